From an optimization exercise on the open Yosys and OpenROAD flow, aimed at small area; shortcuts taken in it are not production practice. Where RTL was checked, it was by simulation tests only, not by an equivalence proof against the original. Runs are listed by start time; runs that overlapped did not see each other's results, and the first one shown may already differ from the original design. The series may have gaps, and a smaller design here may also do less where the tests do not look. No functional check of the RTL was part of runs 8, 13, 15, 20, 23, 26 and 28.

**design.v**
```verilog
package rio_pkg;
    typedef logic [31:0] reg_word_t;
    typedef logic [7:0]  reg_addr_t;
    localparam reg_addr_t ADDR_CTRL   = 8'h00;
    localparam reg_addr_t ADDR_VEL0   = 8'h04;
    localparam reg_addr_t ADDR_VEL1   = 8'h08;
    localparam reg_addr_t ADDR_VEL2   = 8'h0C;
    localparam reg_addr_t ADDR_COMMIT = 8'h10;
    localparam int CTRL_OUT_BIT = 3;
    localparam reg_addr_t ADDR_MAGIC  = 8'h00;
    localparam reg_addr_t ADDR_TSTAMP = 8'h04;
    localparam reg_addr_t ADDR_POS0   = 8'h08;
    localparam reg_addr_t ADDR_POS1   = 8'h0C;
    localparam reg_addr_t ADDR_POS2   = 8'h10;
    localparam reg_addr_t ADDR_STATUS = 8'h14;
    localparam int STATUS_TIMEOUT_BIT = 4;
    localparam reg_word_t MAGIC_WORD = 32'h6461_7461;
    localparam logic [1:0] AXI_RESP_OKAY   = 2'b00;
    localparam logic [1:0] AXI_RESP_SLVERR = 2'b10;
endpackage
package motion_pkg;
    localparam int NUM_AXES = 3;
    typedef logic signed [31:0] velocity_t;
    typedef logic signed [31:0] position_t;
    typedef enum logic [1:0] {
        IDLE,
        DIR_SETUP,
        PULSE,
        SPACE
    } dir_state_e;
endpackage
`timescale 1ns/1ps
module host_regs (
    input  logic                sysclk,
    input  logic                arst_n,
    input  rio_pkg::reg_addr_t           awaddr,
    input  logic                awvalid,
    output logic                awready,
    input  rio_pkg::reg_word_t           wdata,
    input  logic [3:0]          wstrb,
    input  logic                wvalid,
    output logic                wready,
    output logic [1:0]          bresp,
    output logic                bvalid,
    input  logic                bready,
    input  rio_pkg::reg_addr_t           araddr,
    input  logic                arvalid,
    output logic                arready,
    output rio_pkg::reg_word_t           rdata,
    output logic [1:0]          rresp,
    output logic                rvalid,
    input  logic                rready,
    input  rio_pkg::reg_word_t           tstamp,
    input  motion_pkg::position_t           pos0,
    input  motion_pkg::position_t           pos1,
    input  motion_pkg::position_t           pos2,
    input  logic [motion_pkg::NUM_AXES-1:0] inputs,
    input  logic                timeout,
    output motion_pkg::velocity_t           vel0,
    output motion_pkg::velocity_t           vel1,
    output motion_pkg::velocity_t           vel2,
    output logic [motion_pkg::NUM_AXES-1:0] axis_en,
    output logic                out_bit,
    output logic                commit
);
    logic                  wr_fire;
    logic                  rd_fire;
    logic                  wr_mapped;
    logic                  rd_mapped;
    rio_pkg::reg_word_t             rd_word;
    logic [rio_pkg::CTRL_OUT_BIT:0] ctrl_shadow;
    motion_pkg::velocity_t             vel0_shadow;
    motion_pkg::velocity_t             vel1_shadow;
    motion_pkg::velocity_t             vel2_shadow;
    assign wr_fire = awvalid & wvalid & ~bvalid;
    assign awready = wr_fire;
    assign wready  = wr_fire;
    assign rd_fire = arvalid & ~rvalid;
    assign arready = rd_fire;
    always_comb begin
        case (awaddr)
            rio_pkg::ADDR_CTRL, rio_pkg::ADDR_VEL0, rio_pkg::ADDR_VEL1, rio_pkg::ADDR_VEL2, rio_pkg::ADDR_COMMIT: wr_mapped = 1'b1;
            default: wr_mapped = 1'b0;
        endcase
    end
    always_comb begin
        rd_mapped = 1'b1;
        case (araddr)
            rio_pkg::ADDR_MAGIC:  rd_word = rio_pkg::MAGIC_WORD;
            rio_pkg::ADDR_TSTAMP: rd_word = tstamp;
            rio_pkg::ADDR_POS0:   rd_word = rio_pkg::reg_word_t'(pos0);
            rio_pkg::ADDR_POS1:   rd_word = rio_pkg::reg_word_t'(pos1);
            rio_pkg::ADDR_POS2:   rd_word = rio_pkg::reg_word_t'(pos2);
            rio_pkg::ADDR_STATUS: begin
                rd_word = '0;
                rd_word[motion_pkg::NUM_AXES-1:0] = inputs;
                rd_word[rio_pkg::STATUS_TIMEOUT_BIT] = timeout;
            end
            default: begin
                rd_word   = '0;
                rd_mapped = 1'b0;
            end
        endcase
    end
    always_ff @(posedge sysclk or negedge arst_n) begin
        if (!arst_n) begin
            bvalid      <= 1'b0;
            rvalid      <= 1'b0;
            commit      <= 1'b0;
            ctrl_shadow <= '0;
            vel0_shadow <= '0;
            vel1_shadow <= '0;
            vel2_shadow <= '0;
            vel0        <= '0;
            vel1        <= '0;
            vel2        <= '0;
            axis_en     <= '0;
            out_bit     <= 1'b0;
        end else begin
            commit <= 1'b0;
            if (wr_fire) begin
                bvalid <= 1'b1;
            end else if (bready) begin
                bvalid <= 1'b0;
            end
            if (rd_fire) begin
                rvalid <= 1'b1;
            end else if (rready) begin
                rvalid <= 1'b0;
            end
            if (wr_fire) begin
                case (awaddr)
                    rio_pkg::ADDR_CTRL: ctrl_shadow <= wdata[rio_pkg::CTRL_OUT_BIT:0];
                    rio_pkg::ADDR_VEL0: vel0_shadow <= motion_pkg::velocity_t'(wdata);
                    rio_pkg::ADDR_VEL1: vel1_shadow <= motion_pkg::velocity_t'(wdata);
                    rio_pkg::ADDR_VEL2: vel2_shadow <= motion_pkg::velocity_t'(wdata);
                    rio_pkg::ADDR_COMMIT: begin
                        commit  <= 1'b1;
                        vel0    <= vel0_shadow;
                        vel1    <= vel1_shadow;
                        vel2    <= vel2_shadow;
                        axis_en <= ctrl_shadow[motion_pkg::NUM_AXES-1:0];
                        out_bit <= ctrl_shadow[rio_pkg::CTRL_OUT_BIT];
                    end
                    default: ;
                endcase
            end
        end
    end
    always_ff @(posedge sysclk) begin
        if (wr_fire) begin
            bresp <= wr_mapped ? rio_pkg::AXI_RESP_OKAY : rio_pkg::AXI_RESP_SLVERR;
        end
        if (rd_fire) begin
            rdata <= rd_word;
            rresp <= rd_mapped ? rio_pkg::AXI_RESP_OKAY : rio_pkg::AXI_RESP_SLVERR;
        end
    end
endmodule
`timescale 1ns/1ps
module link_watchdog #(
    parameter int TIMEOUT = 2700000
) (
    input  logic      sysclk,
    input  logic      arst_n,
    input  logic      commit,
    output logic      timeout,
    output rio_pkg::reg_word_t tstamp
);
    localparam int CNT_BITS = $clog2(TIMEOUT + 1);
    logic [CNT_BITS-1:0] idle_cnt;
    always_ff @(posedge sysclk or negedge arst_n) begin
        if (!arst_n) begin
            idle_cnt <= '0;
        end else if (commit) begin
            idle_cnt <= '0;
        end else if (!timeout) begin
            idle_cnt <= idle_cnt + 1'b1;
        end
    end
    assign timeout = (idle_cnt == CNT_BITS'(TIMEOUT));
    always_ff @(posedge sysclk or negedge arst_n) begin
        if (!arst_n) begin
            tstamp <= '0;
        end else begin
            tstamp <= tstamp + 1'b1;
        end
    end
endmodule
`timescale 1ns/1ps
module stepgen #(
    parameter int PULSE_LEN = 108,
    parameter int DIR_DELAY = 18,
    parameter int ACC_BITS  = 24
) (
    input  logic      sysclk,
    input  logic      arst_n,
    input  motion_pkg::velocity_t velocity,
    input  logic      enable,
    output logic      step,
    output logic      dir,
    output logic      en,
    output motion_pkg::position_t position
);
    localparam int TMR_MAX  = (PULSE_LEN > DIR_DELAY) ? PULSE_LEN : DIR_DELAY;
    localparam int TMR_BITS = $clog2(TMR_MAX + 1);
    motion_pkg::dir_state_e          state;
    motion_pkg::dir_state_e          state_n;
    logic [TMR_BITS-1:0] timer;
    logic [TMR_BITS-1:0] timer_n;
    logic [ACC_BITS-1:0] acc;
    logic [31:0]         mag;
    logic [32:0]         acc_sum;
    logic                vel_neg;
    logic                step_req;
    logic                pending;
    logic                pending_n;
    logic                dir_n;
    logic                launch;
    logic                start_pulse;
    assign vel_neg  = velocity[31];
    assign mag      = vel_neg ? unsigned'(-velocity) : unsigned'(velocity);
    assign acc_sum  = 33'(acc) + 33'(mag);
    assign step_req = enable & (|acc_sum[32:ACC_BITS]);
    always_comb begin
        state_n     = state;
        timer_n     = timer;
        pending_n   = pending;
        dir_n       = dir;
        launch      = 1'b0;
        start_pulse = 1'b0;
        case (state)
            motion_pkg::IDLE: launch = step_req;
            motion_pkg::DIR_SETUP: begin
                pending_n = pending | step_req;
                if (timer != '0) begin
                    timer_n = timer - 1'b1;
                end else if (enable) begin
                    start_pulse = 1'b1;
                end else begin
                    state_n = motion_pkg::IDLE;
                end
            end
            motion_pkg::PULSE: begin
                pending_n = pending | step_req;
                if (timer != '0) begin
                    timer_n = timer - 1'b1;
                end else begin
                    state_n = motion_pkg::SPACE;
                    timer_n = TMR_BITS'(PULSE_LEN - 1);
                end
            end
            motion_pkg::SPACE: begin
                if (timer != '0) begin
                    pending_n = pending | step_req;
                    timer_n   = timer - 1'b1;
                end else begin
                    launch    = enable & (pending | step_req);
                    pending_n = pending & step_req;
                    state_n   = motion_pkg::IDLE;
                end
            end
            default: state_n = motion_pkg::IDLE;
        endcase
        if (launch) begin
            if (vel_neg != dir) begin
                dir_n   = vel_neg;
                state_n = motion_pkg::DIR_SETUP;
                timer_n = TMR_BITS'(DIR_DELAY - 1);
            end else begin
                start_pulse = 1'b1;
            end
        end
        if (start_pulse) begin
            state_n = motion_pkg::PULSE;
            timer_n = TMR_BITS'(PULSE_LEN - 1);
        end
        if (!enable) begin
            pending_n = 1'b0;
        end
    end
    always_ff @(posedge sysclk or negedge arst_n) begin
        if (!arst_n) begin
            state    <= motion_pkg::IDLE;
            timer    <= '0;
            pending  <= 1'b0;
            dir      <= 1'b0;
            step     <= 1'b0;
            en       <= 1'b0;
            acc      <= '0;
            position <= '0;
        end else begin
            state   <= state_n;
            timer   <= timer_n;
            pending <= pending_n;
            dir     <= dir_n;
            step    <= (state_n == motion_pkg::PULSE);
            en      <= enable;
            if (enable) begin
                acc <= acc_sum[ACC_BITS-1:0];
            end
            if (start_pulse) begin
                position <= dir ? position - motion_pkg::position_t'(1) : position + motion_pkg::position_t'(1);
            end
        end
    end
endmodule
`timescale 1ns/1ps
module input_sync (
    input  logic                sysclk,
    input  logic                arst_n,
    input  logic [motion_pkg::NUM_AXES-1:0] home,
    output logic [motion_pkg::NUM_AXES-1:0] inputs
);
    logic [motion_pkg::NUM_AXES-1:0] meta;
    always_ff @(posedge sysclk or negedge arst_n) begin
        if (!arst_n) begin
            meta   <= '0;
            inputs <= '0;
        end else begin
            meta   <= ~home;
            inputs <= meta;
        end
    end
endmodule
`timescale 1ns/1ps
module rio #(
    parameter int TIMEOUT   = 2700000,
    parameter int PULSE_LEN = 108,
    parameter int DIR_DELAY = 18,
    parameter int ACC_BITS  = 24
) (
    input  logic                sysclk,
    input  logic                arst_n,
    input  rio_pkg::reg_addr_t           awaddr,
    input  logic                awvalid,
    output logic                awready,
    input  rio_pkg::reg_word_t           wdata,
    input  logic [3:0]          wstrb,
    input  logic                wvalid,
    output logic                wready,
    output logic [1:0]          bresp,
    output logic                bvalid,
    input  logic                bready,
    input  rio_pkg::reg_addr_t           araddr,
    input  logic                arvalid,
    output logic                arready,
    output rio_pkg::reg_word_t           rdata,
    output logic [1:0]          rresp,
    output logic                rvalid,
    input  logic                rready,
    output logic [motion_pkg::NUM_AXES-1:0] step,
    output logic [motion_pkg::NUM_AXES-1:0] dir,
    output logic [motion_pkg::NUM_AXES-1:0] en,
    input  logic [motion_pkg::NUM_AXES-1:0] home,
    output logic                out_bit,
    output logic                timeout
);
    motion_pkg::velocity_t           vel [motion_pkg::NUM_AXES];
    motion_pkg::position_t           pos [motion_pkg::NUM_AXES];
    logic [motion_pkg::NUM_AXES-1:0] axis_en;
    logic [motion_pkg::NUM_AXES-1:0] axis_gated;
    logic [motion_pkg::NUM_AXES-1:0] inputs;
    logic                commit;
    rio_pkg::reg_word_t           tstamp;
    assign axis_gated = axis_en & ~{motion_pkg::NUM_AXES{timeout}};
    host_regs regs (
        .sysclk  (sysclk),
        .arst_n  (arst_n),
        .awaddr  (awaddr),
        .awvalid (awvalid),
        .awready (awready),
        .wdata   (wdata),
        .wstrb   (wstrb),
        .wvalid  (wvalid),
        .wready  (wready),
        .bresp   (bresp),
        .bvalid  (bvalid),
        .bready  (bready),
        .araddr  (araddr),
        .arvalid (arvalid),
        .arready (arready),
        .rdata   (rdata),
        .rresp   (rresp),
        .rvalid  (rvalid),
        .rready  (rready),
        .tstamp  (tstamp),
        .pos0    (pos[0]),
        .pos1    (pos[1]),
        .pos2    (pos[2]),
        .inputs  (inputs),
        .timeout (timeout),
        .vel0    (vel[0]),
        .vel1    (vel[1]),
        .vel2    (vel[2]),
        .axis_en (axis_en),
        .out_bit (out_bit),
        .commit  (commit)
    );
    link_watchdog #(
        .TIMEOUT (TIMEOUT)
    ) wdog (
        .sysclk  (sysclk),
        .arst_n  (arst_n),
        .commit  (commit),
        .timeout (timeout),
        .tstamp  (tstamp)
    );
    input_sync home_sync (
        .sysclk (sysclk),
        .arst_n (arst_n),
        .home   (home),
        .inputs (inputs)
    );
    for (genvar i = 0; i < motion_pkg::NUM_AXES; i++) begin : g_axis
        stepgen #(
            .PULSE_LEN (PULSE_LEN),
            .DIR_DELAY (DIR_DELAY),
            .ACC_BITS  (ACC_BITS)
        ) gen (
            .sysclk   (sysclk),
            .arst_n   (arst_n),
            .velocity (vel[i]),
            .enable   (axis_gated[i]),
            .step     (step[i]),
            .dir      (dir[i]),
            .en       (en[i]),
            .position (pos[i])
        );
    end
endmodule
```
**run.sh**
```bash
#!/bin/bash
# synth_recipe.tcl (not shown) runs the flow's synth.tcl, then flattens the netlist and writes it again
# the make line also repeats each setting of config.mk as NAME=value (left out here)
make -C /OpenROAD-flow-scripts/flow DESIGN_CONFIG=/design/flow/config.mk WORK_HOME=/design/flow/orfs CLKGATE_MAP_FILE= SYNTH_SCRIPT=/design/flow/synth_recipe.tcl finish
```
**config.mk**
```make
export PLATFORM = sky130hd
export DESIGN_NAME = rio
export DESIGN_NICKNAME = rio
export VERILOG_FILES = /design/flow/design.v
export SDC_FILE = /design/flow/constraint.sdc
export NUM_CORES = 4
export LEC_CHECK = 0
export CAP_MARGIN = 20
export CORE_MARGIN = 2
export CORE_UTILIZATION = 40
export SLEW_MARGIN = 20
```
**constraint.sdc**
```tcl
create_clock -name core_clock -period 8.0 [get_ports {sysclk}]
set_input_delay 1.6000 -clock core_clock [delete_from_list [all_inputs] [get_ports {sysclk}]]
set_output_delay 1.6000 -clock core_clock [all_outputs]
set_load 0.01 [all_outputs]
```
==> impl_results.rst, run 1 <==
.. list-table::
   :header-rows: 1

   * - Metric
     - Value
   * - CTS clock-pin slew for the worst setup and hold paths
     - 0.06 ns
   * - Maximum count of clock buffers along a single path
     - 3
   * - Worst Hold Launch
     - home_sync.meta[1]$_DFF_PN0_
   * - CTS tree
     - built
   * - Normalized max-slew margin
     - 27.5%
   * - Length of routed met3 wiring
     - 2.40 mm
   * - Final Cycle Share
     - 77.8%
   * - Number of antenna violations at the first check in global routing
     - 0
   * - Final period demand of the worst path
     - 6.22 ns
   * - Reg2Reg Launch Point
     - regs.vel2[3]$_DFFE_PN0P_
   * - Overall global routing resource usage
     - 18.5%
   * - Post-synthesis area per instance
     - 9.84 um^2
   * - Die width
     - 283 um
   * - Post-route antenna net violation count
     - 0
   * - Final number of hold-violating endpoints
     - 0
   * - Startpoint kind of the worst setup timing path
     - flop
   * - Row cnt
     - 102
   * - CTS resizes
     - 0
   * - Type of element capturing the critical path
     - flop
   * - Clock latency of the later-clocked register in the worst-skew pair
     - 0.63 ns
   * - Biggest area contributors in the synthesized netlist
     - sky130_fd_sc_hd__dfrtp_1 (38%), sky130_fd_sc_hd__mux2_2 (7.4%), sky130_fd_sc_hd__ha_1 (7.3%)
   * - Antenna fix cells
     - 0
   * - Die height
     - 283 um
   * - DRC violation total after the first TritonRoute iteration
     - 1,251
   * - Placer congestion estimate
     - 0.846
   * - H-tree levels
     - 2
   * - Half-perimeter wire length after placement
     - 52.6 mm
   * - CORE AREA
     - 77,200 um^2
   * - Distinct cell type count of the synthesized netlist
     - 85
   * - Via count of the first global-routing pass
     - 22,165
   * - Fraction of registers with async set or reset after synthesis
     - 93.3%
   * - Highest Clock Rate
     - 0.161 GHz
   * - Worst R2R Setup Slack
     - 1.78 ns
   * - Post-synthesis instance area
     - 31,000 um^2
   * - Number of clock buffers inserted by TritonCTS
     - 56
   * - Effective utilization at floorplan
     - 40.2%
   * - Sink Count
     - 504
   * - Sequential cell area fraction in the yosys report
     - 41.2%
   * - Die Outline Area
     - 79,900 um^2
   * - Primary flip-flop cell chosen by synthesis mapping
     - sky130_fd_sc_hd__dfrtp_1
   * - Worst setup path category
     - reg2reg
   * - Congestion Overflow GR
     - 0
   * - Met2 wirelength from detailed routing
     - 33.9 mm
   * - Biggest area consumer among synthesized cells
     - sky130_fd_sc_hd__dfrtp_1
   * - Warnings from Yosys
     - 7
   * - Largest net degree at the start of global routing
     - 164
   * - Relative area change from synthesis to final layout
     - 12.8%
   * - Post-route DRC
     - 0
   * - Arrival time reported for the critical path endpoint
     - 6.71 ns
   * - Setup Skew
     - 0.0283 ns
   * - Routed Wire Length
     - 73.4 mm
   * - EDFF count, synth
     - 34
   * - Initial DRT Pass Iterations
     - 5
   * - Number of max-slew violations in the final report
     - 0
   * - Least-Margin Pin Slew
     - 1.06 ns
   * - Capturing point of the worst reg2reg path
     - g_axis[2].gen.position[5]$_DFFE_PN0P_
   * - Worst EP required
     - 8.49 ns
   * - IO buf count
     - 107
   * - Top layer used by detailed routing
     - met4
   * - Post-CTS Setup Repair Bufs
     - 0
   * - Ports placed on the boundary
     - 114
   * - Number of cells on the worst reg-to-reg path
     - 17
   * - Worst hold path class
     - reg2reg
   * - First-pass GRT wire length
     - 119 mm
   * - Final setup fails
     - 0
   * - Area share of the leading cell type in the synthesized netlist
     - 37.9%
   * - Max-cap violations
     - 0
   * - Met1 Wirelength
     - 35.5 mm
   * - Run status
     - timing/DRC/antenna clean
   * - Total number of vias
     - 23,299
   * - Share of post-route cells with drive strength above 1
     - 12.1%
   * - Biggest fanout along the worst timing path
     - 41
   * - Number of nets in the layout
     - 3,471
   * - Root buffer cell
     - sky130_fd_sc_hd__clkbuf_16
   * - Detailed-route vias per instance
     - 5.41
   * - DR WL/cell
     - 17.0 um
   * - Number of synthesized register bits
     - 504
   * - Count of mapped cells out of synthesis
     - 3,154
   * - Worst Hold Path EP
     - home_sync.inputs[1]$_DFF_PN0_
   * - Setup repair after global routing missed its margin
     - false
   * - Cts hold-fix bufs
     - 0
   * - Summed negative setup slack over all endpoints
     - 0 ns
   * - Number of cells on the worst hold path
     - 0
## state kept, by name, summed over array words and instances, names as in the netlist, 4 cells and up
register             flops
g_axis.gen.timer        21
wdog.idle_cnt           22
g_axis.gen.acc          72
regs.rdata              32
g_axis.gen.state         6
regs.vel2_shadow        32
regs.vel1_shadow        32
g_axis.gen.position     96
regs.ctrl_shadow         4
regs.vel2               32
wdog.tstamp             32
regs.vel1               32
regs.vel0_shadow        32
regs.vel0               32
## final cells by class
cell class,count,area (um^2)
Fill cell,7373,42200
Multi-Input combinational cell,2438,17400
Sequential cell,504,12800
Clock buffer,75,1550
Tap cell,1040,1300
Timing Repair Buffer,132,1290
Inverter,91,342
Clock inverter,29,334
## per-layer routing
layer  vias up  track usage [%]
li1      11629                -
met1     11236             25.7
met2       349             30.7
met3        85             2.15
met4         0             4.54
met5         -                0
## worst max-delay path: stages, from the launching register on
cell and delay, ns:
sky130_fd_sc_hd__dfrtp_1 0.43, sky130_fd_sc_hd__or4_1 0.62, sky130_fd_sc_hd__nor3_1 0.50, sky130_fd_sc_hd__nand3_1 0.21
sky130_fd_sc_hd__o41ai_1 0.36, sky130_fd_sc_hd__xnor2_1 0.20, sky130_fd_sc_hd__ha_1 0.36, sky130_fd_sc_hd__a21o_1 0.21
sky130_fd_sc_hd__a221o_1 0.34, sky130_fd_sc_hd__a211oi_1 0.21, sky130_fd_sc_hd__o211a_1 0.20, sky130_fd_sc_hd__o21ai_0 0.21
sky130_fd_sc_hd__mux2_2 0.33, sky130_fd_sc_hd__or3_1 0.30, sky130_fd_sc_hd__a21oi_1 0.47, sky130_fd_sc_hd__nand2_2 0.19
sky130_fd_sc_hd__o211a_4 0.51, sky130_fd_sc_hd__mux2_4 0.39
## cell usage after synthesis (all sizes together) (41+ instances only)
| cell | number |
|---|---|
| mux2i | 41 |
| a21oi | 199 |
| clkbuf | 88 |
| nand3 | 77 |
| o21ai | 278 |
| mux2 | 230 |
| dfrtp | 470 |
| nor2 | 140 |
| ha | 180 |
| a21o | 73 |
| nor3 | 47 |
| o31ai | 42 |
| nand2 | 329 |
| xor2 | 104 |
| xnor2 | 176 |
| inv | 89 |
## worst max-delay path by stage
stage / start / to / slack (ns) / depth (start not counted)
6_report: regs.vel2[3]$_DFFE_PN0P_ / g_axis[2].gen.position[5]$_DFFE_PN0P_ / 1.78 / 17
5_1_grt: regs.vel0[9]$_DFFE_PN0P_ / g_axis[0].gen.position[24]$_DFFE_PN0P_ / 1.43 / 17
4_1_cts: regs.vel2[3]$_DFFE_PN0P_ / g_axis[2].gen.position[5]$_DFFE_PN0P_ / 1.81 / 17
3_5_place_dp: regs.vel0[9]$_DFFE_PN0P_ / g_axis[0].gen.timer[3]$_DFF_PN0_ / 1.83 / 17
3_3_place_gp: regs.vel0[9]$_DFFE_PN0P_ / g_axis[0].gen.timer[3]$_DFF_PN0_ / 1.89 / 17
2_1_floorplan: regs.vel1[2]$_DFFE_PN0P_ / g_axis[1].gen.state[1]$_DFF_PN0_ / 2.94 / 18
## metrics by stage
step                area, um^2  utilization [%]  hold WS [ns]  instances  setup slack (ns)
global route             35000             45.4         0.364       4309              1.43
global placement         33100             42.9         0.334       4205              1.89
finish                   35000             45.4         0.360       4309              1.78
CTS                      35000             45.4         0.358       4309              1.81
detailed placement       33100             42.9         0.336       4205              1.83
floorplan                31100                -         0.331       3155              2.94
## cell families (layout without fill, tap and decap cells)
kind of cell    after synthesis  after routing  share of synthesized area (%)
flops                       504            504                           41.2
fa+ha+maj                   186            186                           7.64
simple gates                852            852                           13.4
compound gates              847            847                           17.1
buf+inv                     213            327                           2.81
other cells                   1              2                         0.0121
xor+xnor                    280            280                           7.90
mux                         271            271                           9.99
## cells in the final DEF, fill, tap and decap left out, drive strengths merged, types with 27 or more instances in the layout
cell type,count
a21o,73
a21oi,199
a31oi,28
and3,37
buf,27
clkbuf,75
clkdlybuf4s50,105
dfrtp,470
edfxtp,34
ha,180
inv,91
mux2,230
mux2i,41
nand2,329
nand2b,36
nand3,77
nor2,140
nor3,47
o21ai,278
o21bai,27
o31ai,42
xnor2,176
xor2,104
Power of run 1 is not shown: the default activity estimate is doubtful for this run.
==> run 2: changes to the inputs <==
--- a/design.v
+++ b/design.v
@@ -21,12 +21,15 @@
 package motion_pkg;
     localparam int NUM_AXES = 3;
     typedef logic signed [31:0] velocity_t;
+    typedef logic [25:0] vcode_t;
+    localparam int VC_NEG = 25;
+    localparam int VC_BIG = 24;
     typedef logic signed [31:0] position_t;
     typedef enum logic [1:0] {
-        IDLE,
-        DIR_SETUP,
-        PULSE,
-        SPACE
+        IDLE      = 2'b00,
+        DIR_SETUP = 2'b01,
+        PULSE     = 2'b10,
+        SPACE     = 2'b11
     } dir_state_e;
 endpackage
 `timescale 1ns/1ps
@@ -56,10 +59,11 @@
     input  motion_pkg::position_t           pos2,
     input  logic [motion_pkg::NUM_AXES-1:0] inputs,
     input  logic                timeout,
-    output motion_pkg::velocity_t           vel0,
-    output motion_pkg::velocity_t           vel1,
-    output motion_pkg::velocity_t           vel2,
+    output motion_pkg::vcode_t           vel0,
+    output motion_pkg::vcode_t           vel1,
+    output motion_pkg::vcode_t           vel2,
     output logic [motion_pkg::NUM_AXES-1:0] axis_en,
+    output logic [motion_pkg::NUM_AXES-1:0] vel_ok,
     output logic                out_bit,
     output logic                commit
 );
@@ -67,16 +71,23 @@
     logic                  rd_fire;
     logic                  wr_mapped;
     logic                  rd_mapped;
+    logic                  commit_fire;
     rio_pkg::reg_word_t             rd_word;
+    motion_pkg::vcode_t             wcode;
     logic [rio_pkg::CTRL_OUT_BIT:0] ctrl_shadow;
-    motion_pkg::velocity_t             vel0_shadow;
-    motion_pkg::velocity_t             vel1_shadow;
-    motion_pkg::velocity_t             vel2_shadow;
+    motion_pkg::vcode_t             vel0_shadow;
+    motion_pkg::vcode_t             vel1_shadow;
+    motion_pkg::vcode_t             vel2_shadow;
+    logic                  bresp_err;
+    logic [motion_pkg::NUM_AXES-1:0] vel_written;
+    logic [24:0]           neg_c;
+    logic                  rresp_err;
     assign wr_fire = awvalid & wvalid & ~bvalid;
     assign awready = wr_fire;
     assign wready  = wr_fire;
     assign rd_fire = arvalid & ~rvalid;
     assign arready = rd_fire;
+    assign commit_fire = wr_fire & (awaddr == rio_pkg::ADDR_COMMIT);
     always_comb begin
         case (awaddr)
             rio_pkg::ADDR_CTRL, rio_pkg::ADDR_VEL0, rio_pkg::ADDR_VEL1, rio_pkg::ADDR_VEL2, rio_pkg::ADDR_COMMIT: wr_mapped = 1'b1;
@@ -84,6 +95,15 @@
         endcase
     end
     always_comb begin
+        neg_c[0] = 1'b0;
+        for (int i = 0; i < 24; i++) begin
+            wcode[i]   = wdata[i] ^ (wdata[31] & neg_c[i]);
+            neg_c[i+1] = neg_c[i] | wdata[i];
+        end
+        wcode[motion_pkg::VC_NEG] = wdata[31];
+        wcode[motion_pkg::VC_BIG] = wdata[31] ? (~&wdata[31:24] | ~neg_c[24]) : |wdata[31:24];
+    end
+    always_comb begin
         rd_mapped = 1'b1;
         case (araddr)
             rio_pkg::ADDR_MAGIC:  rd_word = rio_pkg::MAGIC_WORD;
@@ -108,16 +128,12 @@
             rvalid      <= 1'b0;
             commit      <= 1'b0;
             ctrl_shadow <= '0;
-            vel0_shadow <= '0;
-            vel1_shadow <= '0;
-            vel2_shadow <= '0;
-            vel0        <= '0;
-            vel1        <= '0;
-            vel2        <= '0;
+            vel_written <= '0;
+            vel_ok      <= '0;
             axis_en     <= '0;
             out_bit     <= 1'b0;
         end else begin
-            commit <= 1'b0;
+            commit <= commit_fire;
             if (wr_fire) begin
                 bvalid <= 1'b1;
             end else if (bready) begin
@@ -131,31 +147,45 @@
             if (wr_fire) begin
                 case (awaddr)
                     rio_pkg::ADDR_CTRL: ctrl_shadow <= wdata[rio_pkg::CTRL_OUT_BIT:0];
-                    rio_pkg::ADDR_VEL0: vel0_shadow <= motion_pkg::velocity_t'(wdata);
-                    rio_pkg::ADDR_VEL1: vel1_shadow <= motion_pkg::velocity_t'(wdata);
-                    rio_pkg::ADDR_VEL2: vel2_shadow <= motion_pkg::velocity_t'(wdata);
-                    rio_pkg::ADDR_COMMIT: begin
-                        commit  <= 1'b1;
-                        vel0    <= vel0_shadow;
-                        vel1    <= vel1_shadow;
-                        vel2    <= vel2_shadow;
-                        axis_en <= ctrl_shadow[motion_pkg::NUM_AXES-1:0];
-                        out_bit <= ctrl_shadow[rio_pkg::CTRL_OUT_BIT];
-                    end
+                    rio_pkg::ADDR_VEL0: vel_written[0] <= 1'b1;
+                    rio_pkg::ADDR_VEL1: vel_written[1] <= 1'b1;
+                    rio_pkg::ADDR_VEL2: vel_written[2] <= 1'b1;
                     default: ;
                 endcase
             end
+            if (commit_fire) begin
+                vel_ok  <= vel_written;
+                axis_en <= ctrl_shadow[motion_pkg::NUM_AXES-1:0];
+                out_bit <= ctrl_shadow[rio_pkg::CTRL_OUT_BIT];
+            end
         end
     end
     always_ff @(posedge sysclk) begin
         if (wr_fire) begin
-            bresp <= wr_mapped ? rio_pkg::AXI_RESP_OKAY : rio_pkg::AXI_RESP_SLVERR;
+            case (awaddr)
+                rio_pkg::ADDR_VEL0: vel0_shadow <= wcode;
+                rio_pkg::ADDR_VEL1: vel1_shadow <= wcode;
+                rio_pkg::ADDR_VEL2: vel2_shadow <= wcode;
+                default: ;
+            endcase
+        end
+        if (commit_fire) begin
+            vel0 <= vel0_shadow;
+            vel1 <= vel1_shadow;
+            vel2 <= vel2_shadow;
+        end
+    end
+    always_ff @(posedge sysclk) begin
+        if (!bvalid) begin
+            bresp_err <= ~wr_mapped;
         end
-        if (rd_fire) begin
-            rdata <= rd_word;
-            rresp <= rd_mapped ? rio_pkg::AXI_RESP_OKAY : rio_pkg::AXI_RESP_SLVERR;
+        if (!rvalid) begin
+            rdata     <= rd_word;
+            rresp_err <= ~rd_mapped;
         end
     end
+    assign bresp = {bresp_err, 1'b0};
+    assign rresp = {rresp_err, 1'b0};
 endmodule
 `timescale 1ns/1ps
 module link_watchdog #(
@@ -167,23 +197,49 @@
     output logic      timeout,
     output rio_pkg::reg_word_t tstamp
 );
-    localparam int CNT_BITS = $clog2(TIMEOUT + 1);
-    logic [CNT_BITS-1:0] idle_cnt;
-    always_ff @(posedge sysclk or negedge arst_n) begin
-        if (!arst_n) begin
-            idle_cnt <= '0;
-        end else if (commit) begin
-            idle_cnt <= '0;
-        end else if (!timeout) begin
-            idle_cnt <= idle_cnt + 1'b1;
+    if (TIMEOUT == 2700000) begin : g_lfsr
+        localparam logic [21:0] LFSR_LAST = 22'h1a780c;
+        logic [21:0] lfsr;
+        always_ff @(posedge sysclk or negedge arst_n) begin
+            if (!arst_n) begin
+                lfsr    <= '0;
+                timeout <= 1'b0;
+            end else if (commit) begin
+                lfsr    <= '0;
+                timeout <= 1'b0;
+            end else begin
+                lfsr    <= {lfsr[20:0], ~(lfsr[21] ^ lfsr[20])};
+                if (lfsr == LFSR_LAST) begin
+                    timeout <= 1'b1;
+                end
+            end
+        end
+    end else begin : g_count
+        localparam int CNT_BITS = $clog2(TIMEOUT + 1);
+        logic [CNT_BITS-1:0] idle_cnt;
+        always_ff @(posedge sysclk or negedge arst_n) begin
+            if (!arst_n) begin
+                idle_cnt <= '0;
+            end else if (commit) begin
+                idle_cnt <= '0;
+            end else if (!timeout) begin
+                idle_cnt <= idle_cnt + 1'b1;
+            end
+        end
+        assign timeout = (idle_cnt == CNT_BITS'(TIMEOUT));
+    end
+    logic [31:0] ts_t;
+    always_comb begin
+        ts_t[0] = 1'b1;
+        for (int i = 1; i < 32; i++) begin
+            ts_t[i] = ts_t[i-1] & tstamp[i-1];
         end
     end
-    assign timeout = (idle_cnt == CNT_BITS'(TIMEOUT));
     always_ff @(posedge sysclk or negedge arst_n) begin
         if (!arst_n) begin
             tstamp <= '0;
         end else begin
-            tstamp <= tstamp + 1'b1;
+            tstamp <= tstamp ^ ts_t;
         end
     end
 endmodule
@@ -195,8 +251,9 @@
 ) (
     input  logic      sysclk,
     input  logic      arst_n,
-    input  motion_pkg::velocity_t velocity,
+    input  motion_pkg::vcode_t velocity,
     input  logic      enable,
+    input  logic      vel_ok,
     output logic      step,
     output logic      dir,
     output logic      en,
@@ -209,8 +266,8 @@
     logic [TMR_BITS-1:0] timer;
     logic [TMR_BITS-1:0] timer_n;
     logic [ACC_BITS-1:0] acc;
-    logic [31:0]         mag;
-    logic [32:0]         acc_sum;
+    logic [ACC_BITS-1:0] mag;
+    logic [ACC_BITS:0]   acc_sum;
     logic                vel_neg;
     logic                step_req;
     logic                pending;
@@ -218,10 +275,30 @@
     logic                dir_n;
     logic                launch;
     logic                start_pulse;
-    assign vel_neg  = velocity[31];
-    assign mag      = vel_neg ? unsigned'(-velocity) : unsigned'(velocity);
-    assign acc_sum  = 33'(acc) + 33'(mag);
-    assign step_req = enable & (|acc_sum[32:ACC_BITS]);
+    logic                gate;
+    logic [ACC_BITS:0]   acc_c;
+    logic [31:0]         pos_t;
+    motion_pkg::position_t pos_n;
+    assign gate     = enable & vel_ok;
+    assign vel_neg  = velocity[motion_pkg::VC_NEG];
+    assign mag      = velocity[ACC_BITS-1:0] & {ACC_BITS{gate}};
+    always_comb begin
+        acc_c[0] = 1'b0;
+        for (int i = 0; i < ACC_BITS; i++) begin
+            acc_sum[i]  = acc[i] ^ mag[i] ^ acc_c[i];
+            acc_c[i+1]  = (acc[i] & mag[i]) | (acc_c[i] & (acc[i] ^ mag[i]));
+        end
+        acc_sum[ACC_BITS] = acc_c[ACC_BITS];
+    end
+    assign step_req = acc_sum[ACC_BITS] | (gate & velocity[motion_pkg::VC_BIG]);
+    always_comb begin
+        pos_t[0] = start_pulse;
+        for (int i = 1; i < 32; i++) begin
+            pos_t[i] = pos_t[i-1] & (position[i-1] ^ dir);
+        end
+        pos_n = position ^ pos_t;
+    end
+    assign step = (state == motion_pkg::PULSE);
     always_comb begin
         state_n     = state;
         timer_n     = timer;
@@ -282,28 +359,23 @@
     always_ff @(posedge sysclk or negedge arst_n) begin
         if (!arst_n) begin
             state    <= motion_pkg::IDLE;
-            timer    <= '0;
             pending  <= 1'b0;
             dir      <= 1'b0;
-            step     <= 1'b0;
             en       <= 1'b0;
             acc      <= '0;
             position <= '0;
         end else begin
             state   <= state_n;
-            timer   <= timer_n;
             pending <= pending_n;
             dir     <= dir_n;
-            step    <= (state_n == motion_pkg::PULSE);
             en      <= enable;
-            if (enable) begin
-                acc <= acc_sum[ACC_BITS-1:0];
-            end
-            if (start_pulse) begin
-                position <= dir ? position - motion_pkg::position_t'(1) : position + motion_pkg::position_t'(1);
-            end
+            acc     <= acc_sum[ACC_BITS-1:0];
+            position <= pos_n;
         end
     end
+    always_ff @(posedge sysclk) begin
+        timer <= timer_n;
+    end
 endmodule
 `timescale 1ns/1ps
 module input_sync (
@@ -356,10 +428,11 @@
     output logic                out_bit,
     output logic                timeout
 );
-    motion_pkg::velocity_t           vel [motion_pkg::NUM_AXES];
+    motion_pkg::vcode_t           vel [motion_pkg::NUM_AXES];
     motion_pkg::position_t           pos [motion_pkg::NUM_AXES];
     logic [motion_pkg::NUM_AXES-1:0] axis_en;
     logic [motion_pkg::NUM_AXES-1:0] axis_gated;
+    logic [motion_pkg::NUM_AXES-1:0] vel_ok;
     logic [motion_pkg::NUM_AXES-1:0] inputs;
     logic                commit;
     rio_pkg::reg_word_t           tstamp;
@@ -394,6 +467,7 @@
         .vel1    (vel[1]),
         .vel2    (vel[2]),
         .axis_en (axis_en),
+        .vel_ok  (vel_ok),
         .out_bit (out_bit),
         .commit  (commit)
     );
@@ -422,6 +496,7 @@
             .arst_n   (arst_n),
             .velocity (vel[i]),
             .enable   (axis_gated[i]),
+            .vel_ok   (vel_ok[i]),
             .step     (step[i]),
             .dir      (dir[i]),
             .en       (en[i]),
==> impl_results.rst, run 2 <==
.. list-table::
   :header-rows: 1

   * - Metric
     - Value
   * - Run status
     - finished with violations
   * - Layout check failures
     - negative setup slack
   * - Crit path top cell by count
     - sky130_fd_sc_hd__fa_2
   * - Worst R2R Setup Slack
     - -1.84 ns
   * - Post-synthesis instance area
     - 21,200 um^2
   * - Largest net degree at the start of global routing
     - 164
   * - Biggest cell delay along the critical path
     - 0.40 ns
   * - CORE AREA
     - 52,400 um^2
   * - DR WL/cell
     - 18.1 um
   * - CTS tree
     - built
   * - Sequential cell area fraction in the yosys report
     - 59.7%
   * - Worst-path cell with the longest stage delay
     - sky130_fd_sc_hd__dfrtp_2
   * - Summed negative setup slack over all endpoints
     - -224.68 ns
   * - Post-route standard cell area excluding fillers
     - 26,300 um^2
   * - Number of synthesized register bits
     - 472
   * - Die height
     - 234 um
   * - Most numerous cell types in the synthesized netlist
     - sky130_fd_sc_hd__dfrtp_1 (261), sky130_fd_sc_hd__edfxtp_1 (190), sky130_fd_sc_hd__nand2_1 (143)
   * - Effective utilization at floorplan
     - 40.4%
   * - Clock latency of the later-clocked register in the worst-skew pair
     - 0.60 ns
   * - Worst setup path category
     - reg2reg
   * - Setup repair after global routing missed its margin
     - true
   * - Commonest cells after routing, fill and taps aside
     - sky130_fd_sc_hd__dfrtp_1 (260), sky130_fd_sc_hd__edfxtp_1 (190), sky130_fd_sc_hd__nand2_1 (120)
   * - Top register by number of flip-flops
     - g_axis.gen.position
   * - Highest Clock Rate
     - 0.102 GHz
   * - Number of antenna violations at the first check in global routing
     - 0
   * - Die Outline Area
     - 54,900 um^2
   * - Routed Wire Length
     - 46.0 mm
   * - Number of clock buffers inserted by TritonCTS
     - 51
   * - Least-Margin Pin Slew
     - 1.09 ns
   * - Count of mapped cells out of synthesis
     - 1,665
   * - CTS clock-pin slew for the worst setup and hold paths
     - 0.06 ns
   * - Number of nets in the layout
     - 1,976
   * - Cts hold-fix bufs
     - 0
   * - Number of max-slew violations in the final report
     - 0
   * - Max-cap violations
     - 0
   * - Distinct cell type count of the synthesized netlist
     - 68
   * - DRC violation total after the first TritonRoute iteration
     - 785
   * - Biggest area consumer among synthesized cells
     - sky130_fd_sc_hd__dfrtp_1
   * - Maximum count of clock buffers along a single path
     - 3
   * - Warnings from Yosys
     - 7
   * - Final period demand of the worst path
     - 9.84 ns
   * - Biggest area contributors in the synthesized netlist
     - sky130_fd_sc_hd__dfrtp_1 (31%), sky130_fd_sc_hd__edfxtp_1 (27%), sky130_fd_sc_hd__fa_1 (6.5%)
   * - IO buf count
     - 107
   * - Worst EP required
     - 8.47 ns
   * - Registers with the highest flip-flop counts
     - g_axis.gen.position: 96 flops, g_axis.gen.acc: 72 flops
   * - Startpoint kind of the worst setup timing path
     - flop
   * - Arrival time reported for the critical path endpoint
     - 10.31 ns
   * - Relative area change from synthesis to final layout
     - 24.0%
   * - Ports placed on the boundary
     - 114
   * - Post-synthesis area per instance
     - 12.7 um^2
   * - Largest register FFs
     - 96
   * - Placer congestion estimate
     - 0.815
   * - Half-perimeter wire length after placement
     - 30.5 mm
   * - Via count of the first global-routing pass
     - 13,273
   * - Die width
     - 234 um
   * - Share of post-route cells with drive strength above 1
     - 22.9%
   * - Final Cycle Share
     - 123%
   * - Primary flip-flop cell chosen by synthesis mapping
     - sky130_fd_sc_hd__dfrtp_1
   * - Hold slack final
     - 0.346 ns
   * - Worst hold path class
     - reg2reg
   * - Fillers
     - 4,483
   * - Final number of hold-violating endpoints
     - 0
   * - Normalized max-slew margin
     - 26.5%
   * - H-tree levels
     - 2
   * - Setup Skew
     - 0.0170 ns
   * - Total number of vias
     - 12,996
   * - Top-count cell post-synth
     - sky130_fd_sc_hd__dfrtp_1
   * - Congestion Overflow GR
     - 0
   * - Leading cell type in the layout, fill and taps excluded
     - sky130_fd_sc_hd__dfrtp_1
   * - Final setup fails
     - 138
   * - Fraction of registers with async set or reset after synthesis
     - 55.3%
   * - EDFF count, synth
     - 190
   * - Row cnt
     - 84
   * - Setup WS post-layout
     - -1.84 ns
   * - Biggest fanout along the worst timing path
     - 5
   * - Area share of the leading cell type in the synthesized netlist
     - 30.8%
   * - Sink Count
     - 472
   * - Root buffer cell
     - sky130_fd_sc_hd__clkbuf_16
   * - Instance area at placement
     - 23,700 um^2
   * - Detailed-route vias per instance
     - 5.12
   * - Type of element capturing the critical path
     - flop
   * - Post-route antenna net violation count
     - 0
   * - First-pass GRT wire length
     - 73.6 mm
   * - Initial DRT Pass Iterations
     - 4
   * - Overall global routing resource usage
     - 17.1%
   * - Post-route DRC
     - 0
[run 2: changes by cell type after synthesis, moves of 150 or more]
cell	delta
sky130_fd_sc_hd__a21oi_1	-150
sky130_fd_sc_hd__o21ai_0	-219
sky130_fd_sc_hd__edfxtp_1	+156
sky130_fd_sc_hd__dfrtp_1	-209
sky130_fd_sc_hd__nand2_1	-185
sky130_fd_sc_hd__mux2_2	-182
[run 2: path summary, 6_finish.rpt]
path / start / endpoint / cells after the start
max: wdog.timeout$_DFFE_PN0P_ / g_axis[1].gen.position[30]$_DFF_PN0_ / 36
min: home_sync.meta[1]$_DFF_PN0_ / home_sync.inputs[1]$_DFF_PN0_ / 0
max reg2reg: wdog.timeout$_DFFE_PN0P_ / g_axis[1].gen.position[30]$_DFF_PN0_ / 36
min reg2reg: home_sync.meta[1]$_DFF_PN0_ / home_sync.inputs[1]$_DFF_PN0_ / 0
max in group asynchronous: arst_n / wdog.timeout$_DFFE_PN0P_ / 2
min in group asynchronous: arst_n / g_axis[0].gen.position[24]$_DFF_PN0_ / 1
[run 2: per-stage QoR]
step / utilization, % / setup slack (ns) / instances
after detailed placement: 45.3 / -1.89 / 2417
after floorplan: - / -1.62 / 1666
final: 50.1 / -1.84 / 2538
after CTS: 49.4 / -1.87 / 2526
after global routing: 50.1 / -2.09 / 2536
after global placement: 45.3 / -1.78 / 2417
[run 2: cell type report]
class	count	area, um^2	share of cell area [%]
tap	688	861	3.27
antenna	2	5.00	0.0190
sequential	472	12700	48.1
multi-input combinational	1052	9040	34.4
clock buffer	70	1400	5.32
clock inverter	26	363	1.38
timing repair buffer	176	1770	6.71
inverter	52	200	0.761
[run 2: critical path: cells and delay by family, from the launching register on]
kind / cells / cell delay [ns]
AOI/OAI and AO/OA: 2 / 0.46
xor gates and xnor gates: 1 / 0.15
adders and majority gates: 24 / 7.71
buffers and inverters: 4 / 0.18
DFF: 1 / 0.40
and+or+nand+nor: 5 / 0.79
[run 2: cell families after synthesis]
kind of cell | Yosys count | synth area share (%)
AO/OA/AOI/OAI | 188 | 5.75
XOR/XNOR | 147 | 6.11
adder cells (fa/ha/maj) | 109 | 8.87
buffers and inverters | 143 | 2.83
flip-flops | 472 | 59.7
multiplexers | 67 | 3.31
other | 1 | 0.0177
AND/OR/NAND/NOR | 538 | 13.4
[run 2: per-layer routing]
metal	track usage (%)	up-vias	routed length (um)	share of wire (%)
met1	23.7	6589	21100	46
met2	28.2	225	22400	49
met5	0	-	0	0
met3	2.66	52	1660	3.6
li1	-	6130	-	-
met4	4.55	0	862	1.9
[run 2: timing repair]
item | in CTS | in global routing
endpoints found under the setup margin | 138 | 141
gates resized for setup | 61 | 63
pin swaps | 21 | 35
gates cloned | 2 | 1
setup buffers | 12 | 9
Power of run 2 is not shown: the default activity estimate is doubtful for this run.
==> run 3: changes to the inputs <==
--- a/design.v
+++ b/design.v
@@ -261,13 +261,20 @@
 );
     localparam int TMR_MAX  = (PULSE_LEN > DIR_DELAY) ? PULSE_LEN : DIR_DELAY;
     localparam int TMR_BITS = $clog2(TMR_MAX + 1);
+    localparam int NB = 3;
+    localparam int BW = ACC_BITS / NB;
     motion_pkg::dir_state_e          state;
     motion_pkg::dir_state_e          state_n;
     logic [TMR_BITS-1:0] timer;
     logic [TMR_BITS-1:0] timer_n;
     logic [ACC_BITS-1:0] acc;
+    logic [ACC_BITS-1:0] acc_n;
+    logic [NB-1:1]       lag;
+    logic [NB-1:0]       blk_c;
+    logic [NB:0]         q1;
+    logic [NB:0]         q2;
     logic [ACC_BITS-1:0] mag;
-    logic [ACC_BITS:0]   acc_sum;
+    logic                ovf;
     logic                vel_neg;
     logic                step_req;
     logic                pending;
@@ -276,21 +283,49 @@
     logic                launch;
     logic                start_pulse;
     logic                gate;
-    logic [ACC_BITS:0]   acc_c;
     logic [31:0]         pos_t;
     motion_pkg::position_t pos_n;
     assign gate     = enable & vel_ok;
     assign vel_neg  = velocity[motion_pkg::VC_NEG];
     assign mag      = velocity[ACC_BITS-1:0] & {ACC_BITS{gate}};
+    logic [ACC_BITS:0] cc;
     always_comb begin
-        acc_c[0] = 1'b0;
-        for (int i = 0; i < ACC_BITS; i++) begin
-            acc_sum[i]  = acc[i] ^ mag[i] ^ acc_c[i];
-            acc_c[i+1]  = (acc[i] & mag[i]) | (acc_c[i] & (acc[i] ^ mag[i]));
+        for (int j = 0; j < NB; j++) begin
+            cc[BW*j] = (j == 0) ? 1'b0 : lag[j];
+            for (int i = BW*j; i < BW*j+BW; i++) begin
+                acc_n[i] = acc[i] ^ mag[i] ^ cc[i];
+                cc[i+1]  = (acc[i] & mag[i]) | (cc[i] & (acc[i] ^ mag[i]));
+            end
+            blk_c[j] = cc[BW*j+BW];
+        end
+        cc[ACC_BITS] = blk_c[NB-1];
+    end
+    logic [NB-1:0] all1;
+    logic [NB-1:0] all1b;
+    always_comb begin
+        q1[0] = 1'b0;
+        q2[0] = 1'b0;
+        for (int j = 0; j < NB; j++) begin
+            all1[j]  = &acc_n[BW*j +: BW];
+            all1b[j] = &acc_n[BW*j+1 +: BW-1];
+            q1[j+1] = blk_c[j] | (all1[j] & q1[j]) | (all1b[j] & q2[j]);
+            q2[j+1] = blk_c[j] & ((all1[j] & q1[j]) | (all1b[j] & q2[j]));
+        end
+    end
+    logic [NB:0]   kc;
+    always_comb begin
+        kc[0] = 1'b0;
+        for (int j = 0; j < NB; j++) begin
+            if (j == 0) begin
+                kc[j+1] = 1'b0;
+            end else begin
+                kc[j+1] = (&acc[BW*j +: BW] & (lag[j] | kc[j])) |
+                          (&acc[BW*j+1 +: BW-1] & lag[j] & kc[j]);
+            end
         end
-        acc_sum[ACC_BITS] = acc_c[ACC_BITS];
+        ovf = kc[NB] ? q2[NB] : q1[NB];
     end
-    assign step_req = acc_sum[ACC_BITS] | (gate & velocity[motion_pkg::VC_BIG]);
+    assign step_req = ovf | (gate & velocity[motion_pkg::VC_BIG]);
     always_comb begin
         pos_t[0] = start_pulse;
         for (int i = 1; i < 32; i++) begin
@@ -363,13 +398,15 @@
             dir      <= 1'b0;
             en       <= 1'b0;
             acc      <= '0;
+            lag      <= '0;
             position <= '0;
         end else begin
             state   <= state_n;
             pending <= pending_n;
             dir     <= dir_n;
             en      <= enable;
-            acc     <= acc_sum[ACC_BITS-1:0];
+            acc     <= acc_n;
+            lag     <= blk_c[NB-2:0];
             position <= pos_n;
         end
     end
--- a/config.mk
+++ b/config.mk
@@ -8,4 +8,7 @@
 export CAP_MARGIN = 20
 export CORE_MARGIN = 2
 export CORE_UTILIZATION = 40
+export CTS_BUF_LIST = sky130_fd_sc_hd__clkbuf_8
+export CTS_CLUSTER_DIAMETER = 60
+export CTS_CLUSTER_SIZE = 16
 export SLEW_MARGIN = 20
==> impl_results.rst, run 3 <==
.. list-table::
   :header-rows: 1

   * - Metric
     - Value
   * - Root buffer cell
     - sky130_fd_sc_hd__clkbuf_8
   * - DR WL/cell
     - 17.7 um
   * - Number of clock buffers inserted by TritonCTS
     - 42
   * - CTS resizes
     - 0
   * - Number of max-slew violations in the final report
     - 0
   * - Post-route antenna net violation count
     - 0
   * - Worst EP required
     - 8.53 ns
   * - Cells traversed along the worst timing path
     - nand2b_1 -> inv_1 -> and2_1 -> nand2_1 -> fa_1 -> fa_1 -> fa_1 -> fa_1 -> fa_1 -> inv_1 -> fa_1 -> inv_1 -> fa_1 -> fa_1 -> nor3_1 -> nand4_1 -> o22a_1 -> maj3_2 -> a21oi_1 -> o22ai_2 -> a2111oi_0 -> xor2_1
   * - Pre-CTS WS
     - 0.500 ns
   * - Utilization of the core after routing
     - 45.4%
   * - Commonest cells after routing, fill and taps aside
     - sky130_fd_sc_hd__dfrtp_1 (267), sky130_fd_sc_hd__edfxtp_1 (190), sky130_fd_sc_hd__inv_1 (170)
   * - Startpoint kind of the worst setup timing path
     - flop
   * - CTS tree
     - built
   * - Number of nets in the layout
     - 2,118
   * - Biggest area consumer among synthesized cells
     - sky130_fd_sc_hd__dfrtp_1
   * - Arrival time reported for the critical path endpoint
     - 7.97 ns
   * - Biggest cell delay along the critical path
     - 0.61 ns
   * - CORE AREA
     - 55,100 um^2
   * - Max-cap violations
     - 0
   * - Number of cells on the worst hold path
     - 0
   * - Normalized max-slew margin
     - 27.2%
   * - Congestion Overflow GR
     - 0
   * - Top-count cell post-synth
     - sky130_fd_sc_hd__dfrtp_1
   * - Via count of the first global-routing pass
     - 14,104
   * - Setup WS post-layout
     - 0.556 ns
   * - Number of antenna violations at the first check in global routing
     - 0
   * - Worst R2R Setup Slack
     - 0.56 ns
   * - Largest register FFs
     - 96
   * - Row cnt
     - 86
   * - Post-synthesis area per instance
     - 12.0 um^2
   * - Placed Cells incl. Taps
     - 2,651
   * - Final Instance Count excl. Fillers
     - 2,729
   * - Least-Margin Pin Slew
     - 1.09 ns
   * - H-tree levels
     - 2
   * - Overall global routing resource usage
     - 17.2%
   * - Cts hold-fix bufs
     - 0
   * - Leading cell type in the layout, fill and taps excluded
     - sky130_fd_sc_hd__dfrtp_1
   * - Placer congestion estimate
     - 0.840
   * - Maximum count of clock buffers along a single path
     - 3
   * - Highest Clock Rate
     - 0.134 GHz
   * - DRC violation total after the first TritonRoute iteration
     - 932
   * - Sequential cell area fraction in the yosys report
     - 57.4%
   * - Die Outline Area
     - 57,700 um^2
   * - Warnings from Yosys
     - 7
   * - Worst Hold Launch
     - home_sync.meta[0]$_DFF_PN0_
   * - Capturing point of the worst reg2reg path
     - g_axis[0].gen.position[23]$_DFF_PN0_
   * - Distinct cell type count of the synthesized netlist
     - 79
   * - Share of post-route cells with drive strength above 1
     - 7.87%
   * - Final period demand of the worst path
     - 7.44 ns
   * - Ports placed on the boundary
     - 114
   * - Fraction of registers with async set or reset after synthesis
     - 55.9%
   * - Post-CTS Setup Repair Bufs
     - 0
   * - Die height
     - 240 um
   * - Half-perimeter wire length after placement
     - 33.9 mm
   * - Worst setup path category
     - reg2reg
   * - Worst hold path class
     - reg2reg
   * - Antenna fix cells
     - 0
   * - Total number of vias
     - 14,036
   * - Number of synthesized register bits
     - 478
   * - Summed negative setup slack over all endpoints
     - 0 ns
   * - Setup Skew
     - 0.0376 ns
   * - Area share of the leading cell type in the synthesized netlist
     - 29.9%
   * - Primary flip-flop cell chosen by synthesis mapping
     - sky130_fd_sc_hd__dfrtp_1
   * - Die width
     - 240 um
   * - Largest net degree at the start of global routing
     - 162
   * - Number of cells on the worst reg-to-reg path
     - 22
   * - Detailed-route vias per instance
     - 5.14
   * - Relative area change from synthesis to final layout
     - 12.0%
   * - First-pass GRT wire length
     - 78.0 mm
   * - Worst-path cell with the longest stage delay
     - sky130_fd_sc_hd__a2111oi_0
   * - Top register by number of flip-flops
     - g_axis.gen.position
   * - Post-route DRC
     - 0
   * - Sink Count
     - 478
   * - Biggest fanout along the worst timing path
     - 19
   * - Run status
     - timing/DRC/antenna clean
   * - Type of element capturing the critical path
     - flop
   * - Effective utilization at floorplan
     - 40.5%
   * - Most numerous cell types in the synthesized netlist
     - sky130_fd_sc_hd__dfrtp_1 (267), sky130_fd_sc_hd__edfxtp_1 (190), sky130_fd_sc_hd__inv_1 (154)
   * - Post-synthesis instance area
     - 22,300 um^2
   * - Count of mapped cells out of synthesis
     - 1,867
   * - Clock latency of the later-clocked register in the worst-skew pair
     - 0.64 ns
   * - Biggest area contributors in the synthesized netlist
     - sky130_fd_sc_hd__dfrtp_1 (30%), sky130_fd_sc_hd__edfxtp_1 (26%), sky130_fd_sc_hd__fa_1 (6.2%)
   * - IO buf count
     - 107
   * - Initial DRT Pass Iterations
     - 7
   * - Crit path top cell by count
     - sky130_fd_sc_hd__fa_1
   * - EDFF count, synth
     - 190
   * - Final setup fails
     - 0
   * - Final number of hold-violating endpoints
     - 0
   * - Setup repair after global routing missed its margin
     - false
   * - CTS clock-pin slew for the worst setup and hold paths
     - 0.10 ns
   * - Final Cycle Share
     - 93.1%
   * - Registers with the highest flip-flop counts
     - g_axis.gen.position: 96 flops, g_axis.gen.acc: 72 flops
   * - Reg2Reg Launch Point
     - wdog.timeout$_DFFE_PN0P_
   * - Routed Wire Length
     - 48.4 mm
   * - Worst Hold Path EP
     - home_sync.inputs[0]$_DFF_PN0_
## run 3: area by class of cell
cell class / instances / area [um^2]
Fill cell: 5059 / 30100
Sequential cell: 478 / 12800
Multi-Input combinational cell: 1133 / 8510
Timing Repair Buffer: 137 / 1310
Tap cell: 748 / 936
Clock buffer: 46 / 633
Inverter: 155 / 582
Clock inverter: 32 / 220
## run 3: cells by family after synthesis
| logic type | after synthesis | share of synthesized area, % |
|---|---|---|
| other | 1 | 0.0168 |
| xor gates and xnor gates | 150 | 5.89 |
| buffers and inverters | 257 | 4.65 |
| DFF | 478 | 57.4 |
| and+or+nand+nor | 515 | 12.2 |
| adders and majority gates | 112 | 8.57 |
| muxes | 30 | 1.42 |
| AOI/OAI and AO/OA | 324 | 9.86 |
## run 3: worst max path at each step
stage                             startpoint  slack (ns)                                   end
finish              wdog.timeout$_DFFE_PN0P_        0.56  g_axis[0].gen.position[23]$_DFF_PN0_
global route        wdog.timeout$_DFFE_PN0P_        0.02  g_axis[0].gen.position[25]$_DFF_PN0_
CTS                 wdog.timeout$_DFFE_PN0P_        0.39  g_axis[0].gen.position[18]$_DFF_PN0_
detailed placement  wdog.timeout$_DFFE_PN0P_        0.50  g_axis[0].gen.position[18]$_DFF_PN0_
global placement    wdog.timeout$_DFFE_PN0P_        0.74  g_axis[0].gen.position[19]$_DFF_PN0_
floorplan           wdog.timeout$_DFFE_PN0P_        1.21  g_axis[0].gen.position[23]$_DFF_PN0_
## run 3: metal layers
metal	track usage (%)	part of all wire [%]	wire length [um]	vias up
met5	0	0	0	-
met4	5.18	2.6	1240	0
met3	2.72	4.8	2320	78
met2	29.3	49	23800	338
met1	22.8	43	21000	6948
li1	-	-	-	6672
## run 3: worst max-delay path, delay by kind of cell (launching register included)
kind / cells / cell delay [ns]
AOI/OAI and AO/OA: 4 / 1.56
xor gates and xnor gates: 1 / 0.20
adders and majority gates: 9 / 3.59
buffers and inverters: 3 / 0.45
DFF: 1 / 0.42
and+or+nand+nor: 5 / 1.10
## run 3: metrics by stage
stage,hold slack [ns],cell area [um^2]
2_1_floorplan,0.331,22300
3_3_place_gp,0.335,24100
3_5_place_dp,0.336,24100
4_1_cts,0.354,25000
5_1_grt,0.364,25000
6_report,0.351,25000
Power of run 3 is not shown: the default activity estimate is doubtful for this run.
==> run 4: changes to the inputs <==
--- a/design.v
+++ b/design.v
@@ -73,6 +73,7 @@
     logic                  rd_mapped;
     logic                  commit_fire;
     rio_pkg::reg_word_t             rd_word;
+    rio_pkg::reg_word_t             rd_next;
     motion_pkg::vcode_t             wcode;
     logic [rio_pkg::CTRL_OUT_BIT:0] ctrl_shadow;
     motion_pkg::vcode_t             vel0_shadow;
@@ -97,7 +98,7 @@
     always_comb begin
         neg_c[0] = 1'b0;
         for (int i = 0; i < 24; i++) begin
-            wcode[i]   = wdata[i] ^ (wdata[31] & neg_c[i]);
+            wcode[i]   = ~(wdata[i] ^ (wdata[31] & neg_c[i]));
             neg_c[i+1] = neg_c[i] | wdata[i];
         end
         wcode[motion_pkg::VC_NEG] = wdata[31];
@@ -180,10 +181,11 @@
             bresp_err <= ~wr_mapped;
         end
         if (!rvalid) begin
-            rdata     <= rd_word;
             rresp_err <= ~rd_mapped;
         end
+        rdata <= rd_next;
     end
+    assign rd_next = ({32{rvalid}} & rdata) | ({32{~rvalid}} & rd_word);
     assign bresp = {bresp_err, 1'b0};
     assign rresp = {rresp_err, 1'b0};
 endmodule
@@ -261,12 +263,17 @@
 );
     localparam int TMR_MAX  = (PULSE_LEN > DIR_DELAY) ? PULSE_LEN : DIR_DELAY;
     localparam int TMR_BITS = $clog2(TMR_MAX + 1);
+    localparam bit USE_LFSR = (PULSE_LEN == 108) && (DIR_DELAY == 18);
+    localparam logic [TMR_BITS-1:0] TMR_PULSE = USE_LFSR ? TMR_BITS'(7'h3d) : TMR_BITS'(PULSE_LEN - 1);
+    localparam logic [TMR_BITS-1:0] TMR_DIR   = USE_LFSR ? TMR_BITS'(7'h23) : TMR_BITS'(DIR_DELAY - 1);
     localparam int NB = 3;
     localparam int BW = ACC_BITS / NB;
     motion_pkg::dir_state_e          state;
     motion_pkg::dir_state_e          state_n;
     logic [TMR_BITS-1:0] timer;
     logic [TMR_BITS-1:0] timer_n;
+    logic [TMR_BITS-1:0] tmr_step;
+    logic                tmr_done;
     logic [ACC_BITS-1:0] acc;
     logic [ACC_BITS-1:0] acc_n;
     logic [NB-1:1]       lag;
@@ -287,7 +294,7 @@
     motion_pkg::position_t pos_n;
     assign gate     = enable & vel_ok;
     assign vel_neg  = velocity[motion_pkg::VC_NEG];
-    assign mag      = velocity[ACC_BITS-1:0] & {ACC_BITS{gate}};
+    assign mag      = ~velocity[ACC_BITS-1:0] & {ACC_BITS{gate}};
     logic [ACC_BITS:0] cc;
     always_comb begin
         for (int j = 0; j < NB; j++) begin
@@ -334,6 +341,9 @@
         pos_n = position ^ pos_t;
     end
     assign step = (state == motion_pkg::PULSE);
+    assign tmr_done = (timer == '0);
+    assign tmr_step = USE_LFSR ? {timer[TMR_BITS-2:0], ~(timer[TMR_BITS-1] ^ timer[TMR_BITS-2])}
+                               : timer - 1'b1;
     always_comb begin
         state_n     = state;
         timer_n     = timer;
@@ -345,8 +355,8 @@
             motion_pkg::IDLE: launch = step_req;
             motion_pkg::DIR_SETUP: begin
                 pending_n = pending | step_req;
-                if (timer != '0) begin
-                    timer_n = timer - 1'b1;
+                if (!tmr_done) begin
+                    timer_n = tmr_step;
                 end else if (enable) begin
                     start_pulse = 1'b1;
                 end else begin
@@ -355,17 +365,17 @@
             end
             motion_pkg::PULSE: begin
                 pending_n = pending | step_req;
-                if (timer != '0) begin
-                    timer_n = timer - 1'b1;
+                if (!tmr_done) begin
+                    timer_n = tmr_step;
                 end else begin
                     state_n = motion_pkg::SPACE;
-                    timer_n = TMR_BITS'(PULSE_LEN - 1);
+                    timer_n = TMR_PULSE;
                 end
             end
             motion_pkg::SPACE: begin
-                if (timer != '0) begin
+                if (!tmr_done) begin
                     pending_n = pending | step_req;
-                    timer_n   = timer - 1'b1;
+                    timer_n   = tmr_step;
                 end else begin
                     launch    = enable & (pending | step_req);
                     pending_n = pending & step_req;
@@ -378,14 +388,14 @@
             if (vel_neg != dir) begin
                 dir_n   = vel_neg;
                 state_n = motion_pkg::DIR_SETUP;
-                timer_n = TMR_BITS'(DIR_DELAY - 1);
+                timer_n = TMR_DIR;
             end else begin
                 start_pulse = 1'b1;
             end
         end
         if (start_pulse) begin
             state_n = motion_pkg::PULSE;
-            timer_n = TMR_BITS'(PULSE_LEN - 1);
+            timer_n = TMR_PULSE;
         end
         if (!enable) begin
             pending_n = 1'b0;
==> flow/run.sh (new file) <==
#!/bin/bash
# Layout flow: the standard ORFS flow (standard.sh), with
#  - the port buffers made of the smallest buffer cell,
#  - the combinational logic re-mapped for area by OpenROAD's restructure
#    after floorplanning (flops untouched), using a copy of the library
#    without the platform's don't-use cells,
#  - power/area recovery (downsizing off-critical cells) after global route.
# Each tool's output goes to a log file of its own in this folder.
set -o pipefail
W=$(pwd)
LIB=$FLOW_HOME/platforms/sky130hd/lib/sky130_fd_sc_hd__tt_025C_1v80.lib
mkdir -p $W/rmp
python3 $W/flow/filter_lib.py $LIB $W/rmp/area.lib > filter_lib.log 2>&1
cat > $W/post_floorplan.tcl <<EOT
restructure -target area -liberty_file $W/rmp/area.lib -tielo_port sky130_fd_sc_hd__conb_1/LO -tiehi_port sky130_fd_sc_hd__conb_1/HI -work_dir $W/rmp -abc_logfile $W/rmp_abc.log
EOT
export BUFFER_PORTS_ARGS="-buffer_cell sky130_fd_sc_hd__buf_1"
export POST_FLOORPLAN_TCL=$W/post_floorplan.tcl
export RECOVER_POWER=100
bash standard.sh finish > standard.log 2>&1
==> flow/filter_lib.py (new file) <==
# Copy a liberty file, leaving out the cells the platform marks don't-use
# (lpflow_* and probe*), so that restructure's ABC run cannot pick them.
import re, sys
src, dst = sys.argv[1], sys.argv[2]
text = open(src).read()
out = []
pos = 0
drop = re.compile(r'sky130_fd_sc_hd__(lpflow_|probe)')
n = 0
for m in re.finditer(r'\n\s*cell\s*\(\s*"?([A-Za-z0-9_]+)"?\s*\)\s*\{', text):
    if m.start() < pos:
        continue
    name = m.group(1)
    # find the end of this cell block by brace matching
    i = m.end(); depth = 1
    while depth:
        c = text[i]
        if c == '{': depth += 1
        elif c == '}': depth -= 1
        i += 1
    if drop.match(name):
        out.append(text[pos:m.start()])
        pos = i
        n += 1
out.append(text[pos:])
open(dst, 'w').write(''.join(out))
print("dropped", n, "cells")
==> standard.sh (new file) <==
#!/bin/bash
# synth_recipe.tcl (not shown) runs the flow's synth.tcl, then flattens the netlist and writes it again
# the make line also repeats each setting of config.mk as NAME=value (left out here)
make -C /OpenROAD-flow-scripts/flow DESIGN_CONFIG=/design/flow/config.mk WORK_HOME=/design/flow/orfs CLKGATE_MAP_FILE= SYNTH_SCRIPT=/design/flow/synth_recipe.tcl "${@:-finish}"
removed: run.sh
==> impl_results.rst, run 4 <==
.. list-table::
   :header-rows: 1

   * - Metric
     - Value
   * - Crit path top cell by count
     - sky130_fd_sc_hd__nor2_1
   * - Number of nets in the layout
     - 2,268
   * - Placer congestion estimate
     - 0.816
   * - Row cnt
     - 85
   * - Final Instance Count excl. Fillers
     - 2,934
   * - Worst setup path start
     - wdog.timeout$_DFFE_PN0P_
   * - Type of element capturing the critical path
     - flop
   * - Die width
     - 236 um
   * - Placed Cells incl. Taps
     - 2,856
   * - Run status
     - finished with violations
   * - Number of antenna violations at the first check in global routing
     - 1
   * - Capture point of the critical path
     - g_axis[2].gen.position[31]$_DFF_PN0_
   * - Post-synthesis area per instance
     - 12.2 um^2
   * - Final Cycle Share
     - 88.7%
   * - Relative area change from synthesis to final layout
     - 8.96%
   * - Initial DRT Pass Iterations
     - 6
   * - First-pass GRT wire length
     - 77.7 mm
   * - Instance area at placement
     - 22,600 um^2
   * - Largest register FFs
     - 96
   * - Setup Skew
     - 0.0424 ns
   * - Top-count cell post-synth
     - sky130_fd_sc_hd__dfrtp_1
   * - CTS clock-pin slew for the worst setup and hold paths
     - 0.10 ns
   * - Startpoint kind of the worst setup timing path
     - flop
   * - Max-cap violations
     - 9
   * - Capturing point of the worst reg2reg path
     - g_axis[2].gen.position[31]$_DFF_PN0_
   * - Via count of the first global-routing pass
     - 15,086
   * - Ports placed on the boundary
     - 114
   * - Area share of the leading cell type in the synthesized netlist
     - 30.9%
   * - Die Outline Area
     - 55,900 um^2
   * - Half-perimeter wire length after placement
     - 33.2 mm
   * - H-tree levels
     - 2
   * - Commonest cells after routing, fill and taps aside
     - sky130_fd_sc_hd__nor2_1 (297), sky130_fd_sc_hd__clkinv_1 (285), sky130_fd_sc_hd__dfrtp_1 (267)
   * - Final number of hold-violating endpoints
     - 0
   * - Leading cell type in the layout, fill and taps excluded
     - sky130_fd_sc_hd__nor2_1
   * - IO buf count
     - 107
   * - DRC violation total after the first TritonRoute iteration
     - 1,242
   * - CTS tree
     - built
   * - Biggest fanout along the worst timing path
     - 17
   * - Root buffer cell
     - sky130_fd_sc_hd__clkbuf_8
   * - Distinct cell type count of the synthesized netlist
     - 76
   * - Post-route antenna net violation count
     - 0
   * - Share of post-route cells with drive strength above 1
     - 4.60%
   * - Biggest area contributors in the synthesized netlist
     - sky130_fd_sc_hd__dfrtp_1 (31%), sky130_fd_sc_hd__edfxtp_1 (26%), sky130_fd_sc_hd__fa_1 (6.4%)
   * - Post-route standard cell area excluding fillers
     - 23,500 um^2
   * - CORE AREA
     - 53,600 um^2
   * - Highest Clock Rate
     - 0.141 GHz
   * - Sink Count
     - 478
   * - Worst-path cell with the longest stage delay
     - sky130_fd_sc_hd__dfrtp_1
   * - Final setup fails
     - 0
   * - Least-Margin Pin Slew
     - 3.43 ns
   * - Count of mapped cells out of synthesis
     - 1,765
   * - Worst R2R Setup Slack
     - 0.90 ns
   * - Worst EP required
     - 8.55 ns
   * - Layout check failures
     - max-capacitance violations, max-slew violations
   * - Primary flip-flop cell chosen by synthesis mapping
     - sky130_fd_sc_hd__dfrtp_1
   * - Biggest cell delay along the critical path
     - 0.36 ns
   * - Number of synthesized register bits
     - 478
   * - Overall global routing resource usage
     - 17.3%
   * - Cts hold-fix bufs
     - 0
   * - Sequential cell area fraction in the yosys report
     - 59.3%
   * - DR WL/cell
     - 16.5 um
   * - EDFF count, synth
     - 190
   * - Post-synthesis instance area
     - 21,600 um^2
   * - Arrival time reported for the critical path endpoint
     - 7.65 ns
   * - Number of clock buffers inserted by TritonCTS
     - 42
   * - Top register by number of flip-flops
     - g_axis.gen.position
   * - Total number of vias
     - 15,806
   * - Number of cells on the worst hold path
     - 0
   * - Routed Wire Length
     - 48.4 mm
   * - Largest net degree at the start of global routing
     - 147
   * - Congestion Overflow GR
     - 0
   * - Fraction of registers with async set or reset after synthesis
     - 55.9%
   * - Post-route DRC
     - 0
   * - Registers with the highest flip-flop counts
     - g_axis.gen.position: 96 flops, g_axis.gen.acc: 72 flops, wdog.tstamp: 32 flops
   * - Reg2Reg Launch Point
     - wdog.timeout$_DFFE_PN0P_
   * - Normalized max-slew margin
     - -129%
   * - Detailed-route vias per instance
     - 5.39
   * - Die height
     - 236 um
   * - Hold slack final
     - 0.353 ns
   * - Worst setup path category
     - reg2reg
   * - Most numerous cell types in the synthesized netlist
     - sky130_fd_sc_hd__dfrtp_1 (267), sky130_fd_sc_hd__edfxtp_1 (190), sky130_fd_sc_hd__inv_1 (142)
   * - Worst hold path class
     - reg2reg
   * - Clock latency of the later-clocked register in the worst-skew pair
     - 0.64 ns
   * - Setup repair after global routing missed its margin
     - false
   * - Effective utilization at floorplan
     - 40.3%
   * - Number of cells on the worst reg-to-reg path
     - 41
   * - Biggest area consumer among synthesized cells
     - sky130_fd_sc_hd__dfrtp_1
   * - Warnings from Yosys
     - 7
   * - Final period demand of the worst path
     - 7.10 ns
   * - Maximum count of clock buffers along a single path
     - 3
   * - Number of max-slew violations in the final report
     - 461
==> run 4: routing by layer <==
layer	vias to the layer above	track usage (%)	routed length (um)
met3	55	3.42	2630
li1	7696	-	-
met1	7694	23.8	22900
met2	361	27.9	22000
met5	-	0	0
met4	0	4.41	878
==> run 4: what timing repair did <==
action | in CTS | in global routing
pin swaps | 0 | 4
endpoints found under the hold margin | 0 | 0
setup endpoints to repair | 3 | 46
setup buffers | 0 | 2
resized for setup | 1 | 32
==> run 4: kinds of logic (layout without fill, tap and decap cells) <==
logic type                 Yosys count  in the layout  share of synthesized area [%]
adders and majority gates          106              0                           8.50
other                                1              5                         0.0174
buffers and inverters              224            500                           4.14
xor gates and xnor gates           150             84                           6.08
and+or+nand+nor                    541            589                           13.2
AOI/OAI and AO/OA                  240            582                           7.47
muxes                               25              0                           1.26
DFF                                478            478                           59.3
==> run 4: metrics by stage <==
stage | worst slack, ns | utilization, % | TNS (ns)
global placement | 0.298 | 42.2 | 0
detailed placement | -0.0442 | 42.2 | -0.0736
global route | 0.0239 | 43.9 | 0
floorplan | 1.11 | - | 0
finish | 0.901 | 43.9 | 0
CTS | 0.0490 | 43.8 | 0
==> run 4: final cells by class <==
| class | count | area, um^2 |
|---|---|---|
| inverter | 288 | 1080 |
| tap | 696 | 871 |
| fill | 5107 | 30100 |
| clock inverter | 30 | 249 |
| clock buffer | 45 | 619 |
| sequential | 478 | 12800 |
| timing repair buffer | 137 | 574 |
| antenna | 1 | 2.50 |
| multi-input combinational | 1259 | 7330 |
==> run 4: critical path: cells and delay by family, from the launching register on <==
| family | cells | cell delay (ns) |
|---|---|---|
| AO/OA/AOI/OAI | 20 | 4.15 |
| buffers and inverters | 7 | 1.14 |
| flip-flops | 1 | 0.36 |
| AND/OR/NAND/NOR | 14 | 1.35 |
==> run 4: how the worst min path moves through the flow <==
stage	from	to	slack, ns
2_1_floorplan	home_sync.meta[0]$_DFF_PN0_	home_sync.inputs[0]$_DFF_PN0_	0.33
4_1_cts	home_sync.meta[2]$_DFF_PN0_	home_sync.inputs[2]$_DFF_PN0_	0.36
3_3_place_gp	home_sync.meta[1]$_DFF_PN0_	home_sync.inputs[1]$_DFF_PN0_	0.34
3_5_place_dp	home_sync.meta[0]$_DFF_PN0_	home_sync.inputs[0]$_DFF_PN0_	0.34
6_report	home_sync.meta[2]$_DFF_PN0_	home_sync.inputs[2]$_DFF_PN0_	0.35
5_1_grt	home_sync.meta[1]$_DFF_PN0_	home_sync.inputs[1]$_DFF_PN0_	0.36
Power of run 4 is not shown: the default activity estimate is doubtful for this run.
==> run 5: changes to the inputs <==
--- a/flow/run.sh
+++ b/flow/run.sh
@@ -4,7 +4,7 @@
 #  - the combinational logic re-mapped for area by OpenROAD's restructure
 #    after floorplanning (flops untouched), using a copy of the library
 #    without the platform's don't-use cells,
-#  - power/area recovery (downsizing off-critical cells) after global route.
+
 # Each tool's output goes to a log file of its own in this folder.
 set -o pipefail
 W=$(pwd)
@@ -16,5 +16,4 @@
 EOT
 export BUFFER_PORTS_ARGS="-buffer_cell sky130_fd_sc_hd__buf_1"
 export POST_FLOORPLAN_TCL=$W/post_floorplan.tcl
-export RECOVER_POWER=100
 bash standard.sh finish > standard.log 2>&1
==> impl_results.rst, run 5 <==
.. list-table::
   :header-rows: 1

   * - Metric
     - Value
   * - Detailed-route vias per instance
     - 5.40
   * - CTS tree
     - built
   * - Primary flip-flop cell chosen by synthesis mapping
     - sky130_fd_sc_hd__dfrtp_1
   * - Arrival time reported for the critical path endpoint
     - 7.59 ns
   * - Setup WS post-layout
     - 0.920 ns
   * - Maximum count of clock buffers along a single path
     - 3
   * - Largest net degree at the start of global routing
     - 147
   * - Congestion Overflow GR
     - 0
   * - Placed Cells incl. Taps
     - 2,856
   * - Most numerous cell types in the synthesized netlist
     - sky130_fd_sc_hd__dfrtp_1 (267), sky130_fd_sc_hd__edfxtp_1 (190), sky130_fd_sc_hd__inv_1 (142)
   * - Post-route antenna net violation count
     - 0
   * - Row cnt
     - 85
   * - Startpoint kind of the worst setup timing path
     - flop
   * - Capture point of the critical path
     - g_axis[2].gen.position[30]$_DFF_PN0_
   * - Root buffer cell
     - sky130_fd_sc_hd__clkbuf_8
   * - Placer congestion estimate
     - 0.816
   * - Via count of the first global-routing pass
     - 15,086
   * - Post-route DRC
     - 0
   * - Die Outline Area
     - 55,900 um^2
   * - Number of cells on the worst reg-to-reg path
     - 41
   * - Total number of vias
     - 15,849
   * - Effective utilization at floorplan
     - 40.3%
   * - Area share of the leading cell type in the synthesized netlist
     - 30.9%
   * - DRC violation total after the first TritonRoute iteration
     - 1,220
   * - Reg2Reg Launch Point
     - wdog.timeout$_DFFE_PN0P_
   * - Routed Wire Length
     - 48.3 mm
   * - Largest register FFs
     - 96
   * - Crit path top cell by count
     - sky130_fd_sc_hd__nor2_1
   * - Instance area at placement
     - 22,600 um^2
   * - Registers with the highest flip-flop counts
     - g_axis.gen.position: 96 flops, g_axis.gen.acc: 72 flops, wdog.tstamp: 32 flops
   * - Worst-path cell with the longest stage delay
     - sky130_fd_sc_hd__dfrtp_1
   * - H-tree levels
     - 2
   * - Initial DRT Pass Iterations
     - 6
   * - Biggest fanout along the worst timing path
     - 17
   * - Pre-CTS WS
     - -0.0442 ns
   * - Type of element capturing the critical path
     - flop
   * - Leading cell type in the layout, fill and taps excluded
     - sky130_fd_sc_hd__nor2_1
   * - Biggest cell delay along the critical path
     - 0.37 ns
   * - Setup Skew
     - 0.0430 ns
   * - EDFF count, synth
     - 190
   * - Number of clock buffers inserted by TritonCTS
     - 42
   * - Final number of hold-violating endpoints
     - 0
   * - CORE AREA
     - 53,600 um^2
   * - Setup repair after global routing missed its margin
     - false
   * - Biggest area contributors in the synthesized netlist
     - sky130_fd_sc_hd__dfrtp_1 (31%), sky130_fd_sc_hd__edfxtp_1 (26%), sky130_fd_sc_hd__fa_1 (6.4%)
   * - Sink Count
     - 478
   * - IO buf count
     - 107
   * - Top register by number of flip-flops
     - g_axis.gen.position
   * - Post-synthesis instance area
     - 21,600 um^2
   * - Sequential cell area fraction in the yosys report
     - 59.3%
   * - Biggest area consumer among synthesized cells
     - sky130_fd_sc_hd__dfrtp_1
   * - Relative area change from synthesis to final layout
     - 9.30%
   * - Final Instance Count excl. Fillers
     - 2,934
   * - Run status
     - timing/DRC/antenna clean
   * - Overall global routing resource usage
     - 17.3%
   * - Worst setup path category
     - reg2reg
   * - Capturing point of the worst reg2reg path
     - g_axis[2].gen.position[30]$_DFF_PN0_
   * - First-pass GRT wire length
     - 77.7 mm
   * - Normalized max-slew margin
     - 27.6%
   * - Commonest cells after routing, fill and taps aside
     - sky130_fd_sc_hd__nor2_1 (297), sky130_fd_sc_hd__clkinv_1 (285), sky130_fd_sc_hd__dfrtp_1 (267)
   * - Utilization of the core after routing
     - 44.0%
   * - Count of mapped cells out of synthesis
     - 1,765
   * - Worst R2R Setup Slack
     - 0.92 ns
   * - Top-count cell post-synth
     - sky130_fd_sc_hd__dfrtp_1
   * - Post-synthesis area per instance
     - 12.2 um^2
   * - Warnings from Yosys
     - 7
   * - Flip-flop and latch area
     - 12,800 um^2
   * - Die width
     - 236 um
   * - Worst EP required
     - 8.51 ns
   * - Max-cap violations
     - 0
   * - Fraction of registers with async set or reset after synthesis
     - 55.9%
   * - Number of antenna violations at the first check in global routing
     - 1
   * - Least-Margin Pin Slew
     - 1.08 ns
   * - CTS clock-pin slew for the worst setup and hold paths
     - 0.10 ns
   * - Footprint of the multi-input gates
     - 7330 um^2
   * - Die height
     - 236 um
   * - Distinct cell type count of the synthesized netlist
     - 76
   * - Clock latency of the later-clocked register in the worst-skew pair
     - 0.64 ns
   * - Final period demand of the worst path
     - 7.08 ns
   * - Number of nets in the layout
     - 2,268
   * - Final setup fails
     - 0
   * - Number of synthesized register bits
     - 478
   * - Final Cycle Share
     - 88.5%
   * - Cts hold-fix bufs
     - 0
   * - Worst hold path class
     - reg2reg
   * - DR WL/cell
     - 16.5 um
   * - Number of max-slew violations in the final report
     - 0
   * - Fillers
     - 5,090
   * - Post-route standard cell area excluding fillers
     - 23,600 um^2
   * - Ports placed on the boundary
     - 114
   * - Highest Clock Rate
     - 0.141 GHz
   * - Share of post-route cells with drive strength above 1
     - 5.32%
   * - Worst setup path start
     - wdog.timeout$_DFFE_PN0P_
   * - Half-perimeter wire length after placement
     - 33.2 mm
run 5: stage by stage:
stage / TNS [ns] / hold WS (ns)
after floorplan: 0 / 0.331
after global placement: 0 / 0.339
after detailed placement: -0.0736 / 0.345
after CTS: 0 / 0.355
after global routing: 0 / 0.359
final: 0 / 0.353
run 5: cells by family (layout without fill, tap and decap cells):
group,Yosys count,in the layout,synth area share (%)
adders and majority gates,106,0,8.50
buffers and inverters,224,500,4.14
AOI/OAI and AO/OA,240,582,7.47
xor gates and xnor gates,150,84,6.08
other,1,5,0.0174
muxes,25,0,1.26
DFF,478,478,59.3
and+or+nand+nor,541,589,13.2
run 5: final cells by class:
type                            instances  area share [%]
Sequential cell                       478            54.3
Multi-Input combinational cell       1259            31.1
Inverter                              288            4.58
Tap cell                              696            3.69
Timing Repair Buffer                  137            2.72
Clock buffer                           45            2.62
Clock inverter                         30            1.05
Antenna cell                            1          0.0106
run 5: routing by layer:
metal / routed length, um / GRT usage, %
met1: 22400 / 23.8
met2: 22100 / 27.9
met3: 2940 / 3.42
met4: 879 / 4.41
met5: 0 / 0
run 5: critical path, delay by kind of cell (launching register included):
family / cells / cell delay (ns)
DFF: 1 / 0.37
and+or+nand+nor: 15 / 1.45
AOI/OAI and AO/OA: 19 / 3.99
buffers and inverters: 7 / 1.15
run 5: worst min path at each step:
stage	cells past startpoint	end	slack (ns)	startpoint
final	0	home_sync.inputs[1]$_DFF_PN0_	0.35	home_sync.meta[1]$_DFF_PN0_
after detailed placement	0	home_sync.inputs[0]$_DFF_PN0_	0.34	home_sync.meta[0]$_DFF_PN0_
after global routing	0	home_sync.inputs[1]$_DFF_PN0_	0.36	home_sync.meta[1]$_DFF_PN0_
after floorplan	0	home_sync.inputs[0]$_DFF_PN0_	0.33	home_sync.meta[0]$_DFF_PN0_
after CTS	0	home_sync.inputs[2]$_DFF_PN0_	0.36	home_sync.meta[2]$_DFF_PN0_
after global placement	0	home_sync.inputs[1]$_DFF_PN0_	0.34	home_sync.meta[1]$_DFF_PN0_
run 5: timing repair:
item / CTS / global route
gates resized for setup: 1 / 32
pin swaps: 0 / 4
endpoints found under the setup margin: 3 / 46
setup buffers: 0 / 2
Power of run 5 is not shown: the default activity estimate is doubtful for this run.
==> run 6: changes to the inputs <==
--- a/flow/run.sh
+++ b/flow/run.sh
@@ -4,6 +4,8 @@
 #  - the combinational logic re-mapped for area by OpenROAD's restructure
 #    after floorplanning (flops untouched), using a copy of the library
 #    without the platform's don't-use cells,
+#  - clock tree synthesis without dummy loads (the same options as the
+#    standard flow otherwise, from config.mk),
 
 # Each tool's output goes to a log file of its own in this folder.
 set -o pipefail
@@ -16,4 +18,5 @@
 EOT
 export BUFFER_PORTS_ARGS="-buffer_cell sky130_fd_sc_hd__buf_1"
 export POST_FLOORPLAN_TCL=$W/post_floorplan.tcl
+export CTS_ARGS="-sink_clustering_enable -repair_clock_nets -sink_clustering_size 16 -sink_clustering_max_diameter 60 -buf_list sky130_fd_sc_hd__clkbuf_8 -dont_use_dummy_load"
 bash standard.sh finish > standard.log 2>&1
==> impl_results.rst, run 6 <==
.. list-table::
   :header-rows: 1

   * - Metric
     - Value
   * - Largest net degree at the start of global routing
     - 147
   * - Biggest fanout along the worst timing path
     - 17
   * - Relative area change from synthesis to final layout
     - 7.93%
   * - Arrival time reported for the critical path endpoint
     - 7.58 ns
   * - Die width
     - 236 um
   * - Number of antenna violations at the first check in global routing
     - 1
   * - CTS clock-pin slew for the worst setup and hold paths
     - 0.09 ns
   * - Number of max-slew violations in the final report
     - 0
   * - Initial DRT Pass Iterations
     - 7
   * - Sink Count
     - 478
   * - Biggest cell delay along the critical path
     - 0.37 ns
   * - DRC violation total after the first TritonRoute iteration
     - 1,206
   * - Setup Skew
     - 0.0941 ns
   * - Biggest area contributors in the synthesized netlist
     - sky130_fd_sc_hd__dfrtp_1 (31%), sky130_fd_sc_hd__edfxtp_1 (26%), sky130_fd_sc_hd__fa_1 (6.4%)
   * - Warnings from Yosys
     - 7
   * - Post-synthesis instance area
     - 21,600 um^2
   * - Congestion Overflow GR
     - 0
   * - Run status
     - timing/DRC/antenna clean
   * - Highest Clock Rate
     - 0.140 GHz
   * - Routed Wire Length
     - 48.1 mm
   * - DR WL/cell
     - 16.6 um
   * - Least-Margin Pin Slew
     - 1.06 ns
   * - Overall global routing resource usage
     - 17.2%
   * - H-tree levels
     - 2
   * - Normalized max-slew margin
     - 28.9%
   * - Clock latency of the later-clocked register in the worst-skew pair
     - 0.63 ns
   * - Placer congestion estimate
     - 0.816
   * - Largest register FFs
     - 96
   * - Die height
     - 236 um
   * - Final setup fails
     - 0
   * - Share of post-route cells with drive strength above 1
     - 4.49%
   * - CTS tree
     - built
   * - Type of element capturing the critical path
     - flop
   * - Half-perimeter wire length after placement
     - 33.2 mm
   * - Total number of vias
     - 15,685
   * - Final number of hold-violating endpoints
     - 0
   * - Primary flip-flop cell chosen by synthesis mapping
     - sky130_fd_sc_hd__dfrtp_1
   * - Registers with the highest flip-flop counts
     - g_axis.gen.position: 96 flops, g_axis.gen.acc: 72 flops, wdog.tstamp: 32 flops
   * - Number of synthesized register bits
     - 478
   * - Count of mapped cells out of synthesis
     - 1,765
   * - Max-cap violations
     - 0
   * - Number of cells on the worst reg-to-reg path
     - 41
   * - Worst EP required
     - 8.45 ns
   * - Post-route standard cell area excluding fillers
     - 23,300 um^2
   * - Ports placed on the boundary
     - 114
   * - Sequential cell area fraction in the yosys report
     - 59.3%
   * - Worst R2R Setup Slack
     - 0.87 ns
   * - Final period demand of the worst path
     - 7.13 ns
   * - Most numerous cell types in the synthesized netlist
     - sky130_fd_sc_hd__dfrtp_1 (267), sky130_fd_sc_hd__edfxtp_1 (190), sky130_fd_sc_hd__inv_1 (142)
   * - Worst setup path category
     - reg2reg
   * - Worst-path cell with the longest stage delay
     - sky130_fd_sc_hd__o22ai_1
   * - Setup repair after global routing missed its margin
     - false
   * - Number of nets in the layout
     - 2,268
   * - CORE AREA
     - 53,600 um^2
   * - Detailed-route vias per instance
     - 5.41
   * - Area share of the leading cell type in the synthesized netlist
     - 30.9%
   * - Post-route antenna net violation count
     - 0
   * - Reg2Reg Launch Point
     - wdog.timeout$_DFFE_PN0P_
   * - Biggest area consumer among synthesized cells
     - sky130_fd_sc_hd__dfrtp_1
   * - Number of clock buffers inserted by TritonCTS
     - 42
   * - Top register by number of flip-flops
     - g_axis.gen.position
   * - Cts hold-fix bufs
     - 0
   * - Worst hold path class
     - reg2reg
   * - IO buf count
     - 107
   * - Worst setup path start
     - wdog.timeout$_DFFE_PN0P_
   * - Maximum count of clock buffers along a single path
     - 3
   * - Hold slack final
     - 0.333 ns
   * - Post-route DRC
     - 0
   * - Crit path top cell by count
     - sky130_fd_sc_hd__nor2_1
   * - Capture point of the critical path
     - g_axis[2].gen.position[30]$_DFF_PN0_
   * - Fillers
     - 5,115
   * - EDFF count, synth
     - 190
   * - Footprint of the multi-input gates
     - 7330 um^2
   * - Die Outline Area
     - 55,900 um^2
   * - Via count of the first global-routing pass
     - 14,980
   * - Post-synthesis area per instance
     - 12.2 um^2
   * - Capturing point of the worst reg2reg path
     - g_axis[2].gen.position[30]$_DFF_PN0_
   * - Root buffer cell
     - sky130_fd_sc_hd__clkbuf_8
   * - Distinct cell type count of the synthesized netlist
     - 76
   * - Fraction of registers with async set or reset after synthesis
     - 55.9%
   * - Instance area at placement
     - 22,600 um^2
   * - Flip-flop and latch area
     - 12,800 um^2
   * - Effective utilization at floorplan
     - 40.3%
   * - First-pass GRT wire length
     - 77.3 mm
   * - Leading cell type in the layout, fill and taps excluded
     - sky130_fd_sc_hd__nor2_1
   * - Startpoint kind of the worst setup timing path
     - flop
   * - Commonest cells after routing, fill and taps aside
     - sky130_fd_sc_hd__nor2_1 (297), sky130_fd_sc_hd__clkinv_1 (284), sky130_fd_sc_hd__dfrtp_1 (267)
   * - Row cnt
     - 85
   * - Final Cycle Share
     - 89.1%
   * - Top-count cell post-synth
     - sky130_fd_sc_hd__dfrtp_1
run 6: cell types whose count changed in the layout (fill, tap and decap cells not counted), sizes merged:
cell	change
bufinv	-2
clkbuf	-3
clkinv	-6
inv	-21
clkinvlp	-1
run 6: cells by family after synthesis:
family,count (synthesis),synth area share [%]
AND/OR/NAND/NOR,541,13.2
XOR/XNOR,150,6.08
other,1,0.0174
flip-flops,478,59.3
adder cells (fa/ha/maj),106,8.50
AO/OA/AOI/OAI,240,7.47
multiplexers,25,1.26
buffers and inverters,224,4.14
run 6: worst min-delay path by stage:
stage / start / end / slack (ns) / depth (start not counted)
final: home_sync.meta[1]$_DFF_PN0_ / home_sync.inputs[1]$_DFF_PN0_ / 0.33 / 0
after global routing: home_sync.meta[1]$_DFF_PN0_ / home_sync.inputs[1]$_DFF_PN0_ / 0.34 / 0
after CTS: home_sync.meta[1]$_DFF_PN0_ / home_sync.inputs[1]$_DFF_PN0_ / 0.34 / 0
after detailed placement: home_sync.meta[0]$_DFF_PN0_ / home_sync.inputs[0]$_DFF_PN0_ / 0.34 / 0
after global placement: home_sync.meta[1]$_DFF_PN0_ / home_sync.inputs[1]$_DFF_PN0_ / 0.34 / 0
after floorplan: home_sync.meta[0]$_DFF_PN0_ / home_sync.inputs[0]$_DFF_PN0_ / 0.33 / 0
run 6: layer usage:
metal  part of all wire, %  track usage (%)  vias to the layer above
met2                    46             27.5                      367
met5                     0                0                        -
met3                   5.6             3.41                       54
met4                   1.8             4.41                        0
met1                    47             23.9                     7603
li1                      -                -                     7661
run 6: repair_timing:
item                                    4_1_cts  5_1_grt
endpoints found under the setup margin        3       46
setup buffers                                 0        2
resized for setup                             1       31
pin swaps                                     0        4
run 6: final cells by class:
type / instances / share of cell area, %
Sequential cell: 478 / 54.9
Multi-Input combinational cell: 1259 / 31.4
Timing Repair Buffer: 137 / 2.76
Inverter: 288 / 4.64
Clock buffer: 42 / 2.48
Tap cell: 696 / 3.74
Antenna cell: 1 / 0.0107
run 6: per-stage QoR:
stage	setup WS, ns	utilization, %	cells	TNS (ns)
after floorplan	1.11	-	1766	0
after global placement	0.298	42.2	2856	0
after detailed placement	-0.0442	42.2	2856	-0.0736
after CTS	0.0127	43.2	2898	0
after global routing	0.0124	43.5	2901	0
final	0.872	43.5	2901	0
run 6: worst max-delay path: cells and delay by family (launching register included):
family                 cells  cell delay, ns
AOI/OAI and AO/OA         19            4.03
and+or+nand+nor           15            1.45
buffers and inverters      7            1.16
DFF                        1            0.36
Power of run 6 is not shown: the default activity estimate is doubtful for this run.
==> run 7: changes to the inputs <==
--- a/flow/run.sh
+++ b/flow/run.sh
@@ -18,5 +18,5 @@
 EOT
 export BUFFER_PORTS_ARGS="-buffer_cell sky130_fd_sc_hd__buf_1"
 export POST_FLOORPLAN_TCL=$W/post_floorplan.tcl
-export CTS_ARGS="-sink_clustering_enable -repair_clock_nets -sink_clustering_size 16 -sink_clustering_max_diameter 60 -buf_list sky130_fd_sc_hd__clkbuf_8 -dont_use_dummy_load"
+export CTS_ARGS="-sink_clustering_enable -repair_clock_nets -sink_clustering_size 10 -sink_clustering_max_diameter 40 -buf_list sky130_fd_sc_hd__clkbuf_4 -dont_use_dummy_load"
 bash standard.sh finish > standard.log 2>&1
--- a/config.mk
+++ b/config.mk
@@ -8,7 +8,7 @@
 export CAP_MARGIN = 20
 export CORE_MARGIN = 2
 export CORE_UTILIZATION = 40
-export CTS_BUF_LIST = sky130_fd_sc_hd__clkbuf_8
-export CTS_CLUSTER_DIAMETER = 60
-export CTS_CLUSTER_SIZE = 16
+export CTS_BUF_LIST = sky130_fd_sc_hd__clkbuf_4
+export CTS_CLUSTER_DIAMETER = 40
+export CTS_CLUSTER_SIZE = 10
 export SLEW_MARGIN = 20
==> impl_results.rst, run 7 <==
.. list-table::
   :header-rows: 1

   * - Metric
     - Value
   * - Run status
     - timing/DRC/antenna clean
   * - Number of cells on the worst hold path
     - 0
   * - Via count of the first global-routing pass
     - 15,316
   * - Root buffer cell
     - sky130_fd_sc_hd__clkbuf_4
   * - Post-route DRC
     - 0
   * - Number of buffers and inverters on the critical path
     - 6
   * - Worst Hold Path EP
     - regs.vel1[11]$_DFFE_PP_
   * - Final setup fails
     - 0
   * - CTS tree
     - built
   * - Maximum count of clock buffers along a single path
     - 3
   * - Registers with the highest flip-flop counts
     - g_axis.gen.position: 96 flops, g_axis.gen.acc: 72 flops, wdog.tstamp: 32 flops
   * - Primary flip-flop cell chosen by synthesis mapping
     - sky130_fd_sc_hd__dfrtp_1
   * - Number of cells on the worst reg-to-reg path
     - 37
   * - Half-perimeter wire length after placement
     - 33.2 mm
   * - Compound-gate portion of the synthesized area
     - 7.47%
   * - GR met2 Demand/Resource
     - 27.6%
   * - Least-Margin Pin Slew
     - 1.07 ns
   * - Initial DRT Pass Iterations
     - 5
   * - Number of synthesized register bits
     - 478
   * - Arrival time reported for the critical path endpoint
     - 7.67 ns
   * - EDFF count, synth
     - 190
   * - Worst R2R Setup Slack
     - 0.91 ns
   * - Area share of the leading cell type in the synthesized netlist
     - 30.9%
   * - Crit path top cell by count
     - sky130_fd_sc_hd__nor2_1
   * - Post-synthesis mux area share
     - 1.26%
   * - Share of post-route cells with drive strength above 1
     - 5.98%
   * - Pre-CTS WS
     - -0.0442 ns
   * - Biggest cell delay along the critical path
     - 0.49 ns
   * - Fraction of the mapped netlist area in adder cells
     - 8.50%
   * - Final Cycle Share
     - 88.6%
   * - Warnings from Yosys
     - 7
   * - Post-synthesis area per instance
     - 12.2 um^2
   * - Post-synthesis share of cell area spent on and, or, nand and nor gates
     - 13.2%
   * - Utilization of the core after routing
     - 43.5%
   * - Highest Clock Rate
     - 0.141 GHz
   * - Leading cell type in the layout, fill and taps excluded
     - sky130_fd_sc_hd__nor2_1
   * - Placer congestion estimate
     - 0.816
   * - Detailed-route vias per instance
     - 5.41
   * - Met1 usage in global routing
     - 23.9%
   * - DR WL/cell
     - 16.5 um
   * - Effective utilization at floorplan
     - 40.3%
   * - Routed Wire Length
     - 48.4 mm
   * - Normalized max-slew margin
     - 28.5%
   * - Row cnt
     - 85
   * - Number of antenna violations at the first check in global routing
     - 2
   * - Commonest cells after routing, fill and taps aside
     - sky130_fd_sc_hd__nor2_1 (297), sky130_fd_sc_hd__clkinv_1 (284), sky130_fd_sc_hd__dfrtp_1 (267)
   * - Met3 Resource Use GR
     - 3.71%
   * - Top register by number of flip-flops
     - g_axis.gen.position
   * - Count of mapped cells out of synthesis
     - 1,765
   * - Number of clock buffers inserted by TritonCTS
     - 77
   * - Max-cap violations
     - 0
   * - Relative area change from synthesis to final layout
     - 7.94%
   * - Top-count cell post-synth
     - sky130_fd_sc_hd__dfrtp_1
   * - First-pass GRT wire length
     - 78.1 mm
   * - Worst-path cell with the longest stage delay
     - sky130_fd_sc_hd__or4_1
   * - IO buf count
     - 107
   * - Sequential cell area fraction in the yosys report
     - 59.3%
   * - Busiest layer in global routing
     - met2
   * - Final number of hold-violating endpoints
     - 0
   * - DRC violation total after the first TritonRoute iteration
     - 1,166
   * - CORE AREA
     - 53,600 um^2
   * - Fraction of registers with async set or reset after synthesis
     - 55.9%
   * - Total number of vias
     - 15,892
   * - Largest register FFs
     - 96
   * - Post-synthesis xor/xnor area fraction
     - 6.08%
   * - Combinational family with the most area after synthesis
     - simple AND/OR/NAND/NOR gates
   * - Worst hold path class
     - reg2reg
   * - Worst Hold Launch
     - regs.vel1_shadow[11]$_DFFE_PP_
   * - Ports placed on the boundary
     - 114
   * - Setup WS post-layout
     - 0.909 ns
   * - Die height
     - 236 um
   * - Overall global routing resource usage
     - 17.4%
   * - Congestion Overflow GR
     - 0
   * - Clock latency of the later-clocked register in the worst-skew pair
     - 0.84 ns
   * - Biggest area consumer among synthesized cells
     - sky130_fd_sc_hd__dfrtp_1
   * - Fillers
     - 5,154
   * - Setup Skew
     - 0.166 ns
   * - Most numerous cell types in the synthesized netlist
     - sky130_fd_sc_hd__dfrtp_1 (267), sky130_fd_sc_hd__edfxtp_1 (190), sky130_fd_sc_hd__inv_1 (142)
   * - Biggest fanout along the worst timing path
     - 15
   * - Final period demand of the worst path
     - 7.09 ns
   * - Post-synthesis instance area
     - 21,600 um^2
   * - Largest net degree at the start of global routing
     - 147
   * - Worst EP required
     - 8.58 ns
   * - H-tree levels
     - 3
   * - Capturing point of the worst reg2reg path
     - g_axis[0].gen.position[25]$_DFF_PN0_
   * - Reg2Reg Launch Point
     - regs.axis_en[0]$_DFFE_PN0P_
   * - Hold slack final
     - 0.376 ns
   * - Die width
     - 236 um
   * - Number of max-slew violations in the final report
     - 0
   * - Distinct cell type count of the synthesized netlist
     - 76
   * - Cell family with most CP delay
     - simple AND/OR/NAND/NOR gates
   * - CTS clock-pin slew for the worst setup and hold paths
     - 0.10 ns
   * - Post-route antenna net violation count
     - 0
   * - Biggest area contributors in the synthesized netlist
     - sky130_fd_sc_hd__dfrtp_1 (31%), sky130_fd_sc_hd__edfxtp_1 (26%), sky130_fd_sc_hd__fa_1 (6.4%)
   * - Type of element capturing the critical path
     - flop
   * - Startpoint kind of the worst setup timing path
     - flop
   * - Number of nets in the layout
     - 2,303
   * - Sink Count
     - 478
   * - Worst setup path category
     - reg2reg
   * - Die Outline Area
     - 55,900 um^2
-- run 7: cell counts after synthesis --
Identical to the previous run, type by type.
-- run 7: layout make-up --
class	count	area (um^2)	share of cell area [%]
Sequential cell	478	12800	54.9
Multi-Input combinational cell	1259	7330	31.4
Inverter	288	1080	4.64
Tap cell	696	871	3.74
Timing Repair Buffer	137	643	2.76
Clock buffer	77	578	2.48
Antenna cell	2	5.00	0.0215
-- run 7: timing repair --
| item | CTS | global route |
|---|---|---|
| setup buffers | 0 | 2 |
| gates resized for setup | 1 | 31 |
| setup endpoints to repair | 2 | 46 |
| hold buffers | 0 | 0 |
| pin swaps | 0 | 4 |
-- run 7: cells by family after synthesis --
kind of cell / after synthesis
simple gates: 541
other cells: 1
fa+ha+maj: 106
compound gates: 240
mux: 25
flops: 478
xor+xnor: 150
buf+inv: 224
-- run 7: per-stage QoR --
stage               TNS (ns)  cell area [um^2]  std cells
finish                     0             23300       2937
global route        -0.00202             23300       2936
CTS                        0             23200       2933
detailed placement   -0.0736             22600       2856
global placement           0             22600       2856
floorplan                  0             21600       1766
-- run 7: worst reg2reg max path: cells and delay by family, from the launching register on --
kind            cells  cell delay [ns]
buf+inv             6             0.95
compound gates     13             2.47
flops               1             0.33
simple gates       18             3.17
-- run 7: how the worst max path moves through the flow --
stage	from	end	slack, ns	cells past startpoint
6_report	regs.axis_en[0]$_DFFE_PN0P_	g_axis[0].gen.position[25]$_DFF_PN0_	0.91	37
4_1_cts	regs.axis_en[0]$_DFFE_PN0P_	g_axis[0].gen.position[25]$_DFF_PN0_	0.06	35
2_1_floorplan	wdog.timeout$_DFFE_PN0P_	g_axis[1].gen.position[13]$_DFF_PN0_	1.11	23
3_3_place_gp	regs.axis_en[0]$_DFFE_PN0P_	g_axis[0].gen.position[31]$_DFF_PN0_	0.30	36
3_5_place_dp	wdog.timeout$_DFFE_PN0P_	g_axis[2].gen.position[31]$_DFF_PN0_	-0.04	42
5_1_grt	wdog.timeout$_DFFE_PN0P_	g_axis[2].gen.position[31]$_DFF_PN0_	-0.002	43
-- run 7: per-layer routing --
metal,vias up,share of wire [%]
li1,7766,-
met3,71,5.7
met5,-,0
met2,378,46
met1,7677,47
met4,0,1.9
Power of run 7 is not shown: the default activity estimate is doubtful for this run.
==> run 8: changes to the inputs <==
--- a/design.v
+++ b/design.v
@@ -275,6 +275,8 @@
     logic [TMR_BITS-1:0] tmr_step;
     logic                tmr_done;
     logic [ACC_BITS-1:0] acc;
+    logic [ACC_BITS-1:0] nacc;       
+    motion_pkg::position_t npos;     
     logic [ACC_BITS-1:0] acc_n;
     logic [NB-1:1]       lag;
     logic [NB-1:0]       blk_c;
@@ -292,6 +294,8 @@
     logic                gate;
     logic [31:0]         pos_t;
     motion_pkg::position_t pos_n;
+    assign acc      = ~nacc;
+    assign position = ~npos;
     assign gate     = enable & vel_ok;
     assign vel_neg  = velocity[motion_pkg::VC_NEG];
     assign mag      = ~velocity[ACC_BITS-1:0] & {ACC_BITS{gate}};
@@ -407,17 +411,17 @@
             pending  <= 1'b0;
             dir      <= 1'b0;
             en       <= 1'b0;
-            acc      <= '0;
+            nacc     <= '1;
             lag      <= '0;
-            position <= '0;
+            npos     <= '1;
         end else begin
             state   <= state_n;
             pending <= pending_n;
             dir     <= dir_n;
             en      <= enable;
-            acc     <= acc_n;
+            nacc    <= ~acc_n;
             lag     <= blk_c[NB-2:0];
-            position <= pos_n;
+            npos     <= ~pos_n;
         end
     end
     always_ff @(posedge sysclk) begin
--- a/flow/run.sh
+++ b/flow/run.sh
@@ -18,5 +18,5 @@
 EOT
 export BUFFER_PORTS_ARGS="-buffer_cell sky130_fd_sc_hd__buf_1"
 export POST_FLOORPLAN_TCL=$W/post_floorplan.tcl
-export CTS_ARGS="-sink_clustering_enable -repair_clock_nets -sink_clustering_size 10 -sink_clustering_max_diameter 40 -buf_list sky130_fd_sc_hd__clkbuf_4 -dont_use_dummy_load"
+export CTS_ARGS="-sink_clustering_enable -repair_clock_nets -sink_clustering_size 16 -sink_clustering_max_diameter 60 -buf_list sky130_fd_sc_hd__clkbuf_8 -dont_use_dummy_load"
 bash standard.sh finish > standard.log 2>&1
==> config.mk (replaced) <==
export PLATFORM = sky130hd
export DESIGN_NAME = rio
export DESIGN_NICKNAME = rio
export VERILOG_FILES = /design/flow/design.v
export SDC_FILE = /design/flow/constraint.sdc
export NUM_CORES = 4
export LEC_CHECK = 0
export CAP_MARGIN = 20
export CORE_MARGIN = 2
export CORE_UTILIZATION = 60
export CTS_BUF_LIST = sky130_fd_sc_hd__clkbuf_8
export CTS_CLUSTER_DIAMETER = 60
export CTS_CLUSTER_SIZE = 16
export SLEW_MARGIN = 20
==> impl_results.rst, run 8 <==
.. list-table::
   :header-rows: 1

   * - Metric
     - Value
   * - Ports placed on the boundary
     - 114
   * - Post-route antenna net violation count
     - 0
   * - Worst hold path class
     - reg2reg
   * - Root buffer cell
     - sky130_fd_sc_hd__clkbuf_8
   * - Die width
     - 195 um
   * - Distinct cell type count of the synthesized netlist
     - 72
   * - Area share of the leading cell type in the synthesized netlist
     - 26.0%
   * - Relative area change from synthesis to final layout
     - 4.41%
   * - Overall global routing resource usage
     - 25.0%
   * - Biggest area contributors in the synthesized netlist
     - sky130_fd_sc_hd__edfxtp_1 (26%), sky130_fd_sc_hd__dfstp_2 (20%), sky130_fd_sc_hd__dfrtp_1 (11%)
   * - Run status
     - timing/DRC/antenna clean
   * - Final number of hold-violating endpoints
     - 0
   * - DRC violation total after the first TritonRoute iteration
     - 1,306
   * - Number of nets in the layout
     - 2,255
   * - Sink Count
     - 478
   * - Number of synthesized register bits
     - 478
   * - Largest net degree at the start of global routing
     - 152
   * - Max-cap violations
     - 0
   * - EDFF count, synth
     - 190
   * - Die height
     - 195 um
   * - Total number of vias
     - 15,594
   * - Final Instance Count excl. Fillers
     - 2,659
   * - Routed Wire Length
     - 47.1 mm
   * - Antenna fix cells
     - 0
   * - Setup repair after global routing missed its margin
     - false
   * - Clock latency of the later-clocked register in the worst-skew pair
     - 0.61 ns
   * - Placer congestion estimate
     - 0.835
   * - Hold slack final
     - 0.356 ns
   * - Initial DRT Pass Iterations
     - 9
   * - Registers with the highest flip-flop counts
     - g_axis.gen.npos: 96 flops, g_axis.gen.nacc: 72 flops, wdog.tstamp: 32 flops
   * - Biggest area consumer among synthesized cells
     - sky130_fd_sc_hd__edfxtp_1
   * - Type of element capturing the critical path
     - flop
   * - Leading cell type in the layout, fill and taps excluded
     - sky130_fd_sc_hd__nor2_1
   * - Final period demand of the worst path
     - 7.19 ns
   * - Top-count cell post-synth
     - sky130_fd_sc_hd__edfxtp_1
   * - Share of post-route cells with drive strength above 1
     - 12.1%
   * - Half-perimeter wire length after placement
     - 32.2 mm
   * - Highest Clock Rate
     - 0.139 GHz
   * - CTS tree
     - built
   * - Via count of the first global-routing pass
     - 14,638
   * - Top register by number of flip-flops
     - g_axis.gen.npos
   * - Setup WS post-layout
     - 0.809 ns
   * - Maximum count of clock buffers along a single path
     - 3
   * - H-tree levels
     - 2
   * - Fillers
     - 2,974
   * - Post-route DRC
     - 0
   * - Largest register FFs
     - 96
   * - Row cnt
     - 70
   * - First-pass GRT wire length
     - 75.3 mm
   * - Startpoint kind of the worst setup timing path
     - flop
   * - Sequential cell area fraction in the yosys report
     - 59.2%
   * - CTS clock-pin slew for the worst setup and hold paths
     - 0.10 ns
   * - Final setup fails
     - 0
   * - Number of max-slew violations in the final report
     - 0
   * - Post-synthesis instance area
     - 22,000 um^2
   * - Worst setup path category
     - reg2reg
   * - Summed negative setup slack over all endpoints
     - 0 ns
   * - Final Cycle Share
     - 89.9%
   * - Detailed-route vias per instance
     - 5.86
   * - Biggest cell delay along the critical path
     - 0.47 ns
   * - Pre-CTS WS
     - 0.232 ns
   * - Worst EP required
     - 8.51 ns
   * - Arrival time reported for the critical path endpoint
     - 7.70 ns
   * - Count of mapped cells out of synthesis
     - 1,813
   * - Fraction of registers with async set or reset after synthesis
     - 55.9%
   * - Cts hold-fix bufs
     - 0
   * - CORE AREA
     - 36,300 um^2
   * - Congestion Overflow GR
     - 0
   * - DR WL/cell
     - 17.7 um
   * - Warnings from Yosys
     - 7
   * - Post-synthesis area per instance
     - 12.1 um^2
   * - Number of clock buffers inserted by TritonCTS
     - 39
   * - Most numerous cell types in the synthesized netlist
     - sky130_fd_sc_hd__edfxtp_1 (190), sky130_fd_sc_hd__dfstp_2 (168), sky130_fd_sc_hd__inv_1 (154)
   * - Worst-path cell with the longest stage delay
     - sky130_fd_sc_hd__dfrtp_2
   * - IO buf count
     - 107
   * - Die Outline Area
     - 38,200 um^2
   * - Primary flip-flop cell chosen by synthesis mapping
     - sky130_fd_sc_hd__edfxtp_1
   * - Biggest fanout along the worst timing path
     - 10
   * - Normalized max-slew margin
     - 26.4%
   * - Placed Cells incl. Taps
     - 2,618
   * - Effective utilization at floorplan
     - 60.5%
   * - Least-Margin Pin Slew
     - 1.10 ns
   * - Setup Skew
     - 0.0530 ns
   * - Commonest cells after routing, fill and taps aside
     - sky130_fd_sc_hd__nor2_1 (373), sky130_fd_sc_hd__clkinv_1 (236), sky130_fd_sc_hd__edfxtp_1 (190)
   * - Number of antenna violations at the first check in global routing
     - 2
-- run 8: final cells by class --
class                   count  area (um^2)  area share [%]
flip-flops and latches    478        13000            56.7
well taps                 468          586            2.55
repair buffers            146          743            3.24
inverters                 237          891            3.88
clock buffers              39          537            2.34
multi-input cells        1291         7170            31.3
-- run 8: repair_timing --
action                                  4_1_cts  5_1_grt
endpoints found under the setup margin        0       25
setup buffers                                 0        1
resized for setup                             0       15
-- run 8: per-stage QoR --
stage	utilization (%)	cell area (um^2)
final	63.1	22900
after floorplan	-	22000
after detailed placement	61.4	22300
after global routing	63.1	22900
after global placement	61.4	22300
after CTS	62.8	22800
-- run 8: cell families (layout without fill, tap and decap cells) --
logic type                 after synthesis  count (layout)  share of synthesized area, %
xor gates and xnor gates               152              57                          6.06
DFF                                    478             478                          59.2
and+or+nand+nor                        542             668                          12.9
AOI/OAI and AO/OA                      252             562                          7.08
buffers and inverters                  239             422                          4.34
adders and majority gates              104               0                          8.27
other                                    1               4                        0.0171
muxes                                   45               0                          2.13
-- run 8: worst paths after layout --
| kind | to | startpoint | depth (start not counted) | slack, ns |
|---|---|---|---|---|
| max | g_axis[0].gen.npos[31]$_DFF_PN1_ | wdog.timeout$_DFFE_PN0P_ | 35 | 0.81 |
| min | home_sync.inputs[1]$_DFF_PN0_ | home_sync.meta[1]$_DFF_PN0_ | 0 | 0.36 |
| max reg2reg | g_axis[0].gen.npos[31]$_DFF_PN1_ | wdog.timeout$_DFFE_PN0P_ | 35 | 0.81 |
| min reg2reg | home_sync.inputs[1]$_DFF_PN0_ | home_sync.meta[1]$_DFF_PN0_ | 0 | 0.36 |
| max in group asynchronous | wdog.timeout$_DFFE_PN0P_ | arst_n | 2 | 5.52 |
| min in group asynchronous | g_axis[1].gen.lag[2]$_DFF_PN0_ | arst_n | 1 | 1.16 |
-- run 8: critical path: cells and delay by family, from the launching register on --
family / cells / cell delay (ns)
simple gates: 11 / 1.50
flops: 1 / 0.47
compound gates: 18 / 4.14
buf+inv: 6 / 0.96
-- run 8: metal layers --
metal,GRT usage [%],part of all wire (%),vias to the layer above
met5,0,0,-
met4,8.31,2.4,0
met3,3.49,5.4,74
met2,38.7,45,403
met1,36.7,47,7453
li1,-,-,7664
Power of run 8 is not shown: the default activity estimate is doubtful for this run.
==> run 9: changes to the inputs <==
--- a/design.v
+++ b/design.v
@@ -275,8 +275,6 @@
     logic [TMR_BITS-1:0] tmr_step;
     logic                tmr_done;
     logic [ACC_BITS-1:0] acc;
-    logic [ACC_BITS-1:0] nacc;       
-    motion_pkg::position_t npos;     
     logic [ACC_BITS-1:0] acc_n;
     logic [NB-1:1]       lag;
     logic [NB-1:0]       blk_c;
@@ -294,8 +292,6 @@
     logic                gate;
     logic [31:0]         pos_t;
     motion_pkg::position_t pos_n;
-    assign acc      = ~nacc;
-    assign position = ~npos;
     assign gate     = enable & vel_ok;
     assign vel_neg  = velocity[motion_pkg::VC_NEG];
     assign mag      = ~velocity[ACC_BITS-1:0] & {ACC_BITS{gate}};
@@ -411,17 +407,17 @@
             pending  <= 1'b0;
             dir      <= 1'b0;
             en       <= 1'b0;
-            nacc     <= '1;
+            acc      <= '0;
             lag      <= '0;
-            npos     <= '1;
+            position <= '0;
         end else begin
             state   <= state_n;
             pending <= pending_n;
             dir     <= dir_n;
             en      <= enable;
-            nacc    <= ~acc_n;
+            acc     <= acc_n;
             lag     <= blk_c[NB-2:0];
-            npos     <= ~pos_n;
+            position <= pos_n;
         end
     end
     always_ff @(posedge sysclk) begin
--- a/config.mk
+++ b/config.mk
@@ -5,10 +5,10 @@
 export SDC_FILE = /design/flow/constraint.sdc
 export NUM_CORES = 4
 export LEC_CHECK = 0
-export CAP_MARGIN = 20
+export CAP_MARGIN = 0
 export CORE_MARGIN = 2
 export CORE_UTILIZATION = 60
 export CTS_BUF_LIST = sky130_fd_sc_hd__clkbuf_8
 export CTS_CLUSTER_DIAMETER = 60
 export CTS_CLUSTER_SIZE = 16
-export SLEW_MARGIN = 20
+export SLEW_MARGIN = 0
==> impl_results.rst, run 9 <==
.. list-table::
   :header-rows: 1

   * - Metric
     - Value
   * - Run status
     - timing/DRC/antenna clean
   * - Effective utilization at floorplan
     - 60.9%
   * - H-tree levels
     - 2
   * - Via count of the first global-routing pass
     - 14,727
   * - Final Cycle Share
     - 89.4%
   * - Final setup fails
     - 0
   * - Ports placed on the boundary
     - 114
   * - Distinct cell type count of the synthesized netlist
     - 76
   * - Routed Wire Length
     - 45.9 mm
   * - DR WL/cell
     - 17.2 um
   * - Top register by number of flip-flops
     - g_axis.gen.position
   * - Hold slack final
     - 0.351 ns
   * - CTS tree
     - built
   * - Normalized max-slew margin
     - 18.4%
   * - Area share of the leading cell type in the synthesized netlist
     - 30.9%
   * - Max-cap violations
     - 0
   * - Biggest area contributors in the synthesized netlist
     - sky130_fd_sc_hd__dfrtp_1 (31%), sky130_fd_sc_hd__edfxtp_1 (26%), sky130_fd_sc_hd__fa_1 (6.4%)
   * - Least-Margin Pin Slew
     - 1.22 ns
   * - Startpoint kind of the worst setup timing path
     - flop
   * - Worst-path cell with the longest stage delay
     - sky130_fd_sc_hd__dfrtp_2
   * - Pre-CTS WS
     - -0.0121 ns
   * - Count of mapped cells out of synthesis
     - 1,765
   * - Number of nets in the layout
     - 2,268
   * - Die Outline Area
     - 37,500 um^2
   * - Leading cell type in the layout, fill and taps excluded
     - sky130_fd_sc_hd__nor2_1
   * - IO buf count
     - 107
   * - Initial DRT Pass Iterations
     - 5
   * - Share of post-route cells with drive strength above 1
     - 4.22%
   * - Number of antenna violations at the first check in global routing
     - 0
   * - Biggest cell delay along the critical path
     - 0.50 ns
   * - Sequential cell area fraction in the yosys report
     - 59.3%
   * - Clock latency of the later-clocked register in the worst-skew pair
     - 0.59 ns
   * - Antenna fix cells
     - 0
   * - Post-route DRC
     - 0
   * - Number of synthesized register bits
     - 478
   * - Half-perimeter wire length after placement
     - 32.0 mm
   * - Fraction of registers with async set or reset after synthesis
     - 55.9%
   * - Warnings from Yosys
     - 7
   * - Commonest cells after routing, fill and taps aside
     - sky130_fd_sc_hd__nor2_1 (295), sky130_fd_sc_hd__clkinv_1 (284), sky130_fd_sc_hd__dfrtp_1 (266)
   * - Post-synthesis instance area
     - 21,600 um^2
   * - Reg2Reg Launch Point
     - wdog.timeout$_DFFE_PN0P_
   * - Sink Count
     - 478
   * - Setup WS post-layout
     - 0.846 ns
   * - Highest Clock Rate
     - 0.140 GHz
   * - Root buffer cell
     - sky130_fd_sc_hd__clkbuf_8
   * - Arrival time reported for the critical path endpoint
     - 7.62 ns
   * - Final number of hold-violating endpoints
     - 0
   * - Most numerous cell types in the synthesized netlist
     - sky130_fd_sc_hd__dfrtp_1 (267), sky130_fd_sc_hd__edfxtp_1 (190), sky130_fd_sc_hd__inv_1 (142)
   * - Row cnt
     - 69
   * - Number of max-slew violations in the final report
     - 0
   * - Die height
     - 194 um
   * - Worst Hold Launch
     - home_sync.meta[2]$_DFF_PN0_
   * - Maximum count of clock buffers along a single path
     - 3
   * - Largest net degree at the start of global routing
     - 138
   * - Post-synthesis area per instance
     - 12.2 um^2
   * - Relative area change from synthesis to final layout
     - 6.09%
   * - Die width
     - 194 um
   * - Detailed-route vias per instance
     - 5.82
   * - Setup repair after global routing missed its margin
     - false
   * - Biggest area consumer among synthesized cells
     - sky130_fd_sc_hd__dfrtp_1
   * - EDFF count, synth
     - 190
   * - Total number of vias
     - 15,501
   * - Final period demand of the worst path
     - 7.15 ns
   * - CORE AREA
     - 35,500 um^2
   * - Placer congestion estimate
     - 0.843
   * - DRC violation total after the first TritonRoute iteration
     - 857
   * - Worst hold path class
     - reg2reg
   * - Registers with the highest flip-flop counts
     - g_axis.gen.position: 96 flops, g_axis.gen.acc: 72 flops, wdog.tstamp: 32 flops
   * - Crit path top cell by count
     - sky130_fd_sc_hd__o21ai_0
   * - Worst setup path category
     - reg2reg
   * - Worst EP required
     - 8.47 ns
   * - First-pass GRT wire length
     - 74.9 mm
   * - Congestion Overflow GR
     - 0
   * - Overall global routing resource usage
     - 24.7%
   * - Cts hold-fix bufs
     - 0
   * - Type of element capturing the critical path
     - flop
   * - Post-route antenna net violation count
     - 0
   * - Post-CTS Setup Repair Bufs
     - 0
   * - Primary flip-flop cell chosen by synthesis mapping
     - sky130_fd_sc_hd__dfrtp_1
   * - Setup Skew
     - 0.0636 ns
   * - Biggest fanout along the worst timing path
     - 8
   * - Number of clock buffers inserted by TritonCTS
     - 39
   * - Worst setup path start
     - wdog.timeout$_DFFE_PN0P_
   * - Top-count cell post-synth
     - sky130_fd_sc_hd__dfrtp_1
   * - CTS clock-pin slew for the worst setup and hold paths
     - 0.10 ns
   * - Largest register FFs
     - 96
-- run 9: final cells by class --
cell class,count,area (um^2)
repair buffers,140,667
multi-input cells,1259,7240
fillers,2816,12600
well taps,461,577
flip-flops and latches,478,12800
clock buffers,39,537
inverters,288,1080
-- run 9: metrics by stage --
step / TNS, ns / cells / utilization, % / area, um^2
floorplan: 0 / 1766 / - / 21600
global placement: 0 / 2626 / 63.0 / 22300
detailed placement: -0.0121 / 2626 / 63.0 / 22300
CTS: 0 / 2665 / 64.5 / 22900
global route: 0 / 2665 / 64.6 / 22900
finish: 0 / 2665 / 64.6 / 22900
-- run 9: final timing paths --
| check | end | slack (ns) | depth (start not counted) |
|---|---|---|---|
| setup / recovery | g_axis[2].gen.position[30]$_DFF_PN0_ | 0.85 | 40 |
| hold / removal | home_sync.inputs[2]$_DFF_PN0_ | 0.35 | 0 |
| setup reg to reg | g_axis[2].gen.position[30]$_DFF_PN0_ | 0.85 | 40 |
| hold reg to reg | home_sync.inputs[2]$_DFF_PN0_ | 0.35 | 0 |
| max in group asynchronous | regs.rvalid$_DFFE_PN0P_ | 5.33 | 2 |
| min in group asynchronous | g_axis[0].gen.acc[2]$_DFF_PN0_ | 1.11 | 1 |
-- run 9: repair_timing --
action	in CTS	in global routing
setup endpoints to repair	6	51
resized for setup	1	25
pin swaps	0	0
-- run 9: cells by family (layout without fill, tap and decap cells) --
logic type,count (synthesis),after routing,synth area share (%)
AND/OR/NAND/NOR,541,589,13.2
flip-flops,478,478,59.3
AO/OA/AOI/OAI,240,582,7.47
buffers and inverters,224,467,4.14
XOR/XNOR,150,84,6.08
adder cells (fa/ha/maj),106,0,8.50
multiplexers,25,0,1.26
other,1,4,0.0174
-- run 9: worst max-delay path, delay by kind of cell (launching register included) --
family	cells	cell delay, ns
XOR/XNOR	1	0.23
buffers and inverters	7	0.87
AND/OR/NAND/NOR	11	2.25
AO/OA/AOI/OAI	21	3.17
flip-flops	1	0.50
-- run 9: per-layer routing --
metal  up-vias  wire length [um]  global-route usage [%]
met4         0              1010                    6.45
met5         -                 0                       0
met1      7423             20200                    32.8
li1       7664                 -                       -
met3        80              1780                    3.18
met2       334             22900                    43.1
Power of run 9 is not shown: the default activity estimate is doubtful for this run.
==> run 10: changes to the inputs <==
--- a/config.mk
+++ b/config.mk
@@ -5,10 +5,10 @@
 export SDC_FILE = /design/flow/constraint.sdc
 export NUM_CORES = 4
 export LEC_CHECK = 0
-export CAP_MARGIN = 0
+export CAP_MARGIN = 20
 export CORE_MARGIN = 2
 export CORE_UTILIZATION = 60
 export CTS_BUF_LIST = sky130_fd_sc_hd__clkbuf_8
 export CTS_CLUSTER_DIAMETER = 60
 export CTS_CLUSTER_SIZE = 16
-export SLEW_MARGIN = 0
+export SLEW_MARGIN = 20
==> impl_results.rst, run 10 <==
.. list-table::
   :header-rows: 1

   * - Metric
     - Value
   * - Post-route standard cell area excluding fillers
     - 22,900 um^2
   * - Final Cycle Share
     - 89.4%
   * - Placer congestion estimate
     - 0.843
   * - Met2 wirelength from detailed routing
     - 22.9 mm
   * - Max-cap violations
     - 0
   * - Number of clock buffers inserted by TritonCTS
     - 39
   * - Instance area at placement
     - 22,300 um^2
   * - Run status
     - timing/DRC/antenna clean
   * - Number of cells on the worst reg-to-reg path
     - 40
   * - Die Outline Area
     - 37,500 um^2
   * - Overall global routing resource usage
     - 24.7%
   * - Top layer used by detailed routing
     - met4
   * - Least-Margin Pin Slew
     - 0.933 ns
   * - Setup Skew
     - 0.0631 ns
   * - Reg2Reg Launch Point
     - wdog.timeout$_DFFE_PN0P_
   * - Worst Hold Launch
     - home_sync.meta[2]$_DFF_PN0_
   * - Final setup fails
     - 0
   * - Number of max-slew violations in the final report
     - 0
   * - DRC violation total after the first TritonRoute iteration
     - 857
   * - Flip-flop and latch area
     - 12,800 um^2
   * - Detailed-route vias per instance
     - 5.81
   * - Post-route antenna net violation count
     - 0
   * - Warnings from Yosys
     - 7
   * - Highest Clock Rate
     - 0.140 GHz
   * - Root buffer cell
     - sky130_fd_sc_hd__clkbuf_8
   * - Congestion Overflow GR
     - 0
   * - EDFF count, synth
     - 190
   * - Met1 Wirelength
     - 20.2 mm
   * - Post-synthesis area per instance
     - 12.2 um^2
   * - Post-route DRC
     - 0
   * - Worst Hold Path EP
     - home_sync.inputs[2]$_DFF_PN0_
   * - Final number of hold-violating endpoints
     - 0
   * - Die height
     - 194 um
   * - Commonest cells after routing, fill and taps aside
     - sky130_fd_sc_hd__nor2_1 (295), sky130_fd_sc_hd__clkinv_1 (283), sky130_fd_sc_hd__dfrtp_1 (266)
   * - Number of cells on the worst hold path
     - 0
   * - Biggest cell delay along the critical path
     - 0.50 ns
   * - Cts hold-fix bufs
     - 0
   * - Area share of the leading cell type in the synthesized netlist
     - 30.9%
   * - Worst EP required
     - 8.47 ns
   * - Maximum count of clock buffers along a single path
     - 3
   * - Distinct cell type count of the synthesized netlist
     - 76
   * - Worst-path cell with the longest stage delay
     - sky130_fd_sc_hd__dfrtp_2
   * - Number of antenna violations at the first check in global routing
     - 0
   * - Hold slack final
     - 0.351 ns
   * - Largest register FFs
     - 96
   * - Primary flip-flop cell chosen by synthesis mapping
     - sky130_fd_sc_hd__dfrtp_1
   * - Biggest fanout along the worst timing path
     - 8
   * - Type of element capturing the critical path
     - flop
   * - H-tree levels
     - 2
   * - Number of nets in the layout
     - 2,268
   * - Crit path top cell by count
     - sky130_fd_sc_hd__o21ai_0
   * - Fillers
     - 2,815
   * - IO buf count
     - 107
   * - Top-count cell post-synth
     - sky130_fd_sc_hd__dfrtp_1
   * - Via count of the first global-routing pass
     - 14,727
   * - First-pass GRT wire length
     - 74.9 mm
   * - Normalized max-slew margin
     - 37.8%
   * - Startpoint kind of the worst setup timing path
     - flop
   * - Cell family with most CP delay
     - compound AO/OA/AOI/OAI gates
   * - Clock latency of the later-clocked register in the worst-skew pair
     - 0.59 ns
   * - Registers with the highest flip-flop counts
     - g_axis.gen.position: 96 flops, g_axis.gen.acc: 72 flops, wdog.tstamp: 32 flops
   * - Final period demand of the worst path
     - 7.15 ns
   * - Worst setup path category
     - reg2reg
   * - Biggest area consumer among synthesized cells
     - sky130_fd_sc_hd__dfrtp_1
   * - Worst hold path class
     - reg2reg
   * - Placed Cells incl. Taps
     - 2,626
   * - Number of synthesized register bits
     - 478
   * - Relative area change from synthesis to final layout
     - 6.11%
   * - Footprint of the multi-input gates
     - 7240 um^2
   * - Post-synthesis instance area
     - 21,600 um^2
   * - Ports placed on the boundary
     - 114
   * - Initial DRT Pass Iterations
     - 5
   * - Setup repair after global routing missed its margin
     - false
   * - Capturing point of the worst reg2reg path
     - g_axis[2].gen.position[30]$_DFF_PN0_
   * - CORE AREA
     - 35,500 um^2
   * - Biggest area contributors in the synthesized netlist
     - sky130_fd_sc_hd__dfrtp_1 (31%), sky130_fd_sc_hd__edfxtp_1 (26%), sky130_fd_sc_hd__fa_1 (6.4%)
   * - Top register by number of flip-flops
     - g_axis.gen.position
   * - Antenna fix cells
     - 0
   * - Largest net degree at the start of global routing
     - 138
   * - Final Instance Count excl. Fillers
     - 2,665
   * - CTS tree
     - built
   * - Arrival time reported for the critical path endpoint
     - 7.62 ns
   * - Worst R2R Setup Slack
     - 0.85 ns
   * - Number of buffers and inverters on the critical path
     - 7
   * - Leading cell type in the layout, fill and taps excluded
     - sky130_fd_sc_hd__nor2_1
   * - Half-perimeter wire length after placement
     - 32.0 mm
   * - Fraction of registers with async set or reset after synthesis
     - 55.9%
   * - Routed Wire Length
     - 45.9 mm
   * - Sink Count
     - 478
   * - Utilization of the core after routing
     - 64.6%
   * - DR WL/cell
     - 17.2 um
   * - Length of routed met3 wiring
     - 1.80 mm
   * - Share of post-route cells with drive strength above 1
     - 4.26%
   * - CTS clock-pin slew for the worst setup and hold paths
     - 0.10 ns
   * - Post-CTS Setup Repair Bufs
     - 0
   * - Most numerous cell types in the synthesized netlist
     - sky130_fd_sc_hd__dfrtp_1 (267), sky130_fd_sc_hd__edfxtp_1 (190), sky130_fd_sc_hd__inv_1 (142)
   * - Row cnt
     - 69
   * - Effective utilization at floorplan
     - 60.9%
   * - Die width
     - 194 um
   * - Total number of vias
     - 15,496
   * - Sequential cell area fraction in the yosys report
     - 59.3%
   * - Count of mapped cells out of synthesis
     - 1,765
## run 10: cell counts after synthesis
Identical to the previous run, type by type.
## run 10: through the flow
| step | setup WS, ns | setup TNS, ns |
|---|---|---|
| finish | 0.846 | 0 |
| global route | 0.0162 | 0 |
| CTS | 0.138 | 0 |
| detailed placement | -0.0121 | -0.0121 |
| global placement | 0.242 | 0 |
| floorplan | 1.11 | 0 |
## run 10: layout make-up
cell class / instances / area share, %
clock buffers: 39 / 2.34
multi-input cells: 1259 / 31.6
flip-flops and latches: 478 / 55.9
well taps: 461 / 2.52
inverters: 288 / 4.72
repair buffers: 140 / 2.93
## run 10: layer usage
layer | up-vias | track usage, %
li1 | 7666 | -
met1 | 7407 | 32.8
met2 | 343 | 43.1
met3 | 80 | 3.18
met4 | 0 | 6.45
met5 | - | 0
## run 10: worst max-delay path by stage
stage / start / to / depth (start not counted)
global placement: wdog.timeout$_DFFE_PN0P_ / g_axis[0].gen.position[22]$_DFF_PN0_ / 34
global route: wdog.timeout$_DFFE_PN0P_ / g_axis[2].gen.position[31]$_DFF_PN0_ / 42
finish: wdog.timeout$_DFFE_PN0P_ / g_axis[2].gen.position[30]$_DFF_PN0_ / 40
detailed placement: wdog.timeout$_DFFE_PN0P_ / g_axis[0].gen.position[30]$_DFF_PN0_ / 33
floorplan: wdog.timeout$_DFFE_PN0P_ / g_axis[1].gen.position[13]$_DFF_PN0_ / 23
CTS: wdog.timeout$_DFFE_PN0P_ / g_axis[0].gen.position[30]$_DFF_PN0_ / 33
## run 10: logic make-up after synthesis
| family | count (synthesis) | share of synthesized area (%) |
|---|---|---|
| DFF | 478 | 59.3 |
| muxes | 25 | 1.26 |
| AOI/OAI and AO/OA | 240 | 7.47 |
| xor gates and xnor gates | 150 | 6.08 |
| and+or+nand+nor | 541 | 13.2 |
| adders and majority gates | 106 | 8.50 |
| other | 1 | 0.0174 |
| buffers and inverters | 224 | 4.14 |
## run 10: repair_timing
item	4_1_cts	5_1_grt
pin swaps	0	0
hold endpoints to repair	0	0
setup endpoints to repair	6	51
gates resized for setup	1	25
Power of run 10 is not shown: the default activity estimate is doubtful for this run.
==> run 11: changes to the inputs <==
--- a/flow/run.sh
+++ b/flow/run.sh
@@ -18,5 +18,5 @@
 EOT
 export BUFFER_PORTS_ARGS="-buffer_cell sky130_fd_sc_hd__buf_1"
 export POST_FLOORPLAN_TCL=$W/post_floorplan.tcl
-export CTS_ARGS="-sink_clustering_enable -repair_clock_nets -sink_clustering_size 16 -sink_clustering_max_diameter 60 -buf_list sky130_fd_sc_hd__clkbuf_8 -dont_use_dummy_load"
+export CTS_ARGS="-sink_clustering_enable -repair_clock_nets -sink_clustering_size 30 -sink_clustering_max_diameter 80 -buf_list sky130_fd_sc_hd__clkbuf_16 -dont_use_dummy_load"
 bash standard.sh finish > standard.log 2>&1
==> impl_results.rst, run 11 <==
.. list-table::
   :header-rows: 1

   * - Metric
     - Value
   * - DRC violation total after the first TritonRoute iteration
     - 902
   * - Count of mapped cells out of synthesis
     - 1,765
   * - Biggest area consumer among synthesized cells
     - sky130_fd_sc_hd__dfrtp_1
   * - Number of max-slew violations in the final report
     - 0
   * - EDFF count, synth
     - 190
   * - Root buffer cell
     - sky130_fd_sc_hd__clkbuf_16
   * - Number of clock buffers inserted by TritonCTS
     - 23
   * - Final number of hold-violating endpoints
     - 0
   * - CTS tree
     - built
   * - Largest net degree at the start of global routing
     - 138
   * - Die height
     - 194 um
   * - CORE AREA
     - 35,500 um^2
   * - Overall global routing resource usage
     - 24.4%
   * - Worst setup path category
     - reg2reg
   * - Registers with the highest flip-flop counts
     - g_axis.gen.position: 96 flops, g_axis.gen.acc: 72 flops, wdog.tstamp: 32 flops
   * - Top-count cell post-synth
     - sky130_fd_sc_hd__dfrtp_1
   * - Max-cap violations
     - 0
   * - Setup repair after global routing missed its margin
     - false
   * - Worst hold path class
     - reg2reg
   * - Routed Wire Length
     - 45.7 mm
   * - Congestion Overflow GR
     - 0
   * - Placer congestion estimate
     - 0.843
   * - Ports placed on the boundary
     - 114
   * - Post-CTS Setup Repair Bufs
     - 0
   * - Utilization of the core after routing
     - 64.7%
   * - Final Cycle Share
     - 88.6%
   * - Worst-path cell with the longest stage delay
     - sky130_fd_sc_hd__dfrtp_2
   * - Leading cell type in the layout, fill and taps excluded
     - sky130_fd_sc_hd__nor2_1
   * - Crit path top cell by count
     - sky130_fd_sc_hd__o21ai_0
   * - Type of element capturing the critical path
     - flop
   * - Initial DRT Pass Iterations
     - 6
   * - Post-route antenna net violation count
     - 0
   * - Post-synthesis area per instance
     - 12.2 um^2
   * - Fraction of registers with async set or reset after synthesis
     - 55.9%
   * - H-tree levels
     - 1
   * - Commonest cells after routing, fill and taps aside
     - sky130_fd_sc_hd__nor2_1 (295), sky130_fd_sc_hd__clkinv_1 (283), sky130_fd_sc_hd__dfrtp_1 (266)
   * - CTS clock-pin slew for the worst setup and hold paths
     - 0.11 ns
   * - Row cnt
     - 69
   * - Total number of vias
     - 15,330
   * - IO buf count
     - 107
   * - Sequential cell area fraction in the yosys report
     - 59.3%
   * - First-pass GRT wire length
     - 74.6 mm
   * - Area share of the leading cell type in the synthesized netlist
     - 30.9%
   * - Top register by number of flip-flops
     - g_axis.gen.position
   * - Distinct cell type count of the synthesized netlist
     - 76
   * - Number of synthesized register bits
     - 478
   * - Via count of the first global-routing pass
     - 14,652
   * - Effective utilization at floorplan
     - 60.9%
   * - Biggest fanout along the worst timing path
     - 8
   * - Largest register FFs
     - 96
   * - Final setup fails
     - 0
   * - Fillers
     - 2,780
   * - Maximum count of clock buffers along a single path
     - 3
   * - Post-route DRC
     - 0
   * - Sink Count
     - 478
   * - Number of antenna violations at the first check in global routing
     - 1
   * - Final period demand of the worst path
     - 7.09 ns
   * - Worst EP required
     - 8.43 ns
   * - Primary flip-flop cell chosen by synthesis mapping
     - sky130_fd_sc_hd__dfrtp_1
   * - Run status
     - timing/DRC/antenna clean
   * - Highest Clock Rate
     - 0.141 GHz
   * - Detailed-route vias per instance
     - 5.78
   * - Post-synthesis instance area
     - 21,600 um^2
   * - Warnings from Yosys
     - 7
   * - DR WL/cell
     - 17.2 um
   * - Most numerous cell types in the synthesized netlist
     - sky130_fd_sc_hd__dfrtp_1 (267), sky130_fd_sc_hd__edfxtp_1 (190), sky130_fd_sc_hd__inv_1 (142)
   * - Die width
     - 194 um
   * - Die Outline Area
     - 37,500 um^2
   * - Half-perimeter wire length after placement
     - 32.0 mm
   * - Relative area change from synthesis to final layout
     - 6.30%
   * - Arrival time reported for the critical path endpoint
     - 7.52 ns
   * - Biggest area contributors in the synthesized netlist
     - sky130_fd_sc_hd__dfrtp_1 (31%), sky130_fd_sc_hd__edfxtp_1 (26%), sky130_fd_sc_hd__fa_1 (6.4%)
   * - Share of post-route cells with drive strength above 1
     - 3.56%
   * - Setup Skew
     - 0.0534 ns
   * - Startpoint kind of the worst setup timing path
     - flop
   * - Clock latency of the later-clocked register in the worst-skew pair
     - 0.57 ns
   * - Normalized max-slew margin
     - 38.3%
   * - Least-Margin Pin Slew
     - 0.925 ns
   * - Biggest cell delay along the critical path
     - 0.50 ns
   * - Number of nets in the layout
     - 2,252
run 11: routing by layer:
metal | wire length (um) | track usage, %
met3 | 1800 | 2.42
met4 | 1000 | 5.32
met5 | 0 | 0
met1 | 19900 | 32.5
met2 | 23000 | 43.6
run 11: worst paths after layout:
path	startpoint	endpoint	slack (ns)	cells after the start
setup / recovery	wdog.timeout$_DFFE_PN0P_	g_axis[2].gen.position[29]$_DFF_PN0_	0.91	40
hold / removal	home_sync.meta[2]$_DFF_PN0_	home_sync.inputs[2]$_DFF_PN0_	0.34	0
setup reg to reg	wdog.timeout$_DFFE_PN0P_	g_axis[2].gen.position[29]$_DFF_PN0_	0.91	40
hold reg to reg	home_sync.meta[2]$_DFF_PN0_	home_sync.inputs[2]$_DFF_PN0_	0.34	0
max in group asynchronous	arst_n	wdog.tstamp[23]$_DFF_PN0_	5.61	2
min in group asynchronous	arst_n	g_axis[2].gen.acc[2]$_DFF_PN0_	1.16	1
run 11: timing repair:
action | 4_1_cts | 5_1_grt
endpoints found under the setup margin | 8 | 52
hold buffers | 0 | 0
resized for setup | 1 | 26
run 11: worst max-delay path, delay by kind of cell, from the launching register on:
| family | cells | cell delay [ns] |
|---|---|---|
| xor gates and xnor gates | 1 | 0.23 |
| DFF | 1 | 0.50 |
| and+or+nand+nor | 11 | 2.25 |
| buffers and inverters | 7 | 0.89 |
| AOI/OAI and AO/OA | 21 | 3.11 |
run 11: kinds of logic after synthesis:
| logic type | synth area share (%) |
|---|---|
| buffers and inverters | 4.14 |
| adders and majority gates | 8.50 |
| xor gates and xnor gates | 6.08 |
| DFF | 59.3 |
| AOI/OAI and AO/OA | 7.47 |
| and+or+nand+nor | 13.2 |
| muxes | 1.26 |
| other | 0.0174 |
run 11: per-stage QoR:
stage	setup slack [ns]	hold slack (ns)	instances	instance area, um^2	TNS [ns]
detailed placement	-0.0121	0.340	2626	22300	-0.0121
global route	0.0110	0.356	2650	23000	0
CTS	0.138	0.346	2649	22900	0
global placement	0.242	0.335	2626	22300	0
floorplan	1.11	0.331	1766	21600	0
finish	0.910	0.342	2650	23000	0
run 11: layout make-up:
class,instances,area (um^2),share of cell area (%)
clock buffer,23,576,2.51
inverter,288,1080,4.71
multi-input combinational,1259,7240,31.5
tap,461,577,2.51
sequential,478,12800,55.8
timing repair buffer,140,671,2.92
antenna,1,2.50,0.0109
Power of run 11 is not shown: the default activity estimate is doubtful for this run.
==> run 12: changes to the inputs <==
--- a/flow/run.sh
+++ b/flow/run.sh
@@ -18,5 +18,5 @@
 EOT
 export BUFFER_PORTS_ARGS="-buffer_cell sky130_fd_sc_hd__buf_1"
 export POST_FLOORPLAN_TCL=$W/post_floorplan.tcl
-export CTS_ARGS="-sink_clustering_enable -repair_clock_nets -sink_clustering_size 30 -sink_clustering_max_diameter 80 -buf_list sky130_fd_sc_hd__clkbuf_16 -dont_use_dummy_load"
+export CTS_ARGS="-sink_clustering_enable -repair_clock_nets -sink_clustering_size 24 -sink_clustering_max_diameter 70 -buf_list {sky130_fd_sc_hd__clkbuf_8 sky130_fd_sc_hd__clkbuf_16} -dont_use_dummy_load"
 bash standard.sh finish > standard.log 2>&1
==> impl_results.rst, run 12 <==
.. list-table::
   :header-rows: 1

   * - Metric
     - Value
   * - Run status
     - timing/DRC/antenna clean
   * - Post-synthesis share of cell area spent on and, or, nand and nor gates
     - 13.2%
   * - Clock latency of the later-clocked register in the worst-skew pair
     - 0.60 ns
   * - Registers with the highest flip-flop counts
     - g_axis.gen.position: 96 flops, g_axis.gen.acc: 72 flops, wdog.tstamp: 32 flops
   * - Largest net degree at the start of global routing
     - 138
   * - Number of antenna violations at the first check in global routing
     - 1
   * - Routed Wire Length
     - 45.8 mm
   * - Congestion Overflow GR
     - 0
   * - Maximum count of clock buffers along a single path
     - 3
   * - Half-perimeter wire length after placement
     - 32.0 mm
   * - Distinct cell type count of the synthesized netlist
     - 76
   * - Relative area change from synthesis to final layout
     - 7.00%
   * - Biggest area consumer among synthesized cells
     - sky130_fd_sc_hd__dfrtp_1
   * - Die Outline Area
     - 37,500 um^2
   * - Primary flip-flop cell chosen by synthesis mapping
     - sky130_fd_sc_hd__dfrtp_1
   * - Worst hold path class
     - reg2reg
   * - Via count of the first global-routing pass
     - 14,754
   * - Biggest fanout along the worst timing path
     - 8
   * - Post-route antenna net violation count
     - 0
   * - Fraction of registers with async set or reset after synthesis
     - 55.9%
   * - Flip-flop and latch area
     - 12,800 um^2
   * - Startpoint kind of the worst setup timing path
     - flop
   * - CTS clock-pin slew for the worst setup and hold paths
     - 0.09 ns
   * - Setup Skew
     - 0.0547 ns
   * - Fraction of the mapped netlist area in adder cells
     - 8.50%
   * - Die height
     - 194 um
   * - Ports placed on the boundary
     - 114
   * - Number of buffers and inverters on the critical path
     - 7
   * - Largest register FFs
     - 96
   * - Biggest cell delay along the critical path
     - 0.49 ns
   * - Most numerous cell types in the synthesized netlist
     - sky130_fd_sc_hd__dfrtp_1 (267), sky130_fd_sc_hd__edfxtp_1 (190), sky130_fd_sc_hd__inv_1 (142)
   * - Worst EP required
     - 8.50 ns
   * - DR WL/cell
     - 17.2 um
   * - Number of nets in the layout
     - 2,258
   * - Row cnt
     - 69
   * - Combinational family with the most area after synthesis
     - simple AND/OR/NAND/NOR gates
   * - Fillers
     - 2,773
   * - Setup repair after global routing missed its margin
     - false
   * - Placer congestion estimate
     - 0.843
   * - Post-synthesis area per instance
     - 12.2 um^2
   * - Hold slack final
     - 0.363 ns
   * - Post-synthesis xor/xnor area fraction
     - 6.08%
   * - Number of max-slew violations in the final report
     - 0
   * - Worst-path cell with the longest stage delay
     - sky130_fd_sc_hd__dfrtp_2
   * - Post-synthesis mux area share
     - 1.26%
   * - Cell family with most CP delay
     - compound AO/OA/AOI/OAI gates
   * - Die width
     - 194 um
   * - Number of clock buffers inserted by TritonCTS
     - 29
   * - Warnings from Yosys
     - 7
   * - Commonest cells after routing, fill and taps aside
     - sky130_fd_sc_hd__nor2_1 (295), sky130_fd_sc_hd__clkinv_1 (283), sky130_fd_sc_hd__dfrtp_1 (266)
   * - Final number of hold-violating endpoints
     - 0
   * - Post-synthesis instance area
     - 21,600 um^2
   * - Count of mapped cells out of synthesis
     - 1,765
   * - Sink Count
     - 478
   * - Final Cycle Share
     - 89.9%
   * - Area share of the leading cell type in the synthesized netlist
     - 30.9%
   * - Normalized max-slew margin
     - 37.3%
   * - Top register by number of flip-flops
     - g_axis.gen.position
   * - Least-Margin Pin Slew
     - 0.940 ns
   * - Summed negative setup slack over all endpoints
     - 0 ns
   * - EDFF count, synth
     - 190
   * - Number of synthesized register bits
     - 478
   * - Crit path top cell by count
     - sky130_fd_sc_hd__o21ai_0
   * - Effective utilization at floorplan
     - 60.9%
   * - Compound-gate portion of the synthesized area
     - 7.47%
   * - Initial DRT Pass Iterations
     - 5
   * - Detailed-route vias per instance
     - 5.78
   * - CORE AREA
     - 35,500 um^2
   * - Post-route DRC
     - 0
   * - Highest Clock Rate
     - 0.139 GHz
   * - IO buf count
     - 107
   * - Overall global routing resource usage
     - 24.5%
   * - Arrival time reported for the critical path endpoint
     - 7.69 ns
   * - Worst setup path category
     - reg2reg
   * - Leading cell type in the layout, fill and taps excluded
     - sky130_fd_sc_hd__nor2_1
   * - Root buffer cell
     - sky130_fd_sc_hd__clkbuf_16
   * - Type of element capturing the critical path
     - flop
   * - Biggest area contributors in the synthesized netlist
     - sky130_fd_sc_hd__dfrtp_1 (31%), sky130_fd_sc_hd__edfxtp_1 (26%), sky130_fd_sc_hd__fa_1 (6.4%)
   * - Sequential cell area fraction in the yosys report
     - 59.3%
   * - Share of post-route cells with drive strength above 1
     - 3.83%
   * - CTS tree
     - built
   * - Footprint of the multi-input gates
     - 7240 um^2
   * - Total number of vias
     - 15,343
   * - Max-cap violations
     - 0
   * - Final period demand of the worst path
     - 7.19 ns
   * - First-pass GRT wire length
     - 74.9 mm
   * - Final setup fails
     - 0
   * - Top-count cell post-synth
     - sky130_fd_sc_hd__dfrtp_1
   * - H-tree levels
     - 1
   * - DRC violation total after the first TritonRoute iteration
     - 931
## run 12: final timing paths
path	start	to	slack (ns)	cells past startpoint
max reg2reg	wdog.timeout$_DFFE_PN0P_	g_axis[2].gen.position[29]$_DFF_PN0_	0.81	40
min in group asynchronous	arst_n	g_axis[0].gen.acc[2]$_DFF_PN0_	1.12	1
max	wdog.timeout$_DFFE_PN0P_	g_axis[2].gen.position[29]$_DFF_PN0_	0.81	40
min	home_sync.meta[1]$_DFF_PN0_	home_sync.inputs[1]$_DFF_PN0_	0.36	0
max in group asynchronous	arst_n	g_axis[2].gen.position[13]$_DFF_PN0_	5.61	2
min reg2reg	home_sync.meta[1]$_DFF_PN0_	home_sync.inputs[1]$_DFF_PN0_	0.36	0
## run 12: final cells by class
class	count	area share [%]
multi-input cells	1259	31.3
diodes	1	0.0108
repair buffers	140	2.90
inverters	288	4.68
flip-flops and latches	478	55.4
clock buffers	29	3.14
well taps	461	2.50
## run 12: what timing repair did
item / in CTS / in global routing
setup buffers: 0 / 0
hold buffers: 0 / 0
setup endpoints to repair: 9 / 54
gates cloned: 0 / 0
gates resized for setup: 1 / 25
## run 12: kinds of logic after synthesis
family | after synthesis
buffers and inverters | 224
DFF | 478
adders and majority gates | 106
xor gates and xnor gates | 150
and+or+nand+nor | 541
AOI/OAI and AO/OA | 240
other | 1
muxes | 25
## run 12: stage by stage
stage          area (um^2)  setup slack [ns]  utilization [%]  instances
2_1_floorplan        21600              1.11                -       1766
3_3_place_gp         22300             0.242             63.0       2626
3_5_place_dp         22300           -0.0121             63.0       2626
4_1_cts              23100            0.0976             65.0       2655
5_1_grt              23100            0.0111             65.1       2656
6_report             23100             0.809             65.1       2656
## run 12: per-layer routing
metal,vias up,wire (um),share of wire [%],GRT usage (%)
met5,-,0,0,0
met4,0,1030,2.2,5.94
met3,70,1660,3.6,2.73
met2,312,22900,50,43.6
met1,7308,20200,44,32.4
li1,7653,-,-,-
Power of run 12 is not shown: the default activity estimate is doubtful for this run.
==> run 13: changes to the inputs <==
--- a/design.v
+++ b/design.v
@@ -319,25 +319,21 @@
             q2[j+1] = blk_c[j] & ((all1[j] & q1[j]) | (all1b[j] & q2[j]));
         end
     end
-    logic [NB:0]   kc;
-    always_comb begin
-        kc[0] = 1'b0;
-        for (int j = 0; j < NB; j++) begin
-            if (j == 0) begin
-                kc[j+1] = 1'b0;
-            end else begin
-                kc[j+1] = (&acc[BW*j +: BW] & (lag[j] | kc[j])) |
-                          (&acc[BW*j+1 +: BW-1] & lag[j] & kc[j]);
-            end
-        end
-        ovf = kc[NB] ? q2[NB] : q1[NB];
-    end
+    logic kc;
+    logic kc_n;
+    assign kc_n = (all1[NB-1] & q1[NB-1]) | (all1b[NB-1] & q2[NB-1]);
+    assign ovf  = kc ? q2[NB] : q1[NB];
     assign step_req = ovf | (gate & velocity[motion_pkg::VC_BIG]);
+    logic [31:0] pos_up;
+    logic [31:0] pos_dn;
     always_comb begin
-        pos_t[0] = start_pulse;
+        pos_up[0] = start_pulse & ~dir;
+        pos_dn[0] = start_pulse & dir;
         for (int i = 1; i < 32; i++) begin
-            pos_t[i] = pos_t[i-1] & (position[i-1] ^ dir);
+            pos_up[i] = pos_up[i-1] & position[i-1];
+            pos_dn[i] = pos_dn[i-1] & ~position[i-1];
         end
+        pos_t = pos_up | pos_dn;
         pos_n = position ^ pos_t;
     end
     assign step = (state == motion_pkg::PULSE);
@@ -409,6 +405,7 @@
             en       <= 1'b0;
             acc      <= '0;
             lag      <= '0;
+            kc       <= 1'b0;
             position <= '0;
         end else begin
             state   <= state_n;
@@ -417,6 +414,7 @@
             en      <= enable;
             acc     <= acc_n;
             lag     <= blk_c[NB-2:0];
+            kc      <= kc_n;
             position <= pos_n;
         end
     end
--- a/flow/run.sh
+++ b/flow/run.sh
@@ -18,5 +18,5 @@
 EOT
 export BUFFER_PORTS_ARGS="-buffer_cell sky130_fd_sc_hd__buf_1"
 export POST_FLOORPLAN_TCL=$W/post_floorplan.tcl
-export CTS_ARGS="-sink_clustering_enable -repair_clock_nets -sink_clustering_size 24 -sink_clustering_max_diameter 70 -buf_list {sky130_fd_sc_hd__clkbuf_8 sky130_fd_sc_hd__clkbuf_16} -dont_use_dummy_load"
+export CTS_ARGS="-sink_clustering_enable -repair_clock_nets -sink_clustering_size 16 -sink_clustering_max_diameter 60 -buf_list sky130_fd_sc_hd__clkbuf_8 -dont_use_dummy_load"
 bash standard.sh finish > standard.log 2>&1
==> impl_results.rst, run 13 <==
.. list-table::
   :header-rows: 1

   * - Metric
     - Value
   * - Run status
     - timing/DRC/antenna clean
   * - Area share of the leading cell type in the synthesized netlist
     - 30.9%
   * - Worst setup path category
     - reg2reg
   * - Ports placed on the boundary
     - 114
   * - Flip-flop and latch area
     - 12,900 um^2
   * - Compound-gate portion of the synthesized area
     - 7.49%
   * - Biggest fanout along the worst timing path
     - 10
   * - Placed Cells incl. Taps
     - 2,608
   * - Row cnt
     - 69
   * - Post-synthesis area per instance
     - 12.0 um^2
   * - Effective utilization at floorplan
     - 61.2%
   * - Type of element capturing the critical path
     - flop
   * - Top register by number of flip-flops
     - g_axis.gen.position
   * - Clock latency of the later-clocked register in the worst-skew pair
     - 0.63 ns
   * - Worst R2R Setup Slack
     - 0.96 ns
   * - Reg2Reg Launch Point
     - wdog.timeout$_DFFE_PN0P_
   * - Largest register FFs
     - 96
   * - Number of max-slew violations in the final report
     - 0
   * - CTS clock-pin slew for the worst setup and hold paths
     - 0.09 ns
   * - Worst Hold Launch
     - home_sync.meta[2]$_DFF_PN0_
   * - Post-route DRC
     - 0
   * - Final setup fails
     - 0
   * - CTS tree
     - built
   * - Biggest area contributors in the synthesized netlist
     - sky130_fd_sc_hd__dfrtp_1 (31%), sky130_fd_sc_hd__edfxtp_1 (26%), sky130_fd_sc_hd__fa_1 (6.3%)
   * - Number of antenna violations at the first check in global routing
     - 3
   * - CORE AREA
     - 35,700 um^2
   * - Sequential cell area fraction in the yosys report
     - 58.9%
   * - Relative area change from synthesis to final layout
     - 4.14%
   * - Final period demand of the worst path
     - 7.04 ns
   * - Die height
     - 195 um
   * - Fraction of registers with async set or reset after synthesis
     - 56.1%
   * - Detailed-route vias per instance
     - 5.61
   * - Max-cap violations
     - 0
   * - Placer congestion estimate
     - 0.818
   * - Fillers
     - 2,955
   * - Count of mapped cells out of synthesis
     - 1,823
   * - Root buffer cell
     - sky130_fd_sc_hd__clkbuf_8
   * - Biggest cell delay along the critical path
     - 0.54 ns
   * - Die Outline Area
     - 38,000 um^2
   * - Warnings from Yosys
     - 7
   * - Routed Wire Length
     - 44.3 mm
   * - Number of nets in the layout
     - 2,249
   * - First-pass GRT wire length
     - 72.5 mm
   * - Half-perimeter wire length after placement
     - 30.3 mm
   * - Worst hold path class
     - reg2reg
   * - Instance area at placement
     - 22,200 um^2
   * - Number of clock buffers inserted by TritonCTS
     - 38
   * - Crit path top cell by count
     - sky130_fd_sc_hd__nor2_1
   * - Primary flip-flop cell chosen by synthesis mapping
     - sky130_fd_sc_hd__dfrtp_1
   * - Post-synthesis share of cell area spent on and, or, nand and nor gates
     - 13.9%
   * - Combinational family with the most area after synthesis
     - simple AND/OR/NAND/NOR gates
   * - Commonest cells after routing, fill and taps aside
     - sky130_fd_sc_hd__nor2_1 (311), sky130_fd_sc_hd__dfrtp_1 (270), sky130_fd_sc_hd__clkinv_1 (243)
   * - Maximum count of clock buffers along a single path
     - 3
   * - Largest net degree at the start of global routing
     - 154
   * - Number of synthesized register bits
     - 481
   * - Die width
     - 195 um
   * - IO buf count
     - 107
   * - Most numerous cell types in the synthesized netlist
     - sky130_fd_sc_hd__dfrtp_1 (270), sky130_fd_sc_hd__edfxtp_1 (190), sky130_fd_sc_hd__inv_1 (152)
   * - Share of post-route cells with drive strength above 1
     - 3.39%
   * - H-tree levels
     - 2
   * - Fraction of the mapped netlist area in adder cells
     - 8.35%
   * - Least-Margin Pin Slew
     - 0.962 ns
   * - Final number of hold-violating endpoints
     - 0
   * - DR WL/cell
     - 16.7 um
   * - Via count of the first global-routing pass
     - 14,225
   * - Post-route antenna net violation count
     - 0
   * - Leading cell type in the layout, fill and taps excluded
     - sky130_fd_sc_hd__nor2_1
   * - Overall global routing resource usage
     - 23.9%
   * - Total number of vias
     - 14,858
   * - Worst EP required
     - 8.47 ns
   * - Arrival time reported for the critical path endpoint
     - 7.51 ns
   * - Final Instance Count excl. Fillers
     - 2,648
   * - Worst-path cell with the longest stage delay
     - sky130_fd_sc_hd__dfrtp_1
   * - Footprint of the multi-input gates
     - 7280 um^2
   * - Sink Count
     - 481
   * - Normalized max-slew margin
     - 35.9%
   * - Initial DRT Pass Iterations
     - 6
   * - Post-route standard cell area excluding fillers
     - 22,800 um^2
   * - DRC violation total after the first TritonRoute iteration
     - 1,196
   * - Top-count cell post-synth
     - sky130_fd_sc_hd__dfrtp_1
   * - Congestion Overflow GR
     - 0
   * - Registers with the highest flip-flop counts
     - g_axis.gen.position: 96 flops, g_axis.gen.acc: 72 flops, wdog.tstamp: 32 flops
   * - Highest Clock Rate
     - 0.142 GHz
   * - Final Cycle Share
     - 88.0%
   * - Distinct cell type count of the synthesized netlist
     - 78
   * - Biggest area consumer among synthesized cells
     - sky130_fd_sc_hd__dfrtp_1
   * - Post-synthesis xor/xnor area fraction
     - 5.12%
   * - Post-synthesis instance area
     - 21,900 um^2
   * - Post-synthesis mux area share
     - 1.73%
   * - Setup Skew
     - 0.0506 ns
   * - Summed negative setup slack over all endpoints
     - 0 ns
   * - EDFF count, synth
     - 190
   * - Startpoint kind of the worst setup timing path
     - flop
   * - Worst setup path start
     - wdog.timeout$_DFFE_PN0P_
==> run 13: critical path: cells and delay by family, from the launching register on <==
family | cells | cell delay (ns)
AO/OA/AOI/OAI | 13 | 3.00
flip-flops | 1 | 0.54
AND/OR/NAND/NOR | 13 | 2.43
XOR/XNOR | 2 | 0.35
buffers and inverters | 2 | 0.57
==> run 13: through the flow <==
stage          worst slack [ns]  hold slack, ns  utilization (%)
5_1_grt                 -0.0225           0.379             63.7
4_1_cts                   0.814           0.359             63.7
6_report                  0.957           0.356             63.8
2_1_floorplan              1.38           0.331                -
3_3_place_gp               1.14           0.333             62.2
3_5_place_dp              0.905           0.338             62.2
==> run 13: worst paths after layout <==
path,depth (start not counted),end
worst max register to register,30,g_axis[2].gen.position[30]$_DFF_PN0_
worst min register to register,0,home_sync.inputs[2]$_DFF_PN0_
worst max-delay path,30,g_axis[2].gen.position[30]$_DFF_PN0_
worst min-delay path,0,home_sync.inputs[2]$_DFF_PN0_
min in group asynchronous,1,g_axis[1].gen.acc[9]$_DFF_PN0_
max in group asynchronous,2,g_axis[0].gen.dir$_DFFE_PN0P_
==> run 13: final cells by class <==
cell class | instances | share of cell area [%]
tap | 461 | 2.53
antenna | 2 | 0.0220
sequential | 481 | 56.5
timing repair buffer | 131 | 2.64
inverter | 244 | 4.02
multi-input combinational | 1291 | 32.0
clock buffer | 38 | 2.30
==> run 13: kinds of logic (layout without fill, tap and decap cells) <==
group / count (synthesis) / count (layout)
AND/OR/NAND/NOR: 567 / 677
XOR/XNOR: 128 / 167
other: 1 / 6
multiplexers: 36 / 0
buffers and inverters: 245 / 413
flip-flops: 481 / 481
AO/OA/AOI/OAI: 260 / 443
adder cells (fa/ha/maj): 105 / 0
==> run 13: routing by layer <==
layer / GRT usage, % / vias to the layer above / routed length (um)
met5: 0 / - / 0
met4: 6.30 / 0 / 920
met3: 3.85 / 60 / 2290
met2: 36.1 / 312 / 19300
met1: 36.3 / 7162 / 21800
li1: - / 7324 / -
==> run 13: what timing repair did <==
action / CTS / global route
setup buffers: 0 / 0
hold buffers: 0 / 0
setup endpoints to repair: 0 / 9
resized for setup: 0 / 4
Power of run 13 is not shown: the default activity estimate is doubtful for this run.
==> run 14: changes to the inputs <==
--- a/design.v
+++ b/design.v
@@ -342,7 +342,7 @@
                                : timer - 1'b1;
     always_comb begin
         state_n     = state;
-        timer_n     = timer;
+        timer_n     = tmr_step;    
         pending_n   = pending;
         dir_n       = dir;
         launch      = 1'b0;
--- a/flow/run.sh
+++ b/flow/run.sh
@@ -18,5 +18,5 @@
 EOT
 export BUFFER_PORTS_ARGS="-buffer_cell sky130_fd_sc_hd__buf_1"
 export POST_FLOORPLAN_TCL=$W/post_floorplan.tcl
-export CTS_ARGS="-sink_clustering_enable -repair_clock_nets -sink_clustering_size 16 -sink_clustering_max_diameter 60 -buf_list sky130_fd_sc_hd__clkbuf_8 -dont_use_dummy_load"
+export CTS_ARGS="-sink_clustering_enable -repair_clock_nets -sink_clustering_size 10 -sink_clustering_max_diameter 35 -buf_list sky130_fd_sc_hd__clkbuf_4 -dont_use_dummy_load"
 bash standard.sh finish > standard.log 2>&1
--- a/config.mk
+++ b/config.mk
@@ -8,7 +8,7 @@
 export CAP_MARGIN = 20
 export CORE_MARGIN = 2
 export CORE_UTILIZATION = 60
-export CTS_BUF_LIST = sky130_fd_sc_hd__clkbuf_8
-export CTS_CLUSTER_DIAMETER = 60
-export CTS_CLUSTER_SIZE = 16
+export CTS_BUF_LIST = sky130_fd_sc_hd__clkbuf_4
+export CTS_CLUSTER_DIAMETER = 35
+export CTS_CLUSTER_SIZE = 10
 export SLEW_MARGIN = 20
==> impl_results.rst, run 14 <==
.. list-table::
   :header-rows: 1

   * - Metric
     - Value
   * - Run status
     - timing/DRC/antenna clean
   * - Maximum count of clock buffers along a single path
     - 3
   * - Placer congestion estimate
     - 0.826
   * - Effective utilization at floorplan
     - 60.7%
   * - Worst hold path class
     - reg2reg
   * - Biggest fanout along the worst timing path
     - 15
   * - IO buf count
     - 107
   * - Largest register FFs
     - 96
   * - Reg2Reg Launch Point
     - wdog.timeout$_DFFE_PN0P_
   * - CTS tree
     - built
   * - Setup repair after global routing missed its margin
     - false
   * - Final period demand of the worst path
     - 7.15 ns
   * - Detailed-route vias per instance
     - 5.56
   * - Number of nets in the layout
     - 2,276
   * - Largest net degree at the start of global routing
     - 174
   * - Capturing point of the worst reg2reg path
     - g_axis[2].gen.position[25]$_DFF_PN0_
   * - Via count of the first global-routing pass
     - 14,333
   * - Startpoint kind of the worst setup timing path
     - flop
   * - Type of element capturing the critical path
     - flop
   * - Cts hold-fix bufs
     - 0
   * - Biggest area consumer among synthesized cells
     - sky130_fd_sc_hd__dfrtp_1
   * - Die height
     - 193 um
   * - Root buffer cell
     - sky130_fd_sc_hd__clkbuf_4
   * - Worst setup path category
     - reg2reg
   * - Most numerous cell types in the synthesized netlist
     - sky130_fd_sc_hd__dfrtp_1 (270), sky130_fd_sc_hd__edfxtp_1 (190), sky130_fd_sc_hd__inv_1 (154)
   * - Routed Wire Length
     - 43.7 mm
   * - Number of antenna violations at the first check in global routing
     - 1
   * - Post-synthesis instance area
     - 21,500 um^2
   * - DR WL/cell
     - 16.3 um
   * - Final setup fails
     - 0
   * - First-pass GRT wire length
     - 71.7 mm
   * - Final number of hold-violating endpoints
     - 0
   * - Final Cycle Share
     - 89.4%
   * - Area share of the leading cell type in the synthesized netlist
     - 31.4%
   * - Worst setup path start
     - wdog.timeout$_DFFE_PN0P_
   * - Worst R2R Setup Slack
     - 0.85 ns
   * - Share of post-route cells with drive strength above 1
     - 5.29%
   * - Top-count cell post-synth
     - sky130_fd_sc_hd__dfrtp_1
   * - H-tree levels
     - 3
   * - Worst-path cell with the longest stage delay
     - sky130_fd_sc_hd__dfrtp_1
   * - Setup WS post-layout
     - 0.849 ns
   * - Highest Clock Rate
     - 0.140 GHz
   * - Post-synthesis area per instance
     - 12.3 um^2
   * - Max-cap violations
     - 0
   * - Overall global routing resource usage
     - 23.8%
   * - Number of max-slew violations in the final report
     - 0
   * - Primary flip-flop cell chosen by synthesis mapping
     - sky130_fd_sc_hd__dfrtp_1
   * - Setup Skew
     - 0.0720 ns
   * - Registers with the highest flip-flop counts
     - g_axis.gen.position: 96 flops, g_axis.gen.acc: 72 flops, wdog.tstamp: 32 flops
   * - Number of synthesized register bits
     - 481
   * - CORE AREA
     - 35,500 um^2
   * - Sequential cell area fraction in the yosys report
     - 59.8%
   * - Number of clock buffers inserted by TritonCTS
     - 78
   * - EDFF count, synth
     - 190
   * - Fraction of registers with async set or reset after synthesis
     - 56.1%
   * - Warnings from Yosys
     - 7
   * - Biggest area contributors in the synthesized netlist
     - sky130_fd_sc_hd__dfrtp_1 (31%), sky130_fd_sc_hd__edfxtp_1 (26%), sky130_fd_sc_hd__fa_1 (6.4%)
   * - Leading cell type in the layout, fill and taps excluded
     - sky130_fd_sc_hd__nor2_1
   * - Post-route DRC
     - 0
   * - Pre-CTS WS
     - 0.513 ns
   * - Congestion Overflow GR
     - 0
   * - Total number of vias
     - 14,864
   * - Relative area change from synthesis to final layout
     - 5.78%
   * - Count of mapped cells out of synthesis
     - 1,756
   * - Initial DRT Pass Iterations
     - 6
   * - DRC violation total after the first TritonRoute iteration
     - 973
   * - Capture point of the critical path
     - g_axis[2].gen.position[25]$_DFF_PN0_
   * - Worst EP required
     - 8.60 ns
   * - Row cnt
     - 69
   * - Normalized max-slew margin
     - 28.9%
   * - Sink Count
     - 481
   * - Die Outline Area
     - 37,400 um^2
   * - Distinct cell type count of the synthesized netlist
     - 71
   * - Commonest cells after routing, fill and taps aside
     - sky130_fd_sc_hd__nor2_1 (345), sky130_fd_sc_hd__dfrtp_1 (270), sky130_fd_sc_hd__clkinv_1 (258)
   * - Summed negative setup slack over all endpoints
     - 0 ns
   * - Half-perimeter wire length after placement
     - 30.9 mm
   * - Post-route antenna net violation count
     - 0
   * - Least-Margin Pin Slew
     - 1.07 ns
   * - Crit path top cell by count
     - sky130_fd_sc_hd__nor2_1
   * - Biggest cell delay along the critical path
     - 0.51 ns
   * - Die width
     - 193 um
   * - CTS clock-pin slew for the worst setup and hold paths
     - 0.10 ns
   * - Number of cells on the worst reg-to-reg path
     - 36
   * - Top register by number of flip-flops
     - g_axis.gen.position
   * - Clock latency of the later-clocked register in the worst-skew pair
     - 0.77 ns
   * - Ports placed on the boundary
     - 114
   * - Arrival time reported for the critical path endpoint
     - 7.76 ns
[run 14: kinds of logic (layout without fill, tap and decap cells)]
family | count (synthesis) | in the layout | share of synthesized area [%]
and+or+nand+nor | 544 | 677 | 13.4
DFF | 481 | 481 | 59.8
buffers and inverters | 233 | 470 | 4.32
AOI/OAI and AO/OA | 226 | 414 | 6.95
xor gates and xnor gates | 129 | 166 | 5.24
adders and majority gates | 105 | 0 | 8.48
muxes | 37 | 0 | 1.80
other | 1 | 5 | 0.0174
[run 14: worst min path at each step]
stage | start | depth (start not counted) | end | slack [ns]
2_1_floorplan | home_sync.meta[0]$_DFF_PN0_ | 0 | home_sync.inputs[0]$_DFF_PN0_ | 0.33
3_3_place_gp | home_sync.meta[0]$_DFF_PN0_ | 0 | home_sync.inputs[0]$_DFF_PN0_ | 0.33
3_5_place_dp | home_sync.meta[2]$_DFF_PN0_ | 0 | home_sync.inputs[2]$_DFF_PN0_ | 0.33
4_1_cts | home_sync.meta[2]$_DFF_PN0_ | 0 | home_sync.inputs[2]$_DFF_PN0_ | 0.36
5_1_grt | home_sync.meta[2]$_DFF_PN0_ | 0 | home_sync.inputs[2]$_DFF_PN0_ | 0.36
6_report | home_sync.meta[0]$_DFF_PN0_ | 0 | home_sync.inputs[0]$_DFF_PN0_ | 0.35
[run 14: critical path, delay by kind of cell (launching register included)]
family / cells / cell delay (ns)
xor+xnor: 2 / 0.33
flops: 1 / 0.51
compound gates: 13 / 2.95
buf+inv: 7 / 1.20
simple gates: 14 / 1.97
[run 14: per-stage QoR]
stage	hold slack, ns	instances	utilization (%)	cell area (um^2)
after floorplan	0.331	1757	-	21500
after global placement	0.333	2594	62.4	22200
after detailed placement	0.335	2594	62.4	22200
after CTS	0.358	2672	64.1	22700
after global routing	0.362	2674	64.2	22800
final	0.355	2674	64.2	22800
[run 14: routing by layer]
metal	global-route usage (%)	vias to the layer above	wire length (um)
met5	0	-	0
met4	7.61	0	1020
met3	4.48	81	2500
met2	35.9	358	19000
met1	35.4	7079	21200
li1	-	7346	-
[run 14: area by class of cell]
| cell class | instances | area, um^2 |
|---|---|---|
| Sequential cell | 481 | 12900 |
| Antenna cell | 1 | 2.50 |
| Timing Repair Buffer | 133 | 613 |
| Clock buffer | 78 | 586 |
| Fill cell | 2942 | 12700 |
| Tap cell | 461 | 577 |
| Multi-Input combinational cell | 1261 | 7150 |
| Inverter | 259 | 973 |
[run 14: repair_timing]
action                     4_1_cts  5_1_grt
setup endpoints to repair        0       18
setup buffers                    0        0
resized for setup                0       11
Power of run 14 is not shown: the default activity estimate is doubtful for this run.
==> run 15: changes to the inputs <==
--- a/design.v
+++ b/design.v
@@ -266,7 +266,7 @@
     localparam bit USE_LFSR = (PULSE_LEN == 108) && (DIR_DELAY == 18);
     localparam logic [TMR_BITS-1:0] TMR_PULSE = USE_LFSR ? TMR_BITS'(7'h3d) : TMR_BITS'(PULSE_LEN - 1);
     localparam logic [TMR_BITS-1:0] TMR_DIR   = USE_LFSR ? TMR_BITS'(7'h23) : TMR_BITS'(DIR_DELAY - 1);
-    localparam int NB = 3;
+    localparam int NB = 2;
     localparam int BW = ACC_BITS / NB;
     motion_pkg::dir_state_e          state;
     motion_pkg::dir_state_e          state_n;
--- a/flow/run.sh
+++ b/flow/run.sh
@@ -18,5 +18,5 @@
 EOT
 export BUFFER_PORTS_ARGS="-buffer_cell sky130_fd_sc_hd__buf_1"
 export POST_FLOORPLAN_TCL=$W/post_floorplan.tcl
-export CTS_ARGS="-sink_clustering_enable -repair_clock_nets -sink_clustering_size 10 -sink_clustering_max_diameter 35 -buf_list sky130_fd_sc_hd__clkbuf_4 -dont_use_dummy_load"
+export CTS_ARGS="-sink_clustering_enable -repair_clock_nets -sink_clustering_size 16 -sink_clustering_max_diameter 60 -buf_list sky130_fd_sc_hd__clkbuf_8 -dont_use_dummy_load"
 bash standard.sh finish > standard.log 2>&1
--- a/config.mk
+++ b/config.mk
@@ -8,7 +8,7 @@
 export CAP_MARGIN = 20
 export CORE_MARGIN = 2
 export CORE_UTILIZATION = 60
-export CTS_BUF_LIST = sky130_fd_sc_hd__clkbuf_4
-export CTS_CLUSTER_DIAMETER = 35
-export CTS_CLUSTER_SIZE = 10
+export CTS_BUF_LIST = sky130_fd_sc_hd__clkbuf_8
+export CTS_CLUSTER_DIAMETER = 60
+export CTS_CLUSTER_SIZE = 16
 export SLEW_MARGIN = 20
==> impl_results.rst, run 15 <==
.. list-table::
   :header-rows: 1

   * - Metric
     - Value
   * - Registers with the highest flip-flop counts
     - g_axis.gen.position: 96 flops, g_axis.gen.acc: 72 flops, wdog.tstamp: 32 flops
   * - Worst setup path start
     - regs.axis_en[0]$_DFFE_PN0P_
   * - Warnings from Yosys
     - 7
   * - Initial DRT Pass Iterations
     - 5
   * - Number of nets in the layout
     - 2,224
   * - Reg2Reg Launch Point
     - regs.axis_en[0]$_DFFE_PN0P_
   * - CTS clock-pin slew for the worst setup and hold paths
     - 0.10 ns
   * - Post-route antenna net violation count
     - 0
   * - Distinct cell type count of the synthesized netlist
     - 82
   * - Setup Skew
     - 0.0460 ns
   * - Most numerous cell types in the synthesized netlist
     - sky130_fd_sc_hd__dfrtp_1 (267), sky130_fd_sc_hd__edfxtp_1 (190), sky130_fd_sc_hd__nor2_1 (126)
   * - DR WL/cell
     - 17.4 um
   * - Post-synthesis area per instance
     - 12.6 um^2
   * - Overall global routing resource usage
     - 24.9%
   * - Post-synthesis instance area
     - 21,300 um^2
   * - Final Cycle Share
     - 93.7%
   * - Cts hold-fix bufs
     - 0
   * - Top-count cell post-synth
     - sky130_fd_sc_hd__dfrtp_1
   * - Clock latency of the later-clocked register in the worst-skew pair
     - 0.60 ns
   * - Count of mapped cells out of synthesis
     - 1,687
   * - Normalized max-slew margin
     - 33.5%
   * - First-pass GRT wire length
     - 71.8 mm
   * - Via count of the first global-routing pass
     - 13,898
   * - Biggest area contributors in the synthesized netlist
     - sky130_fd_sc_hd__dfrtp_1 (31%), sky130_fd_sc_hd__edfxtp_1 (27%), sky130_fd_sc_hd__fa_1 (6.5%)
   * - Sequential cell area fraction in the yosys report
     - 60.2%
   * - H-tree levels
     - 2
   * - IO buf count
     - 107
   * - Startpoint kind of the worst setup timing path
     - flop
   * - Largest register FFs
     - 96
   * - Area share of the leading cell type in the synthesized netlist
     - 31.4%
   * - Setup repair after global routing missed its margin
     - true
   * - CTS tree
     - built
   * - Routed Wire Length
     - 45.5 mm
   * - Run status
     - timing/DRC/antenna clean
   * - Worst setup path category
     - reg2reg
   * - Worst EP required
     - 8.46 ns
   * - Biggest fanout along the worst timing path
     - 4
   * - CORE AREA
     - 34,700 um^2
   * - Relative area change from synthesis to final layout
     - 8.06%
   * - Sink Count
     - 478
   * - Max-cap violations
     - 0
   * - Leading cell type in the layout, fill and taps excluded
     - sky130_fd_sc_hd__nor2_1
   * - Number of synthesized register bits
     - 478
   * - Number of buffers and inverters on the critical path
     - 5
   * - Share of post-route cells with drive strength above 1
     - 6.16%
   * - Final period demand of the worst path
     - 7.50 ns
   * - Number of antenna violations at the first check in global routing
     - 0
   * - DRC violation total after the first TritonRoute iteration
     - 1,154
   * - Post-route DRC
     - 0
   * - Total number of vias
     - 15,071
   * - Ports placed on the boundary
     - 114
   * - Row cnt
     - 68
   * - Cell family with most CP delay
     - simple AND/OR/NAND/NOR gates
   * - Biggest cell delay along the critical path
     - 0.37 ns
   * - Effective utilization at floorplan
     - 61.3%
   * - Highest Clock Rate
     - 0.133 GHz
   * - Arrival time reported for the critical path endpoint
     - 7.96 ns
   * - Number of max-slew violations in the final report
     - 0
   * - Half-perimeter wire length after placement
     - 31.3 mm
   * - Post-route standard cell area excluding fillers
     - 23,000 um^2
   * - Die Outline Area
     - 37,000 um^2
   * - Worst-path cell with the longest stage delay
     - sky130_fd_sc_hd__or3_4
   * - Worst Hold Launch
     - home_sync.meta[1]$_DFF_PN0_
   * - Fillers
     - 2,784
   * - Fraction of registers with async set or reset after synthesis
     - 55.9%
   * - Die height
     - 192 um
   * - Final setup fails
     - 0
   * - Placer congestion estimate
     - 0.808
   * - Top register by number of flip-flops
     - g_axis.gen.position
   * - Least-Margin Pin Slew
     - 0.998 ns
   * - Commonest cells after routing, fill and taps aside
     - sky130_fd_sc_hd__nor2_1 (320), sky130_fd_sc_hd__dfrtp_1 (267), sky130_fd_sc_hd__clkinv_1 (223)
   * - Maximum count of clock buffers along a single path
     - 3
   * - Instance area at placement
     - 22,100 um^2
   * - Primary flip-flop cell chosen by synthesis mapping
     - sky130_fd_sc_hd__dfrtp_1
   * - Number of clock buffers inserted by TritonCTS
     - 37
   * - Type of element capturing the critical path
     - flop
   * - Largest net degree at the start of global routing
     - 161
   * - EDFF count, synth
     - 190
   * - Final number of hold-violating endpoints
     - 0
   * - Worst hold path class
     - reg2reg
   * - Detailed-route vias per instance
     - 5.76
   * - Die width
     - 192 um
   * - Biggest area consumer among synthesized cells
     - sky130_fd_sc_hd__dfrtp_1
   * - Root buffer cell
     - sky130_fd_sc_hd__clkbuf_8
   * - Congestion Overflow GR
     - 0
==> run 15: worst reg2reg max path, delay by kind of cell (launching register included) <==
family | cells | cell delay (ns)
AO/OA/AOI/OAI | 17 | 2.63
flip-flops | 1 | 0.34
XOR/XNOR | 1 | 0.13
AND/OR/NAND/NOR | 21 | 3.72
buffers and inverters | 5 | 0.59
==> run 15: final timing paths <==
check,to,slack [ns],cells after the start
setup / recovery,g_axis[0].gen.position[31]$_DFF_PN0_,0.50,44
hold / removal,home_sync.inputs[1]$_DFF_PN0_,0.36,0
setup reg to reg,g_axis[0].gen.position[31]$_DFF_PN0_,0.50,44
hold reg to reg,home_sync.inputs[1]$_DFF_PN0_,0.36,0
max in group asynchronous,g_axis[0].gen.en$_DFF_PN0_,5.51,2
min in group asynchronous,g_axis[2].gen.acc[0]$_DFF_PN0_,1.07,1
==> run 15: what timing repair did <==
item                                    in CTS  in global routing
setup buffers                                0                  8
pin swaps                                    0                 15
resized for setup                            5                 55
endpoints found under the setup margin       6                 81
==> run 15: metrics by stage <==
step | std cells | setup TNS, ns | hold slack, ns | setup slack (ns) | utilization, %
2_1_floorplan | 1688 | -0.0235 | 0.331 | -0.0235 | -
3_3_place_gp | 2569 | 0 | 0.340 | 0.125 | 63.8
3_5_place_dp | 2570 | -1.05 | 0.336 | -0.319 | 63.8
4_1_cts | 2607 | 0 | 0.361 | 0.0297 | 65.4
5_1_grt | 2615 | -0.420 | 0.378 | -0.115 | 66.2
6_report | 2616 | 0 | 0.362 | 0.502 | 66.2
==> run 15: kinds of logic (layout without fill, tap and decap cells) <==
kind of cell             count (synthesis)  in the layout  share of synthesized area, %
AO/OA/AOI/OAI                          254            464                          8.06
flip-flops                             478            478                          60.2
AND/OR/NAND/NOR                        492            715                          12.7
adder cells (fa/ha/maj)                104              0                          8.54
buffers and inverters                  205            411                          4.03
other                                    1              5                        0.0176
multiplexers                            23              0                          1.15
XOR/XNOR                               130             88                          5.35
==> run 15: layer usage <==
layer | up-vias | wire length [um] | part of all wire, % | GRT usage [%]
met5 | - | 0 | 0 | 0
met4 | 0 | 874 | 1.9 | 6.19
met1 | 7246 | 21700 | 48 | 37.2
li1 | 7346 | - | - | -
met3 | 60 | 2390 | 5.2 | 3.36
met2 | 419 | 20600 | 45 | 38.7
==> run 15: area by class of cell <==
| type | instances | area, um^2 | area share, % |
|---|---|---|---|
| Sequential cell | 478 | 12800 | 55.7 |
| Tap cell | 455 | 569 | 2.48 |
| Timing Repair Buffer | 149 | 766 | 3.33 |
| Multi-Input combinational cell | 1271 | 7490 | 32.6 |
| Antenna cell | 1 | 2.50 | 0.0109 |
| Inverter | 225 | 846 | 3.68 |
| Clock buffer | 37 | 509 | 2.22 |
Power of run 15 is not shown: the default activity estimate is doubtful for this run.
==> run 16: changes to the inputs <==
--- a/design.v
+++ b/design.v
@@ -266,7 +266,7 @@
     localparam bit USE_LFSR = (PULSE_LEN == 108) && (DIR_DELAY == 18);
     localparam logic [TMR_BITS-1:0] TMR_PULSE = USE_LFSR ? TMR_BITS'(7'h3d) : TMR_BITS'(PULSE_LEN - 1);
     localparam logic [TMR_BITS-1:0] TMR_DIR   = USE_LFSR ? TMR_BITS'(7'h23) : TMR_BITS'(DIR_DELAY - 1);
-    localparam int NB = 2;
+    localparam int NB = 3;
     localparam int BW = ACC_BITS / NB;
     motion_pkg::dir_state_e          state;
     motion_pkg::dir_state_e          state_n;
==> impl_results.rst, run 16 <==
.. list-table::
   :header-rows: 1

   * - Metric
     - Value
   * - Maximum count of clock buffers along a single path
     - 3
   * - Sink Count
     - 481
   * - Worst EP required
     - 8.49 ns
   * - Primary flip-flop cell chosen by synthesis mapping
     - sky130_fd_sc_hd__dfrtp_1
   * - Number of max-slew violations in the final report
     - 0
   * - Congestion Overflow GR
     - 0
   * - Sequential cell area fraction in the yosys report
     - 59.8%
   * - Post-synthesis area per instance
     - 12.3 um^2
   * - Final Cycle Share
     - 90.1%
   * - Half-perimeter wire length after placement
     - 30.9 mm
   * - Clock latency of the later-clocked register in the worst-skew pair
     - 0.60 ns
   * - Largest net degree at the start of global routing
     - 174
   * - Normalized max-slew margin
     - 35.4%
   * - Ports placed on the boundary
     - 114
   * - DRC violation total after the first TritonRoute iteration
     - 1,077
   * - IO buf count
     - 107
   * - Final Instance Count excl. Fillers
     - 2,633
   * - Arrival time reported for the critical path endpoint
     - 7.69 ns
   * - CORE AREA
     - 35,500 um^2
   * - Initial DRT Pass Iterations
     - 6
   * - Die width
     - 193 um
   * - CTS resizes
     - 0
   * - Biggest cell delay along the critical path
     - 0.57 ns
   * - Cts hold-fix bufs
     - 0
   * - Top register by number of flip-flops
     - g_axis.gen.position
   * - Final period demand of the worst path
     - 7.20 ns
   * - Registers with the highest flip-flop counts
     - g_axis.gen.position: 96 flops, g_axis.gen.acc: 72 flops, wdog.tstamp: 32 flops
   * - Met3 Resource Use GR
     - 3.38%
   * - Routed Wire Length
     - 43.2 mm
   * - Leading cell type in the layout, fill and taps excluded
     - sky130_fd_sc_hd__nor2_1
   * - Effective utilization at floorplan
     - 60.7%
   * - Setup Skew
     - 0.0329 ns
   * - Post-CTS Setup Repair Bufs
     - 0
   * - Antenna fix cells
     - 0
   * - Row cnt
     - 69
   * - Area share of the leading cell type in the synthesized netlist
     - 31.4%
   * - Footprint of the multi-input gates
     - 7150 um^2
   * - CTS clock-pin slew for the worst setup and hold paths
     - 0.09 ns
   * - Summed negative setup slack over all endpoints
     - 0 ns
   * - CTS tree
     - built
   * - Biggest area consumer among synthesized cells
     - sky130_fd_sc_hd__dfrtp_1
   * - Flip-flop and latch area
     - 12,900 um^2
   * - Busiest layer in global routing
     - met1
   * - Number of clock buffers inserted by TritonCTS
     - 38
   * - Commonest cells after routing, fill and taps aside
     - sky130_fd_sc_hd__nor2_1 (345), sky130_fd_sc_hd__dfrtp_1 (270), sky130_fd_sc_hd__clkinv_1 (258)
   * - Relative area change from synthesis to final layout
     - 5.48%
   * - Placer congestion estimate
     - 0.826
   * - Fraction of registers with async set or reset after synthesis
     - 56.1%
   * - Run status
     - timing/DRC/antenna clean
   * - Die Outline Area
     - 37,400 um^2
   * - Met1 usage in global routing
     - 35.7%
   * - Overall global routing resource usage
     - 23.6%
   * - Least-Margin Pin Slew
     - 0.968 ns
   * - Biggest fanout along the worst timing path
     - 8
   * - EDFF count, synth
     - 190
   * - Highest Clock Rate
     - 0.139 GHz
   * - Biggest area contributors in the synthesized netlist
     - sky130_fd_sc_hd__dfrtp_1 (31%), sky130_fd_sc_hd__edfxtp_1 (26%), sky130_fd_sc_hd__fa_1 (6.4%)
   * - Number of nets in the layout
     - 2,236
   * - Type of element capturing the critical path
     - flop
   * - Final setup fails
     - 0
   * - Worst-path cell with the longest stage delay
     - sky130_fd_sc_hd__or4_1
   * - Distinct cell type count of the synthesized netlist
     - 71
   * - Via count of the first global-routing pass
     - 13,957
   * - Largest register FFs
     - 96
   * - Post-route antenna net violation count
     - 0
   * - Die height
     - 193 um
   * - Number of antenna violations at the first check in global routing
     - 0
   * - DR WL/cell
     - 16.4 um
   * - Root buffer cell
     - sky130_fd_sc_hd__clkbuf_8
   * - Count of mapped cells out of synthesis
     - 1,756
   * - Warnings from Yosys
     - 7
   * - Worst setup path category
     - reg2reg
   * - Total number of vias
     - 14,581
   * - Startpoint kind of the worst setup timing path
     - flop
   * - Most numerous cell types in the synthesized netlist
     - sky130_fd_sc_hd__dfrtp_1 (270), sky130_fd_sc_hd__edfxtp_1 (190), sky130_fd_sc_hd__inv_1 (154)
   * - Max-cap violations
     - 0
   * - First-pass GRT wire length
     - 71.0 mm
   * - Fillers
     - 2,929
   * - Top-count cell post-synth
     - sky130_fd_sc_hd__dfrtp_1
   * - Worst hold path class
     - reg2reg
   * - Final number of hold-violating endpoints
     - 0
   * - Post-route DRC
     - 0
   * - Number of synthesized register bits
     - 481
   * - GR met2 Demand/Resource
     - 35.6%
   * - Setup repair after global routing missed its margin
     - false
   * - Detailed-route vias per instance
     - 5.54
   * - Share of post-route cells with drive strength above 1
     - 3.55%
   * - Post-synthesis instance area
     - 21,500 um^2
   * - H-tree levels
     - 2
   * - Placed Cells incl. Taps
     - 2,594
   * - Crit path top cell by count
     - sky130_fd_sc_hd__nor2_1
[run 16: cell type report]
type,count,share of cell area (%)
repair buffers,133,2.70
flip-flops and latches,481,56.7
clock buffers,38,2.30
inverters,259,4.28
multi-input cells,1261,31.5
well taps,461,2.54
[run 16: path summary, 6_finish.rpt]
check | startpoint | endpoint | slack, ns | cells past startpoint
max | wdog.timeout$_DFFE_PN0P_ | g_axis[2].gen.position[31]$_DFF_PN0_ | 0.80 | 34
min | home_sync.meta[0]$_DFF_PN0_ | home_sync.inputs[0]$_DFF_PN0_ | 0.35 | 0
max reg2reg | wdog.timeout$_DFFE_PN0P_ | g_axis[2].gen.position[31]$_DFF_PN0_ | 0.80 | 34
min reg2reg | home_sync.meta[0]$_DFF_PN0_ | home_sync.inputs[0]$_DFF_PN0_ | 0.35 | 0
max in group asynchronous | arst_n | g_axis[1].gen.position[1]$_DFF_PN0_ | 5.68 | 2
min in group asynchronous | arst_n | g_axis[2].gen.acc[9]$_DFF_PN0_ | 0.98 | 1
[run 16: logic make-up (layout without fill, tap and decap cells)]
kind of cell               count (synthesis)  count (layout)  synth area share (%)
buffers and inverters                    233             430                  4.32
adders and majority gates                105               0                  8.48
DFF                                      481             481                  59.8
xor gates and xnor gates                 129             166                  5.24
and+or+nand+nor                          544             677                  13.4
other                                      1               4                0.0174
muxes                                     37               0                  1.80
AOI/OAI and AO/OA                        226             414                  6.95
[run 16: metal layers]
metal / part of all wire [%] / vias to the layer above
met4: 2.3 / 0
met1: 48 / 6954
met2: 44 / 349
met5: 0 / -
li1: - / 7214
met3: 5.7 / 64
[run 16: through the flow]
step / hold slack (ns) / instance area, um^2 / util, % / setup slack, ns
4_1_cts: 0.355 / 22700 / 63.9 / 0.472
6_report: 0.352 / 22700 / 64.0 / 0.796
2_1_floorplan: 0.331 / 21500 / - / 1.38
3_5_place_dp: 0.335 / 22200 / 62.4 / 0.513
5_1_grt: 0.364 / 22700 / 64.0 / 0.0126
3_3_place_gp: 0.333 / 22200 / 62.4 / 0.890
[run 16: critical path: cells and delay by family (launching register included)]
family,cells,cell delay [ns]
AOI/OAI and AO/OA,13,2.96
xor gates and xnor gates,2,0.34
and+or+nand+nor,14,2.41
buffers and inverters,5,0.81
DFF,1,0.53
Power of run 16 is not shown: the default activity estimate is doubtful for this run.
==> run 17: changes to the inputs <==
--- a/config.mk
+++ b/config.mk
@@ -7,7 +7,7 @@
 export LEC_CHECK = 0
 export CAP_MARGIN = 20
 export CORE_MARGIN = 2
-export CORE_UTILIZATION = 60
+export CORE_UTILIZATION = 75
 export CTS_BUF_LIST = sky130_fd_sc_hd__clkbuf_8
 export CTS_CLUSTER_DIAMETER = 60
 export CTS_CLUSTER_SIZE = 16
==> impl_results.rst, run 17 <==
.. list-table::
   :header-rows: 1

   * - Metric
     - Value
   * - Worst setup path category
     - reg2reg
   * - Total number of vias
     - 15,085
   * - Setup repair after global routing missed its margin
     - false
   * - Effective utilization at floorplan
     - 75.7%
   * - Summed negative setup slack over all endpoints
     - 0 ns
   * - Final period demand of the worst path
     - 7.32 ns
   * - Area share of the leading cell type in the synthesized netlist
     - 31.4%
   * - Met3 Resource Use GR
     - 4.89%
   * - Top-count cell post-synth
     - sky130_fd_sc_hd__dfrtp_1
   * - Post-synthesis xor/xnor area fraction
     - 5.24%
   * - Routed Wire Length
     - 42.8 mm
   * - Post-synthesis share of cell area spent on and, or, nand and nor gates
     - 13.4%
   * - Relative area change from synthesis to final layout
     - 5.03%
   * - Sequential cell area fraction in the yosys report
     - 59.8%
   * - GR met2 Demand/Resource
     - 47.1%
   * - Biggest cell delay along the critical path
     - 0.50 ns
   * - Number of antenna violations at the first check in global routing
     - 3
   * - Cell family with most CP delay
     - compound AO/OA/AOI/OAI gates
   * - Normalized max-slew margin
     - 14.8%
   * - Root buffer cell
     - sky130_fd_sc_hd__clkbuf_8
   * - Largest net degree at the start of global routing
     - 166
   * - Run status
     - timing/DRC/antenna clean
   * - Count of mapped cells out of synthesis
     - 1,756
   * - Highest Clock Rate
     - 0.137 GHz
   * - Initial DRT Pass Iterations
     - 10
   * - Placer congestion estimate
     - 0.880
   * - Number of synthesized register bits
     - 481
   * - Final Cycle Share
     - 91.6%
   * - Biggest area consumer among synthesized cells
     - sky130_fd_sc_hd__dfrtp_1
   * - Commonest cells after routing, fill and taps aside
     - sky130_fd_sc_hd__nor2_1 (346), sky130_fd_sc_hd__dfrtp_1 (270), sky130_fd_sc_hd__clkinv_1 (257)
   * - IO buf count
     - 107
   * - Primary flip-flop cell chosen by synthesis mapping
     - sky130_fd_sc_hd__dfrtp_1
   * - DRC violation total after the first TritonRoute iteration
     - 1,164
   * - Top register by number of flip-flops
     - g_axis.gen.position
   * - Crit path top cell by count
     - sky130_fd_sc_hd__nor2_1
   * - CORE AREA
     - 28,500 um^2
   * - Clock latency of the later-clocked register in the worst-skew pair
     - 0.57 ns
   * - Final setup fails
     - 0
   * - Overall global routing resource usage
     - 29.2%
   * - Setup WS post-layout
     - 0.676 ns
   * - Worst hold path class
     - reg2reg
   * - Post-synthesis mux area share
     - 1.80%
   * - Most numerous cell types in the synthesized netlist
     - sky130_fd_sc_hd__dfrtp_1 (270), sky130_fd_sc_hd__edfxtp_1 (190), sky130_fd_sc_hd__inv_1 (154)
   * - Setup Skew
     - 0.0533 ns
   * - Via count of the first global-routing pass
     - 14,577
   * - Post-synthesis area per instance
     - 12.3 um^2
   * - Die Outline Area
     - 30,100 um^2
   * - Number of cells on the critical path
     - 34
   * - Type of element capturing the critical path
     - flop
   * - Post-route DRC
     - 0
   * - Fillers
     - 1,848
   * - Post-CTS Setup Repair Bufs
     - 0
   * - Ports placed on the boundary
     - 114
   * - Die width
     - 173 um
   * - Die height
     - 173 um
   * - Biggest fanout along the worst timing path
     - 15
   * - Share of post-route cells with drive strength above 1
     - 3.54%
   * - Met1 usage in global routing
     - 41.9%
   * - Fraction of the mapped netlist area in adder cells
     - 8.48%
   * - Post-route antenna net violation count
     - 0
   * - Worst EP required
     - 8.44 ns
   * - Combinational family with the most area after synthesis
     - simple AND/OR/NAND/NOR gates
   * - Max-cap violations
     - 0
   * - Maximum count of clock buffers along a single path
     - 3
   * - Number of nets in the layout
     - 2,237
   * - Registers with the highest flip-flop counts
     - g_axis.gen.position: 96 flops, g_axis.gen.acc: 72 flops, wdog.tstamp: 32 flops
   * - Startpoint kind of the worst setup timing path
     - flop
   * - Compound-gate portion of the synthesized area
     - 6.95%
   * - Fraction of registers with async set or reset after synthesis
     - 56.1%
   * - Least-Margin Pin Slew
     - 1.27 ns
   * - Post-synthesis instance area
     - 21,500 um^2
   * - Number of buffers and inverters on the critical path
     - 6
   * - CTS clock-pin slew for the worst setup and hold paths
     - 0.10 ns
   * - EDFF count, synth
     - 190
   * - Congestion Overflow GR
     - 0
   * - Pre-CTS WS
     - 0.509 ns
   * - First-pass GRT wire length
     - 70.6 mm
   * - Number of cells on the worst reg-to-reg path
     - 34
   * - Busiest layer in global routing
     - met2
   * - Worst-path cell with the longest stage delay
     - sky130_fd_sc_hd__dfrtp_1
   * - Arrival time reported for the critical path endpoint
     - 7.77 ns
   * - Warnings from Yosys
     - 7
   * - Row cnt
     - 62
   * - Final number of hold-violating endpoints
     - 0
   * - Number of cells on the worst hold path
     - 0
   * - Distinct cell type count of the synthesized netlist
     - 71
   * - H-tree levels
     - 2
   * - CTS tree
     - built
   * - Largest register FFs
     - 96
   * - DR WL/cell
     - 16.7 um
   * - Half-perimeter wire length after placement
     - 30.8 mm
   * - Sink Count
     - 481
   * - Cts hold-fix bufs
     - 0
   * - Number of max-slew violations in the final report
     - 0
   * - Placed Cells incl. Taps
     - 2,519
   * - Leading cell type in the layout, fill and taps excluded
     - sky130_fd_sc_hd__nor2_1
   * - Final Instance Count excl. Fillers
     - 2,560
   * - Number of clock buffers inserted by TritonCTS
     - 38
   * - Biggest area contributors in the synthesized netlist
     - sky130_fd_sc_hd__dfrtp_1 (31%), sky130_fd_sc_hd__edfxtp_1 (26%), sky130_fd_sc_hd__fa_1 (6.4%)
   * - Detailed-route vias per instance
     - 5.89
[run 17: cell type report]
cell class	count	area, um^2	area share [%]
multi-input combinational	1261	7140	31.5
sequential	481	12900	56.9
antenna	3	7.51	0.0332
tap	384	480	2.12
inverter	259	977	4.32
clock buffer	38	523	2.31
timing repair buffer	134	621	2.74
[run 17: cell families (layout without fill, tap and decap cells)]
kind of cell | Yosys count | in the layout
buffers and inverters | 233 | 431
DFF | 481 | 481
adders and majority gates | 105 | 0
AOI/OAI and AO/OA | 226 | 414
and+or+nand+nor | 544 | 677
other | 1 | 7
muxes | 37 | 0
xor gates and xnor gates | 129 | 166
[run 17: metrics by stage]
step / area [um^2] / hold WS (ns) / utilization, %
after floorplan: 21500 / 0.331 / -
after global placement: 22100 / 0.333 / 77.5
after global routing: 22600 / 0.366 / 79.5
after CTS: 22600 / 0.357 / 79.4
final: 22600 / 0.355 / 79.5
after detailed placement: 22100 / 0.335 / 77.5
[run 17: worst paths after layout]
kind                                              from                              endpoint  slack (ns)
max                           wdog.timeout$_DFFE_PN0P_  g_axis[2].gen.position[31]$_DFF_PN0_        0.68
min                        home_sync.meta[2]$_DFF_PN0_         home_sync.inputs[2]$_DFF_PN0_        0.35
max reg2reg                   wdog.timeout$_DFFE_PN0P_  g_axis[2].gen.position[31]$_DFF_PN0_        0.68
min reg2reg                home_sync.meta[2]$_DFF_PN0_         home_sync.inputs[2]$_DFF_PN0_        0.35
max in group asynchronous                       arst_n       regs.ctrl_shadow[0]$_DFFE_PN0P_        5.60
min in group asynchronous                       arst_n       g_axis[1].gen.acc[21]$_DFF_PN0_        1.02
[run 17: what timing repair did]
item                                   in CTS  in global routing
resized for setup                           0                 11
endpoints found under the hold margin       0                  0
setup endpoints to repair                   0                 43
[run 17: per-layer routing]
layer  share of wire (%)  routed length [um]
met5                   0                   0
met4                 2.3                 992
met3                 7.1                3050
met2                  47               20000
met1                  44               18800
Power of run 17 is not shown: the default activity estimate is doubtful for this run.
==> run 18: changes to the inputs <==
--- a/config.mk
+++ b/config.mk
@@ -7,8 +7,10 @@
 export LEC_CHECK = 0
 export CAP_MARGIN = 20
 export CORE_MARGIN = 2
-export CORE_UTILIZATION = 75
+export CORE_UTILIZATION = 60
 export CTS_BUF_LIST = sky130_fd_sc_hd__clkbuf_8
 export CTS_CLUSTER_DIAMETER = 60
 export CTS_CLUSTER_SIZE = 16
+export GPL_ROUTABILITY_DRIVEN = 0
+export GPL_TIMING_DRIVEN = 0
 export SLEW_MARGIN = 20
==> impl_results.rst, run 18 <==
.. list-table::
   :header-rows: 1

   * - Metric
     - Value
   * - Congestion Overflow GR
     - 0
   * - Relative area change from synthesis to final layout
     - 7.02%
   * - Root buffer cell
     - sky130_fd_sc_hd__clkbuf_8
   * - Number of max-slew violations in the final report
     - 0
   * - Clock latency of the later-clocked register in the worst-skew pair
     - 0.62 ns
   * - EDFF count, synth
     - 190
   * - Primary flip-flop cell chosen by synthesis mapping
     - sky130_fd_sc_hd__dfrtp_1
   * - Summed negative setup slack over all endpoints
     - 0 ns
   * - Fraction of the mapped netlist area in adder cells
     - 8.48%
   * - Count of mapped cells out of synthesis
     - 1,756
   * - Initial DRT Pass Iterations
     - 6
   * - Top register by number of flip-flops
     - g_axis.gen.position
   * - Max-cap violations
     - 0
   * - Post-route DRC
     - 0
   * - Least-Margin Pin Slew
     - 0.984 ns
   * - Fillers
     - 2,885
   * - Type of element capturing the critical path
     - flop
   * - Hold slack final
     - 0.357 ns
   * - Die width
     - 193 um
   * - CTS tree
     - built
   * - Via count of the first global-routing pass
     - 14,433
   * - Distinct cell type count of the synthesized netlist
     - 71
   * - Fraction of registers with async set or reset after synthesis
     - 56.1%
   * - Normalized max-slew margin
     - 34.4%
   * - Antenna fix cells
     - 0
   * - Post-synthesis area per instance
     - 12.3 um^2
   * - Top-count cell post-synth
     - sky130_fd_sc_hd__dfrtp_1
   * - Final setup fails
     - 0
   * - Commonest cells after routing, fill and taps aside
     - sky130_fd_sc_hd__nor2_1 (344), sky130_fd_sc_hd__dfrtp_1 (269), sky130_fd_sc_hd__clkinv_1 (255)
   * - Run status
     - timing/DRC/antenna clean
   * - Pre-CTS WS
     - -1.21 ns
   * - Combinational family with the most area after synthesis
     - simple AND/OR/NAND/NOR gates
   * - Crit path top cell by count
     - sky130_fd_sc_hd__nor2_1
   * - Routed Wire Length
     - 44.2 mm
   * - Post-synthesis instance area
     - 21,500 um^2
   * - Number of synthesized register bits
     - 481
   * - Sequential cell area fraction in the yosys report
     - 59.8%
   * - Biggest fanout along the worst timing path
     - 25
   * - Final number of hold-violating endpoints
     - 0
   * - Number of clock buffers inserted by TritonCTS
     - 40
   * - Largest register FFs
     - 96
   * - DR WL/cell
     - 16.7 um
   * - Area share of the leading cell type in the synthesized netlist
     - 31.4%
   * - Most numerous cell types in the synthesized netlist
     - sky130_fd_sc_hd__dfrtp_1 (270), sky130_fd_sc_hd__edfxtp_1 (190), sky130_fd_sc_hd__inv_1 (154)
   * - Highest Clock Rate
     - 0.137 GHz
   * - Effective utilization at floorplan
     - 60.7%
   * - Utilization of the core after routing
     - 65.0%
   * - Leading cell type in the layout, fill and taps excluded
     - sky130_fd_sc_hd__nor2_1
   * - Biggest area consumer among synthesized cells
     - sky130_fd_sc_hd__dfrtp_1
   * - Die height
     - 193 um
   * - Setup WS post-layout
     - 0.715 ns
   * - Worst-path cell with the longest stage delay
     - sky130_fd_sc_hd__nor2_2
   * - Total number of vias
     - 14,903
   * - Sink Count
     - 481
   * - Detailed-route vias per instance
     - 5.63
   * - Post-route antenna net violation count
     - 0
   * - H-tree levels
     - 2
   * - Worst setup path category
     - reg2reg
   * - CTS clock-pin slew for the worst setup and hold paths
     - 0.10 ns
   * - Maximum count of clock buffers along a single path
     - 3
   * - First-pass GRT wire length
     - 72.3 mm
   * - Warnings from Yosys
     - 7
   * - Half-perimeter wire length after placement
     - 31.4 mm
   * - Setup Skew
     - 0.0566 ns
   * - Arrival time reported for the critical path endpoint
     - 7.78 ns
   * - Overall global routing resource usage
     - 23.9%
   * - Registers with the highest flip-flop counts
     - g_axis.gen.position: 96 flops, g_axis.gen.acc: 72 flops, wdog.tstamp: 32 flops
   * - Worst EP required
     - 8.50 ns
   * - Die Outline Area
     - 37,400 um^2
   * - Startpoint kind of the worst setup timing path
     - flop
   * - DRC violation total after the first TritonRoute iteration
     - 1,092
   * - Row cnt
     - 69
   * - Number of antenna violations at the first check in global routing
     - 0
   * - Post-synthesis xor/xnor area fraction
     - 5.24%
   * - Ports placed on the boundary
     - 114
   * - Final period demand of the worst path
     - 7.28 ns
   * - CORE AREA
     - 35,500 um^2
   * - Biggest cell delay along the critical path
     - 0.52 ns
   * - Number of nets in the layout
     - 2,248
   * - IO buf count
     - 107
   * - Biggest area contributors in the synthesized netlist
     - sky130_fd_sc_hd__dfrtp_1 (31%), sky130_fd_sc_hd__edfxtp_1 (26%), sky130_fd_sc_hd__fa_1 (6.4%)
   * - Share of post-route cells with drive strength above 1
     - 4.12%
   * - Post-synthesis share of cell area spent on and, or, nand and nor gates
     - 13.4%
   * - Worst hold path class
     - reg2reg
   * - Final Cycle Share
     - 91.1%
   * - Post-synthesis mux area share
     - 1.80%
   * - Largest net degree at the start of global routing
     - 82
   * - Compound-gate portion of the synthesized area
     - 6.95%
==> run 18: what timing repair did <==
action / CTS / global route
resized for setup: 9 / 9
hold buffers: 0 / 0
cloned: 0 / 1
setup buffers: 0 / 2
setup endpoints to repair: 32 / 58
pin swaps: 0 / 2
==> run 18: metrics by stage <==
| stage | std cells | cell area (um^2) |
|---|---|---|
| finish | 2645 | 23100 |
| floorplan | 1757 | 21500 |
| global placement | 2578 | 22000 |
| global route | 2645 | 23100 |
| CTS | 2640 | 23000 |
| detailed placement | 2600 | 22400 |
==> run 18: final timing paths <==
check,start,to,slack (ns),depth (start not counted)
hold / removal,home_sync.meta[2]$_DFF_PN0_,home_sync.inputs[2]$_DFF_PN0_,0.36,0
min in group asynchronous,arst_n,g_axis[1].gen.acc[9]$_DFF_PN0_,0.98,1
setup reg to reg,wdog.timeout$_DFFE_PN0P_,g_axis[0].gen.position[31]$_DFF_PN0_,0.72,31
max in group asynchronous,arst_n,g_axis[1].gen.position[0]$_DFF_PN0_,5.81,5
hold reg to reg,home_sync.meta[2]$_DFF_PN0_,home_sync.inputs[2]$_DFF_PN0_,0.36,0
setup / recovery,wdog.timeout$_DFFE_PN0P_,g_axis[0].gen.position[31]$_DFF_PN0_,0.72,31
==> run 18: critical path: cells and delay by family, from the launching register on <==
kind / cells / cell delay (ns)
flip-flops: 1 / 0.51
buffers and inverters: 2 / 0.41
AO/OA/AOI/OAI: 11 / 2.36
XOR/XNOR: 1 / 0.15
AND/OR/NAND/NOR: 17 / 3.72
==> run 18: kinds of logic (layout without fill, tap and decap cells) <==
logic type | after synthesis | count (layout)
buffers and inverters | 233 | 441
flip-flops | 481 | 481
AND/OR/NAND/NOR | 544 | 678
other | 1 | 4
multiplexers | 37 | 0
XOR/XNOR | 129 | 166
adder cells (fa/ha/maj) | 105 | 0
AO/OA/AOI/OAI | 226 | 414
==> run 18: final cells by class <==
class,instances,area [um^2],area share (%)
inverters,259,985,4.27
well taps,461,577,2.50
repair buffers,133,816,3.54
clock buffers,40,551,2.39
flip-flops and latches,481,12900,55.9
plain buffers,9,33.8,0.147
multi-input cells,1262,7210,31.3
==> run 18: layer usage <==
| layer | share of wire [%] | vias up | track usage [%] |
|---|---|---|---|
| li1 | - | 7248 | - |
| met2 | 44 | 364 | 36.3 |
| met1 | 48 | 7214 | 35.6 |
| met5 | 0 | - | 0 |
| met3 | 5.1 | 77 | 3.96 |
| met4 | 2.5 | 0 | 7.12 |
Power of run 18 is not shown: the default activity estimate is doubtful for this run.
==> run 19: changes to the inputs <==
--- a/flow/run.sh
+++ b/flow/run.sh
@@ -18,5 +18,5 @@
 EOT
 export BUFFER_PORTS_ARGS="-buffer_cell sky130_fd_sc_hd__buf_1"
 export POST_FLOORPLAN_TCL=$W/post_floorplan.tcl
-export CTS_ARGS="-sink_clustering_enable -repair_clock_nets -sink_clustering_size 16 -sink_clustering_max_diameter 60 -buf_list sky130_fd_sc_hd__clkbuf_8 -dont_use_dummy_load"
+export CTS_ARGS="-sink_clustering_enable -repair_clock_nets -sink_clustering_size 20 -sink_clustering_max_diameter 50 -buf_list sky130_fd_sc_hd__clkbuf_8 -dont_use_dummy_load"
 bash standard.sh finish > standard.log 2>&1
--- a/config.mk
+++ b/config.mk
@@ -9,8 +9,6 @@
 export CORE_MARGIN = 2
 export CORE_UTILIZATION = 60
 export CTS_BUF_LIST = sky130_fd_sc_hd__clkbuf_8
-export CTS_CLUSTER_DIAMETER = 60
-export CTS_CLUSTER_SIZE = 16
-export GPL_ROUTABILITY_DRIVEN = 0
-export GPL_TIMING_DRIVEN = 0
+export CTS_CLUSTER_DIAMETER = 50
+export CTS_CLUSTER_SIZE = 20
 export SLEW_MARGIN = 20
==> impl_results.rst, run 19 <==
.. list-table::
   :header-rows: 1

   * - Metric
     - Value
   * - Run status
     - timing/DRC/antenna clean
   * - Top-count cell post-synth
     - sky130_fd_sc_hd__dfrtp_1
   * - Row cnt
     - 69
   * - Post-synthesis area per instance
     - 12.3 um^2
   * - Top register by number of flip-flops
     - g_axis.gen.position
   * - Die height
     - 193 um
   * - Worst Hold Launch
     - home_sync.meta[2]$_DFF_PN0_
   * - Flip-flop and latch area
     - 12,900 um^2
   * - Relative area change from synthesis to final layout
     - 5.86%
   * - Type of element capturing the critical path
     - flop
   * - Worst hold path class
     - reg2reg
   * - Capturing point of the worst reg2reg path
     - g_axis[2].gen.position[25]$_DFF_PN0_
   * - Biggest fanout along the worst timing path
     - 15
   * - Ports placed on the boundary
     - 114
   * - Sink Count
     - 481
   * - Biggest area consumer among synthesized cells
     - sky130_fd_sc_hd__dfrtp_1
   * - Placer congestion estimate
     - 0.826
   * - Primary flip-flop cell chosen by synthesis mapping
     - sky130_fd_sc_hd__dfrtp_1
   * - Count of mapped cells out of synthesis
     - 1,756
   * - Reg2Reg Launch Point
     - wdog.timeout$_DFFE_PN0P_
   * - Utilization of the core after routing
     - 64.3%
   * - Highest Clock Rate
     - 0.139 GHz
   * - Fillers
     - 2,935
   * - Worst setup path category
     - reg2reg
   * - IO buf count
     - 107
   * - EDFF count, synth
     - 190
   * - First-pass GRT wire length
     - 71.1 mm
   * - Startpoint kind of the worst setup timing path
     - flop
   * - Area share of the leading cell type in the synthesized netlist
     - 31.4%
   * - Footprint of the multi-input gates
     - 7150 um^2
   * - Worst Hold Path EP
     - home_sync.inputs[2]$_DFF_PN0_
   * - Routed Wire Length
     - 43.4 mm
   * - Most numerous cell types in the synthesized netlist
     - sky130_fd_sc_hd__dfrtp_1 (270), sky130_fd_sc_hd__edfxtp_1 (190), sky130_fd_sc_hd__inv_1 (154)
   * - Number of clock buffers inserted by TritonCTS
     - 44
   * - Crit path top cell by count
     - sky130_fd_sc_hd__nor2_1
   * - Normalized max-slew margin
     - 34.2%
   * - Max-cap violations
     - 0
   * - Number of cells on the worst reg-to-reg path
     - 36
   * - Number of nets in the layout
     - 2,242
   * - Warnings from Yosys
     - 7
   * - Distinct cell type count of the synthesized netlist
     - 71
   * - Initial DRT Pass Iterations
     - 8
   * - Final number of hold-violating endpoints
     - 0
   * - DRC violation total after the first TritonRoute iteration
     - 1,041
   * - Worst R2R Setup Slack
     - 0.80 ns
   * - Post-CTS Setup Repair Bufs
     - 0
   * - Congestion Overflow GR
     - 0
   * - Largest register FFs
     - 96
   * - Number of synthesized register bits
     - 481
   * - Summed negative setup slack over all endpoints
     - 0 ns
   * - Root buffer cell
     - sky130_fd_sc_hd__clkbuf_8
   * - Largest net degree at the start of global routing
     - 174
   * - Final setup fails
     - 0
   * - Die Outline Area
     - 37,400 um^2
   * - Least-Margin Pin Slew
     - 0.987 ns
   * - Final Instance Count excl. Fillers
     - 2,639
   * - Number of antenna violations at the first check in global routing
     - 0
   * - Worst-path cell with the longest stage delay
     - sky130_fd_sc_hd__dfrtp_1
   * - Worst EP required
     - 8.48 ns
   * - Setup repair after global routing missed its margin
     - false
   * - Die width
     - 193 um
   * - Clock latency of the later-clocked register in the worst-skew pair
     - 0.63 ns
   * - Share of post-route cells with drive strength above 1
     - 3.81%
   * - Via count of the first global-routing pass
     - 13,970
   * - Final period demand of the worst path
     - 7.20 ns
   * - CTS tree
     - built
   * - Maximum count of clock buffers along a single path
     - 3
   * - Antenna fix cells
     - 0
   * - Number of max-slew violations in the final report
     - 0
   * - Effective utilization at floorplan
     - 60.7%
   * - Final Cycle Share
     - 90.0%
   * - Number of cells on the worst hold path
     - 0
   * - Placed Cells incl. Taps
     - 2,594
   * - Arrival time reported for the critical path endpoint
     - 7.68 ns
   * - Post-synthesis instance area
     - 21,500 um^2
   * - Sequential cell area fraction in the yosys report
     - 59.8%
   * - Biggest area contributors in the synthesized netlist
     - sky130_fd_sc_hd__dfrtp_1 (31%), sky130_fd_sc_hd__edfxtp_1 (26%), sky130_fd_sc_hd__fa_1 (6.4%)
   * - DR WL/cell
     - 16.5 um
   * - Hold slack final
     - 0.349 ns
   * - Registers with the highest flip-flop counts
     - g_axis.gen.position: 96 flops, g_axis.gen.acc: 72 flops, wdog.tstamp: 32 flops
   * - Detailed-route vias per instance
     - 5.54
   * - Commonest cells after routing, fill and taps aside
     - sky130_fd_sc_hd__nor2_1 (345), sky130_fd_sc_hd__dfrtp_1 (270), sky130_fd_sc_hd__clkinv_1 (258)
   * - CTS clock-pin slew for the worst setup and hold paths
     - 0.10 ns
   * - Cts hold-fix bufs
     - 0
   * - Fraction of registers with async set or reset after synthesis
     - 56.1%
   * - Biggest cell delay along the critical path
     - 0.53 ns
   * - Post-route antenna net violation count
     - 0
   * - CORE AREA
     - 35,500 um^2
   * - H-tree levels
     - 2
   * - Total number of vias
     - 14,630
   * - CTS resizes
     - 0
   * - Leading cell type in the layout, fill and taps excluded
     - sky130_fd_sc_hd__nor2_1
   * - Half-perimeter wire length after placement
     - 30.9 mm
   * - Post-route DRC
     - 0
   * - Overall global routing resource usage
     - 23.6%
   * - Setup Skew
     - 0.0542 ns
run 19: cell counts after synthesis:
Identical to the previous run, type by type.
run 19: worst max-delay path, delay by kind of cell (launching register included):
kind / cells / cell delay (ns)
XOR/XNOR: 2 / 0.34
AO/OA/AOI/OAI: 13 / 2.95
flip-flops: 1 / 0.53
AND/OR/NAND/NOR: 14 / 2.00
buffers and inverters: 7 / 1.21
run 19: stage by stage:
step	setup WS (ns)	cell area [um^2]
after CTS	0.461	22800
after detailed placement	0.513	22200
final	0.804	22800
after global routing	0.00569	22800
after global placement	0.890	22200
after floorplan	1.38	21500
run 19: layout make-up:
| class | count | area share [%] |
|---|---|---|
| inverters | 259 | 4.27 |
| multi-input cells | 1261 | 31.4 |
| clock buffers | 44 | 2.66 |
| repair buffers | 133 | 2.69 |
| well taps | 461 | 2.53 |
| flip-flops and latches | 481 | 56.5 |
run 19: worst max path at each step:
stage	start	endpoint	slack, ns	cells after the start
floorplan	awaddr[0]	regs.axis_en[0]$_DFFE_PN0P_	1.38	5
global placement	wdog.timeout$_DFFE_PN0P_	g_axis[0].gen.position[31]$_DFF_PN0_	0.89	33
detailed placement	wdog.timeout$_DFFE_PN0P_	g_axis[0].gen.position[31]$_DFF_PN0_	0.51	33
CTS	wdog.timeout$_DFFE_PN0P_	g_axis[0].gen.position[31]$_DFF_PN0_	0.46	33
global route	wdog.timeout$_DFFE_PN0P_	g_axis[0].gen.position[31]$_DFF_PN0_	0.006	33
finish	wdog.timeout$_DFFE_PN0P_	g_axis[2].gen.position[25]$_DFF_PN0_	0.80	36
run 19: per-layer routing:
layer  GRT usage (%)  share of wire [%]  up-vias
met5               0                  0        -
met4            6.81                2.1        0
met3            3.70                5.2       61
met2            35.5                 44      309
met1            35.8                 49     7032
li1                -                  -     7228
run 19: cells by family (layout without fill, tap and decap cells):
kind of cell	Yosys count	count (layout)	share of synthesized area, %
buf+inv	233	436	4.32
mux	37	0	1.80
fa+ha+maj	105	0	8.48
simple gates	544	677	13.4
compound gates	226	414	6.95
xor+xnor	129	166	5.24
flops	481	481	59.8
other cells	1	4	0.0174
Power of run 19 is not shown: the default activity estimate is doubtful for this run.
==> run 20: changes to the inputs <==
--- a/design.v
+++ b/design.v
@@ -185,7 +185,25 @@
         end
         rdata <= rd_next;
     end
-    assign rd_next = ({32{rvalid}} & rdata) | ({32{~rvalid}} & rd_word);
+    logic [5:0] rd_sel;
+    assign rd_sel[0] = ~rvalid & (araddr == rio_pkg::ADDR_MAGIC);
+    assign rd_sel[1] = ~rvalid & (araddr == rio_pkg::ADDR_TSTAMP);
+    assign rd_sel[2] = ~rvalid & (araddr == rio_pkg::ADDR_POS0);
+    assign rd_sel[3] = ~rvalid & (araddr == rio_pkg::ADDR_POS1);
+    assign rd_sel[4] = ~rvalid & (araddr == rio_pkg::ADDR_POS2);
+    assign rd_sel[5] = ~rvalid & (araddr == rio_pkg::ADDR_STATUS);
+    always_comb begin
+        rd_next = {32{rvalid}} & rdata;
+        rd_next = rd_next | ({32{rd_sel[0]}} & rio_pkg::MAGIC_WORD);
+        rd_next = rd_next | ({32{rd_sel[1]}} & tstamp);
+        rd_next = rd_next | ({32{rd_sel[2]}} & rio_pkg::reg_word_t'(pos0));
+        rd_next = rd_next | ({32{rd_sel[3]}} & rio_pkg::reg_word_t'(pos1));
+        rd_next = rd_next | ({32{rd_sel[4]}} & rio_pkg::reg_word_t'(pos2));
+        rd_next[motion_pkg::NUM_AXES-1:0] = rd_next[motion_pkg::NUM_AXES-1:0] |
+                                             ({motion_pkg::NUM_AXES{rd_sel[5]}} & inputs);
+        rd_next[rio_pkg::STATUS_TIMEOUT_BIT] = rd_next[rio_pkg::STATUS_TIMEOUT_BIT] |
+                                               (rd_sel[5] & timeout);
+    end
     assign bresp = {bresp_err, 1'b0};
     assign rresp = {rresp_err, 1'b0};
 endmodule
--- a/flow/run.sh
+++ b/flow/run.sh
@@ -18,5 +18,5 @@
 EOT
 export BUFFER_PORTS_ARGS="-buffer_cell sky130_fd_sc_hd__buf_1"
 export POST_FLOORPLAN_TCL=$W/post_floorplan.tcl
-export CTS_ARGS="-sink_clustering_enable -repair_clock_nets -sink_clustering_size 20 -sink_clustering_max_diameter 50 -buf_list sky130_fd_sc_hd__clkbuf_8 -dont_use_dummy_load"
+export CTS_ARGS="-sink_clustering_enable -repair_clock_nets -sink_clustering_size 16 -sink_clustering_max_diameter 60 -buf_list sky130_fd_sc_hd__clkbuf_8 -dont_use_dummy_load"
 bash standard.sh finish > standard.log 2>&1
--- a/config.mk
+++ b/config.mk
@@ -9,6 +9,6 @@
 export CORE_MARGIN = 2
 export CORE_UTILIZATION = 60
 export CTS_BUF_LIST = sky130_fd_sc_hd__clkbuf_8
-export CTS_CLUSTER_DIAMETER = 50
-export CTS_CLUSTER_SIZE = 20
+export CTS_CLUSTER_DIAMETER = 60
+export CTS_CLUSTER_SIZE = 16
 export SLEW_MARGIN = 20
==> impl_results.rst, run 20 <==
.. list-table::
   :header-rows: 1

   * - Metric
     - Value
   * - Final number of hold-violating endpoints
     - 0
   * - DRC violation total after the first TritonRoute iteration
     - 1,213
   * - Setup Skew
     - 0.0602 ns
   * - Busiest layer in global routing
     - met2
   * - Post-route DRC
     - 0
   * - Row cnt
     - 69
   * - Biggest cell delay along the critical path
     - 0.50 ns
   * - Final period demand of the worst path
     - 7.21 ns
   * - Commonest cells after routing, fill and taps aside
     - sky130_fd_sc_hd__nor2_1 (295), sky130_fd_sc_hd__dfrtp_1 (270), sky130_fd_sc_hd__clkinv_1 (258)
   * - Area share of the leading cell type in the synthesized netlist
     - 31.3%
   * - Fraction of registers with async set or reset after synthesis
     - 56.1%
   * - Initial DRT Pass Iterations
     - 6
   * - Run status
     - timing/DRC/antenna clean
   * - Met1 usage in global routing
     - 34.3%
   * - Number of cells on the worst hold path
     - 0
   * - Worst-path cell with the longest stage delay
     - sky130_fd_sc_hd__dfrtp_1
   * - Arrival time reported for the critical path endpoint
     - 7.66 ns
   * - CORE AREA
     - 35,500 um^2
   * - Maximum count of clock buffers along a single path
     - 3
   * - Cts hold-fix bufs
     - 0
   * - Normalized max-slew margin
     - 42.2%
   * - Routed Wire Length
     - 45.4 mm
   * - Number of clock buffers inserted by TritonCTS
     - 38
   * - Half-perimeter wire length after placement
     - 31.7 mm
   * - Post-synthesis xor/xnor area fraction
     - 5.12%
   * - Die Outline Area
     - 37,500 um^2
   * - First-pass GRT wire length
     - 74.2 mm
   * - Largest register FFs
     - 96
   * - Registers with the highest flip-flop counts
     - g_axis.gen.position: 96 flops, g_axis.gen.acc: 72 flops
   * - Post-synthesis area per instance
     - 12.1 um^2
   * - DR WL/cell
     - 17.2 um
   * - Post-synthesis share of cell area spent on and, or, nand and nor gates
     - 14.1%
   * - Die height
     - 194 um
   * - Number of antenna violations at the first check in global routing
     - 0
   * - Top-count cell post-synth
     - sky130_fd_sc_hd__dfrtp_1
   * - Combinational family with the most area after synthesis
     - simple AND/OR/NAND/NOR gates
   * - Post-route standard cell area excluding fillers
     - 22,700 um^2
   * - Count of mapped cells out of synthesis
     - 1,778
   * - Total number of vias
     - 14,903
   * - Compound-gate portion of the synthesized area
     - 7.89%
   * - EDFF count, synth
     - 158
   * - Fillers
     - 2,908
   * - Startpoint kind of the worst setup timing path
     - flop
   * - Instance area at placement
     - 22,100 um^2
   * - Top register by number of flip-flops
     - g_axis.gen.position
   * - CTS tree
     - built
   * - Sequential cell area fraction in the yosys report
     - 58.3%
   * - Final setup fails
     - 0
   * - GR met2 Demand/Resource
     - 41.1%
   * - CTS clock-pin slew for the worst setup and hold paths
     - 0.09 ns
   * - Largest net degree at the start of global routing
     - 153
   * - Most numerous cell types in the synthesized netlist
     - sky130_fd_sc_hd__dfrtp_1 (270), sky130_fd_sc_hd__edfxtp_1 (158), sky130_fd_sc_hd__nor2_1 (148)
   * - Number of nets in the layout
     - 2,235
   * - Sink Count
     - 481
   * - Clock latency of the later-clocked register in the worst-skew pair
     - 0.60 ns
   * - Root buffer cell
     - sky130_fd_sc_hd__clkbuf_8
   * - Number of max-slew violations in the final report
     - 0
   * - Type of element capturing the critical path
     - flop
   * - Number of synthesized register bits
     - 481
   * - H-tree levels
     - 2
   * - Biggest area consumer among synthesized cells
     - sky130_fd_sc_hd__dfrtp_1
   * - Placer congestion estimate
     - 0.820
   * - Share of post-route cells with drive strength above 1
     - 3.87%
   * - Die width
     - 194 um
   * - Met3 Resource Use GR
     - 3.07%
   * - Pre-CTS WS
     - 0.452 ns
   * - Post-route antenna net violation count
     - 0
   * - Least-Margin Pin Slew
     - 0.867 ns
   * - Worst hold path class
     - reg2reg
   * - IO buf count
     - 107
   * - Detailed-route vias per instance
     - 5.66
   * - Setup repair after global routing missed its margin
     - false
   * - Max-cap violations
     - 0
   * - Via count of the first global-routing pass
     - 14,672
   * - Post-synthesis mux area share
     - 2.13%
   * - Primary flip-flop cell chosen by synthesis mapping
     - sky130_fd_sc_hd__dfrtp_1
   * - Overall global routing resource usage
     - 24.6%
   * - Worst setup path category
     - reg2reg
   * - Leading cell type in the layout, fill and taps excluded
     - sky130_fd_sc_hd__nor2_1
   * - Setup WS post-layout
     - 0.793 ns
   * - Congestion Overflow GR
     - 0
   * - Fraction of the mapped netlist area in adder cells
     - 8.38%
   * - Summed negative setup slack over all endpoints
     - 0 ns
   * - Final Cycle Share
     - 90.1%
   * - Crit path top cell by count
     - sky130_fd_sc_hd__nor2_1
   * - Effective utilization at floorplan
     - 60.8%
   * - Highest Clock Rate
     - 0.139 GHz
   * - Antenna fix cells
     - 0
   * - Ports placed on the boundary
     - 114
   * - Relative area change from synthesis to final layout
     - 5.10%
   * - Biggest fanout along the worst timing path
     - 15
   * - Warnings from Yosys
     - 7
   * - Post-synthesis instance area
     - 21,600 um^2
   * - Biggest area contributors in the synthesized netlist
     - sky130_fd_sc_hd__dfrtp_1 (31%), sky130_fd_sc_hd__edfxtp_1 (22%), sky130_fd_sc_hd__fa_1 (6.4%)
   * - Number of cells on the worst reg-to-reg path
     - 36
   * - Distinct cell type count of the synthesized netlist
     - 85
   * - Worst EP required
     - 8.45 ns
[run 20: layer usage]
layer	part of all wire [%]	up-vias
met5	0	-
met4	2.2	0
li1	-	7313
met2	47	319
met3	4.8	57
met1	46	7214
[run 20: path summary, 6_finish.rpt]
check / end / start / slack (ns)
worst max-delay path: g_axis[1].gen.position[28]$_DFF_PN0_ / wdog.timeout$_DFFE_PN0P_ / 0.79
worst min-delay path: home_sync.inputs[1]$_DFF_PN0_ / home_sync.meta[1]$_DFF_PN0_ / 0.36
worst max register to register: g_axis[1].gen.position[28]$_DFF_PN0_ / wdog.timeout$_DFFE_PN0P_ / 0.79
worst min register to register: home_sync.inputs[1]$_DFF_PN0_ / home_sync.meta[1]$_DFF_PN0_ / 0.36
max in group asynchronous: g_axis[2].gen.position[12]$_DFF_PN0_ / arst_n / 5.64
min in group asynchronous: g_axis[2].gen.lag[2]$_DFF_PN0_ / arst_n / 1.07
[run 20: area by class of cell]
| type | count | area, um^2 | area share (%) |
|---|---|---|---|
| clock buffers | 38 | 523 | 2.31 |
| inverters | 259 | 973 | 4.30 |
| multi-input cells | 1251 | 7340 | 32.4 |
| flip-flops and latches | 481 | 12600 | 55.4 |
| well taps | 461 | 577 | 2.55 |
| repair buffers | 142 | 684 | 3.02 |
[run 20: critical path: cells and delay by family, from the launching register on]
family | cells | cell delay, ns
AO/OA/AOI/OAI | 14 | 2.96
buffers and inverters | 6 | 1.08
XOR/XNOR | 1 | 0.21
AND/OR/NAND/NOR | 15 | 2.31
flip-flops | 1 | 0.50
[run 20: repair_timing]
| action | CTS | global route |
|---|---|---|
| endpoints found under the setup margin | 0 | 13 |
| setup buffers | 0 | 0 |
| endpoints found under the hold margin | 0 | 0 |
| resized for setup | 0 | 8 |
[run 20: cells by family (layout without fill, tap and decap cells)]
group	after synthesis	in the layout
AOI/OAI and AO/OA	235	471
and+or+nand+nor	572	614
buffers and inverters	218	439
other	1	4
muxes	42	0
DFF	481	481
xor gates and xnor gates	126	162
adders and majority gates	103	0
[run 20: through the flow]
step	hold slack (ns)	std cells	utilization [%]
floorplan	0.331	1779	-
global placement	0.336	2593	62.3
detailed placement	0.342	2593	62.3
CTS	0.364	2631	63.8
global route	0.377	2632	63.9
finish	0.356	2632	63.9
Power of run 20 is not shown: the default activity estimate is doubtful for this run.
==> run 21: changes to the inputs <==
--- a/design.v
+++ b/design.v
@@ -72,7 +72,6 @@
     logic                  wr_mapped;
     logic                  rd_mapped;
     logic                  commit_fire;
-    rio_pkg::reg_word_t             rd_word;
     rio_pkg::reg_word_t             rd_next;
     motion_pkg::vcode_t             wcode;
     logic [rio_pkg::CTRL_OUT_BIT:0] ctrl_shadow;
@@ -105,22 +104,10 @@
         wcode[motion_pkg::VC_BIG] = wdata[31] ? (~&wdata[31:24] | ~neg_c[24]) : |wdata[31:24];
     end
     always_comb begin
-        rd_mapped = 1'b1;
         case (araddr)
-            rio_pkg::ADDR_MAGIC:  rd_word = rio_pkg::MAGIC_WORD;
-            rio_pkg::ADDR_TSTAMP: rd_word = tstamp;
-            rio_pkg::ADDR_POS0:   rd_word = rio_pkg::reg_word_t'(pos0);
-            rio_pkg::ADDR_POS1:   rd_word = rio_pkg::reg_word_t'(pos1);
-            rio_pkg::ADDR_POS2:   rd_word = rio_pkg::reg_word_t'(pos2);
-            rio_pkg::ADDR_STATUS: begin
-                rd_word = '0;
-                rd_word[motion_pkg::NUM_AXES-1:0] = inputs;
-                rd_word[rio_pkg::STATUS_TIMEOUT_BIT] = timeout;
-            end
-            default: begin
-                rd_word   = '0;
-                rd_mapped = 1'b0;
-            end
+            rio_pkg::ADDR_MAGIC, rio_pkg::ADDR_TSTAMP, rio_pkg::ADDR_POS0, rio_pkg::ADDR_POS1,
+            rio_pkg::ADDR_POS2, rio_pkg::ADDR_STATUS: rd_mapped = 1'b1;
+            default: rd_mapped = 1'b0;
         endcase
     end
     always_ff @(posedge sysclk or negedge arst_n) begin
==> impl_results.rst, run 21 <==
.. list-table::
   :header-rows: 1

   * - Metric
     - Value
   * - Worst EP required
     - 8.48 ns
   * - Largest net degree at the start of global routing
     - 173
   * - Number of antenna violations at the first check in global routing
     - 1
   * - Number of nets in the layout
     - 2,226
   * - DRC violation total after the first TritonRoute iteration
     - 1,064
   * - Final setup fails
     - 0
   * - Post-synthesis instance area
     - 21,500 um^2
   * - Post-synthesis mux area share
     - 2.71%
   * - Top register by number of flip-flops
     - g_axis.gen.position
   * - Fraction of the mapped netlist area in adder cells
     - 8.39%
   * - Arrival time reported for the critical path endpoint
     - 7.77 ns
   * - Capture point of the critical path
     - g_axis[0].gen.position[31]$_DFF_PN0_
   * - Number of cells on the worst hold path
     - 0
   * - Summed negative setup slack over all endpoints
     - 0 ns
   * - CTS tree
     - built
   * - Fillers
     - 2,894
   * - Biggest area consumer among synthesized cells
     - sky130_fd_sc_hd__dfrtp_1
   * - Initial DRT Pass Iterations
     - 5
   * - Primary flip-flop cell chosen by synthesis mapping
     - sky130_fd_sc_hd__dfrtp_1
   * - Distinct cell type count of the synthesized netlist
     - 75
   * - Post-synthesis area per instance
     - 12.1 um^2
   * - Number of max-slew violations in the final report
     - 0
   * - Biggest fanout along the worst timing path
     - 18
   * - Most numerous cell types in the synthesized netlist
     - sky130_fd_sc_hd__dfrtp_1 (270), sky130_fd_sc_hd__edfxtp_1 (158), sky130_fd_sc_hd__nor2_1 (147)
   * - Die Outline Area
     - 37,400 um^2
   * - Routed Wire Length
     - 44.3 mm
   * - Least-Margin Pin Slew
     - 1.01 ns
   * - CTS resizes
     - 0
   * - Setup Skew
     - 0.0353 ns
   * - Die width
     - 193 um
   * - Detailed-route vias per instance
     - 5.63
   * - Combinational family with the most area after synthesis
     - simple AND/OR/NAND/NOR gates
   * - Setup WS post-layout
     - 0.717 ns
   * - Post-route DRC
     - 0
   * - Effective utilization at floorplan
     - 60.7%
   * - Final Cycle Share
     - 91.0%
   * - EDFF count, synth
     - 158
   * - Warnings from Yosys
     - 7
   * - Count of mapped cells out of synthesis
     - 1,774
   * - Post-synthesis xor/xnor area fraction
     - 5.21%
   * - Biggest cell delay along the critical path
     - 0.53 ns
   * - Normalized max-slew margin
     - 32.9%
   * - Worst hold path class
     - reg2reg
   * - Row cnt
     - 69
   * - Final period demand of the worst path
     - 7.28 ns
   * - Largest register FFs
     - 96
   * - Crit path top cell by count
     - sky130_fd_sc_hd__nor2_1
   * - Pre-CTS WS
     - 0.344 ns
   * - Compound-gate portion of the synthesized area
     - 8.02%
   * - Worst R2R Setup Slack
     - 0.72 ns
   * - CORE AREA
     - 35,500 um^2
   * - H-tree levels
     - 2
   * - Cts hold-fix bufs
     - 0
   * - Capturing point of the worst reg2reg path
     - g_axis[0].gen.position[31]$_DFF_PN0_
   * - Worst setup path start
     - regs.axis_en[0]$_DFFE_PN0P_
   * - Ports placed on the boundary
     - 114
   * - Reg2Reg Launch Point
     - regs.axis_en[0]$_DFFE_PN0P_
   * - CTS clock-pin slew for the worst setup and hold paths
     - 0.10 ns
   * - Number of synthesized register bits
     - 481
   * - Maximum count of clock buffers along a single path
     - 3
   * - Registers with the highest flip-flop counts
     - g_axis.gen.position: 96 flops, g_axis.gen.acc: 72 flops
   * - Type of element capturing the critical path
     - flop
   * - Root buffer cell
     - sky130_fd_sc_hd__clkbuf_8
   * - Run status
     - timing/DRC/antenna clean
   * - Area share of the leading cell type in the synthesized netlist
     - 31.4%
   * - Clock latency of the later-clocked register in the worst-skew pair
     - 0.61 ns
   * - First-pass GRT wire length
     - 71.6 mm
   * - Congestion Overflow GR
     - 0
   * - Antenna fix cells
     - 0
   * - Post-CTS Setup Repair Bufs
     - 0
   * - Via count of the first global-routing pass
     - 13,765
   * - DR WL/cell
     - 16.9 um
   * - Startpoint kind of the worst setup timing path
     - flop
   * - Die height
     - 193 um
   * - Sequential cell area fraction in the yosys report
     - 58.4%
   * - Fraction of registers with async set or reset after synthesis
     - 56.1%
   * - Commonest cells after routing, fill and taps aside
     - sky130_fd_sc_hd__clkinv_1 (274), sky130_fd_sc_hd__dfrtp_1 (270), sky130_fd_sc_hd__nor2_1 (266)
   * - Relative area change from synthesis to final layout
     - 5.26%
   * - Share of post-route cells with drive strength above 1
     - 3.79%
   * - Total number of vias
     - 14,767
   * - Post-route antenna net violation count
     - 0
   * - Number of cells on the worst reg-to-reg path
     - 34
   * - Worst setup path category
     - reg2reg
   * - Half-perimeter wire length after placement
     - 30.4 mm
   * - Post-synthesis share of cell area spent on and, or, nand and nor gates
     - 13.1%
   * - Placer congestion estimate
     - 0.819
   * - Biggest area contributors in the synthesized netlist
     - sky130_fd_sc_hd__dfrtp_1 (31%), sky130_fd_sc_hd__edfxtp_1 (22%), sky130_fd_sc_hd__fa_1 (6.4%)
   * - Final number of hold-violating endpoints
     - 0
   * - IO buf count
     - 107
   * - Sink Count
     - 481
   * - Max-cap violations
     - 0
   * - Number of clock buffers inserted by TritonCTS
     - 39
   * - Highest Clock Rate
     - 0.137 GHz
   * - Overall global routing resource usage
     - 23.9%
   * - Top-count cell post-synth
     - sky130_fd_sc_hd__dfrtp_1
   * - Worst-path cell with the longest stage delay
     - sky130_fd_sc_hd__nor4b_1
   * - Utilization of the core after routing
     - 63.8%
   * - Setup repair after global routing missed its margin
     - false
   * - Leading cell type in the layout, fill and taps excluded
     - sky130_fd_sc_hd__clkinv_1
-- run 21: cell types whose count changed after synthesis, moves of 8 or more --
cell / previous run / this run
sky130_fd_sc_hd__xor2_1: 79 / 67
sky130_fd_sc_hd__o21ai_0: 45 / 56
sky130_fd_sc_hd__nand4_1: 24 / 15
sky130_fd_sc_hd__o31ai_1: 6 / 14
sky130_fd_sc_hd__a222oi_1: 15 / 0
sky130_fd_sc_hd__a211oi_1: 2 / 17
sky130_fd_sc_hd__a221o_1: 17 / 29
sky130_fd_sc_hd__o22ai_1: 12 / 3
sky130_fd_sc_hd__nand2_1: 118 / 95
sky130_fd_sc_hd__xnor2_1: 47 / 61
sky130_fd_sc_hd__mux2i_1: 11 / 19
sky130_fd_sc_hd__nor3_1: 32 / 42
-- run 21: worst min path at each step --
stage                                            from                            end
final                     home_sync.meta[1]$_DFF_PN0_  home_sync.inputs[1]$_DFF_PN0_
after global routing      home_sync.meta[0]$_DFF_PN0_  home_sync.inputs[0]$_DFF_PN0_
after CTS                 home_sync.meta[1]$_DFF_PN0_  home_sync.inputs[1]$_DFF_PN0_
after detailed placement  home_sync.meta[2]$_DFF_PN0_  home_sync.inputs[2]$_DFF_PN0_
after global placement    home_sync.meta[2]$_DFF_PN0_  home_sync.inputs[2]$_DFF_PN0_
after floorplan           home_sync.meta[0]$_DFF_PN0_  home_sync.inputs[0]$_DFF_PN0_
-- run 21: cell families (layout without fill, tap and decap cells) --
kind of cell / count (synthesis) / in the layout
AO/OA/AOI/OAI: 243 / 454
XOR/XNOR: 128 / 167
adder cells (fa/ha/maj): 103 / 0
buffers and inverters: 222 / 448
flip-flops: 481 / 481
multiplexers: 54 / 0
other: 1 / 4
AND/OR/NAND/NOR: 542 / 608
-- run 21: worst max-delay path, delay by kind of cell, from the launching register on --
family | cells | cell delay [ns]
flip-flops | 1 | 0.34
buffers and inverters | 4 | 0.69
AO/OA/AOI/OAI | 14 | 2.59
AND/OR/NAND/NOR | 15 | 3.34
XOR/XNOR | 1 | 0.12
-- run 21: layout make-up --
cell class | count | area [um^2] | share of cell area (%)
Clock buffer | 39 | 537 | 2.37
Inverter | 277 | 1040 | 4.60
Multi-Input combinational cell | 1233 | 7290 | 32.2
Sequential cell | 481 | 12600 | 55.5
Tap cell | 461 | 577 | 2.55
Timing Repair Buffer | 132 | 652 | 2.88
-- run 21: metal layers --
layer  GRT usage [%]  wire, um
met1            37.3     21800
met2            35.2     19100
met3            3.71      2620
met4            6.25       752
met5               0        13
-- run 21: metrics by stage --
stage	cells	hold slack [ns]	area, um^2
global placement	2583	0.333	22000
CTS	2622	0.355	22600
floorplan	1775	0.331	21500
detailed placement	2583	0.336	22000
finish	2623	0.352	22700
global route	2623	0.362	22700
Power of run 21 is not shown: the default activity estimate is doubtful for this run.
==> run 22: changes to the inputs <==
--- a/flow/run.sh
+++ b/flow/run.sh
@@ -18,5 +18,5 @@
 EOT
 export BUFFER_PORTS_ARGS="-buffer_cell sky130_fd_sc_hd__buf_1"
 export POST_FLOORPLAN_TCL=$W/post_floorplan.tcl
-export CTS_ARGS="-sink_clustering_enable -repair_clock_nets -sink_clustering_size 16 -sink_clustering_max_diameter 60 -buf_list sky130_fd_sc_hd__clkbuf_8 -dont_use_dummy_load"
+export CTS_ARGS="-sink_clustering_enable -repair_clock_nets -sink_clustering_size 16 -sink_clustering_max_diameter 60 -buf_list {sky130_fd_sc_hd__clkbuf_4 sky130_fd_sc_hd__clkbuf_8} -dont_use_dummy_load"
 bash standard.sh finish > standard.log 2>&1
--- a/config.mk
+++ b/config.mk
@@ -8,7 +8,7 @@
 export CAP_MARGIN = 20
 export CORE_MARGIN = 2
 export CORE_UTILIZATION = 60
-export CTS_BUF_LIST = sky130_fd_sc_hd__clkbuf_8
+export CTS_BUF_LIST = sky130_fd_sc_hd__clkbuf_4 sky130_fd_sc_hd__clkbuf_8
 export CTS_CLUSTER_DIAMETER = 60
 export CTS_CLUSTER_SIZE = 16
 export SLEW_MARGIN = 20
==> impl_results.rst, run 22 <==
.. list-table::
   :header-rows: 1

   * - Metric
     - Value
   * - Cts hold-fix bufs
     - 0
   * - Number of clock buffers inserted by TritonCTS
     - 39
   * - Normalized max-slew margin
     - 32.9%
   * - Root buffer cell
     - sky130_fd_sc_hd__clkbuf_8
   * - Arrival time reported for the critical path endpoint
     - 7.77 ns
   * - Post-CTS Setup Repair Bufs
     - 0
   * - Die width
     - 193 um
   * - Die Outline Area
     - 37,400 um^2
   * - Utilization of the core after routing
     - 63.8%
   * - Post-synthesis area per instance
     - 12.1 um^2
   * - Area share of the leading cell type in the synthesized netlist
     - 31.4%
   * - Effective utilization at floorplan
     - 60.7%
   * - Fillers
     - 2,894
   * - Post-route standard cell area excluding fillers
     - 22,700 um^2
   * - Setup WS post-layout
     - 0.717 ns
   * - Number of max-slew violations in the final report
     - 0
   * - Top register by number of flip-flops
     - g_axis.gen.position
   * - Biggest area consumer among synthesized cells
     - sky130_fd_sc_hd__dfrtp_1
   * - CTS clock-pin slew for the worst setup and hold paths
     - 0.10 ns
   * - Share of post-route cells with drive strength above 1
     - 3.79%
   * - Instance area at placement
     - 22,000 um^2
   * - Final period demand of the worst path
     - 7.28 ns
   * - Type of element capturing the critical path
     - flop
   * - Overall global routing resource usage
     - 23.9%
   * - Via count of the first global-routing pass
     - 13,765
   * - Half-perimeter wire length after placement
     - 30.4 mm
   * - Ports placed on the boundary
     - 114
   * - Sink Count
     - 481
   * - Top-count cell post-synth
     - sky130_fd_sc_hd__dfrtp_1
   * - Worst hold path class
     - reg2reg
   * - Setup repair after global routing missed its margin
     - false
   * - Biggest fanout along the worst timing path
     - 18
   * - Highest Clock Rate
     - 0.137 GHz
   * - Crit path top cell by count
     - sky130_fd_sc_hd__nor2_1
   * - Count of mapped cells out of synthesis
     - 1,774
   * - Run status
     - timing/DRC/antenna clean
   * - Max-cap violations
     - 0
   * - Placer congestion estimate
     - 0.819
   * - Registers with the highest flip-flop counts
     - g_axis.gen.position: 96 flops, g_axis.gen.acc: 72 flops
   * - Detailed-route vias per instance
     - 5.63
   * - Setup Skew
     - 0.0353 ns
   * - Antenna fix cells
     - 0
   * - Final number of hold-violating endpoints
     - 0
   * - Biggest cell delay along the critical path
     - 0.53 ns
   * - CTS tree
     - built
   * - First-pass GRT wire length
     - 71.6 mm
   * - Largest register FFs
     - 96
   * - Warnings from Yosys
     - 7
   * - EDFF count, synth
     - 158
   * - Worst setup path category
     - reg2reg
   * - Distinct cell type count of the synthesized netlist
     - 75
   * - Maximum count of clock buffers along a single path
     - 3
   * - IO buf count
     - 107
   * - Post-synthesis instance area
     - 21,500 um^2
   * - Leading cell type in the layout, fill and taps excluded
     - sky130_fd_sc_hd__clkinv_1
   * - Fraction of registers with async set or reset after synthesis
     - 56.1%
   * - Final setup fails
     - 0
   * - Post-route antenna net violation count
     - 0
   * - Primary flip-flop cell chosen by synthesis mapping
     - sky130_fd_sc_hd__dfrtp_1
   * - Initial DRT Pass Iterations
     - 5
   * - Biggest area contributors in the synthesized netlist
     - sky130_fd_sc_hd__dfrtp_1 (31%), sky130_fd_sc_hd__edfxtp_1 (22%), sky130_fd_sc_hd__fa_1 (6.4%)
   * - Die height
     - 193 um
   * - Sequential cell area fraction in the yosys report
     - 58.4%
   * - H-tree levels
     - 2
   * - Final Cycle Share
     - 91.0%
   * - Startpoint kind of the worst setup timing path
     - flop
   * - Clock latency of the later-clocked register in the worst-skew pair
     - 0.61 ns
   * - Routed Wire Length
     - 44.3 mm
   * - Pre-CTS WS
     - 0.344 ns
   * - Least-Margin Pin Slew
     - 1.01 ns
   * - Congestion Overflow GR
     - 0
   * - Worst EP required
     - 8.48 ns
   * - Row cnt
     - 69
   * - DR WL/cell
     - 16.9 um
   * - CORE AREA
     - 35,500 um^2
   * - DRC violation total after the first TritonRoute iteration
     - 1,064
   * - Worst-path cell with the longest stage delay
     - sky130_fd_sc_hd__nor4b_1
   * - Number of nets in the layout
     - 2,226
   * - Summed negative setup slack over all endpoints
     - 0 ns
   * - Relative area change from synthesis to final layout
     - 5.26%
   * - Number of synthesized register bits
     - 481
   * - Number of antenna violations at the first check in global routing
     - 1
   * - Commonest cells after routing, fill and taps aside
     - sky130_fd_sc_hd__clkinv_1 (274), sky130_fd_sc_hd__dfrtp_1 (270), sky130_fd_sc_hd__nor2_1 (266)
   * - Post-route DRC
     - 0
   * - Total number of vias
     - 14,767
   * - Largest net degree at the start of global routing
     - 173
   * - Most numerous cell types in the synthesized netlist
     - sky130_fd_sc_hd__dfrtp_1 (270), sky130_fd_sc_hd__edfxtp_1 (158), sky130_fd_sc_hd__nor2_1 (147)
[run 22: cell counts in the layout (fill, tap and decap cells not counted)]
No cell type changed its count.
[run 22: logic make-up (layout without fill, tap and decap cells)]
kind of cell / after synthesis / in the layout / share of synthesized area, %
simple gates: 542 / 608 / 13.1
flops: 481 / 481 / 58.4
compound gates: 243 / 454 / 8.02
buf+inv: 222 / 448 / 4.18
xor+xnor: 128 / 167 / 5.21
fa+ha+maj: 103 / 0 / 8.39
mux: 54 / 0 / 2.71
other cells: 1 / 4 / 0.0174
[run 22: metrics by stage]
step,std cells,hold WS [ns]
2_1_floorplan,1775,0.331
3_3_place_gp,2583,0.333
3_5_place_dp,2583,0.336
4_1_cts,2622,0.355
5_1_grt,2623,0.362
6_report,2623,0.352
[run 22: path summary, 6_finish.rpt]
path                       slack (ns)  cells after the start                                    to                        start
hold reg to reg                  0.35                      0         home_sync.inputs[1]$_DFF_PN0_  home_sync.meta[1]$_DFF_PN0_
setup reg to reg                 0.72                     34  g_axis[0].gen.position[31]$_DFF_PN0_  regs.axis_en[0]$_DFFE_PN0P_
max in group asynchronous        5.68                      3   g_axis[2].gen.position[2]$_DFF_PN0_                       arst_n
hold / removal                   0.35                      0         home_sync.inputs[1]$_DFF_PN0_  home_sync.meta[1]$_DFF_PN0_
min in group asynchronous        0.96                      1       g_axis[0].gen.acc[10]$_DFF_PN0_                       arst_n
setup / recovery                 0.72                     34  g_axis[0].gen.position[31]$_DFF_PN0_  regs.axis_en[0]$_DFFE_PN0P_
[run 22: cell type report]
type,count,area [um^2],area share [%]
Sequential cell,481,12600,55.5
Tap cell,461,577,2.55
Clock buffer,39,537,2.37
Inverter,277,1040,4.60
Multi-Input combinational cell,1233,7290,32.2
Timing Repair Buffer,132,652,2.88
[run 22: critical path: cells and delay by family (launching register included)]
family,cells,cell delay [ns]
compound gates,14,2.59
simple gates,15,3.34
flops,1,0.34
xor+xnor,1,0.12
buf+inv,4,0.69
[run 22: routing by layer]
layer,share of wire [%],vias to the layer above,global-route usage [%]
met1,49,7121,37.3
met3,5.9,48,3.71
met2,43,334,35.2
li1,-,7262,-
met4,1.7,2,6.25
met5,0.029,-,0
[run 22: what timing repair did]
| item | CTS | global route |
|---|---|---|
| gates resized for setup | 0 | 9 |
| hold endpoints to repair | 0 | 0 |
| setup endpoints to repair | 0 | 26 |
Power of run 22 is not shown: the default activity estimate is doubtful for this run.
==> run 23: changes to the inputs <==
--- a/design.v
+++ b/design.v
@@ -281,10 +281,6 @@
     logic                tmr_done;
     logic [ACC_BITS-1:0] acc;
     logic [ACC_BITS-1:0] acc_n;
-    logic [NB-1:1]       lag;
-    logic [NB-1:0]       blk_c;
-    logic [NB:0]         q1;
-    logic [NB:0]         q2;
     logic [ACC_BITS-1:0] mag;
     logic                ovf;
     logic                vel_neg;
@@ -302,32 +298,30 @@
     assign mag      = ~velocity[ACC_BITS-1:0] & {ACC_BITS{gate}};
     logic [ACC_BITS:0] cc;
     always_comb begin
+        cc[0] = 1'b0;
+        for (int i = 0; i < ACC_BITS; i++) begin
+            acc_n[i] = acc[i] ^ mag[i] ^ cc[i];
+            cc[i+1]  = (acc[i] & mag[i]) | (cc[i] & (acc[i] ^ mag[i]));
+        end
+    end
+    logic [NB-1:0] blk_g;
+    logic [NB-1:0] blk_p;
+    always_comb begin
+        logic g;
         for (int j = 0; j < NB; j++) begin
-            cc[BW*j] = (j == 0) ? 1'b0 : lag[j];
+            g = 1'b0;
+            blk_p[j] = 1'b1;
             for (int i = BW*j; i < BW*j+BW; i++) begin
-                acc_n[i] = acc[i] ^ mag[i] ^ cc[i];
-                cc[i+1]  = (acc[i] & mag[i]) | (cc[i] & (acc[i] ^ mag[i]));
+                g        = (acc[i] & mag[i]) | (g & (acc[i] ^ mag[i]));
+                blk_p[j] = blk_p[j] & (acc[i] ^ mag[i]);
             end
-            blk_c[j] = cc[BW*j+BW];
+            blk_g[j] = g;
         end
-        cc[ACC_BITS] = blk_c[NB-1];
-    end
-    logic [NB-1:0] all1;
-    logic [NB-1:0] all1b;
-    always_comb begin
-        q1[0] = 1'b0;
-        q2[0] = 1'b0;
+        ovf = 1'b0;
         for (int j = 0; j < NB; j++) begin
-            all1[j]  = &acc_n[BW*j +: BW];
-            all1b[j] = &acc_n[BW*j+1 +: BW-1];
-            q1[j+1] = blk_c[j] | (all1[j] & q1[j]) | (all1b[j] & q2[j]);
-            q2[j+1] = blk_c[j] & ((all1[j] & q1[j]) | (all1b[j] & q2[j]));
+            ovf = blk_g[j] | (blk_p[j] & ovf);
         end
     end
-    logic kc;
-    logic kc_n;
-    assign kc_n = (all1[NB-1] & q1[NB-1]) | (all1b[NB-1] & q2[NB-1]);
-    assign ovf  = kc ? q2[NB] : q1[NB];
     assign step_req = ovf | (gate & velocity[motion_pkg::VC_BIG]);
     logic [31:0] pos_up;
     logic [31:0] pos_dn;
@@ -409,8 +403,6 @@
             dir      <= 1'b0;
             en       <= 1'b0;
             acc      <= '0;
-            lag      <= '0;
-            kc       <= 1'b0;
             position <= '0;
         end else begin
             state   <= state_n;
@@ -418,8 +410,6 @@
             dir     <= dir_n;
             en      <= enable;
             acc     <= acc_n;
-            lag     <= blk_c[NB-2:0];
-            kc      <= kc_n;
             position <= pos_n;
         end
     end
--- a/flow/run.sh
+++ b/flow/run.sh
@@ -18,5 +18,5 @@
 EOT
 export BUFFER_PORTS_ARGS="-buffer_cell sky130_fd_sc_hd__buf_1"
 export POST_FLOORPLAN_TCL=$W/post_floorplan.tcl
-export CTS_ARGS="-sink_clustering_enable -repair_clock_nets -sink_clustering_size 16 -sink_clustering_max_diameter 60 -buf_list {sky130_fd_sc_hd__clkbuf_4 sky130_fd_sc_hd__clkbuf_8} -dont_use_dummy_load"
+export CTS_ARGS="-sink_clustering_enable -repair_clock_nets -sink_clustering_size 16 -sink_clustering_max_diameter 60 -buf_list sky130_fd_sc_hd__clkbuf_8 -dont_use_dummy_load"
 bash standard.sh finish > standard.log 2>&1
--- a/config.mk
+++ b/config.mk
@@ -8,7 +8,7 @@
 export CAP_MARGIN = 20
 export CORE_MARGIN = 2
 export CORE_UTILIZATION = 60
-export CTS_BUF_LIST = sky130_fd_sc_hd__clkbuf_4 sky130_fd_sc_hd__clkbuf_8
+export CTS_BUF_LIST = sky130_fd_sc_hd__clkbuf_8
 export CTS_CLUSTER_DIAMETER = 60
 export CTS_CLUSTER_SIZE = 16
 export SLEW_MARGIN = 20
==> impl_results.rst, run 23 <==
.. list-table::
   :header-rows: 1

   * - Metric
     - Value
   * - Effective utilization at floorplan
     - 60.9%
   * - Post-synthesis instance area
     - 21,700 um^2
   * - Hold slack final
     - 0.325 ns
   * - Biggest area contributors in the synthesized netlist
     - sky130_fd_sc_hd__dfrtp_1 (30%), sky130_fd_sc_hd__edfxtp_1 (22%), sky130_fd_sc_hd__fa_1 (6.1%)
   * - Placer congestion estimate
     - 0.826
   * - Relative area change from synthesis to final layout
     - 14.4%
   * - Congestion Overflow GR
     - 0
   * - Top register by number of flip-flops
     - g_axis.gen.position
   * - Die Outline Area
     - 37,700 um^2
   * - Met1 Wirelength
     - 20.8 mm
   * - Final Cycle Share
     - 106%
   * - Distinct cell type count of the synthesized netlist
     - 80
   * - Sequential cell area fraction in the yosys report
     - 56.8%
   * - Final number of hold-violating endpoints
     - 0
   * - Fillers
     - 2,710
   * - Root buffer cell
     - sky130_fd_sc_hd__clkbuf_8
   * - Warnings from Yosys
     - 7
   * - First-pass GRT wire length
     - 77.1 mm
   * - Setup repair after global routing missed its margin
     - true
   * - Met2 wirelength from detailed routing
     - 24.8 mm
   * - CORE AREA
     - 35,700 um^2
   * - Fraction of registers with async set or reset after synthesis
     - 55.3%
   * - Setup Skew
     - 0.0367 ns
   * - Final period demand of the worst path
     - 8.47 ns
   * - Post-synthesis area per instance
     - 11.9 um^2
   * - IO buf count
     - 107
   * - Overall global routing resource usage
     - 25.5%
   * - Capturing point of the worst reg2reg path
     - g_axis[0].gen.position[30]$_DFF_PN0_
   * - CTS clock-pin slew for the worst setup and hold paths
     - 0.10 ns
   * - Routed Wire Length
     - 48.8 mm
   * - Length of routed met3 wiring
     - 2.07 mm
   * - Layout check failures
     - negative setup slack
   * - Count of mapped cells out of synthesis
     - 1,820
   * - DRC violation total after the first TritonRoute iteration
     - 832
   * - Arrival time reported for the critical path endpoint
     - 8.97 ns
   * - Primary flip-flop cell chosen by synthesis mapping
     - sky130_fd_sc_hd__dfrtp_1
   * - Half-perimeter wire length after placement
     - 30.5 mm
   * - EDFF count, synth
     - 158
   * - Worst setup path start
     - wdog.timeout$_DFFE_PN0P_
   * - Number of synthesized register bits
     - 472
   * - H-tree levels
     - 2
   * - Biggest area consumer among synthesized cells
     - sky130_fd_sc_hd__dfrtp_1
   * - Highest Clock Rate
     - 0.118 GHz
   * - Placed Cells incl. Taps
     - 2,640
   * - Worst setup path category
     - reg2reg
   * - Biggest cell delay along the critical path
     - 0.44 ns
   * - Post-route antenna net violation count
     - 0
   * - Final Instance Count excl. Fillers
     - 2,797
   * - Normalized max-slew margin
     - 25.3%
   * - Startpoint kind of the worst setup timing path
     - flop
   * - Commonest cells after routing, fill and taps aside
     - sky130_fd_sc_hd__nor2_1 (269), sky130_fd_sc_hd__dfrtp_1 (260), sky130_fd_sc_hd__clkinv_1 (235)
   * - Crit path top cell by count
     - sky130_fd_sc_hd__nor2_4
   * - Number of cells on the worst reg-to-reg path
     - 59
   * - Via count of the first global-routing pass
     - 15,438
   * - Worst hold path class
     - reg2reg
   * - Largest net degree at the start of global routing
     - 174
   * - Utilization of the core after routing
     - 69.7%
   * - Sink Count
     - 472
   * - Capture point of the critical path
     - g_axis[0].gen.position[30]$_DFF_PN0_
   * - Share of post-route cells with drive strength above 1
     - 20.1%
   * - Top layer used by detailed routing
     - met4
   * - Number of clock buffers inserted by TritonCTS
     - 39
   * - Post-route DRC
     - 0
   * - Cts hold-fix bufs
     - 0
   * - Reg2Reg Launch Point
     - wdog.timeout$_DFFE_PN0P_
   * - Largest register FFs
     - 96
   * - Worst EP required
     - 8.50 ns
   * - Number of nets in the layout
     - 2,400
   * - DR WL/cell
     - 17.4 um
   * - Die height
     - 194 um
   * - Setup WS post-layout
     - -0.473 ns
   * - Row cnt
     - 69
   * - Ports placed on the boundary
     - 114
   * - Type of element capturing the critical path
     - flop
   * - Area share of the leading cell type in the synthesized netlist
     - 30.1%
   * - Total number of vias
     - 15,568
   * - Clock latency of the later-clocked register in the worst-skew pair
     - 0.62 ns
   * - CTS tree
     - built
   * - Top-count cell post-synth
     - sky130_fd_sc_hd__dfrtp_1
   * - Worst-path cell with the longest stage delay
     - sky130_fd_sc_hd__dfrtp_2
   * - Final setup fails
     - 12
   * - Most numerous cell types in the synthesized netlist
     - sky130_fd_sc_hd__dfrtp_1 (261), sky130_fd_sc_hd__edfxtp_1 (158), sky130_fd_sc_hd__nor2_1 (138)
   * - Die width
     - 194 um
   * - Antenna fix cells
     - 0
   * - Max-cap violations
     - 0
   * - Registers with the highest flip-flop counts
     - g_axis.gen.position: 96 flops, g_axis.gen.acc: 72 flops
   * - Initial DRT Pass Iterations
     - 17
   * - Biggest fanout along the worst timing path
     - 4
   * - Worst R2R Setup Slack
     - -0.47 ns
   * - Number of antenna violations at the first check in global routing
     - 0
   * - Detailed-route vias per instance
     - 5.57
   * - Maximum count of clock buffers along a single path
     - 3
   * - Run status
     - finished with violations
   * - Number of max-slew violations in the final report
     - 0
   * - Leading cell type in the layout, fill and taps excluded
     - sky130_fd_sc_hd__nor2_1
   * - Least-Margin Pin Slew
     - 1.12 ns
-- run 23: cell count changes after synthesis, moves of 10 or more --
cell                       delta
sky130_fd_sc_hd__a211oi_1    -12
sky130_fd_sc_hd__a21o_1      +10
sky130_fd_sc_hd__a21oi_1     +15
sky130_fd_sc_hd__a221o_1     -14
sky130_fd_sc_hd__a222oi_1    +18
sky130_fd_sc_hd__ha_1        +48
sky130_fd_sc_hd__inv_1       -26
sky130_fd_sc_hd__mux2_2      -18
sky130_fd_sc_hd__mux2i_1     -11
sky130_fd_sc_hd__nand2_1     +34
sky130_fd_sc_hd__o21ai_0     +49
sky130_fd_sc_hd__or2_2       -33
sky130_fd_sc_hd__xnor2_1     -12
sky130_fd_sc_hd__xor2_1      +15
-- run 23: area by class of cell --
type                       instances  area (um^2)  share of cell area [%]
sequential                       472        12300                    49.7
multi-input combinational       1244         8290                    33.3
timing repair buffer             326         2140                    8.59
inverter                         255          976                    3.93
tap                              461          577                    2.32
clock buffer                      39          537                    2.16
-- run 23: critical path, delay by kind of cell (launching register included) --
| family | cells | cell delay (ns) |
|---|---|---|
| DFF | 1 | 0.44 |
| AOI/OAI and AO/OA | 19 | 2.33 |
| buffers and inverters | 8 | 0.84 |
| and+or+nand+nor | 32 | 4.70 |
-- run 23: how the worst min path moves through the flow --
| stage | from | to | cells past startpoint | slack, ns |
|---|---|---|---|---|
| after global placement | home_sync.meta[1]$_DFF_PN0_ | home_sync.inputs[1]$_DFF_PN0_ | 0 | 0.33 |
| after global routing | home_sync.meta[2]$_DFF_PN0_ | home_sync.inputs[2]$_DFF_PN0_ | 0 | 0.35 |
| final | home_sync.meta[2]$_DFF_PN0_ | home_sync.inputs[2]$_DFF_PN0_ | 0 | 0.32 |
| after detailed placement | home_sync.meta[0]$_DFF_PN0_ | home_sync.inputs[0]$_DFF_PN0_ | 0 | 0.34 |
| after CTS | home_sync.meta[2]$_DFF_PN0_ | home_sync.inputs[2]$_DFF_PN0_ | 0 | 0.34 |
| after floorplan | home_sync.meta[0]$_DFF_PN0_ | home_sync.inputs[0]$_DFF_PN0_ | 0 | 0.33 |
-- run 23: layer usage --
metal	GRT usage, %	up-vias
met2	45.0	279
met3	4.65	92
met5	0	-
li1	-	7576
met4	7.69	0
met1	32.1	7621
-- run 23: cells by family (layout without fill, tap and decap cells) --
| family | Yosys count | count (layout) | share of synthesized area, % |
|---|---|---|---|
| AO/OA/AOI/OAI | 303 | 459 | 9.35 |
| XOR/XNOR | 131 | 119 | 5.28 |
| adder cells (fa/ha/maj) | 148 | 0 | 10.8 |
| buffers and inverters | 193 | 620 | 3.59 |
| flip-flops | 472 | 472 | 56.8 |
| multiplexers | 25 | 0 | 1.25 |
| other | 1 | 4 | 0.0173 |
| AND/OR/NAND/NOR | 547 | 662 | 12.9 |
-- run 23: per-stage QoR --
step,area (um^2),worst slack (ns),TNS (ns)
floorplan,21900,0.00930,0
global placement,22100,-1.58,-51.06
detailed placement,22100,-1.85,-72.97
CTS,23700,-0.765,-4.98
global route,24900,-1.01,-13.20
finish,24900,-0.473,-3.10
-- run 23: what timing repair did --
item,4_1_cts,5_1_grt
pin swaps,58,108
setup buffers,84,55
setup endpoints to repair,103,104
resized for setup,125,212
gates cloned,0,0
Power of run 23 is not shown: the default activity estimate is doubtful for this run.
==> run 24: changes to the inputs <==
==> design.v: back to that of run 21 <==
--- a/config.mk
+++ b/config.mk
@@ -5,6 +5,7 @@
 export SDC_FILE = /design/flow/constraint.sdc
 export NUM_CORES = 4
 export LEC_CHECK = 0
+export ABC_AREA = 1
 export CAP_MARGIN = 20
 export CORE_MARGIN = 2
 export CORE_UTILIZATION = 60
==> impl_results.rst, run 24 <==
.. list-table::
   :header-rows: 1

   * - Metric
     - Value
   * - Run status
     - finished with violations
   * - Layout check failures
     - negative setup slack
   * - Startpoint kind of the worst setup timing path
     - flop
   * - Final number of hold-violating endpoints
     - 0
   * - Relative area change from synthesis to final layout
     - 30.0%
   * - Count of mapped cells out of synthesis
     - 1,985
   * - Final period demand of the worst path
     - 8.86 ns
   * - Antenna fix cells
     - 0
   * - Post-synthesis area per instance
     - 10.8 um^2
   * - Most numerous cell types in the synthesized netlist
     - sky130_fd_sc_hd__inv_1 (387), sky130_fd_sc_hd__dfrtp_1 (270), sky130_fd_sc_hd__nand2_1 (219)
   * - Arrival time reported for the critical path endpoint
     - 9.31 ns
   * - Root buffer cell
     - sky130_fd_sc_hd__clkbuf_8
   * - Routed Wire Length
     - 56.5 mm
   * - Commonest cells after routing, fill and taps aside
     - sky130_fd_sc_hd__buf_4 (482), sky130_fd_sc_hd__dfrtp_1 (269), sky130_fd_sc_hd__clkinv_1 (258)
   * - Via count of the first global-routing pass
     - 17,735
   * - Post-route antenna net violation count
     - 0
   * - Maximum count of clock buffers along a single path
     - 3
   * - Total number of vias
     - 17,754
   * - Biggest cell delay along the critical path
     - 0.45 ns
   * - Biggest area contributors in the synthesized netlist
     - sky130_fd_sc_hd__dfrtp_1 (31%), sky130_fd_sc_hd__edfxtp_1 (22%), sky130_fd_sc_hd__inv_1 (6.7%)
   * - Crit path top cell by count
     - sky130_fd_sc_hd__nor2_4
   * - Fraction of registers with async set or reset after synthesis
     - 56.1%
   * - Row cnt
     - 69
   * - Normalized max-slew margin
     - 32.5%
   * - Setup Skew
     - 0.0478 ns
   * - Worst-path cell with the longest stage delay
     - sky130_fd_sc_hd__dfrtp_2
   * - Overall global routing resource usage
     - 29.1%
   * - First-pass GRT wire length
     - 87.9 mm
   * - Setup WS post-layout
     - -0.858 ns
   * - Biggest area consumer among synthesized cells
     - sky130_fd_sc_hd__dfrtp_1
   * - Effective utilization at floorplan
     - 60.7%
   * - Number of max-slew violations in the final report
     - 0
   * - Flip-flop and latch area
     - 12,600 um^2
   * - Least-Margin Pin Slew
     - 1.01 ns
   * - Number of antenna violations at the first check in global routing
     - 2
   * - Ports placed on the boundary
     - 114
   * - Number of nets in the layout
     - 2,765
   * - Biggest fanout along the worst timing path
     - 4
   * - Area share of the leading cell type in the synthesized netlist
     - 31.4%
   * - Clock latency of the later-clocked register in the worst-skew pair
     - 0.60 ns
   * - Fillers
     - 2,222
   * - DR WL/cell
     - 17.9 um
   * - Number of cells on the worst hold path
     - 0
   * - Registers with the highest flip-flop counts
     - g_axis.gen.position: 96 flops, g_axis.gen.acc: 72 flops
   * - CTS tree
     - built
   * - DRC violation total after the first TritonRoute iteration
     - 1,272
   * - Worst EP required
     - 8.45 ns
   * - Sequential cell area fraction in the yosys report
     - 58.3%
   * - Worst R2R Setup Slack
     - -0.86 ns
   * - Largest net degree at the start of global routing
     - 181
   * - Final setup fails
     - 33
   * - Final Cycle Share
     - 111%
   * - Leading cell type in the layout, fill and taps excluded
     - sky130_fd_sc_hd__buf_4
   * - Max-cap violations
     - 0
   * - Warnings from Yosys
     - 7
   * - Die width
     - 193 um
   * - Share of post-route cells with drive strength above 1
     - 34.1%
   * - Post-route DRC
     - 0
   * - Congestion Overflow GR
     - 0
   * - Top-count cell post-synth
     - sky130_fd_sc_hd__inv_1
   * - Initial DRT Pass Iterations
     - 6
   * - Top register by number of flip-flops
     - g_axis.gen.position
   * - Number of synthesized register bits
     - 481
   * - CTS clock-pin slew for the worst setup and hold paths
     - 0.10 ns
   * - Distinct cell type count of the synthesized netlist
     - 49
   * - Placer congestion estimate
     - 0.856
   * - Number of cells on the worst reg-to-reg path
     - 62
   * - Setup repair after global routing missed its margin
     - true
   * - Half-perimeter wire length after placement
     - 31.1 mm
   * - Cts hold-fix bufs
     - 0
   * - Hold slack final
     - 0.354 ns
   * - Die height
     - 193 um
   * - Sink Count
     - 481
   * - Highest Clock Rate
     - 0.113 GHz
   * - Type of element capturing the critical path
     - flop
   * - EDFF count, synth
     - 158
   * - Pre-CTS WS
     - -2.25 ns
   * - Number of clock buffers inserted by TritonCTS
     - 39
   * - CORE AREA
     - 35,500 um^2
   * - Post-synthesis instance area
     - 21,500 um^2
   * - Primary flip-flop cell chosen by synthesis mapping
     - sky130_fd_sc_hd__dfrtp_1
   * - Footprint of the multi-input gates
     - 8480 um^2
   * - H-tree levels
     - 2
   * - Die Outline Area
     - 37,400 um^2
   * - Worst hold path class
     - reg2reg
   * - IO buf count
     - 107
   * - Detailed-route vias per instance
     - 5.61
   * - Largest register FFs
     - 96
   * - Worst setup path category
     - reg2reg
## run 24: cell types whose count changed after synthesis, sizes merged, moves of 46 or more
cell / change
nor2: +103
o21ai: -67
nand2: +98
xor2: -50
clkbuf: -47
inv: +284
a21oi: +107
ha: -48
xnor2: -46
## run 24: critical path: cells and delay by family, from the launching register on
kind | cells | cell delay (ns)
compound gates | 15 | 1.60
flops | 1 | 0.45
xor+xnor | 2 | 0.33
simple gates | 31 | 5.16
buf+inv | 14 | 1.14
## run 24: per-layer routing
metal  global-route usage, %  wire length [um]  vias up
met4                    10.8              2110        0
met5                       0                 0        -
met2                    49.3             27500      621
li1                        -                 -     8290
met1                    38.5             23500     8660
met3                    4.22              3450      183
## run 24: cell type report
cell class	count	share of cell area, %
Sequential cell	481	44.9
Timing Repair Buffer	641	16.6
Inverter	296	4.23
Multi-Input combinational cell	1244	30.3
Tap cell	461	2.06
Clock buffer	39	1.92
## run 24: logic make-up (layout without fill, tap and decap cells)
family                     count (synthesis)  count (layout)  share of synthesized area [%]
and+or+nand+nor                          663             686                           16.4
adders and majority gates                103               0                           8.39
other                                      1               4                         0.0174
DFF                                      481             481                           58.3
xor gates and xnor gates                  35              96                           1.42
AOI/OAI and AO/OA                        272             458                           7.62
buffers and inverters                    429             976                           7.72
muxes                                      1               0                         0.0523
## run 24: metrics by stage
stage / cells / cell area [um^2] / util, % / setup TNS [ns]
after CTS: 3164 / 26900 / 75.9 / -22.79
final: 3162 / 28000 / 78.9 / -15.59
after global routing: 3162 / 28000 / 78.9 / -32.67
after global placement: 2819 / 23300 / 65.6 / -40.35
after detailed placement: 2819 / 23300 / 65.6 / -53.50
after floorplan: 1986 / 21500 / - / 0
## run 24: final timing paths
check                                                             to                         from
min in group asynchronous             g_axis[1].gen.acc[4]$_DFF_PN0_                       arst_n
worst max-delay path            g_axis[0].gen.position[31]$_DFF_PN0_     wdog.timeout$_DFFE_PN0P_
worst min register to register         home_sync.inputs[0]$_DFF_PN0_  home_sync.meta[0]$_DFF_PN0_
max in group asynchronous                  wdog.tstamp[24]$_DFF_PN0_                       arst_n
worst max register to register  g_axis[0].gen.position[31]$_DFF_PN0_     wdog.timeout$_DFFE_PN0P_
worst min-delay path                   home_sync.inputs[0]$_DFF_PN0_  home_sync.meta[0]$_DFF_PN0_
## run 24: repair_timing
item,CTS,global route
setup buffers,308,101
hold endpoints to repair,0,0
pin swaps,145,221
setup endpoints to repair,49,57
gates resized for setup,288,321
Power of run 24 is not shown: the default activity estimate is doubtful for this run.
==> run 25: changes to the inputs <==
--- a/config.mk
+++ b/config.mk
@@ -5,7 +5,7 @@
 export SDC_FILE = /design/flow/constraint.sdc
 export NUM_CORES = 4
 export LEC_CHECK = 0
-export ABC_AREA = 1
+export ABC_CLOCK_PERIOD_IN_PS = 20000
 export CAP_MARGIN = 20
 export CORE_MARGIN = 2
 export CORE_UTILIZATION = 60
==> impl_results.rst, run 25 <==
.. list-table::
   :header-rows: 1

   * - Metric
     - Value
   * - Top register by number of flip-flops
     - g_axis.gen.position
   * - First-pass GRT wire length
     - 71.6 mm
   * - Sequential cell area fraction in the yosys report
     - 58.4%
   * - Number of clock buffers inserted by TritonCTS
     - 39
   * - Largest register FFs
     - 96
   * - Detailed-route vias per instance
     - 5.63
   * - Row cnt
     - 69
   * - Worst Hold Launch
     - home_sync.meta[1]$_DFF_PN0_
   * - Post-synthesis instance area
     - 21,500 um^2
   * - Overall global routing resource usage
     - 23.9%
   * - Post-route DRC
     - 0
   * - Leading cell type in the layout, fill and taps excluded
     - sky130_fd_sc_hd__clkinv_1
   * - Fraction of registers with async set or reset after synthesis
     - 56.1%
   * - Effective utilization at floorplan
     - 60.7%
   * - Max-cap violations
     - 0
   * - Final Cycle Share
     - 91.0%
   * - Setup Skew
     - 0.0353 ns
   * - Number of max-slew violations in the final report
     - 0
   * - Half-perimeter wire length after placement
     - 30.4 mm
   * - Post-synthesis area per instance
     - 12.1 um^2
   * - EDFF count, synth
     - 158
   * - Number of cells on the worst hold path
     - 0
   * - Maximum count of clock buffers along a single path
     - 3
   * - Worst setup path start
     - regs.axis_en[0]$_DFFE_PN0P_
   * - Worst R2R Setup Slack
     - 0.72 ns
   * - Worst EP required
     - 8.48 ns
   * - Hold slack final
     - 0.352 ns
   * - CTS clock-pin slew for the worst setup and hold paths
     - 0.10 ns
   * - Count of mapped cells out of synthesis
     - 1,774
   * - Share of post-route cells with drive strength above 1
     - 3.79%
   * - Number of cells on the critical path
     - 34
   * - Highest Clock Rate
     - 0.137 GHz
   * - Placer congestion estimate
     - 0.819
   * - Total number of vias
     - 14,767
   * - Cell family with most CP delay
     - simple AND/OR/NAND/NOR gates
   * - Routed Wire Length
     - 44.3 mm
   * - Die Outline Area
     - 37,400 um^2
   * - Warnings from Yosys
     - 7
   * - Relative area change from synthesis to final layout
     - 5.26%
   * - Primary flip-flop cell chosen by synthesis mapping
     - sky130_fd_sc_hd__dfrtp_1
   * - CTS tree
     - built
   * - Final number of hold-violating endpoints
     - 0
   * - Die width
     - 193 um
   * - Biggest area contributors in the synthesized netlist
     - sky130_fd_sc_hd__dfrtp_1 (31%), sky130_fd_sc_hd__edfxtp_1 (22%), sky130_fd_sc_hd__fa_1 (6.4%)
   * - DR WL/cell
     - 16.9 um
   * - Number of nets in the layout
     - 2,226
   * - Registers with the highest flip-flop counts
     - g_axis.gen.position: 96 flops, g_axis.gen.acc: 72 flops
   * - Worst setup path category
     - reg2reg
   * - H-tree levels
     - 2
   * - Crit path top cell by count
     - sky130_fd_sc_hd__nor2_1
   * - Normalized max-slew margin
     - 32.9%
   * - Clock latency of the later-clocked register in the worst-skew pair
     - 0.61 ns
   * - Via count of the first global-routing pass
     - 13,765
   * - Antenna fix cells
     - 0
   * - Summed negative setup slack over all endpoints
     - 0 ns
   * - Distinct cell type count of the synthesized netlist
     - 75
   * - Initial DRT Pass Iterations
     - 5
   * - Sink Count
     - 481
   * - Final setup fails
     - 0
   * - Top-count cell post-synth
     - sky130_fd_sc_hd__dfrtp_1
   * - Capture point of the critical path
     - g_axis[0].gen.position[31]$_DFF_PN0_
   * - Least-Margin Pin Slew
     - 1.01 ns
   * - Root buffer cell
     - sky130_fd_sc_hd__clkbuf_8
   * - Biggest fanout along the worst timing path
     - 18
   * - Area share of the leading cell type in the synthesized netlist
     - 31.4%
   * - Die height
     - 193 um
   * - Number of buffers and inverters on the critical path
     - 4
   * - Largest net degree at the start of global routing
     - 173
   * - Number of synthesized register bits
     - 481
   * - CORE AREA
     - 35,500 um^2
   * - Most numerous cell types in the synthesized netlist
     - sky130_fd_sc_hd__dfrtp_1 (270), sky130_fd_sc_hd__edfxtp_1 (158), sky130_fd_sc_hd__nor2_1 (147)
   * - Capturing point of the worst reg2reg path
     - g_axis[0].gen.position[31]$_DFF_PN0_
   * - Flip-flop and latch area
     - 12,600 um^2
   * - Run status
     - timing/DRC/antenna clean
   * - IO buf count
     - 107
   * - Ports placed on the boundary
     - 114
   * - Setup repair after global routing missed its margin
     - false
   * - Fillers
     - 2,894
   * - Footprint of the multi-input gates
     - 7290 um^2
   * - Number of cells on the worst reg-to-reg path
     - 34
   * - Reg2Reg Launch Point
     - regs.axis_en[0]$_DFFE_PN0P_
   * - Startpoint kind of the worst setup timing path
     - flop
   * - Biggest area consumer among synthesized cells
     - sky130_fd_sc_hd__dfrtp_1
   * - Commonest cells after routing, fill and taps aside
     - sky130_fd_sc_hd__clkinv_1 (274), sky130_fd_sc_hd__dfrtp_1 (270), sky130_fd_sc_hd__nor2_1 (266)
   * - Congestion Overflow GR
     - 0
   * - Number of antenna violations at the first check in global routing
     - 1
   * - Post-route antenna net violation count
     - 0
   * - Arrival time reported for the critical path endpoint
     - 7.77 ns
   * - Type of element capturing the critical path
     - flop
   * - Biggest cell delay along the critical path
     - 0.53 ns
   * - Worst-path cell with the longest stage delay
     - sky130_fd_sc_hd__nor4b_1
   * - Worst hold path class
     - reg2reg
   * - DRC violation total after the first TritonRoute iteration
     - 1,064
   * - Final period demand of the worst path
     - 7.28 ns
-- run 25: cell types whose count changed after synthesis, moves of 29 or more --
cell	previous run	this run
sky130_fd_sc_hd__mux2_2	1	35
sky130_fd_sc_hd__nand2_1	219	95
sky130_fd_sc_hd__xor2_1	32	67
sky130_fd_sc_hd__xnor2_1	3	61
sky130_fd_sc_hd__a221oi_1	31	1
sky130_fd_sc_hd__nor2b_1	0	31
sky130_fd_sc_hd__a221o_1	0	29
sky130_fd_sc_hd__inv_1	387	132
sky130_fd_sc_hd__clkbuf_1	22	66
sky130_fd_sc_hd__nor2_1	197	147
sky130_fd_sc_hd__a21oi_1	153	30
-- run 25: how the worst min path moves through the flow --
stage / end / slack (ns)
floorplan: home_sync.inputs[0]$_DFF_PN0_ / 0.33
global placement: home_sync.inputs[2]$_DFF_PN0_ / 0.33
detailed placement: home_sync.inputs[2]$_DFF_PN0_ / 0.34
CTS: home_sync.inputs[1]$_DFF_PN0_ / 0.35
global route: home_sync.inputs[0]$_DFF_PN0_ / 0.36
finish: home_sync.inputs[1]$_DFF_PN0_ / 0.35
-- run 25: metrics by stage --
stage | std cells | setup WS, ns | cell area [um^2] | utilization [%]
after global routing | 2623 | 0.0214 | 22700 | 63.8
after floorplan | 1775 | 1.20 | 21500 | -
after CTS | 2622 | 0.277 | 22600 | 63.7
final | 2623 | 0.717 | 22700 | 63.8
after detailed placement | 2583 | 0.344 | 22000 | 62.1
after global placement | 2583 | 0.465 | 22000 | 62.1
-- run 25: timing repair --
action,CTS,global route
endpoints found under the setup margin,0,26
hold buffers,0,0
setup buffers,0,0
gates resized for setup,0,9
-- run 25: routing by layer --
| metal | global-route usage, % | share of wire (%) | up-vias |
|---|---|---|---|
| li1 | - | - | 7262 |
| met1 | 37.3 | 49 | 7121 |
| met2 | 35.2 | 43 | 334 |
| met4 | 6.25 | 1.7 | 2 |
| met3 | 3.71 | 5.9 | 48 |
| met5 | 0 | 0.029 | - |
-- run 25: kinds of logic (layout without fill, tap and decap cells) --
| logic type | count (synthesis) | in the layout | share of synthesized area [%] |
|---|---|---|---|
| compound gates | 243 | 454 | 8.02 |
| xor+xnor | 128 | 167 | 5.21 |
| fa+ha+maj | 103 | 0 | 8.39 |
| buf+inv | 222 | 448 | 4.18 |
| flops | 481 | 481 | 58.4 |
| mux | 54 | 0 | 2.71 |
| other cells | 1 | 4 | 0.0174 |
| simple gates | 542 | 608 | 13.1 |
-- run 25: worst reg2reg max path: cells and delay by family, from the launching register on --
family / cells / cell delay, ns
flip-flops: 1 / 0.34
AND/OR/NAND/NOR: 15 / 3.38
XOR/XNOR: 1 / 0.12
AO/OA/AOI/OAI: 14 / 2.60
buffers and inverters: 4 / 0.69
-- run 25: cell type report --
class,instances,share of cell area (%)
clock buffers,39,2.37
inverters,277,4.60
multi-input cells,1233,32.2
flip-flops and latches,481,55.5
well taps,461,2.55
repair buffers,132,2.88
Power of run 25 is not shown: the default activity estimate is doubtful for this run.
==> run 26: changes to the inputs <==
--- a/design.v
+++ b/design.v
@@ -280,6 +280,7 @@
     logic [TMR_BITS-1:0] tmr_step;
     logic                tmr_done;
     logic [ACC_BITS-1:0] acc;
+    logic [ACC_BITS-1:0] nacc;       
     logic [ACC_BITS-1:0] acc_n;
     logic [NB-1:1]       lag;
     logic [NB-1:0]       blk_c;
@@ -297,6 +298,7 @@
     logic                gate;
     logic [31:0]         pos_t;
     motion_pkg::position_t pos_n;
+    assign acc      = ~nacc;
     assign gate     = enable & vel_ok;
     assign vel_neg  = velocity[motion_pkg::VC_NEG];
     assign mag      = ~velocity[ACC_BITS-1:0] & {ACC_BITS{gate}};
@@ -408,7 +410,7 @@
             pending  <= 1'b0;
             dir      <= 1'b0;
             en       <= 1'b0;
-            acc      <= '0;
+            nacc     <= '1;
             lag      <= '0;
             kc       <= 1'b0;
             position <= '0;
@@ -417,7 +419,7 @@
             pending <= pending_n;
             dir     <= dir_n;
             en      <= enable;
-            acc     <= acc_n;
+            nacc    <= ~acc_n;
             lag     <= blk_c[NB-2:0];
             kc      <= kc_n;
             position <= pos_n;
--- a/config.mk
+++ b/config.mk
@@ -5,7 +5,6 @@
 export SDC_FILE = /design/flow/constraint.sdc
 export NUM_CORES = 4
 export LEC_CHECK = 0
-export ABC_CLOCK_PERIOD_IN_PS = 20000
 export CAP_MARGIN = 20
 export CORE_MARGIN = 2
 export CORE_UTILIZATION = 60
==> impl_results.rst, run 26 <==
.. list-table::
   :header-rows: 1

   * - Metric
     - Value
   * - Die width
     - 193 um
   * - Biggest area contributors in the synthesized netlist
     - sky130_fd_sc_hd__dfrtp_1 (23%), sky130_fd_sc_hd__edfxtp_1 (22%), sky130_fd_sc_hd__dfstp_2 (8.8%)
   * - Startpoint kind of the worst setup timing path
     - flop
   * - Fillers
     - 2,932
   * - Post-route antenna net violation count
     - 0
   * - Crit path top cell by count
     - sky130_fd_sc_hd__o21ai_0
   * - Registers with the highest flip-flop counts
     - g_axis.gen.position: 96 flops, g_axis.gen.nacc: 72 flops
   * - Number of clock buffers inserted by TritonCTS
     - 38
   * - Placer congestion estimate
     - 0.828
   * - Worst setup path category
     - reg2reg
   * - Sequential cell area fraction in the yosys report
     - 58.8%
   * - Met1 Wirelength
     - 20.0 mm
   * - First-pass GRT wire length
     - 72.5 mm
   * - Effective utilization at floorplan
     - 60.7%
   * - Worst hold path class
     - reg2reg
   * - Final Cycle Share
     - 89.5%
   * - Run status
     - timing/DRC/antenna clean
   * - Footprint of the multi-input gates
     - 7160 um^2
   * - Initial DRT Pass Iterations
     - 5
   * - Length of routed met3 wiring
     - 1.79 mm
   * - Fraction of registers with async set or reset after synthesis
     - 56.1%
   * - Root buffer cell
     - sky130_fd_sc_hd__clkbuf_8
   * - CTS clock-pin slew for the worst setup and hold paths
     - 0.09 ns
   * - CORE AREA
     - 35,500 um^2
   * - Worst EP required
     - 8.46 ns
   * - Congestion Overflow GR
     - 0
   * - Biggest cell delay along the critical path
     - 0.68 ns
   * - Top-count cell post-synth
     - sky130_fd_sc_hd__dfrtp_1
   * - Largest net degree at the start of global routing
     - 145
   * - Row cnt
     - 69
   * - Worst Hold Launch
     - home_sync.meta[1]$_DFF_PN0_
   * - Warnings from Yosys
     - 7
   * - Summed negative setup slack over all endpoints
     - 0 ns
   * - Die Outline Area
     - 37,400 um^2
   * - Primary flip-flop cell chosen by synthesis mapping
     - sky130_fd_sc_hd__dfrtp_1
   * - Post-route DRC
     - 0
   * - Most numerous cell types in the synthesized netlist
     - sky130_fd_sc_hd__dfrtp_1 (198), sky130_fd_sc_hd__inv_1 (164), sky130_fd_sc_hd__edfxtp_1 (158)
   * - Number of synthesized register bits
     - 481
   * - Die height
     - 193 um
   * - Routed Wire Length
     - 44.3 mm
   * - Setup repair after global routing missed its margin
     - false
   * - Half-perimeter wire length after placement
     - 31.6 mm
   * - Number of antenna violations at the first check in global routing
     - 0
   * - DR WL/cell
     - 16.7 um
   * - Detailed-route vias per instance
     - 5.70
   * - Number of buffers and inverters on the critical path
     - 4
   * - IO buf count
     - 107
   * - H-tree levels
     - 2
   * - Final number of hold-violating endpoints
     - 0
   * - Biggest area consumer among synthesized cells
     - sky130_fd_sc_hd__dfrtp_1
   * - Clock latency of the later-clocked register in the worst-skew pair
     - 0.58 ns
   * - Overall global routing resource usage
     - 23.8%
   * - Area share of the leading cell type in the synthesized netlist
     - 23.0%
   * - EDFF count, synth
     - 158
   * - Cts hold-fix bufs
     - 0
   * - DRC violation total after the first TritonRoute iteration
     - 831
   * - CTS tree
     - built
   * - Arrival time reported for the critical path endpoint
     - 7.62 ns
   * - Normalized max-slew margin
     - 40.7%
   * - Worst setup path start
     - wdog.timeout$_DFFE_PN0P_
   * - Top register by number of flip-flops
     - g_axis.gen.position
   * - Final setup fails
     - 0
   * - Antenna fix cells
     - 0
   * - Worst-path cell with the longest stage delay
     - sky130_fd_sc_hd__nor4_1
   * - Setup Skew
     - 0.0481 ns
   * - Post-synthesis instance area
     - 21,500 um^2
   * - Flip-flop and latch area
     - 12,700 um^2
   * - Met2 wirelength from detailed routing
     - 21.4 mm
   * - Max-cap violations
     - 0
   * - Post-synthesis area per instance
     - 12.2 um^2
   * - Highest Clock Rate
     - 0.140 GHz
   * - Relative area change from synthesis to final layout
     - 4.52%
   * - Top layer used by detailed routing
     - met4
   * - Post-CTS Setup Repair Bufs
     - 0
   * - Final period demand of the worst path
     - 7.16 ns
   * - Least-Margin Pin Slew
     - 0.882 ns
   * - Cell family with most CP delay
     - simple AND/OR/NAND/NOR gates
   * - Maximum count of clock buffers along a single path
     - 3
   * - Via count of the first global-routing pass
     - 14,615
   * - Type of element capturing the critical path
     - flop
   * - Number of nets in the layout
     - 2,251
   * - Leading cell type in the layout, fill and taps excluded
     - sky130_fd_sc_hd__nor2_1
   * - Number of max-slew violations in the final report
     - 0
   * - Sink Count
     - 481
   * - Reg2Reg Launch Point
     - wdog.timeout$_DFFE_PN0P_
   * - Ports placed on the boundary
     - 114
   * - Largest register FFs
     - 96
   * - Share of post-route cells with drive strength above 1
     - 6.86%
   * - Count of mapped cells out of synthesis
     - 1,759
   * - Commonest cells after routing, fill and taps aside
     - sky130_fd_sc_hd__nor2_1 (335), sky130_fd_sc_hd__clkinv_1 (245), sky130_fd_sc_hd__dfrtp_1 (198)
   * - Total number of vias
     - 15,082
   * - CTS resizes
     - 0
   * - Distinct cell type count of the synthesized netlist
     - 78
   * - Biggest fanout along the worst timing path
     - 11
## run 26: metrics by stage
| stage | setup WS [ns] | hold WS (ns) | instances | utilization, % | instance area, um^2 |
|---|---|---|---|---|---|
| 2_1_floorplan | 0.948 | 0.331 | 1760 | - | 21500 |
| 3_3_place_gp | 0.614 | 0.334 | 2609 | 61.8 | 21900 |
| 3_5_place_dp | 0.512 | 0.339 | 2609 | 61.8 | 21900 |
| 4_1_cts | 0.470 | 0.361 | 2647 | 63.3 | 22500 |
| 5_1_grt | 0.0382 | 0.372 | 2648 | 63.4 | 22500 |
| 6_report | 0.840 | 0.356 | 2648 | 63.4 | 22500 |
## run 26: cell families (layout without fill, tap and decap cells)
logic type                 after synthesis  after routing  synth area share [%]
xor gates and xnor gates               130             88                  5.29
muxes                                   54              0                  2.72
other                                    1              4                0.0174
buffers and inverters                  247            420                  4.61
adders and majority gates              104              0                  8.44
and+or+nand+nor                        506            653                  12.2
DFF                                    481            481                  58.8
AOI/OAI and AO/OA                      236            541                  7.98
## run 26: path summary, 6_finish.rpt
| path | endpoint | slack (ns) | cells after the start |
|---|---|---|---|
| worst min-delay path | home_sync.inputs[1]$_DFF_PN0_ | 0.36 | 0 |
| worst max register to register | g_axis[2].gen.position[24]$_DFF_PN0_ | 0.84 | 35 |
| max in group asynchronous | g_axis[1].gen.position[13]$_DFF_PN0_ | 5.18 | 3 |
| worst max-delay path | g_axis[2].gen.position[24]$_DFF_PN0_ | 0.84 | 35 |
| min in group asynchronous | g_axis[2].gen.lag[2]$_DFF_PN0_ | 1.00 | 1 |
| worst min register to register | home_sync.inputs[1]$_DFF_PN0_ | 0.36 | 0 |
## run 26: metal layers
| layer | track usage (%) | vias to the layer above |
|---|---|---|
| met4 | 7.63 | 0 |
| met3 | 3.40 | 66 |
| met1 | 32.3 | 7251 |
| met2 | 40.0 | 249 |
| met5 | 0 | - |
| li1 | - | 7516 |
## run 26: layout make-up
class / instances / share of cell area (%)
Sequential cell: 481 / 56.2
Multi-Input combinational cell: 1286 / 31.8
Inverter: 246 / 4.11
Timing Repair Buffer: 136 / 2.92
Tap cell: 461 / 2.56
Clock buffer: 38 / 2.32
Power of run 26 is not shown: the default activity estimate is doubtful for this run.
==> run 27: changes to the inputs <==
--- a/design.v
+++ b/design.v
@@ -236,6 +236,8 @@
         assign timeout = (idle_cnt == CNT_BITS'(TIMEOUT));
     end
     logic [31:0] ts_t;
+    logic [31:0] nts;
+    assign tstamp = ~nts;
     always_comb begin
         ts_t[0] = 1'b1;
         for (int i = 1; i < 32; i++) begin
@@ -244,9 +246,9 @@
     end
     always_ff @(posedge sysclk or negedge arst_n) begin
         if (!arst_n) begin
-            tstamp <= '0;
+            nts <= '1;
         end else begin
-            tstamp <= tstamp ^ ts_t;
+            nts <= nts ^ ts_t;
         end
     end
 endmodule
==> impl_results.rst, run 27 <==
.. list-table::
   :header-rows: 1

   * - Metric
     - Value
   * - DRC violation total after the first TritonRoute iteration
     - 1,000
   * - Die height
     - 194 um
   * - Via count of the first global-routing pass
     - 14,330
   * - Worst-path cell with the longest stage delay
     - sky130_fd_sc_hd__nor4_1
   * - Half-perimeter wire length after placement
     - 31.9 mm
   * - Top-count cell post-synth
     - sky130_fd_sc_hd__inv_1
   * - Biggest fanout along the worst timing path
     - 7
   * - CORE AREA
     - 35,700 um^2
   * - Number of synthesized register bits
     - 481
   * - Normalized max-slew margin
     - 38.0%
   * - Post-CTS Setup Repair Bufs
     - 0
   * - H-tree levels
     - 2
   * - Worst setup path category
     - reg2reg
   * - Number of cells on the worst hold path
     - 0
   * - Type of element capturing the critical path
     - flop
   * - Primary flip-flop cell chosen by synthesis mapping
     - sky130_fd_sc_hd__dfrtp_1
   * - Count of mapped cells out of synthesis
     - 1,847
   * - Startpoint kind of the worst setup timing path
     - flop
   * - Reg2Reg Launch Point
     - regs.axis_en[0]$_DFFE_PN0P_
   * - Highest Clock Rate
     - 0.137 GHz
   * - Final period demand of the worst path
     - 7.31 ns
   * - Area share of the leading cell type in the synthesized netlist
     - 21.8%
   * - Post-synthesis share of cell area spent on and, or, nand and nor gates
     - 12.6%
   * - Cts hold-fix bufs
     - 0
   * - Registers with the highest flip-flop counts
     - g_axis.gen.position: 96 flops, g_axis.gen.nacc: 72 flops
   * - Max-cap violations
     - 0
   * - Post-synthesis xor/xnor area fraction
     - 5.19%
   * - Final number of hold-violating endpoints
     - 0
   * - Least-Margin Pin Slew
     - 0.930 ns
   * - Worst R2R Setup Slack
     - 0.69 ns
   * - Placer congestion estimate
     - 0.842
   * - Number of clock buffers inserted by TritonCTS
     - 39
   * - Largest register FFs
     - 96
   * - Crit path top cell by count
     - sky130_fd_sc_hd__a21oi_1
   * - Clock latency of the later-clocked register in the worst-skew pair
     - 0.63 ns
   * - Relative area change from synthesis to final layout
     - 2.79%
   * - Sink Count
     - 481
   * - Ports placed on the boundary
     - 114
   * - Most numerous cell types in the synthesized netlist
     - sky130_fd_sc_hd__inv_1 (227), sky130_fd_sc_hd__dfrtp_1 (166), sky130_fd_sc_hd__edfxtp_1 (158)
   * - CTS clock-pin slew for the worst setup and hold paths
     - 0.10 ns
   * - Maximum count of clock buffers along a single path
     - 3
   * - Setup Skew
     - 0.0620 ns
   * - Fraction of registers with async set or reset after synthesis
     - 56.1%
   * - Commonest cells after routing, fill and taps aside
     - sky130_fd_sc_hd__nor2_1 (342), sky130_fd_sc_hd__clkinv_1 (216), sky130_fd_sc_hd__o21ai_0 (170)
   * - Combinational family with the most area after synthesis
     - simple AND/OR/NAND/NOR gates
   * - Biggest area consumer among synthesized cells
     - sky130_fd_sc_hd__edfxtp_1
   * - Warnings from Yosys
     - 7
   * - Number of antenna violations at the first check in global routing
     - 3
   * - Setup repair after global routing missed its margin
     - true
   * - Post-route DRC
     - 0
   * - Hold slack final
     - 0.352 ns
   * - Post-synthesis instance area
     - 21,800 um^2
   * - Compound-gate portion of the synthesized area
     - 7.93%
   * - DR WL/cell
     - 17.2 um
   * - Biggest area contributors in the synthesized netlist
     - sky130_fd_sc_hd__edfxtp_1 (22%), sky130_fd_sc_hd__dfrtp_1 (19%), sky130_fd_sc_hd__dfstp_2 (13%)
   * - Number of nets in the layout
     - 2,243
   * - Leading cell type in the layout, fill and taps excluded
     - sky130_fd_sc_hd__nor2_1
   * - Distinct cell type count of the synthesized netlist
     - 79
   * - Root buffer cell
     - sky130_fd_sc_hd__clkbuf_8
   * - Antenna fix cells
     - 0
   * - First-pass GRT wire length
     - 73.6 mm
   * - Worst EP required
     - 8.53 ns
   * - Die Outline Area
     - 37,800 um^2
   * - Total number of vias
     - 15,081
   * - Post-route antenna net violation count
     - 0
   * - CTS tree
     - built
   * - Effective utilization at floorplan
     - 61.0%
   * - Utilization of the core after routing
     - 62.8%
   * - Share of post-route cells with drive strength above 1
     - 8.21%
   * - EDFF count, synth
     - 158
   * - Biggest cell delay along the critical path
     - 0.47 ns
   * - Number of max-slew violations in the final report
     - 0
   * - Sequential cell area fraction in the yosys report
     - 58.3%
   * - Capturing point of the worst reg2reg path
     - g_axis[0].gen.position[31]$_DFF_PN0_
   * - Top register by number of flip-flops
     - g_axis.gen.position
   * - Largest net degree at the start of global routing
     - 135
   * - Detailed-route vias per instance
     - 5.71
   * - Congestion Overflow GR
     - 0
   * - Worst Hold Launch
     - home_sync.meta[0]$_DFF_PN0_
   * - Post-synthesis mux area share
     - 2.02%
   * - Run status
     - timing/DRC/antenna clean
   * - IO buf count
     - 107
   * - Final Cycle Share
     - 91.4%
   * - Overall global routing resource usage
     - 24.5%
   * - Row cnt
     - 69
   * - Initial DRT Pass Iterations
     - 5
   * - Arrival time reported for the critical path endpoint
     - 7.84 ns
   * - Worst hold path class
     - reg2reg
   * - Die width
     - 194 um
   * - Fraction of the mapped netlist area in adder cells
     - 8.35%
   * - Post-synthesis area per instance
     - 11.8 um^2
   * - Number of cells on the worst reg-to-reg path
     - 34
   * - Worst Hold Path EP
     - home_sync.inputs[0]$_DFF_PN0_
   * - Final setup fails
     - 0
   * - Routed Wire Length
     - 45.3 mm
==> run 27: cell count changes after synthesis, moves of 9 or more <==
cell	before	now
sky130_fd_sc_hd__mux2i_1	18	9
sky130_fd_sc_hd__o21ai_0	46	66
sky130_fd_sc_hd__a211oi_1	16	1
sky130_fd_sc_hd__dfrtp_1	198	166
sky130_fd_sc_hd__a21oi_1	24	55
sky130_fd_sc_hd__inv_1	164	227
sky130_fd_sc_hd__dfstp_2	72	104
sky130_fd_sc_hd__nand2_1	83	96
==> run 27: kinds of logic (layout without fill, tap and decap cells) <==
family	count (synthesis)	in the layout
AO/OA/AOI/OAI	256	540
buffers and inverters	308	392
XOR/XNOR	129	101
adder cells (fa/ha/maj)	104	0
AND/OR/NAND/NOR	528	661
flip-flops	481	481
multiplexers	40	0
other	1	4
==> run 27: timing repair <==
item	in CTS	in global routing
hold endpoints to repair	0	0
gates resized for setup	0	3
endpoints found under the setup margin	0	4
==> run 27: metal layers <==
layer	share of wire (%)	GRT usage [%]	wire, um
met4	1.9	5.78	854
met3	6.1	5.15	2770
met5	0.026	0	12
met1	49	37.1	22200
met2	43	36.5	19500
==> run 27: layout make-up <==
type                    count  area [um^2]
fillers                  2963        13300
clock buffers              39          537
well taps                 461          577
flip-flops and latches    481        12700
multi-input cells        1306         7100
inverters                 218          820
repair buffers            135          644
==> run 27: how the worst max path moves through the flow <==
| stage | end | from | slack [ns] | depth (start not counted) |
|---|---|---|---|---|
| final | g_axis[0].gen.position[31]$_DFF_PN0_ | regs.axis_en[0]$_DFFE_PN0P_ | 0.69 | 34 |
| after global routing | g_axis[2].gen.position[30]$_DFF_PN0_ | regs.axis_en[2]$_DFFE_PN0P_ | -0.03 | 37 |
| after CTS | g_axis[2].gen.position[30]$_DFF_PN0_ | regs.axis_en[2]$_DFFE_PN0P_ | 0.64 | 36 |
| after detailed placement | g_axis[2].gen.position[30]$_DFF_PN0_ | regs.axis_en[2]$_DFFE_PN0P_ | 0.72 | 36 |
| after global placement | g_axis[0].gen.position[31]$_DFF_PN0_ | regs.axis_en[0]$_DFFE_PN0P_ | 0.99 | 34 |
| after floorplan | g_axis[2].gen.position[22]$_DFF_PN0_ | wdog.timeout$_DFFE_PN0P_ | 0.95 | 20 |
==> run 27: worst max-delay path: cells and delay by family (launching register included) <==
kind | cells | cell delay (ns)
buffers and inverters | 4 | 0.56
XOR/XNOR | 1 | 0.17
AND/OR/NAND/NOR | 14 | 2.88
flip-flops | 1 | 0.37
AO/OA/AOI/OAI | 15 | 3.21
==> run 27: through the flow <==
step / cell area [um^2] / worst slack, ns / setup TNS (ns) / std cells
floorplan: 21800 / 0.946 / 0 / 1848
global placement: 21800 / 0.995 / 0 / 2600
detailed placement: 21800 / 0.721 / 0 / 2600
CTS: 22300 / 0.641 / 0 / 2639
global route: 22400 / -0.0326 / -0.0326 / 2640
finish: 22400 / 0.685 / 0 / 2640
Power of run 27 is not shown: the default activity estimate is doubtful for this run.
==> run 28: changes to the inputs <==
--- a/design.v
+++ b/design.v
@@ -283,6 +283,7 @@
     logic                tmr_done;
     logic [ACC_BITS-1:0] acc;
     logic [ACC_BITS-1:0] nacc;       
+    motion_pkg::position_t npos;     
     logic [ACC_BITS-1:0] acc_n;
     logic [NB-1:1]       lag;
     logic [NB-1:0]       blk_c;
@@ -301,6 +302,7 @@
     logic [31:0]         pos_t;
     motion_pkg::position_t pos_n;
     assign acc      = ~nacc;
+    assign position = ~npos;
     assign gate     = enable & vel_ok;
     assign vel_neg  = velocity[motion_pkg::VC_NEG];
     assign mag      = ~velocity[ACC_BITS-1:0] & {ACC_BITS{gate}};
@@ -415,7 +417,7 @@
             nacc     <= '1;
             lag      <= '0;
             kc       <= 1'b0;
-            position <= '0;
+            npos     <= '1;
         end else begin
             state   <= state_n;
             pending <= pending_n;
@@ -424,7 +426,7 @@
             nacc    <= ~acc_n;
             lag     <= blk_c[NB-2:0];
             kc      <= kc_n;
-            position <= pos_n;
+            npos     <= ~pos_n;
         end
     end
     always_ff @(posedge sysclk) begin
==> impl_results.rst, run 28 <==
.. list-table::
   :header-rows: 1

   * - Metric
     - Value
   * - Post-synthesis area per instance
     - 11.9 um^2
   * - Clock latency of the later-clocked register in the worst-skew pair
     - 0.61 ns
   * - Distinct cell type count of the synthesized netlist
     - 69
   * - DRC violation total after the first TritonRoute iteration
     - 940
   * - Die height
     - 195 um
   * - Leading cell type in the layout, fill and taps excluded
     - sky130_fd_sc_hd__nor2_1
   * - Final setup fails
     - 0
   * - Top register by number of flip-flops
     - g_axis.gen.npos
   * - Least-Margin Pin Slew
     - 1.07 ns
   * - Registers with the highest flip-flop counts
     - g_axis.gen.npos: 96 flops, g_axis.gen.nacc: 72 flops
   * - Primary flip-flop cell chosen by synthesis mapping
     - sky130_fd_sc_hd__dfstp_2
   * - Share of post-route cells with drive strength above 1
     - 13.0%
   * - Half-perimeter wire length after placement
     - 29.3 mm
   * - Crit path top cell by count
     - sky130_fd_sc_hd__nand2_1
   * - Setup Skew
     - 0.0450 ns
   * - Detailed-route vias per instance
     - 5.63
   * - Worst-path cell with the longest stage delay
     - sky130_fd_sc_hd__or4_1
   * - Type of element capturing the critical path
     - flop
   * - Number of cells on the worst reg-to-reg path
     - 34
   * - Startpoint kind of the worst setup timing path
     - flop
   * - Number of nets in the layout
     - 2,213
   * - Highest Clock Rate
     - 0.136 GHz
   * - Worst R2R Setup Slack
     - 0.62 ns
   * - Root buffer cell
     - sky130_fd_sc_hd__clkbuf_8
   * - Normalized max-slew margin
     - 28.2%
   * - Worst hold path class
     - reg2reg
   * - Hold slack final
     - 0.364 ns
   * - Biggest fanout along the worst timing path
     - 23
   * - Fillers
     - 2,943
   * - Largest net degree at the start of global routing
     - 157
   * - Antenna fix cells
     - 0
   * - Congestion Overflow GR
     - 0
   * - Biggest cell delay along the critical path
     - 0.60 ns
   * - Routed Wire Length
     - 42.6 mm
   * - Most numerous cell types in the synthesized netlist
     - sky130_fd_sc_hd__inv_1 (217), sky130_fd_sc_hd__dfstp_2 (200), sky130_fd_sc_hd__edfxtp_1 (158)
   * - Capturing point of the worst reg2reg path
     - g_axis[2].gen.npos[20]$_DFF_PN1_
   * - Placer congestion estimate
     - 0.824
   * - Worst setup path category
     - reg2reg
   * - Arrival time reported for the critical path endpoint
     - 7.89 ns
   * - Max-cap violations
     - 0
   * - Effective utilization at floorplan
     - 61.3%
   * - Post-synthesis instance area
     - 21,900 um^2
   * - Ports placed on the boundary
     - 114
   * - First-pass GRT wire length
     - 70.2 mm
   * - Commonest cells after routing, fill and taps aside
     - sky130_fd_sc_hd__nor2_1 (310), sky130_fd_sc_hd__dfstp_2 (200), sky130_fd_sc_hd__o21ai_0 (182)
   * - Worst Hold Launch
     - home_sync.meta[1]$_DFF_PN0_
   * - Post-route DRC
     - 0
   * - CTS clock-pin slew for the worst setup and hold paths
     - 0.09 ns
   * - EDFF count, synth
     - 158
   * - Number of buffers and inverters on the critical path
     - 5
   * - DR WL/cell
     - 16.3 um
   * - Largest register FFs
     - 96
   * - Initial DRT Pass Iterations
     - 5
   * - Final period demand of the worst path
     - 7.38 ns
   * - Maximum count of clock buffers along a single path
     - 3
   * - Fraction of registers with async set or reset after synthesis
     - 56.1%
   * - Row cnt
     - 69
   * - Number of clock buffers inserted by TritonCTS
     - 38
   * - H-tree levels
     - 2
   * - Top-count cell post-synth
     - sky130_fd_sc_hd__inv_1
   * - Post-route antenna net violation count
     - 0
   * - Final Cycle Share
     - 92.2%
   * - Count of mapped cells out of synthesis
     - 1,847
   * - IO buf count
     - 107
   * - Run status
     - timing/DRC/antenna clean
   * - Number of synthesized register bits
     - 481
   * - Relative area change from synthesis to final layout
     - 2.51%
   * - Number of cells on the worst hold path
     - 0
   * - Warnings from Yosys
     - 7
   * - Worst setup path start
     - regs.axis_en[2]$_DFFE_PN0P_
   * - Worst Hold Path EP
     - home_sync.inputs[1]$_DFF_PN0_
   * - Total number of vias
     - 14,700
   * - Number of max-slew violations in the final report
     - 0
   * - Cell family with most CP delay
     - compound AO/OA/AOI/OAI gates
   * - Die Outline Area
     - 38,000 um^2
   * - Reg2Reg Launch Point
     - regs.axis_en[2]$_DFFE_PN0P_
   * - Number of antenna violations at the first check in global routing
     - 2
   * - CORE AREA
     - 35,700 um^2
   * - Sink Count
     - 481
   * - CTS tree
     - built
   * - Overall global routing resource usage
     - 22.9%
   * - Sequential cell area fraction in the yosys report
     - 58.5%
   * - Biggest area contributors in the synthesized netlist
     - sky130_fd_sc_hd__dfstp_2 (24%), sky130_fd_sc_hd__edfxtp_1 (22%), sky130_fd_sc_hd__dfrtp_1 (8.0%)
   * - Worst EP required
     - 8.51 ns
   * - Final number of hold-violating endpoints
     - 0
   * - Area share of the leading cell type in the synthesized netlist
     - 24.0%
   * - Via count of the first global-routing pass
     - 14,249
   * - Biggest area consumer among synthesized cells
     - sky130_fd_sc_hd__dfstp_2
   * - Die width
     - 195 um
run 28: kinds of logic (layout without fill, tap and decap cells):
kind of cell | Yosys count | count (layout) | share of synthesized area (%)
xor+xnor | 129 | 115 | 5.16
buf+inv | 310 | 354 | 5.62
flops | 481 | 481 | 58.5
fa+ha+maj | 105 | 0 | 8.34
compound gates | 233 | 540 | 7.15
mux | 44 | 0 | 2.11
other cells | 1 | 4 | 0.0171
simple gates | 544 | 655 | 13.1
run 28: layout make-up:
cell class,instances,area [um^2],area share (%)
tap,461,577,2.57
timing repair buffer,135,628,2.80
clock buffer,38,523,2.33
sequential,481,12800,57.1
multi-input combinational,1314,7220,32.2
inverter,181,681,3.03
run 28: through the flow:
stage	setup slack, ns	util, %	instance area, um^2	instances	TNS, ns
floorplan	1.38	-	21900	1848	0
CTS	0.0876	62.6	22400	2608	0
global route	-0.0412	62.8	22400	2610	-0.0742
detailed placement	0.145	61.2	21900	2570	0
finish	0.625	62.8	22400	2610	0
global placement	0.363	61.2	21900	2570	0
run 28: layer usage:
layer  track usage [%]  up-vias  routed length [um]
li1                  -     7329                   -
met1              32.6     7090               20800
met2              37.0      229               19500
met3              2.95       52                1420
met4              6.62        0                 854
met5                 0        -                   0
run 28: worst max path at each step:
stage | cells past startpoint | slack [ns] | end
floorplan | 5 | 1.38 | regs.axis_en[0]$_DFFE_PN0P_
global placement | 38 | 0.36 | g_axis[2].gen.npos[31]$_DFF_PN1_
detailed placement | 38 | 0.15 | g_axis[2].gen.npos[31]$_DFF_PN1_
CTS | 38 | 0.09 | g_axis[2].gen.npos[20]$_DFF_PN1_
global route | 36 | -0.04 | g_axis[2].gen.npos[19]$_DFF_PN1_
finish | 34 | 0.62 | g_axis[2].gen.npos[20]$_DFF_PN1_
run 28: worst reg2reg max path, delay by kind of cell (launching register included):
kind,cells,cell delay (ns)
DFF,1,0.38
buffers and inverters,5,0.92
xor gates and xnor gates,2,0.28
and+or+nand+nor,15,2.76
AOI/OAI and AO/OA,12,2.92
run 28: what timing repair did:
item | in CTS | in global routing
hold buffers | 0 | 0
endpoints found under the setup margin | 0 | 26
gates resized for setup | 0 | 7
setup buffers | 0 | 2
Power of run 28 is not shown: the default activity estimate is doubtful for this run.

afterwards: timing with drivers on the ports:
The flow's constraints put no driver on any port. The routed layouts listed below were extracted and timed again, unchanged, in two steps. Step 1, drivers: a clkbuf_16 drives sysclk and a buf_2 each remaining input, both assumed. Step 2 adds t to the input delays and takes it off the output delays; t is the mean of the earliest and latest rising clock arrival at the registers after step 1. Input paths then give back, and output paths get back, about the clock's delay inside the block. Three values: ideal ports, drivers, drivers and shift; two values: the first two.
run | t, ns | setup slack, ns | hold slack, ns | slew at the worst register clock pin (ns) | pins driven straight from the clock port
run 1 | 0.676 | 1.777 / 1.777 / 1.777 | 0.360 / 0.360 / 0.360 | 0.06 / 0.06 | 1
run 2 | 0.645 | -1.840 / -1.840 / -1.840 | 0.346 / 0.346 / 0.346 | 0.07 / 0.07 | 1
run 3 | 0.677 | 0.556 / 0.556 / 0.556 | 0.351 / 0.351 / 0.351 | 0.11 / 0.11 | 1
run 4 | 0.675 | 0.901 / 0.901 / 0.901 | 0.353 / 0.353 / 0.353 | 0.11 / 0.11 | 1
run 5 | 0.677 | 0.920 / 0.920 / 0.920 | 0.353 / 0.353 / 0.353 | 0.11 / 0.11 | 1
run 6 | 0.646 | 0.872 / 0.872 / 0.872 | 0.333 / 0.333 / 0.333 | 0.11 / 0.11 | 1
run 7 | 0.810 | 0.909 / 0.909 / 0.909 | 0.376 / 0.376 / 0.376 | 0.11 / 0.11 | 1
run 8 | 0.633 | 0.809 / 0.809 / 0.809 | 0.356 / 0.356 / 0.356 | 0.10 / 0.10 | 1
run 9 | 0.616 | 0.846 / 0.846 / 0.846 | 0.351 / 0.351 / 0.351 | 0.10 / 0.10 | 1
run 10 | 0.617 | 0.846 / 0.846 / 0.846 | 0.351 / 0.351 / 0.351 | 0.10 / 0.10 | 1
run 11 | 0.601 | 0.910 / 0.910 / 0.910 | 0.342 / 0.342 / 0.342 | 0.11 / 0.11 | 1
run 12 | 0.625 | 0.809 / 0.809 / 0.809 | 0.363 / 0.363 / 0.363 | 0.09 / 0.09 | 1
run 13 | 0.655 | 0.957 / 0.957 / 0.957 | 0.356 / 0.356 / 0.356 | 0.10 / 0.10 | 1
run 14 | 0.784 | 0.849 / 0.849 / 0.849 | 0.355 / 0.355 / 0.355 | 0.10 / 0.10 | 1
run 15 | 0.625 | 0.502 / 0.502 / 0.502 | 0.362 / 0.362 / 0.362 | 0.10 / 0.10 | 1
run 16 | 0.631 | 0.796 / 0.796 / 0.796 | 0.352 / 0.352 / 0.352 | 0.10 / 0.10 | 1
run 17 | 0.597 | 0.676 / 0.676 / 0.676 | 0.355 / 0.355 / 0.355 | 0.10 / 0.10 | 1
run 18 | 0.641 | 0.715 / 0.715 / 0.715 | 0.357 / 0.357 / 0.357 | 0.10 / 0.10 | 1
run 19 | 0.651 | 0.804 / 0.804 / 0.804 | 0.349 / 0.349 / 0.349 | 0.11 / 0.11 | 1
run 20 | 0.622 | 0.793 / 0.793 / 0.793 | 0.356 / 0.356 / 0.356 | 0.10 / 0.10 | 1
run 21 | 0.641 | 0.717 / 0.717 / 0.717 | 0.352 / 0.352 / 0.352 | 0.10 / 0.10 | 1
run 22 | 0.641 | 0.717 / 0.717 / 0.717 | 0.352 / 0.352 / 0.352 | 0.10 / 0.10 | 1
run 23 | 0.653 | -0.473 / -0.473 / -0.473 | 0.325 / 0.325 / 0.325 | 0.10 / 0.10 | 1
run 24 | 0.632 | -0.858 / -0.858 / -0.858 | 0.354 / 0.354 / 0.354 | 0.12 / 0.12 | 1
run 25 | 0.641 | 0.717 / 0.717 / 0.717 | 0.352 / 0.352 / 0.352 | 0.10 / 0.10 | 1
run 26 | 0.611 | 0.840 / 0.840 / 0.840 | 0.356 / 0.356 / 0.356 | 0.10 / 0.10 | 1
run 27 | 0.647 | 0.685 / 0.685 / 0.685 | 0.352 / 0.352 / 0.352 | 0.10 / 0.10 | 1
run 28 | 0.637 | 0.625 / 0.625 / 0.625 | 0.364 / 0.364 / 0.364 | 0.10 / 0.10 | 1
